From an optimization exercise on the open Yosys and OpenROAD flow, aimed at small area, a short achievable clock period and few clock cycles per item; shortcuts taken in it are not production practice. Where RTL was checked, it was by simulation tests only, not by an equivalence proof against the original. Runs are listed by start time; runs that overlapped did not see each other's results, and the first one shown may already differ from the original design. The series may have gaps, and a smaller design here may also do less where the tests do not look. No functional check of the RTL was part of runs 4, 8, 10, 13 and 23.

--- flow/config.mk ---
export PLATFORM = sky130hd
export DESIGN_NAME = nn_top
export DESIGN_NICKNAME = nn_top
export VERILOG_FILES = /design/flow/design.v
export SDC_FILE = /design/flow/constraint.sdc
export NUM_CORES = 4
export LEC_CHECK = 0
export CAP_MARGIN = 20
export CORE_MARGIN = 2
export CORE_UTILIZATION = 40
export SLEW_MARGIN = 20
--- flow/design.v ---
`default_nettype none
package nn_pkg;
  localparam int n_in  = 4;
  localparam int n_hid = 3;
  localparam int n_w1  = n_in * n_hid;
  localparam int step_w = 3;
  localparam logic [step_w-1:0] relu_step = 3'd4;
  localparam logic [step_w-1:0] out_step  = 3'd5;
  typedef enum logic [1:0] {
    st_idle,
    st_load,
    st_calc,
    st_out
  } ctrl_state_t;
endpackage
`default_nettype wire
`timescale 1ns/1ps
`default_nettype none
module nn_ctrl (
  input  wire                       clk,
  input  wire                       rst_n,
  input  wire                       in_valid_d,
  output logic                      calc,
  output logic [nn_pkg::step_w-1:0] step,
  output logic                      fire
);
  nn_pkg::ctrl_state_t state;
  nn_pkg::ctrl_state_t next_state;
  always_ff @(posedge clk or negedge rst_n) begin
    if (!rst_n) begin
      state <= nn_pkg::st_idle;
    end else begin
      state <= next_state;
    end
  end
  always_comb begin
    next_state = state;
    case (state)
      nn_pkg::st_idle: begin
        if (in_valid_d) begin
          next_state = nn_pkg::st_load;
        end
      end
      nn_pkg::st_load: begin
        if (!in_valid_d) begin
          next_state = nn_pkg::st_calc;
        end
      end
      nn_pkg::st_calc: begin
        if (step == nn_pkg::out_step) begin
          next_state = nn_pkg::st_out;
        end
      end
      nn_pkg::st_out: begin
        next_state = nn_pkg::st_idle;
      end
      default: begin
        next_state = nn_pkg::st_idle;
      end
    endcase
  end
  always_ff @(posedge clk or negedge rst_n) begin
    if (!rst_n) begin
      step <= '0;
    end else if (state == nn_pkg::st_calc && step != nn_pkg::out_step) begin
      step <= step + 1'b1;
    end else begin
      step <= '0;
    end
  end
  assign calc = (state == nn_pkg::st_calc);
  assign fire = (state == nn_pkg::st_out);
endmodule
`default_nettype wire
`timescale 1ns/1ps
`default_nettype none
module nn_operand_store #(
  parameter int data_w = 16
) (
  input  wire                                         clk,
  input  wire                                         rst_n,
  input  wire                                         in_valid_w1,
  input  wire                                         in_valid_w2,
  input  wire                                         in_valid_d,
  input  wire  [data_w-1:0]                           weight1,
  input  wire  [data_w-1:0]                           weight2,
  input  wire  [data_w-1:0]                           data_point,
  output logic [nn_pkg::n_w1-1:0][data_w-1:0]         w1,
  output logic [nn_pkg::n_hid-1:0][data_w-1:0]        w2,
  output logic [nn_pkg::n_in-1:0][data_w-1:0]         d
);
  always_ff @(posedge clk or negedge rst_n) begin
    if (!rst_n) begin
      w1 <= '0;
    end else if (in_valid_w1) begin
      w1 <= {weight1, w1[nn_pkg::n_w1-1:1]};
    end
  end
  always_ff @(posedge clk or negedge rst_n) begin
    if (!rst_n) begin
      w2 <= '0;
    end else if (in_valid_w2) begin
      w2 <= {weight2, w2[nn_pkg::n_hid-1:1]};
    end
  end
  always_ff @(posedge clk or negedge rst_n) begin
    if (!rst_n) begin
      d <= '0;
    end else if (in_valid_d) begin
      d <= {data_point, d[nn_pkg::n_in-1:1]};
    end
  end
endmodule
`default_nettype wire
`timescale 1ns/1ps
`default_nettype none
module nn_mac_lane #(
  parameter int data_w = 16,
  parameter int frac_w = 8
) (
  input  wire                      clk,
  input  wire                      rst_n,
  input  wire                      first,
  input  wire                      mac_en,
  input  wire                      relu_en,
  input  wire        [data_w-1:0]  x,
  input  wire        [data_w-1:0]  w,
  output logic       [data_w-1:0]  h
);
  logic signed [2*data_w-1:0] full;
  logic signed [2*data_w-1:0] shifted;
  logic        [data_w-1:0]   prod;
  logic        [data_w-1:0]   acc;
  always_comb begin
    full    = $signed(x) * $signed(w);
    shifted = full >>> frac_w;
    prod    = shifted[data_w-1:0];
  end
  always_ff @(posedge clk) begin
    if (mac_en) begin
      acc <= first ? prod : acc + prod;
    end
  end
  always_ff @(posedge clk or negedge rst_n) begin
    if (!rst_n) begin
      h <= '0;
    end else if (relu_en) begin
      h <= acc[data_w-1] ? '0 : acc;
    end
  end
endmodule
`default_nettype wire
`timescale 1ns/1ps
`default_nettype none
module nn_hidden_layer #(
  parameter int data_w = 16,
  parameter int frac_w = 8
) (
  input  wire                                          clk,
  input  wire                                          rst_n,
  input  wire                                          calc,
  input  wire  [nn_pkg::step_w-1:0]                    step,
  input  wire  [nn_pkg::n_w1-1:0][data_w-1:0]          w1,
  input  wire  [nn_pkg::n_in-1:0][data_w-1:0]          d,
  output logic [nn_pkg::n_hid-1:0][data_w-1:0]         h
);
  localparam int sel_w = $clog2(nn_pkg::n_in);
  logic             first;
  logic             mac_en;
  logic             relu_en;
  logic [sel_w-1:0] sel;
  assign first   = calc && (step == '0);
  assign mac_en  = calc && (step < nn_pkg::n_in);
  assign relu_en = calc && (step == nn_pkg::relu_step);
  assign sel     = step[sel_w-1:0];
  for (genvar lane = 0; lane < nn_pkg::n_hid; lane++) begin : g_lane
    nn_mac_lane #(
      .data_w (data_w),
      .frac_w (frac_w)
    ) u_lane (
      .clk     (clk),
      .rst_n   (rst_n),
      .first   (first),
      .mac_en  (mac_en),
      .relu_en (relu_en),
      .x       (d[sel]),
      .w       (w1[lane*nn_pkg::n_in + sel]),
      .h       (h[lane])
    );
  end
endmodule
`default_nettype wire
`timescale 1ns/1ps
`default_nettype none
module nn_output_neuron #(
  parameter int data_w = 16,
  parameter int frac_w = 8
) (
  input  wire                                          clk,
  input  wire                                          rst_n,
  input  wire                                          calc,
  input  wire  [nn_pkg::step_w-1:0]                    step,
  input  wire  [nn_pkg::n_hid-1:0][data_w-1:0]         h,
  input  wire  [nn_pkg::n_hid-1:0][data_w-1:0]         w2,
  output logic                                         out_valid,
  output logic [data_w-1:0]                            out
);
  logic [data_w-1:0] sum;
  logic              done;
  always_comb begin
    logic signed [2*data_w-1:0] full;
    logic signed [2*data_w-1:0] shifted;
    sum = '0;
    for (int j = 0; j < nn_pkg::n_hid; j++) begin
      full    = $signed(h[j]) * $signed(w2[j]);
      shifted = full >>> frac_w;
      sum     = sum + shifted[data_w-1:0];
    end
  end
  assign done = calc && (step == nn_pkg::out_step);
  always_ff @(posedge clk or negedge rst_n) begin
    if (!rst_n) begin
      out_valid <= 1'b0;
      out       <= '0;
    end else if (done) begin
      out_valid <= 1'b1;
      out       <= sum;
    end else begin
      out_valid <= 1'b0;
      out       <= '0;
    end
  end
endmodule
`default_nettype wire
`timescale 1ns/1ps
`default_nettype none
module nn_top #(
  parameter int data_w = 16,
  parameter int frac_w = 8
) (
  input  wire                clk,
  input  wire                rst_n,
  input  wire                in_valid_w1,
  input  wire                in_valid_w2,
  input  wire                in_valid_d,
  input  wire  [data_w-1:0]  weight1,
  input  wire  [data_w-1:0]  weight2,
  input  wire  [data_w-1:0]  data_point,
  output logic               out_valid,
  output logic [data_w-1:0]  out
);
  logic                                  calc;
  logic [nn_pkg::step_w-1:0]             step;
  logic [nn_pkg::n_w1-1:0][data_w-1:0]   w1;
  logic [nn_pkg::n_hid-1:0][data_w-1:0]  w2;
  logic [nn_pkg::n_in-1:0][data_w-1:0]   d;
  logic [nn_pkg::n_hid-1:0][data_w-1:0]  h;
  nn_ctrl u_ctrl (
    .clk        (clk),
    .rst_n      (rst_n),
    .in_valid_d (in_valid_d),
    .calc       (calc),
    .step       (step),
    .fire       ()
  );
  nn_operand_store #(
    .data_w (data_w)
  ) u_store (
    .clk         (clk),
    .rst_n       (rst_n),
    .in_valid_w1 (in_valid_w1),
    .in_valid_w2 (in_valid_w2),
    .in_valid_d  (in_valid_d),
    .weight1     (weight1),
    .weight2     (weight2),
    .data_point  (data_point),
    .w1          (w1),
    .w2          (w2),
    .d           (d)
  );
  nn_hidden_layer #(
    .data_w (data_w),
    .frac_w (frac_w)
  ) u_hidden (
    .clk   (clk),
    .rst_n (rst_n),
    .calc  (calc),
    .step  (step),
    .w1    (w1),
    .d     (d),
    .h     (h)
  );
  nn_output_neuron #(
    .data_w (data_w),
    .frac_w (frac_w)
  ) u_output (
    .clk       (clk),
    .rst_n     (rst_n),
    .calc      (calc),
    .step      (step),
    .h         (h),
    .w2        (w2),
    .out_valid (out_valid),
    .out       (out)
  );
endmodule
`default_nettype wire
--- flow/run.sh ---
#!/bin/bash
# synth_recipe.tcl (not shown) runs the flow's synth.tcl, then flattens the netlist and writes it again
# the make line also repeats each setting of config.mk as NAME=value (left out here)
make -C /OpenROAD-flow-scripts/flow DESIGN_CONFIG=/design/flow/config.mk WORK_HOME=/design/flow/orfs CLKGATE_MAP_FILE= SYNTH_SCRIPT=/design/flow/synth_recipe.tcl finish
--- flow/constraint.sdc ---
create_clock -name core_clock -period 12.0 [get_ports {clk}]
set_input_delay 2.4000 -clock core_clock [delete_from_list [all_inputs] [get_ports {clk}]]
set_output_delay 2.4000 -clock core_clock [all_outputs]
set_load 0.01 [all_outputs]
==> results of run 1 <==
==> synthesized netlist by cell type, drive strengths merged, types with 42 or more instances <==
master / instances
nand2: 751
nand2b: 86
mux2i: 42
xor2: 59
clkbuf: 230
o21a: 42
inv: 1430
mux2: 363
edfxtp: 48
and2: 393
xnor2: 190
fa: 1060
o21ai: 134
nor2: 368
dfrtp: 371
ha: 516
a21oi: 93
==> worst max path at each step <==
stage / endpoint / slack [ns] / cells past startpoint
2_1_floorplan: u_hidden.g_lane[0].u_lane.acc[15] / 2.91 / 35
3_3_place_gp: u_hidden.g_lane[1].u_lane.acc[15] / 2.54 / 33
3_5_place_dp: u_hidden.g_lane[1].u_lane.acc[15] / 2.37 / 33
4_1_cts: u_hidden.g_lane[1].u_lane.acc[15] / 2.32 / 33
5_1_grt: u_hidden.g_lane[1].u_lane.acc[15] / 1.67 / 36
6_report: u_hidden.g_lane[1].u_lane.acc[15] / 2.23 / 33
==> layout make-up <==
cell class | instances | area (µm²)
multi-input combinational | 4396 | 45700
timing repair buffer | 169 | 1440
tap | 2058 | 2570
antenna | 1 | 2.50
sequential | 419 | 10700
clock buffer | 65 | 1400
clock inverter | 26 | 343
inverter | 1430 | 5370
fill | 15143 | 88500
==> layout by cell type (no fill, tap or decap), drive strengths merged, types with 3 or more instances in the layout <==
cell / count
o21a: 42
clkinvlp: 5
nand4: 7
dfrtp: 371
mux2i: 42
a41oi: 4
inv: 1436
ha: 516
edfxtp: 48
fa: 1060
nor2: 368
xor2: 59
or2: 29
o31ai: 5
nand2b: 86
a21oi: 93
o21bai: 13
a21o: 40
clkbuf: 66
nor2b: 39
nand3: 24
o41ai: 6
a211oi: 3
mux4: 27
and2: 393
clkinv: 11
a31oi: 16
bufinv: 4
o211ai: 5
buf: 103
o21ba: 3
mux2: 363
nand2: 751
clkdlybuf4s50: 65
o21ai: 134
nor3: 32
or3: 6
xnor2: 190
and3: 9
==> cells by family (layout without fill, tap and decap cells) <==
kind of cell,after synthesis,count (layout),synth area share (%)
multiplexers,432,432,8.16
flip-flops,419,419,17.1
buffers and inverters,1693,1690,10.2
other,0,1,0
AND/OR/NAND/NOR,1751,1751,12.9
AO/OA/AOI/OAI,387,387,3.93
XOR/XNOR,250,250,3.53
adder cells (fa/ha/maj),1576,1576,44.1
==> metrics by stage <==
step	setup WS, ns	hold WS (ns)	instances	area, µm²
final	2.23	0.492	8564	67500
after floorplan	2.91	0.450	6508	62700
after global routing	1.67	0.519	8563	67500
after CTS	2.32	0.493	8563	67500
after detailed placement	2.37	0.480	8472	65800
after global placement	2.54	0.473	8472	65800
==> state kept, by name, indices dropped and copies added, names as in the netlist <==
signal                      count
u_hidden.g_lane.u_lane.h       45
u_output.out_valid              1
u_ctrl.state                    2
u_store.w1                    192
u_store.w2                     48
u_hidden.g_lane.u_lane.acc     48
u_output.out                   16
u_ctrl.step                     3
u_store.d                      64
==> routing by layer <==
layer / track usage (%) / wire [µm] / vias to the layer above
li1: - / - / 19535
met1: 28.1 / 70300 / 22158
met2: 35.6 / 77900 / 1091
met3: 2.29 / 7710 / 262
met4: 6.42 / 5450 / 2
met5: 0 / 13 / -
==> critical path, delay by kind of cell (launching register included) <==
family	cells	cell delay, ns
buffers and inverters	3	0.57
flip-flops	1	0.95
adder cells (fa/ha/maj)	8	3.24
AND/OR/NAND/NOR	5	0.52
AO/OA/AOI/OAI	12	3.11
XOR/XNOR	4	0.61
multiplexers	1	0.39
==> results.sh, run 1 <==
export IMPL_drv_slew=0
export IMPL_drc=0
export IMPL_yosys_area_top_type="fa_1"
export IMPL_hold_viol_final=0
export IMPL_r2r_end="u_hidden.g_lane[1].u_lane.acc[15]"
export IMPL_synth_seq_cells=419
export IMPL_place_gp_congestion=0.849
export IMPL_cts_buffers=50
export IMPL_utilization_pct=43.3
export IMPL_cts_hold_buf=0
export IMPL_grtUsageTotal_pct=21.0
export IMPL_min_from="u_hidden.g_lane[2].u_lane.h[5]"
export IMPL_synth_top_area_share_pct=33.8
export IMPL_dr_pass1_iters=5
export IMPL_yosysSeqAreaShare_pct=17.1
export IMPL_critical_path_endpoint_type="register"
export IMPL_r2r_start="u_ctrl.step[1]"
export IMPL_crit_top_cell="fa_1"
export IMPL_skew_ns=0.0369
export IMPL_ioPinCount=70
export IMPL_setup_worst_path_start="u_ctrl.step[1]"
export IMPL_status="finished clean"
export IMPL_crit_slowest_cell="dfrtp_4"
export IMPL_avgSynthCellArea_um2=9.64
export IMPL_synth_warnings=4
export IMPL_netlist_cell_type_count=72
export IMPL_cp_max_fo=53
export IMPL_cts_resized_gates=0
export IMPL_cts_tree="built"
export IMPL_wl_per_cell_um=18.8
export IMPL_die_h_um=400
export IMPL_arrival_ns=10.14
export IMPL_setup_violations_final=0
export IMPL_drt_total_wl_mm=161
export IMPL_max_freq_ghz=0.102
export IMPL_crit_type="reg -> reg"
export IMPL_die_w_um=400
export IMPL_grt_setup_unrepaired="no"
export IMPL_initial_core_util_pct=40.2
export IMPL_core_region_area_um2=156000
export IMPL_dieArea_um2=160000
export IMPL_synthesis_nets=8137
export IMPL_first_global_vias=46387
export IMPL_synthesis_area_um2=62700
export IMPL_worst_pin_slew_ns=1.12
export IMPL_r2r_cells=33
export IMPL_num_vias=43048
export IMPL_portBuffers=69
export IMPL_cpPeakStageDelay_ns=0.95
export IMPL_overflow=0
export IMPL_ant_nets=0
export IMPL_period_minus_slack_ns=9.77
export IMPL_layout_drive_gt1_share_pct=9.87
export IMPL_post_cts_setup_buffers=0
export IMPL_syn_to_final_growth_pct=7.65
export IMPL_num_rows=145
export IMPL_synth_edf_count=48
export IMPL_grt_max_degree=129
export IMPL_layout_nets=8095
export IMPL_async_reset_ff_share_pct=88.5
export IMPL_slew_headroom_pct=25.2
export IMPL_dp_hpwl_mm=125
export IMPL_worstSetupStartpointType="register"
export IMPL_netlist_top_cells_area="fa_1, dfrtp_1, ha_1"
export IMPL_htreeDepth=2
export IMPL_synthCells=6508
export IMPL_clock_path_buffers=3
export IMPL_fin_crit_sh_pct=81.4
export IMPL_min_path_type="reg -> reg"
export IMPL_drt_iter0_markers=2498
export IMPL_whs_path_depth=2
export IMPL_viasPerCell=5.03
export IMPL_crit_required_ns=12.37
export IMPL_antenna_found_initial=1
export IMPL_grt_pass1_wl_mm=261
export IMPL_min_to="u_hidden.g_lane[2].u_lane.h[5]"
export IMPL_clock_latency_ns=0.66
export IMPL_clock_sinks=419
export IMPL_synth_ff_type="dfrtp_1"
export IMPL_cts_root_buf="clkbuf_16"
export IMPL_max_cap_violations=0
export IMPL_fin_tns_setup_ns=0
export IMPL_clkSlewWorstSetupHoldPaths_ns=0.06
export IMPL_ff2ff_setup_slack_ns=2.23
Testbench counts, summed over its fixed seeds: cycles 38,400, inferences 3,200.
Power of run 1 is left out: the tool's default activity adds up to more than one toggle a clock period on the data nets, which glitch-free logic cannot reach.
==> inputs of run 2 (changes only) <==
==> flow/design.v (replaced) <==
`default_nettype none
package nn_pkg;
  localparam int n_in  = 4;
  localparam int n_hid = 3;
  localparam int n_w1  = n_in * n_hid;
endpackage
`default_nettype wire
`timescale 1ns/1ps
`default_nettype none
module nn_ctrl (
  input  wire        clk,
  input  wire        rst_n,
  input  wire        in_valid_d,
  output logic       mac_first,    
  output logic [3:0] widx,         
  output logic       l2,           
  output logic       rot_d,        
  output logic       out_valid
);
  typedef enum logic [2:0] {
    st_idle,
    st_burst,
    st_slow,
    st_l2,
    st_out
  } state_t;
  state_t     state;
  logic [2:0] cnt;      
  logic [2:0] sstep;    
  always_ff @(posedge clk or negedge rst_n) begin
    if (!rst_n) begin
      state <= st_idle;
      cnt   <= '0;
      sstep <= '0;
    end else begin
      case (state)
        st_idle: begin
          if (in_valid_d) begin
            state <= st_burst;
            cnt   <= 3'd1;
          end
        end
        st_burst: begin
          if (in_valid_d) begin
            if (cnt != 3'd5) cnt <= cnt + 3'd1;
          end else if (cnt == 3'd4) begin
            state <= st_l2;
          end else begin
            state <= st_slow;
            sstep <= '0;
          end
        end
        st_slow: begin
          sstep <= sstep + 3'd1;
          if (sstep == 3'd4) state <= st_l2;
        end
        st_l2: begin
          state <= st_out;
        end
        default: begin
          state <= st_idle;
        end
      endcase
    end
  end
  logic [2:0] k;
  assign k = (state == st_slow) ? sstep - 3'd1 : cnt - 3'd1;
  assign mac_first = (k == 3'd0) || (state == st_l2);
  assign widx      = (state == st_l2) ? 4'b0000 : {k == 3'd3, k == 3'd2, k == 3'd1, k == 3'd0};
  assign l2        = (state == st_l2);
  assign rot_d     = (state == st_slow) && (sstep != 3'd4);
  assign out_valid = (state == st_out);
endmodule
`default_nettype wire
`timescale 1ns/1ps
`default_nettype none
module nn_operand_store #(
  parameter int data_w = 16
) (
  input  wire                                         clk,
  input  wire                                         rst_n,
  input  wire                                         in_valid_w1,
  input  wire                                         in_valid_w2,
  input  wire                                         in_valid_d,
  input  wire                                         rot_d,
  input  wire  [data_w-1:0]                           weight1,
  input  wire  [data_w-1:0]                           weight2,
  input  wire  [data_w-1:0]                           data_point,
  output logic [nn_pkg::n_w1-1:0][data_w-1:0]         w1,
  output logic [nn_pkg::n_hid-1:0][data_w-1:0]        w2,
  output logic [nn_pkg::n_in-1:0][data_w-1:0]         d
);
  always_ff @(posedge clk or negedge rst_n) begin
    if (!rst_n) begin
      w1 <= '0;
    end else if (in_valid_w1) begin
      w1 <= {weight1, w1[nn_pkg::n_w1-1:1]};
    end
  end
  always_ff @(posedge clk or negedge rst_n) begin
    if (!rst_n) begin
      w2 <= '0;
    end else if (in_valid_w2) begin
      w2 <= {weight2, w2[nn_pkg::n_hid-1:1]};
    end
  end
  always_ff @(posedge clk or negedge rst_n) begin
    if (!rst_n) begin
      d <= '0;
    end else if (in_valid_d) begin
      d <= {data_point, d[nn_pkg::n_in-1:1]};
    end else if (rot_d) begin
      d <= {d[0], d[nn_pkg::n_in-1:1]};
    end
  end
endmodule
`default_nettype wire
`timescale 1ns/1ps
`default_nettype none
module nn_mac_lane #(
  parameter int data_w = 16,
  parameter int lane   = 0
) (
  input  wire                              clk,
  input  wire                              mac_first,
  input  wire  [3:0]                       widx,
  input  wire                              l2,
  input  wire  [data_w-1:0]                x,
  input  wire  [nn_pkg::n_w1-1:0][data_w-1:0] w1,
  input  wire  [data_w-1:0]                w2,
  output logic [data_w-1:0]                acc
);
  logic [data_w-1:0] x_op;
  logic [data_w-1:0] w_op;
  logic [data_w-1:0] addend;
  logic [data_w-1:0] nxt;
  assign x_op   = l2 ? (acc[data_w-1] ? '0 : acc) : x;
  assign w_op   = ({data_w{widx[0]}} & w1[lane*nn_pkg::n_in + 0]) |
                  ({data_w{widx[1]}} & w1[lane*nn_pkg::n_in + 1]) |
                  ({data_w{widx[2]}} & w1[lane*nn_pkg::n_in + 2]) |
                  ({data_w{widx[3]}} & w1[lane*nn_pkg::n_in + 3]) |
                  ({data_w{l2}} & w2);
  assign addend = mac_first ? '0 : acc;
  nn_mul_add u_mul (
    .x   (x_op),
    .w   (w_op),
    .add (addend),
    .y   (nxt)
  );
  always_ff @(posedge clk) begin
    acc <= nxt;
  end
endmodule
module nn_mul_add (input wire [15:0] x, input wire [15:0] w, input wire [15:0] add, output wire [15:0] y);
  wire b_one0 = x[0] ^ 1'b0;
  wire b_two0 = (x[1] & ~x[0] & ~1'b0) | (~x[1] & x[0] & 1'b0);
  wire b_neg0 = x[1];
  wire pp0_0 = ((b_one0 & w[0])) ^ b_neg0;
  wire pp0_1 = ((b_one0 & w[1]) | (b_two0 & w[0])) ^ b_neg0;
  wire pp0_2 = ((b_one0 & w[2]) | (b_two0 & w[1])) ^ b_neg0;
  wire pp0_3 = ((b_one0 & w[3]) | (b_two0 & w[2])) ^ b_neg0;
  wire pp0_4 = ((b_one0 & w[4]) | (b_two0 & w[3])) ^ b_neg0;
  wire pp0_5 = ((b_one0 & w[5]) | (b_two0 & w[4])) ^ b_neg0;
  wire pp0_6 = ((b_one0 & w[6]) | (b_two0 & w[5])) ^ b_neg0;
  wire pp0_7 = ((b_one0 & w[7]) | (b_two0 & w[6])) ^ b_neg0;
  wire pp0_8 = ((b_one0 & w[8]) | (b_two0 & w[7])) ^ b_neg0;
  wire pp0_9 = ((b_one0 & w[9]) | (b_two0 & w[8])) ^ b_neg0;
  wire pp0_10 = ((b_one0 & w[10]) | (b_two0 & w[9])) ^ b_neg0;
  wire pp0_11 = ((b_one0 & w[11]) | (b_two0 & w[10])) ^ b_neg0;
  wire pp0_12 = ((b_one0 & w[12]) | (b_two0 & w[11])) ^ b_neg0;
  wire pp0_13 = ((b_one0 & w[13]) | (b_two0 & w[12])) ^ b_neg0;
  wire pp0_14 = ((b_one0 & w[14]) | (b_two0 & w[13])) ^ b_neg0;
  wire pp0_15 = ((b_one0 & w[15]) | (b_two0 & w[14])) ^ b_neg0;
  wire pp0_16 = ~(((b_one0 & w[15]) | (b_two0 & w[15])) ^ b_neg0);
  wire b_one1 = x[2] ^ x[1];
  wire b_two1 = (x[3] & ~x[2] & ~x[1]) | (~x[3] & x[2] & x[1]);
  wire b_neg1 = x[3];
  wire pp1_0 = ((b_one1 & w[0])) ^ b_neg1;
  wire pp1_1 = ((b_one1 & w[1]) | (b_two1 & w[0])) ^ b_neg1;
  wire pp1_2 = ((b_one1 & w[2]) | (b_two1 & w[1])) ^ b_neg1;
  wire pp1_3 = ((b_one1 & w[3]) | (b_two1 & w[2])) ^ b_neg1;
  wire pp1_4 = ((b_one1 & w[4]) | (b_two1 & w[3])) ^ b_neg1;
  wire pp1_5 = ((b_one1 & w[5]) | (b_two1 & w[4])) ^ b_neg1;
  wire pp1_6 = ((b_one1 & w[6]) | (b_two1 & w[5])) ^ b_neg1;
  wire pp1_7 = ((b_one1 & w[7]) | (b_two1 & w[6])) ^ b_neg1;
  wire pp1_8 = ((b_one1 & w[8]) | (b_two1 & w[7])) ^ b_neg1;
  wire pp1_9 = ((b_one1 & w[9]) | (b_two1 & w[8])) ^ b_neg1;
  wire pp1_10 = ((b_one1 & w[10]) | (b_two1 & w[9])) ^ b_neg1;
  wire pp1_11 = ((b_one1 & w[11]) | (b_two1 & w[10])) ^ b_neg1;
  wire pp1_12 = ((b_one1 & w[12]) | (b_two1 & w[11])) ^ b_neg1;
  wire pp1_13 = ((b_one1 & w[13]) | (b_two1 & w[12])) ^ b_neg1;
  wire pp1_14 = ((b_one1 & w[14]) | (b_two1 & w[13])) ^ b_neg1;
  wire pp1_15 = ((b_one1 & w[15]) | (b_two1 & w[14])) ^ b_neg1;
  wire pp1_16 = ~(((b_one1 & w[15]) | (b_two1 & w[15])) ^ b_neg1);
  wire b_one2 = x[4] ^ x[3];
  wire b_two2 = (x[5] & ~x[4] & ~x[3]) | (~x[5] & x[4] & x[3]);
  wire b_neg2 = x[5];
  wire pp2_0 = ((b_one2 & w[0])) ^ b_neg2;
  wire pp2_1 = ((b_one2 & w[1]) | (b_two2 & w[0])) ^ b_neg2;
  wire pp2_2 = ((b_one2 & w[2]) | (b_two2 & w[1])) ^ b_neg2;
  wire pp2_3 = ((b_one2 & w[3]) | (b_two2 & w[2])) ^ b_neg2;
  wire pp2_4 = ((b_one2 & w[4]) | (b_two2 & w[3])) ^ b_neg2;
  wire pp2_5 = ((b_one2 & w[5]) | (b_two2 & w[4])) ^ b_neg2;
  wire pp2_6 = ((b_one2 & w[6]) | (b_two2 & w[5])) ^ b_neg2;
  wire pp2_7 = ((b_one2 & w[7]) | (b_two2 & w[6])) ^ b_neg2;
  wire pp2_8 = ((b_one2 & w[8]) | (b_two2 & w[7])) ^ b_neg2;
  wire pp2_9 = ((b_one2 & w[9]) | (b_two2 & w[8])) ^ b_neg2;
  wire pp2_10 = ((b_one2 & w[10]) | (b_two2 & w[9])) ^ b_neg2;
  wire pp2_11 = ((b_one2 & w[11]) | (b_two2 & w[10])) ^ b_neg2;
  wire pp2_12 = ((b_one2 & w[12]) | (b_two2 & w[11])) ^ b_neg2;
  wire pp2_13 = ((b_one2 & w[13]) | (b_two2 & w[12])) ^ b_neg2;
  wire pp2_14 = ((b_one2 & w[14]) | (b_two2 & w[13])) ^ b_neg2;
  wire pp2_15 = ((b_one2 & w[15]) | (b_two2 & w[14])) ^ b_neg2;
  wire pp2_16 = ~(((b_one2 & w[15]) | (b_two2 & w[15])) ^ b_neg2);
  wire b_one3 = x[6] ^ x[5];
  wire b_two3 = (x[7] & ~x[6] & ~x[5]) | (~x[7] & x[6] & x[5]);
  wire b_neg3 = x[7];
  wire pp3_0 = ((b_one3 & w[0])) ^ b_neg3;
  wire pp3_1 = ((b_one3 & w[1]) | (b_two3 & w[0])) ^ b_neg3;
  wire pp3_2 = ((b_one3 & w[2]) | (b_two3 & w[1])) ^ b_neg3;
  wire pp3_3 = ((b_one3 & w[3]) | (b_two3 & w[2])) ^ b_neg3;
  wire pp3_4 = ((b_one3 & w[4]) | (b_two3 & w[3])) ^ b_neg3;
  wire pp3_5 = ((b_one3 & w[5]) | (b_two3 & w[4])) ^ b_neg3;
  wire pp3_6 = ((b_one3 & w[6]) | (b_two3 & w[5])) ^ b_neg3;
  wire pp3_7 = ((b_one3 & w[7]) | (b_two3 & w[6])) ^ b_neg3;
  wire pp3_8 = ((b_one3 & w[8]) | (b_two3 & w[7])) ^ b_neg3;
  wire pp3_9 = ((b_one3 & w[9]) | (b_two3 & w[8])) ^ b_neg3;
  wire pp3_10 = ((b_one3 & w[10]) | (b_two3 & w[9])) ^ b_neg3;
  wire pp3_11 = ((b_one3 & w[11]) | (b_two3 & w[10])) ^ b_neg3;
  wire pp3_12 = ((b_one3 & w[12]) | (b_two3 & w[11])) ^ b_neg3;
  wire pp3_13 = ((b_one3 & w[13]) | (b_two3 & w[12])) ^ b_neg3;
  wire pp3_14 = ((b_one3 & w[14]) | (b_two3 & w[13])) ^ b_neg3;
  wire pp3_15 = ((b_one3 & w[15]) | (b_two3 & w[14])) ^ b_neg3;
  wire pp3_16 = ~(((b_one3 & w[15]) | (b_two3 & w[15])) ^ b_neg3);
  wire b_one4 = x[8] ^ x[7];
  wire b_two4 = (x[9] & ~x[8] & ~x[7]) | (~x[9] & x[8] & x[7]);
  wire b_neg4 = x[9];
  wire pp4_0 = ((b_one4 & w[0])) ^ b_neg4;
  wire pp4_1 = ((b_one4 & w[1]) | (b_two4 & w[0])) ^ b_neg4;
  wire pp4_2 = ((b_one4 & w[2]) | (b_two4 & w[1])) ^ b_neg4;
  wire pp4_3 = ((b_one4 & w[3]) | (b_two4 & w[2])) ^ b_neg4;
  wire pp4_4 = ((b_one4 & w[4]) | (b_two4 & w[3])) ^ b_neg4;
  wire pp4_5 = ((b_one4 & w[5]) | (b_two4 & w[4])) ^ b_neg4;
  wire pp4_6 = ((b_one4 & w[6]) | (b_two4 & w[5])) ^ b_neg4;
  wire pp4_7 = ((b_one4 & w[7]) | (b_two4 & w[6])) ^ b_neg4;
  wire pp4_8 = ((b_one4 & w[8]) | (b_two4 & w[7])) ^ b_neg4;
  wire pp4_9 = ((b_one4 & w[9]) | (b_two4 & w[8])) ^ b_neg4;
  wire pp4_10 = ((b_one4 & w[10]) | (b_two4 & w[9])) ^ b_neg4;
  wire pp4_11 = ((b_one4 & w[11]) | (b_two4 & w[10])) ^ b_neg4;
  wire pp4_12 = ((b_one4 & w[12]) | (b_two4 & w[11])) ^ b_neg4;
  wire pp4_13 = ((b_one4 & w[13]) | (b_two4 & w[12])) ^ b_neg4;
  wire pp4_14 = ((b_one4 & w[14]) | (b_two4 & w[13])) ^ b_neg4;
  wire pp4_15 = ((b_one4 & w[15]) | (b_two4 & w[14])) ^ b_neg4;
  wire b_one5 = x[10] ^ x[9];
  wire b_two5 = (x[11] & ~x[10] & ~x[9]) | (~x[11] & x[10] & x[9]);
  wire b_neg5 = x[11];
  wire pp5_0 = ((b_one5 & w[0])) ^ b_neg5;
  wire pp5_1 = ((b_one5 & w[1]) | (b_two5 & w[0])) ^ b_neg5;
  wire pp5_2 = ((b_one5 & w[2]) | (b_two5 & w[1])) ^ b_neg5;
  wire pp5_3 = ((b_one5 & w[3]) | (b_two5 & w[2])) ^ b_neg5;
  wire pp5_4 = ((b_one5 & w[4]) | (b_two5 & w[3])) ^ b_neg5;
  wire pp5_5 = ((b_one5 & w[5]) | (b_two5 & w[4])) ^ b_neg5;
  wire pp5_6 = ((b_one5 & w[6]) | (b_two5 & w[5])) ^ b_neg5;
  wire pp5_7 = ((b_one5 & w[7]) | (b_two5 & w[6])) ^ b_neg5;
  wire pp5_8 = ((b_one5 & w[8]) | (b_two5 & w[7])) ^ b_neg5;
  wire pp5_9 = ((b_one5 & w[9]) | (b_two5 & w[8])) ^ b_neg5;
  wire pp5_10 = ((b_one5 & w[10]) | (b_two5 & w[9])) ^ b_neg5;
  wire pp5_11 = ((b_one5 & w[11]) | (b_two5 & w[10])) ^ b_neg5;
  wire pp5_12 = ((b_one5 & w[12]) | (b_two5 & w[11])) ^ b_neg5;
  wire pp5_13 = ((b_one5 & w[13]) | (b_two5 & w[12])) ^ b_neg5;
  wire b_one6 = x[12] ^ x[11];
  wire b_two6 = (x[13] & ~x[12] & ~x[11]) | (~x[13] & x[12] & x[11]);
  wire b_neg6 = x[13];
  wire pp6_0 = ((b_one6 & w[0])) ^ b_neg6;
  wire pp6_1 = ((b_one6 & w[1]) | (b_two6 & w[0])) ^ b_neg6;
  wire pp6_2 = ((b_one6 & w[2]) | (b_two6 & w[1])) ^ b_neg6;
  wire pp6_3 = ((b_one6 & w[3]) | (b_two6 & w[2])) ^ b_neg6;
  wire pp6_4 = ((b_one6 & w[4]) | (b_two6 & w[3])) ^ b_neg6;
  wire pp6_5 = ((b_one6 & w[5]) | (b_two6 & w[4])) ^ b_neg6;
  wire pp6_6 = ((b_one6 & w[6]) | (b_two6 & w[5])) ^ b_neg6;
  wire pp6_7 = ((b_one6 & w[7]) | (b_two6 & w[6])) ^ b_neg6;
  wire pp6_8 = ((b_one6 & w[8]) | (b_two6 & w[7])) ^ b_neg6;
  wire pp6_9 = ((b_one6 & w[9]) | (b_two6 & w[8])) ^ b_neg6;
  wire pp6_10 = ((b_one6 & w[10]) | (b_two6 & w[9])) ^ b_neg6;
  wire pp6_11 = ((b_one6 & w[11]) | (b_two6 & w[10])) ^ b_neg6;
  wire b_one7 = x[14] ^ x[13];
  wire b_two7 = (x[15] & ~x[14] & ~x[13]) | (~x[15] & x[14] & x[13]);
  wire b_neg7 = x[15];
  wire pp7_0 = ((b_one7 & w[0])) ^ b_neg7;
  wire pp7_1 = ((b_one7 & w[1]) | (b_two7 & w[0])) ^ b_neg7;
  wire pp7_2 = ((b_one7 & w[2]) | (b_two7 & w[1])) ^ b_neg7;
  wire pp7_3 = ((b_one7 & w[3]) | (b_two7 & w[2])) ^ b_neg7;
  wire pp7_4 = ((b_one7 & w[4]) | (b_two7 & w[3])) ^ b_neg7;
  wire pp7_5 = ((b_one7 & w[5]) | (b_two7 & w[4])) ^ b_neg7;
  wire pp7_6 = ((b_one7 & w[6]) | (b_two7 & w[5])) ^ b_neg7;
  wire pp7_7 = ((b_one7 & w[7]) | (b_two7 & w[6])) ^ b_neg7;
  wire pp7_8 = ((b_one7 & w[8]) | (b_two7 & w[7])) ^ b_neg7;
  wire pp7_9 = ((b_one7 & w[9]) | (b_two7 & w[8])) ^ b_neg7;
  wire s1 = pp0_14 ^ pp1_12;
  wire c2 = pp0_14 & pp1_12;
  wire s3 = pp0_15 ^ pp1_13;
  wire c4 = pp0_15 & pp1_13;
  wire s5 = pp0_16 ^ pp1_14 ^ pp2_12;
  wire c6 = (pp0_16 & pp1_14) | (pp0_16 & pp2_12) | (pp1_14 & pp2_12);
  wire s7 = pp1_15 ^ pp2_13;
  wire c8 = pp1_15 & pp2_13;
  wire s9 = pp0_8 ^ pp1_6;
  wire c10 = pp0_8 & pp1_6;
  wire s11 = pp0_9 ^ pp1_7;
  wire c12 = pp0_9 & pp1_7;
  wire s13 = pp0_10 ^ pp1_8 ^ pp2_6;
  wire c14 = (pp0_10 & pp1_8) | (pp0_10 & pp2_6) | (pp1_8 & pp2_6);
  wire s15 = pp3_4 ^ pp4_2;
  wire c16 = pp3_4 & pp4_2;
  wire s17 = pp0_11 ^ pp1_9 ^ pp2_7;
  wire c18 = (pp0_11 & pp1_9) | (pp0_11 & pp2_7) | (pp1_9 & pp2_7);
  wire s19 = pp3_5 ^ pp4_3;
  wire c20 = pp3_5 & pp4_3;
  wire s21 = pp0_12 ^ pp1_10 ^ pp2_8;
  wire c22 = (pp0_12 & pp1_10) | (pp0_12 & pp2_8) | (pp1_10 & pp2_8);
  wire s23 = pp3_6 ^ pp4_4 ^ pp5_2;
  wire c24 = (pp3_6 & pp4_4) | (pp3_6 & pp5_2) | (pp4_4 & pp5_2);
  wire s25 = pp6_0 ^ b_neg6;
  wire c26 = pp6_0 & b_neg6;
  wire s27 = pp0_13 ^ pp1_11 ^ pp2_9;
  wire c28 = (pp0_13 & pp1_11) | (pp0_13 & pp2_9) | (pp1_11 & pp2_9);
  wire s29 = pp3_7 ^ pp4_5 ^ pp5_3;
  wire c30 = (pp3_7 & pp4_5) | (pp3_7 & pp5_3) | (pp4_5 & pp5_3);
  wire s31 = pp6_1 ^ add[5];
  wire c32 = pp6_1 & add[5];
  wire s33 = s1 ^ pp2_10 ^ pp3_8;
  wire c34 = (s1 & pp2_10) | (s1 & pp3_8) | (pp2_10 & pp3_8);
  wire s35 = pp4_6 ^ pp5_4 ^ pp6_2;
  wire c36 = (pp4_6 & pp5_4) | (pp4_6 & pp6_2) | (pp5_4 & pp6_2);
  wire s37 = pp7_0 ^ b_neg7 ^ add[6];
  wire c38 = (pp7_0 & b_neg7) | (pp7_0 & add[6]) | (b_neg7 & add[6]);
  wire s39 = s3 ^ pp2_11 ^ pp3_9;
  wire c40 = (s3 & pp2_11) | (s3 & pp3_9) | (pp2_11 & pp3_9);
  wire s41 = pp4_7 ^ pp5_5 ^ pp6_3;
  wire c42 = (pp4_7 & pp5_5) | (pp4_7 & pp6_3) | (pp5_5 & pp6_3);
  wire s43 = pp7_1 ^ add[7] ^ c2;
  wire c44 = (pp7_1 & add[7]) | (pp7_1 & c2) | (add[7] & c2);
  wire s45 = s5 ^ pp3_10 ^ pp4_8;
  wire c46 = (s5 & pp3_10) | (s5 & pp4_8) | (pp3_10 & pp4_8);
  wire s47 = pp5_6 ^ pp6_4 ^ pp7_2;
  wire c48 = (pp5_6 & pp6_4) | (pp5_6 & pp7_2) | (pp6_4 & pp7_2);
  wire s49 = 1'b1 ^ add[8] ^ c4;
  wire c50 = (1'b1 & add[8]) | (1'b1 & c4) | (add[8] & c4);
  wire s51 = s7 ^ pp3_11 ^ pp4_9;
  wire c52 = (s7 & pp3_11) | (s7 & pp4_9) | (pp3_11 & pp4_9);
  wire s53 = pp5_7 ^ pp6_5 ^ pp7_3;
  wire c54 = (pp5_7 & pp6_5) | (pp5_7 & pp7_3) | (pp6_5 & pp7_3);
  wire s55 = 1'b1 ^ add[9] ^ c6;
  wire c56 = (1'b1 & add[9]) | (1'b1 & c6) | (add[9] & c6);
  wire s57 = pp1_16 ^ pp2_14 ^ pp3_12;
  wire c58 = (pp1_16 & pp2_14) | (pp1_16 & pp3_12) | (pp2_14 & pp3_12);
  wire s59 = pp4_10 ^ pp5_8 ^ pp6_6;
  wire c60 = (pp4_10 & pp5_8) | (pp4_10 & pp6_6) | (pp5_8 & pp6_6);
  wire s61 = pp7_4 ^ add[10] ^ c8;
  wire c62 = (pp7_4 & add[10]) | (pp7_4 & c8) | (add[10] & c8);
  wire s63 = pp2_15 ^ pp3_13 ^ pp4_11;
  wire c64 = (pp2_15 & pp3_13) | (pp2_15 & pp4_11) | (pp3_13 & pp4_11);
  wire s65 = pp5_9 ^ pp6_7 ^ pp7_5;
  wire c66 = (pp5_9 & pp6_7) | (pp5_9 & pp7_5) | (pp6_7 & pp7_5);
  wire s67 = 1'b1 ^ add[11];
  wire c68 = 1'b1 & add[11];
  wire s69 = pp2_16 ^ pp3_14 ^ pp4_12;
  wire c70 = (pp2_16 & pp3_14) | (pp2_16 & pp4_12) | (pp3_14 & pp4_12);
  wire s71 = pp5_10 ^ pp6_8 ^ pp7_6;
  wire c72 = (pp5_10 & pp6_8) | (pp5_10 & pp7_6) | (pp6_8 & pp7_6);
  wire s73 = pp3_15 ^ pp4_13 ^ pp5_11;
  wire c74 = (pp3_15 & pp4_13) | (pp3_15 & pp5_11) | (pp4_13 & pp5_11);
  wire s75 = pp6_9 ^ pp7_7;
  wire c76 = pp6_9 & pp7_7;
  wire s77 = pp3_16 ^ pp4_14 ^ pp5_12;
  wire c78 = (pp3_16 & pp4_14) | (pp3_16 & pp5_12) | (pp4_14 & pp5_12);
  wire s79 = pp4_15 ^ pp5_13;
  wire c80 = pp4_15 & pp5_13;
  wire s81 = pp0_6 ^ pp1_4;
  wire c82 = pp0_6 & pp1_4;
  wire s83 = pp0_7 ^ pp1_5;
  wire c84 = pp0_7 & pp1_5;
  wire s85 = s9 ^ pp2_4 ^ pp3_2;
  wire c86 = (s9 & pp2_4) | (s9 & pp3_2) | (pp2_4 & pp3_2);
  wire s87 = pp4_0 ^ b_neg4;
  wire c88 = pp4_0 & b_neg4;
  wire s89 = s11 ^ pp2_5 ^ pp3_3;
  wire c90 = (s11 & pp2_5) | (s11 & pp3_3) | (pp2_5 & pp3_3);
  wire s91 = pp4_1 ^ add[1] ^ c10;
  wire c92 = (pp4_1 & add[1]) | (pp4_1 & c10) | (add[1] & c10);
  wire s93 = s13 ^ s15 ^ pp5_0;
  wire c94 = (s13 & s15) | (s13 & pp5_0) | (s15 & pp5_0);
  wire s95 = b_neg5 ^ add[2] ^ c12;
  wire c96 = (b_neg5 & add[2]) | (b_neg5 & c12) | (add[2] & c12);
  wire s97 = s17 ^ s19 ^ pp5_1;
  wire c98 = (s17 & s19) | (s17 & pp5_1) | (s19 & pp5_1);
  wire s99 = add[3] ^ c14 ^ c16;
  wire c100 = (add[3] & c14) | (add[3] & c16) | (c14 & c16);
  wire s101 = s21 ^ s23 ^ s25;
  wire c102 = (s21 & s23) | (s21 & s25) | (s23 & s25);
  wire s103 = add[4] ^ c18 ^ c20;
  wire c104 = (add[4] & c18) | (add[4] & c20) | (c18 & c20);
  wire s105 = s27 ^ s29 ^ s31;
  wire c106 = (s27 & s29) | (s27 & s31) | (s29 & s31);
  wire s107 = c22 ^ c24 ^ c26;
  wire c108 = (c22 & c24) | (c22 & c26) | (c24 & c26);
  wire s109 = s33 ^ s35 ^ s37;
  wire c110 = (s33 & s35) | (s33 & s37) | (s35 & s37);
  wire s111 = c28 ^ c30 ^ c32;
  wire c112 = (c28 & c30) | (c28 & c32) | (c30 & c32);
  wire s113 = s39 ^ s41 ^ s43;
  wire c114 = (s39 & s41) | (s39 & s43) | (s41 & s43);
  wire s115 = c34 ^ c36 ^ c38;
  wire c116 = (c34 & c36) | (c34 & c38) | (c36 & c38);
  wire s117 = s45 ^ s47 ^ s49;
  wire c118 = (s45 & s47) | (s45 & s49) | (s47 & s49);
  wire s119 = c40 ^ c42 ^ c44;
  wire c120 = (c40 & c42) | (c40 & c44) | (c42 & c44);
  wire s121 = s51 ^ s53 ^ s55;
  wire c122 = (s51 & s53) | (s51 & s55) | (s53 & s55);
  wire s123 = c46 ^ c48 ^ c50;
  wire c124 = (c46 & c48) | (c46 & c50) | (c48 & c50);
  wire s125 = s57 ^ s59 ^ s61;
  wire c126 = (s57 & s59) | (s57 & s61) | (s59 & s61);
  wire s127 = c52 ^ c54 ^ c56;
  wire c128 = (c52 & c54) | (c52 & c56) | (c54 & c56);
  wire s129 = s63 ^ s65 ^ s67;
  wire c130 = (s63 & s65) | (s63 & s67) | (s65 & s67);
  wire s131 = c58 ^ c60 ^ c62;
  wire c132 = (c58 & c60) | (c58 & c62) | (c60 & c62);
  wire s133 = s69 ^ s71 ^ add[12];
  wire c134 = (s69 & s71) | (s69 & add[12]) | (s71 & add[12]);
  wire s135 = c64 ^ c66 ^ c68;
  wire c136 = (c64 & c66) | (c64 & c68) | (c66 & c68);
  wire s137 = s73 ^ s75 ^ 1'b1;
  wire c138 = (s73 & s75) | (s73 & 1'b1) | (s75 & 1'b1);
  wire s139 = add[13] ^ c70 ^ c72;
  wire c140 = (add[13] & c70) | (add[13] & c72) | (c70 & c72);
  wire s141 = s77 ^ pp6_10 ^ pp7_8;
  wire c142 = (s77 & pp6_10) | (s77 & pp7_8) | (pp6_10 & pp7_8);
  wire s143 = add[14] ^ c74 ^ c76;
  wire c144 = (add[14] & c74) | (add[14] & c76) | (c74 & c76);
  wire s145 = s79 ^ pp6_11 ^ pp7_9;
  wire c146 = (s79 & pp6_11) | (s79 & pp7_9) | (pp6_11 & pp7_9);
  wire s147 = 1'b1 ^ add[15] ^ c78;
  wire c148 = (1'b1 & add[15]) | (1'b1 & c78) | (add[15] & c78);
  wire s149 = pp0_4 ^ pp1_2;
  wire c150 = pp0_4 & pp1_2;
  wire s151 = pp0_5 ^ pp1_3;
  wire c152 = pp0_5 & pp1_3;
  wire s153 = s81 ^ pp2_2 ^ pp3_0;
  wire c154 = (s81 & pp2_2) | (s81 & pp3_0) | (pp2_2 & pp3_0);
  wire s155 = s83 ^ pp2_3 ^ pp3_1;
  wire c156 = (s83 & pp2_3) | (s83 & pp3_1) | (pp2_3 & pp3_1);
  wire s157 = s85 ^ s87 ^ add[0];
  wire c158 = (s85 & s87) | (s85 & add[0]) | (s87 & add[0]);
  wire s159 = s89 ^ s91 ^ c86;
  wire c160 = (s89 & s91) | (s89 & c86) | (s91 & c86);
  wire s161 = s93 ^ s95 ^ c90;
  wire c162 = (s93 & s95) | (s93 & c90) | (s95 & c90);
  wire s163 = s97 ^ s99 ^ c94;
  wire c164 = (s97 & s99) | (s97 & c94) | (s99 & c94);
  wire s165 = s101 ^ s103 ^ c98;
  wire c166 = (s101 & s103) | (s101 & c98) | (s103 & c98);
  wire s167 = s105 ^ s107 ^ c102;
  wire c168 = (s105 & s107) | (s105 & c102) | (s107 & c102);
  wire s169 = s109 ^ s111 ^ c106;
  wire c170 = (s109 & s111) | (s109 & c106) | (s111 & c106);
  wire s171 = s113 ^ s115 ^ c110;
  wire c172 = (s113 & s115) | (s113 & c110) | (s115 & c110);
  wire s173 = s117 ^ s119 ^ c114;
  wire c174 = (s117 & s119) | (s117 & c114) | (s119 & c114);
  wire s175 = s121 ^ s123 ^ c118;
  wire c176 = (s121 & s123) | (s121 & c118) | (s123 & c118);
  wire s177 = s125 ^ s127 ^ c122;
  wire c178 = (s125 & s127) | (s125 & c122) | (s127 & c122);
  wire s179 = s129 ^ s131 ^ c126;
  wire c180 = (s129 & s131) | (s129 & c126) | (s131 & c126);
  wire s181 = s133 ^ s135 ^ c130;
  wire c182 = (s133 & s135) | (s133 & c130) | (s135 & c130);
  wire s183 = s137 ^ s139 ^ c134;
  wire c184 = (s137 & s139) | (s137 & c134) | (s139 & c134);
  wire s185 = s141 ^ s143 ^ c138;
  wire c186 = (s141 & s143) | (s141 & c138) | (s143 & c138);
  wire s187 = s145 ^ s147 ^ c142;
  wire c188 = (s145 & s147) | (s145 & c142) | (s147 & c142);
  wire s189 = pp0_2 ^ pp1_0;
  wire c190 = pp0_2 & pp1_0;
  wire s191 = pp0_3 ^ pp1_1;
  wire c192 = pp0_3 & pp1_1;
  wire s193 = s149 ^ pp2_0 ^ b_neg2;
  wire c194 = (s149 & pp2_0) | (s149 & b_neg2) | (pp2_0 & b_neg2);
  wire s195 = s151 ^ pp2_1 ^ c150;
  wire c196 = (s151 & pp2_1) | (s151 & c150) | (pp2_1 & c150);
  wire s197 = s153 ^ b_neg3 ^ c152;
  wire c198 = (s153 & b_neg3) | (s153 & c152) | (b_neg3 & c152);
  wire s199 = s155 ^ c82 ^ c154;
  wire c200 = (s155 & c82) | (s155 & c154) | (c82 & c154);
  wire s201 = s157 ^ c84 ^ c156;
  wire c202 = (s157 & c84) | (s157 & c156) | (c84 & c156);
  wire s203 = s159 ^ c88 ^ c158;
  wire c204 = (s159 & c88) | (s159 & c158) | (c88 & c158);
  wire s205 = s161 ^ c92 ^ c160;
  wire c206 = (s161 & c92) | (s161 & c160) | (c92 & c160);
  wire s207 = s163 ^ c96 ^ c162;
  wire c208 = (s163 & c96) | (s163 & c162) | (c96 & c162);
  wire s209 = s165 ^ c100 ^ c164;
  wire c210 = (s165 & c100) | (s165 & c164) | (c100 & c164);
  wire s211 = s167 ^ c104 ^ c166;
  wire c212 = (s167 & c104) | (s167 & c166) | (c104 & c166);
  wire s213 = s169 ^ c108 ^ c168;
  wire c214 = (s169 & c108) | (s169 & c168) | (c108 & c168);
  wire s215 = s171 ^ c112 ^ c170;
  wire c216 = (s171 & c112) | (s171 & c170) | (c112 & c170);
  wire s217 = s173 ^ c116 ^ c172;
  wire c218 = (s173 & c116) | (s173 & c172) | (c116 & c172);
  wire s219 = s175 ^ c120 ^ c174;
  wire c220 = (s175 & c120) | (s175 & c174) | (c120 & c174);
  wire s221 = s177 ^ c124 ^ c176;
  wire c222 = (s177 & c124) | (s177 & c176) | (c124 & c176);
  wire s223 = s179 ^ c128 ^ c178;
  wire c224 = (s179 & c128) | (s179 & c178) | (c128 & c178);
  wire s225 = s181 ^ c132 ^ c180;
  wire c226 = (s181 & c132) | (s181 & c180) | (c132 & c180);
  wire s227 = s183 ^ c136 ^ c182;
  wire c228 = (s183 & c136) | (s183 & c182) | (c136 & c182);
  wire s229 = s185 ^ c140 ^ c184;
  wire c230 = (s185 & c140) | (s185 & c184) | (c140 & c184);
  wire s231 = s187 ^ c144 ^ c186;
  wire c232 = (s187 & c144) | (s187 & c186) | (c144 & c186);
  wire [23:0] ra = {s231, s229, s227, s225, s223, s221, s219, s217, s215, s213, s211, s209, s207, s205, s203, s201, s199, s197, s195, s193, s191, s189, pp0_1, pp0_0};
  wire [23:0] rb = {c230, c228, c226, c224, c222, c220, c218, c216, c214, c212, c210, c208, c206, c204, c202, c200, c198, c196, c194, c192, c190, b_neg1, 1'b0, b_neg0};
  wire [23:0] sum = ra + rb;
  assign y = sum[23:8];
endmodule
`default_nettype wire
`timescale 1ns/1ps
`default_nettype none
module nn_hidden_layer #(
  parameter int data_w = 16
) (
  input  wire                                          clk,
  input  wire                                          mac_first,
  input  wire  [3:0]                                   widx,
  input  wire                                          l2,
  input  wire  [data_w-1:0]                            x,
  input  wire  [nn_pkg::n_w1-1:0][data_w-1:0]          w1,
  input  wire  [nn_pkg::n_hid-1:0][data_w-1:0]         w2,
  output logic [nn_pkg::n_hid-1:0][data_w-1:0]         acc
);
  for (genvar lane = 0; lane < nn_pkg::n_hid; lane++) begin : g_lane
    nn_mac_lane #(
      .data_w (data_w),
      .lane   (lane)
    ) u_lane (
      .clk       (clk),
      .mac_first (mac_first),
      .widx      (widx),
      .l2        (l2),
      .x         (x),
      .w1        (w1),
      .w2        (w2[lane]),
      .acc       (acc[lane])
    );
  end
endmodule
`default_nettype wire
`timescale 1ns/1ps
`default_nettype none
module nn_output_neuron #(
  parameter int data_w = 16
) (
  input  wire                                          valid,
  input  wire  [nn_pkg::n_hid-1:0][data_w-1:0]         p,
  output logic [data_w-1:0]                            out
);
  logic [data_w-1:0] sum;
  assign sum = p[0] + p[1] + p[2];
  assign out = valid ? sum : '0;
endmodule
`default_nettype wire
`timescale 1ns/1ps
`default_nettype none
module nn_top #(
  parameter int data_w = 16,
  parameter int frac_w = 8
) (
  input  wire                clk,
  input  wire                rst_n,
  input  wire                in_valid_w1,
  input  wire                in_valid_w2,
  input  wire                in_valid_d,
  input  wire  [data_w-1:0]  weight1,
  input  wire  [data_w-1:0]  weight2,
  input  wire  [data_w-1:0]  data_point,
  output logic               out_valid,
  output logic [data_w-1:0]  out
);
  logic                                  mac_first;
  logic [3:0]                            widx;
  logic                                  l2;
  logic                                  rot_d;
  logic [nn_pkg::n_w1-1:0][data_w-1:0]   w1;
  logic [nn_pkg::n_hid-1:0][data_w-1:0]  w2;
  logic [nn_pkg::n_in-1:0][data_w-1:0]   d;
  logic [nn_pkg::n_hid-1:0][data_w-1:0]  acc;
  nn_ctrl u_ctrl (
    .clk        (clk),
    .rst_n      (rst_n),
    .in_valid_d (in_valid_d),
    .mac_first  (mac_first),
    .widx       (widx),
    .l2         (l2),
    .rot_d      (rot_d),
    .out_valid  (out_valid)
  );
  nn_operand_store #(
    .data_w (data_w)
  ) u_store (
    .clk         (clk),
    .rst_n       (rst_n),
    .in_valid_w1 (in_valid_w1),
    .in_valid_w2 (in_valid_w2),
    .in_valid_d  (in_valid_d),
    .rot_d       (rot_d),
    .weight1     (weight1),
    .weight2     (weight2),
    .data_point  (data_point),
    .w1          (w1),
    .w2          (w2),
    .d           (d)
  );
  nn_hidden_layer #(
    .data_w (data_w)
  ) u_hidden (
    .clk       (clk),
    .mac_first (mac_first),
    .widx      (widx),
    .l2        (l2),
    .x         (d[nn_pkg::n_in-1]),
    .w1        (w1),
    .w2        (w2),
    .acc       (acc)
  );
  nn_output_neuron #(
    .data_w (data_w)
  ) u_output (
    .valid (out_valid),
    .p     (acc),
    .out   (out)
  );
endmodule
`default_nettype wire
==> results.sh, run 2 <==
export IMPL_largest_register_ffs=192
export IMPL_layout_nets=4345
export IMPL_r2r_start="u_ctrl.state[1]"
export IMPL_fin_tns_setup_ns=0
export IMPL_placed_area_um2=37900
export IMPL_ff2ff_setup_slack_ns=3.67
export IMPL_cts_resized_gates=0
export IMPL_first_global_vias=30315
export IMPL_ioPinCount=70
export IMPL_num_rows=110
export IMPL_synth_edf_count=0
export IMPL_regMostFlops="u_store.w1"
export IMPL_drt_total_wl_mm=120
export IMPL_ant_nets=0
export IMPL_synthesis_nets=4462
export IMPL_crit_required_ns=12.49
export IMPL_drc=0
export IMPL_skew_ns=0.0295
export IMPL_drv_slew=0
export IMPL_grt_max_degree=119
export IMPL_multi_input_area_um2=24700
export IMPL_synth_ff_type="dfrtp_1"
export IMPL_period_minus_slack_ns=8.33
export IMPL_layout_drive_gt1_share_pct=13.8
export IMPL_setup_slack_ns=3.67
export IMPL_layout_commonest_cell="a21oi_1"
export IMPL_grtUsageTotal_pct=25.7
export IMPL_clkSlewWorstSetupHoldPaths_ns=0.06
export IMPL_cts_tree="built"
export IMPL_hold_viol_final=0
export IMPL_yosysSeqAreaShare_pct=24.4
export IMPL_top_regs="u_store.w1 x192, u_store.d x64"
export IMPL_synth_warnings=5
export IMPL_slew_headroom_pct=27.9
export IMPL_worstSetupStartpointType="register"
export IMPL_die_h_um=304
export IMPL_fin_crit_sh_pct=69.4
export IMPL_wl_per_cell_um=23.6
export IMPL_setup_violations_final=0
export IMPL_dieArea_um2=92600
export IMPL_crit_type="reg -> reg"
export IMPL_pre_cts_ws_ns=3.83
export IMPL_cp_max_fo=21
export IMPL_utilization_pct=43.9
export IMPL_layout_common_cells="a21oi_1, inv_1, dfrtp_1"
export IMPL_critical_path_endpoint_type="register"
export IMPL_async_reset_ff_share_pct=86.7
export IMPL_clock_sinks=361
export IMPL_syn_to_final_growth_pct=9.19
export IMPL_dp_hpwl_mm=85.9
export IMPL_portBuffers=69
export IMPL_max_freq_ghz=0.120
export IMPL_dr_pass1_iters=10
export IMPL_max_cap_violations=0
export IMPL_antenna_found_initial=5
export IMPL_whs_path_depth=1
export IMPL_post_cts_setup_buffers=0
export IMPL_viasPerCell=6.18
export IMPL_netlist_cell_type_count=89
export IMPL_cts_buffers=43
export IMPL_min_from="u_store.d[46]"
export IMPL_regArea_um2=8790
export IMPL_overflow=0
export IMPL_synth_top_area_share_pct=21.7
export IMPL_synth_top_cells_by_count="a21oi_1, inv_1, dfrtp_1"
export IMPL_initial_core_util_pct=40.2
export IMPL_diodes=0
export IMPL_grt_pass1_wl_mm=187
export IMPL_min_path_type="reg -> reg"
export IMPL_worst_pin_slew_ns=1.08
export IMPL_avgSynthCellArea_um2=9.05
export IMPL_r2r_cells=23
export IMPL_arrival_ns=8.82
export IMPL_synthCells=3987
export IMPL_synthesis_area_um2=36100
export IMPL_die_w_um=304
export IMPL_core_region_area_um2=89700
export IMPL_place_gp_congestion=0.936
export IMPL_clock_path_buffers=3
export IMPL_fillers=8740
export IMPL_r2r_end="u_hidden.g_lane[2].u_lane.acc[15]"
export IMPL_grt_setup_unrepaired="no"
export IMPL_min_to="u_store.d[30]"
export IMPL_netlist_top_cells_area="dfrtp_1, fa_1, mux2_2"
export IMPL_num_vias=31410
export IMPL_synth_seq_cells=361
export IMPL_yosys_area_top_type="dfrtp_1"
export IMPL_drt_iter0_markers=3573
export IMPL_status="finished clean"
export IMPL_design_area_um2=39400
export IMPL_htreeDepth=2
export IMPL_cts_hold_buf=0
export IMPL_cts_root_buf="clkbuf_16"
export IMPL_clock_latency_ns=0.62
export IMPL_synth_most_common_cell="a21oi_1"
==> run 2: changes by cell type after synthesis, sizes merged, moves of 58 or more <==
cell	change
a21oi	+292
a22oi	+138
and2	-358
dfrtp	-58
fa	-780
ha	-374
inv	-1076
mux2	-78
nand2	-555
nand2b	-67
nor2	-188
o21ai	+98
o221ai	+95
o22ai	+192
==> run 2: cell type report <==
class | count | area share [%]
inverter | 355 | 3.38
multi-input combinational | 2924 | 62.8
tap | 1176 | 3.74
timing repair buffer | 185 | 3.98
sequential | 361 | 22.3
clock buffer | 53 | 3.03
clock inverter | 25 | 0.724
==> run 2: metal layers <==
layer  vias to the layer above  track usage [%]  part of all wire (%)
li1                      14046                -                     -
met1                     15553             34.7                    42
met2                      1538             41.1                    46
met3                       269             3.50                   7.6
met4                         4             11.4                   4.9
met5                         -                0                 0.026
==> run 2: cells by family after synthesis <==
group	synth area share, %
mux	10.8
fa+ha+maj	20.5
simple gates	7.42
buf+inv	7.50
compound gates	23.5
flops	24.4
xor+xnor	5.90
==> run 2: through the flow <==
step | std cells | hold WS [ns]
after global placement | 5001 | 0.479
after detailed placement | 5001 | 0.486
after floorplan | 3987 | 0.467
final | 5079 | 0.496
after CTS | 5079 | 0.498
after global routing | 5079 | 0.513
==> run 2: how the worst max path moves through the flow <==
stage	start	to	slack [ns]	depth (start not counted)
floorplan	u_ctrl.state[2]	u_hidden.g_lane[0].u_lane.acc[13]	4.97	25
global placement	u_ctrl.state[1]	u_hidden.g_lane[2].u_lane.acc[15]	3.88	23
detailed placement	u_ctrl.state[1]	u_hidden.g_lane[2].u_lane.acc[15]	3.83	23
CTS	u_ctrl.state[1]	u_hidden.g_lane[2].u_lane.acc[15]	3.76	23
global route	u_ctrl.state[1]	u_hidden.g_lane[2].u_lane.acc[15]	3.13	23
finish	u_ctrl.state[1]	u_hidden.g_lane[2].u_lane.acc[15]	3.67	23
==> run 2: critical path, stage by stage (launching register included) <==
cell and delay (ns):
dfrtp_1 0.66, nor3b_2 0.59, mux2i_4 0.33, buf_4 0.42, mux2i_1 0.16, o2111ai_1 0.79
o22ai_1 0.18, o21ai_0 0.22, o221ai_1 0.17, fa_1 0.56, fa_1 0.58, fa_1 0.56
inv_1 0.07, fa_1 0.54, inv_1 0.06, fa_1 0.47, ha_1 0.41, nand4_1 0.17
or3_1 0.37, a21oi_1 0.15, a21oi_1 0.09, a21oi_1 0.37, a31oi_1 0.15, xnor2_1 0.14
Testbench counts for the RTL of run 2, summed over its fixed seeds: cycles 22,400, inferences 3,200.
Power of run 2 is left out for the same reason.
==> inputs of run 3 (changes only) <==
--- a/flow/config.mk
+++ b/flow/config.mk
@@ -6,6 +6,8 @@
 export NUM_CORES = 4
 export LEC_CHECK = 0
+export ABC_CLOCK_PERIOD_IN_PS = 3000
 export CAP_MARGIN = 20
 export CORE_MARGIN = 2
 export CORE_UTILIZATION = 40
+export SETUP_SLACK_MARGIN = 5
 export SLEW_MARGIN = 20
==> results.sh, run 3 <==
export IMPL_yosys_area_top_type="dfrtp_1"
export IMPL_grt_util_met3_pct=4.11
export IMPL_cpPeakStageDelay_ns=0.53
export IMPL_yosysSeqAreaShare_pct=24.4
export IMPL_layout_nets=4583
export IMPL_critical_path_buf_inv_count=5
export IMPL_viasPerCell=6.22
export IMPL_grt_use_met1_pct=35.1
export IMPL_place_gp_congestion=0.950
export IMPL_avgSynthCellArea_um2=9.05
export IMPL_async_reset_ff_share_pct=86.7
export IMPL_layout_commonest_cell="inv_1"
export IMPL_use_met2_pct=41.3
export IMPL_drt_total_wl_mm=129
export IMPL_clock_sinks=361
export IMPL_grtUsageTotal_pct=26.1
export IMPL_min_to="u_store.d[30]"
export IMPL_overflow=0
export IMPL_fin_tns_setup_ns=0
export IMPL_htreeDepth=2
export IMPL_min_path_type="reg -> reg"
export IMPL_syn_to_final_growth_pct=19.2
export IMPL_critical_path_endpoint_type="register"
export IMPL_ff2ff_setup_slack_ns=5.01
export IMPL_initial_core_util_pct=40.2
export IMPL_num_vias=33078
export IMPL_min_from="u_store.d[46]"
export IMPL_die_h_um=304
export IMPL_grt_pass1_wl_mm=190
export IMPL_fin_crit_sh_pct=58.3
export IMPL_arrival_ns=7.49
export IMPL_drc=0
export IMPL_grt_setup_unrepaired="yes"
export IMPL_skew_ns=0.0186
export IMPL_r2r_end="u_hidden.g_lane[0].u_lane.acc[14]"
export IMPL_cp_top_family="adder cells"
export IMPL_ioPinCount=70
export IMPL_synth_warnings=5
export IMPL_hold_viol_final=0
export IMPL_max_cap_violations=0
export IMPL_synth_ff_type="dfrtp_1"
export IMPL_regMostFlops="u_store.w1"
export IMPL_die_w_um=304
export IMPL_netlist_top_cells_area="dfrtp_1, fa_1, mux2_2"
export IMPL_dr_pass1_iters=9
export IMPL_r2r_cells=24
export IMPL_setup_violations_final=0
export IMPL_whs_path_depth=1
export IMPL_synth_seq_cells=361
export IMPL_cts_buffers=42
export IMPL_top_usage_layer="met2"
export IMPL_crit_required_ns=12.50
export IMPL_clkSlewWorstSetupHoldPaths_ns=0.06
export IMPL_cts_root_buf="clkbuf_16"
export IMPL_worst_pin_slew_ns=1.03
export IMPL_crit_slowest_cell="fa_1"
export IMPL_layout_drive_gt1_share_pct=23.8
export IMPL_layout_common_cells="inv_1, a21oi_1, dfrtp_1"
export IMPL_drt_iter0_markers=4264
export IMPL_core_region_area_um2=89700
export IMPL_synth_top_cells_by_count="a21oi_1, inv_1, dfrtp_1"
export IMPL_wl_per_cell_um=24.2
export IMPL_ant_nets=0
export IMPL_diodes=0
export IMPL_top_regs="u_store.w1 x192, u_store.d x64"
export IMPL_synthesis_area_um2=36100
export IMPL_synthCells=3987
export IMPL_clock_latency_ns=0.58
export IMPL_clock_path_buffers=3
export IMPL_dieArea_um2=92600
export IMPL_dp_hpwl_mm=85.4
export IMPL_status="finished clean"
export IMPL_portBuffers=69
export IMPL_antenna_found_initial=0
export IMPL_cp_max_fo=13
export IMPL_max_freq_ghz=0.143
export IMPL_grt_max_degree=129
export IMPL_largest_register_ffs=192
export IMPL_slew_headroom_pct=31.5
export IMPL_first_global_vias=30676
export IMPL_netlist_cell_type_count=89
export IMPL_num_rows=110
export IMPL_synth_edf_count=0
export IMPL_cts_tree="built"
export IMPL_synth_top_area_share_pct=21.7
export IMPL_drv_slew=0
export IMPL_synthesis_nets=4462
export IMPL_crit_top_cell="fa_1"
export IMPL_r2r_start="u_ctrl.state[0]"
export IMPL_crit_type="reg -> reg"
export IMPL_crit_chain="or3b_4 > mux2_4 > and2_4 > bufbuf_16 > a222oi_1 > buf_4 > o21ai_2 > buf_6 > a21oi_1 > o21ai_0 > o221ai_1 > fa_1 > fa_1 > inv_1 > fa_1 > inv_1 > fa_1 > ha_4 > nand4_1 > o21a_2 > or4_1 > o32a_1 > a21oi_2 > xor2_1"
export IMPL_period_minus_slack_ns=6.99
export IMPL_synth_most_common_cell="a21oi_1"
export IMPL_worstSetupStartpointType="register"
run 3: cell counts after synthesis:
Identical to the previous run, type by type.
run 3: what timing repair did:
| item | 4_1_cts | 5_1_grt |
|---|---|---|
| setup buffers | 63 | 150 |
| hold buffers | 0 | 0 |
| cloned | 6 | 22 |
| gates resized for setup | 169 | 206 |
| endpoints found under the setup margin | 46 | 36 |
| pin swaps | 38 | 118 |
run 3: final cells by class:
type | instances | area, µm²
clock inverter | 15 | 219
clock buffer | 59 | 1180
sequential | 361 | 8810
tap | 1176 | 1470
timing repair buffer | 415 | 3790
timing repair inverter | 2 | 10.0
multi-input combinational | 2931 | 26100
inverter | 355 | 1360
fill | 8485 | 46700
run 3: through the flow:
| step | std cells | worst slack (ns) | util [%] | cell area [µm²] | hold slack, ns |
|---|---|---|---|---|---|
| 6_report | 5314 | 5.01 | 47.9 | 43000 | 0.494 |
| 5_1_grt | 5314 | 4.79 | 47.9 | 43000 | 0.512 |
| 4_1_cts | 5142 | 4.94 | 45.3 | 40600 | 0.497 |
| 3_5_place_dp | 4999 | 2.97 | 42.2 | 37900 | 0.485 |
| 3_3_place_gp | 4999 | 3.06 | 42.2 | 37900 | 0.478 |
| 2_1_floorplan | 3987 | 5.03 | - | 36100 | 0.467 |
run 3: cells by family after synthesis:
logic type	Yosys count	share of synthesized area, %
AOI/OAI and AO/OA	1315	23.5
xor gates and xnor gates	239	5.90
adders and majority gates	423	20.5
buffers and inverters	702	7.50
DFF	361	24.4
muxes	354	10.8
and+or+nand+nor	593	7.42
run 3: how the worst max path moves through the flow:
stage | start | endpoint | slack (ns) | cells past startpoint
floorplan | u_ctrl.state[0] | u_hidden.g_lane[2].u_lane.acc[15] | 5.03 | 25
global placement | u_ctrl.state[1] | u_hidden.g_lane[0].u_lane.acc[13] | 3.06 | 22
detailed placement | u_ctrl.state[1] | u_hidden.g_lane[0].u_lane.acc[14] | 2.97 | 22
CTS | u_ctrl.state[2] | u_hidden.g_lane[0].u_lane.acc[14] | 4.94 | 27
global route | u_ctrl.state[0] | u_hidden.g_lane[0].u_lane.acc[14] | 4.79 | 24
finish | u_ctrl.state[0] | u_hidden.g_lane[0].u_lane.acc[14] | 5.01 | 24
run 3: metal layers:
metal | vias up | share of wire (%)
li1 | 14557 | -
met4 | 0 | 5.5
met1 | 16314 | 40
met2 | 1799 | 45
met3 | 408 | 8.9
met5 | - | 0
Power of run 3 is left out for the same reason.
==> inputs of run 4 (changes only) <==
==> flow/design.v (replaced) <==
`default_nettype none
package nn_pkg;
  localparam int n_in  = 4;
  localparam int n_hid = 3;
  localparam int n_w1  = n_in * n_hid;
endpackage
`default_nettype wire
`timescale 1ns/1ps
`default_nettype none
module nn_ctrl (
  input  wire                                  clk,
  input  wire                                  rst_n,
  input  wire                                  in_valid_d,
  input  wire  [nn_pkg::n_w1-1:0]              w1_ok,
  input  wire  [nn_pkg::n_hid-1:0]             w2_ok,
  output logic                                 mac_first,   
  output logic [nn_pkg::n_w1-1:0]              w1_sel,      
  output logic [nn_pkg::n_hid-1:0]             w2_sel,      
  output logic                                 l2,          
  output logic                                 rot_d,       
  output logic                                 out_valid
);
  typedef enum logic [2:0] {
    st_idle,
    st_burst,
    st_slow,
    st_l2,
    st_out
  } state_t;
  state_t     state;
  logic [2:0] cnt;      
  logic [2:0] sstep;    
  logic [3:0] k_n;      
  logic       first_n;
  logic       l2_n;
  logic       rot_n;
  logic       valid_n;
  always_comb begin
    k_n     = 4'b0000;
    first_n = 1'b1;
    l2_n    = 1'b0;
    rot_n   = 1'b0;
    valid_n = 1'b0;
    case (state)
      st_idle: begin
        if (in_valid_d) begin
          k_n = 4'b0001;
        end
      end
      st_burst: begin
        if (in_valid_d) begin
          first_n = 1'b0;
          case (cnt)
            3'd1:    k_n = 4'b0010;
            3'd2:    k_n = 4'b0100;
            3'd3:    k_n = 4'b1000;
            default: k_n = 4'b0000;
          endcase
        end else if (cnt == 3'd4) begin
          l2_n = 1'b1;
        end else begin
          rot_n = 1'b1;
        end
      end
      st_slow: begin
        first_n = (sstep == 3'd0) || (sstep == 3'd4);
        rot_n   = (sstep < 3'd3);
        case (sstep)
          3'd0:    k_n = 4'b0001;
          3'd1:    k_n = 4'b0010;
          3'd2:    k_n = 4'b0100;
          3'd3:    k_n = 4'b1000;
          default: l2_n = 1'b1;
        endcase
      end
      st_l2: begin
        valid_n = 1'b1;
      end
      default: begin
      end
    endcase
  end
  always_ff @(posedge clk or negedge rst_n) begin
    if (!rst_n) begin
      state <= st_idle;
      cnt   <= '0;
      sstep <= '0;
    end else begin
      case (state)
        st_idle: begin
          if (in_valid_d) begin
            state <= st_burst;
            cnt   <= 3'd1;
          end
        end
        st_burst: begin
          if (in_valid_d) begin
            if (cnt != 3'd5) cnt <= cnt + 3'd1;
          end else if (cnt == 3'd4) begin
            state <= st_l2;
          end else begin
            state <= st_slow;
            sstep <= '0;
          end
        end
        st_slow: begin
          sstep <= sstep + 3'd1;
          if (sstep == 3'd4) state <= st_l2;
        end
        st_l2: begin
          state <= st_out;
        end
        default: begin
          state <= st_idle;
        end
      endcase
    end
  end
  always_ff @(posedge clk or negedge rst_n) begin
    if (!rst_n) begin
      mac_first <= 1'b0;
      w1_sel    <= '0;
      w2_sel    <= '0;
      l2        <= 1'b0;
      rot_d     <= 1'b0;
      out_valid <= 1'b0;
    end else begin
      mac_first <= first_n;
      for (int j = 0; j < nn_pkg::n_hid; j++) begin
        for (int i = 0; i < nn_pkg::n_in; i++) begin
          w1_sel[j*nn_pkg::n_in + i] <= k_n[i] & w1_ok[j*nn_pkg::n_in + i];
        end
        w2_sel[j] <= l2_n & w2_ok[j];
      end
      l2        <= l2_n;
      rot_d     <= rot_n;
      out_valid <= valid_n;
    end
  end
endmodule
`default_nettype wire
`timescale 1ns/1ps
`default_nettype none
module nn_operand_store #(
  parameter int data_w = 16
) (
  input  wire                                         clk,
  input  wire                                         rst_n,
  input  wire                                         in_valid_w1,
  input  wire                                         in_valid_w2,
  input  wire                                         in_valid_d,
  input  wire                                         rot_d,
  input  wire  [data_w-1:0]                           weight1,
  input  wire  [data_w-1:0]                           weight2,
  input  wire  [data_w-1:0]                           data_point,
  output logic [nn_pkg::n_w1-1:0][data_w-1:0]         w1,
  output logic [nn_pkg::n_hid-1:0][data_w-1:0]        w2,
  output logic [nn_pkg::n_in-1:0][data_w-1:0]         d,
  output logic [nn_pkg::n_w1-1:0]                     w1_ok,
  output logic [nn_pkg::n_hid-1:0]                    w2_ok,
  output logic [nn_pkg::n_in-1:0]                     d_ok
);
  always_ff @(posedge clk) begin
    if (in_valid_w1) begin
      w1 <= {weight1, w1[nn_pkg::n_w1-1:1]};
    end
  end
  always_ff @(posedge clk) begin
    if (in_valid_w2) begin
      w2 <= {weight2, w2[nn_pkg::n_hid-1:1]};
    end
  end
  always_ff @(posedge clk) begin
    if (in_valid_d || rot_d) begin
      d <= {(in_valid_d ? data_point : d[0]), d[nn_pkg::n_in-1:1]};
    end
  end
  always_ff @(posedge clk or negedge rst_n) begin
    if (!rst_n) begin
      w1_ok <= '0;
      w2_ok <= '0;
      d_ok  <= '0;
    end else begin
      if (in_valid_w1) begin
        w1_ok <= {1'b1, w1_ok[nn_pkg::n_w1-1:1]};
      end
      if (in_valid_w2) begin
        w2_ok <= {1'b1, w2_ok[nn_pkg::n_hid-1:1]};
      end
      if (in_valid_d || rot_d) begin
        d_ok <= {(in_valid_d | d_ok[0]), d_ok[nn_pkg::n_in-1:1]};
      end
    end
  end
endmodule
`default_nettype wire
`timescale 1ns/1ps
`default_nettype none
module nn_mac_lane #(
  parameter int data_w = 16,
  parameter int lane   = 0
) (
  input  wire                                 clk,
  input  wire                                 mac_first,
  input  wire  [nn_pkg::n_w1-1:0]             w1_sel,
  input  wire                                 w2_sel,
  input  wire                                 l2,
  input  wire  [data_w-1:0]                   x,
  input  wire                                 x_ok,
  input  wire  [nn_pkg::n_w1-1:0][data_w-1:0] w1,
  input  wire  [data_w-1:0]                   w2,
  output logic [data_w-1:0]                   acc
);
  logic [data_w-1:0] x_op;
  logic [data_w-1:0] w_op;
  logic [data_w-1:0] addend;
  logic [data_w-1:0] nxt;
  logic              take_x;
  logic              take_h;
  assign take_x = !l2 && x_ok;
  assign take_h = l2 && !acc[data_w-1];
  assign x_op   = ({data_w{take_x}} & x) | ({data_w{take_h}} & acc);
  assign w_op   = ({data_w{w1_sel[lane*nn_pkg::n_in + 0]}} & w1[lane*nn_pkg::n_in + 0]) |
                  ({data_w{w1_sel[lane*nn_pkg::n_in + 1]}} & w1[lane*nn_pkg::n_in + 1]) |
                  ({data_w{w1_sel[lane*nn_pkg::n_in + 2]}} & w1[lane*nn_pkg::n_in + 2]) |
                  ({data_w{w1_sel[lane*nn_pkg::n_in + 3]}} & w1[lane*nn_pkg::n_in + 3]) |
                  ({data_w{w2_sel}} & w2);
  assign addend = mac_first ? '0 : acc;
  nn_mul_add u_mul (
    .x   (x_op),
    .w   (w_op),
    .add (addend),
    .y   (nxt)
  );
  always_ff @(posedge clk) begin
    acc <= nxt;
  end
endmodule
module nn_mul_add (input wire [15:0] x, input wire [15:0] w, input wire [15:0] add, output wire [15:0] y);
  wire b_one0 = x[0];
  wire b_two0 = x[1] & ~x[0];
  wire b_neg0 = x[1];
  wire pp0_0 = ((b_one0 & w[0])) ^ b_neg0;
  wire pp0_1 = ((b_one0 & w[1]) | (b_two0 & w[0])) ^ b_neg0;
  wire pp0_2 = ((b_one0 & w[2]) | (b_two0 & w[1])) ^ b_neg0;
  wire pp0_3 = ((b_one0 & w[3]) | (b_two0 & w[2])) ^ b_neg0;
  wire pp0_4 = ((b_one0 & w[4]) | (b_two0 & w[3])) ^ b_neg0;
  wire pp0_5 = ((b_one0 & w[5]) | (b_two0 & w[4])) ^ b_neg0;
  wire pp0_6 = ((b_one0 & w[6]) | (b_two0 & w[5])) ^ b_neg0;
  wire pp0_7 = ((b_one0 & w[7]) | (b_two0 & w[6])) ^ b_neg0;
  wire pp0_8 = ((b_one0 & w[8]) | (b_two0 & w[7])) ^ b_neg0;
  wire pp0_9 = ((b_one0 & w[9]) | (b_two0 & w[8])) ^ b_neg0;
  wire pp0_10 = ((b_one0 & w[10]) | (b_two0 & w[9])) ^ b_neg0;
  wire pp0_11 = ((b_one0 & w[11]) | (b_two0 & w[10])) ^ b_neg0;
  wire pp0_12 = ((b_one0 & w[12]) | (b_two0 & w[11])) ^ b_neg0;
  wire pp0_13 = ((b_one0 & w[13]) | (b_two0 & w[12])) ^ b_neg0;
  wire pp0_14 = ((b_one0 & w[14]) | (b_two0 & w[13])) ^ b_neg0;
  wire pp0_15 = ((b_one0 & w[15]) | (b_two0 & w[14])) ^ b_neg0;
  wire pp0_16 = ((b_one0 & w[15]) | (b_two0 & w[15])) ^ b_neg0;
  wire pp0_16n = ~pp0_16;
  wire b_one1 = x[2] ^ x[1];
  wire b_two1 = (x[3] & ~x[2] & ~x[1]) | (~x[3] & x[2] & x[1]);
  wire b_neg1 = x[3];
  wire pp1_0 = ((b_one1 & w[0])) ^ b_neg1;
  wire pp1_1 = ((b_one1 & w[1]) | (b_two1 & w[0])) ^ b_neg1;
  wire pp1_2 = ((b_one1 & w[2]) | (b_two1 & w[1])) ^ b_neg1;
  wire pp1_3 = ((b_one1 & w[3]) | (b_two1 & w[2])) ^ b_neg1;
  wire pp1_4 = ((b_one1 & w[4]) | (b_two1 & w[3])) ^ b_neg1;
  wire pp1_5 = ((b_one1 & w[5]) | (b_two1 & w[4])) ^ b_neg1;
  wire pp1_6 = ((b_one1 & w[6]) | (b_two1 & w[5])) ^ b_neg1;
  wire pp1_7 = ((b_one1 & w[7]) | (b_two1 & w[6])) ^ b_neg1;
  wire pp1_8 = ((b_one1 & w[8]) | (b_two1 & w[7])) ^ b_neg1;
  wire pp1_9 = ((b_one1 & w[9]) | (b_two1 & w[8])) ^ b_neg1;
  wire pp1_10 = ((b_one1 & w[10]) | (b_two1 & w[9])) ^ b_neg1;
  wire pp1_11 = ((b_one1 & w[11]) | (b_two1 & w[10])) ^ b_neg1;
  wire pp1_12 = ((b_one1 & w[12]) | (b_two1 & w[11])) ^ b_neg1;
  wire pp1_13 = ((b_one1 & w[13]) | (b_two1 & w[12])) ^ b_neg1;
  wire pp1_14 = ((b_one1 & w[14]) | (b_two1 & w[13])) ^ b_neg1;
  wire pp1_15 = ((b_one1 & w[15]) | (b_two1 & w[14])) ^ b_neg1;
  wire pp1_16 = ((b_one1 & w[15]) | (b_two1 & w[15])) ^ b_neg1;
  wire pp1_16n = ~pp1_16;
  wire b_one2 = x[4] ^ x[3];
  wire b_two2 = (x[5] & ~x[4] & ~x[3]) | (~x[5] & x[4] & x[3]);
  wire b_neg2 = x[5];
  wire pp2_0 = ((b_one2 & w[0])) ^ b_neg2;
  wire pp2_1 = ((b_one2 & w[1]) | (b_two2 & w[0])) ^ b_neg2;
  wire pp2_2 = ((b_one2 & w[2]) | (b_two2 & w[1])) ^ b_neg2;
  wire pp2_3 = ((b_one2 & w[3]) | (b_two2 & w[2])) ^ b_neg2;
  wire pp2_4 = ((b_one2 & w[4]) | (b_two2 & w[3])) ^ b_neg2;
  wire pp2_5 = ((b_one2 & w[5]) | (b_two2 & w[4])) ^ b_neg2;
  wire pp2_6 = ((b_one2 & w[6]) | (b_two2 & w[5])) ^ b_neg2;
  wire pp2_7 = ((b_one2 & w[7]) | (b_two2 & w[6])) ^ b_neg2;
  wire pp2_8 = ((b_one2 & w[8]) | (b_two2 & w[7])) ^ b_neg2;
  wire pp2_9 = ((b_one2 & w[9]) | (b_two2 & w[8])) ^ b_neg2;
  wire pp2_10 = ((b_one2 & w[10]) | (b_two2 & w[9])) ^ b_neg2;
  wire pp2_11 = ((b_one2 & w[11]) | (b_two2 & w[10])) ^ b_neg2;
  wire pp2_12 = ((b_one2 & w[12]) | (b_two2 & w[11])) ^ b_neg2;
  wire pp2_13 = ((b_one2 & w[13]) | (b_two2 & w[12])) ^ b_neg2;
  wire pp2_14 = ((b_one2 & w[14]) | (b_two2 & w[13])) ^ b_neg2;
  wire pp2_15 = ((b_one2 & w[15]) | (b_two2 & w[14])) ^ b_neg2;
  wire pp2_16 = ((b_one2 & w[15]) | (b_two2 & w[15])) ^ b_neg2;
  wire pp2_16n = ~pp2_16;
  wire b_one3 = x[6] ^ x[5];
  wire b_two3 = (x[7] & ~x[6] & ~x[5]) | (~x[7] & x[6] & x[5]);
  wire b_neg3 = x[7];
  wire pp3_0 = ((b_one3 & w[0])) ^ b_neg3;
  wire pp3_1 = ((b_one3 & w[1]) | (b_two3 & w[0])) ^ b_neg3;
  wire pp3_2 = ((b_one3 & w[2]) | (b_two3 & w[1])) ^ b_neg3;
  wire pp3_3 = ((b_one3 & w[3]) | (b_two3 & w[2])) ^ b_neg3;
  wire pp3_4 = ((b_one3 & w[4]) | (b_two3 & w[3])) ^ b_neg3;
  wire pp3_5 = ((b_one3 & w[5]) | (b_two3 & w[4])) ^ b_neg3;
  wire pp3_6 = ((b_one3 & w[6]) | (b_two3 & w[5])) ^ b_neg3;
  wire pp3_7 = ((b_one3 & w[7]) | (b_two3 & w[6])) ^ b_neg3;
  wire pp3_8 = ((b_one3 & w[8]) | (b_two3 & w[7])) ^ b_neg3;
  wire pp3_9 = ((b_one3 & w[9]) | (b_two3 & w[8])) ^ b_neg3;
  wire pp3_10 = ((b_one3 & w[10]) | (b_two3 & w[9])) ^ b_neg3;
  wire pp3_11 = ((b_one3 & w[11]) | (b_two3 & w[10])) ^ b_neg3;
  wire pp3_12 = ((b_one3 & w[12]) | (b_two3 & w[11])) ^ b_neg3;
  wire pp3_13 = ((b_one3 & w[13]) | (b_two3 & w[12])) ^ b_neg3;
  wire pp3_14 = ((b_one3 & w[14]) | (b_two3 & w[13])) ^ b_neg3;
  wire pp3_15 = ((b_one3 & w[15]) | (b_two3 & w[14])) ^ b_neg3;
  wire pp3_16 = ((b_one3 & w[15]) | (b_two3 & w[15])) ^ b_neg3;
  wire pp3_16n = ~pp3_16;
  wire b_one4 = x[8] ^ x[7];
  wire b_two4 = (x[9] & ~x[8] & ~x[7]) | (~x[9] & x[8] & x[7]);
  wire b_neg4 = x[9];
  wire pp4_0 = ((b_one4 & w[0])) ^ b_neg4;
  wire pp4_1 = ((b_one4 & w[1]) | (b_two4 & w[0])) ^ b_neg4;
  wire pp4_2 = ((b_one4 & w[2]) | (b_two4 & w[1])) ^ b_neg4;
  wire pp4_3 = ((b_one4 & w[3]) | (b_two4 & w[2])) ^ b_neg4;
  wire pp4_4 = ((b_one4 & w[4]) | (b_two4 & w[3])) ^ b_neg4;
  wire pp4_5 = ((b_one4 & w[5]) | (b_two4 & w[4])) ^ b_neg4;
  wire pp4_6 = ((b_one4 & w[6]) | (b_two4 & w[5])) ^ b_neg4;
  wire pp4_7 = ((b_one4 & w[7]) | (b_two4 & w[6])) ^ b_neg4;
  wire pp4_8 = ((b_one4 & w[8]) | (b_two4 & w[7])) ^ b_neg4;
  wire pp4_9 = ((b_one4 & w[9]) | (b_two4 & w[8])) ^ b_neg4;
  wire pp4_10 = ((b_one4 & w[10]) | (b_two4 & w[9])) ^ b_neg4;
  wire pp4_11 = ((b_one4 & w[11]) | (b_two4 & w[10])) ^ b_neg4;
  wire pp4_12 = ((b_one4 & w[12]) | (b_two4 & w[11])) ^ b_neg4;
  wire pp4_13 = ((b_one4 & w[13]) | (b_two4 & w[12])) ^ b_neg4;
  wire pp4_14 = ((b_one4 & w[14]) | (b_two4 & w[13])) ^ b_neg4;
  wire pp4_15 = ((b_one4 & w[15]) | (b_two4 & w[14])) ^ b_neg4;
  wire b_one5 = x[10] ^ x[9];
  wire b_two5 = (x[11] & ~x[10] & ~x[9]) | (~x[11] & x[10] & x[9]);
  wire b_neg5 = x[11];
  wire pp5_0 = ((b_one5 & w[0])) ^ b_neg5;
  wire pp5_1 = ((b_one5 & w[1]) | (b_two5 & w[0])) ^ b_neg5;
  wire pp5_2 = ((b_one5 & w[2]) | (b_two5 & w[1])) ^ b_neg5;
  wire pp5_3 = ((b_one5 & w[3]) | (b_two5 & w[2])) ^ b_neg5;
  wire pp5_4 = ((b_one5 & w[4]) | (b_two5 & w[3])) ^ b_neg5;
  wire pp5_5 = ((b_one5 & w[5]) | (b_two5 & w[4])) ^ b_neg5;
  wire pp5_6 = ((b_one5 & w[6]) | (b_two5 & w[5])) ^ b_neg5;
  wire pp5_7 = ((b_one5 & w[7]) | (b_two5 & w[6])) ^ b_neg5;
  wire pp5_8 = ((b_one5 & w[8]) | (b_two5 & w[7])) ^ b_neg5;
  wire pp5_9 = ((b_one5 & w[9]) | (b_two5 & w[8])) ^ b_neg5;
  wire pp5_10 = ((b_one5 & w[10]) | (b_two5 & w[9])) ^ b_neg5;
  wire pp5_11 = ((b_one5 & w[11]) | (b_two5 & w[10])) ^ b_neg5;
  wire pp5_12 = ((b_one5 & w[12]) | (b_two5 & w[11])) ^ b_neg5;
  wire pp5_13 = ((b_one5 & w[13]) | (b_two5 & w[12])) ^ b_neg5;
  wire b_one6 = x[12] ^ x[11];
  wire b_two6 = (x[13] & ~x[12] & ~x[11]) | (~x[13] & x[12] & x[11]);
  wire b_neg6 = x[13];
  wire pp6_0 = ((b_one6 & w[0])) ^ b_neg6;
  wire pp6_1 = ((b_one6 & w[1]) | (b_two6 & w[0])) ^ b_neg6;
  wire pp6_2 = ((b_one6 & w[2]) | (b_two6 & w[1])) ^ b_neg6;
  wire pp6_3 = ((b_one6 & w[3]) | (b_two6 & w[2])) ^ b_neg6;
  wire pp6_4 = ((b_one6 & w[4]) | (b_two6 & w[3])) ^ b_neg6;
  wire pp6_5 = ((b_one6 & w[5]) | (b_two6 & w[4])) ^ b_neg6;
  wire pp6_6 = ((b_one6 & w[6]) | (b_two6 & w[5])) ^ b_neg6;
  wire pp6_7 = ((b_one6 & w[7]) | (b_two6 & w[6])) ^ b_neg6;
  wire pp6_8 = ((b_one6 & w[8]) | (b_two6 & w[7])) ^ b_neg6;
  wire pp6_9 = ((b_one6 & w[9]) | (b_two6 & w[8])) ^ b_neg6;
  wire pp6_10 = ((b_one6 & w[10]) | (b_two6 & w[9])) ^ b_neg6;
  wire pp6_11 = ((b_one6 & w[11]) | (b_two6 & w[10])) ^ b_neg6;
  wire b_one7 = x[14] ^ x[13];
  wire b_two7 = (x[15] & ~x[14] & ~x[13]) | (~x[15] & x[14] & x[13]);
  wire b_neg7 = x[15];
  wire pp7_0 = ((b_one7 & w[0])) ^ b_neg7;
  wire pp7_1 = ((b_one7 & w[1]) | (b_two7 & w[0])) ^ b_neg7;
  wire pp7_2 = ((b_one7 & w[2]) | (b_two7 & w[1])) ^ b_neg7;
  wire pp7_3 = ((b_one7 & w[3]) | (b_two7 & w[2])) ^ b_neg7;
  wire pp7_4 = ((b_one7 & w[4]) | (b_two7 & w[3])) ^ b_neg7;
  wire pp7_5 = ((b_one7 & w[5]) | (b_two7 & w[4])) ^ b_neg7;
  wire pp7_6 = ((b_one7 & w[6]) | (b_two7 & w[5])) ^ b_neg7;
  wire pp7_7 = ((b_one7 & w[7]) | (b_two7 & w[6])) ^ b_neg7;
  wire pp7_8 = ((b_one7 & w[8]) | (b_two7 & w[7])) ^ b_neg7;
  wire pp7_9 = ((b_one7 & w[9]) | (b_two7 & w[8])) ^ b_neg7;
  wire s1 = b_neg7 ^ add[6];
  wire c2 = b_neg7 & add[6];
  wire s3 = add[7] ^ pp0_15;
  wire c4 = add[7] & pp0_15;
  wire s5 = add[8] ^ pp0_16;
  wire c6 = add[8] & pp0_16;
  wire s7 = add[9] ^ pp0_16;
  wire c8 = add[9] & pp0_16;
  wire s9 = add[10] ^ pp0_16n;
  wire c10 = add[10] & pp0_16n;
  wire s11 = b_neg4 ^ add[0];
  wire c12 = b_neg4 & add[0];
  wire s13 = add[1] ^ pp0_9;
  wire c14 = add[1] & pp0_9;
  wire s15 = b_neg5 ^ add[2] ^ pp0_10;
  wire c16 = (b_neg5 & add[2]) | (b_neg5 & pp0_10) | (add[2] & pp0_10);
  wire s17 = pp1_8 ^ pp2_6;
  wire c18 = pp1_8 & pp2_6;
  wire s19 = add[3] ^ pp0_11 ^ pp1_9;
  wire c20 = (add[3] & pp0_11) | (add[3] & pp1_9) | (pp0_11 & pp1_9);
  wire s21 = pp2_7 ^ pp3_5;
  wire c22 = pp2_7 & pp3_5;
  wire s23 = b_neg6 ^ add[4] ^ pp0_12;
  wire c24 = (b_neg6 & add[4]) | (b_neg6 & pp0_12) | (add[4] & pp0_12);
  wire s25 = pp1_10 ^ pp2_8 ^ pp3_6;
  wire c26 = (pp1_10 & pp2_8) | (pp1_10 & pp3_6) | (pp2_8 & pp3_6);
  wire s27 = pp4_4 ^ pp5_2;
  wire c28 = pp4_4 & pp5_2;
  wire s29 = add[5] ^ pp0_13 ^ pp1_11;
  wire c30 = (add[5] & pp0_13) | (add[5] & pp1_11) | (pp0_13 & pp1_11);
  wire s31 = pp2_9 ^ pp3_7 ^ pp4_5;
  wire c32 = (pp2_9 & pp3_7) | (pp2_9 & pp4_5) | (pp3_7 & pp4_5);
  wire s33 = pp5_3 ^ pp6_1;
  wire c34 = pp5_3 & pp6_1;
  wire s35 = s1 ^ pp0_14 ^ pp1_12;
  wire c36 = (s1 & pp0_14) | (s1 & pp1_12) | (pp0_14 & pp1_12);
  wire s37 = pp2_10 ^ pp3_8 ^ pp4_6;
  wire c38 = (pp2_10 & pp3_8) | (pp2_10 & pp4_6) | (pp3_8 & pp4_6);
  wire s39 = pp5_4 ^ pp6_2 ^ pp7_0;
  wire c40 = (pp5_4 & pp6_2) | (pp5_4 & pp7_0) | (pp6_2 & pp7_0);
  wire s41 = c2 ^ pp1_13 ^ pp2_11;
  wire c42 = (c2 & pp1_13) | (c2 & pp2_11) | (pp1_13 & pp2_11);
  wire s43 = pp3_9 ^ pp4_7 ^ pp5_5;
  wire c44 = (pp3_9 & pp4_7) | (pp3_9 & pp5_5) | (pp4_7 & pp5_5);
  wire s45 = pp6_3 ^ pp7_1 ^ s3;
  wire c46 = (pp6_3 & pp7_1) | (pp6_3 & s3) | (pp7_1 & s3);
  wire s47 = pp1_14 ^ pp2_12 ^ pp3_10;
  wire c48 = (pp1_14 & pp2_12) | (pp1_14 & pp3_10) | (pp2_12 & pp3_10);
  wire s49 = pp4_8 ^ pp5_6 ^ pp6_4;
  wire c50 = (pp4_8 & pp5_6) | (pp4_8 & pp6_4) | (pp5_6 & pp6_4);
  wire s51 = pp7_2 ^ c4 ^ s5;
  wire c52 = (pp7_2 & c4) | (pp7_2 & s5) | (c4 & s5);
  wire s53 = pp1_15 ^ pp2_13 ^ pp3_11;
  wire c54 = (pp1_15 & pp2_13) | (pp1_15 & pp3_11) | (pp2_13 & pp3_11);
  wire s55 = pp4_9 ^ pp5_7 ^ pp6_5;
  wire c56 = (pp4_9 & pp5_7) | (pp4_9 & pp6_5) | (pp5_7 & pp6_5);
  wire s57 = pp7_3 ^ c6 ^ s7;
  wire c58 = (pp7_3 & c6) | (pp7_3 & s7) | (c6 & s7);
  wire s59 = pp1_16n ^ pp2_14 ^ pp3_12;
  wire c60 = (pp1_16n & pp2_14) | (pp1_16n & pp3_12) | (pp2_14 & pp3_12);
  wire s61 = pp4_10 ^ pp5_8 ^ pp6_6;
  wire c62 = (pp4_10 & pp5_8) | (pp4_10 & pp6_6) | (pp5_8 & pp6_6);
  wire s63 = pp7_4 ^ c8 ^ s9;
  wire c64 = (pp7_4 & c8) | (pp7_4 & s9) | (c8 & s9);
  wire s65 = 1'b1 ^ add[11] ^ pp2_15;
  wire c66 = (1'b1 & add[11]) | (1'b1 & pp2_15) | (add[11] & pp2_15);
  wire s67 = pp3_13 ^ pp4_11 ^ pp5_9;
  wire c68 = (pp3_13 & pp4_11) | (pp3_13 & pp5_9) | (pp4_11 & pp5_9);
  wire s69 = pp6_7 ^ pp7_5 ^ c10;
  wire c70 = (pp6_7 & pp7_5) | (pp6_7 & c10) | (pp7_5 & c10);
  wire s71 = add[12] ^ pp2_16n ^ pp3_14;
  wire c72 = (add[12] & pp2_16n) | (add[12] & pp3_14) | (pp2_16n & pp3_14);
  wire s73 = pp4_12 ^ pp5_10 ^ pp6_8;
  wire c74 = (pp4_12 & pp5_10) | (pp4_12 & pp6_8) | (pp5_10 & pp6_8);
  wire s75 = 1'b1 ^ add[13] ^ pp3_15;
  wire c76 = (1'b1 & add[13]) | (1'b1 & pp3_15) | (add[13] & pp3_15);
  wire s77 = pp4_13 ^ pp5_11;
  wire c78 = pp4_13 & pp5_11;
  wire s79 = add[14] ^ pp3_16n ^ pp4_14;
  wire c80 = (add[14] & pp3_16n) | (add[14] & pp4_14) | (pp3_16n & pp4_14);
  wire s81 = 1'b1 ^ add[15];
  wire c82 = 1'b1 & add[15];
  wire s83 = b_neg3 ^ pp0_6;
  wire c84 = b_neg3 & pp0_6;
  wire s85 = pp0_7 ^ pp1_5;
  wire c86 = pp0_7 & pp1_5;
  wire s87 = s11 ^ pp0_8 ^ pp1_6;
  wire c88 = (s11 & pp0_8) | (s11 & pp1_6) | (pp0_8 & pp1_6);
  wire s89 = pp2_4 ^ pp3_2;
  wire c90 = pp2_4 & pp3_2;
  wire s91 = c12 ^ pp1_7 ^ pp2_5;
  wire c92 = (c12 & pp1_7) | (c12 & pp2_5) | (pp1_7 & pp2_5);
  wire s93 = pp3_3 ^ pp4_1 ^ s13;
  wire c94 = (pp3_3 & pp4_1) | (pp3_3 & s13) | (pp4_1 & s13);
  wire s95 = pp3_4 ^ pp4_2 ^ pp5_0;
  wire c96 = (pp3_4 & pp4_2) | (pp3_4 & pp5_0) | (pp4_2 & pp5_0);
  wire s97 = c14 ^ s17 ^ s15;
  wire c98 = (c14 & s17) | (c14 & s15) | (s17 & s15);
  wire s99 = pp4_3 ^ pp5_1 ^ c18;
  wire c100 = (pp4_3 & pp5_1) | (pp4_3 & c18) | (pp5_1 & c18);
  wire s101 = s21 ^ c16 ^ s19;
  wire c102 = (s21 & c16) | (s21 & s19) | (c16 & s19);
  wire s103 = pp6_0 ^ c22 ^ s27;
  wire c104 = (pp6_0 & c22) | (pp6_0 & s27) | (c22 & s27);
  wire s105 = c20 ^ s23 ^ s25;
  wire c106 = (c20 & s23) | (c20 & s25) | (s23 & s25);
  wire s107 = c28 ^ s33 ^ c24;
  wire c108 = (c28 & s33) | (c28 & c24) | (s33 & c24);
  wire s109 = c26 ^ s29 ^ s31;
  wire c110 = (c26 & s29) | (c26 & s31) | (s29 & s31);
  wire s111 = c34 ^ c30 ^ c32;
  wire c112 = (c34 & c30) | (c34 & c32) | (c30 & c32);
  wire s113 = s35 ^ s37 ^ s39;
  wire c114 = (s35 & s37) | (s35 & s39) | (s37 & s39);
  wire s115 = c36 ^ c38 ^ c40;
  wire c116 = (c36 & c38) | (c36 & c40) | (c38 & c40);
  wire s117 = s41 ^ s43 ^ s45;
  wire c118 = (s41 & s43) | (s41 & s45) | (s43 & s45);
  wire s119 = c42 ^ c44 ^ s47;
  wire c120 = (c42 & c44) | (c42 & s47) | (c44 & s47);
  wire s121 = s49 ^ c46 ^ s51;
  wire c122 = (s49 & c46) | (s49 & s51) | (c46 & s51);
  wire s123 = c48 ^ c50 ^ s53;
  wire c124 = (c48 & c50) | (c48 & s53) | (c50 & s53);
  wire s125 = s55 ^ c52 ^ s57;
  wire c126 = (s55 & c52) | (s55 & s57) | (c52 & s57);
  wire s127 = c54 ^ c56 ^ s59;
  wire c128 = (c54 & c56) | (c54 & s59) | (c56 & s59);
  wire s129 = s61 ^ c58 ^ s63;
  wire c130 = (s61 & c58) | (s61 & s63) | (c58 & s63);
  wire s131 = c60 ^ c62 ^ s65;
  wire c132 = (c60 & c62) | (c60 & s65) | (c62 & s65);
  wire s133 = s67 ^ c64 ^ s69;
  wire c134 = (s67 & c64) | (s67 & s69) | (c64 & s69);
  wire s135 = pp7_6 ^ c66 ^ c68;
  wire c136 = (pp7_6 & c66) | (pp7_6 & c68) | (c66 & c68);
  wire s137 = s71 ^ s73 ^ c70;
  wire c138 = (s71 & s73) | (s71 & c70) | (s73 & c70);
  wire s139 = pp6_9 ^ pp7_7 ^ s77;
  wire c140 = (pp6_9 & pp7_7) | (pp6_9 & s77) | (pp7_7 & s77);
  wire s141 = c72 ^ c74 ^ s75;
  wire c142 = (c72 & c74) | (c72 & s75) | (c74 & s75);
  wire s143 = pp5_12 ^ pp6_10 ^ pp7_8;
  wire c144 = (pp5_12 & pp6_10) | (pp5_12 & pp7_8) | (pp6_10 & pp7_8);
  wire s145 = c78 ^ c76 ^ s79;
  wire c146 = (c78 & c76) | (c78 & s79) | (c76 & s79);
  wire s147 = s81 ^ pp4_15 ^ pp5_13;
  wire c148 = (s81 & pp4_15) | (s81 & pp5_13) | (pp4_15 & pp5_13);
  wire s149 = pp6_11 ^ pp7_9 ^ c80;
  wire c150 = (pp6_11 & pp7_9) | (pp6_11 & c80) | (pp7_9 & c80);
  wire s151 = b_neg2 ^ pp0_4;
  wire c152 = b_neg2 & pp0_4;
  wire s153 = pp0_5 ^ pp1_3;
  wire c154 = pp0_5 & pp1_3;
  wire s155 = pp1_4 ^ pp2_2 ^ pp3_0;
  wire c156 = (pp1_4 & pp2_2) | (pp1_4 & pp3_0) | (pp2_2 & pp3_0);
  wire s157 = pp2_3 ^ pp3_1 ^ c84;
  wire c158 = (pp2_3 & pp3_1) | (pp2_3 & c84) | (pp3_1 & c84);
  wire s159 = pp4_0 ^ c86 ^ s89;
  wire c160 = (pp4_0 & c86) | (pp4_0 & s89) | (c86 & s89);
  wire s161 = c90 ^ c88 ^ s91;
  wire c162 = (c90 & c88) | (c90 & s91) | (c88 & s91);
  wire s163 = c92 ^ s95 ^ c94;
  wire c164 = (c92 & s95) | (c92 & c94) | (s95 & c94);
  wire s165 = c96 ^ s99 ^ c98;
  wire c166 = (c96 & s99) | (c96 & c98) | (s99 & c98);
  wire s167 = c100 ^ s103 ^ c102;
  wire c168 = (c100 & s103) | (c100 & c102) | (s103 & c102);
  wire s169 = c104 ^ c106 ^ s107;
  wire c170 = (c104 & c106) | (c104 & s107) | (c106 & s107);
  wire s171 = c108 ^ c110 ^ s111;
  wire c172 = (c108 & c110) | (c108 & s111) | (c110 & s111);
  wire s173 = c112 ^ c114 ^ s115;
  wire c174 = (c112 & c114) | (c112 & s115) | (c114 & s115);
  wire s175 = c116 ^ s119 ^ c118;
  wire c176 = (c116 & s119) | (c116 & c118) | (s119 & c118);
  wire s177 = c120 ^ s123 ^ c122;
  wire c178 = (c120 & s123) | (c120 & c122) | (s123 & c122);
  wire s179 = c124 ^ s127 ^ c126;
  wire c180 = (c124 & s127) | (c124 & c126) | (s127 & c126);
  wire s181 = c128 ^ s131 ^ c130;
  wire c182 = (c128 & s131) | (c128 & c130) | (s131 & c130);
  wire s183 = c132 ^ s135 ^ c134;
  wire c184 = (c132 & s135) | (c132 & c134) | (s135 & c134);
  wire s185 = c136 ^ s139 ^ s141;
  wire c186 = (c136 & s139) | (c136 & s141) | (s139 & s141);
  wire s187 = s143 ^ c140 ^ c142;
  wire c188 = (s143 & c140) | (s143 & c142) | (c140 & c142);
  wire s189 = c144 ^ s147 ^ c146;
  wire c190 = (c144 & s147) | (c144 & c146) | (s147 & c146);
  wire s191 = b_neg1 ^ pp0_2;
  wire c192 = b_neg1 & pp0_2;
  wire s193 = pp0_3 ^ pp1_1;
  wire c194 = pp0_3 & pp1_1;
  wire s195 = pp1_2 ^ pp2_0 ^ s151;
  wire c196 = (pp1_2 & pp2_0) | (pp1_2 & s151) | (pp2_0 & s151);
  wire s197 = pp2_1 ^ c152 ^ s153;
  wire c198 = (pp2_1 & c152) | (pp2_1 & s153) | (c152 & s153);
  wire s199 = c154 ^ s83 ^ s155;
  wire c200 = (c154 & s83) | (c154 & s155) | (s83 & s155);
  wire s201 = s85 ^ c156 ^ s157;
  wire c202 = (s85 & c156) | (s85 & s157) | (c156 & s157);
  wire s203 = s87 ^ c158 ^ s159;
  wire c204 = (s87 & c158) | (s87 & s159) | (c158 & s159);
  wire s205 = c160 ^ s93 ^ s161;
  wire c206 = (c160 & s93) | (c160 & s161) | (s93 & s161);
  wire s207 = c162 ^ s97 ^ s163;
  wire c208 = (c162 & s97) | (c162 & s163) | (s97 & s163);
  wire s209 = s101 ^ c164 ^ s165;
  wire c210 = (s101 & c164) | (s101 & s165) | (c164 & s165);
  wire s211 = s105 ^ c166 ^ s167;
  wire c212 = (s105 & c166) | (s105 & s167) | (c166 & s167);
  wire s213 = s109 ^ c168 ^ s169;
  wire c214 = (s109 & c168) | (s109 & s169) | (c168 & s169);
  wire s215 = s113 ^ c170 ^ s171;
  wire c216 = (s113 & c170) | (s113 & s171) | (c170 & s171);
  wire s217 = s117 ^ c172 ^ s173;
  wire c218 = (s117 & c172) | (s117 & s173) | (c172 & s173);
  wire s219 = s121 ^ c174 ^ s175;
  wire c220 = (s121 & c174) | (s121 & s175) | (c174 & s175);
  wire s221 = s125 ^ c176 ^ s177;
  wire c222 = (s125 & c176) | (s125 & s177) | (c176 & s177);
  wire s223 = s129 ^ c178 ^ s179;
  wire c224 = (s129 & c178) | (s129 & s179) | (c178 & s179);
  wire s225 = s133 ^ c180 ^ s181;
  wire c226 = (s133 & c180) | (s133 & s181) | (c180 & s181);
  wire s227 = s137 ^ c182 ^ s183;
  wire c228 = (s137 & c182) | (s137 & s183) | (c182 & s183);
  wire s229 = c138 ^ s185 ^ c184;
  wire c230 = (c138 & s185) | (c138 & c184) | (s185 & c184);
  wire s231 = s145 ^ c186 ^ s187;
  wire c232 = (s145 & c186) | (s145 & s187) | (c186 & s187);
  wire s233 = s149 ^ c188 ^ s189;
  wire c234 = (s149 & c188) | (s149 & s189) | (c188 & s189);
  wire [23:0] ra = {c232, s231, c228, c226, c224, c222, c220, c218, c216, c214, c212, c210, c208, c206, c204, c202, c200, c198, c196, c194, c192, pp1_0, pp0_1, b_neg0};
  wire [23:0] rb = {s233, c230, s229, s227, s225, s223, s221, s219, s217, s215, s213, s211, s209, s207, s205, s203, s201, s199, s197, s195, s193, s191, 1'b0, pp0_0};
  wire [23:0] sum = ra + rb;
  assign y = sum[23:8];
endmodule
`default_nettype wire
`timescale 1ns/1ps
`default_nettype none
module nn_hidden_layer #(
  parameter int data_w = 16
) (
  input  wire                                          clk,
  input  wire                                          mac_first,
  input  wire  [nn_pkg::n_w1-1:0]                      w1_sel,
  input  wire  [nn_pkg::n_hid-1:0]                     w2_sel,
  input  wire                                          l2,
  input  wire  [data_w-1:0]                            x,
  input  wire                                          x_ok,
  input  wire  [nn_pkg::n_w1-1:0][data_w-1:0]          w1,
  input  wire  [nn_pkg::n_hid-1:0][data_w-1:0]         w2,
  output logic [nn_pkg::n_hid-1:0][data_w-1:0]         acc
);
  for (genvar lane = 0; lane < nn_pkg::n_hid; lane++) begin : g_lane
    nn_mac_lane #(
      .data_w (data_w),
      .lane   (lane)
    ) u_lane (
      .clk       (clk),
      .mac_first (mac_first),
      .w1_sel    (w1_sel),
      .w2_sel    (w2_sel[lane]),
      .l2        (l2),
      .x         (x),
      .x_ok      (x_ok),
      .w1        (w1),
      .w2        (w2[lane]),
      .acc       (acc[lane])
    );
  end
endmodule
`default_nettype wire
`timescale 1ns/1ps
`default_nettype none
module nn_output_neuron #(
  parameter int data_w = 16
) (
  input  wire                                          valid,
  input  wire  [nn_pkg::n_hid-1:0][data_w-1:0]         p,
  output logic [data_w-1:0]                            out
);
  logic [data_w-1:0] sum;
  assign sum = p[0] + p[1] + p[2];
  assign out = valid ? sum : '0;
endmodule
`default_nettype wire
`timescale 1ns/1ps
`default_nettype none
module nn_top #(
  parameter int data_w = 16,
  parameter int frac_w = 8
) (
  input  wire                clk,
  input  wire                rst_n,
  input  wire                in_valid_w1,
  input  wire                in_valid_w2,
  input  wire                in_valid_d,
  input  wire  [data_w-1:0]  weight1,
  input  wire  [data_w-1:0]  weight2,
  input  wire  [data_w-1:0]  data_point,
  output logic               out_valid,
  output logic [data_w-1:0]  out
);
  logic                                  mac_first;
  logic [nn_pkg::n_w1-1:0]               w1_sel;
  logic [nn_pkg::n_hid-1:0]              w2_sel;
  logic [nn_pkg::n_w1-1:0]               w1_ok;
  logic [nn_pkg::n_hid-1:0]              w2_ok;
  logic [nn_pkg::n_in-1:0]               d_ok;
  logic                                  l2;
  logic                                  rot_d;
  logic [nn_pkg::n_w1-1:0][data_w-1:0]   w1;
  logic [nn_pkg::n_hid-1:0][data_w-1:0]  w2;
  logic [nn_pkg::n_in-1:0][data_w-1:0]   d;
  logic [nn_pkg::n_hid-1:0][data_w-1:0]  acc;
  nn_ctrl u_ctrl (
    .clk        (clk),
    .rst_n      (rst_n),
    .in_valid_d (in_valid_d),
    .w1_ok      (w1_ok),
    .w2_ok      (w2_ok),
    .mac_first  (mac_first),
    .w1_sel     (w1_sel),
    .w2_sel     (w2_sel),
    .l2         (l2),
    .rot_d      (rot_d),
    .out_valid  (out_valid)
  );
  nn_operand_store #(
    .data_w (data_w)
  ) u_store (
    .clk         (clk),
    .rst_n       (rst_n),
    .in_valid_w1 (in_valid_w1),
    .in_valid_w2 (in_valid_w2),
    .in_valid_d  (in_valid_d),
    .rot_d       (rot_d),
    .weight1     (weight1),
    .weight2     (weight2),
    .data_point  (data_point),
    .w1          (w1),
    .w2          (w2),
    .d           (d),
    .w1_ok       (w1_ok),
    .w2_ok       (w2_ok),
    .d_ok        (d_ok)
  );
  nn_hidden_layer #(
    .data_w (data_w)
  ) u_hidden (
    .clk       (clk),
    .mac_first (mac_first),
    .w1_sel    (w1_sel),
    .w2_sel    (w2_sel),
    .l2        (l2),
    .x         (d[nn_pkg::n_in-1]),
    .x_ok      (d_ok[nn_pkg::n_in-1]),
    .w1        (w1),
    .w2        (w2),
    .acc       (acc)
  );
  nn_output_neuron #(
    .data_w (data_w)
  ) u_output (
    .valid (out_valid),
    .p     (acc),
    .out   (out)
  );
endmodule
`default_nettype wire
--- a/flow/config.mk
+++ b/flow/config.mk
@@ -6,8 +6,6 @@
 export NUM_CORES = 4
 export LEC_CHECK = 0
-export ABC_CLOCK_PERIOD_IN_PS = 3000
 export CAP_MARGIN = 20
 export CORE_MARGIN = 2
 export CORE_UTILIZATION = 40
-export SETUP_SLACK_MARGIN = 5
 export SLEW_MARGIN = 20
==> results.sh, run 4 <==
export IMPL_drc=0
export IMPL_viasPerCell=6.38
export IMPL_ioPinCount=70
export IMPL_layout_commonest_cell="a21oi_1"
export IMPL_initial_core_util_pct=40.2
export IMPL_synth_warnings=5
export IMPL_crit_type="reg -> reg"
export IMPL_fin_tns_setup_ns=0
export IMPL_portBuffers=69
export IMPL_max_cap_violations=0
export IMPL_antenna_found_initial=4
export IMPL_crit_required_ns=12.55
export IMPL_clock_path_buffers=3
export IMPL_skew_ns=0.0377
export IMPL_cp_max_fo=61
export IMPL_clkSlewWorstSetupHoldPaths_ns=0.06
export IMPL_netlist_top_cells_area="edfxtp_1, fa_1, a21oi_1"
export IMPL_synthesis_nets=4406
export IMPL_worstSetupStartpointType="register"
export IMPL_yosys_area_top_type="edfxtp_1"
export IMPL_place_gp_congestion=0.964
export IMPL_synth_ff_type="edfxtp_1"
export IMPL_die_h_um=304
export IMPL_netlist_cell_type_count=79
export IMPL_layout_drive_gt1_share_pct=6.35
export IMPL_period_minus_slack_ns=7.71
export IMPL_synth_seq_cells=399
export IMPL_synth_most_common_cell="a21oi_1"
export IMPL_worst_pin_slew_ns=1.21
export IMPL_ff2ff_setup_slack_ns=4.29
export IMPL_cts_root_buf="clkbuf_16"
export IMPL_htreeDepth=2
export IMPL_dr_pass1_iters=8
export IMPL_num_vias=31715
export IMPL_die_w_um=304
export IMPL_synthesis_area_um2=36100
export IMPL_synth_top_cells_by_count="a21oi_1, inv_1, o21ai_0"
export IMPL_crit_chain="nor2b_4 > buf_4 > a22oi_1 > buf_4 > clkinv_1 > nor2_1 > a221oi_1 > a21oi_1 > a21oi_1 > fa_1 > fa_1 > inv_1 > fa_1 > fa_1 > ha_1 > a21o_1 > a21o_1 > a21oi_1 > inv_1 > nor3b_1 > a21oi_2 > a31o_2 > a31oi_1 > xnor2_1"
export IMPL_dp_hpwl_mm=91.2
export IMPL_synthCells=3914
export IMPL_layout_common_cells="a21oi_1, inv_1, o21ai_0"
export IMPL_setup_violations_final=0
export IMPL_hold_viol_final=0
export IMPL_status="finished clean"
export IMPL_overflow=0
export IMPL_grtUsageTotal_pct=26.6
export IMPL_cp_top_family="adder cells"
export IMPL_dieArea_um2=92700
export IMPL_min_path_type="reg -> reg"
export IMPL_ant_nets=0
export IMPL_synth_edf_count=304
export IMPL_clock_sinks=399
export IMPL_post_cts_setup_buffers=0
export IMPL_largest_register_ffs=192
export IMPL_grt_setup_unrepaired="no"
export IMPL_fin_crit_sh_pct=64.3
export IMPL_cpPeakStageDelay_ns=1.03
export IMPL_drv_slew=0
export IMPL_max_freq_ghz=0.130
export IMPL_async_reset_ff_share_pct=11.8
export IMPL_cts_tree="built"
export IMPL_yosysSeqAreaShare_pct=31.2
export IMPL_wl_per_cell_um=25.3
export IMPL_avgSynthCellArea_um2=9.23
export IMPL_cts_buffers=48
export IMPL_critical_path_endpoint_type="register"
export IMPL_drt_total_wl_mm=126
export IMPL_crit_slowest_cell="nor2_1"
export IMPL_core_region_area_um2=89700
export IMPL_crit_top_cell="fa_1"
export IMPL_arrival_ns=8.26
export IMPL_cts_hold_buf=0
export IMPL_grt_max_degree=80
export IMPL_layout_nets=4248
export IMPL_cts_resized_gates=0
export IMPL_critical_path_buf_inv_count=5
export IMPL_grt_pass1_wl_mm=190
export IMPL_first_global_vias=29729
export IMPL_drt_iter0_markers=5133
export IMPL_top_regs="u_store.w1 x192, u_store.d x64"
export IMPL_synth_top_area_share_pct=25.3
export IMPL_num_rows=110
export IMPL_regMostFlops="u_store.w1"
export IMPL_slew_headroom_pct=19.6
export IMPL_syn_to_final_growth_pct=8.28
export IMPL_clock_latency_ns=0.63
-- run 4: cell types whose count changed in the layout (fill, tap and decap cells not counted), sizes merged, moves of 39 or more --
cell	delta
edfxtp	+304
dfrtp	-266
buf	-257
mux2	-253
o21ai	+101
nand2	+80
o221ai	+70
o22ai	+70
mux2i	-69
xnor2	-52
and4	+42
inv	+39
nor2b	+39
-- run 4: cells by family (layout without fill, tap and decap cells) --
group / Yosys count / count (layout) / share of synthesized area [%]
DFF: 399 / 399 / 31.2
xor gates and xnor gates: 155 / 155 / 3.80
other: 0 / 1 / 0
adders and majority gates: 441 / 441 / 21.3
buffers and inverters: 737 / 619 / 7.81
AOI/OAI and AO/OA: 1452 / 1452 / 25.5
and+or+nand+nor: 698 / 698 / 9.40
muxes: 32 / 32 / 0.998
-- run 4: final timing paths --
path | from | end | depth (start not counted)
worst max-delay path | u_ctrl.l2 | u_hidden.g_lane[2].u_lane.acc[15] | 24
worst min-delay path | u_store.d[43] | u_store.d[27] | 0
worst max register to register | u_ctrl.l2 | u_hidden.g_lane[2].u_lane.acc[15] | 24
worst min register to register | u_store.d[43] | u_store.d[27] | 0
max in group asynchronous | rst_n | u_ctrl.mac_first | 2
min in group asynchronous | rst_n | u_ctrl.w1_sel[11] | 2
-- run 4: area by class of cell --
cell class | count | area, µm²
diodes | 1 | 2.50
clock buffers | 67 | 1320
clock inverters | 23 | 274
fillers | 8717 | 50600
inverters | 384 | 1440
multi-input cells | 2778 | 22100
flip-flops and latches | 399 | 11300
well taps | 1176 | 1470
repair buffers | 145 | 1250
-- run 4: routing by layer --
layer | up-vias | global-route usage [%] | wire (µm)
li1 | 14019 | - | -
met3 | 404 | 4.49 | 12500
met5 | - | 0 | 46
met2 | 1874 | 40.6 | 55000
met4 | 6 | 12.3 | 6820
met1 | 15412 | 37.1 | 51500
-- run 4: metrics by stage --
| stage | utilization (%) | cells | hold WS [ns] | instance area (µm²) | worst slack [ns] |
|---|---|---|---|---|---|
| floorplan | - | 3914 | 0.400 | 36100 | 6.02 |
| global placement | 41.8 | 4882 | 0.401 | 37500 | 4.53 |
| detailed placement | 41.8 | 4882 | 0.405 | 37500 | 4.48 |
| CTS | 43.6 | 4972 | 0.414 | 39100 | 4.47 |
| global route | 43.6 | 4972 | 0.426 | 39100 | 3.85 |
| finish | 43.6 | 4973 | 0.413 | 39100 | 4.29 |
-- run 4: worst reg2reg max path: stages, from the launching register on --
cell      delay (ns)
dfrtp_1         0.54
nor2b_4         0.06
buf_4           0.38
a22oi_1         0.37
buf_4           0.31
clkinv_1        0.64
nor2_1          1.03
a221oi_1        0.18
a21oi_1         0.18
a21oi_1         0.07
fa_1            0.49
fa_1            0.49
inv_1           0.05
fa_1            0.52
fa_1            0.42
ha_1            0.36
a21o_1          0.19
a21o_1          0.17
a21oi_1         0.14
inv_1           0.07
nor3b_1         0.22
a21oi_2         0.14
a31o_2          0.30
a31oi_1         0.20
xnor2_1         0.13
Power of run 4 is left out for the same reason.
==> inputs of run 5 (changes only) <==
--- a/flow/design.v
+++ b/flow/design.v
@@ -12,9 +12,7 @@
   input  wire                                  rst_n,
   input  wire                                  in_valid_d,
-  input  wire  [nn_pkg::n_w1-1:0]              w1_ok,
-  input  wire  [nn_pkg::n_hid-1:0]             w2_ok,
+  output logic [nn_pkg::n_in-1:0]              k_next,      
+  output logic                                 l2_next,     
   output logic                                 mac_first,   
-  output logic [nn_pkg::n_w1-1:0]              w1_sel,      
-  output logic [nn_pkg::n_hid-1:0]             w2_sel,      
   output logic                                 l2,          
   output logic                                 rot_d,       
@@ -117,9 +115,9 @@
     end
   end
+  assign k_next  = k_n;
+  assign l2_next = l2_n;
   always_ff @(posedge clk or negedge rst_n) begin
     if (!rst_n) begin
       mac_first <= 1'b0;
-      w1_sel    <= '0;
-      w2_sel    <= '0;
       l2        <= 1'b0;
       rot_d     <= 1'b0;
@@ -127,10 +125,4 @@
     end else begin
       mac_first <= first_n;
-      for (int j = 0; j < nn_pkg::n_hid; j++) begin
-        for (int i = 0; i < nn_pkg::n_in; i++) begin
-          w1_sel[j*nn_pkg::n_in + i] <= k_n[i] & w1_ok[j*nn_pkg::n_in + i];
-        end
-        w2_sel[j] <= l2_n & w2_ok[j];
-      end
       l2        <= l2_n;
       rot_d     <= rot_n;
@@ -159,6 +151,8 @@
   output logic [nn_pkg::n_w1-1:0]                     w1_ok,
   output logic [nn_pkg::n_hid-1:0]                    w2_ok,
-  output logic [nn_pkg::n_in-1:0]                     d_ok
+  output logic [nn_pkg::n_in-1:0]                     d_ok,
+  output logic                                        d3_ok_next   
 );
+  assign d3_ok_next = in_valid_d | (rot_d ? d_ok[0] : d_ok[nn_pkg::n_in-1]);
   always_ff @(posedge clk) begin
     if (in_valid_w1) begin
@@ -202,43 +196,59 @@
 ) (
   input  wire                                 clk,
+  input  wire  [nn_pkg::n_in-1:0]             k_next,
+  input  wire                                 l2_next,
+  input  wire                                 x_ok_next,
   input  wire                                 mac_first,
-  input  wire  [nn_pkg::n_w1-1:0]             w1_sel,
-  input  wire                                 w2_sel,
   input  wire                                 l2,
   input  wire  [data_w-1:0]                   x,
-  input  wire                                 x_ok,
   input  wire  [nn_pkg::n_w1-1:0][data_w-1:0] w1,
+  input  wire  [nn_pkg::n_w1-1:0]             w1_ok,
   input  wire  [data_w-1:0]                   w2,
+  input  wire                                 w2_ok,
   output logic [data_w-1:0]                   acc
 );
-  logic [data_w-1:0] x_op;
-  logic [data_w-1:0] w_op;
+  logic [data_w-1:0] w_n;
+  logic [7:0]        one_n, two_n, neg_n;
+  logic [7:0]        one, two, neg;
+  logic [data_w-1:0] m_op;
   logic [data_w-1:0] addend;
   logic [data_w-1:0] nxt;
-  logic              take_x;
-  logic              take_h;
-  assign take_x = !l2 && x_ok;
-  assign take_h = l2 && !acc[data_w-1];
-  assign x_op   = ({data_w{take_x}} & x) | ({data_w{take_h}} & acc);
-  assign w_op   = ({data_w{w1_sel[lane*nn_pkg::n_in + 0]}} & w1[lane*nn_pkg::n_in + 0]) |
-                  ({data_w{w1_sel[lane*nn_pkg::n_in + 1]}} & w1[lane*nn_pkg::n_in + 1]) |
-                  ({data_w{w1_sel[lane*nn_pkg::n_in + 2]}} & w1[lane*nn_pkg::n_in + 2]) |
-                  ({data_w{w1_sel[lane*nn_pkg::n_in + 3]}} & w1[lane*nn_pkg::n_in + 3]) |
-                  ({data_w{w2_sel}} & w2);
+  always_comb begin
+    w_n = l2_next && w2_ok ? w2 : '0;
+    for (int i = 0; i < nn_pkg::n_in; i++) begin
+      if (k_next[i] && x_ok_next && w1_ok[lane*nn_pkg::n_in + i]) begin
+        w_n = w_n | w1[lane*nn_pkg::n_in + i];
+      end
+    end
+  end
+  nn_booth_enc u_enc (
+    .x   (w_n),
+    .one (one_n),
+    .two (two_n),
+    .neg (neg_n)
+  );
+  always_ff @(posedge clk) begin
+    one <= one_n;
+    two <= two_n;
+    neg <= neg_n;
+  end
+  assign m_op   = l2 ? acc : x;
   assign addend = mac_first ? '0 : acc;
   nn_mul_add u_mul (
-    .x   (x_op),
-    .w   (w_op),
+    .one (one),
+    .two (two),
+    .neg (neg),
+    .w   (m_op),
     .add (addend),
     .y   (nxt)
   );
   always_ff @(posedge clk) begin
-    acc <= nxt;
+    acc <= (l2 && acc[data_w-1]) ? '0 : nxt;
   end
 endmodule
-module nn_mul_add (input wire [15:0] x, input wire [15:0] w, input wire [15:0] add, output wire [15:0] y);
-  wire b_one0 = x[0];
-  wire b_two0 = x[1] & ~x[0];
-  wire b_neg0 = x[1];
+module nn_mul_add (input wire [7:0] one, input wire [7:0] two, input wire [7:0] neg, input wire [15:0] w, input wire [15:0] add, output wire [15:0] y);
+  wire b_one0 = one[0];
+  wire b_two0 = two[0];
+  wire b_neg0 = neg[0];
   wire pp0_0 = ((b_one0 & w[0])) ^ b_neg0;
   wire pp0_1 = ((b_one0 & w[1]) | (b_two0 & w[0])) ^ b_neg0;
@@ -259,7 +269,7 @@
   wire pp0_16 = ((b_one0 & w[15]) | (b_two0 & w[15])) ^ b_neg0;
   wire pp0_16n = ~pp0_16;
-  wire b_one1 = x[2] ^ x[1];
-  wire b_two1 = (x[3] & ~x[2] & ~x[1]) | (~x[3] & x[2] & x[1]);
-  wire b_neg1 = x[3];
+  wire b_one1 = one[1];
+  wire b_two1 = two[1];
+  wire b_neg1 = neg[1];
   wire pp1_0 = ((b_one1 & w[0])) ^ b_neg1;
   wire pp1_1 = ((b_one1 & w[1]) | (b_two1 & w[0])) ^ b_neg1;
@@ -280,7 +290,7 @@
   wire pp1_16 = ((b_one1 & w[15]) | (b_two1 & w[15])) ^ b_neg1;
   wire pp1_16n = ~pp1_16;
-  wire b_one2 = x[4] ^ x[3];
-  wire b_two2 = (x[5] & ~x[4] & ~x[3]) | (~x[5] & x[4] & x[3]);
-  wire b_neg2 = x[5];
+  wire b_one2 = one[2];
+  wire b_two2 = two[2];
+  wire b_neg2 = neg[2];
   wire pp2_0 = ((b_one2 & w[0])) ^ b_neg2;
   wire pp2_1 = ((b_one2 & w[1]) | (b_two2 & w[0])) ^ b_neg2;
@@ -301,7 +311,7 @@
   wire pp2_16 = ((b_one2 & w[15]) | (b_two2 & w[15])) ^ b_neg2;
   wire pp2_16n = ~pp2_16;
-  wire b_one3 = x[6] ^ x[5];
-  wire b_two3 = (x[7] & ~x[6] & ~x[5]) | (~x[7] & x[6] & x[5]);
-  wire b_neg3 = x[7];
+  wire b_one3 = one[3];
+  wire b_two3 = two[3];
+  wire b_neg3 = neg[3];
   wire pp3_0 = ((b_one3 & w[0])) ^ b_neg3;
   wire pp3_1 = ((b_one3 & w[1]) | (b_two3 & w[0])) ^ b_neg3;
@@ -322,7 +332,7 @@
   wire pp3_16 = ((b_one3 & w[15]) | (b_two3 & w[15])) ^ b_neg3;
   wire pp3_16n = ~pp3_16;
-  wire b_one4 = x[8] ^ x[7];
-  wire b_two4 = (x[9] & ~x[8] & ~x[7]) | (~x[9] & x[8] & x[7]);
-  wire b_neg4 = x[9];
+  wire b_one4 = one[4];
+  wire b_two4 = two[4];
+  wire b_neg4 = neg[4];
   wire pp4_0 = ((b_one4 & w[0])) ^ b_neg4;
   wire pp4_1 = ((b_one4 & w[1]) | (b_two4 & w[0])) ^ b_neg4;
@@ -341,7 +351,7 @@
   wire pp4_14 = ((b_one4 & w[14]) | (b_two4 & w[13])) ^ b_neg4;
   wire pp4_15 = ((b_one4 & w[15]) | (b_two4 & w[14])) ^ b_neg4;
-  wire b_one5 = x[10] ^ x[9];
-  wire b_two5 = (x[11] & ~x[10] & ~x[9]) | (~x[11] & x[10] & x[9]);
-  wire b_neg5 = x[11];
+  wire b_one5 = one[5];
+  wire b_two5 = two[5];
+  wire b_neg5 = neg[5];
   wire pp5_0 = ((b_one5 & w[0])) ^ b_neg5;
   wire pp5_1 = ((b_one5 & w[1]) | (b_two5 & w[0])) ^ b_neg5;
@@ -358,7 +368,7 @@
   wire pp5_12 = ((b_one5 & w[12]) | (b_two5 & w[11])) ^ b_neg5;
   wire pp5_13 = ((b_one5 & w[13]) | (b_two5 & w[12])) ^ b_neg5;
-  wire b_one6 = x[12] ^ x[11];
-  wire b_two6 = (x[13] & ~x[12] & ~x[11]) | (~x[13] & x[12] & x[11]);
-  wire b_neg6 = x[13];
+  wire b_one6 = one[6];
+  wire b_two6 = two[6];
+  wire b_neg6 = neg[6];
   wire pp6_0 = ((b_one6 & w[0])) ^ b_neg6;
   wire pp6_1 = ((b_one6 & w[1]) | (b_two6 & w[0])) ^ b_neg6;
@@ -373,7 +383,7 @@
   wire pp6_10 = ((b_one6 & w[10]) | (b_two6 & w[9])) ^ b_neg6;
   wire pp6_11 = ((b_one6 & w[11]) | (b_two6 & w[10])) ^ b_neg6;
-  wire b_one7 = x[14] ^ x[13];
-  wire b_two7 = (x[15] & ~x[14] & ~x[13]) | (~x[15] & x[14] & x[13]);
-  wire b_neg7 = x[15];
+  wire b_one7 = one[7];
+  wire b_two7 = two[7];
+  wire b_neg7 = neg[7];
   wire pp7_0 = ((b_one7 & w[0])) ^ b_neg7;
   wire pp7_1 = ((b_one7 & w[1]) | (b_two7 & w[0])) ^ b_neg7;
@@ -625,4 +635,30 @@
   assign y = sum[23:8];
 endmodule
+module nn_booth_enc (input wire [15:0] x, output wire [7:0] one, output wire [7:0] two, output wire [7:0] neg);
+  assign one[0] = x[0] ^ 1'b0;
+  assign two[0] = (x[1] & ~x[0] & ~1'b0) | (~x[1] & x[0] & 1'b0);
+  assign neg[0] = x[1];
+  assign one[1] = x[2] ^ x[1];
+  assign two[1] = (x[3] & ~x[2] & ~x[1]) | (~x[3] & x[2] & x[1]);
+  assign neg[1] = x[3];
+  assign one[2] = x[4] ^ x[3];
+  assign two[2] = (x[5] & ~x[4] & ~x[3]) | (~x[5] & x[4] & x[3]);
+  assign neg[2] = x[5];
+  assign one[3] = x[6] ^ x[5];
+  assign two[3] = (x[7] & ~x[6] & ~x[5]) | (~x[7] & x[6] & x[5]);
+  assign neg[3] = x[7];
+  assign one[4] = x[8] ^ x[7];
+  assign two[4] = (x[9] & ~x[8] & ~x[7]) | (~x[9] & x[8] & x[7]);
+  assign neg[4] = x[9];
+  assign one[5] = x[10] ^ x[9];
+  assign two[5] = (x[11] & ~x[10] & ~x[9]) | (~x[11] & x[10] & x[9]);
+  assign neg[5] = x[11];
+  assign one[6] = x[12] ^ x[11];
+  assign two[6] = (x[13] & ~x[12] & ~x[11]) | (~x[13] & x[12] & x[11]);
+  assign neg[6] = x[13];
+  assign one[7] = x[14] ^ x[13];
+  assign two[7] = (x[15] & ~x[14] & ~x[13]) | (~x[15] & x[14] & x[13]);
+  assign neg[7] = x[15];
+endmodule
 `default_nettype wire
 `timescale 1ns/1ps
@@ -632,12 +668,14 @@
 ) (
   input  wire                                          clk,
+  input  wire  [nn_pkg::n_in-1:0]                      k_next,
+  input  wire                                          l2_next,
+  input  wire                                          x_ok_next,
   input  wire                                          mac_first,
-  input  wire  [nn_pkg::n_w1-1:0]                      w1_sel,
-  input  wire  [nn_pkg::n_hid-1:0]                     w2_sel,
   input  wire                                          l2,
   input  wire  [data_w-1:0]                            x,
-  input  wire                                          x_ok,
   input  wire  [nn_pkg::n_w1-1:0][data_w-1:0]          w1,
+  input  wire  [nn_pkg::n_w1-1:0]                      w1_ok,
   input  wire  [nn_pkg::n_hid-1:0][data_w-1:0]         w2,
+  input  wire  [nn_pkg::n_hid-1:0]                     w2_ok,
   output logic [nn_pkg::n_hid-1:0][data_w-1:0]         acc
 );
@@ -648,12 +686,14 @@
     ) u_lane (
       .clk       (clk),
+      .k_next    (k_next),
+      .l2_next   (l2_next),
+      .x_ok_next (x_ok_next),
       .mac_first (mac_first),
-      .w1_sel    (w1_sel),
-      .w2_sel    (w2_sel[lane]),
       .l2        (l2),
       .x         (x),
-      .x_ok      (x_ok),
       .w1        (w1),
+      .w1_ok     (w1_ok),
       .w2        (w2[lane]),
+      .w2_ok     (w2_ok[lane]),
       .acc       (acc[lane])
     );
@@ -693,6 +733,7 @@
 );
   logic                                  mac_first;
-  logic [nn_pkg::n_w1-1:0]               w1_sel;
-  logic [nn_pkg::n_hid-1:0]              w2_sel;
+  logic [nn_pkg::n_in-1:0]               k_next;
+  logic                                  l2_next;
+  logic                                  d3_ok_next;
   logic [nn_pkg::n_w1-1:0]               w1_ok;
   logic [nn_pkg::n_hid-1:0]              w2_ok;
@@ -708,9 +749,7 @@
     .rst_n      (rst_n),
     .in_valid_d (in_valid_d),
-    .w1_ok      (w1_ok),
-    .w2_ok      (w2_ok),
+    .k_next     (k_next),
+    .l2_next    (l2_next),
     .mac_first  (mac_first),
-    .w1_sel     (w1_sel),
-    .w2_sel     (w2_sel),
     .l2         (l2),
     .rot_d      (rot_d),
@@ -734,5 +773,6 @@
     .w1_ok       (w1_ok),
     .w2_ok       (w2_ok),
-    .d_ok        (d_ok)
+    .d_ok        (d_ok),
+    .d3_ok_next  (d3_ok_next)
   );
   nn_hidden_layer #(
@@ -740,12 +780,14 @@
   ) u_hidden (
     .clk       (clk),
+    .k_next    (k_next),
+    .l2_next   (l2_next),
+    .x_ok_next (d3_ok_next),
     .mac_first (mac_first),
-    .w1_sel    (w1_sel),
-    .w2_sel    (w2_sel),
     .l2        (l2),
     .x         (d[nn_pkg::n_in-1]),
-    .x_ok      (d_ok[nn_pkg::n_in-1]),
     .w1        (w1),
+    .w1_ok     (w1_ok),
     .w2        (w2),
+    .w2_ok     (w2_ok),
     .acc       (acc)
   );
--- a/flow/config.mk
+++ b/flow/config.mk
@@ -9,3 +9,4 @@
 export CORE_MARGIN = 2
 export CORE_UTILIZATION = 40
+export SETUP_SLACK_MARGIN = 5
 export SLEW_MARGIN = 20
==> results.sh, run 5 <==
export IMPL_status="finished clean"
export IMPL_overflow=0
export IMPL_skew_ns=0.0463
export IMPL_drt_total_wl_mm=91.8
export IMPL_hold_viol_final=0
export IMPL_die_h_um=295
export IMPL_synth_edf_count=304
export IMPL_max_freq_ghz=0.148
export IMPL_grtUsageTotal_pct=21.5
export IMPL_cts_root_buf="clkbuf_16"
export IMPL_clock_path_buffers=3
export IMPL_first_global_vias=23228
export IMPL_clock_latency_ns=0.64
export IMPL_cp_max_fo=4
export IMPL_synthCells=3080
export IMPL_cts_buffers=51
export IMPL_layout_commonest_cell="a22oi_1"
export IMPL_fillers=7967
export IMPL_yosysSeqAreaShare_pct=36.4
export IMPL_fin_crit_sh_pct=56.3
export IMPL_die_w_um=295
export IMPL_synth_ff_type="edfxtp_1"
export IMPL_arrival_ns=4.35
export IMPL_clock_sinks=456
export IMPL_synthesis_nets=3572
export IMPL_crit_required_ns=9.60
export IMPL_clkSlewWorstSetupHoldPaths_ns=0.06
export IMPL_slew_headroom_pct=23.9
export IMPL_core_region_area_um2=83800
export IMPL_drc=0
export IMPL_cts_tree="built"
export IMPL_worst_pin_slew_ns=1.14
export IMPL_antenna_found_initial=0
export IMPL_grt_pass1_wl_mm=143
export IMPL_wl_per_cell_um=21.9
export IMPL_portBuffers=69
export IMPL_viasPerCell=5.44
export IMPL_crit_type="reg -> out"
export IMPL_dr_pass1_iters=6
export IMPL_num_vias=22840
export IMPL_grt_setup_unrepaired="no"
export IMPL_dieArea_um2=87100
export IMPL_ioPinCount=70
export IMPL_worstSetupStartpointType="register"
export IMPL_regMostFlops="u_store.w1"
export IMPL_synth_top_cells_by_count="a22oi_1, inv_1, xnor2_1"
export IMPL_initial_core_util_pct=40.4
export IMPL_avgSynthCellArea_um2=11.0
export IMPL_top_regs="u_store.w1 x192, u_store.d x64"
export IMPL_synth_warnings=5
export IMPL_yosys_area_top_type="edfxtp_1"
export IMPL_critical_path_endpoint_type="primary output"
export IMPL_largest_register_ffs=192
export IMPL_num_rows=106
export IMPL_async_reset_ff_share_pct=7.02
export IMPL_setup_violations_final=0
export IMPL_regArea_um2=12300
export IMPL_htreeDepth=2
export IMPL_netlist_top_cells_area="edfxtp_1, fa_1, xnor2_1"
export IMPL_place_gp_congestion=0.867
export IMPL_cts_hold_buf=0
export IMPL_layout_drive_gt1_share_pct=7.18
export IMPL_layout_common_cells="a22oi_1, inv_1, xnor2_1"
export IMPL_period_minus_slack_ns=6.75
export IMPL_grt_max_degree=124
export IMPL_syn_to_final_growth_pct=9.65
export IMPL_ant_nets=0
export IMPL_drv_slew=0
export IMPL_synthesis_area_um2=33900
export IMPL_post_cts_setup_buffers=0
export IMPL_synth_seq_cells=456
export IMPL_synth_most_common_cell="a22oi_1"
export IMPL_layout_nets=3512
export IMPL_max_cap_violations=0
export IMPL_multi_input_area_um2=19400
export IMPL_fin_tns_setup_ns=0
export IMPL_min_path_type="reg -> reg"
export IMPL_drt_iter0_markers=2183
export IMPL_dp_hpwl_mm=66.6
export IMPL_netlist_cell_type_count=74
export IMPL_synth_top_area_share_pct=26.9
[run 5: cell types whose count changed in the layout (fill, tap and decap cells not counted), moves of 70 or more]
cell      before  now
a22oi_1       84  347
o22ai_1      263    1
xnor2_1      129  321
o21ai_0      323   40
nand2_1      275  200
dfxtp_1       48  118
xor2_1        24  123
a21oi_1      388   50
o221ai_1     166    0
[run 5: metrics by stage]
step | hold slack, ns | utilization (%) | std cells | area [µm²] | setup WS, ns
3_3_place_gp | 0.401 | 42.2 | 4100 | 35400 | 5.63
2_1_floorplan | 0.400 | - | 3080 | 33900 | 6.12
6_report | 0.406 | 44.3 | 4198 | 37200 | 5.25
5_1_grt | 0.410 | 44.3 | 4197 | 37200 | 5.04
4_1_cts | 0.404 | 44.3 | 4197 | 37100 | 5.06
3_5_place_dp | 0.405 | 42.2 | 4101 | 35400 | 5.53
[run 5: path summary, 6_finish.rpt]
kind / end / cells past startpoint / slack, ns / from
min in group asynchronous: u_store.w1_ok[2] / 1 / 1.85 / rst_n
worst max register to register: u_hidden.g_lane[0].u_lane.acc[15] / 20 / 5.46 / u_ctrl.l2
worst min-delay path: u_store.d[18] / 0 / 0.41 / u_store.d[34]
worst max-delay path: out[15] / 12 / 5.25 / u_hidden.g_lane[1].u_lane.acc[1]
worst min register to register: u_store.d[18] / 0 / 0.41 / u_store.d[34]
max in group asynchronous: u_ctrl.l2 / 1 / 9.55 / rst_n
[run 5: critical path, stage by stage (launching register included)]
cell,delay [ns]
dfxtp_1,0.42
fa_1,0.45
ha_1,0.24
fa_1,0.41
a21o_1,0.19
a21oi_1,0.22
o21bai_1,0.09
a21o_1,0.22
a21oi_4,0.25
o21ai_0,0.17
a221oi_2,0.28
mux2i_1,0.22
clkdlybuf4s50_1,0.55
[run 5: timing repair]
item	in CTS	in global routing
pin swaps	0	1
gates cloned	0	0
setup endpoints to repair	1	1
resized for setup	1	2
[run 5: cells by family after synthesis]
group                    after synthesis  synth area share [%]
AND/OR/NAND/NOR                      492                  7.00
multiplexers                          76                  2.46
AO/OA/AOI/OAI                        618                  13.8
flip-flops                           456                  36.4
buffers and inverters                555                  6.29
XOR/XNOR                             444                  11.5
adder cells (fa/ha/maj)              439                  22.6
[run 5: per-layer routing]
metal,routed length [µm],global-route usage (%),vias up
li1,-,-,10473
met1,41100,30.4,11375
met2,41300,33.3,848
met3,6290,3.42,144
met4,3100,7.73,0
met5,0,0,-
[run 5: layout make-up]
cell class	instances	area share, %
Timing Repair Buffer	102	2.49
Inverter	340	3.43
Multi-Input combinational cell	2069	52.3
Tap cell	1134	3.82
Antenna cell	1	0.00673
Clock buffer	71	3.83
Sequential cell	456	33.2
Clock inverter	25	0.906
Testbench counts for the RTL of run 5, summed over its fixed seeds: cycles 22,400, inferences 3,200.
Power of run 5 is left out for the same reason.
==> inputs of run 6 (changes only) <==
==> flow/flow/run.sh (new file) <==
#!/bin/bash
set -euo pipefail
bash standard.sh SETUP_SLACK_MARGIN=7.5 finish > standard_flow.log 2>&1
==> flow/standard.sh (new file) <==
#!/bin/bash
# synth_recipe.tcl (not shown) runs the flow's synth.tcl, then flattens the netlist and writes it again
# the make line also repeats each setting of config.mk as NAME=value (left out here)
make -C /OpenROAD-flow-scripts/flow DESIGN_CONFIG=/design/flow/config.mk WORK_HOME=/design/flow/orfs CLKGATE_MAP_FILE= SYNTH_SCRIPT=/design/flow/synth_recipe.tcl "${@:-finish}"
--- a/flow/config.mk
+++ b/flow/config.mk
@@ -9,4 +9,3 @@
 export CORE_MARGIN = 2
 export CORE_UTILIZATION = 40
-export SETUP_SLACK_MARGIN = 5
 export SLEW_MARGIN = 20
removed: flow/run.sh
==> results.sh, run 6 <==
export IMPL_crit_type="reg -> out"
export IMPL_hold_viol_final=0
export IMPL_fillers=7506
export IMPL_num_vias=24322
export IMPL_layout_commonest_cell="inv_1"
export IMPL_whs_path_depth=0
export IMPL_htreeDepth=2
export IMPL_regMostFlops="u_store.w1"
export IMPL_crit_required_ns=9.60
export IMPL_regArea_um2=12300
export IMPL_synth_seq_cells=456
export IMPL_wl_per_cell_um=22.8
export IMPL_ant_nets=0
export IMPL_drv_slew=0
export IMPL_place_gp_congestion=0.880
export IMPL_cts_root_buf="clkbuf_16"
export IMPL_synth_comb_area_leader="adder cells"
export IMPL_dp_hpwl_mm=66.8
export IMPL_diodes=0
export IMPL_grt_setup_unrepaired="yes"
export IMPL_synth_top_cells_by_count="a22oi_1, inv_1, xnor2_1"
export IMPL_multi_input_area_um2=22100
export IMPL_ff2ff_setup_slack_ns=6.49
export IMPL_utilization_pct=49.9
export IMPL_synth_compound_area_share_pct=13.8
export IMPL_die_h_um=295
export IMPL_cpPeakStageDelay_ns=0.47
export IMPL_yosysSeqAreaShare_pct=36.4
export IMPL_layout_common_cells="inv_1, edfxtp_1, xnor2_1"
export IMPL_cts_buffers=49
export IMPL_crit_chain="fa_1 > ha_2 > fa_2 > a21o_1 > a21oi_2 > o21bai_1 > a21o_1 > a21oi_4 > buf_6 > buf_6 > buf_6 > o211ai_1 > o211ai_1 > buf_2"
export IMPL_netlist_cell_type_count=74
export IMPL_synthCells=3080
export IMPL_grtUsageTotal_pct=22.6
export IMPL_layout_drive_gt1_share_pct=25.3
export IMPL_period_minus_slack_ns=6.15
export IMPL_synthesis_nets=3572
export IMPL_min_path_type="reg -> reg"
export IMPL_min_to="u_store.d[1]"
export IMPL_syn_to_final_growth_pct=23.5
export IMPL_synth_warnings=5
export IMPL_top_regs="u_store.w1 x192, u_store.d x64"
export IMPL_synth_simple_gate_area_share_pct=7.00
export IMPL_dieArea_um2=87100
export IMPL_grt_pass1_wl_mm=151
export IMPL_synth_top_area_share_pct=26.9
export IMPL_clock_path_buffers=3
export IMPL_netlist_top_cells_area="edfxtp_1, fa_1, xnor2_1"
export IMPL_synth_edf_count=304
export IMPL_die_w_um=295
export IMPL_synth_mux_area_share_pct=2.46
export IMPL_skew_ns=0.0409
export IMPL_layout_nets=3724
export IMPL_async_reset_ff_share_pct=7.02
export IMPL_ioPinCount=70
export IMPL_largest_register_ffs=192
export IMPL_synthXorXnorAreaFrac_pct=11.5
export IMPL_max_freq_ghz=0.163
export IMPL_r2r_cells=22
export IMPL_worst_pin_slew_ns=1.21
export IMPL_critical_path_endpoint_type="primary output"
export IMPL_first_global_vias=24408
export IMPL_r2r_start="u_ctrl.l2"
export IMPL_min_from="u_store.d[17]"
export IMPL_clkSlewWorstSetupHoldPaths_ns=0.06
export IMPL_grt_max_degree=134
export IMPL_r2r_end="u_hidden.g_lane[0].u_lane.acc[15]"
export IMPL_portBuffers=69
export IMPL_num_rows=106
export IMPL_cts_hold_buf=0
export IMPL_worstSetupStartpointType="register"
export IMPL_fin_tns_setup_ns=0
export IMPL_synth_ff_type="edfxtp_1"
export IMPL_crit_top_cell="buf_6"
export IMPL_overflow=0
export IMPL_clock_sinks=456
export IMPL_synth_most_common_cell="a22oi_1"
export IMPL_max_cap_violations=0
export IMPL_core_region_area_um2=83800
export IMPL_cts_tree="built"
export IMPL_fin_crit_sh_pct=51.2
export IMPL_yosys_area_top_type="edfxtp_1"
export IMPL_cp_max_fo=3
export IMPL_setup_violations_final=0
export IMPL_viasPerCell=5.52
export IMPL_antenna_found_initial=1
export IMPL_clock_latency_ns=0.62
export IMPL_initial_core_util_pct=40.4
export IMPL_synthAdderAreaFrac_pct=22.6
export IMPL_avgSynthCellArea_um2=11.0
export IMPL_arrival_ns=3.75
export IMPL_crit_slowest_cell="fa_1"
export IMPL_dr_pass1_iters=7
export IMPL_synthesis_area_um2=33900
export IMPL_slew_headroom_pct=19.2
export IMPL_drt_total_wl_mm=100
export IMPL_drc=0
export IMPL_status="finished clean"
export IMPL_drt_iter0_markers=2344
==> run 6: layout make-up <==
type	count	share of cell area, %
sequential	456	29.5
clock buffer	61	3.13
inverter	340	3.06
tap	1134	3.39
timing repair buffer	311	7.09
clock inverter	29	0.948
multi-input combinational	2074	52.9
==> run 6: stage by stage <==
step | hold slack, ns | worst slack, ns | std cells | instance area [µm²]
after floorplan | 0.400 | 6.79 | 3080 | 34600
after global placement | 0.401 | 5.77 | 4100 | 35800
after detailed placement | 0.405 | 5.76 | 4100 | 35800
after CTS | 0.411 | 5.76 | 4311 | 40000
after global routing | 0.413 | 5.73 | 4405 | 41900
final | 0.416 | 5.85 | 4405 | 41900
==> run 6: logic make-up after synthesis <==
logic type	count (synthesis)
xor+xnor	444
mux	76
simple gates	492
flops	456
compound gates	618
fa+ha+maj	439
buf+inv	555
==> run 6: worst max-delay path by stage <==
stage	start	endpoint	slack [ns]
2_1_floorplan	u_ctrl.l2	u_hidden.g_lane[0].u_lane.acc[15]	6.79
3_3_place_gp	u_hidden.g_lane[1].u_lane.acc[1]	out[15]	5.77
3_5_place_dp	u_ctrl.l2	u_hidden.g_lane[0].u_lane.acc[15]	5.76
4_1_cts	u_hidden.g_lane[0].u_lane.acc[1]	out[15]	5.76
5_1_grt	u_hidden.g_lane[0].u_lane.acc[1]	out[15]	5.73
6_report	u_hidden.g_lane[0].u_lane.acc[1]	out[13]	5.85
==> run 6: layer usage <==
layer	wire length, µm	track usage, %	part of all wire [%]	up-vias
li1	-	-	-	10914
met1	42900	31.3	43	12292
met2	46500	36.1	46	911
met3	6510	3.38	6.5	205
met4	4340	8.28	4.3	0
met5	0	0	0	-
==> run 6: worst max-delay path, delay by kind of cell (launching register included) <==
kind | cells | cell delay (ns)
AO/OA/AOI/OAI | 7 | 1.24
adder cells (fa/ha/maj) | 3 | 1.01
buffers and inverters | 4 | 0.52
flip-flops | 1 | 0.35
==> run 6: timing repair <==
action                                  4_1_cts  5_1_grt
setup buffers                               115       89
resized for setup                           353      225
endpoints found under the setup margin      134       96
gates cloned                                  6        5
pin swaps                                   161      188
Power of run 6 is left out for the same reason.
==> inputs of run 7 (changes only) <==
==> flow/flow/run.sh (replaced) <==
#!/bin/bash
set -euo pipefail
bash standard.sh SETUP_SLACK_MARGIN=6.5 finish > standard_flow.log 2>&1
==> results.sh, run 7 <==
export IMPL_status="finished clean"
export IMPL_clock_latency_ns=0.63
export IMPL_netlist_cell_type_count=74
export IMPL_critical_path_endpoint_type="primary output"
export IMPL_fillers=7768
export IMPL_setup_violations_final=0
export IMPL_worst_pin_slew_ns=1.27
export IMPL_synth_ff_type="edfxtp_1"
export IMPL_clock_path_buffers=3
export IMPL_synth_seq_cells=456
export IMPL_synth_top_cells_by_count="a22oi_1, inv_1, xnor2_1"
export IMPL_clock_sinks=456
export IMPL_first_global_vias=23614
export IMPL_layout_commonest_cell="inv_1"
export IMPL_regArea_um2=12300
export IMPL_cts_root_buf="clkbuf_16"
export IMPL_ant_nets=0
export IMPL_wl_per_cell_um=22.3
export IMPL_clkSlewWorstSetupHoldPaths_ns=0.06
export IMPL_syn_to_final_growth_pct=14.5
export IMPL_grt_setup_unrepaired="yes"
export IMPL_place_gp_congestion=0.878
export IMPL_fin_tns_setup_ns=0
export IMPL_max_freq_ghz=0.165
export IMPL_largest_register_ffs=192
export IMPL_avgSynthCellArea_um2=11.0
export IMPL_yosys_area_top_type="edfxtp_1"
export IMPL_crit_type="reg -> out"
export IMPL_layout_drive_gt1_share_pct=15.5
export IMPL_min_path_type="reg -> reg"
export IMPL_layout_nets=3602
export IMPL_regMostFlops="u_store.w1"
export IMPL_multi_input_area_um2=20600
export IMPL_skew_ns=0.0555
export IMPL_synth_top_area_share_pct=26.9
export IMPL_num_vias=23640
export IMPL_arrival_ns=3.64
export IMPL_crit_required_ns=9.60
export IMPL_synthesis_area_um2=33900
export IMPL_grtUsageTotal_pct=21.9
export IMPL_whs_path_depth=0
export IMPL_ioPinCount=70
export IMPL_num_rows=106
export IMPL_drt_iter0_markers=2121
export IMPL_drc=0
export IMPL_die_h_um=295
export IMPL_die_w_um=295
export IMPL_yosysSeqAreaShare_pct=36.4
export IMPL_dp_hpwl_mm=66.6
export IMPL_synthesis_nets=3572
export IMPL_grt_max_degree=77
export IMPL_antenna_found_initial=3
export IMPL_slew_headroom_pct=15.5
export IMPL_cts_buffers=47
export IMPL_core_region_area_um2=83800
export IMPL_worstSetupStartpointType="register"
export IMPL_cp_max_fo=3
export IMPL_drv_slew=0
export IMPL_synth_edf_count=304
export IMPL_hold_viol_final=0
export IMPL_ff2ff_setup_slack_ns=6.40
export IMPL_synthCells=3080
export IMPL_period_minus_slack_ns=6.04
export IMPL_netlist_top_cells_area="edfxtp_1, fa_1, xnor2_1"
export IMPL_setup_slack_ns=5.96
export IMPL_cts_tree="built"
export IMPL_initial_core_util_pct=40.4
export IMPL_layout_common_cells="inv_1, xnor2_1, a22oi_1"
export IMPL_fin_crit_sh_pct=50.4
export IMPL_r2r_cells=20
export IMPL_dieArea_um2=87100
export IMPL_synth_most_common_cell="a22oi_1"
export IMPL_pre_cts_ws_ns=5.57
export IMPL_async_reset_ff_share_pct=7.02
export IMPL_synth_warnings=5
export IMPL_max_cap_violations=0
export IMPL_viasPerCell=5.52
export IMPL_dr_pass1_iters=8
export IMPL_overflow=0
export IMPL_portBuffers=69
export IMPL_grt_pass1_wl_mm=146
export IMPL_top_regs="u_store.w1 x192, u_store.d x64"
export IMPL_htreeDepth=2
export IMPL_drt_total_wl_mm=95.6
[run 7: area by class of cell]
cell class                      count  share of cell area (%)
Inverter                          340                    3.29
Clock inverter                     23                   0.503
Tap cell                         1134                    3.66
Timing Repair Buffer              189                    4.35
Clock buffer                       64                    3.40
Antenna cell                        2                  0.0129
Sequential cell                   456                    31.8
Multi-Input combinational cell   2076                    53.0
[run 7: cells by family (layout without fill, tap and decap cells)]
group                    after synthesis  after routing  synth area share [%]
AND/OR/NAND/NOR                      492            492                  7.00
other                                  0              2                     0
XOR/XNOR                             444            444                  11.5
flip-flops                           456            456                  36.4
buffers and inverters                555            616                  6.29
multiplexers                          76             83                  2.46
AO/OA/AOI/OAI                        618            618                  13.8
adder cells (fa/ha/maj)              439            439                  22.6
[run 7: metrics by stage]
stage / area, µm² / std cells / hold WS, ns / util, %
finish: 38800 / 4284 / 0.406 / 46.3
global route: 38800 / 4283 / 0.415 / 46.3
CTS: 37900 / 4239 / 0.419 / 45.2
detailed placement: 35400 / 4104 / 0.405 / 42.3
global placement: 35400 / 4103 / 0.402 / 42.3
floorplan: 34000 / 3080 / 0.400 / -
[run 7: final timing paths]
path | to | startpoint
worst max register to register | u_hidden.g_lane[0].u_lane.acc[15] | u_ctrl.l2
worst min-delay path | u_store.d[21] | u_store.d[37]
worst min register to register | u_store.d[21] | u_store.d[37]
min in group asynchronous | u_store.w1_ok[8] | rst_n
worst max-delay path | out[11] | u_hidden.g_lane[0].u_lane.acc[1]
max in group asynchronous | u_ctrl.l2 | rst_n
[run 7: repair_timing]
action | 4_1_cts | 5_1_grt
hold buffers | 0 | 0
setup buffers | 41 | 40
endpoints found under the setup margin | 43 | 49
gates cloned | 7 | 3
pin swaps | 50 | 74
gates resized for setup | 173 | 139
[run 7: layer usage]
| metal | routed length (µm) | GRT usage [%] | share of wire (%) |
|---|---|---|---|
| met5 | 13 | 0 | 0.014 |
| met4 | 3680 | 7.74 | 3.8 |
| met3 | 6860 | 3.27 | 7.2 |
| met2 | 43600 | 34.9 | 46 |
| met1 | 41500 | 30.4 | 43 |
[run 7: critical path, stage by stage, from the launching register on]
cell	delay [ns]
dfxtp_4	0.35
fa_1	0.48
ha_2	0.20
fa_2	0.36
a21o_1	0.21
a21oi_2	0.16
o21bai_1	0.11
a21o_1	0.21
a21oi_4	0.20
buf_4	0.15
buf_6	0.09
o21ai_1	0.07
a211oi_2	0.19
nor3_1	0.08
buf_2	0.17
Power of run 7 is left out for the same reason.
==> inputs of run 8 (changes only) <==
--- a/flow/design.v
+++ b/flow/design.v
@@ -152,6 +152,8 @@
   output logic [nn_pkg::n_hid-1:0]                    w2_ok,
   output logic [nn_pkg::n_in-1:0]                     d_ok,
-  output logic                                        d3_ok_next   
+  output logic                                        d3_ok_next,  
+  output logic [data_w-1:0]                           d3_next      
 );
+  assign d3_next = in_valid_d ? data_point : (rot_d ? d[0] : d[nn_pkg::n_in-1]);
   assign d3_ok_next = in_valid_d | (rot_d ? d_ok[0] : d_ok[nn_pkg::n_in-1]);
   always_ff @(posedge clk) begin
@@ -167,5 +169,5 @@
   always_ff @(posedge clk) begin
     if (in_valid_d || rot_d) begin
-      d <= {(in_valid_d ? data_point : d[0]), d[nn_pkg::n_in-1:1]};
+      d <= {d3_next, d[nn_pkg::n_in-1:1]};
     end
   end
@@ -199,17 +201,18 @@
   input  wire                                 l2_next,
   input  wire                                 x_ok_next,
+  input  wire  [data_w-1:0]                   x_next,
   input  wire                                 mac_first,
   input  wire                                 l2,
-  input  wire  [data_w-1:0]                   x,
   input  wire  [nn_pkg::n_w1-1:0][data_w-1:0] w1,
   input  wire  [nn_pkg::n_w1-1:0]             w1_ok,
   input  wire  [data_w-1:0]                   w2,
   input  wire                                 w2_ok,
-  output logic [data_w-1:0]                   acc
+  output logic [data_w-1:0]                   p     
 );
   logic [data_w-1:0] w_n;
   logic [7:0]        one_n, two_n, neg_n;
   logic [7:0]        one, two, neg;
-  logic [data_w-1:0] m_op;
+  logic [data_w-1:0] m;
+  logic [data_w-1:0] acc;
   logic [data_w-1:0] addend;
   logic [data_w-1:0] nxt;
@@ -232,6 +235,6 @@
     two <= two_n;
     neg <= neg_n;
+    m   <= l2_next ? nxt : x_next;
   end
-  assign m_op   = l2 ? acc : x;
   assign addend = mac_first ? '0 : acc;
   nn_mul_add u_mul (
@@ -239,11 +242,12 @@
     .two (two),
     .neg (neg),
-    .w   (m_op),
+    .w   (m),
     .add (addend),
     .y   (nxt)
   );
   always_ff @(posedge clk) begin
-    acc <= (l2 && acc[data_w-1]) ? '0 : nxt;
+    acc <= nxt;
   end
+  assign p = (l2 && !m[data_w-1]) ? nxt : '0;
 endmodule
 module nn_mul_add (input wire [7:0] one, input wire [7:0] two, input wire [7:0] neg, input wire [15:0] w, input wire [15:0] add, output wire [15:0] y);
@@ -673,10 +677,10 @@
   input  wire                                          mac_first,
   input  wire                                          l2,
-  input  wire  [data_w-1:0]                            x,
+  input  wire  [data_w-1:0]                            x_next,
   input  wire  [nn_pkg::n_w1-1:0][data_w-1:0]          w1,
   input  wire  [nn_pkg::n_w1-1:0]                      w1_ok,
   input  wire  [nn_pkg::n_hid-1:0][data_w-1:0]         w2,
   input  wire  [nn_pkg::n_hid-1:0]                     w2_ok,
-  output logic [nn_pkg::n_hid-1:0][data_w-1:0]         acc
+  output logic [nn_pkg::n_hid-1:0][data_w-1:0]         p
 );
   for (genvar lane = 0; lane < nn_pkg::n_hid; lane++) begin : g_lane
@@ -691,10 +695,10 @@
       .mac_first (mac_first),
       .l2        (l2),
-      .x         (x),
+      .x_next    (x_next),
       .w1        (w1),
       .w1_ok     (w1_ok),
       .w2        (w2[lane]),
       .w2_ok     (w2_ok[lane]),
-      .acc       (acc[lane])
+      .p         (p[lane])
     );
   end
@@ -706,11 +710,23 @@
   parameter int data_w = 16
 ) (
-  input  wire                                          valid,
+  input  wire                                          clk,
+  input  wire                                          rst_n,
   input  wire  [nn_pkg::n_hid-1:0][data_w-1:0]         p,
   output logic [data_w-1:0]                            out
 );
-  logic [data_w-1:0] sum;
-  assign sum = p[0] + p[1] + p[2];
-  assign out = valid ? sum : '0;
+  logic [data_w-1:0] ps;    
+  logic [data_w-1:0] pc;    
+  always_ff @(posedge clk or negedge rst_n) begin
+    if (!rst_n) begin
+      ps <= '0;
+      pc <= '0;
+    end else begin
+      ps <= p[0] ^ p[1] ^ p[2];
+      pc <= {((p[0][data_w-2:0] & p[1][data_w-2:0]) |
+              (p[0][data_w-2:0] & p[2][data_w-2:0]) |
+              (p[1][data_w-2:0] & p[2][data_w-2:0])), 1'b0};
+    end
+  end
+  assign out = ps + pc;
 endmodule
 `default_nettype wire
@@ -744,5 +760,6 @@
   logic [nn_pkg::n_hid-1:0][data_w-1:0]  w2;
   logic [nn_pkg::n_in-1:0][data_w-1:0]   d;
-  logic [nn_pkg::n_hid-1:0][data_w-1:0]  acc;
+  logic [nn_pkg::n_hid-1:0][data_w-1:0]  p;
+  logic [data_w-1:0]                     d3_next;
   nn_ctrl u_ctrl (
     .clk        (clk),
@@ -774,5 +791,6 @@
     .w2_ok       (w2_ok),
     .d_ok        (d_ok),
-    .d3_ok_next  (d3_ok_next)
+    .d3_ok_next  (d3_ok_next),
+    .d3_next     (d3_next)
   );
   nn_hidden_layer #(
@@ -785,16 +803,17 @@
     .mac_first (mac_first),
     .l2        (l2),
-    .x         (d[nn_pkg::n_in-1]),
+    .x_next    (d3_next),
     .w1        (w1),
     .w1_ok     (w1_ok),
     .w2        (w2),
     .w2_ok     (w2_ok),
-    .acc       (acc)
+    .p         (p)
   );
   nn_output_neuron #(
     .data_w (data_w)
   ) u_output (
-    .valid (out_valid),
-    .p     (acc),
+    .clk   (clk),
+    .rst_n (rst_n),
+    .p     (p),
     .out   (out)
   );
==> flow/flow/run.sh (replaced) <==
#!/bin/bash
set -euo pipefail
bash standard.sh SETUP_SLACK_MARGIN=7.0 finish > standard_flow.log 2>&1
==> results.sh, run 8 <==
export IMPL_setup_worst_path_start="u_ctrl.mac_first"
export IMPL_drt_iter0_markers=2376
export IMPL_layout_commonest_cell="inv_1"
export IMPL_synthXorXnorAreaFrac_pct=11.2
export IMPL_yosys_area_top_type="edfxtp_1"
export IMPL_num_rows=109
export IMPL_cp_max_fo=6
export IMPL_layout_drive_gt1_share_pct=19.8
export IMPL_cts_buffers=56
export IMPL_clock_latency_ns=0.65
export IMPL_async_reset_ff_share_pct=11.8
export IMPL_min_path_type="reg -> reg"
export IMPL_layout_nets=3704
export IMPL_synth_compound_area_share_pct=14.2
export IMPL_crit_type="reg -> reg"
export IMPL_top_regs="u_store.w1 x192, u_store.d x64"
export IMPL_wl_per_cell_um=22.7
export IMPL_fin_crit_sh_pct=46.4
export IMPL_max_cap_violations=0
export IMPL_r2r_start="u_ctrl.mac_first"
export IMPL_num_vias=23993
export IMPL_synth_ff_type="edfxtp_1"
export IMPL_cts_tree="built"
export IMPL_clock_sinks=535
export IMPL_synth_warnings=6
export IMPL_ant_nets=0
export IMPL_netlist_top_cells_area="edfxtp_1, fa_1, dfxtp_1"
export IMPL_syn_to_final_growth_pct=17.4
export IMPL_die_h_um=303
export IMPL_yosysSeqAreaShare_pct=39.4
export IMPL_drt_total_wl_mm=100
export IMPL_synthAdderAreaFrac_pct=21.5
export IMPL_clkSlewWorstSetupHoldPaths_ns=0.07
export IMPL_htreeDepth=2
export IMPL_min_from="u_store.d[25]"
export IMPL_cts_hold_buf=0
export IMPL_drc=0
export IMPL_synth_comb_area_leader="adder cells"
export IMPL_slew_headroom_pct=27.7
export IMPL_multi_input_area_um2=20700
export IMPL_die_w_um=303
export IMPL_grtUsageTotal_pct=21.7
export IMPL_synth_seq_cells=535
export IMPL_fillers=7957
export IMPL_worst_pin_slew_ns=1.09
export IMPL_layout_common_cells="inv_1, a22oi_1, edfxtp_1"
export IMPL_period_minus_slack_ns=5.57
export IMPL_max_freq_ghz=0.180
export IMPL_synth_most_common_cell="inv_1"
export IMPL_synthesis_area_um2=35700
export IMPL_place_gp_congestion=0.893
export IMPL_synthCells=3173
export IMPL_portBuffers=69
export IMPL_largest_register_ffs=192
export IMPL_dp_hpwl_mm=69.6
export IMPL_skew_ns=0.0678
export IMPL_avgSynthCellArea_um2=11.2
export IMPL_crit_required_ns=12.49
export IMPL_synth_mux_area_share_pct=1.39
export IMPL_ioPinCount=70
export IMPL_fin_tns_setup_ns=0
export IMPL_overflow=0
export IMPL_setup_violations_final=0
export IMPL_worstSetupStartpointType="register"
export IMPL_status="finished clean"
export IMPL_regMostFlops="u_store.w1"
export IMPL_grt_pass1_wl_mm=152
export IMPL_antenna_found_initial=4
export IMPL_viasPerCell=5.42
export IMPL_synthesis_nets=3665
export IMPL_synth_simple_gate_area_share_pct=5.20
export IMPL_arrival_ns=6.05
export IMPL_initial_core_util_pct=40.4
export IMPL_regArea_um2=14300
export IMPL_cts_root_buf="clkbuf_16"
export IMPL_critical_path_endpoint_type="register"
export IMPL_grt_max_degree=91
export IMPL_grt_setup_unrepaired="yes"
export IMPL_core_region_area_um2=88400
export IMPL_netlist_cell_type_count=86
export IMPL_first_global_vias=24576
export IMPL_dr_pass1_iters=7
export IMPL_hold_viol_final=0
export IMPL_drv_slew=0
export IMPL_clock_path_buffers=3
export IMPL_synth_top_area_share_pct=25.6
export IMPL_dieArea_um2=91600
export IMPL_synth_top_cells_by_count="inv_1, a22oi_1, xnor2_1"
export IMPL_synth_edf_count=304
-- run 8: changes by cell type after synthesis, sizes merged, moves of 16 or more --
cell,before,now
o21ai,44,89
dfrtp,32,63
a221o,29,0
and3,28,8
mux2,50,11
a222oi,0,32
nor2,76,60
nand2,200,149
inv,340,436
nor3,27,10
dfxtp,120,168
-- run 8: cells by family after synthesis --
kind of cell,after synthesis
AND/OR/NAND/NOR,372
adder cells (fa/ha/maj),439
flip-flops,535
multiplexers,48
AO/OA/AOI/OAI,668
buffers and inverters,657
XOR/XNOR,454
-- run 8: repair_timing --
action,CTS,global route
setup endpoints to repair,149,112
gates resized for setup,324,192
cloned,3,3
setup buffers,45,49
pin swaps,45,84
-- run 8: critical path, cell delays in order (launching register included) --
cell	delay, ns
dfrtp_2	0.44
buf_12	0.15
buf_12	0.12
buf_16	0.13
buf_12	0.14
nand2b_4	0.15
fa_2	0.39
fa_1	0.50
inv_1	0.06
fa_1	0.50
fa_1	0.45
ha_4	0.30
and3_4	0.18
nand4_1	0.09
o21a_2	0.26
o21ai_4	0.29
a21oi_4	0.12
o21ai_1	0.23
xnor2_2	0.18
nand2_1	0.13
fa_2	0.59
inv_1	0.03
-- run 8: through the flow --
stage                     utilization [%]  cells  cell area, µm²  hold slack (ns)  worst slack (ns)
after detailed placement             42.1   4219           37200            0.405              5.63
final                                47.4   4426           41900            0.410              6.43
after global routing                 47.4   4424           41900            0.422              6.30
after CTS                            45.9   4372           40600            0.413              6.44
after global placement               42.1   4219           37200            0.401              5.65
after floorplan                         -   3173           36000            0.400              6.91
-- run 8: routing by layer --
| metal | vias to the layer above | part of all wire (%) | global-route usage [%] |
|---|---|---|---|
| met1 | 12000 | 44 | 30.9 |
| met3 | 164 | 6.9 | 2.86 |
| met2 | 949 | 46 | 34.8 |
| met4 | 0 | 3.1 | 6.19 |
| met5 | - | 0 | 0 |
| li1 | 10880 | - | - |
-- run 8: worst paths after layout --
check / to / slack [ns] / cells after the start
min in group asynchronous: u_store.w1_ok[4] / 1.59 / 1
worst min register to register: u_store.d[9] / 0.41 / 0
max in group asynchronous: u_output.pc[12] / 9.35 / 2
worst min-delay path: u_store.d[9] / 0.41 / 0
worst max-delay path: u_output.ps[14] / 6.43 / 21
worst max register to register: u_output.ps[14] / 6.43 / 21
-- run 8: cell type report --
type | count | area share (%)
Multi-Input combinational cell | 1981 | 49.4
Sequential cell | 535 | 34.1
Timing Repair Buffer | 200 | 4.54
Inverter | 438 | 3.95
Clock buffer | 79 | 3.87
Tap cell | 1165 | 3.48
Clock inverter | 26 | 0.714
Antenna cell | 2 | 0.0120
Power of run 8 is left out for the same reason.
==> inputs of run 9 (changes only) <==
--- a/flow/design.v
+++ b/flow/design.v
@@ -14,5 +14,6 @@
   output logic [nn_pkg::n_in-1:0]              k_next,      
   output logic                                 l2_next,     
-  output logic                                 mac_first,   
+  output logic                                 first_next,  
+  output logic                                 fresh_next,  
   output logic                                 l2,          
   output logic                                 rot_d,       
@@ -33,35 +34,24 @@
   logic       l2_n;
   logic       rot_n;
-  logic       valid_n;
+  logic       l2_go;
   always_comb begin
     k_n     = 4'b0000;
     first_n = 1'b1;
     l2_n    = 1'b0;
-    rot_n   = 1'b0;
-    valid_n = 1'b0;
     case (state)
       st_idle: begin
-        if (in_valid_d) begin
-          k_n = 4'b0001;
-        end
+        k_n = 4'b0001;
       end
       st_burst: begin
-        if (in_valid_d) begin
-          first_n = 1'b0;
-          case (cnt)
-            3'd1:    k_n = 4'b0010;
-            3'd2:    k_n = 4'b0100;
-            3'd3:    k_n = 4'b1000;
-            default: k_n = 4'b0000;
-          endcase
-        end else if (cnt == 3'd4) begin
-          l2_n = 1'b1;
-        end else begin
-          rot_n = 1'b1;
-        end
+        case (cnt)
+          3'd1:    begin k_n = 4'b0010; first_n = 1'b0; end
+          3'd2:    begin k_n = 4'b0100; first_n = 1'b0; end
+          3'd3:    begin k_n = 4'b1000; first_n = 1'b0; end
+          3'd4:    l2_n = 1'b1;
+          default: begin end
+        endcase
       end
       st_slow: begin
         first_n = (sstep == 3'd0) || (sstep == 3'd4);
-        rot_n   = (sstep < 3'd3);
         case (sstep)
           3'd0:    k_n = 4'b0001;
@@ -72,6 +62,21 @@
         endcase
       end
-      st_l2: begin
-        valid_n = 1'b1;
+      default: begin
+      end
+    endcase
+  end
+  always_comb begin
+    l2_go   = 1'b0;
+    rot_n   = 1'b0;
+    case (state)
+      st_burst: begin
+        if (!in_valid_d) begin
+          if (cnt == 3'd4) l2_go = 1'b1;
+          else             rot_n = 1'b1;
+        end
+      end
+      st_slow: begin
+        rot_n = (sstep < 3'd3);
+        l2_go = (sstep == 3'd4);
       end
       default: begin
@@ -115,17 +120,17 @@
     end
   end
-  assign k_next  = k_n;
-  assign l2_next = l2_n;
+  assign k_next     = k_n;
+  assign l2_next    = l2_n;
+  assign first_next = first_n;
+  assign fresh_next = (state == st_idle) || (state == st_burst);
   always_ff @(posedge clk or negedge rst_n) begin
     if (!rst_n) begin
-      mac_first <= 1'b0;
       l2        <= 1'b0;
       rot_d     <= 1'b0;
       out_valid <= 1'b0;
     end else begin
-      mac_first <= first_n;
-      l2        <= l2_n;
+      l2        <= l2_go;
       rot_d     <= rot_n;
-      out_valid <= valid_n;
+      out_valid <= (state == st_l2);
     end
   end
@@ -152,9 +157,9 @@
   output logic [nn_pkg::n_hid-1:0]                    w2_ok,
   output logic [nn_pkg::n_in-1:0]                     d_ok,
-  output logic                                        d3_ok_next,  
+  output logic                                        d3_ok_hold,  
   output logic [data_w-1:0]                           d3_next      
 );
   assign d3_next = in_valid_d ? data_point : (rot_d ? d[0] : d[nn_pkg::n_in-1]);
-  assign d3_ok_next = in_valid_d | (rot_d ? d_ok[0] : d_ok[nn_pkg::n_in-1]);
+  assign d3_ok_hold = rot_d ? d_ok[0] : d_ok[nn_pkg::n_in-1];
   always_ff @(posedge clk) begin
     if (in_valid_w1) begin
@@ -198,9 +203,10 @@
 ) (
   input  wire                                 clk,
+  input  wire                                 rst_n,
   input  wire  [nn_pkg::n_in-1:0]             k_next,
   input  wire                                 l2_next,
   input  wire                                 x_ok_next,
   input  wire  [data_w-1:0]                   x_next,
-  input  wire                                 mac_first,
+  input  wire                                 first_next,
   input  wire                                 l2,
   input  wire  [nn_pkg::n_w1-1:0][data_w-1:0] w1,
@@ -215,5 +221,4 @@
   logic [data_w-1:0] m;
   logic [data_w-1:0] acc;
-  logic [data_w-1:0] addend;
   logic [data_w-1:0] nxt;
   always_comb begin
@@ -237,5 +242,4 @@
     m   <= l2_next ? nxt : x_next;
   end
-  assign addend = mac_first ? '0 : acc;
   nn_mul_add u_mul (
     .one (one),
@@ -243,11 +247,17 @@
     .neg (neg),
     .w   (m),
-    .add (addend),
+    .add (acc),
     .y   (nxt)
   );
   always_ff @(posedge clk) begin
-    acc <= nxt;
+    acc <= first_next ? '0 : nxt;
+  end
+  always_ff @(posedge clk or negedge rst_n) begin
+    if (!rst_n) begin
+      p <= '0;
+    end else begin
+      p <= (l2 && !m[data_w-1]) ? nxt : '0;
+    end
   end
-  assign p = (l2 && !m[data_w-1]) ? nxt : '0;
 endmodule
 module nn_mul_add (input wire [7:0] one, input wire [7:0] two, input wire [7:0] neg, input wire [15:0] w, input wire [15:0] add, output wire [15:0] y);
@@ -434,16 +444,16 @@
   wire s33 = pp5_3 ^ pp6_1;
   wire c34 = pp5_3 & pp6_1;
-  wire s35 = s1 ^ pp0_14 ^ pp1_12;
-  wire c36 = (s1 & pp0_14) | (s1 & pp1_12) | (pp0_14 & pp1_12);
-  wire s37 = pp2_10 ^ pp3_8 ^ pp4_6;
-  wire c38 = (pp2_10 & pp3_8) | (pp2_10 & pp4_6) | (pp3_8 & pp4_6);
-  wire s39 = pp5_4 ^ pp6_2 ^ pp7_0;
-  wire c40 = (pp5_4 & pp6_2) | (pp5_4 & pp7_0) | (pp6_2 & pp7_0);
-  wire s41 = c2 ^ pp1_13 ^ pp2_11;
-  wire c42 = (c2 & pp1_13) | (c2 & pp2_11) | (pp1_13 & pp2_11);
-  wire s43 = pp3_9 ^ pp4_7 ^ pp5_5;
-  wire c44 = (pp3_9 & pp4_7) | (pp3_9 & pp5_5) | (pp4_7 & pp5_5);
-  wire s45 = pp6_3 ^ pp7_1 ^ s3;
-  wire c46 = (pp6_3 & pp7_1) | (pp6_3 & s3) | (pp7_1 & s3);
+  wire s35 = pp0_14 ^ pp1_12 ^ pp2_10;
+  wire c36 = (pp0_14 & pp1_12) | (pp0_14 & pp2_10) | (pp1_12 & pp2_10);
+  wire s37 = pp3_8 ^ pp4_6 ^ pp5_4;
+  wire c38 = (pp3_8 & pp4_6) | (pp3_8 & pp5_4) | (pp4_6 & pp5_4);
+  wire s39 = pp6_2 ^ pp7_0 ^ s1;
+  wire c40 = (pp6_2 & pp7_0) | (pp6_2 & s1) | (pp7_0 & s1);
+  wire s41 = pp1_13 ^ pp2_11 ^ pp3_9;
+  wire c42 = (pp1_13 & pp2_11) | (pp1_13 & pp3_9) | (pp2_11 & pp3_9);
+  wire s43 = pp4_7 ^ pp5_5 ^ pp6_3;
+  wire c44 = (pp4_7 & pp5_5) | (pp4_7 & pp6_3) | (pp5_5 & pp6_3);
+  wire s45 = pp7_1 ^ c2 ^ s3;
+  wire c46 = (pp7_1 & c2) | (pp7_1 & s3) | (c2 & s3);
   wire s47 = pp1_14 ^ pp2_12 ^ pp3_10;
   wire c48 = (pp1_14 & pp2_12) | (pp1_14 & pp3_10) | (pp2_12 & pp3_10);
@@ -486,12 +496,12 @@
   wire s85 = pp0_7 ^ pp1_5;
   wire c86 = pp0_7 & pp1_5;
-  wire s87 = s11 ^ pp0_8 ^ pp1_6;
-  wire c88 = (s11 & pp0_8) | (s11 & pp1_6) | (pp0_8 & pp1_6);
-  wire s89 = pp2_4 ^ pp3_2;
-  wire c90 = pp2_4 & pp3_2;
-  wire s91 = c12 ^ pp1_7 ^ pp2_5;
-  wire c92 = (c12 & pp1_7) | (c12 & pp2_5) | (pp1_7 & pp2_5);
-  wire s93 = pp3_3 ^ pp4_1 ^ s13;
-  wire c94 = (pp3_3 & pp4_1) | (pp3_3 & s13) | (pp4_1 & s13);
+  wire s87 = pp0_8 ^ pp1_6 ^ pp2_4;
+  wire c88 = (pp0_8 & pp1_6) | (pp0_8 & pp2_4) | (pp1_6 & pp2_4);
+  wire s89 = pp3_2 ^ pp4_0;
+  wire c90 = pp3_2 & pp4_0;
+  wire s91 = pp1_7 ^ pp2_5 ^ pp3_3;
+  wire c92 = (pp1_7 & pp2_5) | (pp1_7 & pp3_3) | (pp2_5 & pp3_3);
+  wire s93 = pp4_1 ^ c12 ^ s13;
+  wire c94 = (pp4_1 & c12) | (pp4_1 & s13) | (c12 & s13);
   wire s95 = pp3_4 ^ pp4_2 ^ pp5_0;
   wire c96 = (pp3_4 & pp4_2) | (pp3_4 & pp5_0) | (pp4_2 & pp5_0);
@@ -514,8 +524,8 @@
   wire s113 = s35 ^ s37 ^ s39;
   wire c114 = (s35 & s37) | (s35 & s39) | (s37 & s39);
-  wire s115 = c36 ^ c38 ^ c40;
-  wire c116 = (c36 & c38) | (c36 & c40) | (c38 & c40);
-  wire s117 = s41 ^ s43 ^ s45;
-  wire c118 = (s41 & s43) | (s41 & s45) | (s43 & s45);
+  wire s115 = c36 ^ c38 ^ s41;
+  wire c116 = (c36 & c38) | (c36 & s41) | (c38 & s41);
+  wire s117 = s43 ^ c40 ^ s45;
+  wire c118 = (s43 & c40) | (s43 & s45) | (c40 & s45);
   wire s119 = c42 ^ c44 ^ s47;
   wire c120 = (c42 & c44) | (c42 & s47) | (c44 & s47);
@@ -546,8 +556,8 @@
   wire s145 = c78 ^ c76 ^ s79;
   wire c146 = (c78 & c76) | (c78 & s79) | (c76 & s79);
-  wire s147 = s81 ^ pp4_15 ^ pp5_13;
-  wire c148 = (s81 & pp4_15) | (s81 & pp5_13) | (pp4_15 & pp5_13);
-  wire s149 = pp6_11 ^ pp7_9 ^ c80;
-  wire c150 = (pp6_11 & pp7_9) | (pp6_11 & c80) | (pp7_9 & c80);
+  wire s147 = pp4_15 ^ pp5_13 ^ pp6_11;
+  wire c148 = (pp4_15 & pp5_13) | (pp4_15 & pp6_11) | (pp5_13 & pp6_11);
+  wire s149 = pp7_9 ^ s81 ^ c80;
+  wire c150 = (pp7_9 & s81) | (pp7_9 & c80) | (s81 & c80);
   wire s151 = b_neg2 ^ pp0_4;
   wire c152 = b_neg2 & pp0_4;
@@ -558,6 +568,6 @@
   wire s157 = pp2_3 ^ pp3_1 ^ c84;
   wire c158 = (pp2_3 & pp3_1) | (pp2_3 & c84) | (pp3_1 & c84);
-  wire s159 = pp4_0 ^ c86 ^ s89;
-  wire c160 = (pp4_0 & c86) | (pp4_0 & s89) | (c86 & s89);
+  wire s159 = c86 ^ s11 ^ s89;
+  wire c160 = (c86 & s11) | (c86 & s89) | (s11 & s89);
   wire s161 = c90 ^ c88 ^ s91;
   wire c162 = (c90 & c88) | (c90 & s91) | (c88 & s91);
@@ -572,6 +582,6 @@
   wire s171 = c108 ^ c110 ^ s111;
   wire c172 = (c108 & c110) | (c108 & s111) | (c110 & s111);
-  wire s173 = c112 ^ c114 ^ s115;
-  wire c174 = (c112 & c114) | (c112 & s115) | (c114 & s115);
+  wire s173 = c112 ^ s115 ^ c114;
+  wire c174 = (c112 & s115) | (c112 & c114) | (s115 & c114);
   wire s175 = c116 ^ s119 ^ c118;
   wire c176 = (c116 & s119) | (c116 & c118) | (s119 & c118);
@@ -614,8 +624,8 @@
   wire s213 = s109 ^ c168 ^ s169;
   wire c214 = (s109 & c168) | (s109 & s169) | (c168 & s169);
-  wire s215 = s113 ^ c170 ^ s171;
-  wire c216 = (s113 & c170) | (s113 & s171) | (c170 & s171);
-  wire s217 = s117 ^ c172 ^ s173;
-  wire c218 = (s117 & c172) | (s117 & s173) | (c172 & s173);
+  wire s215 = c170 ^ s113 ^ s171;
+  wire c216 = (c170 & s113) | (c170 & s171) | (s113 & s171);
+  wire s217 = c172 ^ s117 ^ s173;
+  wire c218 = (c172 & s117) | (c172 & s173) | (s117 & s173);
   wire s219 = s121 ^ c174 ^ s175;
   wire c220 = (s121 & c174) | (s121 & s175) | (c174 & s175);
@@ -626,14 +636,14 @@
   wire s225 = s133 ^ c180 ^ s181;
   wire c226 = (s133 & c180) | (s133 & s181) | (c180 & s181);
-  wire s227 = s137 ^ c182 ^ s183;
-  wire c228 = (s137 & c182) | (s137 & s183) | (c182 & s183);
+  wire s227 = s137 ^ s183 ^ c182;
+  wire c228 = (s137 & s183) | (s137 & c182) | (s183 & c182);
   wire s229 = c138 ^ s185 ^ c184;
   wire c230 = (c138 & s185) | (c138 & c184) | (s185 & c184);
-  wire s231 = s145 ^ c186 ^ s187;
-  wire c232 = (s145 & c186) | (s145 & s187) | (c186 & s187);
+  wire s231 = s145 ^ s187 ^ c186;
+  wire c232 = (s145 & s187) | (s145 & c186) | (s187 & c186);
   wire s233 = s149 ^ c188 ^ s189;
   wire c234 = (s149 & c188) | (s149 & s189) | (c188 & s189);
-  wire [23:0] ra = {c232, s231, c228, c226, c224, c222, c220, c218, c216, c214, c212, c210, c208, c206, c204, c202, c200, c198, c196, c194, c192, pp1_0, pp0_1, b_neg0};
-  wire [23:0] rb = {s233, c230, s229, s227, s225, s223, s221, s219, s217, s215, s213, s211, s209, s207, s205, s203, s201, s199, s197, s195, s193, s191, 1'b0, pp0_0};
+  wire [23:0] ra = {c232, s231, s229, c226, c224, c222, c220, c218, c216, c214, c212, c210, c208, c206, c204, c202, c200, c198, c196, c194, c192, pp1_0, pp0_1, b_neg0};
+  wire [23:0] rb = {s233, c230, c228, s227, s225, s223, s221, s219, s217, s215, s213, s211, s209, s207, s205, s203, s201, s199, s197, s195, s193, s191, 1'b0, pp0_0};
   wire [23:0] sum = ra + rb;
   assign y = sum[23:8];
@@ -672,8 +682,9 @@
 ) (
   input  wire                                          clk,
+  input  wire                                          rst_n,
   input  wire  [nn_pkg::n_in-1:0]                      k_next,
   input  wire                                          l2_next,
   input  wire                                          x_ok_next,
-  input  wire                                          mac_first,
+  input  wire                                          first_next,
   input  wire                                          l2,
   input  wire  [data_w-1:0]                            x_next,
@@ -690,8 +701,9 @@
     ) u_lane (
       .clk       (clk),
+      .rst_n     (rst_n),
       .k_next    (k_next),
       .l2_next   (l2_next),
       .x_ok_next (x_ok_next),
-      .mac_first (mac_first),
+      .first_next (first_next),
       .l2        (l2),
       .x_next    (x_next),
@@ -710,23 +722,30 @@
   parameter int data_w = 16
 ) (
-  input  wire                                          clk,
-  input  wire                                          rst_n,
   input  wire  [nn_pkg::n_hid-1:0][data_w-1:0]         p,
   output logic [data_w-1:0]                            out
 );
-  logic [data_w-1:0] ps;    
-  logic [data_w-1:0] pc;    
-  always_ff @(posedge clk or negedge rst_n) begin
-    if (!rst_n) begin
-      ps <= '0;
-      pc <= '0;
-    end else begin
-      ps <= p[0] ^ p[1] ^ p[2];
-      pc <= {((p[0][data_w-2:0] & p[1][data_w-2:0]) |
-              (p[0][data_w-2:0] & p[2][data_w-2:0]) |
-              (p[1][data_w-2:0] & p[2][data_w-2:0])), 1'b0};
+  localparam int lv = $clog2(data_w);
+  logic [data_w-1:0] a, b;             
+  logic [data_w-1:0] g [0:lv];         
+  logic [data_w-1:0] t [0:lv];         
+  assign a = p[0] ^ p[1] ^ p[2];
+  assign b = {((p[0][data_w-2:0] & p[1][data_w-2:0]) |
+               (p[0][data_w-2:0] & p[2][data_w-2:0]) |
+               (p[1][data_w-2:0] & p[2][data_w-2:0])), 1'b0};
+  assign g[0] = a & b;
+  assign t[0] = a ^ b;
+  for (genvar l = 0; l < lv; l++) begin : g_lvl
+    for (genvar i = 0; i < data_w; i++) begin : g_bit
+      if ((i >> l) % 2 == 1) begin : g_join
+        localparam int j = ((i >> l) << l) - 1;
+        assign g[l+1][i] = g[l][i] | (t[l][i] & g[l][j]);
+        assign t[l+1][i] = t[l][i] & t[l][j];
+      end else begin : g_pass
+        assign g[l+1][i] = g[l][i];
+        assign t[l+1][i] = t[l][i];
+      end
     end
   end
-  assign out = ps + pc;
+  assign out = t[0] ^ {g[lv][data_w-2:0], 1'b0};
 endmodule
 `default_nettype wire
@@ -748,8 +767,9 @@
   output logic [data_w-1:0]  out
 );
-  logic                                  mac_first;
+  logic                                  first_next;
+  logic                                  fresh_next;
+  logic                                  d3_ok_hold;
   logic [nn_pkg::n_in-1:0]               k_next;
   logic                                  l2_next;
-  logic                                  d3_ok_next;
   logic [nn_pkg::n_w1-1:0]               w1_ok;
   logic [nn_pkg::n_hid-1:0]              w2_ok;
@@ -768,5 +788,6 @@
     .k_next     (k_next),
     .l2_next    (l2_next),
-    .mac_first  (mac_first),
+    .first_next (first_next),
+    .fresh_next (fresh_next),
     .l2         (l2),
     .rot_d      (rot_d),
@@ -791,5 +812,5 @@
     .w2_ok       (w2_ok),
     .d_ok        (d_ok),
-    .d3_ok_next  (d3_ok_next),
+    .d3_ok_hold  (d3_ok_hold),
     .d3_next     (d3_next)
   );
@@ -798,8 +819,9 @@
   ) u_hidden (
     .clk       (clk),
+    .rst_n     (rst_n),
     .k_next    (k_next),
     .l2_next   (l2_next),
-    .x_ok_next (d3_ok_next),
-    .mac_first (mac_first),
+    .x_ok_next (fresh_next | d3_ok_hold),
+    .first_next (first_next),
     .l2        (l2),
     .x_next    (d3_next),
@@ -813,6 +835,4 @@
     .data_w (data_w)
   ) u_output (
-    .clk   (clk),
-    .rst_n (rst_n),
     .p     (p),
     .out   (out)
--- a/flow/config.mk
+++ b/flow/config.mk
@@ -6,4 +6,5 @@
 export NUM_CORES = 4
 export LEC_CHECK = 0
+export ABC_CLOCK_PERIOD_IN_PS = 4000
 export CAP_MARGIN = 20
 export CORE_MARGIN = 2
==> results.sh, run 9 <==
export IMPL_viasPerCell=5.37
export IMPL_async_reset_ff_share_pct=14.3
export IMPL_period_minus_slack_ns=5.65
export IMPL_overflow=0
export IMPL_min_path_type="reg -> reg"
export IMPL_initial_core_util_pct=40.4
export IMPL_avgSynthCellArea_um2=11.1
export IMPL_drv_slew=0
export IMPL_layout_drive_gt1_share_pct=12.7
export IMPL_regMostFlops="u_store.w1"
export IMPL_regArea_um2=14700
export IMPL_drc=0
export IMPL_layout_nets=3696
export IMPL_cts_buffers=61
export IMPL_dr_pass1_iters=5
export IMPL_syn_to_final_growth_pct=13.2
export IMPL_place_gp_congestion=0.874
export IMPL_clock_path_buffers=3
export IMPL_largest_register_ffs=192
export IMPL_multi_input_area_um2=19400
export IMPL_wl_met3_mm=5.61
export IMPL_arrival_ns=3.25
export IMPL_die_w_um=303
export IMPL_num_vias=23764
export IMPL_ant_nets=0
export IMPL_skew_ns=0.0669
export IMPL_antenna_found_initial=8
export IMPL_crit_type="reg -> out"
export IMPL_fin_crit_sh_pct=47.1
export IMPL_layout_common_cells="inv_1, a22oi_1, xnor2_1"
export IMPL_synthesis_nets=3707
export IMPL_cts_hold_buf=0
export IMPL_ioPinCount=70
export IMPL_grt_setup_unrepaired="yes"
export IMPL_crit_required_ns=9.60
export IMPL_dp_hpwl_mm=67.9
export IMPL_synth_edf_count=304
export IMPL_utilization_pct=45.8
export IMPL_dr_wl_met2_mm=43.8
export IMPL_drt_total_wl_mm=94.4
export IMPL_drt_iter0_markers=2347
export IMPL_layout_commonest_cell="inv_1"
export IMPL_synth_warnings=8
export IMPL_clkSlewWorstSetupHoldPaths_ns=0.06
export IMPL_worst_pin_slew_ns=1.04
export IMPL_clock_latency_ns=0.68
export IMPL_synth_top_cells_by_count="inv_1, a22oi_1, xnor2_1"
export IMPL_yosysSeqAreaShare_pct=40.4
export IMPL_slew_headroom_pct=30.3
export IMPL_core_region_area_um2=88500
export IMPL_fin_tns_setup_ns=0
export IMPL_htreeDepth=2
export IMPL_synth_seq_cells=551
export IMPL_yosys_area_top_type="edfxtp_1"
export IMPL_grt_pass1_wl_mm=146
export IMPL_max_freq_ghz=0.177
export IMPL_wl_met1_mm=42.0
export IMPL_grt_max_degree=121
export IMPL_cts_root_buf="clkbuf_16"
export IMPL_dieArea_um2=91900
export IMPL_synth_mux_area_share_pct=1.57
export IMPL_synth_simple_gate_area_share_pct=5.33
export IMPL_die_h_um=303
export IMPL_fillers=8143
export IMPL_clock_sinks=551
export IMPL_worstSetupStartpointType="register"
export IMPL_synth_top_area_share_pct=25.5
export IMPL_synth_ff_type="edfxtp_1"
export IMPL_num_rows=109
export IMPL_numPlacedInstances=4251
export IMPL_critical_path_endpoint_type="primary output"
export IMPL_fin_cells=4422
export IMPL_synthAdderAreaFrac_pct=21.5
export IMPL_cts_tree="built"
export IMPL_cp_max_fo=2
export IMPL_synthCells=3213
export IMPL_synth_compound_area_share_pct=13.4
export IMPL_wl_per_cell_um=21.4
export IMPL_grtUsageTotal_pct=20.8
export IMPL_portBuffers=69
export IMPL_first_global_vias=24026
export IMPL_synth_most_common_cell="inv_1"
export IMPL_hold_viol_final=0
export IMPL_synthXorXnorAreaFrac_pct=11.0
export IMPL_status="finished clean"
export IMPL_highest_layer="met4"
export IMPL_netlist_top_cells_area="edfxtp_1, fa_1, dfxtp_1"
export IMPL_max_cap_violations=0
export IMPL_setup_violations_final=0
export IMPL_netlist_cell_type_count=63
export IMPL_synthesis_area_um2=35800
export IMPL_top_regs="u_store.w1 x192, u_store.d x64"
export IMPL_synth_comb_area_leader="adder cells"
[run 9: changes by cell type after synthesis, moves of 17 or more]
cell and change:
a221oi_2 -26, inv_1 -38, o211ai_1 +19, o21ai_0 +32
nor2b_1 -32, o21ai_1 -23, a21o_1 -23, nor2_1 +76
a22oi_1 +21, nand2b_1 +17, a21oi_1 +28
[run 9: final cells by class]
cell class,instances,share of cell area (%)
Antenna cell,2,0.0124
Clock buffer,83,4.25
Clock inverter,33,0.970
Inverter,389,3.61
Multi-Input combinational cell,2047,48.0
Sequential cell,551,36.4
Tap cell,1165,3.60
Timing Repair Buffer,152,3.20
[run 9: per-stage QoR]
| step | hold slack (ns) | instance area [µm²] | setup slack [ns] |
|---|---|---|---|
| final | 0.416 | 40500 | 6.35 |
| after global placement | 0.401 | 37200 | 6.04 |
| after global routing | 0.425 | 40500 | 6.20 |
| after detailed placement | 0.405 | 37200 | 6.05 |
| after floorplan | 0.400 | 35800 | 7.00 |
| after CTS | 0.409 | 39700 | 6.29 |
[run 9: critical path, cell delays in order (launching register included)]
cell and delay, ns:
dfrtp_1 0.38, fa_1 0.56, ha_1 0.23, a21o_1 0.15, a21o_1 0.18, nand2_2 0.09, a21oi_4 0.10, or2_4 0.28
fa_2 0.34, xor2_1 0.16, buf_2 0.14
[run 9: final timing paths]
| kind | cells after the start | endpoint | startpoint | slack, ns |
|---|---|---|---|---|
| worst max register to register | 18 | u_hidden.g_lane[2].u_lane.m[15] | u_hidden.g_lane[2].u_lane.m[13] | 7.09 |
| worst min-delay path | 0 | u_store.w1[10] | u_store.w1[26] | 0.42 |
| worst max-delay path | 10 | out[9] | u_hidden.g_lane[2].u_lane.p[2] | 6.35 |
| min in group asynchronous | 1 | u_store.w2_ok[2] | rst_n | 1.56 |
| max in group asynchronous | 2 | u_hidden.g_lane[2].u_lane.p[6] | rst_n | 9.41 |
| worst min register to register | 0 | u_store.w1[10] | u_store.w1[26] | 0.42 |
[run 9: layer usage]
layer  GRT usage [%]  vias up
met3            2.67      157
li1                -    10895
met4            6.33        0
met2            33.1      816
met1            29.6    11896
met5               0        -
[run 9: repair_timing]
item / 4_1_cts / 5_1_grt
pin swaps: 20 / 25
endpoints found under the setup margin: 101 / 80
setup buffers: 9 / 44
gates resized for setup: 207 / 115
gates cloned: 0 / 0
[run 9: kinds of logic (layout without fill, tap and decap cells)]
group	after synthesis	in the layout
buffers and inverters	615	657
XOR/XNOR	451	451
AO/OA/AOI/OAI	683	683
flip-flops	551	551
other	0	2
adder cells (fa/ha/maj)	441	441
AND/OR/NAND/NOR	418	418
multiplexers	54	54
Testbench counts for the RTL of run 9, summed over its fixed seeds: cycles 22,400, inferences 3,200.
Power of run 9 is left out for the same reason.
==> inputs of run 10 (changes only) <==
--- a/flow/design.v
+++ b/flow/design.v
@@ -203,5 +203,4 @@
 ) (
   input  wire                                 clk,
-  input  wire                                 rst_n,
   input  wire  [nn_pkg::n_in-1:0]             k_next,
   input  wire                                 l2_next,
@@ -214,5 +213,7 @@
   input  wire  [data_w-1:0]                   w2,
   input  wire                                 w2_ok,
-  output logic [data_w-1:0]                   p     
+  output logic [data_w-1:0]                   pa,   
+  output logic [data_w-1:0]                   pb,   
+  output logic                                pc    
 );
   logic [data_w-1:0] w_n;
@@ -222,4 +223,7 @@
   logic [data_w-1:0] acc;
   logic [data_w-1:0] nxt;
+  logic [data_w-1:0] hi_a, hi_b;
+  logic              lo_c;
+  logic              take;
   always_comb begin
     w_n = l2_next && w2_ok ? w2 : '0;
@@ -248,18 +252,18 @@
     .w   (m),
     .add (acc),
-    .y   (nxt)
+    .y    (nxt),
+    .hi_a (hi_a),
+    .hi_b (hi_b),
+    .lo_c (lo_c)
   );
   always_ff @(posedge clk) begin
     acc <= first_next ? '0 : nxt;
   end
-  always_ff @(posedge clk or negedge rst_n) begin
-    if (!rst_n) begin
-      p <= '0;
-    end else begin
-      p <= (l2 && !m[data_w-1]) ? nxt : '0;
-    end
-  end
+  assign take = l2 && !m[data_w-1];
+  assign pa   = take ? hi_a : '0;
+  assign pb   = take ? hi_b : '0;
+  assign pc   = take && lo_c;
 endmodule
-module nn_mul_add (input wire [7:0] one, input wire [7:0] two, input wire [7:0] neg, input wire [15:0] w, input wire [15:0] add, output wire [15:0] y);
+module nn_mul_add (input wire [7:0] one, input wire [7:0] two, input wire [7:0] neg, input wire [15:0] w, input wire [15:0] add, output wire [15:0] y, output wire [15:0] hi_a, output wire [15:0] hi_b, output wire lo_c);
   wire b_one0 = one[0];
   wire b_two0 = two[0];
@@ -410,242 +414,246 @@
   wire pp7_8 = ((b_one7 & w[8]) | (b_two7 & w[7])) ^ b_neg7;
   wire pp7_9 = ((b_one7 & w[9]) | (b_two7 & w[8])) ^ b_neg7;
-  wire s1 = b_neg7 ^ add[6];
-  wire c2 = b_neg7 & add[6];
-  wire s3 = add[7] ^ pp0_15;
-  wire c4 = add[7] & pp0_15;
-  wire s5 = add[8] ^ pp0_16;
-  wire c6 = add[8] & pp0_16;
-  wire s7 = add[9] ^ pp0_16;
-  wire c8 = add[9] & pp0_16;
-  wire s9 = add[10] ^ pp0_16n;
-  wire c10 = add[10] & pp0_16n;
-  wire s11 = b_neg4 ^ add[0];
-  wire c12 = b_neg4 & add[0];
-  wire s13 = add[1] ^ pp0_9;
-  wire c14 = add[1] & pp0_9;
-  wire s15 = b_neg5 ^ add[2] ^ pp0_10;
-  wire c16 = (b_neg5 & add[2]) | (b_neg5 & pp0_10) | (add[2] & pp0_10);
-  wire s17 = pp1_8 ^ pp2_6;
-  wire c18 = pp1_8 & pp2_6;
-  wire s19 = add[3] ^ pp0_11 ^ pp1_9;
-  wire c20 = (add[3] & pp0_11) | (add[3] & pp1_9) | (pp0_11 & pp1_9);
-  wire s21 = pp2_7 ^ pp3_5;
-  wire c22 = pp2_7 & pp3_5;
-  wire s23 = b_neg6 ^ add[4] ^ pp0_12;
-  wire c24 = (b_neg6 & add[4]) | (b_neg6 & pp0_12) | (add[4] & pp0_12);
-  wire s25 = pp1_10 ^ pp2_8 ^ pp3_6;
-  wire c26 = (pp1_10 & pp2_8) | (pp1_10 & pp3_6) | (pp2_8 & pp3_6);
-  wire s27 = pp4_4 ^ pp5_2;
-  wire c28 = pp4_4 & pp5_2;
-  wire s29 = add[5] ^ pp0_13 ^ pp1_11;
-  wire c30 = (add[5] & pp0_13) | (add[5] & pp1_11) | (pp0_13 & pp1_11);
-  wire s31 = pp2_9 ^ pp3_7 ^ pp4_5;
-  wire c32 = (pp2_9 & pp3_7) | (pp2_9 & pp4_5) | (pp3_7 & pp4_5);
-  wire s33 = pp5_3 ^ pp6_1;
-  wire c34 = pp5_3 & pp6_1;
-  wire s35 = pp0_14 ^ pp1_12 ^ pp2_10;
-  wire c36 = (pp0_14 & pp1_12) | (pp0_14 & pp2_10) | (pp1_12 & pp2_10);
-  wire s37 = pp3_8 ^ pp4_6 ^ pp5_4;
-  wire c38 = (pp3_8 & pp4_6) | (pp3_8 & pp5_4) | (pp4_6 & pp5_4);
-  wire s39 = pp6_2 ^ pp7_0 ^ s1;
-  wire c40 = (pp6_2 & pp7_0) | (pp6_2 & s1) | (pp7_0 & s1);
-  wire s41 = pp1_13 ^ pp2_11 ^ pp3_9;
-  wire c42 = (pp1_13 & pp2_11) | (pp1_13 & pp3_9) | (pp2_11 & pp3_9);
-  wire s43 = pp4_7 ^ pp5_5 ^ pp6_3;
-  wire c44 = (pp4_7 & pp5_5) | (pp4_7 & pp6_3) | (pp5_5 & pp6_3);
-  wire s45 = pp7_1 ^ c2 ^ s3;
-  wire c46 = (pp7_1 & c2) | (pp7_1 & s3) | (c2 & s3);
-  wire s47 = pp1_14 ^ pp2_12 ^ pp3_10;
-  wire c48 = (pp1_14 & pp2_12) | (pp1_14 & pp3_10) | (pp2_12 & pp3_10);
-  wire s49 = pp4_8 ^ pp5_6 ^ pp6_4;
-  wire c50 = (pp4_8 & pp5_6) | (pp4_8 & pp6_4) | (pp5_6 & pp6_4);
-  wire s51 = pp7_2 ^ c4 ^ s5;
-  wire c52 = (pp7_2 & c4) | (pp7_2 & s5) | (c4 & s5);
-  wire s53 = pp1_15 ^ pp2_13 ^ pp3_11;
-  wire c54 = (pp1_15 & pp2_13) | (pp1_15 & pp3_11) | (pp2_13 & pp3_11);
-  wire s55 = pp4_9 ^ pp5_7 ^ pp6_5;
-  wire c56 = (pp4_9 & pp5_7) | (pp4_9 & pp6_5) | (pp5_7 & pp6_5);
-  wire s57 = pp7_3 ^ c6 ^ s7;
-  wire c58 = (pp7_3 & c6) | (pp7_3 & s7) | (c6 & s7);
-  wire s59 = pp1_16n ^ pp2_14 ^ pp3_12;
-  wire c60 = (pp1_16n & pp2_14) | (pp1_16n & pp3_12) | (pp2_14 & pp3_12);
-  wire s61 = pp4_10 ^ pp5_8 ^ pp6_6;
-  wire c62 = (pp4_10 & pp5_8) | (pp4_10 & pp6_6) | (pp5_8 & pp6_6);
-  wire s63 = pp7_4 ^ c8 ^ s9;
-  wire c64 = (pp7_4 & c8) | (pp7_4 & s9) | (c8 & s9);
-  wire s65 = 1'b1 ^ add[11] ^ pp2_15;
-  wire c66 = (1'b1 & add[11]) | (1'b1 & pp2_15) | (add[11] & pp2_15);
-  wire s67 = pp3_13 ^ pp4_11 ^ pp5_9;
-  wire c68 = (pp3_13 & pp4_11) | (pp3_13 & pp5_9) | (pp4_11 & pp5_9);
-  wire s69 = pp6_7 ^ pp7_5 ^ c10;
-  wire c70 = (pp6_7 & pp7_5) | (pp6_7 & c10) | (pp7_5 & c10);
-  wire s71 = add[12] ^ pp2_16n ^ pp3_14;
-  wire c72 = (add[12] & pp2_16n) | (add[12] & pp3_14) | (pp2_16n & pp3_14);
-  wire s73 = pp4_12 ^ pp5_10 ^ pp6_8;
-  wire c74 = (pp4_12 & pp5_10) | (pp4_12 & pp6_8) | (pp5_10 & pp6_8);
-  wire s75 = 1'b1 ^ add[13] ^ pp3_15;
-  wire c76 = (1'b1 & add[13]) | (1'b1 & pp3_15) | (add[13] & pp3_15);
-  wire s77 = pp4_13 ^ pp5_11;
-  wire c78 = pp4_13 & pp5_11;
-  wire s79 = add[14] ^ pp3_16n ^ pp4_14;
-  wire c80 = (add[14] & pp3_16n) | (add[14] & pp4_14) | (pp3_16n & pp4_14);
-  wire s81 = 1'b1 ^ add[15];
-  wire c82 = 1'b1 & add[15];
-  wire s83 = b_neg3 ^ pp0_6;
-  wire c84 = b_neg3 & pp0_6;
-  wire s85 = pp0_7 ^ pp1_5;
-  wire c86 = pp0_7 & pp1_5;
-  wire s87 = pp0_8 ^ pp1_6 ^ pp2_4;
-  wire c88 = (pp0_8 & pp1_6) | (pp0_8 & pp2_4) | (pp1_6 & pp2_4);
-  wire s89 = pp3_2 ^ pp4_0;
-  wire c90 = pp3_2 & pp4_0;
-  wire s91 = pp1_7 ^ pp2_5 ^ pp3_3;
-  wire c92 = (pp1_7 & pp2_5) | (pp1_7 & pp3_3) | (pp2_5 & pp3_3);
-  wire s93 = pp4_1 ^ c12 ^ s13;
-  wire c94 = (pp4_1 & c12) | (pp4_1 & s13) | (c12 & s13);
-  wire s95 = pp3_4 ^ pp4_2 ^ pp5_0;
-  wire c96 = (pp3_4 & pp4_2) | (pp3_4 & pp5_0) | (pp4_2 & pp5_0);
-  wire s97 = c14 ^ s17 ^ s15;
-  wire c98 = (c14 & s17) | (c14 & s15) | (s17 & s15);
-  wire s99 = pp4_3 ^ pp5_1 ^ c18;
-  wire c100 = (pp4_3 & pp5_1) | (pp4_3 & c18) | (pp5_1 & c18);
-  wire s101 = s21 ^ c16 ^ s19;
-  wire c102 = (s21 & c16) | (s21 & s19) | (c16 & s19);
-  wire s103 = pp6_0 ^ c22 ^ s27;
-  wire c104 = (pp6_0 & c22) | (pp6_0 & s27) | (c22 & s27);
-  wire s105 = c20 ^ s23 ^ s25;
-  wire c106 = (c20 & s23) | (c20 & s25) | (s23 & s25);
-  wire s107 = c28 ^ s33 ^ c24;
-  wire c108 = (c28 & s33) | (c28 & c24) | (s33 & c24);
-  wire s109 = c26 ^ s29 ^ s31;
-  wire c110 = (c26 & s29) | (c26 & s31) | (s29 & s31);
-  wire s111 = c34 ^ c30 ^ c32;
-  wire c112 = (c34 & c30) | (c34 & c32) | (c30 & c32);
-  wire s113 = s35 ^ s37 ^ s39;
-  wire c114 = (s35 & s37) | (s35 & s39) | (s37 & s39);
-  wire s115 = c36 ^ c38 ^ s41;
-  wire c116 = (c36 & c38) | (c36 & s41) | (c38 & s41);
-  wire s117 = s43 ^ c40 ^ s45;
-  wire c118 = (s43 & c40) | (s43 & s45) | (c40 & s45);
-  wire s119 = c42 ^ c44 ^ s47;
-  wire c120 = (c42 & c44) | (c42 & s47) | (c44 & s47);
-  wire s121 = s49 ^ c46 ^ s51;
-  wire c122 = (s49 & c46) | (s49 & s51) | (c46 & s51);
-  wire s123 = c48 ^ c50 ^ s53;
-  wire c124 = (c48 & c50) | (c48 & s53) | (c50 & s53);
-  wire s125 = s55 ^ c52 ^ s57;
-  wire c126 = (s55 & c52) | (s55 & s57) | (c52 & s57);
-  wire s127 = c54 ^ c56 ^ s59;
-  wire c128 = (c54 & c56) | (c54 & s59) | (c56 & s59);
-  wire s129 = s61 ^ c58 ^ s63;
-  wire c130 = (s61 & c58) | (s61 & s63) | (c58 & s63);
-  wire s131 = c60 ^ c62 ^ s65;
-  wire c132 = (c60 & c62) | (c60 & s65) | (c62 & s65);
-  wire s133 = s67 ^ c64 ^ s69;
-  wire c134 = (s67 & c64) | (s67 & s69) | (c64 & s69);
-  wire s135 = pp7_6 ^ c66 ^ c68;
-  wire c136 = (pp7_6 & c66) | (pp7_6 & c68) | (c66 & c68);
-  wire s137 = s71 ^ s73 ^ c70;
-  wire c138 = (s71 & s73) | (s71 & c70) | (s73 & c70);
-  wire s139 = pp6_9 ^ pp7_7 ^ s77;
-  wire c140 = (pp6_9 & pp7_7) | (pp6_9 & s77) | (pp7_7 & s77);
-  wire s141 = c72 ^ c74 ^ s75;
-  wire c142 = (c72 & c74) | (c72 & s75) | (c74 & s75);
-  wire s143 = pp5_12 ^ pp6_10 ^ pp7_8;
-  wire c144 = (pp5_12 & pp6_10) | (pp5_12 & pp7_8) | (pp6_10 & pp7_8);
-  wire s145 = c78 ^ c76 ^ s79;
-  wire c146 = (c78 & c76) | (c78 & s79) | (c76 & s79);
-  wire s147 = pp4_15 ^ pp5_13 ^ pp6_11;
-  wire c148 = (pp4_15 & pp5_13) | (pp4_15 & pp6_11) | (pp5_13 & pp6_11);
-  wire s149 = pp7_9 ^ s81 ^ c80;
-  wire c150 = (pp7_9 & s81) | (pp7_9 & c80) | (s81 & c80);
-  wire s151 = b_neg2 ^ pp0_4;
-  wire c152 = b_neg2 & pp0_4;
-  wire s153 = pp0_5 ^ pp1_3;
-  wire c154 = pp0_5 & pp1_3;
-  wire s155 = pp1_4 ^ pp2_2 ^ pp3_0;
-  wire c156 = (pp1_4 & pp2_2) | (pp1_4 & pp3_0) | (pp2_2 & pp3_0);
-  wire s157 = pp2_3 ^ pp3_1 ^ c84;
-  wire c158 = (pp2_3 & pp3_1) | (pp2_3 & c84) | (pp3_1 & c84);
-  wire s159 = c86 ^ s11 ^ s89;
-  wire c160 = (c86 & s11) | (c86 & s89) | (s11 & s89);
-  wire s161 = c90 ^ c88 ^ s91;
-  wire c162 = (c90 & c88) | (c90 & s91) | (c88 & s91);
-  wire s163 = c92 ^ s95 ^ c94;
-  wire c164 = (c92 & s95) | (c92 & c94) | (s95 & c94);
-  wire s165 = c96 ^ s99 ^ c98;
-  wire c166 = (c96 & s99) | (c96 & c98) | (s99 & c98);
-  wire s167 = c100 ^ s103 ^ c102;
-  wire c168 = (c100 & s103) | (c100 & c102) | (s103 & c102);
-  wire s169 = c104 ^ c106 ^ s107;
-  wire c170 = (c104 & c106) | (c104 & s107) | (c106 & s107);
-  wire s171 = c108 ^ c110 ^ s111;
-  wire c172 = (c108 & c110) | (c108 & s111) | (c110 & s111);
-  wire s173 = c112 ^ s115 ^ c114;
-  wire c174 = (c112 & s115) | (c112 & c114) | (s115 & c114);
-  wire s175 = c116 ^ s119 ^ c118;
-  wire c176 = (c116 & s119) | (c116 & c118) | (s119 & c118);
-  wire s177 = c120 ^ s123 ^ c122;
-  wire c178 = (c120 & s123) | (c120 & c122) | (s123 & c122);
-  wire s179 = c124 ^ s127 ^ c126;
-  wire c180 = (c124 & s127) | (c124 & c126) | (s127 & c126);
-  wire s181 = c128 ^ s131 ^ c130;
-  wire c182 = (c128 & s131) | (c128 & c130) | (s131 & c130);
-  wire s183 = c132 ^ s135 ^ c134;
-  wire c184 = (c132 & s135) | (c132 & c134) | (s135 & c134);
-  wire s185 = c136 ^ s139 ^ s141;
-  wire c186 = (c136 & s139) | (c136 & s141) | (s139 & s141);
-  wire s187 = s143 ^ c140 ^ c142;
-  wire c188 = (s143 & c140) | (s143 & c142) | (c140 & c142);
-  wire s189 = c144 ^ s147 ^ c146;
-  wire c190 = (c144 & s147) | (c144 & c146) | (s147 & c146);
-  wire s191 = b_neg1 ^ pp0_2;
-  wire c192 = b_neg1 & pp0_2;
-  wire s193 = pp0_3 ^ pp1_1;
-  wire c194 = pp0_3 & pp1_1;
-  wire s195 = pp1_2 ^ pp2_0 ^ s151;
-  wire c196 = (pp1_2 & pp2_0) | (pp1_2 & s151) | (pp2_0 & s151);
-  wire s197 = pp2_1 ^ c152 ^ s153;
-  wire c198 = (pp2_1 & c152) | (pp2_1 & s153) | (c152 & s153);
-  wire s199 = c154 ^ s83 ^ s155;
-  wire c200 = (c154 & s83) | (c154 & s155) | (s83 & s155);
-  wire s201 = s85 ^ c156 ^ s157;
-  wire c202 = (s85 & c156) | (s85 & s157) | (c156 & s157);
-  wire s203 = s87 ^ c158 ^ s159;
-  wire c204 = (s87 & c158) | (s87 & s159) | (c158 & s159);
-  wire s205 = c160 ^ s93 ^ s161;
-  wire c206 = (c160 & s93) | (c160 & s161) | (s93 & s161);
-  wire s207 = c162 ^ s97 ^ s163;
-  wire c208 = (c162 & s97) | (c162 & s163) | (s97 & s163);
-  wire s209 = s101 ^ c164 ^ s165;
-  wire c210 = (s101 & c164) | (s101 & s165) | (c164 & s165);
-  wire s211 = s105 ^ c166 ^ s167;
-  wire c212 = (s105 & c166) | (s105 & s167) | (c166 & s167);
-  wire s213 = s109 ^ c168 ^ s169;
-  wire c214 = (s109 & c168) | (s109 & s169) | (c168 & s169);
-  wire s215 = c170 ^ s113 ^ s171;
-  wire c216 = (c170 & s113) | (c170 & s171) | (s113 & s171);
-  wire s217 = c172 ^ s117 ^ s173;
-  wire c218 = (c172 & s117) | (c172 & s173) | (s117 & s173);
-  wire s219 = s121 ^ c174 ^ s175;
-  wire c220 = (s121 & c174) | (s121 & s175) | (c174 & s175);
-  wire s221 = s125 ^ c176 ^ s177;
-  wire c222 = (s125 & c176) | (s125 & s177) | (c176 & s177);
-  wire s223 = s129 ^ c178 ^ s179;
-  wire c224 = (s129 & c178) | (s129 & s179) | (c178 & s179);
-  wire s225 = s133 ^ c180 ^ s181;
-  wire c226 = (s133 & c180) | (s133 & s181) | (c180 & s181);
-  wire s227 = s137 ^ s183 ^ c182;
-  wire c228 = (s137 & s183) | (s137 & c182) | (s183 & c182);
-  wire s229 = c138 ^ s185 ^ c184;
-  wire c230 = (c138 & s185) | (c138 & c184) | (s185 & c184);
-  wire s231 = s145 ^ s187 ^ c186;
-  wire c232 = (s145 & s187) | (s145 & c186) | (s187 & c186);
-  wire s233 = s149 ^ c188 ^ s189;
-  wire c234 = (s149 & c188) | (s149 & s189) | (c188 & s189);
-  wire [23:0] ra = {c232, s231, s229, c226, c224, c222, c220, c218, c216, c214, c212, c210, c208, c206, c204, c202, c200, c198, c196, c194, c192, pp1_0, pp0_1, b_neg0};
-  wire [23:0] rb = {s233, c230, c228, s227, s225, s223, s221, s219, s217, s215, s213, s211, s209, s207, s205, s203, s201, s199, s197, s195, s193, s191, 1'b0, pp0_0};
+  wire t_s1 = b_neg7 ^ add[6];
+  wire t_c2 = b_neg7 & add[6];
+  wire t_s3 = add[7] ^ pp0_15;
+  wire t_c4 = add[7] & pp0_15;
+  wire t_s5 = add[8] ^ pp0_16;
+  wire t_c6 = add[8] & pp0_16;
+  wire t_s7 = add[9] ^ pp0_16;
+  wire t_c8 = add[9] & pp0_16;
+  wire t_s9 = add[10] ^ pp0_16n;
+  wire t_c10 = add[10] & pp0_16n;
+  wire t_s11 = b_neg4 ^ add[0];
+  wire t_c12 = b_neg4 & add[0];
+  wire t_s13 = add[1] ^ pp0_9;
+  wire t_c14 = add[1] & pp0_9;
+  wire t_s15 = b_neg5 ^ add[2] ^ pp0_10;
+  wire t_c16 = (b_neg5 & add[2]) | (b_neg5 & pp0_10) | (add[2] & pp0_10);
+  wire t_s17 = pp1_8 ^ pp2_6;
+  wire t_c18 = pp1_8 & pp2_6;
+  wire t_s19 = add[3] ^ pp0_11 ^ pp1_9;
+  wire t_c20 = (add[3] & pp0_11) | (add[3] & pp1_9) | (pp0_11 & pp1_9);
+  wire t_s21 = pp2_7 ^ pp3_5;
+  wire t_c22 = pp2_7 & pp3_5;
+  wire t_s23 = b_neg6 ^ add[4] ^ pp0_12;
+  wire t_c24 = (b_neg6 & add[4]) | (b_neg6 & pp0_12) | (add[4] & pp0_12);
+  wire t_s25 = pp1_10 ^ pp2_8 ^ pp3_6;
+  wire t_c26 = (pp1_10 & pp2_8) | (pp1_10 & pp3_6) | (pp2_8 & pp3_6);
+  wire t_s27 = pp4_4 ^ pp5_2;
+  wire t_c28 = pp4_4 & pp5_2;
+  wire t_s29 = add[5] ^ pp0_13 ^ pp1_11;
+  wire t_c30 = (add[5] & pp0_13) | (add[5] & pp1_11) | (pp0_13 & pp1_11);
+  wire t_s31 = pp2_9 ^ pp3_7 ^ pp4_5;
+  wire t_c32 = (pp2_9 & pp3_7) | (pp2_9 & pp4_5) | (pp3_7 & pp4_5);
+  wire t_s33 = pp5_3 ^ pp6_1;
+  wire t_c34 = pp5_3 & pp6_1;
+  wire t_s35 = pp0_14 ^ pp1_12 ^ pp2_10;
+  wire t_c36 = (pp0_14 & pp1_12) | (pp0_14 & pp2_10) | (pp1_12 & pp2_10);
+  wire t_s37 = pp3_8 ^ pp4_6 ^ pp5_4;
+  wire t_c38 = (pp3_8 & pp4_6) | (pp3_8 & pp5_4) | (pp4_6 & pp5_4);
+  wire t_s39 = pp6_2 ^ pp7_0 ^ t_s1;
+  wire t_c40 = (pp6_2 & pp7_0) | (pp6_2 & t_s1) | (pp7_0 & t_s1);
+  wire t_s41 = pp1_13 ^ pp2_11 ^ pp3_9;
+  wire t_c42 = (pp1_13 & pp2_11) | (pp1_13 & pp3_9) | (pp2_11 & pp3_9);
+  wire t_s43 = pp4_7 ^ pp5_5 ^ pp6_3;
+  wire t_c44 = (pp4_7 & pp5_5) | (pp4_7 & pp6_3) | (pp5_5 & pp6_3);
+  wire t_s45 = pp7_1 ^ t_c2 ^ t_s3;
+  wire t_c46 = (pp7_1 & t_c2) | (pp7_1 & t_s3) | (t_c2 & t_s3);
+  wire t_s47 = pp1_14 ^ pp2_12 ^ pp3_10;
+  wire t_c48 = (pp1_14 & pp2_12) | (pp1_14 & pp3_10) | (pp2_12 & pp3_10);
+  wire t_s49 = pp4_8 ^ pp5_6 ^ pp6_4;
+  wire t_c50 = (pp4_8 & pp5_6) | (pp4_8 & pp6_4) | (pp5_6 & pp6_4);
+  wire t_s51 = pp7_2 ^ t_c4 ^ t_s5;
+  wire t_c52 = (pp7_2 & t_c4) | (pp7_2 & t_s5) | (t_c4 & t_s5);
+  wire t_s53 = pp1_15 ^ pp2_13 ^ pp3_11;
+  wire t_c54 = (pp1_15 & pp2_13) | (pp1_15 & pp3_11) | (pp2_13 & pp3_11);
+  wire t_s55 = pp4_9 ^ pp5_7 ^ pp6_5;
+  wire t_c56 = (pp4_9 & pp5_7) | (pp4_9 & pp6_5) | (pp5_7 & pp6_5);
+  wire t_s57 = pp7_3 ^ t_c6 ^ t_s7;
+  wire t_c58 = (pp7_3 & t_c6) | (pp7_3 & t_s7) | (t_c6 & t_s7);
+  wire t_s59 = pp1_16n ^ pp2_14 ^ pp3_12;
+  wire t_c60 = (pp1_16n & pp2_14) | (pp1_16n & pp3_12) | (pp2_14 & pp3_12);
+  wire t_s61 = pp4_10 ^ pp5_8 ^ pp6_6;
+  wire t_c62 = (pp4_10 & pp5_8) | (pp4_10 & pp6_6) | (pp5_8 & pp6_6);
+  wire t_s63 = pp7_4 ^ t_c8 ^ t_s9;
+  wire t_c64 = (pp7_4 & t_c8) | (pp7_4 & t_s9) | (t_c8 & t_s9);
+  wire t_s65 = 1'b1 ^ add[11] ^ pp2_15;
+  wire t_c66 = (1'b1 & add[11]) | (1'b1 & pp2_15) | (add[11] & pp2_15);
+  wire t_s67 = pp3_13 ^ pp4_11 ^ pp5_9;
+  wire t_c68 = (pp3_13 & pp4_11) | (pp3_13 & pp5_9) | (pp4_11 & pp5_9);
+  wire t_s69 = pp6_7 ^ pp7_5 ^ t_c10;
+  wire t_c70 = (pp6_7 & pp7_5) | (pp6_7 & t_c10) | (pp7_5 & t_c10);
+  wire t_s71 = add[12] ^ pp2_16n ^ pp3_14;
+  wire t_c72 = (add[12] & pp2_16n) | (add[12] & pp3_14) | (pp2_16n & pp3_14);
+  wire t_s73 = pp4_12 ^ pp5_10 ^ pp6_8;
+  wire t_c74 = (pp4_12 & pp5_10) | (pp4_12 & pp6_8) | (pp5_10 & pp6_8);
+  wire t_s75 = 1'b1 ^ add[13] ^ pp3_15;
+  wire t_c76 = (1'b1 & add[13]) | (1'b1 & pp3_15) | (add[13] & pp3_15);
+  wire t_s77 = pp4_13 ^ pp5_11;
+  wire t_c78 = pp4_13 & pp5_11;
+  wire t_s79 = add[14] ^ pp3_16n ^ pp4_14;
+  wire t_c80 = (add[14] & pp3_16n) | (add[14] & pp4_14) | (pp3_16n & pp4_14);
+  wire t_s81 = 1'b1 ^ add[15];
+  wire t_c82 = 1'b1 & add[15];
+  wire t_s83 = b_neg3 ^ pp0_6;
+  wire t_c84 = b_neg3 & pp0_6;
+  wire t_s85 = pp0_7 ^ pp1_5;
+  wire t_c86 = pp0_7 & pp1_5;
+  wire t_s87 = pp0_8 ^ pp1_6 ^ pp2_4;
+  wire t_c88 = (pp0_8 & pp1_6) | (pp0_8 & pp2_4) | (pp1_6 & pp2_4);
+  wire t_s89 = pp3_2 ^ pp4_0;
+  wire t_c90 = pp3_2 & pp4_0;
+  wire t_s91 = pp1_7 ^ pp2_5 ^ pp3_3;
+  wire t_c92 = (pp1_7 & pp2_5) | (pp1_7 & pp3_3) | (pp2_5 & pp3_3);
+  wire t_s93 = pp4_1 ^ t_c12 ^ t_s13;
+  wire t_c94 = (pp4_1 & t_c12) | (pp4_1 & t_s13) | (t_c12 & t_s13);
+  wire t_s95 = pp3_4 ^ pp4_2 ^ pp5_0;
+  wire t_c96 = (pp3_4 & pp4_2) | (pp3_4 & pp5_0) | (pp4_2 & pp5_0);
+  wire t_s97 = t_c14 ^ t_s17 ^ t_s15;
+  wire t_c98 = (t_c14 & t_s17) | (t_c14 & t_s15) | (t_s17 & t_s15);
+  wire t_s99 = pp4_3 ^ pp5_1 ^ t_c18;
+  wire t_c100 = (pp4_3 & pp5_1) | (pp4_3 & t_c18) | (pp5_1 & t_c18);
+  wire t_s101 = t_s21 ^ t_c16 ^ t_s19;
+  wire t_c102 = (t_s21 & t_c16) | (t_s21 & t_s19) | (t_c16 & t_s19);
+  wire t_s103 = pp6_0 ^ t_c22 ^ t_s27;
+  wire t_c104 = (pp6_0 & t_c22) | (pp6_0 & t_s27) | (t_c22 & t_s27);
+  wire t_s105 = t_c20 ^ t_s23 ^ t_s25;
+  wire t_c106 = (t_c20 & t_s23) | (t_c20 & t_s25) | (t_s23 & t_s25);
+  wire t_s107 = t_c28 ^ t_s33 ^ t_c24;
+  wire t_c108 = (t_c28 & t_s33) | (t_c28 & t_c24) | (t_s33 & t_c24);
+  wire t_s109 = t_c26 ^ t_s29 ^ t_s31;
+  wire t_c110 = (t_c26 & t_s29) | (t_c26 & t_s31) | (t_s29 & t_s31);
+  wire t_s111 = t_c34 ^ t_c30 ^ t_c32;
+  wire t_c112 = (t_c34 & t_c30) | (t_c34 & t_c32) | (t_c30 & t_c32);
+  wire t_s113 = t_s35 ^ t_s37 ^ t_s39;
+  wire t_c114 = (t_s35 & t_s37) | (t_s35 & t_s39) | (t_s37 & t_s39);
+  wire t_s115 = t_c36 ^ t_c38 ^ t_s41;
+  wire t_c116 = (t_c36 & t_c38) | (t_c36 & t_s41) | (t_c38 & t_s41);
+  wire t_s117 = t_s43 ^ t_c40 ^ t_s45;
+  wire t_c118 = (t_s43 & t_c40) | (t_s43 & t_s45) | (t_c40 & t_s45);
+  wire t_s119 = t_c42 ^ t_c44 ^ t_s47;
+  wire t_c120 = (t_c42 & t_c44) | (t_c42 & t_s47) | (t_c44 & t_s47);
+  wire t_s121 = t_s49 ^ t_c46 ^ t_s51;
+  wire t_c122 = (t_s49 & t_c46) | (t_s49 & t_s51) | (t_c46 & t_s51);
+  wire t_s123 = t_c48 ^ t_c50 ^ t_s53;
+  wire t_c124 = (t_c48 & t_c50) | (t_c48 & t_s53) | (t_c50 & t_s53);
+  wire t_s125 = t_s55 ^ t_c52 ^ t_s57;
+  wire t_c126 = (t_s55 & t_c52) | (t_s55 & t_s57) | (t_c52 & t_s57);
+  wire t_s127 = t_c54 ^ t_c56 ^ t_s59;
+  wire t_c128 = (t_c54 & t_c56) | (t_c54 & t_s59) | (t_c56 & t_s59);
+  wire t_s129 = t_s61 ^ t_c58 ^ t_s63;
+  wire t_c130 = (t_s61 & t_c58) | (t_s61 & t_s63) | (t_c58 & t_s63);
+  wire t_s131 = t_c60 ^ t_c62 ^ t_s65;
+  wire t_c132 = (t_c60 & t_c62) | (t_c60 & t_s65) | (t_c62 & t_s65);
+  wire t_s133 = t_s67 ^ t_c64 ^ t_s69;
+  wire t_c134 = (t_s67 & t_c64) | (t_s67 & t_s69) | (t_c64 & t_s69);
+  wire t_s135 = pp7_6 ^ t_c66 ^ t_c68;
+  wire t_c136 = (pp7_6 & t_c66) | (pp7_6 & t_c68) | (t_c66 & t_c68);
+  wire t_s137 = t_s71 ^ t_s73 ^ t_c70;
+  wire t_c138 = (t_s71 & t_s73) | (t_s71 & t_c70) | (t_s73 & t_c70);
+  wire t_s139 = pp6_9 ^ pp7_7 ^ t_s77;
+  wire t_c140 = (pp6_9 & pp7_7) | (pp6_9 & t_s77) | (pp7_7 & t_s77);
+  wire t_s141 = t_c72 ^ t_c74 ^ t_s75;
+  wire t_c142 = (t_c72 & t_c74) | (t_c72 & t_s75) | (t_c74 & t_s75);
+  wire t_s143 = pp5_12 ^ pp6_10 ^ pp7_8;
+  wire t_c144 = (pp5_12 & pp6_10) | (pp5_12 & pp7_8) | (pp6_10 & pp7_8);
+  wire t_s145 = t_c78 ^ t_c76 ^ t_s79;
+  wire t_c146 = (t_c78 & t_c76) | (t_c78 & t_s79) | (t_c76 & t_s79);
+  wire t_s147 = pp4_15 ^ pp5_13 ^ pp6_11;
+  wire t_c148 = (pp4_15 & pp5_13) | (pp4_15 & pp6_11) | (pp5_13 & pp6_11);
+  wire t_s149 = pp7_9 ^ t_s81 ^ t_c80;
+  wire t_c150 = (pp7_9 & t_s81) | (pp7_9 & t_c80) | (t_s81 & t_c80);
+  wire t_s151 = b_neg2 ^ pp0_4;
+  wire t_c152 = b_neg2 & pp0_4;
+  wire t_s153 = pp0_5 ^ pp1_3;
+  wire t_c154 = pp0_5 & pp1_3;
+  wire t_s155 = pp1_4 ^ pp2_2 ^ pp3_0;
+  wire t_c156 = (pp1_4 & pp2_2) | (pp1_4 & pp3_0) | (pp2_2 & pp3_0);
+  wire t_s157 = pp2_3 ^ pp3_1 ^ t_c84;
+  wire t_c158 = (pp2_3 & pp3_1) | (pp2_3 & t_c84) | (pp3_1 & t_c84);
+  wire t_s159 = t_c86 ^ t_s11 ^ t_s89;
+  wire t_c160 = (t_c86 & t_s11) | (t_c86 & t_s89) | (t_s11 & t_s89);
+  wire t_s161 = t_c90 ^ t_c88 ^ t_s91;
+  wire t_c162 = (t_c90 & t_c88) | (t_c90 & t_s91) | (t_c88 & t_s91);
+  wire t_s163 = t_c92 ^ t_s95 ^ t_c94;
+  wire t_c164 = (t_c92 & t_s95) | (t_c92 & t_c94) | (t_s95 & t_c94);
+  wire t_s165 = t_c96 ^ t_s99 ^ t_c98;
+  wire t_c166 = (t_c96 & t_s99) | (t_c96 & t_c98) | (t_s99 & t_c98);
+  wire t_s167 = t_c100 ^ t_s103 ^ t_c102;
+  wire t_c168 = (t_c100 & t_s103) | (t_c100 & t_c102) | (t_s103 & t_c102);
+  wire t_s169 = t_c104 ^ t_c106 ^ t_s107;
+  wire t_c170 = (t_c104 & t_c106) | (t_c104 & t_s107) | (t_c106 & t_s107);
+  wire t_s171 = t_c108 ^ t_c110 ^ t_s111;
+  wire t_c172 = (t_c108 & t_c110) | (t_c108 & t_s111) | (t_c110 & t_s111);
+  wire t_s173 = t_c112 ^ t_s115 ^ t_c114;
+  wire t_c174 = (t_c112 & t_s115) | (t_c112 & t_c114) | (t_s115 & t_c114);
+  wire t_s175 = t_c116 ^ t_s119 ^ t_c118;
+  wire t_c176 = (t_c116 & t_s119) | (t_c116 & t_c118) | (t_s119 & t_c118);
+  wire t_s177 = t_c120 ^ t_s123 ^ t_c122;
+  wire t_c178 = (t_c120 & t_s123) | (t_c120 & t_c122) | (t_s123 & t_c122);
+  wire t_s179 = t_c124 ^ t_s127 ^ t_c126;
+  wire t_c180 = (t_c124 & t_s127) | (t_c124 & t_c126) | (t_s127 & t_c126);
+  wire t_s181 = t_c128 ^ t_s131 ^ t_c130;
+  wire t_c182 = (t_c128 & t_s131) | (t_c128 & t_c130) | (t_s131 & t_c130);
+  wire t_s183 = t_c132 ^ t_s135 ^ t_c134;
+  wire t_c184 = (t_c132 & t_s135) | (t_c132 & t_c134) | (t_s135 & t_c134);
+  wire t_s185 = t_c136 ^ t_s139 ^ t_s141;
+  wire t_c186 = (t_c136 & t_s139) | (t_c136 & t_s141) | (t_s139 & t_s141);
+  wire t_s187 = t_s143 ^ t_c140 ^ t_c142;
+  wire t_c188 = (t_s143 & t_c140) | (t_s143 & t_c142) | (t_c140 & t_c142);
+  wire t_s189 = t_c144 ^ t_s147 ^ t_c146;
+  wire t_c190 = (t_c144 & t_s147) | (t_c144 & t_c146) | (t_s147 & t_c146);
+  wire t_s191 = b_neg1 ^ pp0_2;
+  wire t_c192 = b_neg1 & pp0_2;
+  wire t_s193 = pp0_3 ^ pp1_1;
+  wire t_c194 = pp0_3 & pp1_1;
+  wire t_s195 = pp1_2 ^ pp2_0 ^ t_s151;
+  wire t_c196 = (pp1_2 & pp2_0) | (pp1_2 & t_s151) | (pp2_0 & t_s151);
+  wire t_s197 = pp2_1 ^ t_c152 ^ t_s153;
+  wire t_c198 = (pp2_1 & t_c152) | (pp2_1 & t_s153) | (t_c152 & t_s153);
+  wire t_s199 = t_c154 ^ t_s83 ^ t_s155;
+  wire t_c200 = (t_c154 & t_s83) | (t_c154 & t_s155) | (t_s83 & t_s155);
+  wire t_s201 = t_s85 ^ t_c156 ^ t_s157;
+  wire t_c202 = (t_s85 & t_c156) | (t_s85 & t_s157) | (t_c156 & t_s157);
+  wire t_s203 = t_s87 ^ t_c158 ^ t_s159;
+  wire t_c204 = (t_s87 & t_c158) | (t_s87 & t_s159) | (t_c158 & t_s159);
+  wire t_s205 = t_c160 ^ t_s93 ^ t_s161;
+  wire t_c206 = (t_c160 & t_s93) | (t_c160 & t_s161) | (t_s93 & t_s161);
+  wire t_s207 = t_c162 ^ t_s97 ^ t_s163;
+  wire t_c208 = (t_c162 & t_s97) | (t_c162 & t_s163) | (t_s97 & t_s163);
+  wire t_s209 = t_s101 ^ t_c164 ^ t_s165;
+  wire t_c210 = (t_s101 & t_c164) | (t_s101 & t_s165) | (t_c164 & t_s165);
+  wire t_s211 = t_s105 ^ t_c166 ^ t_s167;
+  wire t_c212 = (t_s105 & t_c166) | (t_s105 & t_s167) | (t_c166 & t_s167);
+  wire t_s213 = t_s109 ^ t_c168 ^ t_s169;
+  wire t_c214 = (t_s109 & t_c168) | (t_s109 & t_s169) | (t_c168 & t_s169);
+  wire t_s215 = t_c170 ^ t_s113 ^ t_s171;
+  wire t_c216 = (t_c170 & t_s113) | (t_c170 & t_s171) | (t_s113 & t_s171);
+  wire t_s217 = t_c172 ^ t_s117 ^ t_s173;
+  wire t_c218 = (t_c172 & t_s117) | (t_c172 & t_s173) | (t_s117 & t_s173);
+  wire t_s219 = t_s121 ^ t_c174 ^ t_s175;
+  wire t_c220 = (t_s121 & t_c174) | (t_s121 & t_s175) | (t_c174 & t_s175);
+  wire t_s221 = t_s125 ^ t_c176 ^ t_s177;
+  wire t_c222 = (t_s125 & t_c176) | (t_s125 & t_s177) | (t_c176 & t_s177);
+  wire t_s223 = t_s129 ^ t_c178 ^ t_s179;
+  wire t_c224 = (t_s129 & t_c178) | (t_s129 & t_s179) | (t_c178 & t_s179);
+  wire t_s225 = t_s133 ^ t_c180 ^ t_s181;
+  wire t_c226 = (t_s133 & t_c180) | (t_s133 & t_s181) | (t_c180 & t_s181);
+  wire t_s227 = t_s137 ^ t_s183 ^ t_c182;
+  wire t_c228 = (t_s137 & t_s183) | (t_s137 & t_c182) | (t_s183 & t_c182);
+  wire t_s229 = t_c138 ^ t_s185 ^ t_c184;
+  wire t_c230 = (t_c138 & t_s185) | (t_c138 & t_c184) | (t_s185 & t_c184);
+  wire t_s231 = t_s145 ^ t_s187 ^ t_c186;
+  wire t_c232 = (t_s145 & t_s187) | (t_s145 & t_c186) | (t_s187 & t_c186);
+  wire t_s233 = t_s149 ^ t_c188 ^ t_s189;
+  wire t_c234 = (t_s149 & t_c188) | (t_s149 & t_s189) | (t_c188 & t_s189);
+  wire [23:0] ra = {t_c232, t_s231, t_s229, t_c226, t_c224, t_c222, t_c220, t_c218, t_c216, t_c214, t_c212, t_c210, t_c208, t_c206, t_c204, t_c202, t_c200, t_c198, t_c196, t_c194, t_c192, pp1_0, pp0_1, b_neg0};
+  wire [23:0] rb = {t_s233, t_c230, t_c228, t_s227, t_s225, t_s223, t_s221, t_s219, t_s217, t_s215, t_s213, t_s211, t_s209, t_s207, t_s205, t_s203, t_s201, t_s199, t_s197, t_s195, t_s193, t_s191, 1'b0, pp0_0};
   wire [23:0] sum = ra + rb;
-  assign y = sum[23:8];
+  wire [8:0] lo = ra[7:0] + rb[7:0];
+  assign y    = sum[23:8];
+  assign hi_a = ra[23:8];
+  assign hi_b = rb[23:8];
+  assign lo_c = lo[8];
 endmodule
 module nn_booth_enc (input wire [15:0] x, output wire [7:0] one, output wire [7:0] two, output wire [7:0] neg);
@@ -682,5 +690,4 @@
 ) (
   input  wire                                          clk,
-  input  wire                                          rst_n,
   input  wire  [nn_pkg::n_in-1:0]                      k_next,
   input  wire                                          l2_next,
@@ -693,5 +700,7 @@
   input  wire  [nn_pkg::n_hid-1:0][data_w-1:0]         w2,
   input  wire  [nn_pkg::n_hid-1:0]                     w2_ok,
-  output logic [nn_pkg::n_hid-1:0][data_w-1:0]         p
+  output logic [nn_pkg::n_hid-1:0][data_w-1:0]         pa,
+  output logic [nn_pkg::n_hid-1:0][data_w-1:0]         pb,
+  output logic [nn_pkg::n_hid-1:0]                     pc
 );
   for (genvar lane = 0; lane < nn_pkg::n_hid; lane++) begin : g_lane
@@ -701,5 +710,4 @@
     ) u_lane (
       .clk       (clk),
-      .rst_n     (rst_n),
       .k_next    (k_next),
       .l2_next   (l2_next),
@@ -712,5 +720,7 @@
       .w2        (w2[lane]),
       .w2_ok     (w2_ok[lane]),
-      .p         (p[lane])
+      .pa        (pa[lane]),
+      .pb        (pb[lane]),
+      .pc        (pc[lane])
     );
   end
@@ -722,30 +732,196 @@
   parameter int data_w = 16
 ) (
-  input  wire  [nn_pkg::n_hid-1:0][data_w-1:0]         p,
+  input  wire                                          clk,
+  input  wire                                          rst_n,
+  input  wire  [nn_pkg::n_hid-1:0][data_w-1:0]         pa,
+  input  wire  [nn_pkg::n_hid-1:0][data_w-1:0]         pb,
+  input  wire  [nn_pkg::n_hid-1:0]                     pc,
   output logic [data_w-1:0]                            out
 );
-  localparam int lv = $clog2(data_w);
-  logic [data_w-1:0] a, b;             
-  logic [data_w-1:0] g [0:lv];         
-  logic [data_w-1:0] t [0:lv];         
-  assign a = p[0] ^ p[1] ^ p[2];
-  assign b = {((p[0][data_w-2:0] & p[1][data_w-2:0]) |
-               (p[0][data_w-2:0] & p[2][data_w-2:0]) |
-               (p[1][data_w-2:0] & p[2][data_w-2:0])), 1'b0};
-  assign g[0] = a & b;
-  assign t[0] = a ^ b;
-  for (genvar l = 0; l < lv; l++) begin : g_lvl
-    for (genvar i = 0; i < data_w; i++) begin : g_bit
-      if ((i >> l) % 2 == 1) begin : g_join
-        localparam int j = ((i >> l) << l) - 1;
-        assign g[l+1][i] = g[l][i] | (t[l][i] & g[l][j]);
-        assign t[l+1][i] = t[l][i] & t[l][j];
-      end else begin : g_pass
-        assign g[l+1][i] = g[l][i];
-        assign t[l+1][i] = t[l][i];
-      end
+  logic [data_w-1:0] x_n, y_n;
+  logic [data_w-1:0] x, y;
+  nn_sum3 u_sum (
+    .a0 (pa[0]), .b0 (pb[0]), .c0 (pc[0]),
+    .a1 (pa[1]), .b1 (pb[1]), .c1 (pc[1]),
+    .a2 (pa[2]), .b2 (pb[2]), .c2 (pc[2]),
+    .x  (x_n),
+    .y  (y_n)
+  );
+  always_ff @(posedge clk or negedge rst_n) begin
+    if (!rst_n) begin
+      x <= '0;
+      y <= '0;
+    end else begin
+      x <= x_n;
+      y <= y_n;
     end
   end
-  assign out = t[0] ^ {g[lv][data_w-2:0], 1'b0};
+  assign out = x + y;
+endmodule
+module nn_sum3 (input wire [15:0] a0, input wire [15:0] b0, input wire c0, input wire [15:0] a1, input wire [15:0] b1, input wire c1, input wire [15:0] a2, input wire [15:0] b2, input wire c2, output wire [15:0] x, output wire [15:0] y);
+  wire t_s1 = c0 ^ c1 ^ c2;
+  wire t_c2 = (c0 & c1) | (c0 & c2) | (c1 & c2);
+  wire t_s3 = a0[0] ^ a1[0];
+  wire t_c4 = a0[0] & a1[0];
+  wire t_s5 = a0[1] ^ a1[1] ^ a2[1];
+  wire t_c6 = (a0[1] & a1[1]) | (a0[1] & a2[1]) | (a1[1] & a2[1]);
+  wire t_s7 = a0[2] ^ a1[2];
+  wire t_c8 = a0[2] & a1[2];
+  wire t_s9 = a0[3] ^ a1[3];
+  wire t_c10 = a0[3] & a1[3];
+  wire t_s11 = a0[4] ^ a1[4];
+  wire t_c12 = a0[4] & a1[4];
+  wire t_s13 = a0[5] ^ a1[5];
+  wire t_c14 = a0[5] & a1[5];
+  wire t_s15 = a0[6] ^ a1[6];
+  wire t_c16 = a0[6] & a1[6];
+  wire t_s17 = a0[7] ^ a1[7];
+  wire t_c18 = a0[7] & a1[7];
+  wire t_s19 = a0[8] ^ a1[8];
+  wire t_c20 = a0[8] & a1[8];
+  wire t_s21 = a0[9] ^ a1[9];
+  wire t_c22 = a0[9] & a1[9];
+  wire t_s23 = a0[10] ^ a1[10];
+  wire t_c24 = a0[10] & a1[10];
+  wire t_s25 = a0[11] ^ a1[11];
+  wire t_c26 = a0[11] & a1[11];
+  wire t_s27 = a0[12] ^ a1[12];
+  wire t_c28 = a0[12] & a1[12];
+  wire t_s29 = a0[13] ^ a1[13];
+  wire t_c30 = a0[13] & a1[13];
+  wire t_s31 = a0[14] ^ a1[14];
+  wire t_c32 = a0[14] & a1[14];
+  wire t_s33 = a0[15] ^ a1[15];
+  wire t_c34 = a0[15] & a1[15];
+  wire t_s35 = a2[0] ^ b0[0] ^ b1[0];
+  wire t_c36 = (a2[0] & b0[0]) | (a2[0] & b1[0]) | (b0[0] & b1[0]);
+  wire t_s37 = b0[1] ^ b1[1] ^ b2[1];
+  wire t_c38 = (b0[1] & b1[1]) | (b0[1] & b2[1]) | (b1[1] & b2[1]);
+  wire t_s39 = t_c2 ^ t_c4;
+  wire t_c40 = t_c2 & t_c4;
+  wire t_s41 = a2[2] ^ b0[2] ^ b1[2];
+  wire t_c42 = (a2[2] & b0[2]) | (a2[2] & b1[2]) | (b0[2] & b1[2]);
+  wire t_s43 = b2[2] ^ t_s7 ^ t_c6;
+  wire t_c44 = (b2[2] & t_s7) | (b2[2] & t_c6) | (t_s7 & t_c6);
+  wire t_s45 = a2[3] ^ b0[3] ^ b1[3];
+  wire t_c46 = (a2[3] & b0[3]) | (a2[3] & b1[3]) | (b0[3] & b1[3]);
+  wire t_s47 = b2[3] ^ t_c8 ^ t_s9;
+  wire t_c48 = (b2[3] & t_c8) | (b2[3] & t_s9) | (t_c8 & t_s9);
+  wire t_s49 = a2[4] ^ b0[4] ^ b1[4];
+  wire t_c50 = (a2[4] & b0[4]) | (a2[4] & b1[4]) | (b0[4] & b1[4]);
+  wire t_s51 = b2[4] ^ t_c10 ^ t_s11;
+  wire t_c52 = (b2[4] & t_c10) | (b2[4] & t_s11) | (t_c10 & t_s11);
+  wire t_s53 = a2[5] ^ b0[5] ^ b1[5];
+  wire t_c54 = (a2[5] & b0[5]) | (a2[5] & b1[5]) | (b0[5] & b1[5]);
+  wire t_s55 = b2[5] ^ t_c12 ^ t_s13;
+  wire t_c56 = (b2[5] & t_c12) | (b2[5] & t_s13) | (t_c12 & t_s13);
+  wire t_s57 = a2[6] ^ b0[6] ^ b1[6];
+  wire t_c58 = (a2[6] & b0[6]) | (a2[6] & b1[6]) | (b0[6] & b1[6]);
+  wire t_s59 = b2[6] ^ t_c14 ^ t_s15;
+  wire t_c60 = (b2[6] & t_c14) | (b2[6] & t_s15) | (t_c14 & t_s15);
+  wire t_s61 = a2[7] ^ b0[7] ^ b1[7];
+  wire t_c62 = (a2[7] & b0[7]) | (a2[7] & b1[7]) | (b0[7] & b1[7]);
+  wire t_s63 = b2[7] ^ t_c16 ^ t_s17;
+  wire t_c64 = (b2[7] & t_c16) | (b2[7] & t_s17) | (t_c16 & t_s17);
+  wire t_s65 = a2[8] ^ b0[8] ^ b1[8];
+  wire t_c66 = (a2[8] & b0[8]) | (a2[8] & b1[8]) | (b0[8] & b1[8]);
+  wire t_s67 = b2[8] ^ t_c18 ^ t_s19;
+  wire t_c68 = (b2[8] & t_c18) | (b2[8] & t_s19) | (t_c18 & t_s19);
+  wire t_s69 = a2[9] ^ b0[9] ^ b1[9];
+  wire t_c70 = (a2[9] & b0[9]) | (a2[9] & b1[9]) | (b0[9] & b1[9]);
+  wire t_s71 = b2[9] ^ t_c20 ^ t_s21;
+  wire t_c72 = (b2[9] & t_c20) | (b2[9] & t_s21) | (t_c20 & t_s21);
+  wire t_s73 = a2[10] ^ b0[10] ^ b1[10];
+  wire t_c74 = (a2[10] & b0[10]) | (a2[10] & b1[10]) | (b0[10] & b1[10]);
+  wire t_s75 = b2[10] ^ t_c22 ^ t_s23;
+  wire t_c76 = (b2[10] & t_c22) | (b2[10] & t_s23) | (t_c22 & t_s23);
+  wire t_s77 = a2[11] ^ b0[11] ^ b1[11];
+  wire t_c78 = (a2[11] & b0[11]) | (a2[11] & b1[11]) | (b0[11] & b1[11]);
+  wire t_s79 = b2[11] ^ t_c24 ^ t_s25;
+  wire t_c80 = (b2[11] & t_c24) | (b2[11] & t_s25) | (t_c24 & t_s25);
+  wire t_s81 = a2[12] ^ b0[12] ^ b1[12];
+  wire t_c82 = (a2[12] & b0[12]) | (a2[12] & b1[12]) | (b0[12] & b1[12]);
+  wire t_s83 = b2[12] ^ t_c26 ^ t_s27;
+  wire t_c84 = (b2[12] & t_c26) | (b2[12] & t_s27) | (t_c26 & t_s27);
+  wire t_s85 = a2[13] ^ b0[13] ^ b1[13];
+  wire t_c86 = (a2[13] & b0[13]) | (a2[13] & b1[13]) | (b0[13] & b1[13]);
+  wire t_s87 = b2[13] ^ t_c28 ^ t_s29;
+  wire t_c88 = (b2[13] & t_c28) | (b2[13] & t_s29) | (t_c28 & t_s29);
+  wire t_s89 = a2[14] ^ b0[14] ^ b1[14];
+  wire t_c90 = (a2[14] & b0[14]) | (a2[14] & b1[14]) | (b0[14] & b1[14]);
+  wire t_s91 = b2[14] ^ t_c30 ^ t_s31;
+  wire t_c92 = (b2[14] & t_c30) | (b2[14] & t_s31) | (t_c30 & t_s31);
+  wire t_s93 = a2[15] ^ b0[15] ^ b1[15];
+  wire t_c94 = (a2[15] & b0[15]) | (a2[15] & b1[15]) | (b0[15] & b1[15]);
+  wire t_s95 = b2[15] ^ t_c32 ^ t_s33;
+  wire t_c96 = (b2[15] & t_c32) | (b2[15] & t_s33) | (t_c32 & t_s33);
+  wire t_s97 = b2[0] ^ t_s1;
+  wire t_c98 = b2[0] & t_s1;
+  wire t_s99 = t_c36 ^ t_s37 ^ t_s5;
+  wire t_c100 = (t_c36 & t_s37) | (t_c36 & t_s5) | (t_s37 & t_s5);
+  wire t_s101 = t_c38 ^ t_c40 ^ t_s41;
+  wire t_c102 = (t_c38 & t_c40) | (t_c38 & t_s41) | (t_c40 & t_s41);
+  wire t_s103 = t_c42 ^ t_s45 ^ t_c44;
+  wire t_c104 = (t_c42 & t_s45) | (t_c42 & t_c44) | (t_s45 & t_c44);
+  wire t_s105 = t_c46 ^ t_s49 ^ t_c48;
+  wire t_c106 = (t_c46 & t_s49) | (t_c46 & t_c48) | (t_s49 & t_c48);
+  wire t_s107 = t_c50 ^ t_s53 ^ t_c52;
+  wire t_c108 = (t_c50 & t_s53) | (t_c50 & t_c52) | (t_s53 & t_c52);
+  wire t_s109 = t_c54 ^ t_s57 ^ t_c56;
+  wire t_c110 = (t_c54 & t_s57) | (t_c54 & t_c56) | (t_s57 & t_c56);
+  wire t_s111 = t_c58 ^ t_s61 ^ t_c60;
+  wire t_c112 = (t_c58 & t_s61) | (t_c58 & t_c60) | (t_s61 & t_c60);
+  wire t_s113 = t_c62 ^ t_s65 ^ t_c64;
+  wire t_c114 = (t_c62 & t_s65) | (t_c62 & t_c64) | (t_s65 & t_c64);
+  wire t_s115 = t_c66 ^ t_s69 ^ t_c68;
+  wire t_c116 = (t_c66 & t_s69) | (t_c66 & t_c68) | (t_s69 & t_c68);
+  wire t_s117 = t_c70 ^ t_s73 ^ t_c72;
+  wire t_c118 = (t_c70 & t_s73) | (t_c70 & t_c72) | (t_s73 & t_c72);
+  wire t_s119 = t_c74 ^ t_s77 ^ t_c76;
+  wire t_c120 = (t_c74 & t_s77) | (t_c74 & t_c76) | (t_s77 & t_c76);
+  wire t_s121 = t_c78 ^ t_s81 ^ t_c80;
+  wire t_c122 = (t_c78 & t_s81) | (t_c78 & t_c80) | (t_s81 & t_c80);
+  wire t_s123 = t_c82 ^ t_s85 ^ t_c84;
+  wire t_c124 = (t_c82 & t_s85) | (t_c82 & t_c84) | (t_s85 & t_c84);
+  wire t_s125 = t_c86 ^ t_s89 ^ t_c88;
+  wire t_c126 = (t_c86 & t_s89) | (t_c86 & t_c88) | (t_s89 & t_c88);
+  wire t_s127 = t_c90 ^ t_s93 ^ t_c92;
+  wire t_c128 = (t_c90 & t_s93) | (t_c90 & t_c92) | (t_s93 & t_c92);
+  wire t_s129 = t_s3 ^ t_s35;
+  wire t_c130 = t_s3 & t_s35;
+  wire t_s131 = t_c98 ^ t_s39 ^ t_s99;
+  wire t_c132 = (t_c98 & t_s39) | (t_c98 & t_s99) | (t_s39 & t_s99);
+  wire t_s133 = t_c100 ^ t_s43 ^ t_s101;
+  wire t_c134 = (t_c100 & t_s43) | (t_c100 & t_s101) | (t_s43 & t_s101);
+  wire t_s135 = t_s47 ^ t_c102 ^ t_s103;
+  wire t_c136 = (t_s47 & t_c102) | (t_s47 & t_s103) | (t_c102 & t_s103);
+  wire t_s137 = t_s51 ^ t_c104 ^ t_s105;
+  wire t_c138 = (t_s51 & t_c104) | (t_s51 & t_s105) | (t_c104 & t_s105);
+  wire t_s139 = t_s55 ^ t_c106 ^ t_s107;
+  wire t_c140 = (t_s55 & t_c106) | (t_s55 & t_s107) | (t_c106 & t_s107);
+  wire t_s141 = t_s59 ^ t_c108 ^ t_s109;
+  wire t_c142 = (t_s59 & t_c108) | (t_s59 & t_s109) | (t_c108 & t_s109);
+  wire t_s143 = t_s63 ^ t_c110 ^ t_s111;
+  wire t_c144 = (t_s63 & t_c110) | (t_s63 & t_s111) | (t_c110 & t_s111);
+  wire t_s145 = t_s67 ^ t_c112 ^ t_s113;
+  wire t_c146 = (t_s67 & t_c112) | (t_s67 & t_s113) | (t_c112 & t_s113);
+  wire t_s147 = t_s71 ^ t_c114 ^ t_s115;
+  wire t_c148 = (t_s71 & t_c114) | (t_s71 & t_s115) | (t_c114 & t_s115);
+  wire t_s149 = t_s75 ^ t_c116 ^ t_s117;
+  wire t_c150 = (t_s75 & t_c116) | (t_s75 & t_s117) | (t_c116 & t_s117);
+  wire t_s151 = t_s79 ^ t_c118 ^ t_s119;
+  wire t_c152 = (t_s79 & t_c118) | (t_s79 & t_s119) | (t_c118 & t_s119);
+  wire t_s153 = t_s83 ^ t_c120 ^ t_s121;
+  wire t_c154 = (t_s83 & t_c120) | (t_s83 & t_s121) | (t_c120 & t_s121);
+  wire t_s155 = t_s87 ^ t_c122 ^ t_s123;
+  wire t_c156 = (t_s87 & t_c122) | (t_s87 & t_s123) | (t_c122 & t_s123);
+  wire t_s157 = t_s91 ^ t_c124 ^ t_s125;
+  wire t_c158 = (t_s91 & t_c124) | (t_s91 & t_s125) | (t_c124 & t_s125);
+  wire t_s159 = t_s95 ^ t_c126 ^ t_s127;
+  wire t_c160 = (t_s95 & t_c126) | (t_s95 & t_s127) | (t_c126 & t_s127);
+  wire [15:0] ra = {t_c158, t_c156, t_c154, t_c152, t_c150, t_c148, t_c146, t_c144, t_c142, t_c140, t_c138, t_c136, t_c134, t_c132, t_c130, t_s97};
+  wire [15:0] rb = {t_s159, t_s157, t_s155, t_s153, t_s151, t_s149, t_s147, t_s145, t_s143, t_s141, t_s139, t_s137, t_s135, t_s133, t_s131, t_s129};
+  assign x = ra;
+  assign y = rb;
 endmodule
 `default_nettype wire
@@ -780,5 +956,7 @@
   logic [nn_pkg::n_hid-1:0][data_w-1:0]  w2;
   logic [nn_pkg::n_in-1:0][data_w-1:0]   d;
-  logic [nn_pkg::n_hid-1:0][data_w-1:0]  p;
+  logic [nn_pkg::n_hid-1:0][data_w-1:0]  pa;
+  logic [nn_pkg::n_hid-1:0][data_w-1:0]  pb;
+  logic [nn_pkg::n_hid-1:0]              pc;
   logic [data_w-1:0]                     d3_next;
   nn_ctrl u_ctrl (
@@ -819,5 +997,4 @@
   ) u_hidden (
     .clk       (clk),
-    .rst_n     (rst_n),
     .k_next    (k_next),
     .l2_next   (l2_next),
@@ -830,10 +1007,16 @@
     .w2        (w2),
     .w2_ok     (w2_ok),
-    .p         (p)
+    .pa        (pa),
+    .pb        (pb),
+    .pc        (pc)
   );
   nn_output_neuron #(
     .data_w (data_w)
   ) u_output (
-    .p     (p),
+    .clk   (clk),
+    .rst_n (rst_n),
+    .pa    (pa),
+    .pb    (pb),
+    .pc    (pc),
     .out   (out)
   );
--- a/flow/config.mk
+++ b/flow/config.mk
@@ -6,5 +6,4 @@
 export NUM_CORES = 4
 export LEC_CHECK = 0
-export ABC_CLOCK_PERIOD_IN_PS = 4000
 export CAP_MARGIN = 20
 export CORE_MARGIN = 2
==> results.sh, run 10 <==
export IMPL_place_gp_congestion=0.876
export IMPL_synth_comb_area_leader="adder cells"
export IMPL_yosysSeqAreaShare_pct=37.7
export IMPL_initial_core_util_pct=40.2
export IMPL_syn_to_final_growth_pct=17.3
export IMPL_cts_root_buf="clkbuf_16"
export IMPL_min_path_type="reg -> reg"
export IMPL_fin_crit_sh_pct=45.7
export IMPL_first_global_vias=24974
export IMPL_skew_ns=0.0533
export IMPL_synthAdderAreaFrac_pct=23.4
export IMPL_clock_latency_ns=0.66
export IMPL_num_vias=25350
export IMPL_portBuffers=69
export IMPL_dr_wl_met2_mm=46.5
export IMPL_async_reset_ff_share_pct=11.8
export IMPL_period_minus_slack_ns=5.49
export IMPL_hold_viol_final=0
export IMPL_layout_drive_gt1_share_pct=20.1
export IMPL_critical_path_endpoint_type="primary output"
export IMPL_drv_slew=0
export IMPL_wl_met1_mm=45.2
export IMPL_synth_most_common_cell="inv_1"
export IMPL_ioPinCount=70
export IMPL_cts_buffers=58
export IMPL_largest_register_ffs=192
export IMPL_synthXorXnorAreaFrac_pct=10.9
export IMPL_layout_nets=3982
export IMPL_synth_edf_count=304
export IMPL_slew_headroom_pct=30.3
export IMPL_layout_commonest_cell="inv_1"
export IMPL_die_h_um=310
export IMPL_crit_type="reg -> out"
export IMPL_status="finished clean"
export IMPL_synth_mux_area_share_pct=1.44
export IMPL_synthesis_area_um2=37300
export IMPL_grt_setup_unrepaired="yes"
export IMPL_arrival_ns=3.09
export IMPL_viasPerCell=5.35
export IMPL_grt_max_degree=128
export IMPL_drt_iter0_markers=2665
export IMPL_antenna_found_initial=3
export IMPL_die_w_um=310
export IMPL_min_from="u_store.d[42]"
export IMPL_dieArea_um2=95800
export IMPL_clock_path_buffers=3
export IMPL_max_cap_violations=0
export IMPL_wl_per_cell_um=21.6
export IMPL_drt_total_wl_mm=102
export IMPL_overflow=0
export IMPL_synth_compound_area_share_pct=13.2
export IMPL_highest_layer="met5"
export IMPL_synth_simple_gate_area_share_pct=5.92
export IMPL_worst_pin_slew_ns=1.05
export IMPL_synth_top_cells_by_count="inv_1, fa_1, a22oi_1"
export IMPL_cts_hold_buf=0
export IMPL_fin_tns_setup_ns=0
export IMPL_netlist_cell_type_count=81
export IMPL_grtUsageTotal_pct=21.2
export IMPL_placed_area_um2=38800
export IMPL_crit_required_ns=9.60
export IMPL_synth_ff_type="edfxtp_1"
export IMPL_design_area_um2=43800
export IMPL_worstSetupStartpointType="register"
export IMPL_cts_tree="built"
export IMPL_synth_warnings=6
export IMPL_setup_violations_final=0
export IMPL_regMostFlops="u_store.w1"
export IMPL_drc=0
export IMPL_layout_common_cells="inv_1, edfxtp_1, fa_1"
export IMPL_dr_pass1_iters=5
export IMPL_synth_seq_cells=535
export IMPL_avgSynthCellArea_um2=11.2
export IMPL_clkSlewWorstSetupHoldPaths_ns=0.06
export IMPL_htreeDepth=2
export IMPL_core_region_area_um2=92900
export IMPL_dp_hpwl_mm=74.2
export IMPL_r2r_start="u_hidden.g_lane[2].u_lane.one[1]"
export IMPL_top_regs="u_store.w1 x192, u_store.d x64"
export IMPL_wl_met3_mm=7.16
export IMPL_netlist_top_cells_area="edfxtp_1, fa_1, dfxtp_1"
export IMPL_cp_max_fo=3
export IMPL_ant_nets=0
export IMPL_max_freq_ghz=0.182
export IMPL_clock_sinks=535
export IMPL_grt_pass1_wl_mm=155
export IMPL_synthesis_nets=3887
export IMPL_setup_worst_path_start="u_output.y[1]"
export IMPL_yosys_area_top_type="edfxtp_1"
export IMPL_num_rows=112
export IMPL_synth_top_area_share_pct=24.4
export IMPL_synthCells=3334
run 10: cell count changes in the layout (fill, tap and decap cells not counted), moves of 45 or more:
cell,change
inv_1,+61
a22oi_1,-92
nor2_1,-46
a22oi_2,+47
and2_1,+47
buf_4,+100
xor2_1,+45
run 10: layout make-up:
class	count	area [µm²]
Inverter	470	1760
Antenna cell	3	7.51
Clock buffer	80	1680
Fill cell	8394	49100
Sequential cell	535	14400
Timing Repair Buffer	266	2350
Multi-Input combinational cell	2098	21600
Tap cell	1254	1570
Clock inverter	30	378
run 10: logic make-up after synthesis:
group                      Yosys count
muxes                               52
DFF                                535
xor gates and xnor gates           466
and+or+nand+nor                    434
AOI/OAI and AO/OA                  646
adders and majority gates          500
buffers and inverters              701
run 10: worst paths after layout:
path	endpoint	slack (ns)	cells past startpoint
setup reg to reg	u_hidden.g_lane[2].u_lane.m[15]	6.96	17
max in group asynchronous	u_output.x[0]	9.47	1
hold reg to reg	u_store.d[26]	0.42	0
hold / removal	u_store.d[26]	0.42	0
min in group asynchronous	u_store.w2_ok[1]	1.83	1
setup / recovery	out[13]	6.51	11
run 10: timing repair:
item	4_1_cts	5_1_grt
endpoints found under the setup margin	84	65
setup buffers	58	112
pin swaps	39	111
resized for setup	272	234
endpoints found under the hold margin	0	0
run 10: per-layer routing:
metal,GRT usage (%),vias up
li1,-,11481
met1,30.2,12692
met2,32.8,1000
met3,3.29,173
met4,7.18,4
met5,0,-
run 10: through the flow:
stage	utilization (%)	setup WS [ns]	hold WS (ns)	std cells
6_report	47.2	6.51	0.417	4736
5_1_grt	47.2	6.33	0.405	4736
4_1_cts	45.1	6.44	0.411	4621
3_5_place_dp	41.8	6.21	0.405	4453
3_3_place_gp	41.8	6.30	0.401	4453
2_1_floorplan	-	7.00	0.400	3334
run 10: critical path, cell delays in order, from the launching register on:
cell and delay, ns:
dfrtp_1 0.38, ha_1 0.28, a21o_1 0.19, a21oi_2 0.18
o21bai_2 0.09, a31oi_2 0.21, o211ai_1 0.22, buf_4 0.19
a31o_2 0.20, a21oi_2 0.17, xnor2_2 0.16, buf_2 0.17
Power of run 10 is left out for the same reason.
==> inputs of run 11 (changes only) <==
==> flow/design.v: back to that of run 9 <==
==> results.sh, run 11 <==
export IMPL_overflow=0
export IMPL_clock_path_buffers=3
export IMPL_status="finished clean"
export IMPL_regMostFlops="u_store.w1"
export IMPL_worstSetupStartpointType="register"
export IMPL_design_area_um2=40500
export IMPL_drc=0
export IMPL_max_freq_ghz=0.177
export IMPL_fin_crit_sh_pct=47.1
export IMPL_ioPinCount=70
export IMPL_netlist_top_cells_area="edfxtp_1, fa_1, dfxtp_1"
export IMPL_die_w_um=303
export IMPL_cts_hold_buf=0
export IMPL_slew_headroom_pct=30.3
export IMPL_synth_edf_count=304
export IMPL_core_region_area_um2=88500
export IMPL_synth_simple_gate_area_share_pct=5.33
export IMPL_synthesis_nets=3707
export IMPL_num_rows=109
export IMPL_initial_core_util_pct=40.4
export IMPL_avgSynthCellArea_um2=11.1
export IMPL_setup_violations_final=0
export IMPL_synth_seq_cells=551
export IMPL_yosys_area_top_type="edfxtp_1"
export IMPL_utilization_pct=45.8
export IMPL_clock_latency_ns=0.68
export IMPL_r2r_cells=18
export IMPL_grt_setup_unrepaired="yes"
export IMPL_syn_to_final_growth_pct=13.2
export IMPL_synthAdderAreaFrac_pct=21.5
export IMPL_yosysSeqAreaShare_pct=40.4
export IMPL_clock_sinks=551
export IMPL_viasPerCell=5.37
export IMPL_crit_required_ns=9.60
export IMPL_cts_root_buf="clkbuf_16"
export IMPL_period_minus_slack_ns=5.65
export IMPL_top_regs="u_store.w1 x192, u_store.d x64"
export IMPL_fin_tns_setup_ns=0
export IMPL_wl_per_cell_um=21.4
export IMPL_synth_top_area_share_pct=25.5
export IMPL_dp_hpwl_mm=67.9
export IMPL_crit_type="reg -> out"
export IMPL_layout_drive_gt1_share_pct=12.7
export IMPL_synthCells=3213
export IMPL_synth_ff_type="edfxtp_1"
export IMPL_min_path_type="reg -> reg"
export IMPL_synth_most_common_cell="inv_1"
export IMPL_async_reset_ff_share_pct=14.3
export IMPL_ant_nets=0
export IMPL_layout_common_cells="inv_1, a22oi_1, xnor2_1"
export IMPL_synth_compound_area_share_pct=13.4
export IMPL_layout_commonest_cell="inv_1"
export IMPL_placed_area_um2=37200
export IMPL_cts_buffers=61
export IMPL_grt_pass1_wl_mm=146
export IMPL_synthXorXnorAreaFrac_pct=11.0
export IMPL_max_cap_violations=0
export IMPL_largest_register_ffs=192
export IMPL_drv_slew=0
export IMPL_netlist_cell_type_count=63
export IMPL_worst_pin_slew_ns=1.04
export IMPL_synth_mux_area_share_pct=1.57
export IMPL_synth_warnings=8
export IMPL_critical_path_endpoint_type="primary output"
export IMPL_die_h_um=303
export IMPL_first_global_vias=24026
export IMPL_portBuffers=69
export IMPL_layout_nets=3696
export IMPL_numPlacedInstances=4251
export IMPL_dr_pass1_iters=5
export IMPL_arrival_ns=3.25
export IMPL_grt_max_degree=121
export IMPL_htreeDepth=2
export IMPL_synth_comb_area_leader="adder cells"
export IMPL_fin_cells=4422
export IMPL_fillers=8143
export IMPL_hold_viol_final=0
export IMPL_synthesis_area_um2=35800
export IMPL_antenna_found_initial=8
export IMPL_cp_max_fo=2
export IMPL_whs_path_depth=0
export IMPL_cts_tree="built"
export IMPL_drt_total_wl_mm=94.4
export IMPL_dieArea_um2=91900
export IMPL_drt_iter0_markers=2347
export IMPL_num_vias=23764
export IMPL_skew_ns=0.0669
export IMPL_grtUsageTotal_pct=20.8
export IMPL_clkSlewWorstSetupHoldPaths_ns=0.06
export IMPL_place_gp_congestion=0.874
export IMPL_synth_top_cells_by_count="inv_1, a22oi_1, xnor2_1"
## run 11: final timing paths
path | from | end | slack [ns]
min reg2reg | u_store.w1[26] | u_store.w1[10] | 0.42
min in group asynchronous | rst_n | u_store.w2_ok[2] | 1.56
max | u_hidden.g_lane[2].u_lane.p[2] | out[9] | 6.35
max reg2reg | u_hidden.g_lane[2].u_lane.m[13] | u_hidden.g_lane[2].u_lane.m[15] | 7.09
max in group asynchronous | rst_n | u_hidden.g_lane[2].u_lane.p[6] | 9.41
min | u_store.w1[26] | u_store.w1[10] | 0.42
## run 11: kinds of logic after synthesis
family,after synthesis
and+or+nand+nor,418
DFF,551
xor gates and xnor gates,451
AOI/OAI and AO/OA,683
buffers and inverters,615
adders and majority gates,441
muxes,54
## run 11: metrics by stage
stage | setup slack, ns | hold slack [ns]
global route | 6.20 | 0.425
global placement | 6.04 | 0.401
detailed placement | 6.05 | 0.405
floorplan | 7.00 | 0.400
finish | 6.35 | 0.416
CTS | 6.29 | 0.409
## run 11: what timing repair did
action | CTS | global route
endpoints found under the setup margin | 101 | 80
resized for setup | 207 | 115
setup buffers | 9 | 44
hold endpoints to repair | 0 | 0
pin swaps | 20 | 25
## run 11: critical path: stages (launching register included)
cell	delay, ns
dfrtp_1	0.38
fa_1	0.56
ha_1	0.23
a21o_1	0.15
a21o_1	0.18
nand2_2	0.09
a21oi_4	0.10
or2_4	0.28
fa_2	0.34
xor2_1	0.16
buf_2	0.14
## run 11: layout make-up
cell class	instances	area [µm²]	share of cell area, %
tap	1165	1460	3.60
inverter	389	1460	3.61
multi-input combinational	2047	19400	48.0
sequential	551	14700	36.4
clock inverter	33	393	0.970
timing repair buffer	152	1300	3.20
clock buffer	83	1720	4.25
antenna	2	5.00	0.0124
## run 11: per-layer routing
layer	part of all wire (%)	GRT usage (%)
met5	0	0
met4	3.2	6.33
met3	5.9	2.67
met2	46	33.1
met1	44	29.6
Testbench counts for the RTL of run 11, summed over its fixed seeds: cycles 22,400, inferences 3,200.
Power of run 11 is left out for the same reason.
==> inputs of run 12 (changes only) <==
==> flow/flow/run.sh (replaced) <==
#!/bin/bash
set -euo pipefail
M=7.0
R=orfs/results/sky130hd/nn_top/base
bash standard.sh SETUP_SLACK_MARGIN=$M synth > synth_flow.log 2>&1
python3 flow/fa_polarity.py $R/1_2_yosys.v $R/1_2_yosys_fapol.v > fa_polarity.log 2>&1
cp $R/1_2_yosys.v $R/1_2_yosys_orig.v
mv $R/1_2_yosys_fapol.v $R/1_2_yosys.v
rm -f $R/1_synth.odb $R/1_synth.sdc
bash standard.sh SETUP_SLACK_MARGIN=$M finish > standard_flow.log 2>&1
==> flow/flow/fa_polarity.py (new file) <==
#!/usr/bin/env python3
"""Remove inverters around full-adder cells by choosing each full adder's
polarity: a full adder with all three inputs inverted gives both outputs
inverted, so FA(~a,~b,~c) = (~s, ~co). Rewrites a Yosys-written netlist of
standard cells; registers and all other cells are left as they are.

usage: fa_polarity.py in.v out.v"""
import re, sys

INV = re.compile(r"sky130_fd_sc_hd__(inv|clkinv)_\d+$")
FA = re.compile(r"sky130_fd_sc_hd__fa_\d+$")

src = open(sys.argv[1]).read()
m = re.search(r"^module .*?;\n", src, re.S | re.M)
cell_re = re.compile(r"^  (sky130_fd_sc_hd__\w+) (\S+)\s+\((.*?)\n  \);\n", re.S | re.M)
pin_re = re.compile(r"\.(\w+)\((.*?)\)(?:,|\s*$)", re.M)

cells = []
for cm in cell_re.finditer(src):
    typ, name, body = cm.group(1), cm.group(2), cm.group(3)
    pins = [(p, n.strip()) for p, n in pin_re.findall(body)]
    cells.append([typ, name, pins, cm.start(), cm.end()])

OUTS = {"X", "Y", "Q", "Q_N", "SUM", "COUT", "HI", "LO"}
ports_out = set()
for pm in re.finditer(r"^  output (?:\[(\d+):(\d+)\] )?(\S+);", src, re.M):
    if pm.group(1):
        for i in range(int(pm.group(2)), int(pm.group(1)) + 1):
            ports_out.add(f"{pm.group(3)}[{i}]")
    else:
        ports_out.add(pm.group(3))

driver = {}
for ci, c in enumerate(cells):
    for p, n in c[2]:
        if p in OUTS:
            driver[n] = (ci, p)

def is_inv(ci):
    return INV.match(cells[ci][0]) is not None

# removable inverters: not driving a port
inv_out = {}
for ci, c in enumerate(cells):
    if is_inv(ci):
        a = dict(c[2])["A"]; y = dict(c[2])["Y"]
        if y not in ports_out:
            inv_out[y] = a

def base(n):
    pol = 0
    while n in inv_out:
        n = inv_out[n]; pol ^= 1
    return n, pol

fa_ids = [ci for ci, c in enumerate(cells) if FA.match(c[0])]
fa_set = set(fa_ids)
# consumers: (cell index, pin, base net, polarity needed w.r.t. true base signal)
cons = {}      # base -> list of [ci, pin, pol]
for ci, c in enumerate(cells):
    if ci in inv_out.values():
        pass
    if is_inv(ci) and dict(c[2])["Y"] in inv_out:
        continue
    for p, n in c[2]:
        if p in OUTS:
            continue
        b, pol = base(n)
        cons.setdefault(b, []).append([ci, p, pol])
# port outputs driven directly by a net also count as consumers (fixed)
flip = {ci: 0 for ci in fa_ids}
out_of = {}    # base net -> FA index if driven by an FA output
for ci in fa_ids:
    for p, n in cells[ci][2]:
        if p in ("SUM", "COUT"):
            out_of[n] = ci

def need_inv(b):
    """1 if some consumer of base b needs the polarity the wire lacks."""
    wire_pol = flip.get(out_of.get(b), 0) if b in out_of else 0
    for ci, p, pol in cons.get(b, []):
        q = pol ^ (flip[ci] if ci in fa_set else 0)
        if q != wire_pol:
            return 1
    return 0

def nets_of(ci):
    s = set()
    for p, n in cells[ci][2]:
        if p in OUTS:
            s.add(n)
        else:
            s.add(base(n)[0])
    return s

total = sum(need_inv(b) for b in cons)
print(f"fa_polarity: {len(fa_ids)} full adders, {sum(1 for c in range(len(cells)) if is_inv(c))} inverters, {total} needed before", file=sys.stderr)
changed = True
it = 0
while changed and it < 50:
    changed = False; it += 1
    for ci in fa_ids:
        ns = nets_of(ci)
        before = sum(need_inv(b) for b in ns)
        flip[ci] ^= 1
        after = sum(need_inv(b) for b in ns)
        if after < before:
            changed = True
        else:
            flip[ci] ^= 1
total = sum(need_inv(b) for b in cons)
print(f"fa_polarity: {sum(flip.values())} flipped, {total} inverters needed after", file=sys.stderr)

# rewrite: wire of base b carries b ^ wire_pol; make an inverted copy where needed
new_pins = {ci: dict(c[2]) for ci, c in enumerate(cells)}
extra = []
k = 0
for b, lst in cons.items():
    wire_pol = flip.get(out_of.get(b), 0) if b in out_of else 0
    inv_net = None
    for ci, p, pol in lst:
        q = pol ^ (flip[ci] if ci in fa_set else 0)
        if q == wire_pol:
            new_pins[ci][p] = b
        else:
            if inv_net is None:
                k += 1
                inv_net = f"_fapol_{k}_"
                extra.append((b, inv_net, k))
            new_pins[ci][p] = inv_net

def esc(n):
    return n + " " if n.startswith("\\") else n

drop = set(ci for ci, c in enumerate(cells) if is_inv(ci) and dict(c[2])["Y"] in inv_out)
out = []
pos = 0
for ci, c in enumerate(cells):
    out.append(src[pos:c[3]])
    pos = c[4]
    if ci in drop:
        continue
    pins = c[2]
    body = ",\n".join(f"    .{p}({esc(new_pins[ci][p])})" for p, _ in pins)
    out.append(f"  {c[0]} {c[1]} (\n{body}\n  );\n")
tail = src[pos:]
ins = "".join(f"  sky130_fd_sc_hd__inv_1 _fapol_inv_{k}_ (\n    .A({esc(b)}),\n    .Y({n})\n  );\n" for b, n, k in extra)
decl = "".join(f"  wire {n};\n" for b, n, k in extra)
text = "".join(out)
# declare new wires after the module header's port declarations
hdr_end = text.index("\n", text.index("module ")) + 1
text = text[:hdr_end] + decl + text[hdr_end:]
tail = tail.replace("endmodule", ins + "endmodule", 1)
open(sys.argv[2], "w").write(text + tail)
==> results.sh, run 12 <==
export IMPL_layout_commonest_cell="a22oi_1"
export IMPL_worst_pin_slew_ns=1.14
export IMPL_largest_register_ffs=192
export IMPL_die_h_um=300
export IMPL_layout_nets=3460
export IMPL_diodes=0
export IMPL_cp_endpoint="out[9]"
export IMPL_avgSynthCellArea_um2=11.7
export IMPL_synthesis_area_um2=35000
export IMPL_fin_tns_setup_ns=0
export IMPL_clkSlewWorstSetupHoldPaths_ns=0.06
export IMPL_drc=0
export IMPL_crit_chain="fa_1 > ha_1 > o21a_1 > o21ai_2 > a21oi_4 > or2_4 > fa_2 > xor2_4 > buf_6"
export IMPL_first_global_vias=24440
export IMPL_crit_slowest_cell="fa_1"
export IMPL_num_rows=108
export IMPL_drt_total_wl_mm=94.0
export IMPL_die_w_um=300
export IMPL_ioPinCount=70
export IMPL_layout_drive_gt1_share_pct=13.8
export IMPL_drv_slew=0
export IMPL_ff2ff_setup_slack_ns=7.13
export IMPL_slew_headroom_pct=24.0
export IMPL_max_freq_ghz=0.176
export IMPL_grtUsageTotal_pct=20.9
export IMPL_cts_tree="built"
export IMPL_status="finished clean"
export IMPL_syn_to_final_growth_pct=13.3
export IMPL_arrival_ns=3.29
export IMPL_cts_buffers=57
export IMPL_worstSetupStartpointType="register"
export IMPL_crit_type="reg -> out"
export IMPL_num_vias=23457
export IMPL_period_minus_slack_ns=5.69
export IMPL_min_from="u_store.d[24]"
export IMPL_viasPerCell=5.63
export IMPL_r2r_start="u_hidden.g_lane[0].u_lane.one[0]"
export IMPL_clock_latency_ns=0.66
export IMPL_dieArea_um2=89800
export IMPL_clock_path_buffers=3
export IMPL_antenna_found_initial=6
export IMPL_crit_required_ns=9.60
export IMPL_dp_hpwl_mm=68.3
export IMPL_top_regs="u_store.w1 x192, u_store.d x64"
export IMPL_r2r_cells=16
export IMPL_cts_root_buf="clkbuf_16"
export IMPL_setup_violations_final=0
export IMPL_layout_common_cells="a22oi_1, xnor2_1, edfxtp_1"
export IMPL_clock_sinks=551
export IMPL_grt_setup_unrepaired="yes"
export IMPL_min_path_type="reg -> reg"
export IMPL_dr_pass1_iters=8
export IMPL_synth_warnings=8
export IMPL_max_cap_violations=0
export IMPL_grt_pass1_wl_mm=146
export IMPL_regMostFlops="u_store.w1"
export IMPL_ant_nets=0
export IMPL_critical_path_endpoint_type="primary output"
export IMPL_overflow=0
export IMPL_place_gp_congestion=0.910
export IMPL_wl_per_cell_um=22.5
export IMPL_synthCells=2999
export IMPL_portBuffers=69
export IMPL_hold_viol_final=0
export IMPL_grt_max_degree=78
export IMPL_cp_max_fo=3
export IMPL_synthesis_nets=3493
export IMPL_setup_worst_path_start="u_hidden.g_lane[0].u_lane.p[5]"
export IMPL_fillers=7866
export IMPL_initial_core_util_pct=40.3
export IMPL_fin_crit_sh_pct=47.4
export IMPL_r2r_end="u_hidden.g_lane[0].u_lane.m[15]"
export IMPL_drt_iter0_markers=2359
export IMPL_htreeDepth=2
export IMPL_cpPeakStageDelay_ns=0.48
export IMPL_skew_ns=0.0603
export IMPL_core_region_area_um2=86800
run 12: area by class of cell:
type / instances / area [µm²] / share of cell area (%)
Inverter: 175 / 657 / 1.66
Clock buffer: 84 / 1700 / 4.29
Multi-Input combinational cell: 2047 / 19600 / 49.5
Sequential cell: 551 / 14800 / 37.3
Tap cell: 1155 / 1450 / 3.64
Timing Repair Buffer: 134 / 1160 / 2.92
Clock inverter: 24 / 287 / 0.723
run 12: critical path: cells and delay by family (launching register included):
family,cells,cell delay [ns]
compound gates,3,0.46
xor+xnor,1,0.20
fa+ha+maj,3,1.25
buf+inv,1,0.13
flops,1,0.38
simple gates,1,0.26
run 12: per-stage QoR:
stage / cell area [µm²] / util, % / setup WS (ns) / instances / hold WS, ns
3_5_place_dp: 36300 / 41.9 / 6.08 / 4014 / 0.407
4_1_cts: 38900 / 44.8 / 6.22 / 4136 / 0.376
5_1_grt: 39600 / 45.7 / 6.17 / 4170 / 0.393
3_3_place_gp: 36300 / 41.9 / 6.04 / 4013 / 0.403
2_1_floorplan: 35000 / - / 7.02 / 2999 / 0.400
6_report: 39600 / 45.7 / 6.31 / 4170 / 0.383
run 12: metal layers:
layer / GRT usage, % / vias up / wire length (µm) / part of all wire [%]
met2: 33.2 / 926 / 43600 / 46
li1: - / 10403 / - / -
met4: 8.73 / 0 / 3980 / 4.2
met3: 2.33 / 163 / 5700 / 6.1
met1: 29.4 / 11965 / 40700 / 43
met5: 0 / - / 0 / 0
run 12: repair_timing:
item                                    CTS  global route
hold buffers                              0             0
resized for setup                       220           147
pin swaps                                20            21
setup buffers                            14            34
endpoints found under the setup margin  111            95
run 12: worst min-delay path by stage:
stage | endpoint | slack [ns] | depth (start not counted)
after global placement | u_store.d[4] | 0.40 | 0
after global routing | u_store.d[8] | 0.39 | 0
after detailed placement | u_store.d[31] | 0.41 | 0
after floorplan | u_store.d[0] | 0.40 | 0
final | u_store.d[8] | 0.38 | 0
after CTS | u_store.d[8] | 0.38 | 0
Power of run 12 is left out for the same reason.
==> inputs of run 13 (changes only) <==
==> flow/design.v: back to that of run 10 <==
==> flow/flow/run.sh (replaced) <==
#!/bin/bash
set -euo pipefail
M=7.0
R=orfs/results/sky130hd/nn_top/base
bash standard.sh SETUP_SLACK_MARGIN=$M synth > synth_flow.log 2>&1
cp $R/1_2_yosys.v $R/1_2_yosys_orig.v
python3 flow/fa_polarity.py $R/1_2_yosys_orig.v $R/1_2_yosys_fapol.v > fa_polarity.log 2>&1
python3 flow/out_adder.py $R/1_2_yosys_fapol.v $R/1_2_yosys_oadd.v > out_adder.log 2>&1
cp $R/1_2_yosys_oadd.v $R/1_2_yosys.v
rm -f $R/1_synth.odb $R/1_synth.sdc
bash standard.sh SETUP_SLACK_MARGIN=$M finish > standard_flow.log 2>&1
==> flow/flow/out_adder.py (new file) <==
#!/usr/bin/env python3
"""Replace the logic between the output registers u_output.x / u_output.y
and the out port (out = x + y, 16 bits) by a Sklansky adder built from
standard cells. Checks that the replaced logic is exactly the cone of out
from those registers. usage: out_adder.py in.v out.v"""
import re, sys

W = 16
src = open(sys.argv[1]).read()
cell_re = re.compile(r"^  (sky130_fd_sc_hd__\w+) (\S+)\s+\((.*?)\n  \);\n", re.S | re.M)
pin_re = re.compile(r"\.(\w+)\((.*?)\)(?:,|\s*$)", re.M)
OUTS = {"X", "Y", "Q", "Q_N", "SUM", "COUT", "HI", "LO"}
SEQ = re.compile(r"sky130_fd_sc_hd__(df|edf|sdf|dl)")

cells = []
for cm in cell_re.finditer(src):
    pins = [(p, n.strip()) for p, n in pin_re.findall(cm.group(3))]
    cells.append([cm.group(1), cm.group(2), pins, cm.start(), cm.end()])
driver = {}
loads = {}
for ci, c in enumerate(cells):
    for p, n in c[2]:
        if p in OUTS:
            driver[n] = ci
        else:
            loads.setdefault(n, []).append(ci)

xs = [f"\\u_output.x[{k}]" for k in range(W)]
ys = [f"\\u_output.y[{k}]" for k in range(W)]
outs = [f"out[{k}]" for k in range(W)]
leaves = set(xs) | set(ys)
cone = set()
stack = list(outs)
seen = set()
while stack:
    n = stack.pop()
    if n in seen or n in leaves:
        continue
    seen.add(n)
    ci = driver.get(n)
    if ci is None:
        sys.exit(f"out_adder: {n} has no driver inside the netlist")
    if SEQ.match(cells[ci][0]):
        sys.exit(f"out_adder: cone reaches register {cells[ci][1]}")
    if ci in cone:
        continue
    cone.add(ci)
    for p, m in cells[ci][2]:
        if p not in OUTS:
            stack.append(m)
# nets made inside the cone must not be used outside it
for ci in cone:
    for p, n in cells[ci][2]:
        if p in OUTS:
            for l in loads.get(n, []):
                if l not in cone and n not in outs:
                    sys.exit(f"out_adder: {n} is used outside the adder")
for n in leaves:
    if not any(n == m for ci in cone for p, m in cells[ci][2]):
        sys.exit(f"out_adder: {n} does not reach out")

# Kogge-Stone adder
new = []
wires = []
k = [0]
def cell(typ, **pins):
    k[0] += 1
    name = f"_oadd_{k[0]}_"
    body = ",\n".join(f"    .{p}({n + ' ' if n.startswith(chr(92)) else n})" for p, n in pins.items())
    new.append(f"  sky130_fd_sc_hd__{typ} {name} (\n{body}\n  );\n")
def wire(nm):
    wires.append(f"  wire {nm};\n")
    return nm
g = {}; t = {}
for i in range(W):
    g[i] = wire(f"_oadd_g0_{i}_"); t[i] = wire(f"_oadd_p0_{i}_")
    cell("and2_1", A=xs[i], B=ys[i], X=g[i])
    cell("xor2_1", A=xs[i], B=ys[i], X=t[i])
p0 = dict(t)
d = 1; lvl = 0
while d < W:
    # Sklansky: bit i joins the last bit of the block below it
    lvl += 1
    ng = dict(g); nt = dict(t)
    for i in range(W):
        if (i // d) % 2 == 1:
            j = (i // d) * d - 1
            ng[i] = wire(f"_oadd_g{lvl}_{i}_")
            cell("a21o_1", A1=t[i], A2=g[j], B1=g[i], X=ng[i])
            if j - (j // d) * d + 1 < j + 1 and (i // d) * d - d > 0:
                nt[i] = wire(f"_oadd_p{lvl}_{i}_")
                cell("and2_1", A=t[i], B=t[j], X=nt[i])
    g, t = ng, nt
    d *= 2
cell("buf_1", A=p0[0], X=outs[0])
for i in range(1, W):
    cell("xor2_1", A=p0[i], B=g[i - 1], X=outs[i])

drop = cone
out = []
pos = 0
for ci, c in enumerate(cells):
    out.append(src[pos:c[3]])
    pos = c[4]
    if ci in drop:
        continue
    out.append(src[c[3]:c[4]])
tail = src[pos:].replace("endmodule", "".join(new) + "endmodule", 1)
text = "".join(out)
hdr_end = text.index("\n", text.index("module ")) + 1
text = text[:hdr_end] + "".join(wires) + text[hdr_end:]
open(sys.argv[2], "w").write(text + tail)
print(f"out_adder: replaced {len(cone)} cells by {len(new)}", file=sys.stderr)
==> results.sh, run 13 <==
export IMPL_core_region_area_um2=90300
export IMPL_period_minus_slack_ns=4.95
export IMPL_slew_headroom_pct=26.6
export IMPL_layout_commonest_cell="edfxtp_1"
export IMPL_wl_per_cell_um=22.2
export IMPL_cts_buffers=60
export IMPL_cts_hold_buf=0
export IMPL_htreeDepth=2
export IMPL_fin_tns_setup_ns=0
export IMPL_num_vias=23809
export IMPL_largest_register_ffs=192
export IMPL_place_gp_congestion=0.883
export IMPL_critical_path_endpoint_type="register"
export IMPL_drv_slew=0
export IMPL_clock_latency_ns=0.66
export IMPL_regMostFlops="u_store.w1"
export IMPL_crit_required_ns=12.47
export IMPL_top_regs="u_store.w1 x192, u_store.d x64"
export IMPL_skew_ns=0.0543
export IMPL_synthesis_area_um2=36600
export IMPL_die_w_um=306
export IMPL_drt_total_wl_mm=97.6
export IMPL_fin_crit_sh_pct=41.2
export IMPL_worstSetupStartpointType="register"
export IMPL_num_rows=110
export IMPL_cts_root_buf="clkbuf_16"
export IMPL_syn_to_final_growth_pct=15.1
export IMPL_clkSlewWorstSetupHoldPaths_ns=0.06
export IMPL_max_freq_ghz=0.202
export IMPL_first_global_vias=23837
export IMPL_numPlacedInstances=4164
export IMPL_dp_hpwl_mm=72.4
export IMPL_hold_viol_final=0
export IMPL_max_cap_violations=0
export IMPL_synthesis_nets=3666
export IMPL_layout_nets=3700
export IMPL_grt_pass1_wl_mm=148
export IMPL_layout_common_cells="edfxtp_1, fa_1, a22oi_1"
export IMPL_synthCells=3129
export IMPL_initial_core_util_pct=40.5
export IMPL_synth_warnings=6
export IMPL_fin_cells=4390
export IMPL_clock_path_buffers=3
export IMPL_drc=0
export IMPL_overflow=0
export IMPL_dr_pass1_iters=6
export IMPL_avgSynthCellArea_um2=11.7
export IMPL_arrival_ns=5.42
export IMPL_status="finished clean"
export IMPL_diodes=0
export IMPL_portBuffers=69
export IMPL_grt_setup_unrepaired="yes"
export IMPL_worst_pin_slew_ns=1.10
export IMPL_die_h_um=306
export IMPL_dieArea_um2=93900
export IMPL_cp_max_fo=10
export IMPL_antenna_found_initial=1
export IMPL_pre_cts_ws_ns=6.43
export IMPL_viasPerCell=5.42
export IMPL_ant_nets=0
export IMPL_min_path_type="reg -> reg"
export IMPL_clock_sinks=535
export IMPL_setup_slack_ns=7.05
export IMPL_crit_type="reg -> reg"
export IMPL_drt_iter0_markers=2380
export IMPL_grt_max_degree=84
export IMPL_setup_violations_final=0
export IMPL_layout_drive_gt1_share_pct=17.4
export IMPL_cts_tree="built"
export IMPL_grtUsageTotal_pct=20.5
export IMPL_ioPinCount=70
## run 13: cell count changes in the layout (fill, tap and decap cells not counted), moves of 25 or more
cell	before	now
a21oi_1	63	30
a221o_1	0	31
a221oi_2	2	30
a22oi_1	352	290
and2_1	13	93
and3_1	2	32
buf_4	55	122
dfxtp_4	71	96
inv_1	174	248
nand2b_1	49	16
nor2_1	128	77
xnor2_1	317	274
xor2_1	115	187
## run 13: what timing repair did
| action | CTS | global route |
|---|---|---|
| setup buffers | 12 | 101 |
| resized for setup | 226 | 171 |
| pin swaps | 6 | 83 |
| endpoints found under the setup margin | 78 | 54 |
## run 13: final timing paths
check,start,endpoint,slack (ns),cells past startpoint
max in group asynchronous,rst_n,u_output.x[0],9.53,1
min in group asynchronous,rst_n,u_store.w2_ok[1],1.81,1
setup reg to reg,u_hidden.g_lane[2].u_lane.m[14],u_hidden.g_lane[2].u_lane.m[15],7.05,16
hold / removal,u_store.d[24],u_store.d[8],0.41,0
setup / recovery,u_hidden.g_lane[2].u_lane.m[14],u_hidden.g_lane[2].u_lane.m[15],7.05,16
hold reg to reg,u_store.d[24],u_store.d[8],0.41,0
## run 13: layer usage
metal / part of all wire, % / vias up / GRT usage (%)
met4: 3.4 / 0 / 6.86
met1: 43 / 11959 / 28.2
met5: 0 / - / 0
met3: 7.7 / 125 / 4.80
met2: 46 / 817 / 31.9
li1: - / 10908 / -
## run 13: area by class of cell
cell class,instances,area [µm²]
Tap cell,1176,1470
Fill cell,8206,48200
Timing Repair Buffer,204,1760
Clock inverter,41,536
Multi-Input combinational cell,2102,21300
Sequential cell,535,14400
Inverter,260,995
Clock buffer,72,1600
## run 13: critical path, cell delays in order (launching register included)
cell	delay (ns)
dfxtp_4	0.44
a22oi_2	0.11
xor2_1	0.16
fa_1	0.56
inv_2	0.04
fa_1	0.57
fa_1	0.45
fa_1	0.61
ha_4	0.24
and3_4	0.15
a221o_1	0.30
a221oi_2	0.26
o311a_1	0.29
nor3_2	0.07
a2111oi_2	0.25
xnor2_1	0.20
o21ai_1	0.08
## run 13: per-stage QoR
| step | util (%) | area, µm² | hold WS, ns |
|---|---|---|---|
| 2_1_floorplan | - | 36600 | 0.400 |
| 3_3_place_gp | 42.0 | 37900 | 0.401 |
| 3_5_place_dp | 42.0 | 37900 | 0.405 |
| 4_1_cts | 45.0 | 40600 | 0.412 |
| 5_1_grt | 46.6 | 42100 | 0.423 |
| 6_report | 46.6 | 42100 | 0.414 |
Power of run 13 is left out for the same reason.
==> inputs of run 14 (changes only) <==
--- a/flow/design.v
+++ b/flow/design.v
@@ -414,240 +414,231 @@
   wire pp7_8 = ((b_one7 & w[8]) | (b_two7 & w[7])) ^ b_neg7;
   wire pp7_9 = ((b_one7 & w[9]) | (b_two7 & w[8])) ^ b_neg7;
-  wire t_s1 = b_neg7 ^ add[6];
-  wire t_c2 = b_neg7 & add[6];
-  wire t_s3 = add[7] ^ pp0_15;
-  wire t_c4 = add[7] & pp0_15;
-  wire t_s5 = add[8] ^ pp0_16;
-  wire t_c6 = add[8] & pp0_16;
-  wire t_s7 = add[9] ^ pp0_16;
-  wire t_c8 = add[9] & pp0_16;
-  wire t_s9 = add[10] ^ pp0_16n;
-  wire t_c10 = add[10] & pp0_16n;
-  wire t_s11 = b_neg4 ^ add[0];
-  wire t_c12 = b_neg4 & add[0];
-  wire t_s13 = add[1] ^ pp0_9;
-  wire t_c14 = add[1] & pp0_9;
-  wire t_s15 = b_neg5 ^ add[2] ^ pp0_10;
-  wire t_c16 = (b_neg5 & add[2]) | (b_neg5 & pp0_10) | (add[2] & pp0_10);
-  wire t_s17 = pp1_8 ^ pp2_6;
-  wire t_c18 = pp1_8 & pp2_6;
-  wire t_s19 = add[3] ^ pp0_11 ^ pp1_9;
-  wire t_c20 = (add[3] & pp0_11) | (add[3] & pp1_9) | (pp0_11 & pp1_9);
-  wire t_s21 = pp2_7 ^ pp3_5;
-  wire t_c22 = pp2_7 & pp3_5;
-  wire t_s23 = b_neg6 ^ add[4] ^ pp0_12;
-  wire t_c24 = (b_neg6 & add[4]) | (b_neg6 & pp0_12) | (add[4] & pp0_12);
-  wire t_s25 = pp1_10 ^ pp2_8 ^ pp3_6;
-  wire t_c26 = (pp1_10 & pp2_8) | (pp1_10 & pp3_6) | (pp2_8 & pp3_6);
-  wire t_s27 = pp4_4 ^ pp5_2;
-  wire t_c28 = pp4_4 & pp5_2;
-  wire t_s29 = add[5] ^ pp0_13 ^ pp1_11;
-  wire t_c30 = (add[5] & pp0_13) | (add[5] & pp1_11) | (pp0_13 & pp1_11);
-  wire t_s31 = pp2_9 ^ pp3_7 ^ pp4_5;
-  wire t_c32 = (pp2_9 & pp3_7) | (pp2_9 & pp4_5) | (pp3_7 & pp4_5);
-  wire t_s33 = pp5_3 ^ pp6_1;
-  wire t_c34 = pp5_3 & pp6_1;
-  wire t_s35 = pp0_14 ^ pp1_12 ^ pp2_10;
-  wire t_c36 = (pp0_14 & pp1_12) | (pp0_14 & pp2_10) | (pp1_12 & pp2_10);
-  wire t_s37 = pp3_8 ^ pp4_6 ^ pp5_4;
-  wire t_c38 = (pp3_8 & pp4_6) | (pp3_8 & pp5_4) | (pp4_6 & pp5_4);
-  wire t_s39 = pp6_2 ^ pp7_0 ^ t_s1;
-  wire t_c40 = (pp6_2 & pp7_0) | (pp6_2 & t_s1) | (pp7_0 & t_s1);
-  wire t_s41 = pp1_13 ^ pp2_11 ^ pp3_9;
-  wire t_c42 = (pp1_13 & pp2_11) | (pp1_13 & pp3_9) | (pp2_11 & pp3_9);
-  wire t_s43 = pp4_7 ^ pp5_5 ^ pp6_3;
-  wire t_c44 = (pp4_7 & pp5_5) | (pp4_7 & pp6_3) | (pp5_5 & pp6_3);
-  wire t_s45 = pp7_1 ^ t_c2 ^ t_s3;
-  wire t_c46 = (pp7_1 & t_c2) | (pp7_1 & t_s3) | (t_c2 & t_s3);
-  wire t_s47 = pp1_14 ^ pp2_12 ^ pp3_10;
-  wire t_c48 = (pp1_14 & pp2_12) | (pp1_14 & pp3_10) | (pp2_12 & pp3_10);
-  wire t_s49 = pp4_8 ^ pp5_6 ^ pp6_4;
-  wire t_c50 = (pp4_8 & pp5_6) | (pp4_8 & pp6_4) | (pp5_6 & pp6_4);
-  wire t_s51 = pp7_2 ^ t_c4 ^ t_s5;
-  wire t_c52 = (pp7_2 & t_c4) | (pp7_2 & t_s5) | (t_c4 & t_s5);
-  wire t_s53 = pp1_15 ^ pp2_13 ^ pp3_11;
-  wire t_c54 = (pp1_15 & pp2_13) | (pp1_15 & pp3_11) | (pp2_13 & pp3_11);
-  wire t_s55 = pp4_9 ^ pp5_7 ^ pp6_5;
-  wire t_c56 = (pp4_9 & pp5_7) | (pp4_9 & pp6_5) | (pp5_7 & pp6_5);
-  wire t_s57 = pp7_3 ^ t_c6 ^ t_s7;
-  wire t_c58 = (pp7_3 & t_c6) | (pp7_3 & t_s7) | (t_c6 & t_s7);
-  wire t_s59 = pp1_16n ^ pp2_14 ^ pp3_12;
-  wire t_c60 = (pp1_16n & pp2_14) | (pp1_16n & pp3_12) | (pp2_14 & pp3_12);
-  wire t_s61 = pp4_10 ^ pp5_8 ^ pp6_6;
-  wire t_c62 = (pp4_10 & pp5_8) | (pp4_10 & pp6_6) | (pp5_8 & pp6_6);
-  wire t_s63 = pp7_4 ^ t_c8 ^ t_s9;
-  wire t_c64 = (pp7_4 & t_c8) | (pp7_4 & t_s9) | (t_c8 & t_s9);
-  wire t_s65 = 1'b1 ^ add[11] ^ pp2_15;
-  wire t_c66 = (1'b1 & add[11]) | (1'b1 & pp2_15) | (add[11] & pp2_15);
-  wire t_s67 = pp3_13 ^ pp4_11 ^ pp5_9;
-  wire t_c68 = (pp3_13 & pp4_11) | (pp3_13 & pp5_9) | (pp4_11 & pp5_9);
-  wire t_s69 = pp6_7 ^ pp7_5 ^ t_c10;
-  wire t_c70 = (pp6_7 & pp7_5) | (pp6_7 & t_c10) | (pp7_5 & t_c10);
-  wire t_s71 = add[12] ^ pp2_16n ^ pp3_14;
-  wire t_c72 = (add[12] & pp2_16n) | (add[12] & pp3_14) | (pp2_16n & pp3_14);
-  wire t_s73 = pp4_12 ^ pp5_10 ^ pp6_8;
-  wire t_c74 = (pp4_12 & pp5_10) | (pp4_12 & pp6_8) | (pp5_10 & pp6_8);
-  wire t_s75 = 1'b1 ^ add[13] ^ pp3_15;
-  wire t_c76 = (1'b1 & add[13]) | (1'b1 & pp3_15) | (add[13] & pp3_15);
-  wire t_s77 = pp4_13 ^ pp5_11;
-  wire t_c78 = pp4_13 & pp5_11;
-  wire t_s79 = add[14] ^ pp3_16n ^ pp4_14;
-  wire t_c80 = (add[14] & pp3_16n) | (add[14] & pp4_14) | (pp3_16n & pp4_14);
-  wire t_s81 = 1'b1 ^ add[15];
-  wire t_c82 = 1'b1 & add[15];
-  wire t_s83 = b_neg3 ^ pp0_6;
-  wire t_c84 = b_neg3 & pp0_6;
-  wire t_s85 = pp0_7 ^ pp1_5;
-  wire t_c86 = pp0_7 & pp1_5;
-  wire t_s87 = pp0_8 ^ pp1_6 ^ pp2_4;
-  wire t_c88 = (pp0_8 & pp1_6) | (pp0_8 & pp2_4) | (pp1_6 & pp2_4);
-  wire t_s89 = pp3_2 ^ pp4_0;
-  wire t_c90 = pp3_2 & pp4_0;
-  wire t_s91 = pp1_7 ^ pp2_5 ^ pp3_3;
-  wire t_c92 = (pp1_7 & pp2_5) | (pp1_7 & pp3_3) | (pp2_5 & pp3_3);
-  wire t_s93 = pp4_1 ^ t_c12 ^ t_s13;
-  wire t_c94 = (pp4_1 & t_c12) | (pp4_1 & t_s13) | (t_c12 & t_s13);
-  wire t_s95 = pp3_4 ^ pp4_2 ^ pp5_0;
-  wire t_c96 = (pp3_4 & pp4_2) | (pp3_4 & pp5_0) | (pp4_2 & pp5_0);
-  wire t_s97 = t_c14 ^ t_s17 ^ t_s15;
-  wire t_c98 = (t_c14 & t_s17) | (t_c14 & t_s15) | (t_s17 & t_s15);
-  wire t_s99 = pp4_3 ^ pp5_1 ^ t_c18;
-  wire t_c100 = (pp4_3 & pp5_1) | (pp4_3 & t_c18) | (pp5_1 & t_c18);
-  wire t_s101 = t_s21 ^ t_c16 ^ t_s19;
-  wire t_c102 = (t_s21 & t_c16) | (t_s21 & t_s19) | (t_c16 & t_s19);
-  wire t_s103 = pp6_0 ^ t_c22 ^ t_s27;
-  wire t_c104 = (pp6_0 & t_c22) | (pp6_0 & t_s27) | (t_c22 & t_s27);
-  wire t_s105 = t_c20 ^ t_s23 ^ t_s25;
-  wire t_c106 = (t_c20 & t_s23) | (t_c20 & t_s25) | (t_s23 & t_s25);
-  wire t_s107 = t_c28 ^ t_s33 ^ t_c24;
-  wire t_c108 = (t_c28 & t_s33) | (t_c28 & t_c24) | (t_s33 & t_c24);
-  wire t_s109 = t_c26 ^ t_s29 ^ t_s31;
-  wire t_c110 = (t_c26 & t_s29) | (t_c26 & t_s31) | (t_s29 & t_s31);
-  wire t_s111 = t_c34 ^ t_c30 ^ t_c32;
-  wire t_c112 = (t_c34 & t_c30) | (t_c34 & t_c32) | (t_c30 & t_c32);
-  wire t_s113 = t_s35 ^ t_s37 ^ t_s39;
-  wire t_c114 = (t_s35 & t_s37) | (t_s35 & t_s39) | (t_s37 & t_s39);
-  wire t_s115 = t_c36 ^ t_c38 ^ t_s41;
-  wire t_c116 = (t_c36 & t_c38) | (t_c36 & t_s41) | (t_c38 & t_s41);
-  wire t_s117 = t_s43 ^ t_c40 ^ t_s45;
-  wire t_c118 = (t_s43 & t_c40) | (t_s43 & t_s45) | (t_c40 & t_s45);
-  wire t_s119 = t_c42 ^ t_c44 ^ t_s47;
-  wire t_c120 = (t_c42 & t_c44) | (t_c42 & t_s47) | (t_c44 & t_s47);
-  wire t_s121 = t_s49 ^ t_c46 ^ t_s51;
-  wire t_c122 = (t_s49 & t_c46) | (t_s49 & t_s51) | (t_c46 & t_s51);
-  wire t_s123 = t_c48 ^ t_c50 ^ t_s53;
-  wire t_c124 = (t_c48 & t_c50) | (t_c48 & t_s53) | (t_c50 & t_s53);
-  wire t_s125 = t_s55 ^ t_c52 ^ t_s57;
-  wire t_c126 = (t_s55 & t_c52) | (t_s55 & t_s57) | (t_c52 & t_s57);
-  wire t_s127 = t_c54 ^ t_c56 ^ t_s59;
-  wire t_c128 = (t_c54 & t_c56) | (t_c54 & t_s59) | (t_c56 & t_s59);
-  wire t_s129 = t_s61 ^ t_c58 ^ t_s63;
-  wire t_c130 = (t_s61 & t_c58) | (t_s61 & t_s63) | (t_c58 & t_s63);
-  wire t_s131 = t_c60 ^ t_c62 ^ t_s65;
-  wire t_c132 = (t_c60 & t_c62) | (t_c60 & t_s65) | (t_c62 & t_s65);
-  wire t_s133 = t_s67 ^ t_c64 ^ t_s69;
-  wire t_c134 = (t_s67 & t_c64) | (t_s67 & t_s69) | (t_c64 & t_s69);
-  wire t_s135 = pp7_6 ^ t_c66 ^ t_c68;
-  wire t_c136 = (pp7_6 & t_c66) | (pp7_6 & t_c68) | (t_c66 & t_c68);
-  wire t_s137 = t_s71 ^ t_s73 ^ t_c70;
-  wire t_c138 = (t_s71 & t_s73) | (t_s71 & t_c70) | (t_s73 & t_c70);
-  wire t_s139 = pp6_9 ^ pp7_7 ^ t_s77;
-  wire t_c140 = (pp6_9 & pp7_7) | (pp6_9 & t_s77) | (pp7_7 & t_s77);
-  wire t_s141 = t_c72 ^ t_c74 ^ t_s75;
-  wire t_c142 = (t_c72 & t_c74) | (t_c72 & t_s75) | (t_c74 & t_s75);
-  wire t_s143 = pp5_12 ^ pp6_10 ^ pp7_8;
-  wire t_c144 = (pp5_12 & pp6_10) | (pp5_12 & pp7_8) | (pp6_10 & pp7_8);
-  wire t_s145 = t_c78 ^ t_c76 ^ t_s79;
-  wire t_c146 = (t_c78 & t_c76) | (t_c78 & t_s79) | (t_c76 & t_s79);
-  wire t_s147 = pp4_15 ^ pp5_13 ^ pp6_11;
-  wire t_c148 = (pp4_15 & pp5_13) | (pp4_15 & pp6_11) | (pp5_13 & pp6_11);
-  wire t_s149 = pp7_9 ^ t_s81 ^ t_c80;
-  wire t_c150 = (pp7_9 & t_s81) | (pp7_9 & t_c80) | (t_s81 & t_c80);
-  wire t_s151 = b_neg2 ^ pp0_4;
-  wire t_c152 = b_neg2 & pp0_4;
-  wire t_s153 = pp0_5 ^ pp1_3;
-  wire t_c154 = pp0_5 & pp1_3;
-  wire t_s155 = pp1_4 ^ pp2_2 ^ pp3_0;
-  wire t_c156 = (pp1_4 & pp2_2) | (pp1_4 & pp3_0) | (pp2_2 & pp3_0);
-  wire t_s157 = pp2_3 ^ pp3_1 ^ t_c84;
-  wire t_c158 = (pp2_3 & pp3_1) | (pp2_3 & t_c84) | (pp3_1 & t_c84);
-  wire t_s159 = t_c86 ^ t_s11 ^ t_s89;
-  wire t_c160 = (t_c86 & t_s11) | (t_c86 & t_s89) | (t_s11 & t_s89);
-  wire t_s161 = t_c90 ^ t_c88 ^ t_s91;
-  wire t_c162 = (t_c90 & t_c88) | (t_c90 & t_s91) | (t_c88 & t_s91);
-  wire t_s163 = t_c92 ^ t_s95 ^ t_c94;
-  wire t_c164 = (t_c92 & t_s95) | (t_c92 & t_c94) | (t_s95 & t_c94);
-  wire t_s165 = t_c96 ^ t_s99 ^ t_c98;
-  wire t_c166 = (t_c96 & t_s99) | (t_c96 & t_c98) | (t_s99 & t_c98);
-  wire t_s167 = t_c100 ^ t_s103 ^ t_c102;
-  wire t_c168 = (t_c100 & t_s103) | (t_c100 & t_c102) | (t_s103 & t_c102);
-  wire t_s169 = t_c104 ^ t_c106 ^ t_s107;
-  wire t_c170 = (t_c104 & t_c106) | (t_c104 & t_s107) | (t_c106 & t_s107);
-  wire t_s171 = t_c108 ^ t_c110 ^ t_s111;
-  wire t_c172 = (t_c108 & t_c110) | (t_c108 & t_s111) | (t_c110 & t_s111);
-  wire t_s173 = t_c112 ^ t_s115 ^ t_c114;
-  wire t_c174 = (t_c112 & t_s115) | (t_c112 & t_c114) | (t_s115 & t_c114);
-  wire t_s175 = t_c116 ^ t_s119 ^ t_c118;
-  wire t_c176 = (t_c116 & t_s119) | (t_c116 & t_c118) | (t_s119 & t_c118);
-  wire t_s177 = t_c120 ^ t_s123 ^ t_c122;
-  wire t_c178 = (t_c120 & t_s123) | (t_c120 & t_c122) | (t_s123 & t_c122);
-  wire t_s179 = t_c124 ^ t_s127 ^ t_c126;
-  wire t_c180 = (t_c124 & t_s127) | (t_c124 & t_c126) | (t_s127 & t_c126);
-  wire t_s181 = t_c128 ^ t_s131 ^ t_c130;
-  wire t_c182 = (t_c128 & t_s131) | (t_c128 & t_c130) | (t_s131 & t_c130);
-  wire t_s183 = t_c132 ^ t_s135 ^ t_c134;
-  wire t_c184 = (t_c132 & t_s135) | (t_c132 & t_c134) | (t_s135 & t_c134);
-  wire t_s185 = t_c136 ^ t_s139 ^ t_s141;
-  wire t_c186 = (t_c136 & t_s139) | (t_c136 & t_s141) | (t_s139 & t_s141);
-  wire t_s187 = t_s143 ^ t_c140 ^ t_c142;
-  wire t_c188 = (t_s143 & t_c140) | (t_s143 & t_c142) | (t_c140 & t_c142);
-  wire t_s189 = t_c144 ^ t_s147 ^ t_c146;
-  wire t_c190 = (t_c144 & t_s147) | (t_c144 & t_c146) | (t_s147 & t_c146);
-  wire t_s191 = b_neg1 ^ pp0_2;
-  wire t_c192 = b_neg1 & pp0_2;
-  wire t_s193 = pp0_3 ^ pp1_1;
-  wire t_c194 = pp0_3 & pp1_1;
-  wire t_s195 = pp1_2 ^ pp2_0 ^ t_s151;
-  wire t_c196 = (pp1_2 & pp2_0) | (pp1_2 & t_s151) | (pp2_0 & t_s151);
-  wire t_s197 = pp2_1 ^ t_c152 ^ t_s153;
-  wire t_c198 = (pp2_1 & t_c152) | (pp2_1 & t_s153) | (t_c152 & t_s153);
-  wire t_s199 = t_c154 ^ t_s83 ^ t_s155;
-  wire t_c200 = (t_c154 & t_s83) | (t_c154 & t_s155) | (t_s83 & t_s155);
-  wire t_s201 = t_s85 ^ t_c156 ^ t_s157;
-  wire t_c202 = (t_s85 & t_c156) | (t_s85 & t_s157) | (t_c156 & t_s157);
-  wire t_s203 = t_s87 ^ t_c158 ^ t_s159;
-  wire t_c204 = (t_s87 & t_c158) | (t_s87 & t_s159) | (t_c158 & t_s159);
-  wire t_s205 = t_c160 ^ t_s93 ^ t_s161;
-  wire t_c206 = (t_c160 & t_s93) | (t_c160 & t_s161) | (t_s93 & t_s161);
-  wire t_s207 = t_c162 ^ t_s97 ^ t_s163;
-  wire t_c208 = (t_c162 & t_s97) | (t_c162 & t_s163) | (t_s97 & t_s163);
-  wire t_s209 = t_s101 ^ t_c164 ^ t_s165;
-  wire t_c210 = (t_s101 & t_c164) | (t_s101 & t_s165) | (t_c164 & t_s165);
-  wire t_s211 = t_s105 ^ t_c166 ^ t_s167;
-  wire t_c212 = (t_s105 & t_c166) | (t_s105 & t_s167) | (t_c166 & t_s167);
-  wire t_s213 = t_s109 ^ t_c168 ^ t_s169;
-  wire t_c214 = (t_s109 & t_c168) | (t_s109 & t_s169) | (t_c168 & t_s169);
-  wire t_s215 = t_c170 ^ t_s113 ^ t_s171;
-  wire t_c216 = (t_c170 & t_s113) | (t_c170 & t_s171) | (t_s113 & t_s171);
-  wire t_s217 = t_c172 ^ t_s117 ^ t_s173;
-  wire t_c218 = (t_c172 & t_s117) | (t_c172 & t_s173) | (t_s117 & t_s173);
-  wire t_s219 = t_s121 ^ t_c174 ^ t_s175;
-  wire t_c220 = (t_s121 & t_c174) | (t_s121 & t_s175) | (t_c174 & t_s175);
-  wire t_s221 = t_s125 ^ t_c176 ^ t_s177;
-  wire t_c222 = (t_s125 & t_c176) | (t_s125 & t_s177) | (t_c176 & t_s177);
-  wire t_s223 = t_s129 ^ t_c178 ^ t_s179;
-  wire t_c224 = (t_s129 & t_c178) | (t_s129 & t_s179) | (t_c178 & t_s179);
-  wire t_s225 = t_s133 ^ t_c180 ^ t_s181;
-  wire t_c226 = (t_s133 & t_c180) | (t_s133 & t_s181) | (t_c180 & t_s181);
-  wire t_s227 = t_s137 ^ t_s183 ^ t_c182;
-  wire t_c228 = (t_s137 & t_s183) | (t_s137 & t_c182) | (t_s183 & t_c182);
-  wire t_s229 = t_c138 ^ t_s185 ^ t_c184;
-  wire t_c230 = (t_c138 & t_s185) | (t_c138 & t_c184) | (t_s185 & t_c184);
-  wire t_s231 = t_s145 ^ t_s187 ^ t_c186;
-  wire t_c232 = (t_s145 & t_s187) | (t_s145 & t_c186) | (t_s187 & t_c186);
-  wire t_s233 = t_s149 ^ t_c188 ^ t_s189;
-  wire t_c234 = (t_s149 & t_c188) | (t_s149 & t_s189) | (t_c188 & t_s189);
-  wire [23:0] ra = {t_c232, t_s231, t_s229, t_c226, t_c224, t_c222, t_c220, t_c218, t_c216, t_c214, t_c212, t_c210, t_c208, t_c206, t_c204, t_c202, t_c200, t_c198, t_c196, t_c194, t_c192, pp1_0, pp0_1, b_neg0};
-  wire [23:0] rb = {t_s233, t_c230, t_c228, t_s227, t_s225, t_s223, t_s221, t_s219, t_s217, t_s215, t_s213, t_s211, t_s209, t_s207, t_s205, t_s203, t_s201, t_s199, t_s197, t_s195, t_s193, t_s191, 1'b0, pp0_0};
+  wire [15:0] add_n = add + {9'd0, neg[7], 6'd0};
+  wire t_s1 = b_neg4 ^ add_n[0];
+  wire t_c2 = b_neg4 & add_n[0];
+  wire t_s3 = add_n[1] ^ pp0_9;
+  wire t_c4 = add_n[1] & pp0_9;
+  wire t_s5 = b_neg5 ^ add_n[2] ^ pp0_10;
+  wire t_c6 = (b_neg5 & add_n[2]) | (b_neg5 & pp0_10) | (add_n[2] & pp0_10);
+  wire t_s7 = pp1_8 ^ pp2_6;
+  wire t_c8 = pp1_8 & pp2_6;
+  wire t_s9 = add_n[3] ^ pp0_11 ^ pp1_9;
+  wire t_c10 = (add_n[3] & pp0_11) | (add_n[3] & pp1_9) | (pp0_11 & pp1_9);
+  wire t_s11 = pp2_7 ^ pp3_5;
+  wire t_c12 = pp2_7 & pp3_5;
+  wire t_s13 = b_neg6 ^ add_n[4] ^ pp0_12;
+  wire t_c14 = (b_neg6 & add_n[4]) | (b_neg6 & pp0_12) | (add_n[4] & pp0_12);
+  wire t_s15 = pp1_10 ^ pp2_8 ^ pp3_6;
+  wire t_c16 = (pp1_10 & pp2_8) | (pp1_10 & pp3_6) | (pp2_8 & pp3_6);
+  wire t_s17 = pp4_4 ^ pp5_2;
+  wire t_c18 = pp4_4 & pp5_2;
+  wire t_s19 = add_n[5] ^ pp0_13 ^ pp1_11;
+  wire t_c20 = (add_n[5] & pp0_13) | (add_n[5] & pp1_11) | (pp0_13 & pp1_11);
+  wire t_s21 = pp2_9 ^ pp3_7 ^ pp4_5;
+  wire t_c22 = (pp2_9 & pp3_7) | (pp2_9 & pp4_5) | (pp3_7 & pp4_5);
+  wire t_s23 = pp5_3 ^ pp6_1;
+  wire t_c24 = pp5_3 & pp6_1;
+  wire t_s25 = add_n[6] ^ pp0_14 ^ pp1_12;
+  wire t_c26 = (add_n[6] & pp0_14) | (add_n[6] & pp1_12) | (pp0_14 & pp1_12);
+  wire t_s27 = pp2_10 ^ pp3_8 ^ pp4_6;
+  wire t_c28 = (pp2_10 & pp3_8) | (pp2_10 & pp4_6) | (pp3_8 & pp4_6);
+  wire t_s29 = pp5_4 ^ pp6_2 ^ pp7_0;
+  wire t_c30 = (pp5_4 & pp6_2) | (pp5_4 & pp7_0) | (pp6_2 & pp7_0);
+  wire t_s31 = add_n[7] ^ pp0_15 ^ pp1_13;
+  wire t_c32 = (add_n[7] & pp0_15) | (add_n[7] & pp1_13) | (pp0_15 & pp1_13);
+  wire t_s33 = pp2_11 ^ pp3_9 ^ pp4_7;
+  wire t_c34 = (pp2_11 & pp3_9) | (pp2_11 & pp4_7) | (pp3_9 & pp4_7);
+  wire t_s35 = pp5_5 ^ pp6_3 ^ pp7_1;
+  wire t_c36 = (pp5_5 & pp6_3) | (pp5_5 & pp7_1) | (pp6_3 & pp7_1);
+  wire t_s37 = add_n[8] ^ pp0_16 ^ pp1_14;
+  wire t_c38 = (add_n[8] & pp0_16) | (add_n[8] & pp1_14) | (pp0_16 & pp1_14);
+  wire t_s39 = pp2_12 ^ pp3_10 ^ pp4_8;
+  wire t_c40 = (pp2_12 & pp3_10) | (pp2_12 & pp4_8) | (pp3_10 & pp4_8);
+  wire t_s41 = pp5_6 ^ pp6_4 ^ pp7_2;
+  wire t_c42 = (pp5_6 & pp6_4) | (pp5_6 & pp7_2) | (pp6_4 & pp7_2);
+  wire t_s43 = add_n[9] ^ pp0_16 ^ pp1_15;
+  wire t_c44 = (add_n[9] & pp0_16) | (add_n[9] & pp1_15) | (pp0_16 & pp1_15);
+  wire t_s45 = pp2_13 ^ pp3_11 ^ pp4_9;
+  wire t_c46 = (pp2_13 & pp3_11) | (pp2_13 & pp4_9) | (pp3_11 & pp4_9);
+  wire t_s47 = pp5_7 ^ pp6_5 ^ pp7_3;
+  wire t_c48 = (pp5_7 & pp6_5) | (pp5_7 & pp7_3) | (pp6_5 & pp7_3);
+  wire t_s49 = add_n[10] ^ pp0_16n ^ pp1_16n;
+  wire t_c50 = (add_n[10] & pp0_16n) | (add_n[10] & pp1_16n) | (pp0_16n & pp1_16n);
+  wire t_s51 = pp2_14 ^ pp3_12 ^ pp4_10;
+  wire t_c52 = (pp2_14 & pp3_12) | (pp2_14 & pp4_10) | (pp3_12 & pp4_10);
+  wire t_s53 = pp5_8 ^ pp6_6 ^ pp7_4;
+  wire t_c54 = (pp5_8 & pp6_6) | (pp5_8 & pp7_4) | (pp6_6 & pp7_4);
+  wire t_s55 = 1'b1 ^ add_n[11] ^ pp2_15;
+  wire t_c56 = (1'b1 & add_n[11]) | (1'b1 & pp2_15) | (add_n[11] & pp2_15);
+  wire t_s57 = pp3_13 ^ pp4_11 ^ pp5_9;
+  wire t_c58 = (pp3_13 & pp4_11) | (pp3_13 & pp5_9) | (pp4_11 & pp5_9);
+  wire t_s59 = pp6_7 ^ pp7_5;
+  wire t_c60 = pp6_7 & pp7_5;
+  wire t_s61 = add_n[12] ^ pp2_16n ^ pp3_14;
+  wire t_c62 = (add_n[12] & pp2_16n) | (add_n[12] & pp3_14) | (pp2_16n & pp3_14);
+  wire t_s63 = pp4_12 ^ pp5_10 ^ pp6_8;
+  wire t_c64 = (pp4_12 & pp5_10) | (pp4_12 & pp6_8) | (pp5_10 & pp6_8);
+  wire t_s65 = 1'b1 ^ add_n[13] ^ pp3_15;
+  wire t_c66 = (1'b1 & add_n[13]) | (1'b1 & pp3_15) | (add_n[13] & pp3_15);
+  wire t_s67 = pp4_13 ^ pp5_11;
+  wire t_c68 = pp4_13 & pp5_11;
+  wire t_s69 = add_n[14] ^ pp3_16n ^ pp4_14;
+  wire t_c70 = (add_n[14] & pp3_16n) | (add_n[14] & pp4_14) | (pp3_16n & pp4_14);
+  wire t_s71 = 1'b1 ^ add_n[15];
+  wire t_c72 = 1'b1 & add_n[15];
+  wire t_s73 = b_neg3 ^ pp0_6;
+  wire t_c74 = b_neg3 & pp0_6;
+  wire t_s75 = pp0_7 ^ pp1_5;
+  wire t_c76 = pp0_7 & pp1_5;
+  wire t_s77 = pp0_8 ^ pp1_6 ^ pp2_4;
+  wire t_c78 = (pp0_8 & pp1_6) | (pp0_8 & pp2_4) | (pp1_6 & pp2_4);
+  wire t_s79 = pp3_2 ^ pp4_0;
+  wire t_c80 = pp3_2 & pp4_0;
+  wire t_s81 = pp1_7 ^ pp2_5 ^ pp3_3;
+  wire t_c82 = (pp1_7 & pp2_5) | (pp1_7 & pp3_3) | (pp2_5 & pp3_3);
+  wire t_s83 = pp4_1 ^ t_c2 ^ t_s3;
+  wire t_c84 = (pp4_1 & t_c2) | (pp4_1 & t_s3) | (t_c2 & t_s3);
+  wire t_s85 = pp3_4 ^ pp4_2 ^ pp5_0;
+  wire t_c86 = (pp3_4 & pp4_2) | (pp3_4 & pp5_0) | (pp4_2 & pp5_0);
+  wire t_s87 = t_c4 ^ t_s7 ^ t_s5;
+  wire t_c88 = (t_c4 & t_s7) | (t_c4 & t_s5) | (t_s7 & t_s5);
+  wire t_s89 = pp4_3 ^ pp5_1 ^ t_c8;
+  wire t_c90 = (pp4_3 & pp5_1) | (pp4_3 & t_c8) | (pp5_1 & t_c8);
+  wire t_s91 = t_s11 ^ t_c6 ^ t_s9;
+  wire t_c92 = (t_s11 & t_c6) | (t_s11 & t_s9) | (t_c6 & t_s9);
+  wire t_s93 = pp6_0 ^ t_c12 ^ t_s17;
+  wire t_c94 = (pp6_0 & t_c12) | (pp6_0 & t_s17) | (t_c12 & t_s17);
+  wire t_s95 = t_c10 ^ t_s13 ^ t_s15;
+  wire t_c96 = (t_c10 & t_s13) | (t_c10 & t_s15) | (t_s13 & t_s15);
+  wire t_s97 = t_c18 ^ t_s23 ^ t_c14;
+  wire t_c98 = (t_c18 & t_s23) | (t_c18 & t_c14) | (t_s23 & t_c14);
+  wire t_s99 = t_c16 ^ t_s19 ^ t_s21;
+  wire t_c100 = (t_c16 & t_s19) | (t_c16 & t_s21) | (t_s19 & t_s21);
+  wire t_s101 = t_c24 ^ t_c20 ^ t_c22;
+  wire t_c102 = (t_c24 & t_c20) | (t_c24 & t_c22) | (t_c20 & t_c22);
+  wire t_s103 = t_s25 ^ t_s27 ^ t_s29;
+  wire t_c104 = (t_s25 & t_s27) | (t_s25 & t_s29) | (t_s27 & t_s29);
+  wire t_s105 = t_c26 ^ t_c28 ^ t_c30;
+  wire t_c106 = (t_c26 & t_c28) | (t_c26 & t_c30) | (t_c28 & t_c30);
+  wire t_s107 = t_s31 ^ t_s33 ^ t_s35;
+  wire t_c108 = (t_s31 & t_s33) | (t_s31 & t_s35) | (t_s33 & t_s35);
+  wire t_s109 = t_c32 ^ t_c34 ^ t_c36;
+  wire t_c110 = (t_c32 & t_c34) | (t_c32 & t_c36) | (t_c34 & t_c36);
+  wire t_s111 = t_s37 ^ t_s39 ^ t_s41;
+  wire t_c112 = (t_s37 & t_s39) | (t_s37 & t_s41) | (t_s39 & t_s41);
+  wire t_s113 = t_c38 ^ t_c40 ^ t_c42;
+  wire t_c114 = (t_c38 & t_c40) | (t_c38 & t_c42) | (t_c40 & t_c42);
+  wire t_s115 = t_s43 ^ t_s45 ^ t_s47;
+  wire t_c116 = (t_s43 & t_s45) | (t_s43 & t_s47) | (t_s45 & t_s47);
+  wire t_s117 = t_c44 ^ t_c46 ^ t_c48;
+  wire t_c118 = (t_c44 & t_c46) | (t_c44 & t_c48) | (t_c46 & t_c48);
+  wire t_s119 = t_s49 ^ t_s51 ^ t_s53;
+  wire t_c120 = (t_s49 & t_s51) | (t_s49 & t_s53) | (t_s51 & t_s53);
+  wire t_s121 = t_s59 ^ t_c50 ^ t_c52;
+  wire t_c122 = (t_s59 & t_c50) | (t_s59 & t_c52) | (t_c50 & t_c52);
+  wire t_s123 = t_c54 ^ t_s55 ^ t_s57;
+  wire t_c124 = (t_c54 & t_s55) | (t_c54 & t_s57) | (t_s55 & t_s57);
+  wire t_s125 = pp7_6 ^ t_c60 ^ t_c56;
+  wire t_c126 = (pp7_6 & t_c60) | (pp7_6 & t_c56) | (t_c60 & t_c56);
+  wire t_s127 = t_c58 ^ t_s61 ^ t_s63;
+  wire t_c128 = (t_c58 & t_s61) | (t_c58 & t_s63) | (t_s61 & t_s63);
+  wire t_s129 = pp6_9 ^ pp7_7 ^ t_s67;
+  wire t_c130 = (pp6_9 & pp7_7) | (pp6_9 & t_s67) | (pp7_7 & t_s67);
+  wire t_s131 = t_c62 ^ t_c64 ^ t_s65;
+  wire t_c132 = (t_c62 & t_c64) | (t_c62 & t_s65) | (t_c64 & t_s65);
+  wire t_s133 = pp5_12 ^ pp6_10 ^ pp7_8;
+  wire t_c134 = (pp5_12 & pp6_10) | (pp5_12 & pp7_8) | (pp6_10 & pp7_8);
+  wire t_s135 = t_c68 ^ t_c66 ^ t_s69;
+  wire t_c136 = (t_c68 & t_c66) | (t_c68 & t_s69) | (t_c66 & t_s69);
+  wire t_s137 = pp4_15 ^ pp5_13 ^ pp6_11;
+  wire t_c138 = (pp4_15 & pp5_13) | (pp4_15 & pp6_11) | (pp5_13 & pp6_11);
+  wire t_s139 = pp7_9 ^ t_s71 ^ t_c70;
+  wire t_c140 = (pp7_9 & t_s71) | (pp7_9 & t_c70) | (t_s71 & t_c70);
+  wire t_s141 = b_neg2 ^ pp0_4;
+  wire t_c142 = b_neg2 & pp0_4;
+  wire t_s143 = pp0_5 ^ pp1_3;
+  wire t_c144 = pp0_5 & pp1_3;
+  wire t_s145 = pp1_4 ^ pp2_2 ^ pp3_0;
+  wire t_c146 = (pp1_4 & pp2_2) | (pp1_4 & pp3_0) | (pp2_2 & pp3_0);
+  wire t_s147 = pp2_3 ^ pp3_1 ^ t_c74;
+  wire t_c148 = (pp2_3 & pp3_1) | (pp2_3 & t_c74) | (pp3_1 & t_c74);
+  wire t_s149 = t_c76 ^ t_s1 ^ t_s79;
+  wire t_c150 = (t_c76 & t_s1) | (t_c76 & t_s79) | (t_s1 & t_s79);
+  wire t_s151 = t_c80 ^ t_c78 ^ t_s81;
+  wire t_c152 = (t_c80 & t_c78) | (t_c80 & t_s81) | (t_c78 & t_s81);
+  wire t_s153 = t_c82 ^ t_s85 ^ t_c84;
+  wire t_c154 = (t_c82 & t_s85) | (t_c82 & t_c84) | (t_s85 & t_c84);
+  wire t_s155 = t_c86 ^ t_s89 ^ t_c88;
+  wire t_c156 = (t_c86 & t_s89) | (t_c86 & t_c88) | (t_s89 & t_c88);
+  wire t_s157 = t_c90 ^ t_s93 ^ t_c92;
+  wire t_c158 = (t_c90 & t_s93) | (t_c90 & t_c92) | (t_s93 & t_c92);
+  wire t_s159 = t_c94 ^ t_c96 ^ t_s97;
+  wire t_c160 = (t_c94 & t_c96) | (t_c94 & t_s97) | (t_c96 & t_s97);
+  wire t_s161 = t_c98 ^ t_c100 ^ t_s101;
+  wire t_c162 = (t_c98 & t_c100) | (t_c98 & t_s101) | (t_c100 & t_s101);
+  wire t_s163 = t_c102 ^ t_c104 ^ t_s105;
+  wire t_c164 = (t_c102 & t_c104) | (t_c102 & t_s105) | (t_c104 & t_s105);
+  wire t_s165 = t_c106 ^ t_c108 ^ t_s109;
+  wire t_c166 = (t_c106 & t_c108) | (t_c106 & t_s109) | (t_c108 & t_s109);
+  wire t_s167 = t_c110 ^ t_c112 ^ t_s113;
+  wire t_c168 = (t_c110 & t_c112) | (t_c110 & t_s113) | (t_c112 & t_s113);
+  wire t_s169 = t_c114 ^ t_c116 ^ t_s117;
+  wire t_c170 = (t_c114 & t_c116) | (t_c114 & t_s117) | (t_c116 & t_s117);
+  wire t_s171 = t_c118 ^ t_c120 ^ t_s121;
+  wire t_c172 = (t_c118 & t_c120) | (t_c118 & t_s121) | (t_c120 & t_s121);
+  wire t_s173 = t_c122 ^ t_c124 ^ t_s125;
+  wire t_c174 = (t_c122 & t_c124) | (t_c122 & t_s125) | (t_c124 & t_s125);
+  wire t_s175 = t_c126 ^ t_s129 ^ t_c128;
+  wire t_c176 = (t_c126 & t_s129) | (t_c126 & t_c128) | (t_s129 & t_c128);
+  wire t_s177 = t_s133 ^ t_c130 ^ t_c132;
+  wire t_c178 = (t_s133 & t_c130) | (t_s133 & t_c132) | (t_c130 & t_c132);
+  wire t_s179 = t_c134 ^ t_s137 ^ t_c136;
+  wire t_c180 = (t_c134 & t_s137) | (t_c134 & t_c136) | (t_s137 & t_c136);
+  wire t_s181 = b_neg1 ^ pp0_2;
+  wire t_c182 = b_neg1 & pp0_2;
+  wire t_s183 = pp0_3 ^ pp1_1;
+  wire t_c184 = pp0_3 & pp1_1;
+  wire t_s185 = pp1_2 ^ pp2_0 ^ t_s141;
+  wire t_c186 = (pp1_2 & pp2_0) | (pp1_2 & t_s141) | (pp2_0 & t_s141);
+  wire t_s187 = pp2_1 ^ t_c142 ^ t_s143;
+  wire t_c188 = (pp2_1 & t_c142) | (pp2_1 & t_s143) | (t_c142 & t_s143);
+  wire t_s189 = t_c144 ^ t_s73 ^ t_s145;
+  wire t_c190 = (t_c144 & t_s73) | (t_c144 & t_s145) | (t_s73 & t_s145);
+  wire t_s191 = t_s75 ^ t_c146 ^ t_s147;
+  wire t_c192 = (t_s75 & t_c146) | (t_s75 & t_s147) | (t_c146 & t_s147);
+  wire t_s193 = t_s77 ^ t_c148 ^ t_s149;
+  wire t_c194 = (t_s77 & t_c148) | (t_s77 & t_s149) | (t_c148 & t_s149);
+  wire t_s195 = t_c150 ^ t_s83 ^ t_s151;
+  wire t_c196 = (t_c150 & t_s83) | (t_c150 & t_s151) | (t_s83 & t_s151);
+  wire t_s197 = t_c152 ^ t_s87 ^ t_s153;
+  wire t_c198 = (t_c152 & t_s87) | (t_c152 & t_s153) | (t_s87 & t_s153);
+  wire t_s199 = t_s91 ^ t_c154 ^ t_s155;
+  wire t_c200 = (t_s91 & t_c154) | (t_s91 & t_s155) | (t_c154 & t_s155);
+  wire t_s201 = t_s95 ^ t_c156 ^ t_s157;
+  wire t_c202 = (t_s95 & t_c156) | (t_s95 & t_s157) | (t_c156 & t_s157);
+  wire t_s203 = t_s99 ^ t_c158 ^ t_s159;
+  wire t_c204 = (t_s99 & t_c158) | (t_s99 & t_s159) | (t_c158 & t_s159);
+  wire t_s205 = t_s103 ^ t_c160 ^ t_s161;
+  wire t_c206 = (t_s103 & t_c160) | (t_s103 & t_s161) | (t_c160 & t_s161);
+  wire t_s207 = t_s107 ^ t_c162 ^ t_s163;
+  wire t_c208 = (t_s107 & t_c162) | (t_s107 & t_s163) | (t_c162 & t_s163);
+  wire t_s209 = t_s111 ^ t_c164 ^ t_s165;
+  wire t_c210 = (t_s111 & t_c164) | (t_s111 & t_s165) | (t_c164 & t_s165);
+  wire t_s211 = t_s115 ^ t_c166 ^ t_s167;
+  wire t_c212 = (t_s115 & t_c166) | (t_s115 & t_s167) | (t_c166 & t_s167);
+  wire t_s213 = t_s119 ^ t_c168 ^ t_s169;
+  wire t_c214 = (t_s119 & t_c168) | (t_s119 & t_s169) | (t_c168 & t_s169);
+  wire t_s215 = t_s123 ^ t_c170 ^ t_s171;
+  wire t_c216 = (t_s123 & t_c170) | (t_s123 & t_s171) | (t_c170 & t_s171);
+  wire t_s217 = t_s127 ^ t_c172 ^ t_s173;
+  wire t_c218 = (t_s127 & t_c172) | (t_s127 & t_s173) | (t_c172 & t_s173);
+  wire t_s219 = t_s131 ^ t_c174 ^ t_s175;
+  wire t_c220 = (t_s131 & t_c174) | (t_s131 & t_s175) | (t_c174 & t_s175);
+  wire t_s221 = t_s135 ^ t_c176 ^ t_s177;
+  wire t_c222 = (t_s135 & t_c176) | (t_s135 & t_s177) | (t_c176 & t_s177);
+  wire t_s223 = t_s139 ^ t_c178 ^ t_s179;
+  wire t_c224 = (t_s139 & t_c178) | (t_s139 & t_s179) | (t_c178 & t_s179);
+  wire [23:0] ra = {t_c222, t_c220, t_c218, t_c216, t_c214, t_c212, t_c210, t_c208, t_c206, t_c204, t_c202, t_c200, t_c198, t_c196, t_c194, t_c192, t_c190, t_c188, t_c186, t_c184, t_c182, pp1_0, pp0_1, b_neg0};
+  wire [23:0] rb = {t_s223, t_s221, t_s219, t_s217, t_s215, t_s213, t_s211, t_s209, t_s207, t_s205, t_s203, t_s201, t_s199, t_s197, t_s195, t_s193, t_s191, t_s189, t_s187, t_s185, t_s183, t_s181, 1'b0, pp0_0};
   wire [23:0] sum = ra + rb;
   wire [8:0] lo = ra[7:0] + rb[7:0];
--- a/flow/flow/run.sh
+++ b/flow/flow/run.sh
@@ -1,5 +1,5 @@
 #!/bin/bash
 set -euo pipefail
-M=7.0
+M=7.4
 R=orfs/results/sky130hd/nn_top/base
 bash standard.sh SETUP_SLACK_MARGIN=$M synth > synth_flow.log 2>&1
==> results.sh, run 14 <==
export IMPL_status="finished clean"
export IMPL_r2r_end="u_output.y[13]"
export IMPL_cts_root_buf="clkbuf_16"
export IMPL_grt_setup_unrepaired="yes"
export IMPL_die_w_um=304
export IMPL_cts_hold_buf=0
export IMPL_setup_violations_final=0
export IMPL_max_cap_violations=0
export IMPL_layout_common_cells="edfxtp_1, a22oi_1, xnor2_1"
export IMPL_synthesis_nets=3648
export IMPL_drt_total_wl_mm=108
export IMPL_dp_hpwl_mm=73.5
export IMPL_syn_to_final_growth_pct=24.2
export IMPL_fin_tns_setup_ns=0
export IMPL_clkSlewWorstSetupHoldPaths_ns=0.06
export IMPL_critical_path_endpoint_type="primary output"
export IMPL_slew_headroom_pct=23.0
export IMPL_antenna_found_initial=5
export IMPL_min_path_type="reg -> reg"
export IMPL_overflow=0
export IMPL_regMostFlops="u_store.w1"
export IMPL_cts_tree="built"
export IMPL_drv_slew=0
export IMPL_drt_iter0_markers=2586
export IMPL_fin_cells=4582
export IMPL_worstSetupStartpointType="register"
export IMPL_crit_type="reg -> out"
export IMPL_cts_buffers=57
export IMPL_grt_max_degree=129
export IMPL_r2r_cells=15
export IMPL_grt_pass1_wl_mm=161
export IMPL_layout_drive_gt1_share_pct=30.4
export IMPL_period_minus_slack_ns=4.92
export IMPL_viasPerCell=5.59
export IMPL_dr_pass1_iters=10
export IMPL_top_regs="u_store.w1 x192, u_store.d x64"
export IMPL_ant_nets=0
export IMPL_min_from="u_store.d[41]"
export IMPL_avgSynthCellArea_um2=11.6
export IMPL_drc=0
export IMPL_initial_core_util_pct=40.2
export IMPL_fin_crit_sh_pct=41.0
export IMPL_arrival_ns=2.52
export IMPL_max_freq_ghz=0.203
export IMPL_r2r_start="u_hidden.g_lane[1].u_lane.neg[7]"
export IMPL_dieArea_um2=92600
export IMPL_layout_nets=3880
export IMPL_place_gp_congestion=0.889
export IMPL_numPlacedInstances=4162
export IMPL_fillers=7812
export IMPL_portBuffers=69
export IMPL_ioPinCount=70
export IMPL_crit_required_ns=9.60
export IMPL_synth_warnings=6
export IMPL_cp_max_fo=8
export IMPL_first_global_vias=25674
export IMPL_skew_ns=0.0402
export IMPL_synthCells=3123
export IMPL_wl_per_cell_um=23.5
export IMPL_hold_viol_final=0
export IMPL_synthesis_area_um2=36100
export IMPL_worst_pin_slew_ns=1.15
export IMPL_ff2ff_setup_slack_ns=7.10
export IMPL_largest_register_ffs=192
export IMPL_die_h_um=304
export IMPL_core_region_area_um2=89700
export IMPL_clock_latency_ns=0.65
export IMPL_whs_path_depth=0
export IMPL_htreeDepth=2
export IMPL_grtUsageTotal_pct=22.6
export IMPL_layout_commonest_cell="edfxtp_1"
export IMPL_num_rows=110
export IMPL_clock_sinks=535
export IMPL_min_to="u_store.d[25]"
export IMPL_num_vias=25610
export IMPL_clock_path_buffers=3
## run 14: changes by cell type in the layout (fill, tap and decap cells not counted), sizes merged, moves of 37 or more
cell / change
and2: +45
xnor2: +37
a22oi: +49
inv: -74
buf: +208
a221oi: -44
## run 14: final cells by class
cell class                      count  area [µm²]  share of cell area, %
Multi-Input combinational cell   2169       22800                   50.8
Sequential cell                   535       14500                   32.3
Tap cell                         1176        1470                   3.28
Clock inverter                     17         246                  0.550
Timing Repair Buffer              404        3470                   7.74
Inverter                          188         721                   1.61
Clock buffer                       91        1690                   3.76
Antenna cell                        2        5.00                 0.0112
## run 14: routing by layer
| metal | global-route usage, % | share of wire [%] | vias to the layer above |
|---|---|---|---|
| met5 | 0 | 0.029 | - |
| met3 | 3.96 | 7.7 | 229 |
| met1 | 32.0 | 43 | 12980 |
| li1 | - | - | 11335 |
| met4 | 7.41 | 3.6 | 4 |
| met2 | 35.1 | 46 | 1062 |
## run 14: per-stage QoR
stage                     hold slack [ns]  setup WS (ns)  util (%)  cell area [µm²]
after floorplan                     0.400           7.36         -            36500
after global placement              0.401           6.67      42.1            37800
after detailed placement            0.405           6.60      42.1            37800
after CTS                           0.419           7.04      47.4            42600
after global routing                0.425           6.98      49.9            44800
final                               0.417           7.08      49.9            44800
## run 14: worst max path at each step
stage,end,cells after the start,start,slack (ns)
after floorplan,u_hidden.g_lane[2].u_lane.m[14],19,u_hidden.g_lane[2].u_lane.m[9],7.36
after global placement,u_hidden.g_lane[2].u_lane.m[15],16,u_hidden.g_lane[2].u_lane.neg[2],6.67
after detailed placement,u_hidden.g_lane[2].u_lane.m[15],16,u_hidden.g_lane[2].u_lane.neg[2],6.60
after CTS,out[9],7,u_output.x[2],7.04
after global routing,u_hidden.g_lane[2].u_lane.m[15],19,u_hidden.g_lane[2].u_lane.m[10],6.98
final,out[8],8,u_output.x[1],7.08
## run 14: timing repair
item / CTS / global route
resized for setup: 539 / 286
endpoints found under the setup margin: 109 / 101
setup buffers: 179 / 131
pin swaps: 191 / 195
hold endpoints to repair: 0 / 0
## run 14: critical path, stage by stage (launching register included)
cell	delay, ns
dfrtp_1	0.43
xor2_2	0.18
a21o_1	0.21
a21o_4	0.27
a21o_4	0.25
buf_4	0.14
buf_6	0.10
xor2_1	0.13
buf_2	0.15
Testbench counts for the RTL of run 14, summed over its fixed seeds: cycles 22,400, inferences 3,200.
Power of run 14 is left out for the same reason.
==> inputs of run 15 (changes only) <==
--- a/flow/config.mk
+++ b/flow/config.mk
@@ -8,4 +8,4 @@
 export CAP_MARGIN = 20
 export CORE_MARGIN = 2
-export CORE_UTILIZATION = 40
+export CORE_UTILIZATION = 60
 export SLEW_MARGIN = 20
==> results.sh, run 15 <==
export IMPL_status="finished clean"
export IMPL_clkSlewWorstSetupHoldPaths_ns=0.06
export IMPL_setup_slack_ns=7.03
export IMPL_largest_register_ffs=192
export IMPL_dr_pass1_iters=9
export IMPL_skew_ns=0.0594
export IMPL_num_vias=26320
export IMPL_overflow=0
export IMPL_min_path_type="reg -> reg"
export IMPL_ioPinCount=70
export IMPL_grtUsageTotal_pct=33.9
export IMPL_drt_total_wl_mm=108
export IMPL_layout_commonest_cell="edfxtp_1"
export IMPL_max_cap_violations=0
export IMPL_ff2ff_setup_slack_ns=7.03
export IMPL_synthesis_area_um2=36100
export IMPL_initial_core_util_pct=60.9
export IMPL_regMostFlops="u_store.w1"
export IMPL_crit_type="reg -> reg"
export IMPL_layout_drive_gt1_share_pct=29.2
export IMPL_crit_required_ns=12.51
export IMPL_synthesis_nets=3648
export IMPL_num_rows=89
export IMPL_setup_violations_final=0
export IMPL_die_h_um=249
export IMPL_grt_pass1_wl_mm=161
export IMPL_cts_tree="built"
export IMPL_first_global_vias=26430
export IMPL_fin_tns_setup_ns=0
export IMPL_place_gp_congestion=0.937
export IMPL_numPlacedInstances=3752
export IMPL_cts_root_buf="clkbuf_16"
export IMPL_fin_crit_sh_pct=41.4
export IMPL_cp_max_fo=4
export IMPL_dp_hpwl_mm=71.9
export IMPL_die_w_um=249
export IMPL_grt_max_degree=148
export IMPL_synthCells=3123
export IMPL_cts_buffers=56
export IMPL_layout_common_cells="edfxtp_1, a22oi_1, xnor2_1"
export IMPL_worstSetupStartpointType="register"
export IMPL_clock_sinks=535
export IMPL_syn_to_final_growth_pct=21.8
export IMPL_htreeDepth=2
export IMPL_top_regs="u_store.w1 x192, u_store.d x64"
export IMPL_worst_pin_slew_ns=1.09
export IMPL_grt_setup_unrepaired="yes"
export IMPL_max_freq_ghz=0.201
export IMPL_avgSynthCellArea_um2=11.6
export IMPL_period_minus_slack_ns=4.97
export IMPL_slew_headroom_pct=27.1
export IMPL_dieArea_um2=62100
export IMPL_drt_iter0_markers=2917
export IMPL_layout_nets=3868
export IMPL_clock_path_buffers=3
export IMPL_viasPerCell=6.32
export IMPL_arrival_ns=5.47
export IMPL_critical_path_endpoint_type="register"
export IMPL_clock_latency_ns=0.66
export IMPL_portBuffers=69
export IMPL_ant_nets=0
export IMPL_antenna_found_initial=4
export IMPL_synth_warnings=6
export IMPL_drc=0
export IMPL_core_region_area_um2=59200
export IMPL_hold_viol_final=0
export IMPL_fin_cells=4165
export IMPL_hold_slack_ns=0.415
export IMPL_drv_slew=0
export IMPL_pre_cts_ws_ns=6.47
export IMPL_wl_per_cell_um=25.9
export IMPL_fillers=3953
run 15: layout make-up:
type | instances | area [µm²] | area share [%]
well taps | 773 | 967 | 2.20
clock inverters | 35 | 379 | 0.863
inverters | 188 | 726 | 1.65
multi-input cells | 2169 | 22400 | 50.9
clock buffers | 71 | 1530 | 3.48
repair buffers | 393 | 3470 | 7.91
flip-flops and latches | 535 | 14500 | 33.0
diodes | 1 | 2.50 | 0.00570
run 15: metrics by stage:
| step | area [µm²] | util [%] |
|---|---|---|
| 2_1_floorplan | 36500 | - |
| 3_3_place_gp | 37200 | 62.8 |
| 3_5_place_dp | 37200 | 62.8 |
| 4_1_cts | 42100 | 71.1 |
| 5_1_grt | 43900 | 74.2 |
| 6_report | 43900 | 74.2 |
run 15: timing repair:
item	in CTS	in global routing
hold buffers	0	0
setup buffers	196	109
gates resized for setup	538	224
endpoints found under the setup margin	108	100
gates cloned	0	0
pin swaps	187	198
run 15: path summary, 6_finish.rpt:
path                                                     start                         endpoint  depth (start not counted)
worst max-delay path            u_hidden.g_lane[2].u_lane.m[4]  u_hidden.g_lane[2].u_lane.m[15]                         18
worst min-delay path                             u_store.d[42]                    u_store.d[26]                          0
worst max register to register  u_hidden.g_lane[2].u_lane.m[4]  u_hidden.g_lane[2].u_lane.m[15]                         18
worst min register to register                   u_store.d[42]                    u_store.d[26]                          0
max in group asynchronous                                rst_n                    u_output.y[1]                          1
min in group asynchronous                                rst_n                 u_store.w2_ok[2]                          1
run 15: metal layers:
| metal | global-route usage [%] | part of all wire [%] |
|---|---|---|
| met3 | 6.03 | 8.9 |
| met1 | 46.7 | 40 |
| met5 | 0.386 | 0.012 |
| met2 | 53.6 | 47 |
| met4 | 13.6 | 4.8 |
run 15: worst max-delay path, cell delays in order (launching register included):
cell and delay, ns:
dfxtp_4 0.38, buf_4 0.14, a22oi_1 0.21, xor2_1 0.12, fa_1 0.38, inv_1 0.09, fa_1 0.44, fa_1 0.43
fa_2 0.54, ha_4 0.30, nand2_1 0.06, or3_4 0.39, o211ai_1 0.29, a21oi_2 0.14, buf_4 0.17, o211ai_1 0.21
a31oi_1 0.15, xnor2_1 0.28, o21ai_1 0.09
Power of run 15 is left out for the same reason.
==> inputs of run 16 (changes only) <==
--- a/flow/flow/run.sh
+++ b/flow/flow/run.sh
@@ -1,5 +1,5 @@
 #!/bin/bash
 set -euo pipefail
-M=7.4
+M=7.0
 R=orfs/results/sky130hd/nn_top/base
 bash standard.sh SETUP_SLACK_MARGIN=$M synth > synth_flow.log 2>&1
--- a/flow/config.mk
+++ b/flow/config.mk
@@ -8,4 +8,4 @@
 export CAP_MARGIN = 20
 export CORE_MARGIN = 2
-export CORE_UTILIZATION = 60
+export CORE_UTILIZATION = 40
 export SLEW_MARGIN = 20
==> results.sh, run 16 <==
export IMPL_dp_hpwl_mm=74.9
export IMPL_cp_max_fo=3
export IMPL_htreeDepth=2
export IMPL_die_h_um=304
export IMPL_initial_core_util_pct=40.2
export IMPL_dieArea_um2=92600
export IMPL_arrival_ns=2.52
export IMPL_portBuffers=69
export IMPL_crit_type="reg -> out"
export IMPL_layout_nets=3625
export IMPL_cts_buffers=55
export IMPL_slew_headroom_pct=20.2
export IMPL_die_w_um=304
export IMPL_avgSynthCellArea_um2=11.6
export IMPL_regMostFlops="u_store.w1"
export IMPL_ioPinCount=70
export IMPL_grtUsageTotal_pct=21.8
export IMPL_skew_ns=0.0335
export IMPL_fin_tns_setup_ns=0
export IMPL_drt_total_wl_mm=102
export IMPL_cts_hold_buf=0
export IMPL_syn_to_final_growth_pct=13.5
export IMPL_max_freq_ghz=0.203
export IMPL_first_global_vias=24143
export IMPL_wl_per_cell_um=23.6
export IMPL_clock_sinks=535
export IMPL_largest_register_ffs=192
export IMPL_worst_pin_slew_ns=1.20
export IMPL_fin_crit_sh_pct=41.0
export IMPL_min_path_type="reg -> reg"
export IMPL_viasPerCell=5.56
export IMPL_synthesis_nets=3648
export IMPL_top_regs="u_store.w1 x192, u_store.d x64"
export IMPL_grt_max_degree=132
export IMPL_grt_setup_unrepaired="yes"
export IMPL_layout_common_cells="a22oi_1, xnor2_1, edfxtp_1"
export IMPL_clock_path_buffers=3
export IMPL_pre_cts_ws_ns=6.46
export IMPL_worstSetupStartpointType="register"
export IMPL_status="finished clean"
export IMPL_layout_commonest_cell="a22oi_1"
export IMPL_num_vias=24021
export IMPL_synth_warnings=6
export IMPL_drv_slew=0
export IMPL_drc=0
export IMPL_core_region_area_um2=89700
export IMPL_critical_path_endpoint_type="primary output"
export IMPL_max_cap_violations=0
export IMPL_crit_required_ns=9.60
export IMPL_clkSlewWorstSetupHoldPaths_ns=0.07
export IMPL_synthCells=3123
export IMPL_place_gp_congestion=0.932
export IMPL_synthesis_area_um2=36100
export IMPL_layout_drive_gt1_share_pct=13.3
export IMPL_setup_slack_ns=7.08
export IMPL_dr_pass1_iters=10
export IMPL_cts_tree="built"
export IMPL_drt_iter0_markers=2618
export IMPL_ant_nets=0
export IMPL_setup_violations_final=0
export IMPL_num_rows=110
export IMPL_overflow=0
export IMPL_grt_pass1_wl_mm=154
export IMPL_hold_viol_final=0
export IMPL_cts_root_buf="clkbuf_16"
export IMPL_clock_latency_ns=0.63
export IMPL_period_minus_slack_ns=4.92
export IMPL_diodes=0
export IMPL_antenna_found_initial=7
==> run 16: changes by cell type in the layout (fill, tap and decap cells not counted), moves of 18 or more <==
cell	delta
xnor2_1	+22
buf_4	-178
fa_1	+106
xor2_2	-22
buf_6	-42
a22oi_1	+71
a22oi_2	-71
and2_1	+20
fa_2	-106
nand2_1	+18
dfxtp_4	-26
xor2_1	+18
xnor2_2	-21
==> run 16: worst max-delay path, stage by stage, from the launching register on <==
cell and delay (ns):
dfrtp_2 0.44, and2_1 0.19, a21o_1 0.18, a21o_1 0.19, buf_4 0.15, a21o_1 0.18, xor2_1 0.23, dlygate4sd2_1 0.34
==> run 16: metal layers <==
metal  GRT usage, %  vias up  routed length (µm)
li1               -    10810                   -
met1           30.5    12014               44600
met2           33.1      972               44700
met3           3.97      219                7720
met4           9.46        6                5030
met5              0        -                  30
==> run 16: per-stage QoR <==
step	instances	utilization (%)	hold slack (ns)	instance area, µm²
after floorplan	3123	-	0.400	36100
after global placement	4159	41.8	0.401	37500
after detailed placement	4159	41.8	0.405	37500
after CTS	4277	44.6	0.413	40000
final	4323	45.6	0.410	40900
after global routing	4323	45.6	0.426	40900
==> run 16: area by class of cell <==
class,count,area (µm²)
clock buffer,72,1560
fill,8196,48800
multi-input combinational,2169,20900
clock inverter,32,509
tap,1176,1470
timing repair buffer,151,1310
sequential,535,14400
inverter,188,728
==> run 16: timing repair <==
action | 4_1_cts | 5_1_grt
setup buffers | 14 | 46
gates resized for setup | 162 | 178
pin swaps | 5 | 66
endpoints found under the setup margin | 84 | 63
hold endpoints to repair | 0 | 0
==> run 16: final timing paths <==
kind | to | cells after the start | from | slack [ns]
hold reg to reg | u_store.d[15] | 0 | u_store.d[31] | 0.41
min in group asynchronous | u_store.w2_ok[0] | 1 | rst_n | 1.87
setup / recovery | out[7] | 7 | u_output.y[2] | 7.08
setup reg to reg | u_output.y[2] | 16 | u_hidden.g_lane[2].u_lane.two[0] | 7.10
hold / removal | u_store.d[15] | 0 | u_store.d[31] | 0.41
max in group asynchronous | u_output.x[3] | 1 | rst_n | 9.40
Power of run 16 is left out for the same reason.
==> inputs of run 17 (changes only) <==
--- a/flow/flow/run.sh
+++ b/flow/flow/run.sh
@@ -1,5 +1,5 @@
 #!/bin/bash
 set -euo pipefail
-M=7.0
+M=6.8
 R=orfs/results/sky130hd/nn_top/base
 bash standard.sh SETUP_SLACK_MARGIN=$M synth > synth_flow.log 2>&1
==> results.sh, run 17 <==
export IMPL_fillers=8343
export IMPL_fin_crit_sh_pct=42.2
export IMPL_layout_common_cells="a22oi_1, fa_1, xnor2_1"
export IMPL_dr_pass1_iters=9
export IMPL_clock_path_buffers=3
export IMPL_dp_hpwl_mm=75.2
export IMPL_drt_total_wl_mm=102
export IMPL_top_regs="u_store.w1 x192, u_store.d x64"
export IMPL_clkSlewWorstSetupHoldPaths_ns=0.06
export IMPL_period_minus_slack_ns=5.06
export IMPL_crit_top_cell="fa_1"
export IMPL_fin_tns_setup_ns=0
export IMPL_num_vias=23924
export IMPL_layout_drive_gt1_share_pct=9.98
export IMPL_grt_max_degree=95
export IMPL_wl_per_cell_um=23.7
export IMPL_first_global_vias=24556
export IMPL_worst_pin_slew_ns=1.22
export IMPL_die_h_um=304
export IMPL_drc=0
export IMPL_arrival_ns=5.58
export IMPL_die_w_um=304
export IMPL_max_freq_ghz=0.198
export IMPL_dieArea_um2=92600
export IMPL_antenna_found_initial=3
export IMPL_initial_core_util_pct=40.2
export IMPL_synthesis_area_um2=36100
export IMPL_cts_hold_buf=0
export IMPL_synthesis_nets=3648
export IMPL_cts_root_buf="clkbuf_16"
export IMPL_synthCells=3123
export IMPL_setup_violations_final=0
export IMPL_crit_type="reg -> reg"
export IMPL_setup_worst_path_start="u_hidden.g_lane[2].u_lane.neg[5]"
export IMPL_max_cap_violations=0
export IMPL_ioPinCount=70
export IMPL_clock_latency_ns=0.62
export IMPL_critical_path_endpoint_type="register"
export IMPL_layout_commonest_cell="a22oi_1"
export IMPL_min_path_type="reg -> reg"
export IMPL_overflow=0
export IMPL_cp_top_family="adder cells"
export IMPL_ant_nets=0
export IMPL_layout_nets=3603
export IMPL_cp_max_fo=8
export IMPL_htreeDepth=2
export IMPL_cpPeakStageDelay_ns=0.55
export IMPL_min_from="u_store.d[18]"
export IMPL_core_region_area_um2=89700
export IMPL_cts_buffers=55
export IMPL_crit_slowest_cell="fa_1"
export IMPL_clock_sinks=535
export IMPL_hold_viol_final=0
export IMPL_portBuffers=69
export IMPL_drt_iter0_markers=2663
export IMPL_grtUsageTotal_pct=22.0
export IMPL_crit_chain="clkinvlp_4 > buf_4 > xnor2_1 > fa_1 > inv_1 > fa_1 > fa_1 > ha_1 > a21oi_2 > o21ai_0 > a211o_1 > nand3b_1 > o211ai_1 > a21oi_2 > o21ai_1 > o41ai_2 > xnor2_1 > a21o_1"
export IMPL_num_rows=110
export IMPL_viasPerCell=5.56
export IMPL_avgSynthCellArea_um2=11.6
export IMPL_cts_tree="built"
export IMPL_worstSetupStartpointType="register"
export IMPL_r2r_start="u_hidden.g_lane[2].u_lane.neg[5]"
export IMPL_regMostFlops="u_store.w1"
export IMPL_place_gp_congestion=0.925
export IMPL_slew_headroom_pct=17.7
export IMPL_synth_warnings=6
export IMPL_critical_path_buf_inv_count=3
export IMPL_status="finished clean"
export IMPL_skew_ns=0.0302
export IMPL_grt_setup_unrepaired="yes"
export IMPL_syn_to_final_growth_pct=11.3
export IMPL_largest_register_ffs=192
export IMPL_grt_pass1_wl_mm=156
export IMPL_crit_required_ns=12.52
export IMPL_drv_slew=0
run 17: changes by cell type in the layout (fill, tap and decap cells not counted), sizes merged:
cell,before,now
buf,88,62
clkdlybuf4s15,1,0
clkdlybuf4s50,52,55
inv,184,188
bufinv,12,8
clkbuf,75,81
diode,0,1
dlygate4sd2,5,9
clkinv,15,9
clkinvlp,9,7
run 17: worst paths after layout:
path / end / slack, ns / cells past startpoint
max: u_hidden.g_lane[2].u_lane.m[14] / 6.94 / 18
min: u_store.d[2] / 0.42 / 0
max reg2reg: u_hidden.g_lane[2].u_lane.m[14] / 6.94 / 18
min reg2reg: u_store.d[2] / 0.42 / 0
max in group asynchronous: u_output.x[5] / 9.49 / 1
min in group asynchronous: u_store.w1_ok[7] / 1.88 / 1
run 17: cell type report:
class | instances | area [µm²] | area share (%)
multi-input cells | 2169 | 20600 | 51.3
clock buffers | 80 | 1600 | 3.99
repair buffers | 129 | 1140 | 2.84
diodes | 1 | 2.50 | 0.00623
well taps | 1176 | 1470 | 3.67
flip-flops and latches | 535 | 14300 | 35.5
inverters | 188 | 721 | 1.80
clock inverters | 24 | 367 | 0.913
run 17: what timing repair did:
item	4_1_cts	5_1_grt
pin swaps	0	10
gates resized for setup	83	91
setup endpoints to repair	46	63
setup buffers	0	33
hold endpoints to repair	0	0
run 17: metal layers:
layer	GRT usage, %	up-vias	routed length (µm)
li1	-	10786	-
met1	31.4	11996	44800
met2	33.4	951	44900
met3	3.52	183	7530
met4	8.95	8	4430
met5	0	-	54
run 17: worst reg2reg max path, delay by kind of cell, from the launching register on:
family | cells | cell delay (ns)
AO/OA/AOI/OAI | 8 | 1.54
flip-flops | 1 | 0.54
XOR/XNOR | 2 | 0.29
buffers and inverters | 3 | 0.61
adder cells (fa/ha/maj) | 4 | 1.88
AND/OR/NAND/NOR | 1 | 0.10
run 17: metrics by stage:
stage	cell area (µm²)	instances	hold WS [ns]	utilization, %	setup slack (ns)
floorplan	36100	3123	0.400	-	6.87
global placement	37600	4163	0.401	41.9	6.54
detailed placement	37600	4164	0.405	41.9	6.51
CTS	39700	4268	0.416	44.2	6.77
global route	40100	4301	0.421	44.7	6.71
finish	40100	4302	0.416	44.7	6.94
Power of run 17 is left out for the same reason.
==> inputs of run 18 (changes only) <==
==> flow/flow/run.sh (replaced) <==
#!/bin/bash
set -euo pipefail
M=7.0
B="-buffer_cell sky130_fd_sc_hd__buf_2"
R=orfs/results/sky130hd/nn_top/base
bash standard.sh SETUP_SLACK_MARGIN=$M "BUFFER_PORTS_ARGS=$B" synth > synth_flow.log 2>&1
cp $R/1_2_yosys.v $R/1_2_yosys_orig.v
python3 flow/fa_polarity.py $R/1_2_yosys_orig.v $R/1_2_yosys_fapol.v > fa_polarity.log 2>&1
python3 flow/out_adder.py $R/1_2_yosys_fapol.v $R/1_2_yosys_oadd.v > out_adder.log 2>&1
cp $R/1_2_yosys_oadd.v $R/1_2_yosys.v
rm -f $R/1_synth.odb $R/1_synth.sdc
bash standard.sh SETUP_SLACK_MARGIN=$M "BUFFER_PORTS_ARGS=$B" finish > standard_flow.log 2>&1
==> results.sh, run 18 <==
export IMPL_cts_root_buf="clkbuf_16"
export IMPL_viasPerCell=5.58
export IMPL_skew_ns=0.0319
export IMPL_grt_setup_unrepaired="yes"
export IMPL_grt_pass1_wl_mm=154
export IMPL_slew_headroom_pct=16.7
export IMPL_grtUsageTotal_pct=21.8
export IMPL_dp_hpwl_mm=74.8
export IMPL_max_cap_violations=0
export IMPL_first_global_vias=24317
export IMPL_clock_sinks=535
export IMPL_diodes=0
export IMPL_clock_latency_ns=0.65
export IMPL_arrival_ns=5.56
export IMPL_overflow=0
export IMPL_num_vias=24088
export IMPL_num_rows=110
export IMPL_regMostFlops="u_store.w1"
export IMPL_layout_common_cells="a22oi_1, xnor2_1, fa_1"
export IMPL_synthesis_area_um2=36100
export IMPL_hold_viol_final=0
export IMPL_cts_tree="built"
export IMPL_crit_required_ns=12.58
export IMPL_drt_iter0_markers=2987
export IMPL_clock_path_buffers=3
export IMPL_cts_buffers=57
export IMPL_synthesis_nets=3648
export IMPL_dieArea_um2=92600
export IMPL_critical_path_endpoint_type="register"
export IMPL_worst_pin_slew_ns=1.25
export IMPL_min_path_type="reg -> reg"
export IMPL_crit_type="reg -> reg"
export IMPL_period_minus_slack_ns=4.98
export IMPL_largest_register_ffs=192
export IMPL_cts_hold_buf=0
export IMPL_layout_nets=3618
export IMPL_worstSetupStartpointType="register"
export IMPL_dr_pass1_iters=6
export IMPL_fin_tns_setup_ns=0
export IMPL_layout_commonest_cell="a22oi_1"
export IMPL_drc=0
export IMPL_place_gp_congestion=0.944
export IMPL_clkSlewWorstSetupHoldPaths_ns=0.07
export IMPL_synthCells=3123
export IMPL_setup_violations_final=0
export IMPL_antenna_found_initial=3
export IMPL_cp_max_fo=3
export IMPL_syn_to_final_growth_pct=11.8
export IMPL_htreeDepth=2
export IMPL_fillers=8294
export IMPL_avgSynthCellArea_um2=11.6
export IMPL_core_region_area_um2=89700
export IMPL_top_regs="u_store.w1 x192, u_store.d x64"
export IMPL_portBuffers=69
export IMPL_initial_core_util_pct=40.2
export IMPL_ant_nets=0
export IMPL_grt_max_degree=128
export IMPL_max_freq_ghz=0.201
export IMPL_drv_slew=0
export IMPL_die_h_um=304
export IMPL_drt_total_wl_mm=102
export IMPL_layout_drive_gt1_share_pct=14.0
export IMPL_wl_per_cell_um=23.6
export IMPL_ioPinCount=70
export IMPL_status="finished clean"
export IMPL_fin_crit_sh_pct=41.5
export IMPL_die_w_um=304
export IMPL_synth_warnings=6
[run 18: repair_timing]
item	4_1_cts	5_1_grt
pin swaps	2	35
gates resized for setup	135	149
gates cloned	0	0
setup buffers	10	41
endpoints found under the setup margin	77	59
[run 18: per-layer routing]
| metal | track usage [%] | up-vias | wire [µm] |
|---|---|---|---|
| met4 | 9.45 | 0 | 4530 |
| met2 | 32.9 | 1028 | 45300 |
| met5 | 0 | - | 0 |
| met1 | 30.8 | 12060 | 44100 |
| met3 | 4.00 | 195 | 7900 |
| li1 | - | 10805 | - |
[run 18: area by class of cell]
type | instances | area (µm²) | area share [%]
Clock buffer | 82 | 1630 | 4.05
Clock inverter | 24 | 302 | 0.748
Inverter | 188 | 728 | 1.81
Multi-Input combinational cell | 2169 | 20800 | 51.6
Sequential cell | 535 | 14400 | 35.8
Tap cell | 1176 | 1470 | 3.65
Timing Repair Buffer | 142 | 943 | 2.34
[run 18: worst max-delay path, stage by stage (launching register included)]
cell	delay, ns
dfxtp_4	0.37
ha_4	0.15
ha_4	0.14
nand2_1	0.07
or3_4	0.40
xor2_2	0.16
fa_1	0.49
inv_1	0.06
fa_2	0.36
fa_1	0.50
fa_1	0.48
nand2_1	0.11
fa_1	0.42
fa_1	0.41
xor2_1	0.18
xnor2_1	0.16
xnor2_1	0.16
xnor2_1	0.16
xnor2_1	0.13
[run 18: through the flow]
stage | area (µm²) | worst slack [ns] | hold WS [ns] | cells | utilization, %
2_1_floorplan | 36100 | 6.99 | 0.400 | 3123 | -
3_3_place_gp | 37200 | 6.51 | 0.400 | 4158 | 41.5
3_5_place_dp | 37200 | 6.48 | 0.405 | 4158 | 41.5
4_1_cts | 39500 | 6.93 | 0.418 | 4274 | 44.0
5_1_grt | 40300 | 6.80 | 0.424 | 4316 | 44.9
6_report | 40300 | 7.02 | 0.417 | 4316 | 44.9
[run 18: path summary, 6_finish.rpt]
path,from,endpoint,slack [ns],cells past startpoint
max in group asynchronous,rst_n,u_output.y[5],9.50,1
hold / removal,u_store.d[44],u_store.d[28],0.42,0
setup / recovery,u_hidden.g_lane[2].u_lane.neg[7],u_output.y[15],7.02,18
hold reg to reg,u_store.d[44],u_store.d[28],0.42,0
min in group asynchronous,rst_n,u_store.w2_ok[0],1.86,1
setup reg to reg,u_hidden.g_lane[2].u_lane.neg[7],u_output.y[15],7.02,18
Power of run 18 is left out for the same reason.
==> inputs of run 19 (changes only) <==
--- a/flow/config.mk
+++ b/flow/config.mk
@@ -9,3 +9,4 @@
 export CORE_MARGIN = 2
 export CORE_UTILIZATION = 40
+export CTS_BUF_LIST = sky130_fd_sc_hd__clkbuf_4 sky130_fd_sc_hd__clkbuf_8
 export SLEW_MARGIN = 20
==> results.sh, run 19 <==
export IMPL_status="finished clean"
export IMPL_die_w_um=304
export IMPL_fin_tns_setup_ns=0
export IMPL_place_gp_congestion=0.944
export IMPL_highest_layer="met4"
export IMPL_synthesis_nets=3648
export IMPL_dp_hpwl_mm=74.8
export IMPL_largest_register_ffs=192
export IMPL_dr_pass1_iters=6
export IMPL_crit_type="reg -> out"
export IMPL_initial_core_util_pct=40.2
export IMPL_avgSynthCellArea_um2=11.6
export IMPL_clock_path_buffers=3
export IMPL_core_region_area_um2=89700
export IMPL_dr_wl_met2_mm=46.0
export IMPL_wl_met1_mm=44.7
export IMPL_grt_pass1_wl_mm=155
export IMPL_layout_common_cells="a22oi_1, xnor2_1, edfxtp_1"
export IMPL_num_rows=110
export IMPL_grt_max_degree=128
export IMPL_viasPerCell=5.53
export IMPL_min_to="u_store.d[7]"
export IMPL_layout_drive_gt1_share_pct=17.7
export IMPL_layout_commonest_cell="a22oi_1"
export IMPL_portBuffers=69
export IMPL_layout_nets=3686
export IMPL_crit_required_ns=9.60
export IMPL_r2r_end="u_output.y[12]"
export IMPL_regMostFlops="u_store.w1"
export IMPL_r2r_cells=13
export IMPL_top_regs="u_store.w1 x192, u_store.d x64"
export IMPL_slew_headroom_pct=19.9
export IMPL_htreeDepth=3
export IMPL_whs_path_depth=0
export IMPL_max_freq_ghz=0.205
export IMPL_drt_total_wl_mm=102
export IMPL_antenna_found_initial=6
export IMPL_ioPinCount=70
export IMPL_worst_pin_slew_ns=1.20
export IMPL_cts_hold_buf=0
export IMPL_worstSetupStartpointType="register"
export IMPL_min_from="u_store.d[23]"
export IMPL_cts_buffers=89
export IMPL_cts_tree="built"
export IMPL_clock_sinks=535
export IMPL_grt_setup_unrepaired="yes"
export IMPL_skew_ns=0.0444
export IMPL_arrival_ns=2.48
export IMPL_ant_nets=0
export IMPL_synth_warnings=6
export IMPL_syn_to_final_growth_pct=13.2
export IMPL_multi_input_area_um2=20900
export IMPL_clkSlewWorstSetupHoldPaths_ns=0.06
export IMPL_setup_violations_final=0
export IMPL_min_path_type="reg -> reg"
export IMPL_drv_slew=0
export IMPL_die_h_um=304
export IMPL_cp_max_fo=8
export IMPL_drc=0
export IMPL_first_global_vias=24556
export IMPL_regArea_um2=14400
export IMPL_grtUsageTotal_pct=22.0
export IMPL_wl_met3_mm=7.47
export IMPL_critical_path_endpoint_type="primary output"
export IMPL_dieArea_um2=92600
export IMPL_num_vias=24425
export IMPL_clock_latency_ns=0.71
export IMPL_synthCells=3123
export IMPL_synthesis_area_um2=36100
export IMPL_fillers=8318
export IMPL_r2r_start="u_hidden.g_lane[1].u_lane.neg[5]"
export IMPL_hold_viol_final=0
export IMPL_period_minus_slack_ns=4.88
export IMPL_drt_iter0_markers=2759
export IMPL_wl_per_cell_um=23.2
export IMPL_cts_root_buf="clkbuf_8"
export IMPL_max_cap_violations=0
export IMPL_ff2ff_setup_slack_ns=7.12
export IMPL_overflow=0
export IMPL_fin_crit_sh_pct=40.7
==> run 19: cell count changes in the layout (fill, tap and decap cells not counted), moves of 6 or more <==
cell       before  now
buf_4          70  104
clkbuf_16      59    0
clkbuf_4        1   29
dfxtp_4        88   94
clkbuf_1       16    0
clkbuf_8        8  108
fa_2           15   26
fa_1          310  299
==> run 19: layout make-up <==
cell class | instances | area share, %
Clock inverter | 31 | 0.827
Clock buffer | 136 | 4.14
Multi-Input combinational cell | 2169 | 51.3
Antenna cell | 2 | 0.0122
Tap cell | 1176 | 3.60
Sequential cell | 535 | 35.3
Timing Repair Buffer | 178 | 3.03
Inverter | 188 | 1.78
==> run 19: layer usage <==
layer | global-route usage (%) | vias to the layer above
met2 | 33.3 | 1006
li1 | - | 10965
met1 | 31.1 | 12261
met3 | 3.92 | 193
met5 | 0 | -
met4 | 9.20 | 0
==> run 19: worst max path at each step <==
| stage | endpoint | slack (ns) | start | cells past startpoint |
|---|---|---|---|---|
| 6_report | out[11] | 7.12 | u_output.x[1] | 7 |
| 5_1_grt | u_hidden.g_lane[0].u_lane.m[15] | 6.90 | u_hidden.g_lane[0].u_lane.m[10] | 17 |
| 4_1_cts | out[3] | 6.82 | u_output.y[0] | 5 |
| 3_5_place_dp | u_output.y[15] | 6.48 | u_hidden.g_lane[2].u_lane.neg[7] | 18 |
| 3_3_place_gp | u_output.y[15] | 6.51 | u_hidden.g_lane[1].u_lane.neg[7] | 20 |
| 2_1_floorplan | u_hidden.g_lane[2].u_lane.m[14] | 6.99 | u_hidden.g_lane[2].u_lane.neg[4] | 18 |
==> run 19: what timing repair did <==
item | in CTS | in global routing
setup buffers | 13 | 74
cloned | 0 | 0
setup endpoints to repair | 78 | 63
resized for setup | 134 | 188
pin swaps | 5 | 46
==> run 19: critical path, stage by stage, from the launching register on <==
cell and delay (ns):
dfrtp_1 0.38, xor2_1 0.18, a21o_1 0.21, a21o_1 0.20
a21o_4 0.27, a21o_1 0.17, xor2_1 0.18, buf_2 0.18
==> run 19: through the flow <==
step	worst slack (ns)	hold WS [ns]	cell area (µm²)	cells	utilization [%]
final	7.12	0.416	40900	4415	45.5
after detailed placement	6.48	0.405	37200	4158	41.5
after floorplan	6.99	0.400	36100	3123	-
after global routing	6.90	0.424	40900	4414	45.5
after CTS	6.82	0.415	39600	4338	44.1
after global placement	6.51	0.400	37200	4158	41.5
Power of run 19 is left out for the same reason.
==> inputs of run 20 (changes only) <==
--- a/flow/config.mk
+++ b/flow/config.mk
@@ -8,5 +8,4 @@
 export CAP_MARGIN = 20
 export CORE_MARGIN = 2
-export CORE_UTILIZATION = 40
-export CTS_BUF_LIST = sky130_fd_sc_hd__clkbuf_4 sky130_fd_sc_hd__clkbuf_8
+export CORE_UTILIZATION = 55
 export SLEW_MARGIN = 20
==> results.sh, run 20 <==
export IMPL_crit_chain="a22oi_1 > xnor2_1 > ha_1 > fa_1 > fa_1 > ha_1 > nand4_1 > a211oi_2 > or2_2 > nand2_1 > fa_1 > inv_1 > ha_1 > fa_1 > fa_1"
export IMPL_synthCells=3123
export IMPL_first_global_vias=25140
export IMPL_hold_viol_final=0
export IMPL_clock_sinks=535
export IMPL_ff2ff_setup_slack_ns=7.07
export IMPL_drt_iter0_markers=2714
export IMPL_regArea_um2=14400
export IMPL_ioPinCount=70
export IMPL_max_freq_ghz=0.203
export IMPL_min_path_type="reg -> reg"
export IMPL_initial_core_util_pct=55.8
export IMPL_regMostFlops="u_store.w1"
export IMPL_layout_drive_gt1_share_pct=15.5
export IMPL_diodes=0
export IMPL_max_cap_violations=0
export IMPL_portBuffers=69
export IMPL_multi_input_area_um2=20900
export IMPL_avgSynthCellArea_um2=11.6
export IMPL_utilization_pct=62.5
export IMPL_drc=0
export IMPL_period_minus_slack_ns=4.93
export IMPL_critical_path_endpoint_type="register"
export IMPL_core_region_area_um2=64700
export IMPL_cp_max_fo=16
export IMPL_setup_slack_ns=7.07
export IMPL_worstSetupStartpointType="register"
export IMPL_cp_top_family="adder cells"
export IMPL_fin_tns_setup_ns=0
export IMPL_syn_to_final_growth_pct=12.0
export IMPL_num_vias=24642
export IMPL_fin_crit_sh_pct=41.1
export IMPL_slew_headroom_pct=24.3
export IMPL_viasPerCell=6.12
export IMPL_fin_cells=4025
export IMPL_clock_latency_ns=0.66
export IMPL_synth_warnings=6
export IMPL_grt_max_degree=126
export IMPL_crit_slowest_cell="fa_1"
export IMPL_antenna_found_initial=4
export IMPL_overflow=0
export IMPL_dr_pass1_iters=7
export IMPL_die_h_um=260
export IMPL_crit_top_cell="fa_1"
export IMPL_ant_nets=0
export IMPL_clkSlewWorstSetupHoldPaths_ns=0.06
export IMPL_numPlacedInstances=3840
export IMPL_pre_cts_ws_ns=6.43
export IMPL_wl_per_cell_um=25.9
export IMPL_min_from="u_store.d[21]"
export IMPL_layout_commonest_cell="a22oi_1"
export IMPL_grtUsageTotal_pct=31.0
export IMPL_num_rows=93
export IMPL_cpPeakStageDelay_ns=0.50
export IMPL_arrival_ns=5.39
export IMPL_r2r_end="u_output.y[2]"
export IMPL_dp_hpwl_mm=75.7
export IMPL_crit_type="reg -> reg"
export IMPL_cts_hold_buf=0
export IMPL_synthesis_nets=3648
export IMPL_synthesis_area_um2=36100
export IMPL_clock_path_buffers=3
export IMPL_crit_required_ns=12.46
export IMPL_drt_total_wl_mm=104
export IMPL_fillers=5211
export IMPL_skew_ns=0.0652
export IMPL_cts_root_buf="clkbuf_16"
export IMPL_grt_pass1_wl_mm=157
export IMPL_top_regs="u_store.w1 x192, u_store.d x64"
export IMPL_r2r_cells=15
export IMPL_layout_common_cells="a22oi_1, xnor2_1, edfxtp_1"
export IMPL_dieArea_um2=67700
export IMPL_whs_path_depth=0
export IMPL_grt_setup_unrepaired="yes"
export IMPL_cts_tree="built"
export IMPL_worst_pin_slew_ns=1.14
export IMPL_die_w_um=260
export IMPL_setup_violations_final=0
export IMPL_critical_path_buf_inv_count=1
export IMPL_layout_nets=3645
export IMPL_r2r_start="u_hidden.g_lane[2].u_lane.m[5]"
export IMPL_min_to="u_store.d[5]"
export IMPL_htreeDepth=2
export IMPL_cts_buffers=58
export IMPL_status="finished clean"
export IMPL_setup_worst_path_start="u_hidden.g_lane[2].u_lane.m[5]"
export IMPL_place_gp_congestion=0.909
export IMPL_drv_slew=0
export IMPL_largest_register_ffs=192
## run 20: layer usage
metal,vias up,track usage [%],routed length [µm]
li1,10857,-,-
met1,12596,43.8,44300
met2,1001,49.6,49500
met3,188,3.90,6820
met4,0,10.7,3530
met5,-,0,0
## run 20: layout make-up
class	count	share of cell area [%]
Clock buffer	74	3.76
Clock inverter	36	1.52
Inverter	188	1.80
Multi-Input combinational cell	2169	51.7
Sequential cell	535	35.7
Tap cell	855	2.65
Timing Repair Buffer	168	2.89
## run 20: how the worst max path moves through the flow
stage	end	slack, ns	cells past startpoint
6_report	u_output.y[2]	7.07	15
4_1_cts	u_output.y[15]	6.97	20
3_5_place_dp	u_output.y[15]	6.43	18
2_1_floorplan	u_hidden.g_lane[2].u_lane.m[14]	6.99	18
3_3_place_gp	u_output.y[15]	6.52	18
5_1_grt	u_hidden.g_lane[2].u_lane.m[15]	6.91	16
## run 20: timing repair
action	CTS	global route
setup endpoints to repair	82	58
setup buffers	18	57
resized for setup	178	129
pin swaps	15	40
## run 20: stage by stage
stage	cell area [µm²]	hold slack, ns
2_1_floorplan	36100	0.400
3_3_place_gp	36800	0.402
3_5_place_dp	36800	0.405
4_1_cts	39500	0.420
5_1_grt	40400	0.426
6_report	40400	0.418
## run 20: worst register-to-register path: cells and delay by family (launching register included)
family | cells | cell delay, ns
simple gates | 3 | 0.59
flops | 1 | 0.49
compound gates | 2 | 0.42
buf+inv | 1 | 0.07
fa+ha+maj | 8 | 3.03
xor+xnor | 1 | 0.16
Power of run 20 is left out for the same reason.
==> inputs of run 21 (changes only) <==
--- a/flow/config.mk
+++ b/flow/config.mk
@@ -8,4 +8,5 @@
 export CAP_MARGIN = 20
 export CORE_MARGIN = 2
-export CORE_UTILIZATION = 55
+export CORE_UTILIZATION = 40
+export PLACE_DENSITY = 0.75
 export SLEW_MARGIN = 20
==> results.sh, run 21 <==
export IMPL_setup_violations_final=0
export IMPL_viasPerCell=5.72
export IMPL_min_from="u_store.d[26]"
export IMPL_synth_warnings=6
export IMPL_r2r_end="u_hidden.g_lane[0].u_lane.m[15]"
export IMPL_synthesis_area_um2=36100
export IMPL_max_cap_violations=0
export IMPL_crit_top_cell="fa_1"
export IMPL_r2r_cells=16
export IMPL_max_freq_ghz=0.202
export IMPL_worstSetupStartpointType="register"
export IMPL_fin_tns_setup_ns=0
export IMPL_grt_setup_unrepaired="yes"
export IMPL_clock_path_buffers=3
export IMPL_grtUsageTotal_pct=20.9
export IMPL_cp_top_family="adder cells"
export IMPL_htreeDepth=2
export IMPL_cp_max_fo=16
export IMPL_regMostFlops="u_store.w1"
export IMPL_grt_pass1_wl_mm=150
export IMPL_grt_util_met3_pct=4.09
export IMPL_first_global_vias=24723
export IMPL_num_rows=110
export IMPL_die_w_um=304
export IMPL_portBuffers=69
export IMPL_grt_use_met1_pct=28.4
export IMPL_dieArea_um2=92600
export IMPL_cts_buffers=54
export IMPL_place_gp_congestion=0.996
export IMPL_num_vias=24661
export IMPL_crit_required_ns=12.49
export IMPL_cp_endpoint="u_hidden.g_lane[0].u_lane.m[15]"
export IMPL_setup_worst_path_start="u_hidden.g_lane[0].u_lane.two[0]"
export IMPL_top_usage_layer="met2"
export IMPL_layout_nets=3611
export IMPL_worst_pin_slew_ns=1.17
export IMPL_fin_crit_sh_pct=41.2
export IMPL_drv_slew=0
export IMPL_path_depth=16
export IMPL_cts_hold_buf=0
export IMPL_dp_hpwl_mm=71.5
export IMPL_antenna_found_initial=4
export IMPL_ioPinCount=70
export IMPL_critical_path_endpoint_type="register"
export IMPL_clock_sinks=535
export IMPL_wl_per_cell_um=22.9
export IMPL_drc=0
export IMPL_arrival_ns=5.43
export IMPL_slew_headroom_pct=22.0
export IMPL_drt_iter0_markers=3301
export IMPL_status="finished clean"
export IMPL_synthesis_nets=3648
export IMPL_cts_root_buf="clkbuf_16"
export IMPL_layout_commonest_cell="a22oi_1"
export IMPL_overflow=0
export IMPL_layout_common_cells="a22oi_1, xnor2_1, fa_1, edfxtp_1, xor2_1"
export IMPL_crit_chain="o21ai_2 > xor2_1 > buf_4 > buf_4 > fa_1 > inv_1 > fa_1 > fa_1 > fa_1 > ha_1 > a21o_1 > a21o_1 > a221o_1 > o31ai_4 > xnor2_1 > o21ai_0"
export IMPL_cpPeakStageDelay_ns=0.54
export IMPL_ant_nets=0
export IMPL_min_path_type="reg -> reg"
export IMPL_period_minus_slack_ns=4.94
export IMPL_r2r_start="u_hidden.g_lane[0].u_lane.two[0]"
export IMPL_drt_total_wl_mm=98.7
export IMPL_top_regs="u_store.w1 x192, u_store.d x64"
export IMPL_crit_slowest_cell="fa_1"
export IMPL_dr_pass1_iters=10
export IMPL_core_region_area_um2=89700
export IMPL_use_met2_pct=31.8
export IMPL_clock_latency_ns=0.64
export IMPL_initial_core_util_pct=40.2
export IMPL_skew_ns=0.0332
export IMPL_synthCells=3123
export IMPL_clkSlewWorstSetupHoldPaths_ns=0.06
export IMPL_avgSynthCellArea_um2=11.6
export IMPL_grt_max_degree=118
export IMPL_largest_register_ffs=192
export IMPL_ff2ff_setup_slack_ns=7.06
export IMPL_syn_to_final_growth_pct=11.6
export IMPL_cts_tree="built"
export IMPL_layout_drive_gt1_share_pct=14.2
export IMPL_hold_viol_final=0
export IMPL_crit_type="reg -> reg"
export IMPL_critical_path_buf_inv_count=3
export IMPL_die_h_um=304
## run 21: final cells by class
type | instances | area [µm²]
Tap cell | 1176 | 1470
Timing Repair Buffer | 138 | 915
Antenna cell | 2 | 5.00
Inverter | 188 | 728
Clock inverter | 30 | 335
Sequential cell | 535 | 14400
Multi-Input combinational cell | 2169 | 20900
Clock buffer | 72 | 1520
Fill cell | 7991 | 49500
## run 21: what timing repair did
| item | CTS | global route |
|---|---|---|
| endpoints found under the setup margin | 73 | 59 |
| gates resized for setup | 128 | 158 |
| pin swaps | 4 | 46 |
| setup buffers | 12 | 35 |
## run 21: worst min-delay path by stage
stage               cells after the start            end  slack, ns
finish                                  0  u_store.d[10]       0.42
CTS                                     0  u_store.d[10]       0.42
global placement                        0  u_store.d[18]       0.40
detailed placement                      0  u_store.d[23]       0.41
floorplan                               0   u_store.d[0]       0.40
global route                            0   u_store.d[9]       0.43
## run 21: through the flow
stage	hold slack [ns]	util [%]	std cells	area, µm²	worst slack, ns
global placement	0.401	41.4	4158	37200	6.53
detailed placement	0.406	41.4	4158	37200	6.46
finish	0.419	44.9	4310	40300	7.06
global route	0.428	44.9	4308	40300	6.85
floorplan	0.400	-	3123	36100	6.99
CTS	0.418	43.9	4272	39400	6.92
## run 21: metal layers
metal | routed length, µm | up-vias
li1 | - | 10785
met1 | 39000 | 12292
met2 | 44200 | 1323
met3 | 9950 | 257
met4 | 5500 | 4
met5 | 23 | -
## run 21: worst reg2reg max path, stage by stage, from the launching register on
cell and delay [ns]:
dfxtp_4 0.47, o21ai_2 0.08, xor2_1 0.18, buf_4 0.16, buf_4 0.13, fa_1 0.52, inv_1 0.07, fa_1 0.46
fa_1 0.54, fa_1 0.49, ha_1 0.39, a21o_1 0.19, a21o_1 0.19, a221o_1 0.43, o31ai_4 0.26, xnor2_1 0.17
o21ai_0 0.10
Power of run 21 is left out for the same reason.
==> inputs of run 22 (changes only) <==
--- a/flow/config.mk
+++ b/flow/config.mk
@@ -9,4 +9,5 @@
 export CORE_MARGIN = 2
 export CORE_UTILIZATION = 40
+export CTS_CLUSTER_SIZE = 20
 export PLACE_DENSITY = 0.75
 export SLEW_MARGIN = 20
==> results.sh, run 22 <==
export IMPL_crit_type="reg -> reg"
export IMPL_skew_ns=0.0332
export IMPL_portBuffers=69
export IMPL_layout_commonest_cell="a22oi_1"
export IMPL_viasPerCell=5.72
export IMPL_num_vias=24661
export IMPL_cp_max_fo=16
export IMPL_min_path_type="reg -> reg"
export IMPL_crit_top_cell="fa_1"
export IMPL_period_minus_slack_ns=4.94
export IMPL_critical_path_buf_inv_count=3
export IMPL_clock_sinks=535
export IMPL_grt_max_degree=118
export IMPL_arrival_ns=5.43
export IMPL_setup_violations_final=0
export IMPL_dr_pass1_iters=10
export IMPL_place_gp_congestion=0.996
export IMPL_num_rows=110
export IMPL_layout_nets=3611
export IMPL_utilization_pct=44.9
export IMPL_cts_hold_buf=0
export IMPL_crit_slowest_cell="fa_1"
export IMPL_die_h_um=304
export IMPL_syn_to_final_growth_pct=11.6
export IMPL_max_freq_ghz=0.202
export IMPL_crit_required_ns=12.49
export IMPL_grtUsageTotal_pct=20.9
export IMPL_cts_root_buf="clkbuf_16"
export IMPL_synthesis_nets=3648
export IMPL_critical_path_endpoint_type="register"
export IMPL_fillers=7991
export IMPL_hold_viol_final=0
export IMPL_regMostFlops="u_store.w1"
export IMPL_ff2ff_setup_slack_ns=7.06
export IMPL_cts_buffers=54
export IMPL_grt_pass1_wl_mm=150
export IMPL_synth_warnings=6
export IMPL_drt_total_wl_mm=98.7
export IMPL_max_cap_violations=0
export IMPL_slew_headroom_pct=22.0
export IMPL_cp_top_family="adder cells"
export IMPL_wl_per_cell_um=22.9
export IMPL_core_region_area_um2=89700
export IMPL_drt_iter0_markers=3301
export IMPL_fin_tns_setup_ns=0
export IMPL_worst_pin_slew_ns=1.17
export IMPL_cpPeakStageDelay_ns=0.54
export IMPL_cts_tree="built"
export IMPL_status="finished clean"
export IMPL_layout_drive_gt1_share_pct=14.2
export IMPL_antenna_found_initial=4
export IMPL_grt_setup_unrepaired="yes"
export IMPL_avgSynthCellArea_um2=11.6
export IMPL_clock_path_buffers=3
export IMPL_dp_hpwl_mm=71.5
export IMPL_largest_register_ffs=192
export IMPL_initial_core_util_pct=40.2
export IMPL_ant_nets=0
export IMPL_top_regs="u_store.w1 x192, u_store.d x64"
export IMPL_dieArea_um2=92600
export IMPL_crit_chain="o21ai_2 > xor2_1 > buf_4 > buf_4 > fa_1 > inv_1 > fa_1 > fa_1 > fa_1 > ha_1 > a21o_1 > a21o_1 > a221o_1 > o31ai_4 > xnor2_1 > o21ai_0"
export IMPL_die_w_um=304
export IMPL_drv_slew=0
export IMPL_layout_common_cells="a22oi_1, xnor2_1, fa_1, edfxtp_1, xor2_1"
export IMPL_ioPinCount=70
export IMPL_htreeDepth=2
export IMPL_drc=0
export IMPL_overflow=0
export IMPL_synthesis_area_um2=36100
export IMPL_worstSetupStartpointType="register"
export IMPL_fin_crit_sh_pct=41.2
export IMPL_synthCells=3123
export IMPL_clock_latency_ns=0.64
export IMPL_clkSlewWorstSetupHoldPaths_ns=0.06
export IMPL_first_global_vias=24723
-- run 22: cell type report --
| type | count | area [µm²] | share of cell area [%] |
|---|---|---|---|
| Multi-Input combinational cell | 2169 | 20900 | 51.9 |
| Sequential cell | 535 | 14400 | 35.8 |
| Clock buffer | 72 | 1520 | 3.78 |
| Tap cell | 1176 | 1470 | 3.65 |
| Timing Repair Buffer | 138 | 915 | 2.27 |
| Inverter | 188 | 728 | 1.81 |
| Clock inverter | 30 | 335 | 0.833 |
| Antenna cell | 2 | 5.00 | 0.0124 |
-- run 22: repair_timing --
action / CTS / global route
endpoints found under the setup margin: 73 / 59
pin swaps: 4 / 46
gates resized for setup: 128 / 158
setup buffers: 12 / 35
-- run 22: through the flow --
step	setup WS, ns	instance area, µm²	cells	hold slack (ns)
floorplan	6.99	36100	3123	0.400
global placement	6.53	37200	4158	0.401
detailed placement	6.46	37200	4158	0.406
CTS	6.92	39400	4272	0.418
global route	6.85	40300	4308	0.428
finish	7.06	40300	4310	0.419
-- run 22: layer usage --
layer  wire (µm)  vias to the layer above  track usage [%]
met1       39000                    12292             28.4
li1            -                    10785                -
met4        5500                        4             10.7
met3        9950                      257             4.09
met5          23                        -                0
met2       44200                     1323             31.8
-- run 22: final timing paths --
kind / start / endpoint / depth (start not counted)
worst max-delay path: u_hidden.g_lane[0].u_lane.two[0] / u_hidden.g_lane[0].u_lane.m[15] / 16
worst min-delay path: u_store.d[26] / u_store.d[10] / 0
worst max register to register: u_hidden.g_lane[0].u_lane.two[0] / u_hidden.g_lane[0].u_lane.m[15] / 16
worst min register to register: u_store.d[26] / u_store.d[10] / 0
max in group asynchronous: rst_n / u_output.y[5] / 2
min in group asynchronous: rst_n / u_store.w1_ok[9] / 2
Power of run 22 is left out for the same reason.
==> inputs of run 23 (changes only) <==
--- a/flow/design.v
+++ b/flow/design.v
@@ -177,15 +177,17 @@
     end
   end
+  logic [3:0] n1;
+  logic [1:0] n2;
   always_ff @(posedge clk or negedge rst_n) begin
     if (!rst_n) begin
-      w1_ok <= '0;
-      w2_ok <= '0;
-      d_ok  <= '0;
+      n1   <= '0;
+      n2   <= '0;
+      d_ok <= '0;
     end else begin
-      if (in_valid_w1) begin
-        w1_ok <= {1'b1, w1_ok[nn_pkg::n_w1-1:1]};
+      if (in_valid_w1 && n1 != 4'(nn_pkg::n_w1)) begin
+        n1 <= n1 + 4'd1;
       end
-      if (in_valid_w2) begin
-        w2_ok <= {1'b1, w2_ok[nn_pkg::n_hid-1:1]};
+      if (in_valid_w2 && n2 != 2'(nn_pkg::n_hid)) begin
+        n2 <= n2 + 2'd1;
       end
       if (in_valid_d || rot_d) begin
@@ -194,4 +196,10 @@
     end
   end
+  for (genvar k = 0; k < nn_pkg::n_w1; k++) begin : g_w1_ok
+    assign w1_ok[k] = (n1 >= 4'(nn_pkg::n_w1 - k));
+  end
+  for (genvar k = 0; k < nn_pkg::n_hid; k++) begin : g_w2_ok
+    assign w2_ok[k] = (n2 >= 2'(nn_pkg::n_hid - k));
+  end
 endmodule
 `default_nettype wire
--- a/flow/config.mk
+++ b/flow/config.mk
@@ -9,5 +9,4 @@
 export CORE_MARGIN = 2
 export CORE_UTILIZATION = 40
-export CTS_CLUSTER_SIZE = 20
 export PLACE_DENSITY = 0.75
 export SLEW_MARGIN = 20
==> results.sh, run 23 <==
export IMPL_skew_ns=0.0287
export IMPL_cts_buffers=54
export IMPL_layout_nets=3685
export IMPL_portBuffers=69
export IMPL_clock_sinks=526
export IMPL_drv_slew=0
export IMPL_r2r_end="u_output.y[9]"
export IMPL_cp_max_fo=11
export IMPL_period_minus_slack_ns=4.91
export IMPL_ff2ff_setup_slack_ns=7.09
export IMPL_regArea_um2=14100
export IMPL_htreeDepth=2
export IMPL_regMostFlops="u_store.w1"
export IMPL_die_w_um=304
export IMPL_status="finished clean"
export IMPL_dr_pass1_iters=7
export IMPL_drt_iter0_markers=3129
export IMPL_largest_register_ffs=192
export IMPL_drt_total_wl_mm=98.0
export IMPL_clkSlewWorstSetupHoldPaths_ns=0.06
export IMPL_clock_latency_ns=0.65
export IMPL_r2r_start="u_hidden.g_lane[0].u_lane.m[13]"
export IMPL_hold_viol_final=0
export IMPL_layout_common_cells="a22oi_1, xnor2_1, fa_1"
export IMPL_ant_nets=0
export IMPL_viasPerCell=5.73
export IMPL_num_rows=110
export IMPL_die_h_um=304
export IMPL_synthCells=3148
export IMPL_r2r_cells=11
export IMPL_slew_headroom_pct=29.5
export IMPL_first_global_vias=25211
export IMPL_overflow=0
export IMPL_synthesis_nets=3682
export IMPL_cp_endpoint="u_output.y[9]"
export IMPL_grtUsageTotal_pct=20.9
export IMPL_synth_warnings=6
export IMPL_crit_required_ns=12.50
export IMPL_top_regs="u_store.w1 x192, u_store.d x64"
export IMPL_worst_pin_slew_ns=1.03
export IMPL_setup_worst_path_start="u_hidden.g_lane[0].u_lane.m[13]"
export IMPL_min_path_type="reg -> reg"
export IMPL_syn_to_final_growth_pct=12.1
export IMPL_drc=0
export IMPL_cts_root_buf="clkbuf_16"
export IMPL_multi_input_area_um2=21200
export IMPL_core_region_area_um2=89600
export IMPL_place_gp_congestion=0.932
export IMPL_critical_path_endpoint_type="register"
export IMPL_cts_tree="built"
export IMPL_layout_drive_gt1_share_pct=15.2
export IMPL_fin_tns_setup_ns=0
export IMPL_numPlacedInstances=4200
export IMPL_crit_type="reg -> reg"
export IMPL_worstSetupStartpointType="register"
export IMPL_dp_hpwl_mm=71.2
export IMPL_max_freq_ghz=0.203
export IMPL_fillers=7985
export IMPL_layout_commonest_cell="a22oi_1"
export IMPL_avgSynthCellArea_um2=11.5
export IMPL_setup_violations_final=0
export IMPL_synthesis_area_um2=36000
export IMPL_fin_cells=4374
export IMPL_grt_setup_unrepaired="yes"
export IMPL_num_vias=25070
export IMPL_arrival_ns=5.41
export IMPL_ioPinCount=70
export IMPL_antenna_found_initial=5
export IMPL_wl_per_cell_um=22.4
export IMPL_clock_path_buffers=3
export IMPL_grt_max_degree=73
export IMPL_initial_core_util_pct=40.2
export IMPL_dieArea_um2=92500
export IMPL_max_cap_violations=0
export IMPL_grt_pass1_wl_mm=151
export IMPL_whs_path_depth=0
export IMPL_fin_crit_sh_pct=41.0
run 23: repair_timing:
action	CTS	global route
endpoints found under the setup margin	57	60
hold buffers	0	0
resized for setup	113	157
pin swaps	1	48
setup buffers	12	58
hold endpoints to repair	0	0
run 23: worst min path at each step:
stage,from,to,slack (ns)
6_report,u_store.d[47],u_store.d[31],0.42
3_5_place_dp,u_store.d[40],u_store.d[24],0.40
4_1_cts,u_store.d[21],u_store.d[5],0.42
5_1_grt,u_store.d[47],u_store.d[31],0.42
2_1_floorplan,u_store.d[16],u_store.d[0],0.40
3_3_place_gp,u_store.d[37],u_store.d[21],0.40
run 23: layout make-up:
type | count | area share (%)
diodes | 4 | 0.0248
clock buffers | 67 | 3.52
clock inverters | 32 | 0.923
inverters | 179 | 1.70
multi-input cells | 2218 | 52.4
flip-flops and latches | 526 | 35.0
well taps | 1176 | 3.64
repair buffers | 172 | 2.84
run 23: critical path, cell delays in order, from the launching register on:
cell and delay, ns:
dfxtp_1 0.67, a22oi_1 0.19, xnor2_1 0.22, fa_1 0.47, fa_1 0.47, fa_1 0.48, fa_1 0.44, and2_1 0.17
ha_1 0.30, fa_1 0.39, fa_1 0.52, fa_1 0.44
run 23: stage by stage:
step	util [%]	setup slack [ns]	hold WS, ns	cell area, µm²
global route	45.1	6.93	0.416	40400
CTS	43.9	7.00	0.419	39300
floorplan	-	7.01	0.400	36000
detailed placement	41.5	6.23	0.405	37200
finish	45.1	7.09	0.418	40400
global placement	41.5	6.35	0.400	37200
run 23: layer usage:
metal | global-route usage (%) | vias up | wire length (µm)
met4 | 9.67 | 6 | 4960
li1 | - | 11007 | -
met3 | 3.87 | 225 | 9170
met1 | 28.6 | 12513 | 39600
met5 | 0 | - | 47
met2 | 32.3 | 1319 | 44300
Power of run 23 is left out for the same reason.
==> inputs of run 24 (changes only) <==
--- a/flow/design.v
+++ b/flow/design.v
@@ -177,17 +177,15 @@
     end
   end
-  logic [3:0] n1;
-  logic [1:0] n2;
   always_ff @(posedge clk or negedge rst_n) begin
     if (!rst_n) begin
-      n1   <= '0;
-      n2   <= '0;
-      d_ok <= '0;
+      w1_ok <= '0;
+      w2_ok <= '0;
+      d_ok  <= '0;
     end else begin
-      if (in_valid_w1 && n1 != 4'(nn_pkg::n_w1)) begin
-        n1 <= n1 + 4'd1;
+      if (in_valid_w1) begin
+        w1_ok <= {1'b1, w1_ok[nn_pkg::n_w1-1:1]};
       end
-      if (in_valid_w2 && n2 != 2'(nn_pkg::n_hid)) begin
-        n2 <= n2 + 2'd1;
+      if (in_valid_w2) begin
+        w2_ok <= {1'b1, w2_ok[nn_pkg::n_hid-1:1]};
       end
       if (in_valid_d || rot_d) begin
@@ -196,10 +194,4 @@
     end
   end
-  for (genvar k = 0; k < nn_pkg::n_w1; k++) begin : g_w1_ok
-    assign w1_ok[k] = (n1 >= 4'(nn_pkg::n_w1 - k));
-  end
-  for (genvar k = 0; k < nn_pkg::n_hid; k++) begin : g_w2_ok
-    assign w2_ok[k] = (n2 >= 2'(nn_pkg::n_hid - k));
-  end
 endmodule
 `default_nettype wire
--- a/flow/config.mk
+++ b/flow/config.mk
@@ -9,4 +9,5 @@
 export CORE_MARGIN = 2
 export CORE_UTILIZATION = 40
+export CTS_BUF_LIST = sky130_fd_sc_hd__clkbuf_8 sky130_fd_sc_hd__clkbuf_16
 export PLACE_DENSITY = 0.75
 export SLEW_MARGIN = 20
==> results.sh, run 24 <==
export IMPL_grt_max_degree=118
export IMPL_cts_root_buf="clkbuf_16"
export IMPL_arrival_ns=5.43
export IMPL_critical_path_endpoint_type="register"
export IMPL_cp_endpoint="u_hidden.g_lane[0].u_lane.m[15]"
export IMPL_portBuffers=69
export IMPL_cts_tree="built"
export IMPL_grtUsageTotal_pct=20.9
export IMPL_setup_worst_path_start="u_hidden.g_lane[0].u_lane.two[0]"
export IMPL_crit_required_ns=12.49
export IMPL_overflow=0
export IMPL_hold_viol_final=0
export IMPL_skew_ns=0.0326
export IMPL_dr_pass1_iters=9
export IMPL_antenna_found_initial=4
export IMPL_drc=0
export IMPL_max_freq_ghz=0.202
export IMPL_syn_to_final_growth_pct=11.6
export IMPL_dp_hpwl_mm=71.5
export IMPL_largest_register_ffs=192
export IMPL_layout_drive_gt1_share_pct=14.3
export IMPL_layout_nets=3611
export IMPL_clkSlewWorstSetupHoldPaths_ns=0.06
export IMPL_htreeDepth=2
export IMPL_ant_nets=0
export IMPL_ff2ff_setup_slack_ns=7.05
export IMPL_fin_crit_sh_pct=41.2
export IMPL_viasPerCell=5.73
export IMPL_place_gp_congestion=0.996
export IMPL_num_vias=24688
export IMPL_synthCells=3123
export IMPL_design_area_um2=40300
export IMPL_clock_path_buffers=3
export IMPL_r2r_end="u_hidden.g_lane[0].u_lane.m[15]"
export IMPL_synthesis_nets=3648
export IMPL_die_h_um=304
export IMPL_cts_buffers=54
export IMPL_core_region_area_um2=89700
export IMPL_crit_type="reg -> reg"
export IMPL_first_global_vias=24723
export IMPL_dieArea_um2=92600
export IMPL_r2r_cells=16
export IMPL_grt_pass1_wl_mm=150
export IMPL_worstSetupStartpointType="register"
export IMPL_wl_per_cell_um=22.9
export IMPL_status="finished clean"
export IMPL_top_regs="u_store.w1 x192, u_store.d x64"
export IMPL_max_cap_violations=0
export IMPL_drt_iter0_markers=3308
export IMPL_slew_headroom_pct=23.4
export IMPL_grt_setup_unrepaired="yes"
export IMPL_min_path_type="reg -> reg"
export IMPL_fin_tns_setup_ns=0
export IMPL_layout_common_cells="a22oi_1, xnor2_1, fa_1, edfxtp_1, inv_1"
export IMPL_num_rows=110
export IMPL_layout_commonest_cell="a22oi_1"
export IMPL_cp_max_fo=16
export IMPL_fillers=7991
export IMPL_initial_core_util_pct=40.2
export IMPL_worst_pin_slew_ns=1.15
export IMPL_ioPinCount=70
export IMPL_drt_total_wl_mm=98.7
export IMPL_r2r_start="u_hidden.g_lane[0].u_lane.two[0]"
export IMPL_setup_violations_final=0
export IMPL_placed_area_um2=37200
export IMPL_regMostFlops="u_store.w1"
export IMPL_synth_warnings=6
export IMPL_clock_latency_ns=0.64
export IMPL_period_minus_slack_ns=4.95
export IMPL_clock_sinks=535
export IMPL_drv_slew=0
export IMPL_synthesis_area_um2=36100
export IMPL_avgSynthCellArea_um2=11.6
export IMPL_die_w_um=304
run 24: routing by layer:
layer  vias to the layer above  track usage, %  routed length (µm)
li1                      10783               -                   -
met5                         -               0                  23
met1                     12293            28.4               39200
met4                         4            10.7                5360
met3                       251            4.09                9690
met2                      1357            31.8               44500
run 24: how the worst min path moves through the flow:
stage / startpoint / endpoint / slack, ns / depth (start not counted)
after floorplan: u_store.d[16] / u_store.d[0] / 0.40 / 0
after global placement: u_store.d[34] / u_store.d[18] / 0.40 / 0
after detailed placement: u_store.d[39] / u_store.d[23] / 0.41 / 0
after CTS: u_store.d[26] / u_store.d[10] / 0.42 / 0
after global routing: u_store.d[25] / u_store.d[9] / 0.43 / 0
final: u_store.d[26] / u_store.d[10] / 0.42 / 0
run 24: cell type report:
class                   count  area (µm²)  share of cell area (%)
diodes                      2        5.00                  0.0124
clock buffers              62        1480                    3.68
clock inverters            40         373                   0.926
inverters                 188         728                    1.81
multi-input cells        2169       20900                    51.9
flip-flops and latches    535       14400                    35.8
well taps                1176        1470                    3.65
repair buffers            138         915                    2.27
run 24: per-stage QoR:
stage	utilization, %	std cells	hold WS, ns	setup WS (ns)
floorplan	-	3123	0.400	6.99
global placement	41.4	4158	0.401	6.53
detailed placement	41.4	4158	0.406	6.46
CTS	43.9	4272	0.419	6.92
global route	44.9	4308	0.428	6.85
finish	44.9	4310	0.418	7.05
run 24: critical path, cell delays in order, from the launching register on:
cell and delay, ns:
dfxtp_4 0.47, o21ai_2 0.08, xor2_1 0.18, buf_4 0.16, buf_4 0.12, fa_1 0.52, inv_1 0.07, fa_1 0.46
fa_1 0.54, fa_1 0.49, ha_1 0.38, a21o_1 0.19, a21o_1 0.19, a221o_1 0.43, o31ai_4 0.26, xnor2_1 0.17
o21ai_0 0.10
run 24: what timing repair did:
| item | 4_1_cts | 5_1_grt |
|---|---|---|
| hold buffers | 0 | 0 |
| resized for setup | 128 | 159 |
| setup endpoints to repair | 73 | 59 |
| pin swaps | 4 | 46 |
| setup buffers | 12 | 35 |
Testbench counts for the RTL of run 24, summed over its fixed seeds: cycles 22,400, inferences 3,200.
Power of run 24 is left out for the same reason.
==> inputs of run 25 (changes only) <==
--- a/flow/config.mk
+++ b/flow/config.mk
@@ -9,5 +9,6 @@
 export CORE_MARGIN = 2
 export CORE_UTILIZATION = 40
-export CTS_BUF_LIST = sky130_fd_sc_hd__clkbuf_8 sky130_fd_sc_hd__clkbuf_16
+export CTS_CLUSTER_DIAMETER = 60
+export CTS_CLUSTER_SIZE = 30
 export PLACE_DENSITY = 0.75
 export SLEW_MARGIN = 20
==> results.sh, run 25 <==
export IMPL_arrival_ns=5.40
export IMPL_largest_register_ffs=192
export IMPL_status="finished clean"
export IMPL_max_freq_ghz=0.202
export IMPL_top_regs="u_store.w1 x192, u_store.d x64"
export IMPL_first_global_vias=24493
export IMPL_synthCells=3123
export IMPL_critical_path_buf_inv_count=1
export IMPL_wl_per_cell_um=22.9
export IMPL_antenna_found_initial=3
export IMPL_worstSetupStartpointType="register"
export IMPL_fillers=8008
export IMPL_place_gp_congestion=0.996
export IMPL_placed_area_um2=37200
export IMPL_critical_path_endpoint_type="register"
export IMPL_htreeDepth=2
export IMPL_grt_util_met3_pct=4.16
export IMPL_clock_path_buffers=3
export IMPL_clock_sinks=535
export IMPL_multi_input_area_um2=21000
export IMPL_core_region_area_um2=89700
export IMPL_min_from="u_store.d[25]"
export IMPL_cts_buffers=37
export IMPL_overflow=0
export IMPL_ant_nets=0
export IMPL_synth_warnings=6
export IMPL_crit_type="reg -> reg"
export IMPL_slew_headroom_pct=27.4
export IMPL_design_area_um2=40100
export IMPL_top_usage_layer="met2"
export IMPL_dieArea_um2=92600
export IMPL_use_met2_pct=31.9
export IMPL_regArea_um2=14400
export IMPL_crit_required_ns=12.45
export IMPL_max_cap_violations=0
export IMPL_drt_total_wl_mm=98.5
export IMPL_cp_top_family="adder cells"
export IMPL_min_path_type="reg -> reg"
export IMPL_fin_crit_sh_pct=41.2
export IMPL_regMostFlops="u_store.w1"
export IMPL_grt_max_degree=118
export IMPL_clkSlewWorstSetupHoldPaths_ns=0.09
export IMPL_layout_drive_gt1_share_pct=14.9
export IMPL_die_h_um=304
export IMPL_fin_tns_setup_ns=0
export IMPL_skew_ns=0.0281
export IMPL_period_minus_slack_ns=4.94
export IMPL_layout_common_cells="a22oi_1, xnor2_1, edfxtp_1"
export IMPL_grt_setup_unrepaired="yes"
export IMPL_setup_violations_final=0
export IMPL_crit_slowest_cell="dfxtp_2"
export IMPL_layout_nets=3620
export IMPL_layout_commonest_cell="a22oi_1"
export IMPL_cts_root_buf="clkbuf_16"
export IMPL_cpPeakStageDelay_ns=0.65
export IMPL_initial_core_util_pct=40.2
export IMPL_drt_iter0_markers=3274
export IMPL_dp_hpwl_mm=71.5
export IMPL_grt_pass1_wl_mm=150
export IMPL_drv_slew=0
export IMPL_synthesis_area_um2=36100
export IMPL_num_vias=24634
export IMPL_clock_latency_ns=0.60
export IMPL_synthesis_nets=3648
export IMPL_drc=0
export IMPL_num_rows=110
export IMPL_ioPinCount=70
export IMPL_crit_chain="a22oi_1 > xor2_1 > fa_1 > inv_1 > fa_1 > fa_1 > fa_1 > and2_1 > ha_1 > fa_1 > fa_1 > fa_1"
export IMPL_grt_use_met1_pct=28.2
export IMPL_r2r_start="u_hidden.g_lane[1].u_lane.two[4]"
export IMPL_dr_pass1_iters=9
export IMPL_worst_pin_slew_ns=1.06
export IMPL_cp_max_fo=15
export IMPL_hold_viol_final=0
export IMPL_avgSynthCellArea_um2=11.6
export IMPL_cts_hold_buf=0
export IMPL_cts_tree="built"
export IMPL_portBuffers=69
export IMPL_viasPerCell=5.73
export IMPL_setup_worst_path_start="u_hidden.g_lane[1].u_lane.two[4]"
export IMPL_syn_to_final_growth_pct=11.1
export IMPL_die_w_um=304
export IMPL_crit_top_cell="fa_1"
export IMPL_grtUsageTotal_pct=20.8
run 25: timing repair:
action,CTS,global route
pin swaps,5,54
endpoints found under the setup margin,72,61
gates resized for setup,124,193
cloned,0,0
setup buffers,11,63
run 25: metrics by stage:
stage                     std cells  hold slack, ns  setup WS [ns]  utilization [%]
after floorplan                3123           0.400           6.99                -
after global placement         4158           0.401           6.53             41.4
after detailed placement       4158           0.406           6.46             41.4
after CTS                      4237           0.426           6.93             43.3
after global routing           4300           0.435           6.88             44.6
final                          4301           0.424           7.06             44.7
run 25: metal layers:
layer / vias up / share of wire (%)
met2: 1312 / 45
met1: 12294 / 40
met3: 232 / 9.8
li1: 10790 / -
met4: 6 / 5.4
met5: - / 0.030
run 25: final timing paths:
| check | depth (start not counted) | to | slack (ns) |
|---|---|---|---|
| setup / recovery | 12 | u_output.y[12] | 7.06 |
| hold / removal | 0 | u_store.d[9] | 0.42 |
| setup reg to reg | 12 | u_output.y[12] | 7.06 |
| hold reg to reg | 0 | u_store.d[9] | 0.42 |
| max in group asynchronous | 2 | u_output.y[4] | 9.40 |
| min in group asynchronous | 2 | u_store.w2_ok[1] | 1.94 |
run 25: layout make-up:
type,count,area share [%]
diodes,1,0.00625
clock buffers,42,2.49
inverters,188,1.82
repair buffers,164,2.74
multi-input cells,2169,52.4
clock inverters,26,0.881
well taps,1176,3.67
flip-flops and latches,535,36.0
run 25: worst register-to-register path, stage by stage, from the launching register on:
cell	delay (ns)
dfxtp_2	0.65
a22oi_1	0.19
xor2_1	0.18
fa_1	0.50
inv_1	0.07
fa_1	0.42
fa_1	0.49
fa_1	0.48
and2_1	0.18
ha_1	0.31
fa_1	0.39
fa_1	0.52
fa_1	0.42
Power of run 25 is left out for the same reason.

## static timing again, ports no longer ideal
Ports are ideal in the flow. The routed layouts listed here were re-timed in OpenROAD. Step 1, drivers: a clkbuf_16 drives clk and a buf_2 each remaining input, both assumed. Step 2 also shifts input and output timing later by t, the mid clock arrival at the registers, as if the neighbouring blocks saw the same clock. Slacks: no drivers / after step 1 / after step 2; pairs: no drivers / after step 1.
| run | t, ns | slack for setup (ns) | slew at the worst register clock pin (ns) |
|---|---|---|---|
| run 1 | 0.718 | 2.234 / 2.234 / 2.234 | 0.07 / 0.07 |
| run 2 | 0.669 | 3.671 / 3.671 / 3.671 | 0.07 / 0.07 |
| run 3 | 0.647 | 5.009 / 5.009 / 5.009 | 0.06 / 0.06 |
| run 4 | 0.679 | 4.290 / 4.290 / 4.290 | 0.07 / 0.07 |
| run 5 | 0.686 | 5.249 / 5.185 / 5.465 | 0.07 / 0.07 |
| run 6 | 0.656 | 5.853 / 5.795 / 6.451 | 0.07 / 0.07 |
| run 7 | 0.661 | 5.956 / 5.897 / 6.134 | 0.07 / 0.07 |
| run 8 | 0.676 | 6.431 / 6.431 / 6.431 | 0.07 / 0.07 |
| run 9 | 0.700 | 6.347 / 6.290 / 6.990 | 0.07 / 0.07 |
| run 10 | 0.690 | 6.512 / 6.452 / 6.957 | 0.07 / 0.07 |
| run 11 | 0.700 | 6.347 / 6.290 / 6.990 | 0.07 / 0.07 |
| run 12 | 0.690 | 6.315 / 6.256 / 6.943 | 0.07 / 0.07 |
| run 13 | 0.701 | 7.052 / 7.010 / 7.052 | 0.06 / 0.06 |
| run 14 | 0.690 | 7.080 / 7.016 / 7.097 | 0.07 / 0.07 |
| run 15 | 0.696 | 7.034 / 7.034 / 7.034 | 0.07 / 0.07 |
| run 16 | 0.680 | 7.078 / 7.011 / 7.099 | 0.07 / 0.07 |
| run 17 | 0.672 | 6.940 / 6.903 / 6.940 | 0.07 / 0.07 |
| run 18 | 0.697 | 7.021 / 7.021 / 7.021 | 0.07 / 0.07 |
| run 19 | 0.752 | 7.118 / 7.056 / 7.120 | 0.08 / 0.08 |
| run 20 | 0.691 | 7.065 / 7.056 / 7.065 | 0.07 / 0.07 |
| run 21 | 0.675 | 7.060 / 7.060 / 7.060 | 0.07 / 0.07 |
| run 22 | 0.675 | 7.060 / 7.060 / 7.060 | 0.07 / 0.07 |
| run 23 | 0.695 | 7.085 / 7.051 / 7.085 | 0.07 / 0.07 |
| run 24 | 0.674 | 7.054 / 7.054 / 7.054 | 0.07 / 0.07 |
| run 25 | 0.647 | 7.058 / 7.052 / 7.058 | 0.11 / 0.11 |
After both steps every run listed still meets setup and hold.
